Source: an optimization exercise on an open RTL-to-GDS flow (aim: small area). Production flows keep margins and buffers that such runs may drop. RTL that was checked went through simulation tests only; none was proved equivalent to the original. Order is by start time. A run may have started before the one above it ended, and the first run may already hold edits. Some runs may be left out. An edit can pass the tests and still lose a function that they never use. The RTL of runs 6 to 9 and 40 to 42 was laid out without a check of its function. No activity file was given, so power comes from the tool's default toggle rates.

<file path="flow/design.v">
module cluster_centroid_n #(
  parameter int IMG_WIDTH    = 640,
  parameter int IMG_HEIGHT   = 480,
  parameter int NUM_CLUSTERS = 3,
  parameter int COLOR_W      = 12,
  parameter int DIST_THRESH  = 64,
  parameter int MIN_COUNT    = 4,
  localparam int XW = $clog2(IMG_WIDTH),
  localparam int YW = $clog2(IMG_HEIGHT),
  localparam int IW = (NUM_CLUSTERS > 1) ? $clog2(NUM_CLUSTERS) : 1
) (
  input  logic                         clk,
  input  logic                         rst,
  input  logic signed [COLOR_W-1:0]    pixel_r,
  input  logic signed [COLOR_W-1:0]    pixel_g,
  input  logic signed [COLOR_W-1:0]    pixel_b,
  input  logic                         pixel_valid,
  input  logic [XW-1:0]                x,
  input  logic [YW-1:0]                y,
  input  logic                         ref_wr_en,
  input  logic [IW-1:0]                ref_wr_idx,
  input  logic signed [COLOR_W-1:0]    ref_wr_r,
  input  logic signed [COLOR_W-1:0]    ref_wr_g,
  input  logic signed [COLOR_W-1:0]    ref_wr_b,
  output logic [NUM_CLUSTERS*XW-1:0]   centroid_x,
  output logic [NUM_CLUSTERS*YW-1:0]   centroid_y,
  output logic [NUM_CLUSTERS-1:0]      found,
  output logic                         frame_done,
  output logic                         busy,
  output logic                         overrun
);
  localparam int DW       = COLOR_W + 3;
  localparam int CW       = $clog2(IMG_WIDTH * IMG_HEIGHT + 1);
  localparam int SUM_W    = $clog2(IMG_WIDTH * IMG_WIDTH * IMG_HEIGHT);
  localparam int QW       = (XW > YW) ? XW : YW;
  localparam int SW       = $clog2(2 * NUM_CLUSTERS);
  localparam int BW       = $clog2(SUM_W);
  localparam logic [SW-1:0] LAST_SEL = SW'(2 * NUM_CLUSTERS - 1);
  localparam logic [BW-1:0] LAST_BIT = BW'(SUM_W - 1);
  localparam logic signed [DW-1:0] THRESH = DW'(DIST_THRESH);
  typedef enum logic [1:0] {S_IDLE, S_DIV, S_LOAD} state_t;
  function automatic logic signed [DW-1:0] abs_diff(
    input logic signed [COLOR_W-1:0] a,
    input logic signed [COLOR_W-1:0] b
  );
    logic signed [DW-1:0] t;
    t = {{3{a[COLOR_W-1]}}, a} - {{3{b[COLOR_W-1]}}, b};
    abs_diff = t[DW-1] ? -t : t;
  endfunction
  logic signed [COLOR_W-1:0] r_ref_r [NUM_CLUSTERS];
  logic signed [COLOR_W-1:0] r_ref_g [NUM_CLUSTERS];
  logic signed [COLOR_W-1:0] r_ref_b [NUM_CLUSTERS];
  logic                 r_s1_valid, r_s1_eof;
  logic [XW-1:0]        r_s1_x;
  logic [YW-1:0]        r_s1_y;
  logic signed [DW-1:0] r_s1_d [NUM_CLUSTERS];
  logic                 w_match;
  logic [IW-1:0]        w_win;
  logic signed [DW-1:0] w_best;
  logic                 r_s2_hit, r_s2_eof;
  logic [IW-1:0]        r_s2_idx;
  logic [XW-1:0]        r_s2_x;
  logic [YW-1:0]        r_s2_y;
  logic [CW-1:0]    r_cnt [NUM_CLUSTERS];
  logic [SUM_W-1:0] r_sx  [NUM_CLUSTERS];
  logic [SUM_W-1:0] r_sy  [NUM_CLUSTERS];
  logic [NUM_CLUSTERS-1:0] w_hit;
  logic [CW-1:0]    w_fin_cnt [NUM_CLUSTERS];
  logic [SUM_W-1:0] w_fin_sx  [NUM_CLUSTERS];
  logic [SUM_W-1:0] w_fin_sy  [NUM_CLUSTERS];
  logic [CW-1:0]    r_snap_cnt [NUM_CLUSTERS];
  logic [SUM_W-1:0] r_snap_sx  [NUM_CLUSTERS];
  logic [SUM_W-1:0] r_snap_sy  [NUM_CLUSTERS];
  state_t           r_state;
  logic [SW-1:0]    r_sel;
  logic [BW-1:0]    r_bit;
  logic [SUM_W-1:0] r_dvd;
  logic [CW-1:0]    r_rem;
  logic [QW-1:0]    r_quo;
  logic [XW-1:0]    r_qx [NUM_CLUSTERS];
  logic [YW-1:0]    r_qy [NUM_CLUSTERS];
  logic [IW-1:0]    w_cl;
  logic             w_last_bit, w_snap_go, w_ge;
  logic [SUM_W-1:0] w_dvd_in;
  logic [CW-1:0]    w_rem_in, w_divisor, w_rem_nx;
  logic [CW:0]      w_rem_sh;
  logic [QW-1:0]    w_quo_in, w_quo_nx;
  logic [NUM_CLUSTERS*XW-1:0] r_centroid_x;
  logic [NUM_CLUSTERS*YW-1:0] r_centroid_y;
  logic [NUM_CLUSTERS-1:0]    r_found;
  logic                       r_frame_done, r_busy, r_overrun;
  always_ff @(posedge clk) begin
    if (rst) begin
      for (int k = 0; k < NUM_CLUSTERS; k++) begin
        r_ref_r[k] <= COLOR_W'(50  + 450 * k);
        r_ref_g[k] <= COLOR_W'(100 + 450 * k);
        r_ref_b[k] <= COLOR_W'(150 + 450 * k);
      end
    end else begin
      for (int k = 0; k < NUM_CLUSTERS; k++) begin
        if (ref_wr_en && ref_wr_idx == IW'(k)) begin
          r_ref_r[k] <= ref_wr_r;
          r_ref_g[k] <= ref_wr_g;
          r_ref_b[k] <= ref_wr_b;
        end
      end
    end
  end
  always_ff @(posedge clk) begin
    if (rst) begin
      r_s1_valid <= 1'b0;
      r_s1_eof   <= 1'b0;
      r_s2_hit   <= 1'b0;
      r_s2_eof   <= 1'b0;
    end else begin
      r_s1_valid <= pixel_valid;
      r_s1_eof   <= pixel_valid && x == XW'(IMG_WIDTH - 1) && y == YW'(IMG_HEIGHT - 1);
      r_s2_hit   <= r_s1_valid && w_match;
      r_s2_eof   <= r_s1_eof;
    end
  end
  always_ff @(posedge clk) begin
    r_s1_x   <= x;
    r_s1_y   <= y;
    for (int k = 0; k < NUM_CLUSTERS; k++)
      r_s1_d[k] <= abs_diff(pixel_r, r_ref_r[k]) + abs_diff(pixel_g, r_ref_g[k])
                 + abs_diff(pixel_b, r_ref_b[k]);
    r_s2_idx <= w_win;
    r_s2_x   <= r_s1_x;
    r_s2_y   <= r_s1_y;
  end
  always_comb begin
    w_match = 1'b0;
    w_win   = '0;
    w_best  = '0;
    for (int k = 0; k < NUM_CLUSTERS; k++) begin
      if (r_s1_d[k] <= THRESH && (!w_match || r_s1_d[k] < w_best)) begin
        w_match = 1'b1;
        w_win   = IW'(k);
        w_best  = r_s1_d[k];
      end
    end
  end
  always_comb begin
    for (int k = 0; k < NUM_CLUSTERS; k++) begin
      w_hit[k]     = r_s2_hit && r_s2_idx == IW'(k);
      w_fin_cnt[k] = r_cnt[k] + (w_hit[k] ? CW'(1) : CW'(0));
      w_fin_sx[k]  = r_sx[k] + (w_hit[k] ? SUM_W'(r_s2_x) : SUM_W'(0));
      w_fin_sy[k]  = r_sy[k] + (w_hit[k] ? SUM_W'(r_s2_y) : SUM_W'(0));
    end
  end
  always_ff @(posedge clk) begin
    for (int k = 0; k < NUM_CLUSTERS; k++) begin
      if (rst || r_s2_eof) begin
        r_cnt[k] <= '0;
        r_sx[k]  <= '0;
        r_sy[k]  <= '0;
      end else begin
        r_cnt[k] <= w_fin_cnt[k];
        r_sx[k]  <= w_fin_sx[k];
        r_sy[k]  <= w_fin_sy[k];
      end
    end
  end
  assign w_snap_go = r_s2_eof && r_state == S_IDLE;
  always_ff @(posedge clk) begin
    if (w_snap_go) begin
      for (int k = 0; k < NUM_CLUSTERS; k++) begin
        r_snap_cnt[k] <= w_fin_cnt[k];
        r_snap_sx[k]  <= w_fin_sx[k];
        r_snap_sy[k]  <= w_fin_sy[k];
      end
    end
  end
  always_comb begin
    w_cl       = IW'(r_sel >> 1);
    w_last_bit = r_bit == LAST_BIT;
    w_divisor  = r_snap_cnt[w_cl];
    if (r_bit == '0) begin
      w_dvd_in = r_sel[0] ? r_snap_sy[w_cl] : r_snap_sx[w_cl];
      w_rem_in = '0;
      w_quo_in = '0;
    end else begin
      w_dvd_in = r_dvd;
      w_rem_in = r_rem;
      w_quo_in = r_quo;
    end
    w_rem_sh = {w_rem_in, w_dvd_in[SUM_W-1]};
    w_ge     = w_rem_sh >= {1'b0, w_divisor};
    w_rem_nx = w_ge ? CW'(w_rem_sh - {1'b0, w_divisor}) : w_rem_sh[CW-1:0];
    w_quo_nx = (w_quo_in << 1) | QW'(w_ge);
  end
  always_ff @(posedge clk) begin
    if (r_state == S_DIV) begin
      r_dvd <= w_dvd_in << 1;
      r_rem <= w_rem_nx;
      r_quo <= w_quo_nx;
      if (w_last_bit) begin
        if (r_sel[0]) r_qy[w_cl] <= (w_divisor == '0) ? '0 : w_quo_nx[YW-1:0];
        else          r_qx[w_cl] <= (w_divisor == '0) ? '0 : w_quo_nx[XW-1:0];
      end
    end
  end
  always_ff @(posedge clk) begin
    if (rst) begin
      r_state      <= S_IDLE;
      r_sel        <= '0;
      r_bit        <= '0;
      r_busy       <= 1'b0;
      r_frame_done <= 1'b0;
      r_overrun    <= 1'b0;
      r_found      <= '0;
      r_centroid_x <= '0;
      r_centroid_y <= '0;
    end else begin
      r_frame_done <= 1'b0;
      if (r_s2_eof && r_state != S_IDLE) r_overrun <= 1'b1;
      case (r_state)
        S_IDLE: begin
          if (w_snap_go) begin
            r_state <= S_DIV;
            r_sel   <= '0;
            r_bit   <= '0;
            r_busy  <= 1'b1;
          end
        end
        S_DIV: begin
          if (w_last_bit) begin
            r_bit <= '0;
            if (r_sel == LAST_SEL) r_state <= S_LOAD;
            else                   r_sel   <= r_sel + SW'(1);
          end else begin
            r_bit <= r_bit + BW'(1);
          end
        end
        S_LOAD: begin
          for (int k = 0; k < NUM_CLUSTERS; k++) begin
            r_found[k] <= r_snap_cnt[k] >= CW'(MIN_COUNT);
            if (r_snap_cnt[k] >= CW'(MIN_COUNT)) begin
              r_centroid_x[k*XW +: XW] <= r_qx[k];
              r_centroid_y[k*YW +: YW] <= r_qy[k];
            end
          end
          r_frame_done <= 1'b1;
          r_busy       <= 1'b0;
          r_state      <= S_IDLE;
        end
        default: r_state <= S_IDLE;
      endcase
    end
  end
  assign centroid_x = r_centroid_x;
  assign centroid_y = r_centroid_y;
  assign found      = r_found;
  assign frame_done = r_frame_done;
  assign busy       = r_busy;
  assign overrun    = r_overrun;
endmodule
</file>
<file path="flow/config.mk">
export PLATFORM = sky130hd
export DESIGN_NAME = cluster_centroid_n
export DESIGN_NICKNAME = cluster_centroid_n
export VERILOG_FILES = /design/flow/design.v
export SDC_FILE = /design/flow/constraint.sdc
export NUM_CORES = 4
export LEC_CHECK = 0
export CAP_MARGIN = 20
export CORE_MARGIN = 2
export CORE_UTILIZATION = 40
export SLEW_MARGIN = 20
</file>
<file path="flow/run.sh">
#!/bin/bash
# synth_recipe.tcl (not shown) runs the flow's synth.tcl, then flattens the netlist and writes it again
# the make line also repeats each setting of config.mk as NAME=value (left out here)
make -C /OpenROAD-flow-scripts/flow DESIGN_CONFIG=/design/flow/config.mk WORK_HOME=/design/flow/orfs CLKGATE_MAP_FILE= SYNTH_SCRIPT=/design/flow/synth_recipe.tcl finish
</file>
<file path="flow/constraint.sdc">
create_clock -name core_clock -period 8.0 [get_ports {clk}]
set_input_delay 1.6000 -clock core_clock [delete_from_list [all_inputs] [get_ports {clk}]]
set_output_delay 1.6000 -clock core_clock [all_outputs]
set_load 0.01 [all_outputs]
</file>
==> run summary, run 1 <==
setup TNS: 0 ps
GP Congestion: 0.923
# IOs: 160
CP max FO: 12
post-cts resize count: 0
reg2reg setup slack: 2100 ps
DR iter-0 viols: 2181
Post-Syn Area: 44300 um2
root buf cell: clkbuf_16
CTS tree: done
post-synthesis cell count: 4505
clock share of power: 34.9%
antenna cells: 0
pre-CTS setup slack: 786 ps
Final Core Density: 46.1%
Std-Cell Core Area: 110000 um2
Routed WL: 112000 um
Mean Syn Cell Area: 9.83 um2
status: complete, no violations
sw frac: 31.2%
total CTS buffers: 93
row count: 122
crit end category: flop
vias in the first global route: 31701
H-tree levels: 3
die area: 113000 um2
number of synthesized flops with an enable pin: 337
gr usage total: 19.7%
Comb pwr share: 27.9%
drt first pass iters: 6
Initial Util: 40.2%
WL/cell: 18.0 um
Die X-Extent: 337 um
pin count of the biggest net entering global routing: 181
Clock transition at path regs: 60 ps
Worst EP arrival: 7200 ps
CP max stage cell: a2111oi_0
fin area: 50800 um2
DRC: 0
first-pass GRT wire length: 176000 um
Worst EP required: 8600 ps
total net switching power: 3.98 mW
fraction of registers with async set/reset: 0%
Slew @ Worst Pin: 1100 ps
total gr overflow: 0
Area Growth Syn to Fin: 14.7%
final setup violation count: 0
crit path time final: 6600 ps
Cell variety after synth: 86
PwrDens: 251 nW/um2
final setup margin: 1400 ps
fill count: 10471
Reg area: 20000 um2
area of the multi-input gates: 22800 um2
register area share after synthesis: 45.2%
Clock Tree Buf Depth: 3
Placed Area: 47500 um2
# clock sinks: 832
Leak: 20.2 nW
CP Launch Type: primary input
Clock Skews: 32.6 ps
CP peak stage delay: 590 ps
Hold WS: 320 ps
Hold Buf Count CTS: 0
top_reg_cell synth: dfxtp_1
Internal Dissipation: 8.78 mW
CP Class: primary input to flop
setup bufs post-CTS: 0
Final Hold Vio Count: 0
vias per std cell: 5.19
Max Slew Vio Count: 0
achievable clock frequency: 151 MHz
share of power burned in registers: 37.2%
YS warnings: 14
Yosys reg bits: 832
RSZ-0062 raised after global routing: false
post-DP HPWL: 80900 um
vias: 32265
I/O Buffers: 159
nets: 5079
relative slew slack: 24.5%
period utilisation layout: 82.5%
antenna-violating nets left: 0
clock latency on the worst-skew pair: 690 ps
Max Cap Viol: 0
Die Y: 337 um
initial antenna violation count: 4
proportion of layout cells with a drive suffix above 1: 5.80%
peak supply drop: 0.179 mV
worst min-delay path class: flop to flop
==> critical path, delay by kind of cell <==
kind / cells / cell delay (ps)
simple gates: 3 / 320
buf+inv: 5 / 810
fa+ha+maj: 5 / 1700
mux: 1 / 290
xor+xnor: 1 / 180
compound gates: 10 / 2270
==> per-stage QoR <==
step | total power, mW | cells
floorplan | 7.47 | 4512
global placement | 8.33 | 6041
detailed placement | 8.35 | 6041
CTS | 12.9 | 6216
global route | 13.5 | 6216
finish | 12.8 | 6216
==> power by group through the flow <==
stage | Clock, mW | Sequential [mW] | Combinational, mW
global route | 4.73 | 4.77 | 4.01
global placement | 0 | 4.84 | 3.48
CTS | 4.57 | 4.75 | 3.54
finish | 4.45 | 4.75 | 3.56
detailed placement | 0 | 4.84 | 3.51
floorplan | 0 | 4.76 | 2.71
==> synthesized netlist by cell type (21+ instances only) <==
cell type / n / area share [%]
a211o_1: 31 / 0.61
a211oi_1: 48 / 0.81
a21o_1: 47 / 0.80
a21oi_1: 307 / 3.5
a22oi_1: 77 / 1.3
a31oi_1: 28 / 0.40
and2_1: 310 / 4.4
and3_1: 66 / 0.93
clkbuf_1: 138 / 1.2
dfxtp_1: 495 / 22
edfxtp_1: 337 / 23
fa_1: 61 / 2.8
ha_1: 273 / 7.7
inv_1: 255 / 2.2
mux2_2: 21 / 0.53
mux2i_1: 73 / 1.7
nand2_1: 382 / 3.2
nand2b_1: 26 / 0.37
nand3_1: 92 / 1.0
nand4_1: 33 / 0.47
nor2_1: 348 / 3.0
nor2b_1: 39 / 0.55
nor3_1: 75 / 0.85
nor4_1: 24 / 0.34
o21a_1: 33 / 0.56
o21ai_0: 135 / 1.5
or2_2: 24 / 0.34
or3_1: 29 / 0.41
xnor2_1: 276 / 5.5
xor2_1: 141 / 2.8
==> layout make-up <==
cell class                      instances  area share [%]
Timing Repair Buffer                  193            3.69
Clock buffer                          132            5.32
Multi-Input combinational cell       3273            45.0
Clock inverter                         43            1.02
Tap cell                             1488            3.67
Inverter                              255            1.89
Sequential cell                       832            39.5
==> state kept, by name, indices dropped and copies added (netlist names), 27 cells and up <==
register,count
r_qy,27
r_ref_r,36
r_sx,84
r_cnt,57
r_centroid_y,27
r_ref_b,36
r_ref_g,36
r_sy,84
r_snap_cnt,57
r_s1_d,45
r_snap_sx,84
r_qx,30
r_centroid_x,30
r_dvd,27
r_snap_sy,84
==> kinds of logic (layout without fill, tap and decap cells) <==
logic type,count (synthesis),after routing,share of synthesized area [%]
fa+ha+maj,334,334,10.5
simple gates,1541,1541,17.6
buf+inv,407,623,3.46
flops,832,832,45.2
mux,94,94,2.18
other cells,2,9,0.0170
xor+xnor,418,418,8.29
compound gates,877,877,12.7
==> path summary, 6_finish.rpt <==
path | start | to | cells past startpoint
worst min-delay path | r_s1_y[2]$_DFF_P_ | r_s2_y[2]$_DFF_P_ | 0
worst max register to register | r_s1_d[0][0]$_DFF_P_ | r_s2_idx[0]$_SDFF_PP0_ | 22
worst max-delay path | pixel_g[0] | r_s1_d[2][13]$_DFF_P_ | 25
worst min register to register | r_s1_y[2]$_DFF_P_ | r_s2_y[2]$_DFF_P_ | 0
==> layer usage <==
metal / GRT usage, % / part of all wire (%)
met1: 25.4 / 45
met2: 33.8 / 48
met3: 3.27 / 4.2
met4: 5.84 / 2.7
met5: 0 / 0.026
==> layout by cell type (no fill, tap or decap), types with 39 or more instances in the layout <==
cell type and instances:
nand2_1 382, xnor2_1 276, o21ai_0 135, ha_1 270, a22oi_1 77, mux2i_1 73, dfxtp_1 494, xor2_1 141
a21oi_1 307, a21o_1 47, nor2b_1 39, nor2_1 346, a211oi_1 48, nand3_1 92, fa_1 61, clkbuf_16 97
and3_1 66, nor3_1 75, clkdlybuf4s50_1 158, inv_1 254, and2_1 310, edfxtp_1 337
==> inputs of run 2 (changes only) <==
==> flow/design.v (replaced) <==
module cluster_centroid_n #(
  parameter int IMG_WIDTH    = 640,
  parameter int IMG_HEIGHT   = 480,
  parameter int NUM_CLUSTERS = 3,
  parameter int COLOR_W      = 12,
  parameter int DIST_THRESH  = 64,
  parameter int MIN_COUNT    = 4,
  localparam int XW = $clog2(IMG_WIDTH),
  localparam int YW = $clog2(IMG_HEIGHT),
  localparam int IW = (NUM_CLUSTERS > 1) ? $clog2(NUM_CLUSTERS) : 1
) (
  input  logic                         clk,
  input  logic                         rst,
  input  logic signed [COLOR_W-1:0]    pixel_r,
  input  logic signed [COLOR_W-1:0]    pixel_g,
  input  logic signed [COLOR_W-1:0]    pixel_b,
  input  logic                         pixel_valid,
  input  logic [XW-1:0]                x,
  input  logic [YW-1:0]                y,
  input  logic                         ref_wr_en,
  input  logic [IW-1:0]                ref_wr_idx,
  input  logic signed [COLOR_W-1:0]    ref_wr_r,
  input  logic signed [COLOR_W-1:0]    ref_wr_g,
  input  logic signed [COLOR_W-1:0]    ref_wr_b,
  output logic [NUM_CLUSTERS*XW-1:0]   centroid_x,
  output logic [NUM_CLUSTERS*YW-1:0]   centroid_y,
  output logic [NUM_CLUSTERS-1:0]      found,
  output logic                         frame_done,
  output logic                         busy,
  output logic                         overrun
);
  localparam int CW    = $clog2(IMG_WIDTH * IMG_HEIGHT + 1);
  localparam int SUM_W = $clog2(IMG_WIDTH * IMG_WIDTH * IMG_HEIGHT);
  localparam int SW    = $clog2(2 * NUM_CLUSTERS + 1);
  localparam int BW    = $clog2(SUM_W);
  localparam int NDIV  = 2 * NUM_CLUSTERS;
  localparam int CH_W  = NDIV * SUM_W;            
  localparam int MW    = $clog2(DIST_THRESH + 1);  
  localparam logic signed [COLOR_W:0] THRESH = (COLOR_W+1)'(DIST_THRESH);
  localparam logic [SW-1:0] LOAD_SEL = SW'(NDIV);
  localparam logic [BW-1:0] LAST_BIT = BW'(SUM_W - 1);
  function automatic logic [MW:0] chan_dist(
    input logic signed [COLOR_W-1:0] a,
    input logic signed [COLOR_W-1:0] b
  );
    logic signed [COLOR_W:0] t;
    logic [MW-1:0] m;
    logic ok;
    t = {a[COLOR_W-1], a} - {b[COLOR_W-1], b};
    if (t[COLOR_W]) begin
      ok = t >= -THRESH;
      m  = -t[MW-1:0];
    end else begin
      ok = t <= THRESH;
      m  = t[MW-1:0];
    end
    chan_dist = {ok, m};
  endfunction
  logic signed [COLOR_W-1:0] r_ref_r [NUM_CLUSTERS];
  logic signed [COLOR_W-1:0] r_ref_g [NUM_CLUSTERS];
  logic signed [COLOR_W-1:0] r_ref_b [NUM_CLUSTERS];
  logic [MW+1:0]           w_d  [NUM_CLUSTERS];
  logic [NUM_CLUSTERS-1:0] w_in;
  logic [NUM_CLUSTERS-1:0] w_cls;
  logic [NUM_CLUSTERS-1:0] r_hit;
  logic                    r_eof, r_s2_eof;
  logic [XW-1:0]           r_x;
  logic [YW-1:0]           r_y;
  logic [CW-1:0]    r_cnt [NUM_CLUSTERS];
  logic [SUM_W-1:0] r_sx  [NUM_CLUSTERS];
  logic [SUM_W-1:0] r_sy  [NUM_CLUSTERS];
  logic [CW-1:0]    w_fin_cnt [NUM_CLUSTERS];
  logic [SUM_W-1:0] w_fin_sx  [NUM_CLUSTERS];
  logic [SUM_W-1:0] w_fin_sy  [NUM_CLUSTERS];
  logic [CW-1:0]    r_snap_cnt [NUM_CLUSTERS];
  logic [CH_W:0]    r_ch;
  logic [CH_W-1:0]  w_ch_load;
  logic             r_busy;
  logic [SW-1:0]    r_sel;
  logic [BW-1:0]    r_bit;
  logic [CW-1:0]    r_rem;
  logic             w_load, w_div, w_last, w_idle_nx, w_snap, w_ge;
  logic [CW-1:0]    w_divisor;
  logic [CW:0]      w_rem_sh;
  logic [CW-1:0]    w_rem_nx;
  logic [NUM_CLUSTERS*XW-1:0] r_centroid_x;
  logic [NUM_CLUSTERS*YW-1:0] r_centroid_y;
  logic [NUM_CLUSTERS-1:0]    r_found;
  logic                       r_frame_done, r_overrun;
  always_ff @(posedge clk) begin
    if (rst) begin
      for (int k = 0; k < NUM_CLUSTERS; k++) begin
        r_ref_r[k] <= COLOR_W'(50  + 450 * k);
        r_ref_g[k] <= COLOR_W'(100 + 450 * k);
        r_ref_b[k] <= COLOR_W'(150 + 450 * k);
      end
    end else begin
      for (int k = 0; k < NUM_CLUSTERS; k++) begin
        if (ref_wr_en && ref_wr_idx == IW'(k)) begin
          r_ref_r[k] <= ref_wr_r;
          r_ref_g[k] <= ref_wr_g;
          r_ref_b[k] <= ref_wr_b;
        end
      end
    end
  end
  always_comb begin
    for (int k = 0; k < NUM_CLUSTERS; k++) begin
      logic [MW:0] dr, dg, db;
      dr = chan_dist(pixel_r, r_ref_r[k]);
      dg = chan_dist(pixel_g, r_ref_g[k]);
      db = chan_dist(pixel_b, r_ref_b[k]);
      w_d[k]  = (MW+2)'(dr[MW-1:0]) + (MW+2)'(dg[MW-1:0]) + (MW+2)'(db[MW-1:0]);
      w_in[k] = dr[MW] && dg[MW] && db[MW] && w_d[k] <= (MW+2)'(DIST_THRESH);
    end
  end
  always_comb begin
    logic          match;
    logic [MW-1:0] best;
    match = 1'b0;
    best  = '0;
    w_cls = '0;
    for (int k = 0; k < NUM_CLUSTERS; k++) begin
      if (w_in[k] && (!match || w_d[k][MW-1:0] < best)) begin
        match = 1'b1;
        best  = w_d[k][MW-1:0];
        w_cls = '0;
        w_cls[k] = 1'b1;
      end
    end
  end
  always_ff @(posedge clk) begin
    r_hit    <= (rst || !pixel_valid) ? '0 : w_cls;
    r_eof    <= !rst && pixel_valid && x == XW'(IMG_WIDTH - 1) && y == YW'(IMG_HEIGHT - 1);
    r_s2_eof <= !rst && r_eof;
    r_x      <= x;
    r_y      <= y;
  end
  always_comb begin
    for (int k = 0; k < NUM_CLUSTERS; k++) begin
      w_fin_cnt[k] = r_cnt[k] + CW'(r_hit[k]);
      w_fin_sx[k]  = r_sx[k] + (r_hit[k] ? SUM_W'(r_x) : SUM_W'(0));
      w_fin_sy[k]  = r_sy[k] + (r_hit[k] ? SUM_W'(r_y) : SUM_W'(0));
    end
  end
  always_ff @(posedge clk) begin
    for (int k = 0; k < NUM_CLUSTERS; k++) begin
      if (rst || r_eof) begin
        r_cnt[k] <= '0;
        r_sx[k]  <= '0;
        r_sy[k]  <= '0;
      end else begin
        r_cnt[k] <= w_fin_cnt[k];
        r_sx[k]  <= w_fin_sx[k];
        r_sy[k]  <= w_fin_sy[k];
      end
    end
  end
  assign w_load    = r_busy && r_sel == LOAD_SEL;
  assign w_div     = r_busy && !w_load;
  assign w_last    = r_bit == LAST_BIT;
  assign w_idle_nx = (!r_busy && !r_s2_eof) || w_load;
  assign w_snap    = r_eof && w_idle_nx;
  always_comb begin
    for (int k = 0; k < NUM_CLUSTERS; k++) begin
      w_ch_load[CH_W - (2*k+1)*SUM_W +: SUM_W] = w_fin_sx[k];
      w_ch_load[CH_W - (2*k+2)*SUM_W +: SUM_W] = w_fin_sy[k];
    end
  end
  always_comb begin
    w_divisor = r_snap_cnt[r_sel >> 1];
    w_rem_sh  = {r_rem, r_ch[CH_W]};
    w_ge      = w_rem_sh >= {1'b0, w_divisor};
    w_rem_nx  = w_ge ? CW'(w_rem_sh - {1'b0, w_divisor}) : w_rem_sh[CW-1:0];
  end
  always_ff @(posedge clk) begin
    r_ch[CH_W] <= r_ch[CH_W-1];
    if (w_snap) r_ch[CH_W-1:0] <= w_ch_load;
    else        r_ch[CH_W-1:0] <= {r_ch[CH_W-2:0], w_ge};
    r_rem <= (!w_div || w_last) ? '0 : w_rem_nx;
    if (w_snap)
      for (int k = 0; k < NUM_CLUSTERS; k++) r_snap_cnt[k] <= w_fin_cnt[k];
  end
  always_ff @(posedge clk) begin
    if (rst) begin
      r_busy       <= 1'b0;
      r_sel        <= '0;
      r_bit        <= '0;
      r_frame_done <= 1'b0;
      r_overrun    <= 1'b0;
      r_found      <= '0;
      r_centroid_x <= '0;
      r_centroid_y <= '0;
    end else begin
      r_frame_done <= w_load;
      if (r_s2_eof && r_busy) r_overrun <= 1'b1;
      if (!r_busy) begin
        if (r_s2_eof) begin
          r_busy <= 1'b1;
          r_sel  <= '0;
          r_bit  <= '0;
        end
      end else if (w_load) begin
        r_busy <= 1'b0;
        for (int k = 0; k < NUM_CLUSTERS; k++) begin
          r_found[k] <= r_snap_cnt[k] >= CW'(MIN_COUNT);
          if (r_snap_cnt[k] >= CW'(MIN_COUNT)) begin
            r_centroid_x[k*XW +: XW] <= r_ch[CH_W - (2*k+1)*SUM_W +: XW];
            r_centroid_y[k*YW +: YW] <= r_ch[CH_W - (2*k+2)*SUM_W +: YW];
          end
        end
      end else if (w_last) begin
        r_bit <= '0;
        r_sel <= r_sel + SW'(1);
      end else begin
        r_bit <= r_bit + BW'(1);
      end
    end
  end
  assign centroid_x = r_centroid_x;
  assign centroid_y = r_centroid_y;
  assign found      = r_found;
  assign frame_done = r_frame_done;
  assign busy       = r_busy;
  assign overrun    = r_overrun;
endmodule
==> run summary, run 2 <==
antenna-violating nets left: 0 (unchanged)
post-synth top area cell: dfxtp_1
fraction of registers with async set/reset: 0% (unchanged)
r2r worst-path depth: 42 (+91%)
Non-Filler Instances: 5879 (-5.4%)
row count: 109 (-11%)
Clock transition at path regs: 60 ps (about the same)
commonest non-fill, non-tap cell in the layout: dfxtp_1
number of synthesized flops with an enable pin: 57 (-83%)
Initial Util: 40.3% (+0.14 points)
pin count of the biggest net entering global routing: 114 (-37%)
DR iter-0 viols: 1591 (-27%)
hold_sp: r_ch[167]$_DFF_P_
achievable clock frequency: 117 MHz (-23%)
CTS tree: done
peak supply drop: 0.249 mV (+39%)
register area share after synthesis: 39.5% (-5.8 points)
max reg flops: 169
biggest regs: r_ch (169), r_sx (84), r_sy (84)
crit path launch: pixel_b[0]
Area Growth Syn to Fin: 25.0%
vias per std cell: 5.02 (-3.2%)
R2R Path Start: r_ref_b[0][0]$_SDFFE_PP0P_
clock latency on the worst-skew pair: 640 ps (-50 ps)
H-tree levels: 3 (unchanged)
proportion of layout cells with a drive suffix above 1: 14.4% (+8.6 points)
post-DP HPWL: 69100 um (-15%)
CP max stage cell: fa_1
RSZ-0062 raised after global routing: true
I/O Buffers: 159 (unchanged)
gr usage total: 20.1% (+0.35 points)
Post-synth top cells: dfxtp_1 (616), nor2_1 (461), nand2_1 (459)
Mean Syn Cell Area: 8.63 um2 (-12%)
most frequent cells in the layout: dfxtp_1 (616), nand2_1 (458), nor2_1 (452), buf_4 (426), inv_1 (265)
Yosys reg bits: 673 (-19%)
# IOs: 160 (unchanged)
period utilisation layout: 107% (+24 points)
initial antenna violation count: 1 (-3)
Reg area: 14000 um2 (-30%)
Synth area leaders: dfxtp_1 (35%), ha_1 (8.2%), xnor2_1 (5.3%)
CP Launch Type: primary input
Clock Tree Buf Depth: 3 (unchanged)
die area: 91300 um2 (-19%)
CP max FO: 3 (-9)
Cell variety after synth: 98 (+14%)
area of the multi-input gates: 20400 um2 (-11%)
WL/cell: 15.7 um (-13%)
total gr overflow: 0 (unchanged)
YS warnings: 12 (-2)
total CTS buffers: 78 (-16%)
Leak: 18.5 nW (-8.4%)
reg2reg setup slack: 150 ps (-1950 ps)
drt first pass iters: 7 (+1)
share of the synthesized area in the top cell type: 34.7% (+12 points)
DP Cell Count: 5693 (-5.8%)
post-synthesis cell count: 4122 (-8.5%)
Slew @ Worst Pin: 1050 ps (-59.3 ps)
status: failed layout checks
pre-CTS setup slack: -1480 ps (-2260 ps)
Std-Cell Core Area: 88200 um2 (-20%)
PwrDens: 229 nW/um2 (-9.0%)
most flop-heavy register: r_ch
Routed WL: 92100 um (-18%)
Final Hold Vio Count: 0 (unchanged)
Pwr Total: 10.2 mW (-20%)
Die Y: 302 um (-10%)
fill count: 8402 (-20%)
CP Class: primary input to flop
crit end category: flop
final setup violation count: 3 (+3)
vias in the first global route: 28755 (-9.3%)
Reg2Reg Capture Point: r_hit[0]$_SDFF_PP0_
Die X-Extent: 302 um (-10%)
Worst EP required: 8550 ps (-50 ps)
CP peak stage delay: 550 ps (-40 ps)
most used cell, CP: buf_4
GP Congestion: 0.900 (-2.5%)
root buf cell: clkbuf_16
Post-Syn Area: 35600 um2 (-20%)
# clock sinks: 673 (-19%)
Max Slew Vio Count: 0 (unchanged)
top_reg_cell synth: dfxtp_1
Clock Skews: 34.7 ps (+2.09 ps)
Layout Check Fails: negative setup slack
nets: 5023 (-1.1%)
first-pass GRT wire length: 148000 um (-16%)
final setup margin: -556 ps (-1950 ps)
relative slew slack: 30.3% (+5.9 points)
most numerous cell in the Yosys netlist: dfxtp_1
vias: 29540 (-8.4%)
worst min-delay path class: flop to flop
crit path time final: 8560 ps (+1950 ps)
Worst EP arrival: 9110 ps (+1910 ps)
DRC: 0 (unchanged)
Max Cap Viol: 0 (unchanged)
CP endpoint: r_hit[0]$_SDFF_PP0_
## run 2: cell types whose count changed after synthesis, moves of 39 or more
cell	delta
a21oi_1	-76
and2_1	-184
a22oi_1	-55
o21ai_0	+110
edfxtp_1	-280
nor2_1	+113
xnor2_1	-62
nand2_1	+77
dfxtp_1	+121
ha_1	-39
## run 2: worst min path at each step
stage | endpoint | slack (ps) | depth (start not counted)
final | r_ch[168]$_DFF_P_ | 330 | 0
after global routing | r_ch[168]$_DFF_P_ | 340 | 0
after CTS | r_ch[168]$_DFF_P_ | 330 | 0
after detailed placement | r_ch[168]$_DFF_P_ | 310 | 0
after global placement | r_ch[168]$_DFF_P_ | 310 | 0
after floorplan | r_ch[168]$_DFF_P_ | 310 | 0
## run 2: timing repair
| action | in CTS | in global routing |
|---|---|---|
| setup endpoints to repair | 3 | 3 |
| resized for setup | 70 | 17 |
| hold buffers | 0 | 0 |
| setup buffers | 38 | 9 |
| pin swaps | 57 | 33 |
## run 2: area by class of cell
| type | count | area share, % |
|---|---|---|
| clock inverter | 34 | 1.08 |
| tap | 1165 | 3.28 |
| antenna | 1 | 0.00563 |
| multi-input combinational | 3038 | 45.8 |
| clock buffer | 107 | 5.16 |
| inverter | 276 | 2.36 |
| timing repair buffer | 585 | 10.7 |
| sequential | 673 | 31.6 |
## run 2: power by group
part           leakage (nW)  internal, mW  switching [mW]
Sequential             5.62          3.42          0.0161
Clock                  1.34          2.26            1.49
Combinational          11.5          1.55            1.44
## run 2: layer usage
metal  track usage [%]  vias to the layer above  wire length [um]
li1                  -                    15208                 -
met1              27.1                    13707             44300
met2              32.8                      477             41400
met3              3.07                      148              3640
met4              6.40                        0              2710
met5                 0                        -                 0
## run 2: cell families after synthesis
kind of cell               after synthesis  share of synthesized area (%)
AOI/OAI and AO/OA                      831                           14.9
xor gates and xnor gates               337                           8.30
adders and majority gates              274                           10.5
buffers and inverters                  411                           4.37
DFF                                    673                           39.5
muxes                                   82                           2.32
and+or+nand+nor                       1514                           20.2
## run 2: critical path, delay by kind of cell
| family | cells | cell delay [ps] |
|---|---|---|
| XOR/XNOR | 1 | 170 |
| AND/OR/NAND/NOR | 8 | 1630 |
| multiplexers | 1 | 190 |
| adder cells (fa/ha/maj) | 6 | 1940 |
| buffers and inverters | 20 | 2240 |
| AO/OA/AOI/OAI | 8 | 1340 |
## run 2: stage by stage
step	setup TNS [ps]	hold WS [ps]	cell area [um2]	util [%]
6_report	-1660	327	44500	50.4
5_1_grt	-2580	336	44500	50.4
4_1_cts	-1170	328	44300	50.2
3_5_place_dp	-4310	315	41100	46.6
3_3_place_gp	-3690	313	41100	46.6
2_1_floorplan	-1970	310	35700	-
==> inputs of run 3 (changes only) <==
--- a/flow/design.v
+++ b/flow/design.v
@@ -36,29 +36,27 @@
   localparam int NDIV  = 2 * NUM_CLUSTERS;
   localparam int CH_W  = NDIV * SUM_W;            
-  localparam int MW    = $clog2(DIST_THRESH + 1);  
-  localparam logic signed [COLOR_W:0] THRESH = (COLOR_W+1)'(DIST_THRESH);
   localparam logic [SW-1:0] LOAD_SEL = SW'(NDIV);
   localparam logic [BW-1:0] LAST_BIT = BW'(SUM_W - 1);
-  function automatic logic [MW:0] chan_dist(
-    input logic signed [COLOR_W-1:0] a,
-    input logic signed [COLOR_W-1:0] b
+  function automatic logic [7:0] chan_dist(
+    input logic [COLOR_W-1:0] a,
+    input logic [COLOR_W-1:0] b
   );
-    logic signed [COLOR_W:0] t;
-    logic [MW-1:0] m;
-    logic ok;
-    t = {a[COLOR_W-1], a} - {b[COLOR_W-1], b};
-    if (t[COLOR_W]) begin
-      ok = t >= -THRESH;
-      m  = -t[MW-1:0];
-    end else begin
-      ok = t <= THRESH;
-      m  = t[MW-1:0];
-    end
-    chan_dist = {ok, m};
+    logic [COLOR_W:0] u;
+    logic c, ok;
+    c = 1'b0;
+    for (int i = 0; i <= COLOR_W; i++) begin
+      logic ai, bi;
+      ai = ~a[i >= COLOR_W ? COLOR_W-1 : i];
+      bi = b[i >= COLOR_W ? COLOR_W-1 : i];
+      u[i] = ai ^ bi ^ c;
+      c = (ai & bi) | (ai & c) | (bi & c);
+    end
+    ok = (u[COLOR_W:7] == '1 && (u[6] || u[5:0] == '1)) || (u[COLOR_W:7] == '0 && !u[6]);
+    chan_dist = {ok, ~u[6], u[5:0] ^ {6{u[6]}}};
   endfunction
   logic signed [COLOR_W-1:0] r_ref_r [NUM_CLUSTERS];
   logic signed [COLOR_W-1:0] r_ref_g [NUM_CLUSTERS];
   logic signed [COLOR_W-1:0] r_ref_b [NUM_CLUSTERS];
-  logic [MW+1:0]           w_d  [NUM_CLUSTERS];
+  logic [7:0]              w_d  [NUM_CLUSTERS];
   logic [NUM_CLUSTERS-1:0] w_in;
   logic [NUM_CLUSTERS-1:0] w_cls;
@@ -107,26 +105,20 @@
   always_comb begin
     for (int k = 0; k < NUM_CLUSTERS; k++) begin
-      logic [MW:0] dr, dg, db;
+      logic [7:0] dr, dg, db;
       dr = chan_dist(pixel_r, r_ref_r[k]);
       dg = chan_dist(pixel_g, r_ref_g[k]);
       db = chan_dist(pixel_b, r_ref_b[k]);
-      w_d[k]  = (MW+2)'(dr[MW-1:0]) + (MW+2)'(dg[MW-1:0]) + (MW+2)'(db[MW-1:0]);
-      w_in[k] = dr[MW] && dg[MW] && db[MW] && w_d[k] <= (MW+2)'(DIST_THRESH);
-    end
-  end
-  always_comb begin
-    logic          match;
-    logic [MW-1:0] best;
-    match = 1'b0;
-    best  = '0;
-    w_cls = '0;
-    for (int k = 0; k < NUM_CLUSTERS; k++) begin
-      if (w_in[k] && (!match || w_d[k][MW-1:0] < best)) begin
-        match = 1'b1;
-        best  = w_d[k][MW-1:0];
-        w_cls = '0;
-        w_cls[k] = 1'b1;
-      end
-    end
+      w_d[k]  = 8'(dr[5:0]) + 8'(dg[5:0]) + 8'(db[5:0]) + 8'(dr[6]) + 8'(dg[6]) + 8'(db[6]);
+      w_in[k] = dr[7] && dg[7] && db[7] && w_d[k] <= 8'(DIST_THRESH);
+    end
+  end
+  always_comb begin
+    logic le01, le02, le12;
+    le01 = w_d[0][6:0] <= w_d[1][6:0];
+    le02 = w_d[0][6:0] <= w_d[2][6:0];
+    le12 = w_d[1][6:0] <= w_d[2][6:0];
+    w_cls[0] = w_in[0] && (!w_in[1] || le01) && (!w_in[2] || le02);
+    w_cls[1] = w_in[1] && !(w_in[0] && le01) && (!w_in[2] || le12);
+    w_cls[2] = w_in[2] && !(w_in[0] && le02) && !(w_in[1] && le12);
   end
   always_ff @(posedge clk) begin
@@ -137,9 +129,32 @@
     r_y      <= y;
   end
-  always_comb begin
-    for (int k = 0; k < NUM_CLUSTERS; k++) begin
-      w_fin_cnt[k] = r_cnt[k] + CW'(r_hit[k]);
-      w_fin_sx[k]  = r_sx[k] + (r_hit[k] ? SUM_W'(r_x) : SUM_W'(0));
-      w_fin_sy[k]  = r_sy[k] + (r_hit[k] ? SUM_W'(r_y) : SUM_W'(0));
+  function automatic logic [SUM_W-1:0] acc_add(
+    input logic [SUM_W-1:0] acc,
+    input logic [XW-1:0]    v
+  );
+    logic [SUM_W-1:0] r;
+    logic c;
+    c = 1'b0;
+    for (int i = 0; i < XW; i++) begin
+      r[i] = acc[i] ^ v[i] ^ c;
+      c = (acc[i] & v[i]) | (acc[i] & c) | (v[i] & c);
+    end
+    for (int i = XW; i < SUM_W; i++) begin
+      if (i == (XW + SUM_W) / 2) c = c & (&acc[(XW + SUM_W) / 2 - 1:XW]);
+      r[i] = acc[i] ^ c;
+      if (i != (XW + SUM_W) / 2 - 1) c = acc[i] & c;
+    end
+    acc_add = r;
+  endfunction
+  always_comb begin
+    for (int k = 0; k < NUM_CLUSTERS; k++) begin
+      logic c;
+      c = r_hit[k];
+      for (int i = 0; i < CW; i++) begin
+        w_fin_cnt[k][i] = r_cnt[k][i] ^ c;
+        c = r_cnt[k][i] & c;
+      end
+      w_fin_sx[k] = acc_add(r_sx[k], r_hit[k] ? r_x : '0);
+      w_fin_sy[k] = acc_add(r_sy[k], r_hit[k] ? XW'(r_y) : '0);
     end
   end
@@ -169,8 +184,27 @@
   end
   always_comb begin
+    logic [CW:0] nd, diff, d0, d1;
+    logic c, c0, c1;
     w_divisor = r_snap_cnt[r_sel >> 1];
     w_rem_sh  = {r_rem, r_ch[CH_W]};
-    w_ge      = w_rem_sh >= {1'b0, w_divisor};
-    w_rem_nx  = w_ge ? CW'(w_rem_sh - {1'b0, w_divisor}) : w_rem_sh[CW-1:0];
+    nd = ~{1'b0, w_divisor};
+    c  = 1'b1;
+    for (int i = 0; i < CW/2; i++) begin
+      diff[i] = w_rem_sh[i] ^ nd[i] ^ c;
+      c = (w_rem_sh[i] & nd[i]) | (w_rem_sh[i] & c) | (nd[i] & c);
+    end
+    c0 = 1'b0;
+    c1 = 1'b1;
+    for (int i = CW/2; i <= CW; i++) begin
+      d0[i] = w_rem_sh[i] ^ nd[i] ^ c0;
+      c0 = (w_rem_sh[i] & nd[i]) | (w_rem_sh[i] & c0) | (nd[i] & c0);
+      d1[i] = w_rem_sh[i] ^ nd[i] ^ c1;
+      c1 = (w_rem_sh[i] & nd[i]) | (w_rem_sh[i] & c1) | (nd[i] & c1);
+    end
+    for (int i = CW/2; i <= CW; i++) diff[i] = c ? d1[i] : d0[i];
+    d0[CW/2-1:0] = '0;
+    d1[CW/2-1:0] = '0;
+    w_ge     = c ? c1 : c0;
+    w_rem_nx = w_ge ? diff[CW-1:0] : w_rem_sh[CW-1:0];
   end
   always_ff @(posedge clk) begin
==> run summary, run 3 <==
crit path time final: 7810 ps (-747 ps)
Post-Syn Area: 30900 um2 (-13%)
mux share of post-synthesis cell area: 7.98% (+5.7 points)
# IOs: 160 (unchanged)
YS warnings: 12 (unchanged)
Clock transition at path regs: 60 ps (about the same)
vias: 20074 (-32%)
CP peak stage delay: 600 ps (+50 ps)
Die Y: 282 um (-6.8%)
area of the multi-input gates: 16200 um2 (-20%)
fin area: 36900 um2 (-17%)
clock latency on the worst-skew pair: 620 ps (-20 ps)
area fraction in compound gates after synthesis: 5.52% (-9.4 points)
Non-Filler Instances: 4029 (-31%)
Routed WL: 73000 um (-21%)
CP bufs+invs: 6 (-70%)
Max Cap Viol: 0 (unchanged)
first-pass GRT wire length: 116000 um (-21%)
Adder-Cell Fraction of Synth Area: 21.2% (+11 points)
RSZ-0062 raised after global routing: true
DR iter-0 viols: 1043 (-34%)
period utilisation layout: 97.6% (-9.3 points)
most used cell, CP: fa_2
pre-CTS setup slack: -755 ps (+723 ps)
Synth area leaders: dfxtp_1 (40%), fa_1 (11%), ha_1 (9.8%)
root buf cell: clkbuf_16
Initial Util: 40.5% (+0.18 points)
xor and xnor fraction of the mapped netlist area: 2.70% (-5.6 points)
Slew @ Worst Pin: 1040 ps (-7.32 ps)
WL/cell: 18.1 um (+16%)
total gr overflow: 0 (unchanged)
PwrDens: 323 nW/um2 (+41%)
critical-path cell list: clkdlybuf4s50_1 -> inv_1 -> ha_1 -> fa_2 -> fa_1 -> fa_1 -> fa_2 -> fa_2 -> fa_2 -> xnor2_2 -> fa_1 -> inv_1 -> ha_4 -> fa_2 -> a211o_1 -> a2111o_1 -> o311ai_2 -> inv_1 -> buf_4 -> ha_1 -> and4_1 -> buf_4 -> a41o_1 -> a211oi_1
DRC: 0 (unchanged)
delay-heaviest family, CP: adder cells
gr usage total: 18.7% (-1.3 points)
post-synthesis simple-gate area fraction: 13.9% (-6.3 points)
I/O Buffers: 159 (unchanged)
CP max FO: 3 (unchanged)
Placed Area: 34100 um2 (-17%)
Clock Tree Buf Depth: 3 (unchanged)
Final Hold Vio Count: 0 (unchanged)
Die X-Extent: 282 um (-6.8%)
setup TNS: 0 ps (+1660 ps)
Clock Skews: 31.1 ps (-3.63 ps)
commonest non-fill, non-tap cell in the layout: dfxtp_1
Mean Syn Cell Area: 11.4 um2 (+32%)
fill count: 6810 (-19%)
max reg flops: 169 (unchanged)
most flop-heavy register: r_ch
final setup margin: 191 ps (+747 ps)
register area share after synthesis: 45.5% (+6.0 points)
worst min-delay path class: flop to flop
Hold Buf Count CTS: 0 (unchanged)
largest family of logic cells by synthesized area: adder cells
share of the synthesized area in the top cell type: 40.0% (+5.3 points)
CP Launch Type: primary input
CP Class: primary input to flop
initial antenna violation count: 0 (-1)
antenna-violating nets left: 0 (unchanged)
proportion of layout cells with a drive suffix above 1: 16.8% (+2.4 points)
Cell variety after synth: 77 (-21%)
Reg area: 14100 um2 (about the same)
fraction of registers with async set/reset: 0% (unchanged)
Max Slew Vio Count: 0 (unchanged)
achievable clock frequency: 128 MHz (+9.6%)
post-DP HPWL: 53200 um (-23%)
Worst EP required: 8520 ps (-30 ps)
top_reg_cell synth: dfxtp_1
H-tree levels: 3 (unchanged)
# clock sinks: 673 (unchanged)
nets: 3459 (-31%)
Leak: 16.3 nW (-12%)
status: complete, no violations
drt first pass iters: 7 (unchanged)
Worst EP arrival: 8330 ps (-780 ps)
Yosys reg bits: 673 (unchanged)
number of synthesized flops with an enable pin: 57 (unchanged)
post-synth top area cell: dfxtp_1
vias per std cell: 4.98 (-0.84%)
GP Congestion: 0.924 (+2.7%)
DP Cell Count: 3895 (-32%)
most frequent cells in the layout: dfxtp_1 (613), and2_1 (266), nand2_1 (256), ha_1 (236), clkdlybuf4s50_1 (158)
post-synthesis cell count: 2715 (-34%)
biggest regs: r_ch (169), r_sx (84), r_sy (84)
crit end category: flop
vias in the first global route: 21230 (-26%)
row count: 101 (-7.3%)
Std-Cell Core Area: 76200 um2 (-14%)
die area: 79400 um2 (-13%)
CTS tree: done
CP max stage cell: fa_2
Post-synth top cells: dfxtp_1 (616), and2_1 (266), nand2_1 (256)
peak supply drop: 0.479 mV (+92%)
Area Growth Syn to Fin: 19.4%
total CTS buffers: 75 (-3.8%)
relative slew slack: 30.8% (+0.49 points)
most numerous cell in the Yosys netlist: dfxtp_1
final setup violation count: 0 (-3)
Final Core Density: 48.4% (-2.0 points)
pin count of the biggest net entering global routing: 142 (+25%)
[run 3: cell types whose count changed after synthesis, sizes merged, moves of 41 or more]
cell | before | now
and3 | 45 | 3
xor2 | 123 | 19
a21oi | 236 | 102
a211o | 46 | 3
nor2 | 461 | 120
xnor2 | 214 | 76
nand3 | 103 | 8
o21ai | 257 | 43
and2 | 128 | 266
nand2 | 459 | 256
fa | 40 | 176
clkbuf | 125 | 84
inv | 274 | 124
mux2 | 0 | 153
[run 3: path summary, 6_finish.rpt]
path / from / end / depth (start not counted) / slack (ps)
worst min register to register: r_ch[167]$_DFF_P_ / r_ch[168]$_DFF_P_ / 0 / 340
worst max register to register: r_hit[2]$_SDFF_PN0_ / r_ch[26]$_DFF_P_ / 30 / 250
worst max-delay path: pixel_r[0] / r_hit[2]$_SDFF_PN0_ / 24 / 190
worst min-delay path: r_ch[167]$_DFF_P_ / r_ch[168]$_DFF_P_ / 0 / 340
[run 3: power by group]
group | switching, mW | total, mW | internal, mW
clock | 1.42 | 3.33 | 1.91
sequential | 0.0269 | 3.45 | 3.42
combinational | 2.49 | 5.13 | 2.64
total | 3.94 | 11.9 | 7.97
[run 3: per-stage QoR]
stage	total power, mW	hold slack [ps]
floorplan	6.31	310
global placement	8.01	320
detailed placement	8.14	327
CTS	11.6	341
global route	12.8	348
finish	11.9	336
[run 3: area by class of cell]
cell class	instances	share of cell area [%]
inverter	124	1.28
timing repair buffer	268	6.58
antenna	1	0.00679
sequential	673	38.1
clock inverter	26	0.777
clock buffer	105	5.67
tap	1030	3.50
multi-input combinational	1802	44.0
[run 3: timing repair]
| action | CTS | global route |
|---|---|---|
| pin swaps | 6 | 19 |
| resized for setup | 22 | 82 |
| cloned | 0 | 0 |
| hold endpoints to repair | 0 | 0 |
| endpoints found under the setup margin | 28 | 31 |
| setup buffers | 0 | 2 |
[run 3: kinds of logic (layout without fill, tap and decap cells)]
family          after synthesis  count (layout)
flops                       673             673
other cells                   0               1
xor+xnor                     95              95
fa+ha+maj                   418             418
mux                         227             227
simple gates                814             814
buf+inv                     240             523
compound gates              248             248
[run 3: per-layer routing]
layer,routed length (um),global-route usage [%],up-vias
li1,-,-,9635
met1,34100,25.4,9978
met2,34300,31.0,355
met3,3070,3.08,106
met4,1580,4.98,0
met5,0,0,-
==> inputs of run 4 (changes only) <==
--- a/flow/config.mk
+++ b/flow/config.mk
@@ -8,4 +8,5 @@
 export CAP_MARGIN = 20
 export CORE_MARGIN = 2
-export CORE_UTILIZATION = 40
+export CORE_UTILIZATION = 60
+export CTS_BUF_LIST = sky130_fd_sc_hd__clkbuf_4
 export SLEW_MARGIN = 20
==> run summary, run 4 <==
worst min-delay path class: flop to flop
Worst EP required: 8900 ps (+380 ps)
Routed WL: 67600 um (-7.4%)
CP Class: primary input to flop
post-DP HPWL: 49100 um (-7.6%)
most numerous cell in the Yosys netlist: dfxtp_1
initial antenna violation count: 1 (+1)
r2r worst-path depth: 32 (+6.7%)
total CTS buffers: 171 (+130%)
number of synthesized flops with an enable pin: 57 (unchanged)
pin count of the biggest net entering global routing: 138 (-2.8%)
Max Cap Viol: 0 (unchanged)
setup TNS: 0 ps (unchanged)
Clock Tree Buf Depth: 3 (unchanged)
Die Y: 231 um (-18%)
Worst EP arrival: 8660 ps (+330 ps)
die area: 53300 um2 (-33%)
fraction of registers with async set/reset: 0% (unchanged)
Clock transition at path regs: 60 ps (about the same)
Slew @ Worst Pin: 1110 ps (+72.8 ps)
xor and xnor fraction of the mapped netlist area: 2.70% (unchanged)
clock latency on the worst-skew pair: 1010 ps (+390 ps)
Pwr Total: 11.2 mW (-6.3%)
drt first pass iters: 5 (-2)
area fraction in compound gates after synthesis: 5.52% (unchanged)
first-pass GRT wire length: 111000 um (-4.6%)
vias per std cell: 5.30 (+6.4%)
CP peak stage delay: 630 ps (+30 ps)
post-synth top area cell: dfxtp_1
DR iter-0 viols: 1144 (+9.7%)
post-synthesis simple-gate area fraction: 13.9% (unchanged)
RSZ-0062 raised after global routing: false
Hold Crit Endpoint: r_ch[168]$_DFF_P_
antenna-violating nets left: 0 (unchanged)
Post-Syn Area: 30900 um2 (unchanged)
Hold Buf Count CTS: 0 (unchanged)
Top Metal Used: met4
# IOs: 160 (unchanged)
# clock sinks: 673 (unchanged)
crit end category: flop
final setup violation count: 0 (unchanged)
DP Cell Count: 3556 (-8.7%)
DRC: 0 (unchanged)
WL/cell: 17.6 um (-3.1%)
vias: 20403 (+1.6%)
vias in the first global route: 21735 (+2.4%)
Die X-Extent: 231 um (-18%)
share of the synthesized area in the top cell type: 40.0% (unchanged)
crit path time final: 7760 ps (-49.8 ps)
YS warnings: 12 (unchanged)
commonest non-fill, non-tap cell in the layout: dfxtp_1
proportion of layout cells with a drive suffix above 1: 19.9% (+3.1 points)
Reg2Reg Capture Point: r_ch[54]$_DFF_P_
most frequent cells in the layout: dfxtp_1 (612), and2_1 (266), nand2_1 (256), clkbuf_4 (247), ha_1 (240)
Final Core Density: 70.6% (+22 points)
Leak: 16.5 nW (+0.77%)
biggest regs: r_ch (169), r_sx (84), r_sy (84)
Non-Filler Instances: 3850 (-4.4%)
period utilisation layout: 97.0% (-0.62 points)
total gr overflow: 0 (unchanged)
hold_sp: r_ch[167]$_DFF_P_
fill count: 3889 (-43%)
Std-Cell Core Area: 51100 um2 (-33%)
Post-synth top cells: dfxtp_1 (616), and2_1 (266), nand2_1 (256)
Cell variety after synth: 77 (unchanged)
routed length on met1: 30100 um (-12%)
Adder-Cell Fraction of Synth Area: 21.2% (unchanged)
Synth area leaders: dfxtp_1 (40%), fa_1 (11%), ha_1 (9.8%)
most used cell, CP: fa_1
CTS tree: done
post-synthesis cell count: 2715 (unchanged)
Mean Syn Cell Area: 11.4 um2 (unchanged)
Initial Util: 60.4% (+20 points)
Cells on Worst Hold Path: 0 (unchanged)
status: complete, no violations
H-tree levels: 4 (+1)
I/O Buffers: 159 (unchanged)
root buf cell: clkbuf_4
Hold WS: 338 ps (+1.52 ps)
max reg flops: 169 (unchanged)
Yosys reg bits: 673 (unchanged)
R2R Path Start: r_hit[2]$_SDFF_PN0_
GP Congestion: 0.899 (-2.7%)
CP max FO: 4 (+1)
nets: 3565 (+3.1%)
top_reg_cell synth: dfxtp_1
achievable clock frequency: 129 MHz (+0.64%)
largest family of logic cells by synthesized area: adder cells
relative slew slack: 26.0% (-4.9 points)
CP max stage cell: fa_2
mux share of post-synthesis cell area: 7.98% (unchanged)
Clock Skews: 46.7 ps (+15.6 ps)
critical-path cell list: clkdlybuf4s50_1 -> inv_1 -> ha_1 -> fa_1 -> fa_1 -> fa_1 -> fa_1 -> fa_1 -> fa_2 -> xnor2_1 -> fa_1 -> inv_1 -> ha_1 -> fa_2 -> a211o_1 -> a2111o_1 -> o311ai_1 -> inv_1 -> ha_1 -> and4_1 -> a221oi_2 -> a41oi_1 -> and2_1 -> a2111oi_2
peak supply drop: 0.442 mV (-7.7%)
Area Growth Syn to Fin: 16.9%
Final Hold Vio Count: 0 (unchanged)
gr usage total: 26.6% (+7.9 points)
PwrDens: 309 nW/um2 (-4.3%)
row count: 83 (-18%)
DR WL met3: 2910 um (-5.2%)
DR WL met2: 32800 um (-4.4%)
reg2reg setup slack: 290 ps (+40 ps)
most flop-heavy register: r_ch
CP Launch Type: primary input
register area share after synthesis: 45.5% (unchanged)
Max Slew Vio Count: 0 (unchanged)
## run 4: cell counts after synthesis
No cell type changed its count.
## run 4: metrics by stage
step / cell area (um2) / setup slack (ps)
5_1_grt: 36100 / 4.33
4_1_cts: 35900 / 5.59
3_5_place_dp: 33700 / -850
2_1_floorplan: 30900 / 17.9
3_3_place_gp: 33700 / -714
6_report: 36100 / 241
## run 4: timing repair
item | CTS | global route
setup endpoints to repair | 23 | 29
setup buffers | 0 | 1
gates resized for setup | 20 | 41
pin swaps | 2 | 10
## run 4: worst max-delay path by stage
stage                        startpoint  depth (start not counted)  slack (ps)                  end
floorplan                    pixel_r[0]                         24          20  r_hit[1]$_SDFF_PN0_
global placement             pixel_r[0]                         24        -710  r_hit[1]$_SDFF_PN0_
detailed placement           pixel_r[0]                         24        -850  r_hit[1]$_SDFF_PN0_
CTS                 r_hit[2]$_SDFF_PN0_                         31           6     r_ch[27]$_DFF_P_
global route                 pixel_r[0]                         24           4  r_hit[1]$_SDFF_PN0_
finish                       pixel_r[0]                         24         240  r_hit[1]$_SDFF_PN0_
## run 4: final cells by class
cell class	instances	area [um2]	share of cell area [%]
Clock inverter	41	292	0.808
Multi-Input combinational cell	1802	16100	44.5
Inverter	124	473	1.31
Timing Repair Buffer	278	2490	6.90
Sequential cell	673	14100	39.0
Tap cell	680	851	2.36
Clock buffer	247	1850	5.14
Antenna cell	5	12.5	0.0347
## run 4: critical path: cells and delay by family
| family | cells | cell delay, ps |
|---|---|---|
| fa+ha+maj | 11 | 4450 |
| compound gates | 6 | 1390 |
| buf+inv | 4 | 720 |
| simple gates | 2 | 350 |
| xor+xnor | 1 | 120 |
## run 4: cells by family after synthesis
kind of cell | count (synthesis)
xor+xnor | 95
mux | 227
compound gates | 248
simple gates | 814
buf+inv | 240
fa+ha+maj | 418
flops | 673
## run 4: layer usage
metal	track usage, %	vias up
li1	-	9956
met1	33.7	9923
met2	44.5	419
met3	5.83	105
met4	10.4	0
met5	0	-
## run 4: where the power goes
part	leakage, nW	internal [mW]	switching (mW)	total (mW)
combinational	9.58	2.50	2.33	4.83
sequential	5.62	3.42	0.0241	3.44
clock	1.27	1.51	1.36	2.88
==> inputs of run 5 (changes only) <==
--- a/flow/config.mk
+++ b/flow/config.mk
@@ -9,4 +9,6 @@
 export CORE_MARGIN = 2
 export CORE_UTILIZATION = 60
-export CTS_BUF_LIST = sky130_fd_sc_hd__clkbuf_4
+export CTS_CLUSTER_DIAMETER = 100
+export CTS_CLUSTER_SIZE = 30
+export GPL_TIMING_DRIVEN = 0
 export SLEW_MARGIN = 20
==> run summary, run 5 <==
biggest regs: r_ch (169), r_sx (84), r_sy (84)
CP max stage cell: or4b_2
YS warnings: 12 (unchanged)
Die X-Extent: 231 um (unchanged)
root buf cell: clkbuf_16
Non-Filler Instances: 3627 (-5.8%)
CP max FO: 3 (-1)
Slew @ Worst Pin: 1040 ps (-73.2 ps)
delay-heaviest family, CP: adder cells
DRC: 0 (unchanged)
proportion of layout cells with a drive suffix above 1: 14.1% (-5.8 points)
relative slew slack: 30.8% (+4.9 points)
most flop-heavy register: r_ch
Clock Tree Buf Depth: 3 (unchanged)
first-pass GRT wire length: 118000 um (+5.9%)
R2R Path Start: r_hit[1]$_SDFF_PN0_
post-synth top area cell: dfxtp_1
top_reg_cell synth: dfxtp_1
RSZ-0062 raised after global routing: true
CP Class: primary input to flop
GP Congestion: 0.996 (+11%)
CP Launch Type: primary input
drt first pass iters: 5 (unchanged)
die area: 53300 um2 (unchanged)
I/O Buffers: 159 (unchanged)
reg2reg setup slack: 240 ps (-50 ps)
xor and xnor fraction of the mapped netlist area: 2.70% (unchanged)
Hold Crit Endpoint: r_ch[168]$_DFF_P_
# IOs: 160 (unchanged)
PwrDens: 287 nW/um2 (-7.3%)
antenna-violating nets left: 0 (unchanged)
DR iter-0 viols: 1122 (-1.9%)
Leak: 15.5 nW (-5.7%)
crit path time final: 7920 ps (+164 ps)
Yosys reg bits: 673 (unchanged)
share of the synthesized area in the top cell type: 40.0% (unchanged)
vias: 20273 (-0.64%)
initial antenna violation count: 1 (unchanged)
Mean Syn Cell Area: 11.4 um2 (unchanged)
worst min-delay path class: flop to flop
peak supply drop: 0.538 mV (+22%)
area of the multi-input gates: 16500 um2 (+2.6%)
Routed WL: 75400 um (+11%)
Std-Cell Core Area: 51100 um2 (unchanged)
Worst EP required: 8530 ps (-370 ps)
number of synthesized flops with an enable pin: 57 (unchanged)
clock latency on the worst-skew pair: 620 ps (-390 ps)
row count: 83 (unchanged)
total gr overflow: 0 (unchanged)
post-DP HPWL: 57700 um (+18%)
vias per std cell: 5.59 (+5.5%)
Reg area: 14100 um2 (about the same)
pin count of the biggest net entering global routing: 59 (-57%)
H-tree levels: 1 (-3)
WL/cell: 20.8 um (+18%)
final setup violation count: 0 (unchanged)
most used cell, CP: fa_1
total CTS buffers: 27 (-84%)
DP Cell Count: 3555 (-0.028%)
most frequent cells in the layout: dfxtp_1 (613), and2_1 (265), nand2_1 (256), ha_1 (233), clkdlybuf4s50_1 (158)
most numerous cell in the Yosys netlist: dfxtp_1
vias in the first global route: 20973 (-3.5%)
status: complete, no violations
mux share of post-synthesis cell area: 7.98% (unchanged)
max reg flops: 169 (unchanged)
r2r worst-path depth: 34 (+6.3%)
Die Y: 231 um (unchanged)
Max Slew Vio Count: 0 (unchanged)
critical-path cell list: clkdlybuf4s50_1 -> inv_1 -> ha_1 -> fa_1 -> fa_2 -> fa_1 -> fa_2 -> fa_2 -> fa_1 -> fa_1 -> fa_1 -> fa_1 -> fa_1 -> fa_1 -> or4b_2 -> nor4_2 -> o2111ai_2 -> a221oi_4 -> nand2_1 -> a211oi_2
commonest non-fill, non-tap cell in the layout: dfxtp_1
fraction of registers with async set/reset: 0% (unchanged)
area fraction in compound gates after synthesis: 5.52% (unchanged)
Post-synth top cells: dfxtp_1 (616), and2_1 (266), nand2_1 (256)
Area Growth Syn to Fin: 13.6%
Cells on Worst Hold Path: 0 (unchanged)
gr usage total: 28.6% (+2.0 points)
Clock transition at path regs: 110 ps (+50 ps)
period utilisation layout: 99.0% (+2.0 points)
CP peak stage delay: 670 ps (+40 ps)
post-synthesis cell count: 2715 (unchanged)
Synth area leaders: dfxtp_1 (40%), fa_1 (11%), ha_1 (9.8%)
Max Cap Viol: 0 (unchanged)
Cell variety after synth: 77 (unchanged)
register area share after synthesis: 45.5% (unchanged)
Post-Syn Area: 30900 um2 (unchanged)
CTS tree: done
largest family of logic cells by synthesized area: adder cells
Clock Skews: 31.5 ps (-15.1 ps)
Final Hold Vio Count: 0 (unchanged)
hold_sp: r_ch[167]$_DFF_P_
CP bufs+invs: 2 (-2)
# clock sinks: 673 (unchanged)
crit end category: flop
Adder-Cell Fraction of Synth Area: 21.2% (unchanged)
Initial Util: 60.4% (unchanged)
achievable clock frequency: 126 MHz (-2.1%)
fill count: 3965 (+2.0%)
Final Core Density: 68.6% (-2.0 points)
nets: 3449 (-3.3%)
Reg2Reg Capture Point: r_ch[111]$_DFF_P_
post-synthesis simple-gate area fraction: 13.9% (unchanged)
Worst EP arrival: 8450 ps (-210 ps)
==> run 5: cell counts after synthesis <==
No cell type changed its count.
==> run 5: repair_timing <==
action,in CTS,in global routing
hold buffers,0,0
resized for setup,78,66
endpoints found under the setup margin,43,31
endpoints found under the hold margin,0,0
pin swaps,16,25
setup buffers,27,8
==> run 5: metal layers <==
| metal | track usage, % | vias to the layer above | routed length (um) |
|---|---|---|---|
| met5 | 0 | - | 0 |
| met4 | 7.42 | 0 | 1940 |
| met3 | 4.13 | 107 | 3960 |
| met2 | 50.0 | 494 | 36900 |
| met1 | 37.3 | 10098 | 32600 |
| li1 | - | 9574 | - |
==> run 5: report_power, final <==
part / switching, mW / internal [mW]
registers: 0.0264 / 3.42
clock network: 1.05 / 0.657
logic: 2.62 / 2.27
==> run 5: worst max-delay path by stage <==
stage / startpoint / to / slack [ps] / cells past startpoint
after detailed placement: pixel_b[0] / r_hit[1]$_SDFF_PN0_ / -1210 / 27
after CTS: pixel_r[0] / r_hit[1]$_SDFF_PN0_ / 0.08 / 25
after global routing: pixel_b[0] / r_hit[1]$_SDFF_PN0_ / -70 / 26
final: pixel_g[0] / r_hit[2]$_SDFF_PN0_ / 80 / 20
after floorplan: pixel_r[0] / r_hit[1]$_SDFF_PN0_ / 20 / 24
after global placement: pixel_r[0] / r_hit[1]$_SDFF_PN0_ / -1160 / 25
==> run 5: layout make-up <==
cell class                 count  area share (%)
inverter                     124            1.33
sequential                   673            40.1
buffer                       111            1.52
clock buffer                  34            2.06
clock inverter                 7           0.182
antenna                        1         0.00714
tap                          680            2.43
timing repair buffer         195            5.38
multi-input combinational   1802            47.0
==> run 5: through the flow <==
stage	setup WS, ps	cell area, um2	power [mW]	hold WS, ps	setup TNS (ps)
4_1_cts	0.0764	34600	9.42	357	0
3_5_place_dp	-1210	33400	7.26	335	-14360
6_report	77.1	35000	10.0	350	0
2_1_floorplan	17.9	30900	6.31	310	0
3_3_place_gp	-1160	33300	7.16	345	-12180
5_1_grt	-72.5	35000	10.7	361	-114
==> run 5: cell families after synthesis <==
| family | after synthesis |
|---|---|
| AO/OA/AOI/OAI | 248 |
| XOR/XNOR | 95 |
| adder cells (fa/ha/maj) | 418 |
| buffers and inverters | 240 |
| flip-flops | 673 |
| multiplexers | 227 |
| AND/OR/NAND/NOR | 814 |
==> inputs of run 6 (changes only) <==
--- a/flow/design.v
+++ b/flow/design.v
@@ -40,22 +40,32 @@
   function automatic logic [7:0] chan_dist(
     input logic [COLOR_W-1:0] a,
-    input logic [COLOR_W-1:0] b
+    input logic [COLOR_W-1:0] nb
   );
-    logic [COLOR_W:0] u;
-    logic c, ok;
-    c = 1'b0;
-    for (int i = 0; i <= COLOR_W; i++) begin
+    logic [6:0] l;
+    logic [5:0] xh;
+    logic c, cx, x0, x1, xm1, hz, hm;
+    c = 1'b1;
+    for (int i = 0; i < 7; i++) begin
+      l[i] = a[i] ^ nb[i] ^ c;
+      c = (a[i] & nb[i]) | (a[i] & c) | (nb[i] & c);
+    end
+    cx = 1'b1;
+    for (int i = 0; i < 6; i++) begin
       logic ai, bi;
-      ai = ~a[i >= COLOR_W ? COLOR_W-1 : i];
-      bi = b[i >= COLOR_W ? COLOR_W-1 : i];
-      u[i] = ai ^ bi ^ c;
-      c = (ai & bi) | (ai & c) | (bi & c);
-    end
-    ok = (u[COLOR_W:7] == '1 && (u[6] || u[5:0] == '1)) || (u[COLOR_W:7] == '0 && !u[6]);
-    chan_dist = {ok, ~u[6], u[5:0] ^ {6{u[6]}}};
+      ai = a[i > 4 ? COLOR_W-1 : 7 + i];
+      bi = nb[i > 4 ? COLOR_W-1 : 7 + i];
+      xh[i] = ai ^ bi ^ cx;
+      cx = (ai & bi) | (ai & cx) | (bi & cx);
+    end
+    x0  = xh[5:1] == '0 && !xh[0];
+    x1  = xh[5:1] == '0 && xh[0];
+    xm1 = xh[5:1] == '1 && xh[0];
+    hz  = c ? x0 : x1;    
+    hm  = c ? xm1 : x0;   
+    chan_dist = {(hz && (!l[6] || l[5:0] == '0)) || (hm && l[6]), l[6], l[5:0] ^ {6{l[6]}}};
   endfunction
-  logic signed [COLOR_W-1:0] r_ref_r [NUM_CLUSTERS];
-  logic signed [COLOR_W-1:0] r_ref_g [NUM_CLUSTERS];
-  logic signed [COLOR_W-1:0] r_ref_b [NUM_CLUSTERS];
+  logic [COLOR_W-1:0] r_ref_r [NUM_CLUSTERS];
+  logic [COLOR_W-1:0] r_ref_g [NUM_CLUSTERS];
+  logic [COLOR_W-1:0] r_ref_b [NUM_CLUSTERS];
   logic [7:0]              w_d  [NUM_CLUSTERS];
   logic [NUM_CLUSTERS-1:0] w_in;
@@ -89,14 +99,14 @@
     if (rst) begin
       for (int k = 0; k < NUM_CLUSTERS; k++) begin
-        r_ref_r[k] <= COLOR_W'(50  + 450 * k);
-        r_ref_g[k] <= COLOR_W'(100 + 450 * k);
-        r_ref_b[k] <= COLOR_W'(150 + 450 * k);
+        r_ref_r[k] <= ~COLOR_W'(50  + 450 * k);
+        r_ref_g[k] <= ~COLOR_W'(100 + 450 * k);
+        r_ref_b[k] <= ~COLOR_W'(150 + 450 * k);
       end
     end else begin
       for (int k = 0; k < NUM_CLUSTERS; k++) begin
         if (ref_wr_en && ref_wr_idx == IW'(k)) begin
-          r_ref_r[k] <= ref_wr_r;
-          r_ref_g[k] <= ref_wr_g;
-          r_ref_b[k] <= ref_wr_b;
+          r_ref_r[k] <= ~ref_wr_r;
+          r_ref_g[k] <= ~ref_wr_g;
+          r_ref_b[k] <= ~ref_wr_b;
         end
       end
==> run summary, run 6 <==
status: complete, no violations
RSZ-0062 raised after global routing: true
Non-Filler Instances: 3665 (+1.0%)
Cell variety after synth: 68 (-12%)
top_reg_cell synth: dfxtp_1
pre-CTS setup slack: -1110 ps (+107 ps)
CP max FO: 6 (+3)
worst min-delay path class: flop to flop
Hold Crit Endpoint: r_ch[168]$_DFF_P_
area fraction in compound gates after synthesis: 7.13% (+1.6 points)
hold_sp: r_ch[167]$_DFF_P_
DRC: 0 (unchanged)
DR iter-0 viols: 1119 (-0.27%)
gr usage total: 27.6% (-1.0 points)
post-synthesis cell count: 2749 (+1.3%)
PwrDens: 305 nW/um2 (+6.3%)
Max Cap Viol: 0 (unchanged)
most numerous cell in the Yosys netlist: dfxtp_1
max reg flops: 169 (unchanged)
share of the synthesized area in the top cell type: 39.8% (-0.20 points)
peak supply drop: 0.492 mV (-8.5%)
Die Y: 231 um (+0.25%)
final setup margin: 129 ps (+52.2 ps)
R2R Path Start: r_hit[0]$_SDFF_PN0_
crit end category: flop
commonest non-fill, non-tap cell in the layout: dfxtp_1
Mean Syn Cell Area: 11.3 um2 (-0.74%)
vias per std cell: 5.56 (-0.60%)
I/O Buffers: 159 (unchanged)
Placed Area: 33600 um2 (+0.58%)
initial antenna violation count: 2 (+1)
Yosys reg bits: 673 (unchanged)
antenna-violating nets left: 0 (unchanged)
post-DP HPWL: 57300 um (-0.70%)
Final Core Density: 69.1% (+0.51 points)
biggest regs: r_ch (169), r_sx (84), r_sy (84)
antenna cells: 0 (-1)
WL/cell: 20.0 um (-3.8%)
relative slew slack: 25.1% (-5.7 points)
register area share after synthesis: 45.3% (-0.23 points)
total CTS buffers: 26 (-3.7%)
CP bufs+invs: 5 (+3)
Synth area leaders: dfxtp_1 (40%), fa_1 (11%), ha_1 (10%)
most flop-heavy register: r_ch
reg2reg setup slack: 290 ps (+50 ps)
Clock transition at path regs: 120 ps (about the same)
GP Congestion: 0.937 (-5.9%)
first-pass GRT wire length: 115000 um (-2.5%)
largest family of logic cells by synthesized area: adder cells
clock latency on the worst-skew pair: 600 ps (-20 ps)
YS warnings: 12 (unchanged)
Post-synth top cells: dfxtp_1 (616), and2_1 (265), ha_1 (251)
fin area: 35400 um2 (+0.95%)
Worst EP required: 8510 ps (-20 ps)
proportion of layout cells with a drive suffix above 1: 13.7% (-0.39 points)
post-synthesis simple-gate area fraction: 12.0% (-1.9 points)
vias in the first global route: 21135 (+0.77%)
fraction of registers with async set/reset: 0% (unchanged)
Adder-Cell Fraction of Synth Area: 20.9% (-0.32 points)
delay-heaviest family, CP: adder cells
Final Hold Vio Count: 0 (unchanged)
Routed WL: 73300 um (-2.8%)
CTS tree: done
number of synthesized flops with an enable pin: 57 (unchanged)
Die X-Extent: 231 um (+0.25%)
Area Growth Syn to Fin: 14.1%
DP Cell Count: 3590 (+0.98%)
# clock sinks: 673 (unchanged)
crit path time final: 7870 ps (-52.2 ps)
die area: 53500 um2 (+0.49%)
Reg2Reg Capture Point: r_ch[166]$_DFF_P_
CP peak stage delay: 510 ps (-160 ps)
CP max stage cell: fa_1
period utilisation layout: 98.4% (-0.65 points)
Initial Util: 60.6% (+0.18 points)
Std-Cell Core Area: 51200 um2 (+0.20%)
Post-Syn Area: 31000 um2 (+0.50%)
xor and xnor fraction of the mapped netlist area: 2.60% (-0.098 points)
achievable clock frequency: 127 MHz (+0.66%)
vias: 20363 (+0.44%)
# IOs: 160 (unchanged)
CP Launch Type: primary input
post-synth top area cell: dfxtp_1
CP Class: primary input to flop
most frequent cells in the layout: dfxtp_1 (613), and2_1 (265), ha_1 (233), nor2_1 (226), inv_1 (216)
Slew @ Worst Pin: 1120 ps (+85.5 ps)
row count: 83 (unchanged)
pin count of the biggest net entering global routing: 32 (-46%)
r2r worst-path depth: 32 (-5.9%)
total gr overflow: 0 (unchanged)
Hold Buf Count CTS: 0 (unchanged)
final setup violation count: 0 (unchanged)
Clock Tree Buf Depth: 3 (unchanged)
Cells on Worst Hold Path: 0 (unchanged)
root buf cell: clkbuf_16
Leak: 15.8 nW (+1.8%)
Worst EP arrival: 8380 ps (-70 ps)
Max Slew Vio Count: 0 (unchanged)
nets: 3492 (+1.2%)
drt first pass iters: 7 (+2)
mux share of post-synthesis cell area: 7.91% (-0.076 points)
H-tree levels: 1 (unchanged)
Clock Skews: 17.9 ps (-13.6 ps)
most used cell, CP: fa_2
[run 6: per-layer routing]
layer	up-vias	global-route usage (%)	part of all wire, %
met1	10008	34.5	42
li1	9722	-	-
met4	2	9.46	3.6
met5	-	0	0.018
met2	480	48.3	49
met3	151	4.85	5.5
[run 6: how the worst max path moves through the flow]
| stage | endpoint | depth (start not counted) | slack (ps) | start |
|---|---|---|---|---|
| after floorplan | r_hit[2]$_SDFF_PN0_ | 25 | 10 | pixel_r[0] |
| after global placement | r_hit[2]$_SDFF_PN0_ | 26 | -1060 | pixel_g[0] |
| after detailed placement | r_hit[2]$_SDFF_PN0_ | 26 | -1110 | pixel_g[0] |
| after CTS | r_hit[2]$_SDFF_PN0_ | 27 | 2 | pixel_b[0] |
| after global routing | r_hit[2]$_SDFF_PN0_ | 27 | -60 | pixel_g[0] |
| final | r_hit[2]$_SDFF_PN0_ | 27 | 130 | pixel_g[0] |
[run 6: worst reg2reg max path, delay by kind of cell, from the launching register on]
| kind | cells | cell delay [ps] |
|---|---|---|
| mux | 1 | 260 |
| fa+ha+maj | 26 | 6570 |
| simple gates | 3 | 270 |
| buf+inv | 2 | 130 |
| flops | 1 | 400 |
[run 6: area by class of cell]
| type | count | area, um2 |
|---|---|---|
| fill | 3934 | 15800 |
| multi-input combinational | 1738 | 16400 |
| tap | 680 | 851 |
| clock inverter | 3 | 43.8 |
| inverter | 222 | 833 |
| timing repair buffer | 204 | 1970 |
| clock buffer | 33 | 708 |
| buffer | 112 | 533 |
| sequential | 673 | 14100 |
[run 6: repair_timing]
item | CTS | global route
cloned | 0 | 0
pin swaps | 15 | 61
resized for setup | 75 | 94
endpoints found under the setup margin | 42 | 37
setup buffers | 18 | 25
[run 6: kinds of logic after synthesis]
logic type      count (synthesis)
simple gates                  701
flops                         673
fa+ha+maj                     418
buf+inv                       338
compound gates                301
mux                           226
xor+xnor                       92
[run 6: stage by stage]
stage	hold WS, ps	total power, mW	TNS, ps
2_1_floorplan	310	6.59	0
3_3_place_gp	313	7.43	-10020
3_5_place_dp	312	7.60	-13360
4_1_cts	339	9.58	0
5_1_grt	347	11.5	-70.1
6_report	337	10.8	0
[run 6: report_power, final]
| part | total (mW) | leakage [nW] | internal, mW | switching [mW] |
|---|---|---|---|---|
| clock network | 1.66 | 0.365 | 0.664 | 1.00 |
| logic | 5.66 | 9.81 | 2.81 | 2.86 |
| registers | 3.45 | 5.64 | 3.42 | 0.0218 |
| total | 10.8 | 15.8 | 6.90 | 3.88 |
==> inputs of run 7 (changes only) <==
==> flow/flow/run.sh (new file) <==
#!/bin/bash
# The standard layout, with the smallest buffer on the input and output ports.
set -euo pipefail
export BUFFER_PORTS_ARGS="-buffer_cell sky130_fd_sc_hd__buf_1"
bash standard.sh > flow_make.log 2>&1
==> flow/standard.sh (new file) <==
#!/bin/bash
# synth_recipe.tcl (not shown) runs the flow's synth.tcl, then flattens the netlist and writes it again
# the make line also repeats each setting of config.mk as NAME=value (left out here)
make -C /OpenROAD-flow-scripts/flow DESIGN_CONFIG=/design/flow/config.mk WORK_HOME=/design/flow/orfs CLKGATE_MAP_FILE= SYNTH_SCRIPT=/design/flow/synth_recipe.tcl "${@:-finish}"
removed: flow/run.sh
==> run summary, run 7 <==
status: complete, no violations
final setup margin: 172 ps (+42.8 ps)
Die Y: 231 um (unchanged)
met2 Resource Use GR: 48.2% (-0.17 points)
max reg flops: 169 (unchanged)
most numerous cell in the Yosys netlist: dfxtp_1
RSZ-0062 raised after global routing: true
Post-synth top cells: dfxtp_1 (616), and2_1 (265), ha_1 (251)
# clock sinks: 673 (unchanged)
Top Metal Used: met4
proportion of layout cells with a drive suffix above 1: 10.9% (-2.8 points)
routed length on met1: 31500 um (+3.2%)
Most Used Layer, Global Route: met2
WL/cell: 20.1 um (+0.37%)
Synth area leaders: dfxtp_1 (40%), fa_1 (11%), ha_1 (10%)
DR iter-0 viols: 1167 (+4.3%)
total gr overflow: 0 (unchanged)
commonest non-fill, non-tap cell in the layout: dfxtp_1
Post-Syn Area: 31000 um2 (unchanged)
area of the multi-input gates: 16000 um2 (-2.6%)
Routed WL: 73000 um (-0.32%)
period utilisation layout: 97.8% (-0.54 points)
Yosys reg bits: 673 (unchanged)
Area Growth Syn to Fin: 8.70%
GP Congestion: 0.967 (+3.2%)
drt first pass iters: 6 (-1)
row count: 83 (unchanged)
met1 Use GR: 35.9% (+1.4 points)
vias in the first global route: 20919 (-1.0%)
Die X-Extent: 231 um (unchanged)
peak supply drop: 0.549 mV (+12%)
biggest regs: r_ch (169), r_sx (84), r_sy (84)
relative slew slack: 26.7% (+1.6 points)
Mean Syn Cell Area: 11.3 um2 (unchanged)
post-synthesis cell count: 2749 (unchanged)
register area share after synthesis: 45.3% (unchanged)
Initial Util: 60.6% (unchanged)
clock latency on the worst-skew pair: 610 ps (about the same)
Slew @ Worst Pin: 1100 ps (-23.3 ps)
CTS tree: done
post-DP HPWL: 57500 um (+0.36%)
share of the synthesized area in the top cell type: 39.8% (unchanged)
CP Class: primary input to flop
I/O Buffers: 159 (unchanged)
nets: 3468 (-0.69%)
die area: 53500 um2 (unchanged)
post-synth top area cell: dfxtp_1
# IOs: 160 (unchanged)
pre-CTS setup slack: -723 ps (+383 ps)
Leak: 15.2 nW (-3.8%)
most flop-heavy register: r_ch
Cell variety after synth: 68 (unchanged)
Max Cap Viol: 0 (unchanged)
grt met3 use: 3.57% (-1.3 points)
Worst EP required: 8510 ps (about the same)
final setup violation count: 0 (unchanged)
fill count: 4160 (+5.7%)
first-pass GRT wire length: 114000 um (-0.46%)
total CTS buffers: 26 (unchanged)
Reg area: 14100 um2 (unchanged)
fraction of registers with async set/reset: 0% (unchanged)
initial antenna violation count: 0 (-2)
Max Slew Vio Count: 0 (unchanged)
Clock transition at path regs: 120 ps (about the same)
gr usage total: 27.6% (-0.060 points)
H-tree levels: 1 (unchanged)
vias per std cell: 5.56 (about the same)
Clock Skews: 17.4 ps (-0.513 ps)
DR WL met3: 3570 um (-12%)
most frequent cells in the layout: dfxtp_1 (613), and2_1 (265), ha_1 (248), nor2_1 (226), inv_1 (217)
CP Launch Type: primary input
Final Hold Vio Count: 0 (unchanged)
PwrDens: 286 nW/um2 (-6.2%)
YS warnings: 12 (unchanged)
number of synthesized flops with an enable pin: 57 (unchanged)
vias: 20244 (-0.58%)
worst min-delay path class: flop to flop
achievable clock frequency: 128 MHz (+0.55%)
Pwr Total: 9.63 mW (-11%)
antenna-violating nets left: 0 (unchanged)
crit end category: flop
root buf cell: clkbuf_16
DR WL met2: 36000 um (-0.33%)
CP max FO: 10 (+4)
Worst EP arrival: 8340 ps (-40 ps)
top_reg_cell synth: dfxtp_1
pin count of the biggest net entering global routing: 32 (unchanged)
antenna cells: 0 (unchanged)
crit path time final: 7830 ps (-42.8 ps)
DRC: 0 (unchanged)
Std-Cell Core Area: 51200 um2 (unchanged)
Clock Tree Buf Depth: 3 (unchanged)
## run 7: cell count changes in the layout (fill, tap and decap cells not counted), moves of 12 or more
cell             previous run  this run
fa_2                       75        49
clkdlybuf4s50_1           158         0
ha_4                       14         2
fa_1                       92       118
xnor2_1                    50        63
ha_1                      233       248
buf_4                      39        21
buf_1                       1       160
## run 7: cell families after synthesis
group	count (synthesis)	share of synthesized area, %
AND/OR/NAND/NOR	701	12.0
flip-flops	673	45.3
adder cells (fa/ha/maj)	418	20.9
buffers and inverters	338	4.18
AO/OA/AOI/OAI	301	7.13
multiplexers	226	7.91
XOR/XNOR	92	2.60
## run 7: timing repair
item | 4_1_cts | 5_1_grt
setup endpoints to repair | 39 | 33
hold buffers | 0 | 0
pin swaps | 5 | 17
setup buffers | 6 | 12
resized for setup | 29 | 69
## run 7: stage by stage
stage / hold WS (ps) / instance area [um2] / instances / setup TNS (ps) / util (%)
detailed placement: 314 / 32600 / 3590 / -10130 / 63.6
floorplan: 310 / 31100 / 2749 / 0 / -
CTS: 339 / 33400 / 3628 / 0 / 65.3
global placement: 311 / 32500 / 3588 / -8010 / 63.5
finish: 338 / 33700 / 3640 / 0 / 65.8
global route: 345 / 33700 / 3640 / -97.5 / 65.8
## run 7: layout make-up
cell class | count | share of cell area, %
inverters | 222 | 2.47
repair buffers | 179 | 2.33
clock buffers | 31 | 2.05
clock inverters | 4 | 0.0742
flip-flops and latches | 673 | 41.7
well taps | 680 | 2.52
plain buffers | 113 | 1.51
multi-input cells | 1738 | 47.3
## run 7: worst paths after layout
path,from,endpoint,slack (ps),cells past startpoint
setup / recovery,pixel_g[0],r_hit[0]$_SDFF_PN0_,170,27
hold / removal,r_ch[167]$_DFF_P_,r_ch[168]$_DFF_P_,340,0
setup reg to reg,r_hit[2]$_SDFF_PN0_,r_ch[54]$_DFF_P_,310,33
hold reg to reg,r_ch[167]$_DFF_P_,r_ch[168]$_DFF_P_,340,0
## run 7: worst max-delay path: stages
cell and delay [ps]:
buf_1 90, inv_2 70, ha_1 200, fa_1 390, fa_1 390, fa_1 390, fa_1 420, fa_1 430
fa_1 530, buf_4 220, xnor2_1 120, fa_1 520, inv_1 50, ha_1 300, fa_1 410, a21o_1 200
a21oi_2 170, o21bai_1 80, a21oi_1 240, xnor2_2 200, ha_1 300, and4_1 200, o21ai_0 80, nand2_1 70
o21ai_1 220, nor4_1 100, a2111oi_2 330
## run 7: power breakdown
part	total (mW)	switching, mW	internal (mW)
sequential	3.45	0.0219	3.42
clock	1.64	1.02	0.622
combinational	4.55	2.55	2.00
==> inputs of run 8 (changes only) <==
==> flow/flow/run.sh (replaced) <==
#!/bin/bash
# The standard layout, with the smallest buffer on the input and output ports
# and the synthesis buffers taken out before placement.
set -euo pipefail
export BUFFER_PORTS_ARGS="-buffer_cell sky130_fd_sc_hd__buf_1"
export REMOVE_ABC_BUFFERS=1
bash standard.sh > flow_make.log 2>&1
--- a/flow/config.mk
+++ b/flow/config.mk
@@ -8,5 +8,5 @@
 export CAP_MARGIN = 20
 export CORE_MARGIN = 2
-export CORE_UTILIZATION = 60
+export CORE_UTILIZATION = 70
 export CTS_CLUSTER_DIAMETER = 100
 export CTS_CLUSTER_SIZE = 30
==> run summary, run 8 <==
root buf cell: clkbuf_16
CP Launch Type: primary input
Worst EP required: 8520 ps (about the same)
nets: 3400 (-2.0%)
WL/cell: 18.3 um (-8.7%)
H-tree levels: 1 (unchanged)
achievable clock frequency: 128 MHz (-0.15%)
first-pass GRT wire length: 104000 um (-8.6%)
proportion of layout cells with a drive suffix above 1: 12.2% (+1.3 points)
PwrDens: 289 nW/um2 (+1.1%)
Leak: 15.3 nW (+0.42%)
total CTS buffers: 27 (+3.8%)
most frequent cells in the layout: dfxtp_1 (613), and2_1 (265), ha_1 (245), nor2_1 (224), inv_1 (219)
Max Cap Viol: 0 (unchanged)
Hold Buf Count CTS: 0 (unchanged)
drt first pass iters: 5 (-1)
Die Y: 214 um (-7.3%)
Synth area leaders: dfxtp_1 (40%), fa_1 (11%), ha_1 (10%)
DR iter-0 viols: 1182 (+1.3%)
post-DP HPWL: 47600 um (-17%)
fraction of registers with async set/reset: 0% (unchanged)
hold_sp: r_ch[167]$_DFF_P_
initial antenna violation count: 2 (+2)
# IOs: 160 (unchanged)
Final Hold Vio Count: 0 (unchanged)
Clock transition at path regs: 110 ps (about the same)
register area share after synthesis: 45.3% (unchanged)
pin count of the biggest net entering global routing: 105 (+230%)
Slew @ Worst Pin: 882 ps (-217 ps)
mux share of post-synthesis cell area: 7.91% (unchanged)
most flop-heavy register: r_ch
row count: 77 (-7.2%)
max reg flops: 169 (unchanged)
most numerous cell in the Yosys netlist: dfxtp_1
crit path time final: 7840 ps (+12.1 ps)
Post-synth top cells: dfxtp_1 (616), and2_1 (265), ha_1 (251)
period utilisation layout: 98.0% (+0.15 points)
RSZ-0062 raised after global routing: true
Initial Util: 70.6% (+10 points)
vias: 19758 (-2.4%)
die area: 46000 um2 (-14%)
Final Core Density: 76.8% (+11 points)
Routed WL: 63900 um (-12%)
Cell variety after synth: 68 (unchanged)
clock latency on the worst-skew pair: 630 ps (+20 ps)
CTS tree: done
sw frac: 37.3% (about the same)
Area Growth Syn to Fin: 8.74% (about the same)
total gr overflow: 0 (unchanged)
Max Slew Vio Count: 0 (unchanged)
r2r worst-path depth: 31 (-6.1%)
Worst EP arrival: 8360 ps (+20 ps)
area fraction in compound gates after synthesis: 7.13% (unchanged)
reg2reg setup slack: 290 ps (-20 ps)
setup bufs post-CTS: 15 (+9)
post-synthesis cell count: 2749 (unchanged)
CP Class: primary input to flop
Mean Syn Cell Area: 11.3 um2 (unchanged)
Adder-Cell Fraction of Synth Area: 20.9% (unchanged)
worst min-delay path class: flop to flop
total net switching power: 3.64 mW (+1.2%)
post-cts resize count: 33 (+14%)
Post-Syn Area: 31000 um2 (unchanged)
DRC: 0 (unchanged)
top_reg_cell synth: dfxtp_1
Internal Dissipation: 6.10 mW (+1.1%)
post-synth top area cell: dfxtp_1
Comb pwr share: 47.2% (about the same)
pre-CTS setup slack: -992 ps (-270 ps)
number of synthesized flops with an enable pin: 57 (unchanged)
status: complete, no violations
crit end category: flop
final setup margin: 160 ps (-12.1 ps)
vias per std cell: 5.66 (+1.8%)
commonest non-fill, non-tap cell in the layout: dfxtp_1
I/O Buffers: 159 (unchanged)
Hold Crit Endpoint: r_ch[168]$_DFF_P_
Clock Tree Buf Depth: 3 (unchanged)
Reg2Reg Capture Point: r_ch[139]$_DFF_P_
xor and xnor fraction of the mapped netlist area: 2.60% (unchanged)
setup TNS: 0 ps (unchanged)
biggest regs: r_ch (169), r_sx (84), r_sy (84)
Yosys reg bits: 673 (unchanged)
largest family of logic cells by synthesized area: adder cells
gr usage total: 28.1% (+0.56 points)
post-synthesis simple-gate area fraction: 12.0% (unchanged)
Die X-Extent: 214 um (-7.3%)
peak supply drop: 0.430 mV (-22%)
relative slew slack: 41.2% (+14 points)
GP Congestion: 0.885 (-8.5%)
clock share of power: 17.5% (+0.5 points)
Clock Skews: 25.2 ps (+7.79 ps)
share of the synthesized area in the top cell type: 39.8% (unchanged)
share of power burned in registers: 35.4% (-0.4 points)
R2R Path Start: r_hit[0]$_SDFF_PN0_
Cells on Worst Hold Path: 0 (unchanged)
antenna-violating nets left: 0 (unchanged)
Std-Cell Core Area: 43900 um2 (-14%)
YS warnings: 12 (unchanged)
fill count: 3002 (-28%)
vias in the first global route: 20428 (-2.3%)
# clock sinks: 673 (unchanged)
final setup violation count: 0 (unchanged)
CP max FO: 3 (-7)
run 8: cell count changes in the layout (fill, tap and decap cells not counted), sizes merged:
| cell | previous run | this run |
|---|---|---|
| clkbuf | 122 | 36 |
| diode | 0 | 2 |
| inv | 223 | 224 |
| buf | 201 | 223 |
| clkinv | 3 | 2 |
run 8: how the worst max path moves through the flow:
stage	from	depth (start not counted)	slack, ps	endpoint
floorplan	pixel_g[0]	24	-290	r_hit[2]$_SDFF_PN0_
global placement	rst	3	-16330	r_sx[0][7]$_SDFF_PP0_
detailed placement	pixel_g[0]	25	-990	r_hit[2]$_SDFF_PN0_
CTS	r_hit[0]$_SDFF_PN0_	32	6	r_ch[166]$_DFF_P_
global route	pixel_r[0]	26	-60	r_hit[0]$_SDFF_PN0_
finish	pixel_r[0]	26	160	r_hit[2]$_SDFF_PN0_
run 8: worst max-delay path, cell delays in order:
cell      delay [ps]
buf_1             70
inv_1            100
ha_1             240
fa_1             380
fa_1             390
fa_1             400
fa_2             380
fa_1             400
fa_2             610
xnor2_1          120
fa_1             540
inv_1             40
ha_1             340
fa_2             430
a21o_1           220
a21oi_4          170
o21bai_1         110
a21oi_2          180
xnor2_2          170
inv_2             90
ha_1             290
nand4_1          100
o21ai_0          100
o22a_1           200
or4_1            520
o2111a_1         160
run 8: stage by stage:
stage / cells / hold slack, ps / power (mW) / instance area, um2
6_report: 3490 / 366 / 9.74 / 33700
5_1_grt: 3490 / 369 / 10.4 / 33700
4_1_cts: 3475 / 364 / 9.36 / 33400
3_5_place_dp: 3420 / 339 / 7.56 / 32400
3_3_place_gp: 3384 / 320 / 7.41 / 31900
2_1_floorplan: 2633 / 310 / 6.54 / 30500
run 8: area by class of cell:
cell class	count	area, um2	area share (%)
diodes	2	5.00	0.0148
clock buffers	36	719	2.13
clock inverters	4	77.6	0.230
inverters	222	841	2.49
multi-input cells	1738	16000	47.5
flip-flops and latches	673	14100	41.7
well taps	592	741	2.20
repair buffers	223	1280	3.78
run 8: cells by family after synthesis:
family / after synthesis
simple gates: 701
flops: 673
fa+ha+maj: 418
buf+inv: 338
compound gates: 301
mux: 226
xor+xnor: 92
run 8: power by group through the flow:
stage               clock network, mW  registers, mW  logic (mW)
floorplan                           0           3.51        3.02
global placement                    0           3.52        3.89
detailed placement                  0           3.52        4.04
CTS                              1.74           3.44        4.17
global route                     1.84           3.45        5.15
finish                           1.70           3.44        4.59
run 8: routing by layer:
layer / up-vias / routed length, um / track usage [%]
li1: 9541 / - / -
met1: 9677 / 28000 / 37.5
met2: 426 / 30800 / 48.0
met3: 114 / 3110 / 3.99
met4: 0 / 1930 / 8.40
met5: - / 0 / 0
==> inputs of run 9 (changes only) <==
--- a/flow/config.mk
+++ b/flow/config.mk
@@ -8,7 +8,7 @@
 export CAP_MARGIN = 20
 export CORE_MARGIN = 2
-export CORE_UTILIZATION = 70
-export CTS_CLUSTER_DIAMETER = 100
-export CTS_CLUSTER_SIZE = 30
+export CORE_UTILIZATION = 60
+export CTS_CLUSTER_DIAMETER = 80
+export CTS_CLUSTER_SIZE = 24
 export GPL_TIMING_DRIVEN = 0
 export SLEW_MARGIN = 20
==> run summary, run 9 <==
Post-Syn Area: 31000 um2 (unchanged)
vias: 19721 (-0.19%)
Std-Cell Core Area: 51200 um2 (+17%)
Synth area leaders: dfxtp_1 (40%), fa_1 (11%), ha_1 (10%)
Cell variety after synth: 68 (unchanged)
biggest regs: r_ch (169), r_sx (84), r_sy (84)
CP max FO: 4 (+1)
Max Slew Vio Count: 0 (unchanged)
reg2reg setup slack: 340 ps (+50 ps)
relative slew slack: 43.2% (+2.0 points)
YS warnings: 12 (unchanged)
R2R Path Start: r_hit[1]$_SDFF_PN0_
fraction of registers with async set/reset: 0% (unchanged)
H-tree levels: 2 (+1)
commonest non-fill, non-tap cell in the layout: dfxtp_1
post-synthesis cell count: 2749 (unchanged)
pin count of the biggest net entering global routing: 93 (-11%)
number of synthesized flops with an enable pin: 57 (unchanged)
vias in the first global route: 20061 (-1.8%)
CP Launch Type: primary input
CTS tree: done
Clock transition at path regs: 90 ps (-20 ps)
Slew @ Worst Pin: 853 ps (-29.3 ps)
antenna-violating nets left: 0 (unchanged)
Die Y: 231 um (+7.9%)
gr usage total: 24.8% (-3.3 points)
Worst EP required: 8470 ps (-50 ps)
total gr overflow: 0 (unchanged)
crit path launch: pixel_r[0]
DRC: 0 (unchanged)
Post-synth top cells: dfxtp_1 (616), and2_1 (265), ha_1 (251)
setup TNS: 0 ps (unchanged)
total CTS buffers: 37 (+37%)
first-pass GRT wire length: 105000 um (+0.50%)
period utilisation layout: 97.6% (-0.42 points)
DP Cell Count: 3509 (+2.6%)
register area share after synthesis: 45.3% (unchanged)
Final Core Density: 67.0% (-9.8 points)
Non-Filler Instances: 3597 (+3.1%)
top_reg_cell synth: dfxtp_1
worst min-delay path class: flop to flop
most numerous cell in the Yosys netlist: dfxtp_1
crit path time final: 7810 ps (-33.8 ps)
status: complete, no violations
crit end category: flop
row count: 83 (+7.8%)
post-synth top area cell: dfxtp_1
most frequent cells in the layout: dfxtp_1 (612), and2_1 (265), ha_1 (246), nor2_1 (224), inv_1 (219)
achievable clock frequency: 128 MHz (+0.43%)
Worst EP arrival: 8280 ps (-80 ps)
r2r worst-path depth: 31 (unchanged)
Area Growth Syn to Fin: 10.6%
I/O Buffers: 159 (unchanged)
hold_sp: r_ch[167]$_DFF_P_
Leak: 15.5 nW (+1.5%)
initial antenna violation count: 2 (unchanged)
# clock sinks: 673 (unchanged)
Initial Util: 60.6% (-10 points)
Clock Tree Buf Depth: 3 (unchanged)
proportion of layout cells with a drive suffix above 1: 13.5% (+1.3 points)
share of the synthesized area in the top cell type: 39.8% (unchanged)
WL/cell: 18.2 um (-0.51%)
Mean Syn Cell Area: 11.3 um2 (unchanged)
Clock Skews: 23.9 ps (-1.37 ps)
Die X-Extent: 231 um (+7.9%)
Max Cap Viol: 0 (unchanged)
DR iter-0 viols: 999 (-15%)
PwrDens: 301 nW/um2 (+4.1%)
post-DP HPWL: 48300 um (+1.5%)
nets: 3416 (+0.47%)
Pwr Total: 10.3 mW (+5.9%)
CP Class: primary input to flop
GP Congestion: 0.913 (+3.2%)
Hold Crit Endpoint: r_ch[168]$_DFF_P_
most flop-heavy register: r_ch
die area: 53500 um2 (+16%)
Yosys reg bits: 673 (unchanged)
root buf cell: clkbuf_16
final setup violation count: 0 (unchanged)
Routed WL: 65600 um (+2.5%)
# IOs: 160 (unchanged)
Reg2Reg Capture Point: r_ch[83]$_DFF_P_
Hold Buf Count CTS: 0 (unchanged)
drt first pass iters: 5 (unchanged)
clock latency on the worst-skew pair: 580 ps (-50 ps)
Cells on Worst Hold Path: 0 (unchanged)
vias per std cell: 5.48 (-3.2%)
Final Hold Vio Count: 0 (unchanged)
max reg flops: 169 (unchanged)
peak supply drop: 0.439 mV (+2.0%)
## run 9: cell types whose count changed in the layout (fill, tap and decap cells not counted), sizes merged
cell | previous run | this run
clkbuf | 36 | 45
buf | 223 | 229
inv | 224 | 228
clkinv | 2 | 3
diode | 2 | 1
## run 9: power by group
| part | switching, mW | internal [mW] |
|---|---|---|
| clock network | 1.13 | 0.911 |
| logic | 2.69 | 2.14 |
| registers | 0.0213 | 3.42 |
## run 9: final cells by class
cell class | instances | area, um2
repair buffers | 229 | 1350
multi-input cells | 1738 | 16100
inverters | 222 | 841
flip-flops and latches | 673 | 14100
diodes | 1 | 2.50
fillers | 3995 | 16900
clock buffers | 45 | 997
clock inverters | 9 | 104
well taps | 680 | 851
## run 9: what timing repair did
action / 4_1_cts / 5_1_grt
resized for setup: 28 / 73
setup buffers: 23 / 10
pin swaps: 11 / 17
setup endpoints to repair: 46 / 34
## run 9: how the worst max path moves through the flow
stage,endpoint,slack [ps],depth (start not counted)
floorplan,r_hit[2]$_SDFF_PN0_,-290,24
global placement,r_sx[0][8]$_SDFF_PP0_,-19260,3
detailed placement,r_hit[2]$_SDFF_PN0_,-1080,25
CTS,r_hit[2]$_SDFF_PN0_,6,26
global route,r_hit[2]$_SDFF_PN0_,-20,26
finish,r_hit[2]$_SDFF_PN0_,190,27
## run 9: per-stage QoR
step / setup slack, ps / instance area [um2] / hold WS, ps
after floorplan: -286 / 30500 / 310
after global placement: -19260 / 32000 / 318
after detailed placement: -1080 / 32500 / 332
after CTS: 5.59 / 33900 / 354
after global routing: -18.5 / 34300 / 357
final: 194 / 34300 / 349
## run 9: per-layer routing
metal  wire [um]  vias to the layer above  track usage (%)
met1       30000                     9671             33.7
li1            -                     9591                -
met3        3210                       87             4.10
met2       30800                      372             41.2
met4        1470                        0             6.61
met5           0                        -                0
## run 9: cell families after synthesis
logic type,Yosys count,share of synthesized area [%]
buffers and inverters,338,4.18
AOI/OAI and AO/OA,301,7.13
muxes,226,7.91
and+or+nand+nor,701,12.0
DFF,673,45.3
xor gates and xnor gates,92,2.60
adders and majority gates,418,20.9
## run 9: worst max-delay path, cell delays in order
cell       delay, ps
buf_1             70
inv_1            100
ha_1             230
fa_1             400
fa_2             350
fa_1             380
fa_1             390
fa_2             350
fa_2             580
buf_4            140
xnor2_1           80
fa_1             540
inv_1             50
ha_1             320
ha_4             270
a21o_1           180
a21oi_4          190
nor4b_1           80
a2111oi_2        340
buf_4            190
inv_1             50
ha_1             300
nand4_1          100
o21ai_0          100
o22a_1           210
or4_1            530
o2111a_1         150
==> inputs of run 10 (changes only) <==
==> flow/design.v: back to that of run 3 <==
==> flow/flow/run.sh (replaced) <==
#!/bin/bash
# The standard layout, with the smallest buffer on the input and output ports.
set -euo pipefail
export BUFFER_PORTS_ARGS="-buffer_cell sky130_fd_sc_hd__buf_1"
bash standard.sh > flow_make.log 2>&1
--- a/flow/config.mk
+++ b/flow/config.mk
@@ -9,6 +9,6 @@
 export CORE_MARGIN = 2
 export CORE_UTILIZATION = 60
-export CTS_CLUSTER_DIAMETER = 80
-export CTS_CLUSTER_SIZE = 24
+export CTS_CLUSTER_DIAMETER = 100
+export CTS_CLUSTER_SIZE = 30
 export GPL_TIMING_DRIVEN = 0
 export SLEW_MARGIN = 20
==> run summary, run 10 <==
status: complete, no violations
GP Congestion: 0.935 (+2.4%)
Final Hold Vio Count: 0 (unchanged)
WL/cell: 20.6 um (+13%)
period utilisation layout: 97.6% (about the same)
Clock Tree Buf Depth: 3 (unchanged)
CP max stage cell: fa_1
CP Launch Type: primary input
# clock sinks: 673 (unchanged)
Die X-Extent: 231 um (-0.25%)
drt first pass iters: 5 (unchanged)
Max Slew Vio Count: 0 (unchanged)
CP max FO: 10 (+6)
DRC: 0 (unchanged)
most flop-heavy register: r_ch
delay-heaviest family, CP: adder cells
share of the synthesized area in the top cell type: 40.0% (+0.20 points)
relative slew slack: 30.7% (-12 points)
total CTS buffers: 27 (-27%)
worst min-delay path class: flop to flop
Routed WL: 74500 um (+14%)
gr usage total: 28.2% (+3.4 points)
most frequent cells in the layout: dfxtp_1 (613), and2_1 (265), nand2_1 (256), ha_1 (237), buf_1 (162)
CP bufs+invs: 4 (-2)
Pwr Total: 9.45 mW (-8.4%)
# IOs: 160 (unchanged)
register area share after synthesis: 45.5% (+0.23 points)
post-synthesis cell count: 2715 (-1.2%)
RSZ-0062 raised after global routing: false
Area Growth Syn to Fin: 9.19%
total gr overflow: 0 (unchanged)
Placed Area: 32400 um2 (-0.55%)
vias in the first global route: 20510 (+2.2%)
YS warnings: 12 (unchanged)
H-tree levels: 1 (-1)
Worst EP arrival: 8320 ps (+40 ps)
top_reg_cell synth: dfxtp_1
PwrDens: 280 nW/um2 (-6.8%)
Worst EP required: 8510 ps (+40 ps)
clock latency on the worst-skew pair: 620 ps (+40 ps)
crit path launch: pixel_g[0]
post-DP HPWL: 57600 um (+19%)
root buf cell: clkbuf_16
biggest regs: r_ch (169), r_sx (84), r_sy (84)
die area: 53300 um2 (-0.49%)
max reg flops: 169 (unchanged)
CTS tree: done
Die Y: 231 um (-0.25%)
final setup margin: 192 ps (-1.53 ps)
fill count: 4117 (+3.1%)
most numerous cell in the Yosys netlist: dfxtp_1
peak supply drop: 0.465 mV (+5.9%)
CP peak stage delay: 530 ps (-50 ps)
Initial Util: 60.4% (-0.18 points)
most used cell, CP: fa_1
Post-Syn Area: 30900 um2 (-0.50%)
nets: 3429 (+0.38%)
hold_sp: r_ch[167]$_DFF_P_
DR iter-0 viols: 1116 (+12%)
Slew @ Worst Pin: 1040 ps (+187 ps)
Post-synth top cells: dfxtp_1 (616), and2_1 (266), nand2_1 (256)
crit path time final: 7810 ps (+1.53 ps)
initial antenna violation count: 7 (+5)
Cell variety after synth: 77 (+13%)
I/O Buffers: 159 (unchanged)
Final Core Density: 65.9% (-1.1 points)
setup TNS: 0 ps (unchanged)
Synth area leaders: dfxtp_1 (40%), fa_1 (11%), ha_1 (9.8%)
Leak: 15.0 nW (-3.4%)
antenna-violating nets left: 0 (unchanged)
crit end category: flop
CP Class: primary input to flop
proportion of layout cells with a drive suffix above 1: 12.2% (-1.3 points)
pre-CTS setup slack: -867 ps (+212 ps)
Yosys reg bits: 673 (unchanged)
pin count of the biggest net entering global routing: 60 (-35%)
Clock transition at path regs: 110 ps (+20 ps)
Std-Cell Core Area: 51100 um2 (-0.20%)
first-pass GRT wire length: 116000 um (+10%)
vias per std cell: 5.56 (+1.4%)
achievable clock frequency: 128 MHz (about the same)
critical path depth: 26 (-3.7%)
r2r worst-path depth: 31 (unchanged)
final setup violation count: 0 (unchanged)
fraction of registers with async set/reset: 0% (unchanged)
R2R Path Start: r_hit[1]$_SDFF_PN0_
post-synth top area cell: dfxtp_1
Clock Skews: 18.1 ps (-5.80 ps)
Mean Syn Cell Area: 11.4 um2 (+0.75%)
commonest non-fill, non-tap cell in the layout: dfxtp_1
fin area: 33700 um2 (-1.8%)
Cells on Worst Hold Path: 0 (unchanged)
vias: 20050 (+1.7%)
row count: 83 (unchanged)
Max Cap Viol: 0 (unchanged)
number of synthesized flops with an enable pin: 57 (unchanged)
==> run 10: cell count changes after synthesis, sizes merged, moves of 18 or more <==
cell / previous run / this run
nand3b: 3 / 43
inv: 222 / 124
buf: 14 / 32
a211o: 43 / 3
clkbuf: 102 / 84
a21oi: 43 / 102
nor2: 226 / 120
nand2: 54 / 256
a211oi: 78 / 13
==> run 10: path summary, 6_finish.rpt <==
| path | to | slack [ps] |
|---|---|---|
| max reg2reg | r_ch[82]$_DFF_P_ | 320 |
| min reg2reg | r_ch[168]$_DFF_P_ | 370 |
| max | r_hit[1]$_SDFF_PN0_ | 190 |
| min | r_ch[168]$_DFF_P_ | 370 |
==> run 10: where the power goes <==
group	switching, mW	total (mW)	internal [mW]	leakage (nW)
clock network	1.05	1.73	0.682	0.390
registers	0.0255	3.44	3.42	5.62
logic	2.36	4.27	1.91	8.97
total	3.44	9.45	6.01	15.0
==> run 10: layer usage <==
layer	vias up	track usage (%)	share of wire (%)
met5	-	0	0
met2	439	48.2	48
met1	9974	38.7	45
met4	0	6.59	2.3
li1	9538	-	-
met3	99	2.85	4.4
==> run 10: what timing repair did <==
item / in CTS / in global routing
setup buffers: 7 / 7
cloned: 0 / 1
endpoints found under the hold margin: 0 / 0
gates resized for setup: 50 / 54
hold buffers: 0 / 0
setup endpoints to repair: 43 / 32
pin swaps: 5 / 16
==> run 10: worst register-to-register path, delay by kind of cell, from the launching register on <==
family | cells | cell delay [ps]
adders and majority gates | 26 | 6440
buffers and inverters | 1 | 180
DFF | 1 | 400
muxes | 1 | 260
and+or+nand+nor | 3 | 300
==> run 10: logic make-up after synthesis <==
kind of cell / Yosys count / share of synthesized area (%)
simple gates: 814 / 13.9
xor+xnor: 95 / 2.70
buf+inv: 240 / 3.14
flops: 673 / 45.5
fa+ha+maj: 418 / 21.2
mux: 227 / 7.98
compound gates: 248 / 5.52
==> run 10: layout make-up <==
| class | instances | area (um2) | area share [%] |
|---|---|---|---|
| multi-input combinational | 1802 | 16200 | 48.2 |
| sequential | 673 | 14100 | 41.7 |
| tap | 680 | 851 | 2.53 |
| timing repair buffer | 175 | 736 | 2.18 |
| clock buffer | 34 | 712 | 2.11 |
| buffer | 111 | 537 | 1.59 |
| inverter | 124 | 465 | 1.38 |
| clock inverter | 6 | 87.6 | 0.260 |
| antenna | 3 | 7.51 | 0.0223 |
==> run 10: stage by stage <==
| step | hold slack, ps | std cells |
|---|---|---|
| 6_report | 366 | 3608 |
| 5_1_grt | 368 | 3608 |
| 2_1_floorplan | 310 | 2715 |
| 4_1_cts | 353 | 3598 |
| 3_5_place_dp | 329 | 3555 |
| 3_3_place_gp | 326 | 3554 |
==> inputs of run 11 (changes only) <==
--- a/flow/design.v
+++ b/flow/design.v
@@ -42,16 +42,28 @@
     input logic [COLOR_W-1:0] b
   );
-    logic [COLOR_W:0] u;
-    logic c, ok;
+    logic [6:0] u;
+    logic [5:0] xu;
+    logic c, cx, x0, x1, xm1, hz, hm;
     c = 1'b0;
-    for (int i = 0; i <= COLOR_W; i++) begin
+    for (int i = 0; i < 7; i++) begin
+      logic ai;
+      ai = ~a[i];
+      u[i] = ai ^ b[i] ^ c;
+      c = (ai & b[i]) | (ai & c) | (b[i] & c);
+    end
+    cx = 1'b0;
+    for (int i = 0; i < 6; i++) begin
       logic ai, bi;
-      ai = ~a[i >= COLOR_W ? COLOR_W-1 : i];
-      bi = b[i >= COLOR_W ? COLOR_W-1 : i];
-      u[i] = ai ^ bi ^ c;
-      c = (ai & bi) | (ai & c) | (bi & c);
-    end
-    ok = (u[COLOR_W:7] == '1 && (u[6] || u[5:0] == '1)) || (u[COLOR_W:7] == '0 && !u[6]);
-    chan_dist = {ok, ~u[6], u[5:0] ^ {6{u[6]}}};
+      ai = ~a[i > 4 ? COLOR_W-1 : 7 + i];
+      bi = b[i > 4 ? COLOR_W-1 : 7 + i];
+      xu[i] = ai ^ bi ^ cx;
+      cx = (ai & bi) | (ai & cx) | (bi & cx);
+    end
+    x0  = xu == '1;
+    x1  = xu == 6'b111110;
+    xm1 = xu == '0;
+    hz  = c ? x1 : x0;    
+    hm  = c ? x0 : xm1;   
+    chan_dist = {(hz && (u[6] || u[5:0] == '1)) || (hm && !u[6]), ~u[6], u[5:0] ^ {6{u[6]}}};
   endfunction
   logic signed [COLOR_W-1:0] r_ref_r [NUM_CLUSTERS];
--- a/flow/config.mk
+++ b/flow/config.mk
@@ -9,6 +9,6 @@
 export CORE_MARGIN = 2
 export CORE_UTILIZATION = 60
-export CTS_CLUSTER_DIAMETER = 100
-export CTS_CLUSTER_SIZE = 30
+export CTS_CLUSTER_DIAMETER = 70
+export CTS_CLUSTER_SIZE = 28
 export GPL_TIMING_DRIVEN = 0
 export SLEW_MARGIN = 20
==> run summary, run 11 <==
status: complete, no violations
Max Slew Vio Count: 0 (unchanged)
max reg flops: 169 (unchanged)
CP max FO: 11 (+1)
CTS tree: done
clock latency on the worst-skew pair: 610 ps (about the same)
relative slew slack: 28.0% (-2.8 points)
YS warnings: 12 (unchanged)
Worst EP arrival: 8320 ps (about the same)
Pwr Total: 9.44 mW (about the same)
fill count: 4185 (+1.7%)
Area Growth Syn to Fin: 9.67%
most flop-heavy register: r_ch
most numerous cell in the Yosys netlist: dfxtp_1
Hold Buf Count CTS: 0 (unchanged)
# clock sinks: 673 (unchanged)
achievable clock frequency: 128 MHz (about the same)
Die X-Extent: 231 um (+0.25%)
Initial Util: 60.6% (+0.19 points)
WL/cell: 20.2 um (-2.2%)
total gr overflow: 0 (unchanged)
Routed WL: 75000 um (+0.72%)
pin count of the biggest net entering global routing: 58 (-3.3%)
nets: 3523 (+2.7%)
gr usage total: 28.3% (+0.063 points)
die area: 53500 um2 (+0.50%)
CP bufs+invs: 5 (+1)
# IOs: 160 (unchanged)
PwrDens: 278 nW/um2 (-1.0%)
post-synthesis cell count: 2807 (+3.4%)
row count: 83 (unchanged)
biggest regs: r_ch (169), r_sx (84), r_sy (84)
Std-Cell Core Area: 51200 um2 (+0.20%)
GP Congestion: 0.959 (+2.6%)
initial antenna violation count: 2 (-5)
Final Hold Vio Count: 0 (unchanged)
DR iter-0 viols: 1173 (+5.1%)
share of the synthesized area in the top cell type: 39.8% (-0.20 points)
Cell variety after synth: 73 (-5.2%)
total CTS buffers: 39 (+44%)
most used cell, CP: fa_1
antenna-violating nets left: 0 (unchanged)
vias: 20584 (+2.7%)
CP Launch Type: primary input
crit path time final: 7810 ps (+5.24 ps)
period utilisation layout: 97.7% (about the same)
top_reg_cell synth: dfxtp_1
register area share after synthesis: 45.3% (-0.23 points)
CP peak stage delay: 800 ps (+270 ps)
worst min-delay path class: flop to flop
Leak: 15.2 nW (+1.6%)
drt first pass iters: 5 (unchanged)
proportion of layout cells with a drive suffix above 1: 10.5% (-1.7 points)
Clock Skews: 33.9 ps (+15.9 ps)
Die Y: 231 um (+0.25%)
Post-synth top cells: dfxtp_1 (616), nand2_1 (277), and2_1 (266)
Post-Syn Area: 31000 um2 (+0.51%)
number of synthesized flops with an enable pin: 57 (unchanged)
Clock Tree Buf Depth: 3 (unchanged)
post-DP HPWL: 58500 um (+1.6%)
fraction of registers with async set/reset: 0% (unchanged)
final setup violation count: 0 (unchanged)
CP max stage cell: fa_2
Yosys reg bits: 673 (unchanged)
root buf cell: clkbuf_16
Clock transition at path regs: 100 ps (about the same)
vias per std cell: 5.54 (-0.35%)
Max Cap Viol: 0 (unchanged)
DRC: 0 (unchanged)
peak supply drop: 0.328 mV (-30%)
delay-heaviest family, CP: adder cells
Slew @ Worst Pin: 1080 ps (+41.4 ps)
first-pass GRT wire length: 116000 um (-0.13%)
most frequent cells in the layout: dfxtp_1 (611), nand2_1 (277), and2_1 (266), ha_1 (251), buf_1 (163)
CP Class: primary input to flop
crit end category: flop
Mean Syn Cell Area: 11.0 um2 (-2.8%)
post-synth top area cell: dfxtp_1
reg2reg setup slack: 330 ps (about the same)
H-tree levels: 2 (+1)
Synth area leaders: dfxtp_1 (40%), fa_1 (11%), ha_1 (10%)
Hold WS: 354 ps (-11.8 ps)
I/O Buffers: 159 (unchanged)
commonest non-fill, non-tap cell in the layout: dfxtp_1
Worst EP required: 8500 ps (about the same)
vias in the first global route: 20753 (+1.2%)
[run 11: cell type report]
class                           count  area (um2)  area share, %
Clock inverter                     24         304          0.894
Antenna cell                        1        2.50        0.00736
Inverter                          162         608           1.79
Sequential cell                   673       14100           41.3
Multi-Input combinational cell   1852       16000           47.1
Buffer                            114         472           1.39
Tap cell                          680         851           2.50
Timing Repair Buffer              166         669           1.97
Clock buffer                       45        1020           2.99
[run 11: what timing repair did]
action | 4_1_cts | 5_1_grt
gates cloned | 0 | 0
setup endpoints to repair | 31 | 33
pin swaps | 0 | 4
gates resized for setup | 20 | 49
setup buffers | 4 | 2
[run 11: kinds of logic (layout without fill, tap and decap cells)]
logic type	Yosys count	in the layout	synth area share, %
compound gates	285	285	6.08
xor+xnor	90	90	2.54
fa+ha+maj	420	420	21.0
buf+inv	282	511	3.51
flops	673	673	45.3
mux	213	213	7.49
other cells	0	1	0
simple gates	844	844	14.1
[run 11: power breakdown]
group | leakage, nW | internal [mW] | total, mW | switching (mW)
combinational | 8.94 | 1.59 | 3.74 | 2.15
clock | 0.642 | 0.991 | 2.26 | 1.27
sequential | 5.64 | 3.42 | 3.44 | 0.0256
total | 15.2 | 6.00 | 9.44 | 3.44
[run 11: stage by stage]
step           instance area (um2)  util, %  std cells  setup TNS (ps)  worst slack (ps)
3_5_place_dp                 32500     63.5       3647           -6380              -917
2_1_floorplan                31000        -       2807               0               108
3_3_place_gp                 32500     63.4       3646           -4050              -850
4_1_cts                      33900     66.2       3719               0              5.50
6_report                     34000     66.4       3717               0               187
5_1_grt                      34000     66.4       3716           -4.80             -4.80
[run 11: worst paths after layout]
kind                        from                  end  cells after the start
max                   pixel_g[0]  r_hit[0]$_SDFF_PN0_                     26
min            r_ch[167]$_DFF_P_    r_ch[168]$_DFF_P_                      0
max reg2reg  r_hit[1]$_SDFF_PN0_    r_ch[110]$_DFF_P_                     32
min reg2reg    r_ch[167]$_DFF_P_    r_ch[168]$_DFF_P_                      0
[run 11: per-layer routing]
metal | vias up | global-route usage [%] | wire length (um)
met5 | - | 0 | 0
met4 | 0 | 10.4 | 2920
met3 | 145 | 5.18 | 4440
met2 | 565 | 47.0 | 35500
met1 | 10062 | 36.9 | 32200
li1 | 9812 | - | -
[run 11: worst register-to-register path, delay by kind of cell, from the launching register on]
family,cells,cell delay [ps]
mux,1,260
fa+ha+maj,26,6490
simple gates,3,310
flops,1,380
buf+inv,2,140
==> inputs of run 12 (changes only) <==
--- a/flow/config.mk
+++ b/flow/config.mk
@@ -9,6 +9,6 @@
 export CORE_MARGIN = 2
 export CORE_UTILIZATION = 60
-export CTS_CLUSTER_DIAMETER = 70
-export CTS_CLUSTER_SIZE = 28
+export CTS_CLUSTER_DIAMETER = 90
+export CTS_CLUSTER_SIZE = 26
 export GPL_TIMING_DRIVEN = 0
 export SLEW_MARGIN = 20
==> run summary, run 12 <==
status: complete, no violations
vias in the first global route: 20702 (-0.25%)
initial antenna violation count: 2 (unchanged)
fill count: 4207 (+0.53%)
Routed WL: 74800 um (-0.30%)
number of synthesized flops with an enable pin: 57 (unchanged)
peak supply drop: 0.323 mV (-1.3%)
Area Growth Syn to Fin: 9.08%
Final Hold Vio Count: 0 (unchanged)
register area share after synthesis: 45.3% (unchanged)
Post-synth top cells: dfxtp_1 (616), nand2_1 (277), and2_1 (266)
crit path time final: 7730 ps (-83.7 ps)
most used cell, CP: fa_1
relative slew slack: 27.9% (-0.076 points)
gr usage total: 28.3% (+0.062 points)
Clock Tree Buf Depth: 3 (unchanged)
achievable clock frequency: 129 MHz (+1.1%)
YS warnings: 12 (unchanged)
DRC: 0 (unchanged)
# clock sinks: 673 (unchanged)
final setup violation count: 0 (unchanged)
period utilisation layout: 96.6% (-1.0 points)
proportion of layout cells with a drive suffix above 1: 10.1% (-0.38 points)
I/O Buffers: 159 (unchanged)
post-synth top area cell: dfxtp_1
vias: 20570 (-0.068%)
Std-Cell Core Area: 51200 um2 (unchanged)
max reg flops: 169 (unchanged)
delay-heaviest family, CP: adder cells
die area: 53500 um2 (unchanged)
pre-CTS setup slack: -917 ps (unchanged)
Die X-Extent: 231 um (unchanged)
most flop-heavy register: r_ch
CP max FO: 10 (-1)
row count: 83 (unchanged)
CP Class: primary input to flop
DR iter-0 viols: 1275 (+8.7%)
first-pass GRT wire length: 116000 um (about the same)
CP peak stage delay: 530 ps (-270 ps)
Die Y: 231 um (unchanged)
Clock transition at path regs: 100 ps (about the same)
antenna-violating nets left: 0 (unchanged)
Final Core Density: 66.1% (-0.36 points)
CP max stage cell: fa_1
Synth area leaders: dfxtp_1 (40%), fa_1 (11%), ha_1 (10%)
post-DP HPWL: 58500 um (unchanged)
# IOs: 160 (unchanged)
Yosys reg bits: 673 (unchanged)
vias per std cell: 5.56 (+0.36%)
PwrDens: 273 nW/um2 (-1.6%)
drt first pass iters: 6 (+1)
Hold WS: 359 ps (+5.10 ps)
Worst EP required: 8530 ps (+30 ps)
Pwr Total: 9.24 mW (-2.2%)
Max Cap Viol: 0 (unchanged)
WL/cell: 20.2 um (+0.13%)
post-synthesis cell count: 2807 (unchanged)
top_reg_cell synth: dfxtp_1
root buf cell: clkbuf_16
Mean Syn Cell Area: 11.0 um2 (unchanged)
Initial Util: 60.6% (unchanged)
total gr overflow: 0 (unchanged)
Max Slew Vio Count: 0 (unchanged)
H-tree levels: 2 (unchanged)
pin count of the biggest net entering global routing: 58 (unchanged)
CTS tree: done
Post-Syn Area: 31000 um2 (unchanged)
fraction of registers with async set/reset: 0% (unchanged)
Reg area: 14100 um2 (unchanged)
nets: 3521 (-0.057%)
CP bufs+invs: 6 (+1)
biggest regs: r_ch (169), r_sx (84), r_sy (84)
Clock Skews: 22.0 ps (-11.9 ps)
GP Congestion: 0.959 (unchanged)
area of the multi-input gates: 16000 um2 (+0.12%)
CP Launch Type: primary input
commonest non-fill, non-tap cell in the layout: dfxtp_1
most numerous cell in the Yosys netlist: dfxtp_1
crit end category: flop
Slew @ Worst Pin: 1080 ps (+1.15 ps)
Leak: 15.1 nW (-0.59%)
worst min-delay path class: flop to flop
clock latency on the worst-skew pair: 590 ps (-20 ps)
antenna cells: 0 (-1)
share of the synthesized area in the top cell type: 39.8% (unchanged)
Cell variety after synth: 73 (unchanged)
total CTS buffers: 35 (-10%)
final setup margin: 271 ps (+83.7 ps)
Worst EP arrival: 8260 ps (-60 ps)
most frequent cells in the layout: dfxtp_1 (611), nand2_1 (277), and2_1 (266), ha_1 (251), buf_1 (163)
[run 12: cell counts after synthesis]
Identical to the previous run, type by type.
[run 12: metal layers]
| metal | share of wire, % | global-route usage (%) | vias to the layer above | routed length (um) |
|---|---|---|---|---|
| met5 | 0.011 | 0 | - | 8 |
| met4 | 3.8 | 10.4 | 2 | 2880 |
| met3 | 6.1 | 5.46 | 132 | 4560 |
| met2 | 47 | 46.9 | 542 | 35400 |
| met1 | 43 | 37.0 | 10092 | 32000 |
| li1 | - | - | 9802 | - |
[run 12: area by class of cell]
class	count	share of cell area, %
multi-input combinational	1852	47.4
clock inverter	8	0.388
clock buffer	44	2.87
timing repair buffer	168	2.02
tap	680	2.52
buffer	114	1.40
inverter	162	1.80
sequential	673	41.6
[run 12: final timing paths]
check / from / endpoint / slack, ps / cells past startpoint
setup / recovery: pixel_g[0] / r_hit[1]$_SDFF_PN0_ / 270 / 29
hold / removal: r_ch[167]$_DFF_P_ / r_ch[168]$_DFF_P_ / 360 / 0
setup reg to reg: r_hit[2]$_SDFF_PN0_ / r_ch[54]$_DFF_P_ / 310 / 32
hold reg to reg: r_ch[167]$_DFF_P_ / r_ch[168]$_DFF_P_ / 360 / 0
[run 12: through the flow]
| step | cells | TNS (ps) | area [um2] |
|---|---|---|---|
| floorplan | 2807 | 0 | 31000 |
| global placement | 3646 | -4050 | 32500 |
| detailed placement | 3647 | -6380 | 32500 |
| CTS | 3702 | 0 | 33700 |
| global route | 3701 | -0.278 | 33800 |
| finish | 3701 | 0 | 33800 |
[run 12: repair_timing]
action | 4_1_cts | 5_1_grt
endpoints found under the setup margin | 31 | 36
setup buffers | 4 | 4
gates resized for setup | 20 | 53
hold buffers | 0 | 0
pin swaps | 0 | 6
[run 12: cell families (layout without fill, tap and decap cells)]
kind of cell / count (synthesis) / after routing / synth area share, %
flip-flops: 673 / 673 / 45.3
AO/OA/AOI/OAI: 285 / 285 / 6.08
adder cells (fa/ha/maj): 420 / 420 / 21.0
AND/OR/NAND/NOR: 844 / 844 / 14.1
buffers and inverters: 282 / 496 / 3.51
multiplexers: 213 / 213 / 7.49
XOR/XNOR: 90 / 90 / 2.54
[run 12: power breakdown]
| part | internal, mW | switching [mW] |
|---|---|---|
| Sequential | 3.42 | 0.0254 |
| Clock | 0.897 | 1.15 |
| Combinational | 1.60 | 2.15 |
| Total | 5.91 | 3.33 |
[run 12: worst register-to-register path, delay by kind of cell, from the launching register on]
family	cells	cell delay, ps
adder cells (fa/ha/maj)	26	6490
buffers and inverters	2	150
AND/OR/NAND/NOR	3	310
multiplexers	1	260
flip-flops	1	390
==> inputs of run 13 (changes only) <==
--- a/flow/config.mk
+++ b/flow/config.mk
@@ -8,5 +8,5 @@
 export CAP_MARGIN = 20
 export CORE_MARGIN = 2
-export CORE_UTILIZATION = 60
+export CORE_UTILIZATION = 70
 export CTS_CLUSTER_DIAMETER = 90
 export CTS_CLUSTER_SIZE = 26
==> run summary, run 13 <==
status: complete, no violations
share of the synthesized area in the top cell type: 39.8% (unchanged)
commonest non-fill, non-tap cell in the layout: dfxtp_1
Pwr Total: 9.20 mW (-0.38%)
post-synth top area cell: dfxtp_1
Clock Skews: 13.9 ps (-8.15 ps)
vias per std cell: 5.78 (+3.9%)
post-synthesis cell count: 2807 (unchanged)
root buf cell: clkbuf_16
CP Class: flop to flop
Post-Syn Area: 31000 um2 (unchanged)
peak supply drop: 0.666 mV (+110%)
period utilisation layout: 96.9% (+0.31 points)
final setup margin: 246 ps (-24.6 ps)
worst min-delay path class: flop to flop
total gr overflow: 0 (unchanged)
PwrDens: 274 nW/um2 (+0.37%)
DR iter-0 viols: 1421 (+11%)
crit path launch: r_hit[2]$_SDFF_PN0_
# clock sinks: 673 (unchanged)
Clock Tree Buf Depth: 3 (unchanged)
proportion of layout cells with a drive suffix above 1: 10.0% (-0.099 points)
Final Hold Vio Count: 0 (unchanged)
crit path time final: 7750 ps (+24.6 ps)
DRC: 0 (unchanged)
CP max FO: 6 (-4)
Hold WS: 329 ps (-30.7 ps)
pin count of the biggest net entering global routing: 58 (unchanged)
pre-CTS setup slack: -854 ps (+62.7 ps)
most used cell, CP: ha_1
Clock transition at path regs: 100 ps (about the same)
Die Y: 214 um (-7.3%)
Max Slew Vio Count: 0 (unchanged)
CP max stage cell: fa_1
drt first pass iters: 5 (-1)
Cell variety after synth: 73 (unchanged)
top_reg_cell synth: dfxtp_1
I/O Buffers: 159 (unchanged)
Post-synth top cells: dfxtp_1 (616), nand2_1 (277), and2_1 (266)
Initial Util: 70.6% (+10 points)
Placed Area: 32400 um2 (-0.34%)
DP Cell Count: 3559 (-2.4%)
Max Cap Viol: 0 (unchanged)
setup TNS: 0 ps (unchanged)
Mean Syn Cell Area: 11.0 um2 (unchanged)
achievable clock frequency: 129 MHz (-0.32%)
CP Launch Type: flop
hold_sp: r_ch[167]$_DFF_P_
r2r worst-path depth: 32 (unchanged)
Std-Cell Core Area: 43900 um2 (-14%)
most flop-heavy register: r_ch
Hold Buf Count CTS: 0 (unchanged)
die area: 46000 um2 (-14%)
number of synthesized flops with an enable pin: 57 (unchanged)
Cells on Worst Hold Path: 0 (unchanged)
gr usage total: 32.0% (+3.7 points)
clock latency on the worst-skew pair: 630 ps (+40 ps)
fin area: 33600 um2 (-0.75%)
Die X-Extent: 214 um (-7.3%)
nets: 3515 (-0.17%)
row count: 77 (-7.2%)
Non-Filler Instances: 3605 (-2.6%)
register area share after synthesis: 45.3% (unchanged)
Worst EP arrival: 8270 ps (about the same)
fraction of registers with async set/reset: 0% (unchanged)
Area Growth Syn to Fin: 8.26%
Yosys reg bits: 673 (unchanged)
Final Core Density: 76.4% (+10 points)
first-pass GRT wire length: 115000 um (-0.75%)
WL/cell: 20.5 um (+1.4%)
post-DP HPWL: 57000 um (-2.5%)
Routed WL: 73900 um (-1.2%)
Synth area leaders: dfxtp_1 (40%), fa_1 (11%), ha_1 (10%)
total CTS buffers: 30 (-14%)
most numerous cell in the Yosys netlist: dfxtp_1
R2R Path Start: r_hit[2]$_SDFF_PN0_
max reg flops: 169 (unchanged)
biggest regs: r_ch (169), r_sx (84), r_sy (84)
# IOs: 160 (unchanged)
Worst EP required: 8510 ps (-20 ps)
Slew @ Worst Pin: 1030 ps (-49.0 ps)
H-tree levels: 1 (-1)
CTS tree: done
initial antenna violation count: 5 (+3)
YS warnings: 12 (unchanged)
crit end category: flop
CP peak stage delay: 420 ps (-110 ps)
final setup violation count: 0 (unchanged)
most frequent cells in the layout: dfxtp_1 (613), nand2_1 (277), and2_1 (266), ha_1 (251), buf_1 (163)
vias in the first global route: 21631 (+4.5%)
relative slew slack: 31.1% (+3.3 points)
Leak: 15.0 nW (-0.70%)
GP Congestion: 0.954 (-0.51%)
antenna-violating nets left: 0 (unchanged)
vias: 20825 (+1.2%)
run 13: cell counts after synthesis:
No cell type changed its count.
run 13: kinds of logic (layout without fill, tap and decap cells):
logic type | count (synthesis) | after routing | share of synthesized area (%)
AOI/OAI and AO/OA | 285 | 285 | 6.08
xor gates and xnor gates | 90 | 90 | 2.54
adders and majority gates | 420 | 420 | 21.0
buffers and inverters | 282 | 486 | 3.51
DFF | 673 | 673 | 45.3
muxes | 213 | 213 | 7.49
other | 0 | 2 | 0
and+or+nand+nor | 844 | 844 | 14.1
run 13: area by class of cell:
type                    count  area (um2)
clock inverters             4        63.8
fillers                  3081       10400
plain buffers             114         482
inverters                 162         608
flip-flops and latches    673       14100
multi-input cells        1852       16100
diodes                      2        5.00
repair buffers            167         674
clock buffers              39         837
well taps                 592         741
run 13: worst paths after layout:
check / endpoint / slack (ps)
worst max register to register: r_ch[54]$_DFF_P_ / 250
worst min-delay path: r_ch[168]$_DFF_P_ / 330
worst max-delay path: r_ch[54]$_DFF_P_ / 250
worst min register to register: r_ch[168]$_DFF_P_ / 330
run 13: worst max-delay path: cells and delay by family, from the launching register on:
| family | cells | cell delay [ps] |
|---|---|---|
| buffers and inverters | 2 | 140 |
| adder cells (fa/ha/maj) | 26 | 6490 |
| AND/OR/NAND/NOR | 3 | 320 |
| flip-flops | 1 | 400 |
| multiplexers | 1 | 270 |
run 13: what timing repair did:
item                       CTS  global route
pin swaps                    0             5
setup endpoints to repair   37            51
setup buffers                5             2
gates resized for setup     28            55
run 13: routing by layer:
layer	routed length, um	vias up	track usage [%]
li1	-	9796	-
met1	29700	10179	39.6
met2	35700	656	55.0
met3	4750	188	5.53
met4	3690	6	14.7
met5	50	-	0.417
run 13: power breakdown:
group / leakage (nW) / switching (mW) / internal [mW]
clock network: 0.440 / 1.05 / 0.775
logic: 8.95 / 2.28 / 1.66
registers: 5.64 / 0.0255 / 3.42
==> inputs of run 14 (changes only) <==
--- a/flow/config.mk
+++ b/flow/config.mk
@@ -8,5 +8,6 @@
 export CAP_MARGIN = 20
 export CORE_MARGIN = 2
-export CORE_UTILIZATION = 70
+export CORE_UTILIZATION = 60
+export CTS_BUF_LIST = sky130_fd_sc_hd__clkbuf_8 sky130_fd_sc_hd__clkbuf_16
 export CTS_CLUSTER_DIAMETER = 90
 export CTS_CLUSTER_SIZE = 26
==> run summary, run 14 <==
Worst EP required: 8480 ps (-30 ps)
Cell variety after synth: 73 (unchanged)
pre-CTS setup slack: -917 ps (-62.7 ps)
CP max FO: 11 (+5)
period utilisation layout: 96.7% (-0.18 points)
row count: 83 (+7.8%)
register area share after synthesis: 45.3% (unchanged)
post-synthesis cell count: 2807 (unchanged)
post-synth top area cell: dfxtp_1
first-pass GRT wire length: 116000 um (+0.75%)
antenna cells: 0 (-2)
drt first pass iters: 5 (unchanged)
total gr overflow: 0 (unchanged)
# IOs: 160 (unchanged)
vias per std cell: 5.55 (-3.9%)
Pwr Total: 9.23 mW (+0.33%)
vias: 20553 (-1.3%)
Clock Skews: 22.0 ps (+8.15 ps)
most flop-heavy register: r_ch
status: complete, no violations
CTS tree: done
crit path time final: 7740 ps (-14.5 ps)
gr usage total: 28.3% (-3.7 points)
crit path launch: pixel_g[0]
Leak: 15.2 nW (+0.84%)
commonest non-fill, non-tap cell in the layout: dfxtp_1
fraction of registers with async set/reset: 0% (unchanged)
final setup margin: 261 ps (+14.5 ps)
Hold Crit Endpoint: r_ch[168]$_DFF_P_
hold_sp: r_ch[167]$_DFF_P_
PwrDens: 273 nW/um2 (-0.42%)
Slew @ Worst Pin: 1080 ps (+48.0 ps)
achievable clock frequency: 129 MHz (+0.19%)
Max Cap Viol: 0 (unchanged)
Post-synth top cells: dfxtp_1 (616), nand2_1 (277), and2_1 (266)
DRC: 0 (unchanged)
Initial Util: 60.6% (-10 points)
Synth area leaders: dfxtp_1 (40%), fa_1 (11%), ha_1 (10%)
clock latency on the worst-skew pair: 590 ps (-40 ps)
Reg2Reg Capture Point: r_ch[54]$_DFF_P_
Yosys reg bits: 673 (unchanged)
CP endpoint: r_hit[0]$_SDFF_PN0_
Final Hold Vio Count: 0 (unchanged)
WL/cell: 20.2 um (-1.4%)
Worst EP arrival: 8220 ps (-50 ps)
Die X-Extent: 231 um (+7.9%)
nets: 3521 (+0.17%)
total CTS buffers: 35 (+17%)
Cells on Worst Hold Path: 0 (unchanged)
Routed WL: 74800 um (+1.2%)
most frequent cells in the layout: dfxtp_1 (611), nand2_1 (277), and2_1 (266), ha_1 (251), inv_1 (165)
DR iter-0 viols: 1281 (-9.9%)
proportion of layout cells with a drive suffix above 1: 10.1% (+0.099 points)
Clock transition at path regs: 100 ps (about the same)
root buf cell: clkbuf_16
crit end category: flop
pin count of the biggest net entering global routing: 58 (unchanged)
biggest regs: r_ch (169), r_sx (84), r_sy (84)
share of the synthesized area in the top cell type: 39.8% (unchanged)
worst min-delay path class: flop to flop
peak supply drop: 0.323 mV (-52%)
vias in the first global route: 20702 (-4.3%)
CP Launch Type: primary input
most numerous cell in the Yosys netlist: dfxtp_1
Mean Syn Cell Area: 11.0 um2 (unchanged)
top_reg_cell synth: dfxtp_1
I/O Buffers: 159 (unchanged)
number of synthesized flops with an enable pin: 57 (unchanged)
CP Class: primary input to flop
initial antenna violation count: 2 (-3)
R2R Path Start: r_hit[2]$_SDFF_PN0_
Hold Buf Count CTS: 0 (unchanged)
die area: 53500 um2 (+16%)
Area Growth Syn to Fin: 9.08%
antenna-violating nets left: 0 (unchanged)
H-tree levels: 2 (+1)
r2r worst-path depth: 32 (unchanged)
# clock sinks: 673 (unchanged)
fill count: 4207 (+37%)
GP Congestion: 0.959 (+0.51%)
final setup violation count: 0 (unchanged)
Max Slew Vio Count: 0 (unchanged)
post-DP HPWL: 58500 um (+2.6%)
max reg flops: 169 (unchanged)
Post-Syn Area: 31000 um2 (unchanged)
Std-Cell Core Area: 51200 um2 (+17%)
Die Y: 231 um (+7.9%)
Final Core Density: 66.1% (-10 points)
relative slew slack: 27.9% (-3.2 points)
Clock Tree Buf Depth: 3 (unchanged)
YS warnings: 12 (unchanged)
reg2reg setup slack: 310 ps (+60 ps)
run 14: cell count changes in the layout (fill, tap and decap cells not counted), moves of 3 or more:
cell	delta
clkbuf_16	+5
xor2_1	+3
fa_2	-7
fa_1	+7
buf_4	+3
xor2_2	-3
inv_1	+5
clkbuf_2	+3
clkbuf_1	-7
run 14: logic make-up after synthesis:
family | Yosys count | synth area share (%)
muxes | 213 | 7.49
AOI/OAI and AO/OA | 285 | 6.08
xor gates and xnor gates | 90 | 2.54
and+or+nand+nor | 844 | 14.1
adders and majority gates | 420 | 21.0
buffers and inverters | 282 | 3.51
DFF | 673 | 45.3
run 14: layer usage:
metal | track usage [%] | part of all wire (%) | routed length [um]
met1 | 37.0 | 43 | 31900
met2 | 46.9 | 47 | 35400
met3 | 5.46 | 6.3 | 4690
met4 | 10.4 | 3.8 | 2880
met5 | 0 | 0.011 | 8
run 14: what timing repair did:
action,4_1_cts,5_1_grt
pin swaps,0,6
setup endpoints to repair,31,36
setup buffers,4,4
resized for setup,20,53
run 14: area by class of cell:
| cell class | count | area, um2 | share of cell area (%) |
|---|---|---|---|
| timing repair buffer | 168 | 684 | 2.02 |
| multi-input combinational | 1852 | 16000 | 47.4 |
| clock inverter | 13 | 150 | 0.444 |
| tap | 680 | 851 | 2.52 |
| buffer | 114 | 474 | 1.40 |
| sequential | 673 | 14100 | 41.6 |
| clock buffer | 39 | 953 | 2.82 |
| inverter | 162 | 608 | 1.80 |
run 14: power breakdown:
part / leakage [nW] / switching, mW / internal [mW] / total, mW
combinational: 8.96 / 2.16 / 1.60 / 3.75
clock: 0.556 / 1.15 / 0.891 / 2.04
sequential: 5.64 / 0.0254 / 3.42 / 3.44
run 14: metrics by stage:
step | TNS, ps | instance area, um2 | hold WS (ps) | std cells
final | 0 | 33800 | 360 | 3701
after global routing | -0.278 | 33800 | 363 | 3701
after CTS | 0 | 33700 | 353 | 3702
after detailed placement | -6380 | 32500 | 327 | 3647
after global placement | -4050 | 32500 | 316 | 3646
after floorplan | 0 | 31000 | 310 | 2807
run 14: worst max-delay path: stages:
cell and delay, ps:
buf_1 70, inv_1 70, ha_1 200, inv_1 60
fa_1 160, inv_1 50, fa_1 370, fa_1 400
fa_1 390, fa_1 410, fa_2 800, xor2_1 160
fa_1 530, inv_1 50, ha_1 340, fa_1 490
a21o_1 170, a21oi_1 170, xor2_1 360, ha_1 320
a21oi_1 130, nor2b_1 50, o21ai_0 120, o21ai_0 100
o22ai_1 210, nor2b_1 100, a2111oi_2 330
==> inputs of run 15 (changes only) <==
--- a/flow/config.mk
+++ b/flow/config.mk
@@ -8,6 +8,5 @@
 export CAP_MARGIN = 20
 export CORE_MARGIN = 2
-export CORE_UTILIZATION = 60
-export CTS_BUF_LIST = sky130_fd_sc_hd__clkbuf_8 sky130_fd_sc_hd__clkbuf_16
+export CORE_UTILIZATION = 50
 export CTS_CLUSTER_DIAMETER = 90
 export CTS_CLUSTER_SIZE = 26
==> run summary, run 15 <==
die area: 64000 um2 (+20%)
proportion of layout cells with a drive suffix above 1: 9.87% (-0.23 points)
most frequent cells in the layout: dfxtp_1 (612), nand2_1 (277), and2_1 (266), ha_1 (250), buf_1 (163)
r2r worst-path depth: 32 (unchanged)
Cells on Worst Hold Path: 0 (unchanged)
hold_sp: r_ch[167]$_DFF_P_
PwrDens: 264 nW/um2 (-3.1%)
total CTS buffers: 31 (-11%)
pre-CTS setup slack: -823 ps (+93.7 ps)
fin area: 33800 um2 (about the same)
I/O Buffers: 159 (unchanged)
Die X-Extent: 253 um (+9.4%)
WL/cell: 20.1 um (-0.72%)
Comb pwr share: 41.2% (+0.5 points)
DR iter-0 viols: 1174 (-8.4%)
most flop-heavy register: r_ch
peak supply drop: 0.297 mV (-8.0%)
most used cell, CP: ha_1
Non-Filler Instances: 3811 (+3.0%)
GP Congestion: 0.951 (-0.81%)
gr usage total: 24.2% (-4.2 points)
sw frac: 36.1% (+0.041 points)
setup TNS: 0 ps (unchanged)
worst min-delay path class: flop to flop
antenna-violating nets left: 0 (unchanged)
DRC: 0 (unchanged)
CTS tree: done
R2R Path Start: r_hit[0]$_SDFF_PN0_
pin count of the biggest net entering global routing: 54 (-6.9%)
Worst EP required: 8520 ps (+40 ps)
CP Class: flop to flop
Std-Cell Core Area: 61500 um2 (+20%)
Hold WS: 335 ps (-24.8 ps)
CP max stage cell: fa_1
total gr overflow: 0 (unchanged)
H-tree levels: 1 (-1)
Hold Buf Count CTS: 0 (unchanged)
initial antenna violation count: 2 (unchanged)
clock share of power: 20.3% (-1.8 points)
Die Y: 253 um (+9.4%)
post-synth top area cell: dfxtp_1
CP peak stage delay: 420 ps (-380 ps)
post-DP HPWL: 60200 um (+2.9%)
share of the synthesized area in the top cell type: 39.8% (unchanged)
Final Hold Vio Count: 0 (unchanged)
vias in the first global route: 20593 (-0.53%)
Yosys reg bits: 673 (unchanged)
Hold Crit Endpoint: r_ch[168]$_DFF_P_
Final Core Density: 55.0% (-11 points)
biggest regs: r_ch (169), r_sx (84), r_sy (84)
share of power burned in registers: 38.5% (+1.2 points)
Area Growth Syn to Fin: 8.98% (about the same)
number of synthesized flops with an enable pin: 57 (unchanged)
DP Cell Count: 3757 (+3.0%)
Clock transition at path regs: 100 ps (about the same)
Slew @ Worst Pin: 1130 ps (+47.4 ps)
Placed Area: 32600 um2 (+0.45%)
# IOs: 160 (unchanged)
Initial Util: 50.4% (-10 points)
reg2reg setup slack: 280 ps (-30 ps)
Cell variety after synth: 73 (unchanged)
Pwr Total: 8.94 mW (-3.2%)
Clock Tree Buf Depth: 3 (unchanged)
Routed WL: 76500 um (+2.2%)
final setup margin: 281 ps (+20.6 ps)
Synth area leaders: dfxtp_1 (40%), fa_1 (11%), ha_1 (10%)
Leak: 15.1 nW (-0.60%)
Post-synth top cells: dfxtp_1 (616), nand2_1 (277), and2_1 (266)
relative slew slack: 24.8% (-3.2 points)
vias: 20362 (-0.93%)
row count: 91 (+9.6%)
crit path time final: 7720 ps (-20.6 ps)
# clock sinks: 673 (unchanged)
max reg flops: 169 (unchanged)
CP Launch Type: flop
most numerous cell in the Yosys netlist: dfxtp_1
Post-Syn Area: 31000 um2 (unchanged)
RSZ-0062 raised after global routing: true
Worst EP arrival: 8240 ps (+20 ps)
Max Slew Vio Count: 0 (unchanged)
Reg2Reg Capture Point: r_ch[166]$_DFF_P_
Internal Dissipation: 5.71 mW (-3.3%)
clock latency on the worst-skew pair: 630 ps (+40 ps)
Max Cap Viol: 0 (unchanged)
YS warnings: 12 (unchanged)
Mean Syn Cell Area: 11.0 um2 (unchanged)
achievable clock frequency: 130 MHz (+0.27%)
final setup violation count: 0 (unchanged)
fraction of registers with async set/reset: 0% (unchanged)
commonest non-fill, non-tap cell in the layout: dfxtp_1
Clock Skews: 20.0 ps (-2.03 ps)
post-synthesis cell count: 2807 (unchanged)
vias per std cell: 5.34 (-3.8%)
total net switching power: 3.23 mW (-3.1%)
drt first pass iters: 5 (unchanged)
register area share after synthesis: 45.3% (unchanged)
top_reg_cell synth: dfxtp_1
first-pass GRT wire length: 118000 um (+2.3%)
CP max FO: 5 (-6)
status: complete, no violations
crit end category: flop
root buf cell: clkbuf_16
nets: 3523 (+0.057%)
period utilisation layout: 96.5% (-0.26 points)
[run 15: changes by cell type in the layout (fill, tap and decap cells not counted), moves of 3 or more]
cell	previous run	this run
buf_4	10	13
clkbuf_1	89	97
clkbuf_16	37	31
fa_2	36	31
fa_1	131	136
xor2_1	23	20
inv_1	165	160
xor2_2	0	3
[run 15: power groups by stage]
stage	Clock [mW]	Sequential (mW)	Combinational, mW
2_1_floorplan	0	3.51	2.64
3_3_place_gp	0	3.52	3.38
3_5_place_dp	0	3.52	3.53
4_1_cts	1.88	3.44	3.56
5_1_grt	1.99	3.45	4.16
6_report	1.82	3.44	3.68
[run 15: worst max-delay path by stage]
stage,end,slack (ps),cells past startpoint,from
after floorplan,r_hit[1]$_SDFF_PN0_,110,28,pixel_g[0]
after CTS,r_hit[0]$_SDFF_PN0_,8,27,pixel_g[0]
final,r_ch[166]$_DFF_P_,280,32,r_hit[0]$_SDFF_PN0_
after detailed placement,r_hit[0]$_SDFF_PN0_,-820,28,pixel_g[0]
after global routing,r_hit[0]$_SDFF_PN0_,-50,28,pixel_r[0]
after global placement,r_hit[1]$_SDFF_PN0_,-630,29,pixel_g[0]
[run 15: worst max-delay path, delay by kind of cell (launching register included)]
| kind | cells | cell delay [ps] |
|---|---|---|
| buffers and inverters | 2 | 130 |
| AND/OR/NAND/NOR | 3 | 300 |
| flip-flops | 1 | 390 |
| multiplexers | 1 | 260 |
| adder cells (fa/ha/maj) | 26 | 6520 |
[run 15: what timing repair did]
action,4_1_cts,5_1_grt
gates resized for setup,15,52
setup buffers,7,5
setup endpoints to repair,31,32
hold endpoints to repair,0,0
pin swaps,2,5
[run 15: final cells by class]
cell class                 count  area (um2)
timing repair buffer         172         714
antenna                        1        2.50
sequential                   673       14100
multi-input combinational   1852       16100
clock buffer                  39         816
fill                        5441       27700
tap                          790         988
clock inverter                 6        72.6
buffer                       116         480
inverter                     162         608
[run 15: cell families (layout without fill, tap and decap cells)]
logic type / Yosys count / count (layout) / synth area share [%]
buf+inv: 282 / 495 / 3.51
other cells: 0 / 1 / 0
mux: 213 / 213 / 7.49
xor+xnor: 90 / 90 / 2.54
compound gates: 285 / 285 / 6.08
simple gates: 844 / 844 / 14.1
flops: 673 / 673 / 45.3
fa+ha+maj: 420 / 420 / 21.0
[run 15: metal layers]
metal	share of wire [%]	global-route usage (%)	vias to the layer above
li1	-	-	9814
met1	44	31.8	9998
met2	49	41.9	447
met3	4.7	3.09	99
met4	2.6	6.32	4
met5	0.024	0	-
==> inputs of run 16 (changes only) <==
--- a/flow/config.mk
+++ b/flow/config.mk
@@ -8,7 +8,8 @@
 export CAP_MARGIN = 20
 export CORE_MARGIN = 2
-export CORE_UTILIZATION = 50
+export CORE_UTILIZATION = 60
 export CTS_CLUSTER_DIAMETER = 90
 export CTS_CLUSTER_SIZE = 26
 export GPL_TIMING_DRIVEN = 0
+export PLACE_DENSITY = 0.8
 export SLEW_MARGIN = 20
==> run summary, run 16 <==
Internal Dissipation: 5.74 mW (+0.51%)
Cell variety after synth: 73 (unchanged)
xor and xnor fraction of the mapped netlist area: 2.54% (unchanged)
biggest regs: r_ch (169), r_sx (84), r_sy (84)
Reg2Reg Capture Point: r_ch[110]$_DFF_P_
status: complete, no violations
Clock Tree Buf Depth: 3 (unchanged)
CTS tree: done
area fraction in compound gates after synthesis: 6.08% (unchanged)
total net switching power: 3.24 mW (+0.48%)
Initial Util: 60.6% (+10 points)
RSZ-0062 raised after global routing: false
row count: 83 (-8.8%)
PwrDens: 267 nW/um2 (+0.94%)
CP max stage cell: fa_1
Adder-Cell Fraction of Synth Area: 21.0% (unchanged)
Std-Cell Core Area: 51200 um2 (-17%)
setup TNS: 0 ps (unchanged)
Clock transition at path regs: 110 ps (about the same)
worst min-delay path class: flop to flop
sw frac: 36.1% (about the same)
drt first pass iters: 5 (unchanged)
Worst EP required: 8520 ps (about the same)
DP Cell Count: 3646 (-3.0%)
DR iter-0 viols: 1490 (+27%)
CP Launch Type: primary input
register area share after synthesis: 45.3% (unchanged)
H-tree levels: 1 (unchanged)
final setup violation count: 0 (unchanged)
r2r worst-path depth: 32 (unchanged)
fin area: 33600 um2 (-0.44%)
max reg flops: 169 (unchanged)
CP Class: primary input to flop
Mean Syn Cell Area: 11.0 um2 (unchanged)
nets: 3521 (-0.057%)
vias: 20669 (+1.5%)
Die Y: 231 um (-8.6%)
die area: 53500 um2 (-16%)
DRC: 0 (unchanged)
largest family of logic cells by synthesized area: adder cells
final setup margin: 293 ps (+11.7 ps)
delay-heaviest family, CP: adder cells
Slew @ Worst Pin: 1180 ps (+53.5 ps)
R2R Path Start: r_hit[1]$_SDFF_PN0_
most used cell, CP: fa_1
Hold Buf Count CTS: 0 (unchanged)
share of the synthesized area in the top cell type: 39.8% (unchanged)
Max Cap Viol: 0 (unchanged)
relative slew slack: 21.2% (-3.6 points)
Hold WS: 398 ps (+63.3 ps)
Max Slew Vio Count: 0 (unchanged)
CP max FO: 9 (+4)
most numerous cell in the Yosys netlist: dfxtp_1
Final Hold Vio Count: 0 (unchanged)
clock latency on the worst-skew pair: 620 ps (about the same)
post-synthesis cell count: 2807 (unchanged)
mux share of post-synthesis cell area: 7.49% (unchanged)
# clock sinks: 673 (unchanged)
Leak: 15.0 nW (-0.35%)
achievable clock frequency: 130 MHz (+0.15%)
antenna-violating nets left: 0 (unchanged)
first-pass GRT wire length: 114000 um (-3.7%)
clock share of power: 19.5% (-0.8 points)
Post-Syn Area: 31000 um2 (unchanged)
Non-Filler Instances: 3705 (-2.8%)
Die X-Extent: 231 um (-8.6%)
total CTS buffers: 30 (-3.2%)
root buf cell: clkbuf_16
peak supply drop: 0.346 mV (+16%)
pre-CTS setup slack: -764 ps (+58.7 ps)
pin count of the biggest net entering global routing: 67 (+24%)
most flop-heavy register: r_ch
Comb pwr share: 42.2% (+1.0 points)
number of synthesized flops with an enable pin: 57 (unchanged)
period utilisation layout: 96.3% (-0.15 points)
initial antenna violation count: 5 (+3)
CP bufs+invs: 7 (+5)
vias in the first global route: 21127 (+2.6%)
crit path launch: pixel_r[0]
proportion of layout cells with a drive suffix above 1: 10.2% (+0.38 points)
vias per std cell: 5.58 (+4.4%)
Final Core Density: 65.7% (+11 points)
total gr overflow: 0 (unchanged)
Clock Skews: 19.2 ps (-0.803 ps)
Pwr Total: 8.98 mW (+0.50%)
Worst EP arrival: 8230 ps (about the same)
GP Congestion: 0.951 (about the same)
reg2reg setup slack: 350 ps (+70 ps)
area of the multi-input gates: 16100 um2 (+0.25%)
YS warnings: 12 (unchanged)
Synth area leaders: dfxtp_1 (40%), fa_1 (11%), ha_1 (10%)
post-synthesis simple-gate area fraction: 14.1% (unchanged)
share of power burned in registers: 38.3% (-0.2 points)
I/O Buffers: 159 (unchanged)
top_reg_cell synth: dfxtp_1
Area Growth Syn to Fin: 8.50%
post-synth top area cell: dfxtp_1
WL/cell: 19.8 um (-1.3%)
critical path depth: 28 (-13%)
Yosys reg bits: 673 (unchanged)
CP endpoint: r_hit[0]$_SDFF_PN0_
crit path time final: 7710 ps (-11.7 ps)
Placed Area: 32500 um2 (-0.53%)
most frequent cells in the layout: dfxtp_1 (613), nand2_1 (277), and2_1 (266), ha_1 (249), buf_1 (163)
fill count: 3922 (-28%)
commonest non-fill, non-tap cell in the layout: dfxtp_1
crit end category: flop
CP peak stage delay: 530 ps (+110 ps)
Post-synth top cells: dfxtp_1 (616), nand2_1 (277), and2_1 (266)
fraction of registers with async set/reset: 0% (unchanged)
gr usage total: 27.3% (+3.2 points)
# IOs: 160 (unchanged)
post-DP HPWL: 57200 um (-5.0%)
Reg area: 14100 um2 (about the same)
Routed WL: 73400 um (-4.0%)
==> run 16: cells by family (layout without fill, tap and decap cells) <==
group           after synthesis  after routing
simple gates                844            844
flops                       673            673
fa+ha+maj                   420            420
compound gates              285            285
buf+inv                     282            491
mux                         213            213
xor+xnor                     90             90
other cells                   0              9
==> run 16: cell type report <==
type / count / area share, %
inverters: 162 / 1.81
repair buffers: 172 / 2.06
clock inverters: 5 / 0.152
clock buffers: 37 / 2.34
plain buffers: 115 / 1.42
multi-input cells: 1852 / 47.8
diodes: 9 / 0.0669
well taps: 680 / 2.53
flip-flops and latches: 673 / 41.8
==> run 16: worst min-delay path by stage <==
| stage | startpoint | to | slack, ps | cells after the start |
|---|---|---|---|---|
| floorplan | r_ch[167]$_DFF_P_ | r_ch[168]$_DFF_P_ | 310 | 0 |
| global placement | r_ch[167]$_DFF_P_ | r_ch[168]$_DFF_P_ | 390 | 0 |
| detailed placement | r_ch[167]$_DFF_P_ | r_ch[168]$_DFF_P_ | 390 | 0 |
| CTS | r_ch[167]$_DFF_P_ | r_ch[168]$_DFF_P_ | 390 | 0 |
| global route | r_ch[167]$_DFF_P_ | r_ch[168]$_DFF_P_ | 400 | 0 |
| finish | r_ch[167]$_DFF_P_ | r_ch[168]$_DFF_P_ | 400 | 0 |
==> run 16: routing by layer <==
metal | part of all wire [%] | global-route usage [%] | up-vias
met5 | 0 | 0 | -
met4 | 3.5 | 9.54 | 0
met3 | 7.5 | 4.44 | 137
met2 | 48 | 46.5 | 639
met1 | 41 | 35.4 | 10087
li1 | - | - | 9806
==> run 16: power by group through the flow <==
stage / combinational (mW) / clock (mW) / sequential, mW
floorplan: 2.64 / 0 / 3.51
global placement: 3.35 / 0 / 3.52
detailed placement: 3.50 / 0 / 3.52
CTS: 3.56 / 1.78 / 3.44
global route: 4.26 / 1.89 / 3.44
finish: 3.79 / 1.75 / 3.44
==> run 16: worst register-to-register path: cells and delay by family, from the launching register on <==
family                   cells  cell delay, ps
adder cells (fa/ha/maj)     26            6420
buffers and inverters        2             140
flip-flops                   1             410
AND/OR/NAND/NOR              3             330
multiplexers                 1             270
==> run 16: timing repair <==
item	CTS	global route
endpoints found under the hold margin	0	0
pin swaps	1	15
gates resized for setup	24	63
setup buffers	5	8
endpoints found under the setup margin	33	44
==> inputs of run 17 (changes only) <==
==> flow/flow/run.sh (replaced) <==
#!/bin/bash
# The standard layout, with the smallest buffer on the input and output ports
# and the synthesis buffers taken out before placement.
set -euo pipefail
export BUFFER_PORTS_ARGS="-buffer_cell sky130_fd_sc_hd__buf_1"
export REMOVE_ABC_BUFFERS=1
bash standard.sh > flow_make.log 2>&1
--- a/flow/config.mk
+++ b/flow/config.mk
@@ -12,4 +12,3 @@
 export CTS_CLUSTER_SIZE = 26
 export GPL_TIMING_DRIVEN = 0
-export PLACE_DENSITY = 0.8
 export SLEW_MARGIN = 20
==> run summary, run 17 <==
vias: 19832 (-4.0%)
CP endpoint: r_hit[0]$_SDFF_PN0_
Post-Syn Area: 31000 um2 (unchanged)
status: complete, no violations
CP Class: primary input to flop
Clock Tree Buf Depth: 3 (unchanged)
pre-CTS setup slack: -788 ps (-23.8 ps)
drt first pass iters: 5 (unchanged)
pin count of the biggest net entering global routing: 105 (+57%)
crit end category: flop
proportion of layout cells with a drive suffix above 1: 12.3% (+2.0 points)
delay-heaviest family, CP: adder cells
post-DP HPWL: 48000 um (-16%)
relative slew slack: 34.1% (+13 points)
Leak: 15.3 nW (+1.7%)
Placed Area: 32500 um2 (+0.15%)
vias per std cell: 5.43 (-2.6%)
worst min-delay path class: flop to flop
Initial Util: 60.6% (unchanged)
Clock transition at path regs: 100 ps (about the same)
# IOs: 160 (unchanged)
biggest regs: r_ch (169), r_sx (84), r_sy (84)
first-pass GRT wire length: 105000 um (-7.8%)
Worst EP required: 8460 ps (-60 ps)
gr usage total: 24.7% (-2.6 points)
Reg2Reg Capture Point: r_ch[82]$_DFF_P_
most frequent cells in the layout: dfxtp_1 (613), nand2_1 (276), and2_1 (266), ha_1 (249), inv_1 (160)
CP max stage cell: fa_2
share of the synthesized area in the top cell type: 39.8% (unchanged)
fin area: 34100 um2 (+1.2%)
Area Growth Syn to Fin: 9.83%
top_reg_cell synth: dfxtp_1
Cell variety after synth: 73 (unchanged)
Synth area leaders: dfxtp_1 (40%), fa_1 (11%), ha_1 (10%)
Std-Cell Core Area: 51200 um2 (unchanged)
die area: 53500 um2 (unchanged)
YS warnings: 12 (unchanged)
initial antenna violation count: 4 (-1)
critical path depth: 27 (-3.6%)
Yosys reg bits: 673 (unchanged)
CP peak stage delay: 720 ps (+190 ps)
Max Slew Vio Count: 0 (unchanged)
nets: 3472 (-1.4%)
CP bufs+invs: 5 (-2)
Hold Buf Count CTS: 0 (unchanged)
final setup margin: 239 ps (-54.1 ps)
fraction of registers with async set/reset: 0% (unchanged)
post-synthesis cell count: 2807 (unchanged)
commonest non-fill, non-tap cell in the layout: dfxtp_1
Worst EP arrival: 8220 ps (about the same)
CP max FO: 9 (unchanged)
register area share after synthesis: 45.3% (unchanged)
R2R Path Start: r_hit[1]$_SDFF_PN0_
# clock sinks: 673 (unchanged)
peak supply drop: 0.404 mV (+17%)
total gr overflow: 0 (unchanged)
number of synthesized flops with an enable pin: 57 (unchanged)
total CTS buffers: 34 (+13%)
most flop-heavy register: r_ch
Final Hold Vio Count: 0 (unchanged)
WL/cell: 18.0 um (-9.3%)
CTS tree: done
Clock Skews: 22.2 ps (+2.98 ps)
Max Cap Viol: 0 (unchanged)
most used cell, CP: fa_1
Die Y: 231 um (unchanged)
Post-synth top cells: dfxtp_1 (616), nand2_1 (277), and2_1 (266)
DRC: 0 (unchanged)
Slew @ Worst Pin: 989 ps (-193 ps)
vias in the first global route: 20197 (-4.4%)
achievable clock frequency: 129 MHz (-0.70%)
antenna-violating nets left: 0 (unchanged)
r2r worst-path depth: 30 (-6.3%)
reg2reg setup slack: 370 ps (+20 ps)
crit path time final: 7760 ps (+54.1 ps)
post-synth top area cell: dfxtp_1
DR iter-0 viols: 992 (-33%)
PwrDens: 267 nW/um2 (about the same)
I/O Buffers: 159 (unchanged)
CP Launch Type: primary input
row count: 83 (unchanged)
root buf cell: clkbuf_16
clock latency on the worst-skew pair: 580 ps (-40 ps)
crit path launch: pixel_b[0]
final setup violation count: 0 (unchanged)
Routed WL: 65600 um (-11%)
Mean Syn Cell Area: 11.0 um2 (unchanged)
most numerous cell in the Yosys netlist: dfxtp_1
max reg flops: 169 (unchanged)
period utilisation layout: 97.0% (+0.68 points)
GP Congestion: 0.864 (-9.2%)
Cells on Worst Hold Path: 0 (unchanged)
fill count: 4101 (+4.6%)
H-tree levels: 2 (+1)
Die X-Extent: 231 um (unchanged)
## run 17: worst min path at each step
stage	start	to	slack, ps
5_1_grt	r_ch[167]$_DFF_P_	r_ch[168]$_DFF_P_	380
3_3_place_gp	r_ch[167]$_DFF_P_	r_ch[168]$_DFF_P_	360
2_1_floorplan	r_ch[167]$_DFF_P_	r_ch[168]$_DFF_P_	310
4_1_cts	r_ch[167]$_DFF_P_	r_ch[168]$_DFF_P_	380
6_report	r_ch[167]$_DFF_P_	r_ch[168]$_DFF_P_	370
3_5_place_dp	r_ch[167]$_DFF_P_	r_ch[168]$_DFF_P_	360
## run 17: where the power goes
| part | total, mW | switching, mW | internal, mW |
|---|---|---|---|
| combinational | 3.71 | 2.08 | 1.63 |
| sequential | 3.44 | 0.0221 | 3.42 |
| clock | 1.94 | 1.11 | 0.832 |
## run 17: cell families after synthesis
logic type      Yosys count  synth area share, %
xor+xnor                 90                 2.54
buf+inv                 282                 3.51
simple gates            844                 14.1
flops                   673                 45.3
mux                     213                 7.49
compound gates          285                 6.08
fa+ha+maj               420                 21.0
## run 17: routing by layer
layer | global-route usage (%) | routed length, um | up-vias
met5 | 0 | 13 | -
met4 | 6.59 | 1590 | 2
met3 | 3.65 | 2500 | 104
met2 | 42.1 | 31600 | 337
met1 | 33.1 | 29900 | 9687
li1 | - | - | 9702
## run 17: layout make-up
class                   count  area (um2)  share of cell area (%)
diodes                      1        2.50                 0.00735
clock buffers              41         898                    2.64
clock inverters             8         110                   0.323
inverters                 162         616                    1.81
multi-input cells        1853       16200                    47.4
flip-flops and latches    673       14100                    41.3
well taps                 680         851                    2.50
repair buffers            233        1370                    4.02
## run 17: metrics by stage
| step | total power [mW] | std cells | TNS, ps | util, % | hold slack, ps |
|---|---|---|---|---|---|
| global placement | 6.83 | 3526 | -3800850 | 62.5 | 359 |
| finish | 9.09 | 3651 | 0 | 66.5 | 370 |
| global route | 9.70 | 3651 | -21.1 | 66.5 | 384 |
| detailed placement | 6.98 | 3562 | -13980 | 63.5 | 365 |
| floorplan | 6.13 | 2687 | 0 | - | 310 |
| CTS | 8.95 | 3616 | 0 | 65.7 | 376 |
## run 17: what timing repair did
| action | CTS | global route |
|---|---|---|
| setup endpoints to repair | 47 | 51 |
| setup buffers | 5 | 33 |
| gates cloned | 0 | 1 |
| gates resized for setup | 28 | 44 |
| pin swaps | 2 | 17 |
==> inputs of run 18 (changes only) <==
--- a/flow/config.mk
+++ b/flow/config.mk
@@ -12,3 +12,4 @@
 export CTS_CLUSTER_SIZE = 26
 export GPL_TIMING_DRIVEN = 0
+export PLACE_DENSITY = 0.8
 export SLEW_MARGIN = 20
==> run summary, run 18 <==
initial antenna violation count: 2 (-2)
CP Launch Type: primary input
pin count of the biggest net entering global routing: 110 (+4.8%)
achievable clock frequency: 129 MHz (+0.45%)
drt first pass iters: 6 (+1)
GP Congestion: 0.889 (+2.9%)
clock share of power: 19.5% (-1.9 points)
post-synth top area cell: dfxtp_1
Synth area leaders: dfxtp_1 (40%), fa_1 (11%), ha_1 (10%)
proportion of layout cells with a drive suffix above 1: 11.0% (-1.3 points)
# IOs: 160 (unchanged)
Most Used Layer, Global Route: met2
met1 Use GR: 33.8% (+0.77 points)
pre-CTS setup slack: -721 ps (+66.8 ps)
root buf cell: clkbuf_16
CP peak stage delay: 790 ps (+70 ps)
Post-synth top cells: dfxtp_1 (616), nand2_1 (277), and2_1 (266)
CP Class: primary input to flop
row count: 83 (unchanged)
share of the synthesized area in the top cell type: 39.8% (unchanged)
Worst EP required: 8530 ps (+70 ps)
most numerous cell in the Yosys netlist: dfxtp_1
Slew @ Worst Pin: 968 ps (-21.3 ps)
gr usage total: 25.1% (+0.39 points)
Area Growth Syn to Fin: 8.45%
CP max FO: 12 (+3)
total net switching power: 3.28 mW (+2.0%)
# clock sinks: 673 (unchanged)
antenna-violating nets left: 0 (unchanged)
share of power burned in registers: 38.2% (+0.4 points)
crit path time final: 7730 ps (-34.5 ps)
CP max stage cell: fa_2
max reg flops: 169 (unchanged)
I/O Buffers: 159 (unchanged)
grt met3 use: 2.49% (-1.2 points)
vias per std cell: 5.61 (+3.2%)
Max Slew Vio Count: 0 (unchanged)
most used cell, CP: fa_1
CP bufs+invs: 5 (unchanged)
delay-heaviest family, CP: adder cells
relative slew slack: 35.5% (+1.4 points)
Initial Util: 60.6% (unchanged)
met2 Resource Use GR: 42.7% (+0.68 points)
final setup violation count: 0 (unchanged)
Die X-Extent: 231 um (unchanged)
DR iter-0 viols: 1355 (+37%)
biggest regs: r_ch (169), r_sx (84), r_sy (84)
Post-Syn Area: 31000 um2 (unchanged)
post-DP HPWL: 50300 um (+4.7%)
number of synthesized flops with an enable pin: 57 (unchanged)
Clock Skews: 36.1 ps (+13.9 ps)
Die Y: 231 um (unchanged)
top_reg_cell synth: dfxtp_1
nets: 3441 (-0.89%)
register area share after synthesis: 45.3% (unchanged)
Final Hold Vio Count: 0 (unchanged)
H-tree levels: 1 (-1)
worst min-delay path class: flop to flop
crit end category: flop
Worst EP arrival: 8250 ps (+30 ps)
Comb pwr share: 42.3% (+1.5 points)
Mean Syn Cell Area: 11.0 um2 (unchanged)
Cell variety after synth: 73 (unchanged)
vias in the first global route: 20925 (+3.6%)
commonest non-fill, non-tap cell in the layout: dfxtp_1
sw frac: 36.4% (+1.0 points)
Leak: 15.0 nW (-1.4%)
fraction of registers with async set/reset: 0% (unchanged)
first-pass GRT wire length: 108000 um (+2.8%)
Internal Dissipation: 5.73 mW (-2.5%)
post-synthesis cell count: 2807 (unchanged)
Max Cap Viol: 0 (unchanged)
Placed Area: 32500 um2 (-0.17%)
YS warnings: 12 (unchanged)
Routed WL: 67700 um (+3.1%)
PwrDens: 268 nW/um2 (+0.37%)
status: complete, no violations
Std-Cell Core Area: 51200 um2 (unchanged)
total CTS buffers: 30 (-12%)
peak supply drop: 0.400 mV (-1.1%)
final setup margin: 273 ps (+34.5 ps)
Yosys reg bits: 673 (unchanged)
most frequent cells in the layout: dfxtp_1 (613), nand2_1 (276), and2_1 (266), ha_1 (249), inv_1 (160)
Clock transition at path regs: 100 ps (about the same)
clock latency on the worst-skew pair: 640 ps (+60 ps)
DRC: 0 (unchanged)
period utilisation layout: 96.6% (-0.43 points)
die area: 53500 um2 (unchanged)
total gr overflow: 0 (unchanged)
Clock Tree Buf Depth: 3 (unchanged)
fin area: 33600 um2 (-1.3%)
vias: 20292 (+2.3%)
most flop-heavy register: r_ch
WL/cell: 18.7 um (+4.1%)
CTS tree: done
## run 18: per-layer routing
metal | part of all wire, % | wire length [um]
met1 | 44 | 30000
met2 | 48 | 32400
met3 | 4.5 | 3050
met4 | 3.3 | 2230
met5 | 0 | 0
## run 18: worst paths after layout
path,slack (ps),to,startpoint,cells past startpoint
max,270,r_hit[0]$_SDFF_PN0_,pixel_g[0],27
min,330,r_ch[168]$_DFF_P_,r_ch[167]$_DFF_P_,0
min reg2reg,330,r_ch[168]$_DFF_P_,r_ch[167]$_DFF_P_,0
max reg2reg,290,r_ch[110]$_DFF_P_,r_hit[1]$_SDFF_PN0_,32
## run 18: final cells by class
type / instances / area [um2]
fillers: 3825 / 17600
repair buffers: 207 / 1140
flip-flops and latches: 673 / 14100
clock buffers: 39 / 795
inverters: 162 / 616
clock inverters: 4 / 58.8
multi-input cells: 1852 / 16100
diodes: 2 / 5.00
well taps: 680 / 851
## run 18: logic make-up after synthesis
| group | share of synthesized area [%] |
|---|---|
| xor+xnor | 2.54 |
| buf+inv | 3.51 |
| fa+ha+maj | 21.0 |
| mux | 7.49 |
| compound gates | 6.08 |
| flops | 45.3 |
| simple gates | 14.1 |
## run 18: per-stage QoR
step	power, mW	hold WS, ps	util, %	instances	setup TNS, ps
finish	9.01	335	65.7	3619	0
global route	9.62	348	65.7	3618	-22.2
CTS	8.81	337	65.2	3604	0
detailed placement	7.07	313	63.4	3558	-11020
global placement	6.96	314	62.5	3526	-3258490
floorplan	6.13	310	-	2687	0
## run 18: power by group through the flow
| stage | logic (mW) | registers [mW] | clock network [mW] |
|---|---|---|---|
| after floorplan | 2.63 | 3.51 | 0 |
| after global placement | 3.44 | 3.51 | 0 |
| after detailed placement | 3.56 | 3.52 | 0 |
| after CTS | 3.59 | 3.44 | 1.79 |
| after global routing | 4.27 | 3.44 | 1.91 |
| final | 3.81 | 3.44 | 1.76 |
## run 18: what timing repair did
action / 4_1_cts / 5_1_grt
pin swaps: 2 / 9
setup buffers: 3 / 13
gates resized for setup: 19 / 45
setup endpoints to repair: 41 / 50
hold buffers: 0 / 0
==> inputs of run 19 (changes only) <==
==> flow/flow/run.sh (replaced) <==
#!/bin/bash
# The standard layout, with the smallest buffer on the input and output ports.
set -euo pipefail
export BUFFER_PORTS_ARGS="-buffer_cell sky130_fd_sc_hd__buf_1"
bash standard.sh > flow_make.log 2>&1
--- a/flow/config.mk
+++ b/flow/config.mk
@@ -9,6 +9,6 @@
 export CORE_MARGIN = 2
 export CORE_UTILIZATION = 60
-export CTS_CLUSTER_DIAMETER = 90
-export CTS_CLUSTER_SIZE = 26
+export CTS_CLUSTER_DIAMETER = 60
+export CTS_CLUSTER_SIZE = 30
 export GPL_TIMING_DRIVEN = 0
 export PLACE_DENSITY = 0.8
==> run summary, run 19 <==
die area: 53500 um2 (unchanged)
vias per std cell: 5.57 (-0.63%)
register area share after synthesis: 45.3% (unchanged)
total CTS buffers: 43 (+43%)
antenna-violating nets left: 0 (unchanged)
Worst EP arrival: 8210 ps (-40 ps)
post-DP HPWL: 57200 um (+14%)
xor and xnor fraction of the mapped netlist area: 2.54% (unchanged)
largest family of logic cells by synthesized area: adder cells
share of the synthesized area in the top cell type: 39.8% (unchanged)
R2R Path Start: r_hit[2]$_SDFF_PN0_
Clock transition at path regs: 100 ps (about the same)
crit end category: flop
Non-Filler Instances: 3736 (+3.2%)
H-tree levels: 2 (+1)
gr usage total: 27.8% (+2.7 points)
total net switching power: 3.55 mW (+8.5%)
peak supply drop: 0.340 mV (-15%)
Slew @ Worst Pin: 1170 ps (+205 ps)
Final Hold Vio Count: 0 (unchanged)
CP max FO: 7 (-5)
PwrDens: 284 nW/um2 (+5.9%)
Placed Area: 32500 um2 (about the same)
final setup violation count: 0 (unchanged)
Leak: 15.4 nW (+2.1%)
post-synth top area cell: dfxtp_1
clock latency on the worst-skew pair: 640 ps (about the same)
DR iter-0 viols: 1502 (+11%)
Pwr Total: 9.74 mW (+8.2%)
Routed WL: 74200 um (+9.6%)
most flop-heavy register: r_ch
post-synthesis cell count: 2807 (unchanged)
CP Launch Type: primary input
fraction of registers with async set/reset: 0% (unchanged)
drt first pass iters: 6 (unchanged)
Area Growth Syn to Fin: 10.8%
most frequent cells in the layout: dfxtp_1 (613), nand2_1 (277), and2_1 (266), ha_1 (250), buf_1 (163)
worst min-delay path class: flop to flop
relative slew slack: 20.8% (-15 points)
biggest regs: r_ch (169), r_sx (84), r_sy (84)
crit path launch: pixel_r[0]
CTS tree: done
Synth area leaders: dfxtp_1 (40%), fa_1 (11%), ha_1 (10%)
fill count: 3817 (-0.21%)
Cell variety after synth: 73 (unchanged)
Clock Skews: 48.0 ps (+11.9 ps)
Clock Tree Buf Depth: 3 (unchanged)
Worst EP required: 8500 ps (-30 ps)
Reg2Reg Capture Point: r_ch[54]$_DFF_P_
clock share of power: 25.6% (+6.1 points)
Hold WS: 429 ps (+94.1 ps)
share of power burned in registers: 35.3% (-2.9 points)
number of synthesized flops with an enable pin: 57 (unchanged)
WL/cell: 19.9 um (+6.2%)
Max Cap Viol: 0 (unchanged)
YS warnings: 12 (unchanged)
total gr overflow: 0 (unchanged)
fin area: 34400 um2 (+2.1%)
reg2reg setup slack: 320 ps (+30 ps)
most numerous cell in the Yosys netlist: dfxtp_1
nets: 3532 (+2.6%)
CP Class: primary input to flop
proportion of layout cells with a drive suffix above 1: 11.4% (+0.41 points)
Post-synth top cells: dfxtp_1 (616), nand2_1 (277), and2_1 (266)
# clock sinks: 673 (unchanged)
area fraction in compound gates after synthesis: 6.08% (unchanged)
DRC: 0 (unchanged)
post-synthesis simple-gate area fraction: 14.1% (unchanged)
r2r worst-path depth: 32 (unchanged)
pin count of the biggest net entering global routing: 67 (-39%)
Final Core Density: 67.1% (+1.4 points)
Die X-Extent: 231 um (unchanged)
vias in the first global route: 21337 (+2.0%)
Die Y: 231 um (unchanged)
row count: 83 (unchanged)
vias: 20816 (+2.6%)
Initial Util: 60.6% (unchanged)
Comb pwr share: 39.1% (-3.2 points)
crit path time final: 7710 ps (-20.1 ps)
Adder-Cell Fraction of Synth Area: 21.0% (unchanged)
CP endpoint: r_hit[0]$_SDFF_PN0_
mux share of post-synthesis cell area: 7.49% (unchanged)
commonest non-fill, non-tap cell in the layout: dfxtp_1
I/O Buffers: 159 (unchanged)
status: complete, no violations
GP Congestion: 0.951 (+7.0%)
Yosys reg bits: 673 (unchanged)
initial antenna violation count: 4 (+2)
Post-Syn Area: 31000 um2 (unchanged)
root buf cell: clkbuf_16
period utilisation layout: 96.3% (-0.25 points)
# IOs: 160 (unchanged)
top_reg_cell synth: dfxtp_1
Internal Dissipation: 6.19 mW (+8.0%)
first-pass GRT wire length: 115000 um (+6.4%)
Std-Cell Core Area: 51200 um2 (unchanged)
sw frac: 36.5% (+0.12 points)
max reg flops: 169 (unchanged)
Mean Syn Cell Area: 11.0 um2 (unchanged)
DP Cell Count: 3646 (+2.5%)
Max Slew Vio Count: 0 (unchanged)
achievable clock frequency: 130 MHz (+0.26%)
-- run 19: cell counts after synthesis --
Identical to the previous run, type by type.
-- run 19: final cells by class --
class	count	area [um2]	share of cell area [%]
tap	680	851	2.48
clock buffer	48	1150	3.34
inverter	162	608	1.77
sequential	673	14100	40.9
antenna	5	12.5	0.0364
buffer	115	483	1.41
clock inverter	31	423	1.23
timing repair buffer	170	679	1.98
multi-input combinational	1852	16100	46.9
-- run 19: kinds of logic after synthesis --
group	count (synthesis)
simple gates	844
flops	673
fa+ha+maj	420
compound gates	285
buf+inv	282
mux	213
xor+xnor	90
-- run 19: repair_timing --
item | in CTS | in global routing
gates cloned | 0 | 0
endpoints found under the setup margin | 28 | 45
hold buffers | 0 | 0
setup buffers | 1 | 10
pin swaps | 1 | 10
resized for setup | 22 | 64
-- run 19: worst min-delay path by stage --
stage | to | start | cells after the start
6_report | r_ch[72]$_DFF_P_ | r_ch[71]$_DFF_P_ | 1
5_1_grt | r_ch[72]$_DFF_P_ | r_ch[71]$_DFF_P_ | 1
3_5_place_dp | r_ch[168]$_DFF_P_ | r_ch[167]$_DFF_P_ | 0
4_1_cts | r_ch[72]$_DFF_P_ | r_ch[71]$_DFF_P_ | 1
3_3_place_gp | r_ch[168]$_DFF_P_ | r_ch[167]$_DFF_P_ | 0
2_1_floorplan | r_ch[168]$_DFF_P_ | r_ch[167]$_DFF_P_ | 0
-- run 19: stage by stage --
step	setup TNS, ps	setup WS [ps]
finish	0	293
CTS	0	2.07
floorplan	0	108
global route	-1.48	-1.48
detailed placement	-5310	-764
global placement	-3740	-864
-- run 19: worst max-delay path, cell delays in order --
cell	delay, ps
buf_1	130
inv_1	100
ha_1	200
inv_1	60
fa_1	150
inv_1	50
fa_1	380
fa_1	410
fa_1	390
fa_1	410
fa_2	720
xnor2_1	200
fa_1	560
inv_1	40
ha_1	280
ha_1	390
o21ai_0	150
or2_2	300
a221o_1	400
ha_1	310
nor2b_1	140
o21ai_0	130
o21ai_0	120
o22ai_2	180
nor2b_1	80
a2111oi_2	320
-- run 19: per-layer routing --
layer	vias up	wire (um)	track usage, %
li1	9868	-	-
met1	10138	30200	34.5
met2	633	35500	47.0
met3	175	5380	6.08
met4	2	3030	11.4
met5	-	14	0
-- run 19: power by group through the flow --
stage	Clock [mW]	Sequential [mW]	Combinational, mW
finish	2.50	3.44	3.81
global route	2.65	3.44	4.28
CTS	2.53	3.44	3.56
detailed placement	0	3.52	3.50
global placement	0	3.52	3.35
floorplan	0	3.51	2.64
==> inputs of run 20 (changes only) <==
--- a/flow/config.mk
+++ b/flow/config.mk
@@ -9,6 +9,6 @@
 export CORE_MARGIN = 2
 export CORE_UTILIZATION = 60
-export CTS_CLUSTER_DIAMETER = 60
-export CTS_CLUSTER_SIZE = 30
+export CTS_CLUSTER_DIAMETER = 50
+export CTS_CLUSTER_SIZE = 36
 export GPL_TIMING_DRIVEN = 0
 export PLACE_DENSITY = 0.8
==> run summary, run 20 <==
total CTS buffers: 53 (+23%)
Worst EP arrival: 8280 ps (+70 ps)
H-tree levels: 2 (unchanged)
commonest non-fill, non-tap cell in the layout: dfxtp_1
Leak: 15.5 nW (+0.99%)
post-synthesis cell count: 2807 (unchanged)
hold_sp: r_ch[129]$_DFF_P_
first-pass GRT wire length: 116000 um (+0.76%)
antenna-violating nets left: 0 (unchanged)
gr usage total: 28.0% (+0.16 points)
YS warnings: 12 (unchanged)
vias: 20926 (+0.53%)
GP Congestion: 0.951 (unchanged)
mux share of post-synthesis cell area: 7.49% (unchanged)
achievable clock frequency: 129 MHz (-0.33%)
worst min-delay path class: flop to flop
Pwr Total: 10.0 mW (+3.0%)
clock latency on the worst-skew pair: 650 ps (about the same)
CP max FO: 7 (unchanged)
clock share of power: 27.9% (+2.3 points)
total gr overflow: 0 (unchanged)
WL/cell: 19.9 um (+0.43%)
die area: 53500 um2 (unchanged)
period utilisation layout: 96.6% (+0.31 points)
# clock sinks: 673 (unchanged)
Synth area leaders: dfxtp_1 (40%), fa_1 (11%), ha_1 (10%)
status: complete, no violations
Final Hold Vio Count: 0 (unchanged)
CP peak stage delay: 720 ps (about the same)
row count: 83 (unchanged)
Die X-Extent: 231 um (unchanged)
post-synthesis simple-gate area fraction: 14.1% (unchanged)
Slew @ Worst Pin: 1230 ps (+61.4 ps)
most used cell, CP: fa_1
Die Y: 231 um (unchanged)
most frequent cells in the layout: dfxtp_1 (613), nand2_1 (277), and2_1 (266), ha_1 (250), buf_1 (163)
DR iter-0 viols: 1469 (-2.2%)
total net switching power: 3.65 mW (+2.7%)
top_reg_cell synth: dfxtp_1
I/O Buffers: 159 (unchanged)
register area share after synthesis: 45.3% (unchanged)
Cell variety after synth: 73 (unchanged)
Clock transition at path regs: 90 ps (about the same)
Yosys reg bits: 673 (unchanged)
vias per std cell: 5.57 (about the same)
biggest regs: r_ch (169), r_sx (84), r_sy (84)
CP Launch Type: primary input
# IOs: 160 (unchanged)
proportion of layout cells with a drive suffix above 1: 11.8% (+0.39 points)
share of the synthesized area in the top cell type: 39.8% (unchanged)
vias in the first global route: 21480 (+0.67%)
crit path launch: pixel_r[0]
most flop-heavy register: r_ch
Clock Tree Buf Depth: 3 (unchanged)
post-DP HPWL: 57200 um (unchanged)
most numerous cell in the Yosys netlist: dfxtp_1
share of power burned in registers: 34.3% (-1.0 points)
Internal Dissipation: 6.39 mW (+3.2%)
post-synth top area cell: dfxtp_1
Comb pwr share: 37.8% (-1.3 points)
PwrDens: 290 nW/um2 (+2.2%)
Max Cap Viol: 0 (unchanged)
pin count of the biggest net entering global routing: 67 (unchanged)
Max Slew Vio Count: 0 (unchanged)
Clock Skews: 43.0 ps (-5.00 ps)
number of synthesized flops with an enable pin: 57 (unchanged)
xor and xnor fraction of the mapped netlist area: 2.54% (unchanged)
Routed WL: 74900 um (+0.91%)
largest family of logic cells by synthesized area: adder cells
Area Growth Syn to Fin: 11.7%
RSZ-0062 raised after global routing: true
root buf cell: clkbuf_16
max reg flops: 169 (unchanged)
peak supply drop: 0.360 mV (+5.8%)
Non-Filler Instances: 3754 (+0.48%)
Initial Util: 60.6% (unchanged)
Adder-Cell Fraction of Synth Area: 21.0% (unchanged)
Std-Cell Core Area: 51200 um2 (unchanged)
fraction of registers with async set/reset: 0% (unchanged)
CTS tree: done
R2R Path Start: r_hit[1]$_SDFF_PN0_
relative slew slack: 17.7% (-3.1 points)
Post-synth top cells: dfxtp_1 (616), nand2_1 (277), and2_1 (266)
nets: 3540 (+0.23%)
drt first pass iters: 5 (-1)
sw frac: 36.4% (-0.12 points)
DRC: 0 (unchanged)
crit end category: flop
Worst EP required: 8550 ps (+50 ps)
crit path time final: 7730 ps (+25.2 ps)
final setup violation count: 0 (unchanged)
Mean Syn Cell Area: 11.0 um2 (unchanged)
DP Cell Count: 3646 (unchanged)
Post-Syn Area: 31000 um2 (unchanged)
CP max stage cell: fa_2
initial antenna violation count: 4 (unchanged)
area fraction in compound gates after synthesis: 6.08% (unchanged)
CP Class: primary input to flop
-- run 20: cell counts after synthesis --
No cell type changed its count.
-- run 20: kinds of logic after synthesis --
group | after synthesis
AOI/OAI and AO/OA | 285
xor gates and xnor gates | 90
adders and majority gates | 420
buffers and inverters | 282
DFF | 673
muxes | 213
and+or+nand+nor | 844
-- run 20: cell type report --
class / instances / area (um2)
repair buffers: 168 / 664
diodes: 4 / 10.0
flip-flops and latches: 673 / 14100
inverters: 162 / 608
clock inverters: 44 / 509
plain buffers: 115 / 479
fillers: 3802 / 16600
well taps: 680 / 851
multi-input cells: 1852 / 16100
clock buffers: 56 / 1370
-- run 20: per-layer routing --
metal | vias to the layer above | wire length [um] | share of wire [%] | global-route usage [%]
li1 | 9900 | - | - | -
met1 | 10134 | 30000 | 40 | 35.5
met2 | 739 | 36100 | 48 | 47.1
met3 | 149 | 6050 | 8.1 | 5.45
met4 | 4 | 2600 | 3.5 | 11.0
met5 | - | 110 | 0.15 | 0
-- run 20: power groups by stage --
stage	Sequential [mW]	Combinational [mW]	Clock (mW)
3_3_place_gp	3.52	3.35	0
2_1_floorplan	3.51	2.64	0
5_1_grt	3.44	4.26	2.96
3_5_place_dp	3.52	3.50	0
4_1_cts	3.44	3.56	2.84
6_report	3.44	3.80	2.80
-- run 20: worst paths after layout --
path,endpoint,slack (ps),cells after the start
min,r_ch[130]$_DFF_P_,450,2
min reg2reg,r_ch[130]$_DFF_P_,450,2
max reg2reg,r_ch[110]$_DFF_P_,320,32
max,r_hit[1]$_SDFF_PN0_,270,28
-- run 20: metrics by stage --
step	instance area (um2)	hold slack, ps	setup TNS [ps]	setup WS (ps)	utilization [%]
after floorplan	31000	310	0	108	-
after global placement	32500	395	-3740	-864	63.4
after detailed placement	32500	390	-5310	-764	63.4
after CTS	34400	447	0	1.15	67.2
after global routing	34600	459	-130	-63.5	67.6
final	34600	446	0	268	67.6
-- run 20: critical path: cells and delay by family --
| kind | cells | cell delay (ps) |
|---|---|---|
| AOI/OAI and AO/OA | 6 | 1020 |
| xor gates and xnor gates | 2 | 340 |
| adders and majority gates | 11 | 4320 |
| buffers and inverters | 6 | 520 |
| and+or+nand+nor | 3 | 460 |
-- run 20: repair_timing --
item	in CTS	in global routing
setup buffers	2	7
resized for setup	23	57
hold buffers	0	0
pin swaps	1	10
setup endpoints to repair	28	43
hold endpoints to repair	0	0
==> inputs of run 21 (changes only) <==
--- a/flow/design.v
+++ b/flow/design.v
@@ -77,5 +77,9 @@
   logic [XW-1:0]           r_x;
   logic [YW-1:0]           r_y;
+  localparam int SCW = $clog2(NDIV * SUM_W + 3);
+  logic             r_frz;
   logic [CW-1:0]    r_cnt [NUM_CLUSTERS];
+  logic [SCW-1:0]   r_scnt [NUM_CLUSTERS];
+  logic [SCW-1:0]   w_fin_scnt [NUM_CLUSTERS];
   logic [SUM_W-1:0] r_sx  [NUM_CLUSTERS];
   logic [SUM_W-1:0] r_sy  [NUM_CLUSTERS];
@@ -83,5 +87,4 @@
   logic [SUM_W-1:0] w_fin_sx  [NUM_CLUSTERS];
   logic [SUM_W-1:0] w_fin_sy  [NUM_CLUSTERS];
-  logic [CW-1:0]    r_snap_cnt [NUM_CLUSTERS];
   logic [CH_W:0]    r_ch;
   logic [CH_W-1:0]  w_ch_load;
@@ -162,9 +165,14 @@
     for (int k = 0; k < NUM_CLUSTERS; k++) begin
       logic c;
-      c = r_hit[k];
+      c = r_hit[k] && !r_frz;
       for (int i = 0; i < CW; i++) begin
         w_fin_cnt[k][i] = r_cnt[k][i] ^ c;
         c = r_cnt[k][i] & c;
       end
+      c = r_hit[k] && r_frz;
+      for (int i = 0; i < SCW; i++) begin
+        w_fin_scnt[k][i] = r_scnt[k][i] ^ c;
+        c = r_scnt[k][i] & c;
+      end
       w_fin_sx[k] = acc_add(r_sx[k], r_hit[k] ? r_x : '0);
       w_fin_sy[k] = acc_add(r_sy[k], r_hit[k] ? XW'(r_y) : '0);
@@ -172,14 +180,18 @@
   end
   always_ff @(posedge clk) begin
+    r_frz <= !rst && (w_snap || (r_frz && !w_load));
     for (int k = 0; k < NUM_CLUSTERS; k++) begin
       if (rst || r_eof) begin
-        r_cnt[k] <= '0;
         r_sx[k]  <= '0;
         r_sy[k]  <= '0;
       end else begin
-        r_cnt[k] <= w_fin_cnt[k];
         r_sx[k]  <= w_fin_sx[k];
         r_sy[k]  <= w_fin_sy[k];
       end
+      if (rst)         r_cnt[k] <= '0;
+      else if (w_load) r_cnt[k] <= CW'(w_fin_scnt[k]);
+      else             r_cnt[k] <= w_fin_cnt[k];
+      if (rst || r_eof || w_load) r_scnt[k] <= '0;
+      else                        r_scnt[k] <= w_fin_scnt[k];
     end
   end
@@ -198,5 +210,5 @@
     logic [CW:0] nd, diff, d0, d1;
     logic c, c0, c1;
-    w_divisor = r_snap_cnt[r_sel >> 1];
+    w_divisor = r_cnt[r_sel >> 1];
     w_rem_sh  = {r_rem, r_ch[CH_W]};
     nd = ~{1'b0, w_divisor};
@@ -225,6 +237,4 @@
     else        r_ch[CH_W-1:0] <= {r_ch[CH_W-2:0], w_ge};
     r_rem <= (!w_div || w_last) ? '0 : w_rem_nx;
-    if (w_snap)
-      for (int k = 0; k < NUM_CLUSTERS; k++) r_snap_cnt[k] <= w_fin_cnt[k];
   end
   always_ff @(posedge clk) begin
@@ -250,6 +260,6 @@
         r_busy <= 1'b0;
         for (int k = 0; k < NUM_CLUSTERS; k++) begin
-          r_found[k] <= r_snap_cnt[k] >= CW'(MIN_COUNT);
-          if (r_snap_cnt[k] >= CW'(MIN_COUNT)) begin
+          r_found[k] <= r_cnt[k] >= CW'(MIN_COUNT);
+          if (r_cnt[k] >= CW'(MIN_COUNT)) begin
             r_centroid_x[k*XW +: XW] <= r_ch[CH_W - (2*k+1)*SUM_W +: XW];
             r_centroid_y[k*YW +: YW] <= r_ch[CH_W - (2*k+2)*SUM_W +: YW];
--- a/flow/config.mk
+++ b/flow/config.mk
@@ -9,7 +9,6 @@
 export CORE_MARGIN = 2
 export CORE_UTILIZATION = 60
-export CTS_CLUSTER_DIAMETER = 50
-export CTS_CLUSTER_SIZE = 36
+export CTS_CLUSTER_DIAMETER = 90
+export CTS_CLUSTER_SIZE = 26
 export GPL_TIMING_DRIVEN = 0
-export PLACE_DENSITY = 0.8
 export SLEW_MARGIN = 20
==> run summary, run 21 <==
status: complete, no violations
CP max FO: 9 (+2)
WL/cell: 20.1 um (+0.68%)
Reg2Reg Capture Point: r_ch[110]$_DFF_P_
worst min-delay path class: flop to flop
gr usage total: 28.7% (+0.78 points)
Hold Crit Endpoint: r_ch[168]$_DFF_P_
post-DP HPWL: 59300 um (+3.7%)
row count: 82 (-1.2%)
commonest non-fill, non-tap cell in the layout: dfxtp_1
antenna cells: 0 (-4)
Worst EP arrival: 8280 ps (about the same)
Adder-Cell Fraction of Synth Area: 22.2% (+1.2 points)
Clock Skews: 26.6 ps (-16.4 ps)
post-synthesis simple-gate area fraction: 14.8% (+0.69 points)
pin count of the biggest net entering global routing: 27 (-60%)
clock latency on the worst-skew pair: 590 ps (-60 ps)
Mean Syn Cell Area: 10.7 um2 (-3.5%)
Final Core Density: 66.4% (-1.2 points)
# IOs: 160 (unchanged)
register area share after synthesis: 42.0% (-3.3 points)
Non-Filler Instances: 3744 (-0.27%)
Die Y: 230 um (-0.73%)
GP Congestion: 0.933 (-2.0%)
initial antenna violation count: 0 (-4)
H-tree levels: 2 (unchanged)
final setup violation count: 0 (unchanged)
crit end category: flop
Routed WL: 75200 um (+0.42%)
fraction of registers with async set/reset: 0% (unchanged)
Pwr Total: 9.30 mW (-7.4%)
Placed Area: 32000 um2 (-1.5%)
area fraction in compound gates after synthesis: 6.44% (+0.36 points)
largest family of logic cells by synthesized area: adder cells
vias: 20856 (-0.33%)
mux share of post-synthesis cell area: 8.06% (+0.58 points)
Yosys reg bits: 641 (-4.8%)
area of the multi-input gates: 16800 um2 (+4.5%)
Clock Tree Buf Depth: 3 (unchanged)
I/O Buffers: 159 (unchanged)
Leak: 15.0 nW (-3.6%)
crit path time final: 7810 ps (+78.1 ps)
share of the synthesized area in the top cell type: 42.0% (+2.2 points)
Area Growth Syn to Fin: 9.13%
reg2reg setup slack: 280 ps (-40 ps)
CP peak stage delay: 480 ps (-240 ps)
nets: 3597 (+1.6%)
Synth area leaders: dfxtp_1 (42%), ha_1 (11%), fa_1 (11%)
most frequent cells in the layout: dfxtp_1 (638), nand2_1 (290), ha_1 (270), and2_1 (263), buf_1 (168)
setup TNS: 0 ps (unchanged)
hold_sp: r_ch[167]$_DFF_P_
relative slew slack: 25.0% (+7.3 points)
Slew @ Worst Pin: 1120 ps (-110 ps)
vias per std cell: 5.57 (about the same)
achievable clock frequency: 128 MHz (-1.0%)
total gr overflow: 0 (unchanged)
most numerous cell in the Yosys netlist: dfxtp_1
most flop-heavy register: r_ch
Max Slew Vio Count: 0 (unchanged)
DP Cell Count: 3697 (+1.4%)
CP Launch Type: primary input
CTS tree: done
xor and xnor fraction of the mapped netlist area: 2.72% (+0.18 points)
biggest regs: r_ch (169), r_sx (84), r_sy (84)
Cell variety after synth: 73 (unchanged)
YS warnings: 13 (+1)
post-synth top area cell: dfxtp_1
r2r worst-path depth: 33 (+3.1%)
Std-Cell Core Area: 50200 um2 (-2.0%)
top_reg_cell synth: dfxtp_1
DR iter-0 viols: 1227 (-16%)
pre-CTS setup slack: -932 ps (-168 ps)
vias in the first global route: 21769 (+1.3%)
DRC: 0 (unchanged)
die area: 52700 um2 (-1.5%)
Hold Buf Count CTS: 0 (unchanged)
fill count: 4068 (+7.0%)
CP max stage cell: fa_1
drt first pass iters: 5 (unchanged)
Max Cap Viol: 0 (unchanged)
period utilisation layout: 97.6% (+0.98 points)
proportion of layout cells with a drive suffix above 1: 10.7% (-1.1 points)
Post-synth top cells: dfxtp_1 (641), nand2_1 (290), ha_1 (272)
first-pass GRT wire length: 118000 um (+1.6%)
Hold WS: 345 ps (-101 ps)
number of synthesized flops with an enable pin: 0 (-100%)
R2R Path Start: r_hit[1]$_SDFF_PN0_
Final Hold Vio Count: 0 (unchanged)
Initial Util: 60.9% (+0.32 points)
fin area: 33300 um2 (-3.7%)
Die X-Extent: 230 um (-0.73%)
Reg area: 12800 um2 (-8.6%)
CP Class: primary input to flop
RSZ-0062 raised after global routing: true
most used cell, CP: fa_1
root buf cell: clkbuf_16
peak supply drop: 0.386 mV (+7.1%)
Post-Syn Area: 30500 um2 (-1.5%)
antenna-violating nets left: 0 (unchanged)
Worst EP required: 8470 ps (-80 ps)
final setup margin: 190 ps (-78.1 ps)
# clock sinks: 641 (-4.8%)
max reg flops: 169 (unchanged)
post-synthesis cell count: 2866 (+2.1%)
Clock transition at path regs: 100 ps (about the same)
Cells on Worst Hold Path: 0 (-2)
PwrDens: 279 nW/um2 (-3.8%)
total CTS buffers: 34 (-36%)
run 21: logic make-up after synthesis:
logic type,count (synthesis)
buffers and inverters,289
and+or+nand+nor,873
muxes,227
AOI/OAI and AO/OA,299
DFF,641
xor gates and xnor gates,95
adders and majority gates,442
run 21: cell type report:
type                    count  share of cell area (%)
multi-input cells        1936                    50.4
repair buffers            164                    1.90
flip-flops and latches    641                    38.5
well taps                 672                    2.52
clock inverters             9                   0.413
inverters                 160                    1.80
clock buffers              38                    2.69
plain buffers             124                    1.72
run 21: timing repair:
action,CTS,global route
pin swaps,3,17
endpoints found under the setup margin,46,32
setup buffers,3,2
hold endpoints to repair,0,0
resized for setup,43,50
cloned,0,0
run 21: critical path, delay by kind of cell:
kind / cells / cell delay, ps
simple gates: 2 / 350
buf+inv: 6 / 670
fa+ha+maj: 11 / 3830
xor+xnor: 2 / 430
compound gates: 7 / 1360
run 21: how the worst max path moves through the flow:
stage | startpoint | end | slack [ps] | cells after the start
after floorplan | pixel_r[0] | r_hit[1]$_SDFF_PN0_ | 110 | 27
after global placement | pixel_g[0] | r_hit[1]$_SDFF_PN0_ | -780 | 28
after detailed placement | pixel_g[0] | r_hit[1]$_SDFF_PN0_ | -930 | 28
after CTS | pixel_g[0] | r_hit[1]$_SDFF_PN0_ | 10 | 28
after global routing | pixel_r[0] | r_hit[1]$_SDFF_PN0_ | -40 | 28
final | pixel_b[0] | r_hit[1]$_SDFF_PN0_ | 190 | 28
run 21: report_power, final:
group,internal (mW),switching (mW),total (mW),leakage [nW]
combinational,1.73,2.37,4.10,9.26
clock,0.862,1.08,1.95,0.503
sequential,3.22,0.0230,3.25,5.19
total,5.82,3.48,9.30,15.0
run 21: per-layer routing:
metal	global-route usage, %	wire length [um]	part of all wire, %	vias up
met1	35.7	31600	42	10206
met5	0	0	0	-
met3	4.83	4080	5.4	155
met4	11.7	3170	4.2	0
met2	49.7	36300	48	522
li1	-	-	-	9973
==> inputs of run 22 (changes only) <==
--- a/flow/config.mk
+++ b/flow/config.mk
@@ -12,3 +12,4 @@
 export CTS_CLUSTER_SIZE = 26
 export GPL_TIMING_DRIVEN = 0
+export PLACE_DENSITY = 0.8
 export SLEW_MARGIN = 20
==> run summary, run 22 <==
Die Y: 230 um (unchanged)
total gr overflow: 0 (unchanged)
most frequent cells in the layout: dfxtp_1 (638), nand2_1 (290), ha_1 (270), and2_1 (263), buf_1 (167)
antenna cells: 0 (unchanged)
final setup violation count: 0 (unchanged)
fin area: 33200 um2 (-0.31%)
GP Congestion: 1.01 (+8.2%)
Pwr Total: 8.97 mW (-3.6%)
Initial Util: 60.9% (unchanged)
Yosys reg bits: 641 (unchanged)
crit path time final: 7740 ps (-70.4 ps)
Clock Tree Buf Depth: 3 (unchanged)
PwrDens: 270 nW/um2 (-3.3%)
CTS tree: done
Routed WL: 73100 um (-2.7%)
CP max FO: 5 (-4)
Area Growth Syn to Fin: 8.79%
post-DP HPWL: 57000 um (-3.9%)
Final Core Density: 66.2% (-0.21 points)
nets: 3598 (+0.028%)
Max Cap Viol: 0 (unchanged)
Hold WS: 375 ps (+29.9 ps)
WL/cell: 19.5 um (-2.8%)
Post-Syn Area: 30500 um2 (unchanged)
proportion of layout cells with a drive suffix above 1: 10.8% (+0.12 points)
Worst EP required: 8540 ps (+70 ps)
final setup margin: 260 ps (+70.4 ps)
hold_sp: r_ch[167]$_DFF_P_
initial antenna violation count: 1 (+1)
clock latency on the worst-skew pair: 650 ps (+60 ps)
CP Launch Type: primary input
biggest regs: r_ch (169), r_sx (84), r_sy (84)
# clock sinks: 641 (unchanged)
fraction of registers with async set/reset: 0% (unchanged)
most flop-heavy register: r_ch
Std-Cell Core Area: 50200 um2 (unchanged)
post-synth top area cell: dfxtp_1
share of the synthesized area in the top cell type: 42.0% (unchanged)
antenna-violating nets left: 0 (unchanged)
most numerous cell in the Yosys netlist: dfxtp_1
achievable clock frequency: 129 MHz (+0.91%)
setup TNS: 0 ps (unchanged)
Non-Filler Instances: 3746 (+0.053%)
I/O Buffers: 159 (unchanged)
peak supply drop: 0.387 mV (+0.22%)
YS warnings: 13 (unchanged)
DRC: 0 (unchanged)
drt first pass iters: 5 (unchanged)
worst min-delay path class: flop to flop
pin count of the biggest net entering global routing: 27 (unchanged)
Leak: 14.9 nW (-0.14%)
number of synthesized flops with an enable pin: 0 (unchanged)
Final Hold Vio Count: 0 (unchanged)
post-synthesis cell count: 2866 (unchanged)
Cell variety after synth: 73 (unchanged)
die area: 52700 um2 (unchanged)
CP peak stage delay: 660 ps (+180 ps)
CP Class: primary input to flop
area of the multi-input gates: 16800 um2 (-0.16%)
total CTS buffers: 31 (-8.8%)
Reg area: 12800 um2 (about the same)
relative slew slack: 37.7% (+13 points)
first-pass GRT wire length: 117000 um (-0.87%)
H-tree levels: 1 (-1)
Max Slew Vio Count: 0 (unchanged)
DR iter-0 viols: 1415 (+15%)
Synth area leaders: dfxtp_1 (42%), ha_1 (11%), fa_1 (11%)
Mean Syn Cell Area: 10.7 um2 (unchanged)
row count: 82 (unchanged)
crit path launch: pixel_b[0]
# IOs: 160 (unchanged)
max reg flops: 169 (unchanged)
Post-synth top cells: dfxtp_1 (641), nand2_1 (290), ha_1 (272)
crit end category: flop
Placed Area: 32000 um2 (about the same)
Die X-Extent: 230 um (unchanged)
Hold Buf Count CTS: 0 (unchanged)
Slew @ Worst Pin: 925 ps (-199 ps)
top_reg_cell synth: dfxtp_1
Clock Skews: 34.9 ps (+8.38 ps)
period utilisation layout: 96.7% (-0.88 points)
pre-CTS setup slack: -833 ps (+99.4 ps)
delay-heaviest family, CP: adder cells
status: complete, no violations
CP max stage cell: fa_2
CP bufs+invs: 6 (unchanged)
vias per std cell: 5.59 (+0.36%)
R2R Path Start: r_hit[1]$_SDFF_PN0_
Worst EP arrival: 8280 ps (about the same)
fill count: 3836 (-5.7%)
Clock transition at path regs: 110 ps (about the same)
DP Cell Count: 3697 (unchanged)
root buf cell: clkbuf_16
commonest non-fill, non-tap cell in the layout: dfxtp_1
vias in the first global route: 21645 (-0.57%)
gr usage total: 28.0% (-0.78 points)
register area share after synthesis: 42.0% (unchanged)
vias: 20942 (+0.41%)
most used cell, CP: fa_1
==> run 22: cell count changes in the layout (fill, tap and decap cells not counted), moves of 2 or more <==
cell / delta
clkbuf_1: -5
clkbuf_16: -4
clkbuf_2: +5
clkinvlp_4: +2
clkinv_2: +4
a21oi_2: -2
fa_2: -3
clkinv_4: +2
clkinv_8: -4
fa_1: +3
buf_4: +3
o21ai_1: +2
o21ai_0: -2
==> run 22: final cells by class <==
cell class	count	share of cell area [%]
plain buffers	124	1.74
clock buffers	32	2.35
clock inverters	13	0.410
inverters	160	1.81
multi-input cells	1936	50.5
flip-flops and latches	641	38.6
well taps	672	2.53
repair buffers	168	2.04
==> run 22: power breakdown <==
part | switching, mW | internal (mW) | total (mW) | leakage (nW)
Clock | 1.07 | 0.728 | 1.80 | 0.445
Combinational | 2.21 | 1.71 | 3.92 | 9.30
Sequential | 0.0247 | 3.22 | 3.25 | 5.19
==> run 22: what timing repair did <==
item | 4_1_cts | 5_1_grt
setup buffers | 2 | 7
gates cloned | 0 | 0
endpoints found under the setup margin | 42 | 33
pin swaps | 1 | 20
resized for setup | 34 | 53
==> run 22: path summary, 6_finish.rpt <==
check | endpoint | slack, ps | cells past startpoint
setup / recovery | r_hit[1]$_SDFF_PN0_ | 260 | 27
hold / removal | r_ch[168]$_DFF_P_ | 370 | 0
hold reg to reg | r_ch[168]$_DFF_P_ | 370 | 0
setup reg to reg | r_ch[110]$_DFF_P_ | 270 | 33
==> run 22: per-layer routing <==
layer	GRT usage, %	wire length (um)	up-vias
met1	35.7	30800	10229
met3	4.64	4530	154
met2	48.7	35200	589
met5	0	0	-
met4	8.26	2650	0
li1	-	-	9970
==> run 22: cells by family (layout without fill, tap and decap cells) <==
logic type	after synthesis	count (layout)	synth area share, %
compound gates	299	299	6.44
simple gates	873	873	14.8
buf+inv	289	497	3.78
mux	227	227	8.06
xor+xnor	95	95	2.72
fa+ha+maj	442	442	22.2
flops	641	641	42.0
==> inputs of run 23 (changes only) <==
==> flow/flow/run.sh (replaced) <==
#!/bin/bash
# The standard synthesis; then each 2:1 multiplexer cell is rewritten as
# the smaller AND-OR cell of the same function (see muxopt.py); then the standard flow's
# standard layout, with the smallest buffer on the ports.
# Every tool writes its full output to a log file in this folder.
set -euo pipefail
export BUFFER_PORTS_ARGS="-buffer_cell sky130_fd_sc_hd__buf_1"
R="$PWD/orfs/results/${FLOW_PLATFORM}/cluster_centroid_n/base"
bash standard.sh "$R/1_2_yosys.v" > flow_synth.log 2>&1
python3 flow/muxopt.py "$R/1_2_yosys.v" "$R/1_2_yosys.mux.v" > flow_muxopt.log 2>&1
mv "$R/1_2_yosys.mux.v" "$R/1_2_yosys.v"
bash standard.sh > flow_make.log 2>&1
==> flow/flow/muxopt.py (new file) <==
#!/usr/bin/env python3
"""Rewrite a flat gate netlist (Yosys write_verilog of sky130hd cells): each
2:1 multiplexer cell becomes an AND-OR cell of the same function, which is
smaller: mux2 (X = S ? A1 : A0) -> a22o (X = S&A1 | ~S&A0), mux2i -> a22oi.
One inverter per select net gives ~S."""
import re, sys

src = open(sys.argv[1]).read()
out_path = sys.argv[2]
m = re.search(r'^module\s+(\S+)\s*\((.*?)\);', src, re.S | re.M)
body_start = m.end()
end_idx = src.rindex('endmodule')
header = src[:body_start]
body = src[body_start:end_idx]
decl_re = re.compile(r'^\s*(input|output|wire|inout)\b[^;]*;', re.M)
cell_re = re.compile(r'^\s*(sky130_fd_sc_hd__\w+)\s+(\S+)\s*\((.*?)\);', re.S | re.M)
pin_re = re.compile(r'\.(\w+)\(\s*(.*?)\s*\)\s*(?:,|$)', re.S)
decls = [d.group(0) for d in decl_re.finditer(body)]
cells = []
for c in cell_re.finditer(body):
    pins = [(p, n.strip()) for p, n in pin_re.findall(c.group(3) + ',')]
    cells.append([c.group(1), c.group(2), pins])
rest = cell_re.sub('', decl_re.sub('', body)).strip()
if rest:
    sys.exit('unexpected netlist content: ' + rest[:200])

def net(n):
    return n + (' ' if n.startswith('\\') else '')

nsel = {}
new_decls, new_cells, lines = [], [], []
count = 0
for t, n, pins in cells:
    mm = re.match(r'sky130_fd_sc_hd__(mux2i?)_\d+$', t)
    if mm:
        d = dict(pins)
        s = d['S']
        if s.startswith("1'"):
            mm = None
    if mm:
        if s not in nsel:
            k = len(nsel) + 1
            nsel[s] = f'_muxopt_nsel{k}_'
            new_decls.append(f'  wire {nsel[s]};')
            new_cells.append(f'  sky130_fd_sc_hd__inv_1 _muxopt_inv{k}_ (\n    .A({net(s)}),\n    .Y({nsel[s]})\n  );')
        inv = mm.group(1) == 'mux2i'
        newt = 'sky130_fd_sc_hd__a22oi_1' if inv else 'sky130_fd_sc_hd__a22o_1'
        outp = 'Y' if inv else 'X'
        lines.append(f'  {newt} {n} (\n    .A1({net(s)}),\n    .A2({net(d["A1"])}),\n    .B1({nsel[s]}),\n    .B2({net(d["A0"])}),\n    .{outp}({net(d[outp])})\n  );')
        count += 1
        continue
    ps = [f'    .{p}({net(x)})' for p, x in pins]
    lines.append(f'  {t} {n} (\n' + ',\n'.join(ps) + '\n  );')
print(f'multiplexers rewritten: {count}, select inverters: {len(nsel)}', file=sys.stderr)
with open(out_path, 'w') as f:
    f.write(header + '\n' + '\n'.join(decls) + '\n' + '\n'.join(new_decls) + '\n' + '\n'.join(lines) + '\n' + '\n'.join(new_cells) + '\nendmodule\n')
--- a/flow/config.mk
+++ b/flow/config.mk
@@ -12,4 +12,3 @@
 export CTS_CLUSTER_SIZE = 26
 export GPL_TIMING_DRIVEN = 0
-export PLACE_DENSITY = 0.8
 export SLEW_MARGIN = 20
==> run summary, run 23 <==
DR iter-0 viols: 1338 (-5.4%)
reg2reg setup slack: 330 ps (+60 ps)
status: complete, no violations
CP endpoint: r_hit[1]$_SDFF_PN0_
YS warnings: 13 (unchanged)
Routed WL: 77500 um (+6.0%)
WL/cell: 20.6 um (+5.4%)
CTS tree: done
antenna-violating nets left: 0 (unchanged)
Slew @ Worst Pin: 1090 ps (+160 ps)
commonest non-fill, non-tap cell in the layout: dfxtp_1
vias per std cell: 5.73 (+2.6%)
crit path time final: 7780 ps (+35.5 ps)
peak supply drop: 0.474 mV (+23%)
nets: 3626 (+0.78%)
Worst EP arrival: 8290 ps (about the same)
Clock Tree Buf Depth: 3 (unchanged)
# clock sinks: 641 (unchanged)
worst min-delay path class: flop to flop
pre-CTS setup slack: -869 ps (-36.0 ps)
achievable clock frequency: 129 MHz (-0.46%)
I/O Buffers: 159 (unchanged)
Die X-Extent: 228 um (-0.73%)
post-synthesis cell count: 2897 (+1.1%)
drt first pass iters: 5 (unchanged)
initial antenna violation count: 1 (unchanged)
max reg flops: 169 (unchanged)
Worst EP required: 8510 ps (-30 ps)
row count: 82 (unchanged)
Clock transition at path regs: 100 ps (about the same)
crit path launch: pixel_b[0]
root buf cell: clkbuf_16
final setup margin: 225 ps (-35.5 ps)
relative slew slack: 27.3% (-10 points)
Hold Buf Count CTS: 0 (unchanged)
crit end category: flop
Area Growth Syn to Fin: 8.83% (about the same)
Clock Skews: 28.3 ps (-6.67 ps)
proportion of layout cells with a drive suffix above 1: 5.56% (-5.2 points)
CP Class: primary input to flop
H-tree levels: 1 (unchanged)
final setup violation count: 0 (unchanged)
Mean Syn Cell Area: 10.4 um2 (-2.5%)
most frequent cells in the layout: dfxtp_1 (638), nand2_1 (290), ha_1 (268), and2_1 (263), inv_1 (191)
fill count: 4132 (+7.7%)
pin count of the biggest net entering global routing: 27 (unchanged)
GP Congestion: 0.989 (-2.0%)
total gr overflow: 0 (unchanged)
vias: 21608 (+3.2%)
Initial Util: 60.4% (-0.53 points)
most flop-heavy register: r_ch
first-pass GRT wire length: 122000 um (+4.9%)
Leak: 14.3 nW (-4.2%)
Final Hold Vio Count: 0 (unchanged)
die area: 52000 um2 (-1.5%)
biggest regs: r_ch (169), r_sx (84), r_sy (84)
antenna cells: 0 (unchanged)
Std-Cell Core Area: 49900 um2 (-0.61%)
setup TNS: 0 ps (unchanged)
Post-Syn Area: 30100 um2 (-1.5%)
DRC: 0 (unchanged)
Max Slew Vio Count: 0 (unchanged)
Die Y: 228 um (-0.73%)
CP max FO: 7 (+2)
Max Cap Viol: 0 (unchanged)
total CTS buffers: 31 (unchanged)
Reg2Reg Capture Point: r_ch[167]$_DFF_P_
CP Launch Type: primary input
post-DP HPWL: 60800 um (+6.6%)
PwrDens: 276 nW/um2 (+2.2%)
vias in the first global route: 22029 (+1.8%)
R2R Path Start: r_hit[0]$_SDFF_PN0_
# IOs: 160 (unchanged)
gr usage total: 29.8% (+1.9 points)
clock latency on the worst-skew pair: 610 ps (-40 ps)
period utilisation layout: 97.2% (+0.44 points)
r2r worst-path depth: 34 (+3.0%)
==> run 23: critical path: stages <==
cell,delay [ps]
buf_1,140
inv_1,110
ha_1,200
inv_1,60
fa_1,160
inv_1,50
fa_1,380
fa_1,400
fa_1,400
fa_1,410
fa_2,710
xnor2_1,250
fa_1,480
inv_1,70
ha_1,230
ha_1,380
o21ai_0,130
or2_2,300
a221o_1,410
ha_1,340
nor2b_1,140
o21ai_0,130
o21ai_0,100
o22ai_1,170
and3b_1,220
a2111oi_2,320
==> run 23: cell type report <==
type,count,area [um2],area share [%]
clock buffers,32,790,2.41
flip-flops and latches,641,12800,39.2
inverters,191,717,2.19
plain buffers,124,563,1.72
well taps,672,841,2.57
multi-input cells,1936,16300,49.6
repair buffers,165,642,1.96
clock inverters,7,104,0.317
==> run 23: worst min path at each step <==
stage	endpoint	cells after the start	slack, ps	start
after floorplan	r_ch[168]$_DFF_P_	0	310	r_ch[167]$_DFF_P_
after global placement	r_ch[168]$_DFF_P_	0	310	r_ch[167]$_DFF_P_
after detailed placement	r_ch[168]$_DFF_P_	0	310	r_ch[167]$_DFF_P_
after CTS	r_ch[168]$_DFF_P_	0	340	r_ch[167]$_DFF_P_
after global routing	r_ch[168]$_DFF_P_	0	350	r_ch[167]$_DFF_P_
final	r_ch[168]$_DFF_P_	0	340	r_ch[167]$_DFF_P_
==> run 23: power breakdown <==
group          internal (mW)  switching (mW)  total [mW]
Sequential              3.22          0.0269        3.25
Clock                  0.732            1.05        1.79
Combinational           1.76            2.23        4.00
==> run 23: what timing repair did <==
action | in CTS | in global routing
gates cloned | 0 | 0
pin swaps | 5 | 16
setup buffers | 0 | 6
gates resized for setup | 31 | 63
setup endpoints to repair | 37 | 34
==> run 23: per-stage QoR <==
| stage | cell area [um2] | cells | util, % | hold slack, ps | total power, mW |
|---|---|---|---|---|---|
| floorplan | 30100 | 2897 | - | 310 | 6.09 |
| global placement | 31500 | 3728 | 63.2 | 312 | 6.82 |
| detailed placement | 31500 | 3728 | 63.2 | 312 | 7.00 |
| CTS | 32500 | 3765 | 65.2 | 336 | 8.77 |
| global route | 32800 | 3768 | 65.7 | 347 | 9.68 |
| finish | 32800 | 3768 | 65.7 | 337 | 9.04 |
==> run 23: layer usage <==
layer	global-route usage (%)	vias to the layer above	share of wire (%)
met1	38.8	10706	43
met4	10.4	2	3.8
met2	51.4	515	48
met3	3.62	147	4.9
met5	0	-	0.017
li1	-	10238	-
==> inputs of run 24 (changes only) <==
==> flow/flow/run.sh (replaced) <==
#!/bin/bash
# The standard synthesis; then two rewrites of the gate netlist that keep
# its function and its registers: each 2:1 multiplexer cell becomes the
# smaller AND-OR cell of the same function (muxopt.py), and each full adder is
# set in the polarity that needs the fewest inverters (polopt.py); then the standard flow's
# standard layout, with the smallest buffer on the ports.
# Every tool writes its full output to a log file in this folder.
set -euo pipefail
export BUFFER_PORTS_ARGS="-buffer_cell sky130_fd_sc_hd__buf_1"
R="$PWD/orfs/results/${FLOW_PLATFORM}/cluster_centroid_n/base"
bash standard.sh "$R/1_2_yosys.v" > flow_synth.log 2>&1
cp "$R/1_2_yosys.v" "$R/1_2_yosys.std.v"
python3 flow/muxopt.py "$R/1_2_yosys.std.v" "$R/1_2_yosys.mux.v" > flow_muxopt.log 2>&1
python3 flow/polopt.py "$R/1_2_yosys.mux.v" "$R/1_2_yosys.pol.v" > flow_polopt.log 2>&1
mv "$R/1_2_yosys.pol.v" "$R/1_2_yosys.v"
bash standard.sh > flow_make.log 2>&1
==> flow/flow/polopt.py (new file) <==
#!/usr/bin/env python3
"""Rewrite a flat gate netlist (Yosys write_verilog of sky130hd cells) so that full
adders take whichever polarity needs the fewest inverters. A full adder is
self-dual: FA(~a,~b,~c) = (~sum, ~cout). Inverters are removed, each full adder
gets a polarity flag, and one shared inverter is put back for every net whose
complement some pin then needs."""
import re, sys, collections

src = open(sys.argv[1]).read()
out_path = sys.argv[2]

m = re.search(r'^module\s+(\S+)\s*\((.*?)\);', src, re.S | re.M)
body_start = m.end()
end_idx = src.rindex('endmodule')
header = src[:body_start]
body = src[body_start:end_idx]

decl_re = re.compile(r'^\s*(input|output|wire|inout)\b[^;]*;', re.M)
cell_re = re.compile(r'^\s*(sky130_fd_sc_hd__\w+)\s+(\S+)\s*\((.*?)\);', re.S | re.M)
pin_re = re.compile(r'\.(\w+)\(\s*(.*?)\s*\)\s*(?:,|$)', re.S)

decls = [d.group(0) for d in decl_re.finditer(body)]
ports = set()
for d in decls:
    mm = re.match(r'\s*(input|output|inout)\s*(\[[^\]]*\])?\s*(\S+?)\s*;', d)
    if mm:
        ports.add(mm.group(3))
cells = []
for c in cell_re.finditer(body):
    pins = [(p, n.strip()) for p, n in pin_re.findall(c.group(3) + ',')]
    cells.append([c.group(1), c.group(2), pins])
rest = cell_re.sub('', decl_re.sub('', body)).strip()
if rest:
    sys.exit('unexpected netlist content: ' + rest[:200])

OUTP = {'X', 'Y', 'Q', 'Q_N', 'SUM', 'COUT', 'HI', 'LO'}
def base_port(net):
    n = net.lstrip('\\').split('[')[0].strip()
    return n
def is_port_net(net):
    return base_port(net) in ports

is_inv = lambda t: re.match(r'sky130_fd_sc_hd__(inv|clkinv)_\d+$', t) is not None
is_fa = lambda t: re.match(r'sky130_fd_sc_hd__fa_\d+$', t) is not None
# xor2/xnor2 take an inverted input by swapping one for the other (same area)
is_x = lambda t: re.match(r'sky130_fd_sc_hd__x(n?)or2_\d+$', t) is not None

driver = {}
for i, (t, n, pins) in enumerate(cells):
    for p, net in pins:
        if p in OUTP:
            driver[net] = (i, p)

# Inverters we can dissolve: output not a port net.
dissolve = set()
for i, (t, n, pins) in enumerate(cells):
    if is_inv(t):
        y = dict(pins)['Y']
        if not is_port_net(y) and not y.startswith("1'"):
            dissolve.add(i)

def root(net):
    """(root net, parity) following dissolved inverters."""
    par = 0
    seen = 0
    while net in driver and driver[net][0] in dissolve:
        net = dict(cells[driver[net][0]][2])['A']
        par ^= 1
        seen += 1
        if seen > 100: break
    return net, par

# Pins of kept cells, as literals
uses = []   # (cell index, pin, root, parity)
for i, (t, n, pins) in enumerate(cells):
    if i in dissolve: continue
    for p, net in pins:
        if p in OUTP: continue
        if net.startswith("1'") or net == '':
            continue
        r, par = root(net)
        uses.append((i, p, r, par))
# Port nets driven by dissolved inverters never happen (excluded). Output port nets
# read as themselves.

fa_cells = [i for i, c in enumerate(cells) if is_fa(c[0]) and i not in dissolve]
flip = collections.defaultdict(int)
# FAs driving a port net are not flipped
noflip = set()
for i in fa_cells:
    for p, net in cells[i][2]:
        if p in OUTP and is_port_net(net): noflip.add(i)

def drv_flip(r):
    d = driver.get(r)
    return flip[d[0]] if d else 0

uses_by_root = collections.defaultdict(list)
uses_by_cell = collections.defaultdict(list)
for u in uses:
    uses_by_root[u[2]].append(u)
    uses_by_cell[u[0]].append(u)

def need(u):
    i, p, r, par = u
    return par ^ flip[i] * is_fa(cells[i][0]) ^ drv_flip(r)

def root_cost(r):
    return 1 if any(need(u) and not is_x(cells[u[0]][0]) for u in uses_by_root[r]) else 0

def cost_all():
    return sum(root_cost(r) for r in uses_by_root)

before = sum(1 for i in dissolve)
cur = cost_all()
print('inverters before', before, 'after dissolving, needed', cur, file=sys.stderr)
improved = True
it = 0
while improved and it < 50:
    improved = False
    it += 1
    for i in fa_cells:
        if i in noflip: continue
        roots = set(u[2] for u in uses_by_cell[i])
        outs = [net for p, net in cells[i][2] if p in OUTP]
        roots |= set(outs)
        old = sum(root_cost(r) for r in roots)
        flip[i] ^= 1
        new = sum(root_cost(r) for r in roots)
        if new < old:
            improved = True
        else:
            flip[i] ^= 1
print('inverters needed after flipping', cost_all(), 'flipped', sum(flip[i] for i in fa_cells), file=sys.stderr)

# Emit
inv_net = {}
new_decls = []
new_cells = []
k = 0
for r in uses_by_root:
    if root_cost(r):
        k += 1
        nn = f'_polinv{k}_'
        inv_net[r] = nn
        new_decls.append(f'  wire {nn};')
        new_cells.append(f'  sky130_fd_sc_hd__inv_1 _polinv_cell{k}_ (\n    .A({r}' + (' ' if r.startswith('\\') else '') + f'),\n    .Y({nn})\n  );')
use_map = {}
xpar = collections.defaultdict(int)
for u in uses:
    if is_x(cells[u[0]][0]):
        use_map[(u[0], u[1])] = u[2]
        xpar[u[0]] ^= need(u)
    else:
        use_map[(u[0], u[1])] = inv_net[u[2]] if need(u) else u[2]
for i, par in xpar.items():
    if par:
        t = cells[i][0]
        if '__xor2_' in t:
            cells[i][0] = t.replace('__xor2_', '__xnor2_')
            cells[i][2] = [('Y' if p == 'X' else p, x) for p, x in cells[i][2]]
        else:
            cells[i][0] = t.replace('__xnor2_', '__xor2_')
            cells[i][2] = [('X' if p == 'Y' else p, x) for p, x in cells[i][2]]
lines = []
for i, (t, n, pins) in enumerate(cells):
    if i in dissolve: continue
    ps = []
    for p, net in pins:
        if p not in OUTP and (i, p) in use_map:
            net = use_map[(i, p)]
        ps.append(f'    .{p}({net}' + (' ' if net.startswith('\\') else '') + ')')
    lines.append(f'  {t} {n} (\n' + ',\n'.join(ps) + '\n  );')
with open(out_path, 'w') as f:
    f.write(header + '\n' + '\n'.join(decls) + '\n' + '\n'.join(new_decls) + '\n' + '\n'.join(lines) + '\n' + '\n'.join(new_cells) + '\nendmodule\n')
--- a/flow/config.mk
+++ b/flow/config.mk
@@ -12,3 +12,4 @@
 export CTS_CLUSTER_SIZE = 26
 export GPL_TIMING_DRIVEN = 0
+export SETUP_SLACK_MARGIN = 0.1
 export SLEW_MARGIN = 20
==> run summary, run 24 <==
Pwr Total: 9.32 mW (+3.1%)
Worst EP arrival: 8240 ps (-50 ps)
vias per std cell: 5.77 (+0.60%)
Hold Buf Count CTS: 0 (unchanged)
PwrDens: 284 nW/um2 (+2.8%)
drt first pass iters: 6 (+1)
die area: 51800 um2 (-0.31%)
R2R Path Start: r_hit[2]$_SDFF_PN0_
Die X-Extent: 228 um (-0.15%)
fin area: 32800 um2 (+0.27%)
DR iter-0 viols: 1595 (+19%)
most frequent cells in the layout: dfxtp_1 (638), nand2_1 (290), and2_1 (263), ha_1 (263), buf_1 (167)
max reg flops: 169 (unchanged)
first-pass GRT wire length: 120000 um (-1.9%)
Hold Crit Endpoint: r_ch[168]$_DFF_P_
vias: 21605 (-0.014%)
CP Launch Type: primary input
antenna cells: 0 (unchanged)
hold_sp: r_ch[167]$_DFF_P_
Clock Tree Buf Depth: 3 (unchanged)
Clock transition at path regs: 100 ps (about the same)
CP max FO: 6 (-1)
antenna-violating nets left: 0 (unchanged)
YS warnings: 13 (unchanged)
Placed Area: 31400 um2 (-0.28%)
pre-CTS setup slack: -963 ps (-94.7 ps)
# IOs: 160 (unchanged)
Std-Cell Core Area: 49200 um2 (-1.4%)
H-tree levels: 1 (unchanged)
crit path time final: 7700 ps (-71.0 ps)
Max Cap Viol: 0 (unchanged)
Die Y: 228 um (-0.15%)
clock latency on the worst-skew pair: 640 ps (+30 ps)
reg2reg setup slack: 340 ps (about the same)
Routed WL: 77900 um (+0.59%)
biggest regs: r_ch (169), r_sx (84), r_sy (84)
peak supply drop: 0.434 mV (-8.5%)
vias in the first global route: 21619 (-1.9%)
Mean Syn Cell Area: 10.4 um2 (+0.56%)
final setup violation count: 0 (unchanged)
Max Slew Vio Count: 0 (unchanged)
Leak: 14.4 nW (+0.62%)
relative slew slack: 23.3% (-4.0 points)
worst min-delay path class: flop to flop
WL/cell: 20.8 um (+1.2%)
Slew @ Worst Pin: 1150 ps (+64.5 ps)
DRC: 0 (unchanged)
gr usage total: 30.1% (+0.32 points)
CP Class: primary input to flop
period utilisation layout: 96.3% (-0.89 points)
pin count of the biggest net entering global routing: 27 (unchanged)
Initial Util: 61.0% (+0.68 points)
initial antenna violation count: 0 (-1)
row count: 81 (-1.2%)
# clock sinks: 641 (unchanged)
achievable clock frequency: 130 MHz (+0.92%)
total CTS buffers: 31 (unchanged)
most flop-heavy register: r_ch
root buf cell: clkbuf_16
RSZ-0062 raised after global routing: true
post-synthesis cell count: 2872 (-0.86%)
post-DP HPWL: 60700 um (-0.18%)
Area Growth Syn to Fin: 9.46%
I/O Buffers: 159 (unchanged)
status: complete, no violations
crit end category: flop
nets: 3606 (-0.55%)
Post-Syn Area: 30000 um2 (-0.31%)
Cells on Worst Hold Path: 0 (unchanged)
GP Congestion: 0.928 (-6.1%)
r2r worst-path depth: 32 (-5.9%)
proportion of layout cells with a drive suffix above 1: 6.59% (+1.0 points)
Clock Skews: 16.3 ps (-12.0 ps)
Final Hold Vio Count: 0 (unchanged)
commonest non-fill, non-tap cell in the layout: dfxtp_1
CTS tree: done
final setup margin: 296 ps (+71.0 ps)
Reg2Reg Capture Point: r_ch[55]$_DFF_P_
Worst EP required: 8540 ps (+30 ps)
total gr overflow: 0 (unchanged)
run 24: cell types whose count changed in the layout (fill, tap and decap cells not counted), moves of 6 or more:
| cell | delta |
|---|---|
| fa_1 | -11 |
| o21ai_1 | +6 |
| fa_2 | +11 |
| o21ai_0 | -6 |
| inv_1 | -25 |
| xnor2_2 | +6 |
run 24: critical path, stage by stage:
cell and delay, ps:
buf_1 90, inv_1 80, ha_1 210, fa_1 380
fa_1 390, fa_1 390, fa_1 410, fa_2 380
fa_2 590, buf_12 150, xnor2_2 120, fa_1 530
inv_1 40, ha_1 310, ha_2 380, o21ai_1 90
or2_2 290, a221o_1 370, ha_1 310, nor2b_1 130
o21ai_0 130, o21ai_0 120, o22ai_1 190, and3b_1 220
a2111oi_2 330
run 24: layout make-up:
type,instances,area [um2]
well taps,664,831
clock inverters,9,140
clock buffers,35,811
plain buffers,129,623
flip-flops and latches,641,12800
multi-input cells,1936,16300
fillers,3993,16300
inverters,166,623
repair buffers,165,642
run 24: per-layer routing:
| layer | vias up | wire, um | part of all wire, % | GRT usage (%) |
|---|---|---|---|---|
| met1 | 10670 | 33500 | 43 | 39.4 |
| met5 | - | 0 | 0 | 0 |
| met2 | 599 | 37200 | 48 | 51.7 |
| met3 | 128 | 4280 | 5.5 | 3.82 |
| met4 | 0 | 3010 | 3.9 | 10.4 |
| li1 | 10208 | - | - | - |
run 24: worst max-delay path by stage:
stage,from,to
6_report,pixel_g[0],r_hit[1]$_SDFF_PN0_
3_3_place_gp,pixel_g[0],r_hit[1]$_SDFF_PN0_
2_1_floorplan,pixel_g[0],r_hit[0]$_SDFF_PN0_
5_1_grt,pixel_r[0],r_hit[1]$_SDFF_PN0_
3_5_place_dp,pixel_g[0],r_hit[1]$_SDFF_PN0_
4_1_cts,r_hit[1]$_SDFF_PN0_,r_ch[111]$_DFF_P_
run 24: report_power, final:
group          total [mW]  leakage, nW  internal, mW  switching (mW)
logic                4.19         8.74          1.85            2.34
registers            3.25         5.19          3.22          0.0282
clock network        1.87        0.466         0.783            1.09
total                9.32         14.4          5.86            3.46
run 24: metrics by stage:
step / std cells / TNS [ps] / utilization [%] / hold WS [ps]
3_3_place_gp: 3695 / -10980 / 64.0 / 314
3_5_place_dp: 3695 / -13730 / 64.0 / 323
4_1_cts: 3740 / 0 / 66.3 / 348
2_1_floorplan: 2872 / 0 / - / 310
5_1_grt: 3745 / 0 / 66.8 / 350
6_report: 3745 / 0 / 66.8 / 353
run 24: what timing repair did:
item / CTS / global route
setup buffers: 1 / 5
setup endpoints to repair: 51 / 34
endpoints found under the hold margin: 0 / 0
gates resized for setup: 64 / 69
pin swaps: 8 / 41
==> inputs of run 25 (changes only) <==
--- a/flow/config.mk
+++ b/flow/config.mk
@@ -12,4 +12,3 @@
 export CTS_CLUSTER_SIZE = 26
 export GPL_TIMING_DRIVEN = 0
-export SETUP_SLACK_MARGIN = 0.1
 export SLEW_MARGIN = 20
==> run summary, run 25 <==
routed length on met1: 33500 um (+0.27%)
worst min-delay path class: flop to flop
Clock Tree Buf Depth: 3 (unchanged)
nets: 3607 (+0.028%)
crit end category: flop
PwrDens: 281 nW/um2 (-0.90%)
Mean Syn Cell Area: 10.4 um2 (unchanged)
# IOs: 160 (unchanged)
commonest non-fill, non-tap cell in the layout: dfxtp_1
final setup violation count: 0 (unchanged)
vias in the first global route: 21515 (-0.48%)
total CTS buffers: 30 (-3.2%)
Worst EP arrival: 8310 ps (+70 ps)
Leak: 14.4 nW (about the same)
Top Metal Used: met4
DRC: 0 (unchanged)
DR WL met3: 3690 um (-14%)
setup TNS: 0 ps (unchanged)
achievable clock frequency: 128 MHz (-1.2%)
relative slew slack: 23.6% (+0.30 points)
crit path time final: 7800 ps (+92.0 ps)
YS warnings: 13 (unchanged)
Pwr Total: 9.21 mW (-1.1%)
pin count of the biggest net entering global routing: 27 (unchanged)
most frequent cells in the layout: dfxtp_1 (637), nand2_1 (290), ha_1 (268), and2_1 (263), buf_1 (168)
post-DP HPWL: 60300 um (-0.65%)
Placed Area: 31400 um2 (about the same)
antenna-violating nets left: 0 (unchanged)
Area Growth Syn to Fin: 9.23%
vias: 21423 (-0.84%)
Clock transition at path regs: 100 ps (about the same)
Non-Filler Instances: 3742 (-0.080%)
Post-Syn Area: 30000 um2 (unchanged)
status: complete, no violations
Worst EP required: 8520 ps (-20 ps)
GP Congestion: 0.941 (+1.3%)
antenna cells: 0 (unchanged)
CP Launch Type: primary input
biggest regs: r_ch (169), r_sx (84), r_sy (84)
Routed WL: 77500 um (-0.52%)
proportion of layout cells with a drive suffix above 1: 5.98% (-0.61 points)
DR WL met2: 37400 um (+0.44%)
drt first pass iters: 5 (-1)
max reg flops: 169 (unchanged)
root buf cell: clkbuf_16
WL/cell: 20.7 um (-0.44%)
vias per std cell: 5.73 (-0.76%)
Die X-Extent: 228 um (unchanged)
period utilisation layout: 97.4% (+1.1 points)
Std-Cell Core Area: 49200 um2 (unchanged)
Initial Util: 61.0% (unchanged)
clock latency on the worst-skew pair: 660 ps (+20 ps)
Hold Buf Count CTS: 0 (unchanged)
initial antenna violation count: 0 (unchanged)
Die Y: 228 um (unchanged)
H-tree levels: 1 (unchanged)
first-pass GRT wire length: 120000 um (+0.41%)
# clock sinks: 641 (unchanged)
Hold WS: 374 ps (+21.4 ps)
most flop-heavy register: r_ch
Clock Skews: 53.0 ps (+36.7 ps)
row count: 81 (unchanged)
Max Slew Vio Count: 0 (unchanged)
Max Cap Viol: 0 (unchanged)
post-synthesis cell count: 2872 (unchanged)
peak supply drop: 0.506 mV (+17%)
DP Cell Count: 3695 (unchanged)
Final Hold Vio Count: 0 (unchanged)
total gr overflow: 0 (unchanged)
CP Class: primary input to flop
fin area: 32800 um2 (-0.21%)
die area: 51800 um2 (unchanged)
DR iter-0 viols: 1507 (-5.5%)
CTS tree: done
CP max FO: 9 (+3)
I/O Buffers: 159 (unchanged)
gr usage total: 30.3% (+0.15 points)
Slew @ Worst Pin: 1150 ps (-4.55 ps)
==> run 25: cell count changes in the layout (fill, tap and decap cells not counted), sizes merged <==
cell / previous run / this run
buf: 202 / 205
bufinv: 1 / 2
clkbuf: 127 / 122
clkinv: 2 / 3
inv: 172 / 169
==> run 25: critical path, stage by stage <==
cell and delay (ps):
buf_1 70, inv_1 90, ha_1 230, fa_1 410, fa_1 420, fa_1 440
fa_2 390, fa_1 420, fa_1 480, buf_6 160, xnor2_1 150, fa_1 540
inv_1 40, ha_1 330, fa_2 410, a21o_1 200, a21oi_2 200, o21bai_1 100
a21oi_2 190, xnor2_2 170, ha_1 290, nand4_1 120, o21ai_0 100, o22ai_1 190
and3b_1 240, a2111oi_4 320
==> run 25: layer usage <==
layer / GRT usage, % / up-vias
met3: 3.69 / 130
met2: 52.1 / 527
met5: 0 / -
li1: - / 10195
met1: 39.6 / 10571
met4: 10.6 / 0
==> run 25: cell type report <==
type                    count  area [um2]
clock inverters             8         153
flip-flops and latches    641       12800
fillers                  4008       16400
repair buffers            172         694
plain buffers             124         584
multi-input cells        1936       16300
well taps                 664         831
inverters                 166         623
clock buffers              31         764
==> run 25: metrics by stage <==
| stage | setup WS, ps | util (%) |
|---|---|---|
| floorplan | 22.5 | - |
| global placement | -985 | 64.0 |
| detailed placement | -1060 | 64.0 |
| CTS | 10.4 | 66.1 |
| global route | -22.8 | 66.7 |
| finish | 204 | 66.7 |
==> run 25: final timing paths <==
kind | slack, ps | depth (start not counted) | startpoint | end
max reg2reg | 300 | 31 | r_hit[1]$_SDFF_PN0_ | r_ch[82]$_DFF_P_
min | 370 | 0 | r_ch[167]$_DFF_P_ | r_ch[168]$_DFF_P_
min reg2reg | 370 | 0 | r_ch[167]$_DFF_P_ | r_ch[168]$_DFF_P_
max | 200 | 26 | pixel_r[0] | r_hit[1]$_SDFF_PN0_
==> run 25: power by group <==
group | internal [mW] | switching (mW) | leakage [nW] | total, mW
Sequential | 3.22 | 0.0284 | 5.19 | 3.25
Combinational | 1.82 | 2.31 | 8.76 | 4.13
Clock | 0.771 | 1.06 | 0.446 | 1.83
==> run 25: what timing repair did <==
item | CTS | global route
resized for setup | 40 | 61
pin swaps | 7 | 18
setup buffers | 6 | 7
setup endpoints to repair | 42 | 34
==> inputs of run 26 (changes only) <==
--- a/flow/flow/run.sh
+++ b/flow/flow/run.sh
@@ -8,4 +8,5 @@
 set -euo pipefail
 export BUFFER_PORTS_ARGS="-buffer_cell sky130_fd_sc_hd__buf_1"
+export RECOVER_POWER=100
 R="$PWD/orfs/results/${FLOW_PLATFORM}/cluster_centroid_n/base"
 bash standard.sh "$R/1_2_yosys.v" > flow_synth.log 2>&1
==> run summary, run 26 <==
r2r worst-path depth: 32 (+3.2%)
# clock sinks: 641 (unchanged)
Die Y: 228 um (unchanged)
Leak: 14.3 nW (-0.55%)
Hold WS: 369 ps (-5.34 ps)
post-synthesis cell count: 2872 (unchanged)
most flop-heavy register: r_ch
Cells on Worst Hold Path: 0 (unchanged)
Reg2Reg Capture Point: r_ch[167]$_DFF_P_
Slew @ Worst Pin: 1390 ps (+239 ps)
# IOs: 160 (unchanged)
clock share of power: 19.8% (about the same)
total net switching power: 3.39 mW (-0.12%)
most frequent cells in the layout: dfxtp_1 (637), nand2_1 (290), ha_1 (269), and2_1 (204), inv_1 (166)
PwrDens: 282 nW/um2 (+0.18%)
setup TNS: 0 ps (unchanged)
antenna cells: 0 (unchanged)
drt first pass iters: 6 (+1)
die area: 51800 um2 (unchanged)
biggest regs: r_ch (169), r_sx (84), r_sy (84)
post-DP HPWL: 60300 um (unchanged)
DR iter-0 viols: 1481 (-1.7%)
I/O Buffers: 159 (unchanged)
total CTS buffers: 30 (unchanged)
Clock transition at path regs: 100 ps (about the same)
relative slew slack: 7.66% (-16 points)
fin area: 32700 um2 (-0.20%)
WL/cell: 20.7 um (about the same)
root buf cell: clkbuf_16
CP Launch Type: primary input
Post-Syn Area: 30000 um2 (unchanged)
hold_sp: r_ch[167]$_DFF_P_
Routed WL: 77600 um (about the same)
CTS tree: done
CP max FO: 4 (-5)
Area Growth Syn to Fin: 9.01%
setup bufs post-CTS: 6 (unchanged)
vias: 21463 (+0.19%)
max reg flops: 169 (unchanged)
crit path launch: pixel_b[0]
worst min-delay path class: flop to flop
vias per std cell: 5.74 (+0.19%)
nets: 3607 (unchanged)
Hold Buf Count CTS: 0 (unchanged)
R2R Path Start: r_hit[0]$_SDFF_PN0_
share of power burned in registers: 35.3% (about the same)
status: complete, no violations
period utilisation layout: 97.6% (+0.10 points)
sw frac: 36.8% (-0.037 points)
GP Congestion: 0.941 (unchanged)
clock latency on the worst-skew pair: 660 ps (about the same)
crit end category: flop
Max Cap Viol: 0 (unchanged)
first-pass GRT wire length: 120000 um (unchanged)
crit path time final: 7800 ps (+8.32 ps)
row count: 81 (unchanged)
Max Slew Vio Count: 0 (unchanged)
Clock Tree Buf Depth: 3 (unchanged)
Mean Syn Cell Area: 10.4 um2 (unchanged)
Std-Cell Core Area: 49200 um2 (unchanged)
post-cts resize count: 40 (unchanged)
peak supply drop: 0.505 mV (-0.27%)
DRC: 0 (unchanged)
achievable clock frequency: 128 MHz (-0.11%)
CP Class: primary input to flop
reg2reg setup slack: 280 ps (-20 ps)
H-tree levels: 1 (unchanged)
Comb pwr share: 44.9% (about the same)
proportion of layout cells with a drive suffix above 1: 5.52% (-0.45 points)
final setup violation count: 0 (unchanged)
Placed Area: 31400 um2 (unchanged)
total gr overflow: 0 (unchanged)
YS warnings: 13 (unchanged)
Internal Dissipation: 5.82 mW (about the same)
Worst EP arrival: 8320 ps (about the same)
Hold Crit Endpoint: r_ch[168]$_DFF_P_
commonest non-fill, non-tap cell in the layout: dfxtp_1
vias in the first global route: 21515 (unchanged)
antenna-violating nets left: 0 (unchanged)
Final Hold Vio Count: 0 (unchanged)
Clock Skews: 53.5 ps (+0.516 ps)
initial antenna violation count: 0 (unchanged)
Worst EP required: 8520 ps (about the same)
Die X-Extent: 228 um (unchanged)
Initial Util: 61.0% (unchanged)
pin count of the biggest net entering global routing: 27 (unchanged)
gr usage total: 30.3% (unchanged)
==> run 26: cell types whose count changed in the layout (fill, tap and decap cells not counted), moves of 2 or more <==
cell	before	now
buf_1	168	156
and2_1	263	204
a211oi_2	8	6
buf_2	15	10
and2_0	0	59
clkbuf_1	86	105
a211oi_1	9	11
==> run 26: routing by layer <==
| metal | wire [um] | share of wire, % | vias to the layer above | global-route usage (%) |
|---|---|---|---|---|
| met5 | 0 | 0 | - | 0 |
| met4 | 2920 | 3.8 | 0 | 10.6 |
| met3 | 3950 | 5.1 | 127 | 3.69 |
| met2 | 37500 | 48 | 537 | 52.1 |
| met1 | 33200 | 43 | 10593 | 39.6 |
| li1 | - | - | 10206 | - |
==> run 26: critical path, cell delays in order <==
cell	delay, ps
buf_1	120
inv_1	120
ha_1	240
fa_1	380
fa_1	390
fa_1	390
fa_1	390
fa_1	400
fa_2	620
buf_4	180
xnor2_2	100
fa_1	490
inv_1	50
ha_1	280
ha_1	350
o21ai_0	120
or2_2	300
a221o_1	360
ha_1	310
nor2b_1	140
o21ai_0	130
o21ai_0	100
o22ai_1	190
and3b_1	240
a2111oi_4	320
==> run 26: per-stage QoR <==
stage,instances,util [%],worst slack (ps),power (mW)
after detailed placement,3695,64.0,-1060,7.01
after CTS,3737,66.1,10.4,8.85
after global routing,3742,66.5,-22.8,9.83
final,3742,66.5,196,9.21
after global placement,3695,64.0,-985,6.85
after floorplan,2872,-,22.5,6.11
==> run 26: power by group through the flow <==
| stage | clock network, mW | logic [mW] | registers, mW |
|---|---|---|---|
| after floorplan | 0 | 2.79 | 3.32 |
| after global placement | 0 | 3.52 | 3.33 |
| after detailed placement | 0 | 3.68 | 3.33 |
| after CTS | 1.86 | 3.74 | 3.25 |
| after global routing | 1.97 | 4.61 | 3.26 |
| final | 1.82 | 4.13 | 3.25 |
==> run 26: area by class of cell <==
class / count / area (um2)
plain buffers: 124 / 577
clock buffers: 31 / 764
clock inverters: 8 / 153
fillers: 4024 / 16400
inverters: 166 / 623
multi-input cells: 1936 / 16200
flip-flops and latches: 641 / 12800
well taps: 664 / 831
repair buffers: 172 / 691
==> run 26: worst max path at each step <==
| stage | end | slack, ps | cells after the start |
|---|---|---|---|
| 2_1_floorplan | r_hit[1]$_SDFF_PN0_ | 20 | 25 |
| 3_3_place_gp | r_hit[1]$_SDFF_PN0_ | -980 | 26 |
| 3_5_place_dp | r_hit[1]$_SDFF_PN0_ | -1060 | 26 |
| 4_1_cts | r_ch[83]$_DFF_P_ | 10 | 32 |
| 5_1_grt | r_hit[1]$_SDFF_PN0_ | -20 | 26 |
| 6_report | r_hit[1]$_SDFF_PN0_ | 200 | 25 |
==> inputs of run 27 (changes only) <==
--- a/flow/config.mk
+++ b/flow/config.mk
@@ -8,5 +8,5 @@
 export CAP_MARGIN = 20
 export CORE_MARGIN = 2
-export CORE_UTILIZATION = 60
+export CORE_UTILIZATION = 70
 export CTS_CLUSTER_DIAMETER = 90
 export CTS_CLUSTER_SIZE = 26
==> run summary, run 27 <==
relative slew slack: 19.6% (+12 points)
Max Slew Vio Count: 0 (unchanged)
WL/cell: 21.6 um (+4.1%)
Max Cap Viol: 0 (unchanged)
final setup margin: 232 ps (+36.4 ps)
vias in the first global route: 22388 (+4.1%)
proportion of layout cells with a drive suffix above 1: 5.96% (+0.44 points)
Pwr Total: 8.94 mW (-2.9%)
pre-CTS setup slack: -795 ps (+265 ps)
most flop-heavy register: r_ch
Reg2Reg Capture Point: r_ch[167]$_DFF_P_
H-tree levels: 1 (unchanged)
most used cell, CP: ha_1
vias: 22022 (+2.6%)
crit path time final: 7770 ps (-36.4 ps)
peak supply drop: 0.404 mV (-20%)
Mean Syn Cell Area: 10.4 um2 (unchanged)
clock latency on the worst-skew pair: 630 ps (-30 ps)
Area Growth Syn to Fin: 8.20%
first-pass GRT wire length: 121000 um (+0.37%)
# IOs: 160 (unchanged)
drt first pass iters: 6 (unchanged)
setup TNS: 0 ps (unchanged)
pin count of the biggest net entering global routing: 27 (unchanged)
row count: 75 (-7.4%)
YS warnings: 13 (unchanged)
nets: 3601 (-0.17%)
CP max stage cell: fa_2
antenna cells: 0 (unchanged)
most frequent cells in the layout: dfxtp_1 (638), nand2_1 (290), ha_1 (263), and2_1 (217), inv_1 (166)
DRC: 0 (unchanged)
Std-Cell Core Area: 42100 um2 (-14%)
Clock Tree Buf Depth: 3 (unchanged)
total gr overflow: 0 (unchanged)
initial antenna violation count: 1 (+1)
Final Hold Vio Count: 0 (unchanged)
post-DP HPWL: 59900 um (-0.71%)
GP Congestion: 0.999 (+6.2%)
I/O Buffers: 159 (unchanged)
Post-Syn Area: 30000 um2 (unchanged)
r2r worst-path depth: 32 (unchanged)
CP max FO: 10 (+6)
CP Class: flop to flop
Hold Crit Endpoint: r_ch[168]$_DFF_P_
post-synthesis cell count: 2872 (unchanged)
total CTS buffers: 29 (-3.3%)
PwrDens: 275 nW/um2 (-2.2%)
vias per std cell: 6.11 (+6.4%)
Worst EP required: 8490 ps (-30 ps)
DR iter-0 viols: 1444 (-2.5%)
Cells on Worst Hold Path: 0 (unchanged)
Initial Util: 71.2% (+10 points)
commonest non-fill, non-tap cell in the layout: dfxtp_1
period utilisation layout: 97.1% (-0.46 points)
root buf cell: clkbuf_16
Clock Skews: 22.6 ps (-31.0 ps)
die area: 44500 um2 (-14%)
final setup violation count: 0 (unchanged)
biggest regs: r_ch (169), r_sx (84), r_sy (84)
crit end category: flop
worst min-delay path class: flop to flop
Slew @ Worst Pin: 1210 ps (-179 ps)
CP Launch Type: flop
Worst EP arrival: 8260 ps (-60 ps)
status: complete, no violations
Routed WL: 77900 um (+0.37%)
hold_sp: r_ch[167]$_DFF_P_
Clock transition at path regs: 100 ps (about the same)
achievable clock frequency: 129 MHz (+0.47%)
reg2reg setup slack: 230 ps (-50 ps)
R2R Path Start: r_hit[0]$_SDFF_PN0_
antenna-violating nets left: 0 (unchanged)
Die X-Extent: 211 um (-7.3%)
max reg flops: 169 (unchanged)
Leak: 14.2 nW (-0.66%)
gr usage total: 35.1% (+4.8 points)
Die Y: 211 um (-7.3%)
CP peak stage delay: 380 ps (-240 ps)
# clock sinks: 641 (unchanged)
CTS tree: done
run 27: what timing repair did:
item / 4_1_cts / 5_1_grt
endpoints found under the setup margin: 43 / 32
resized for setup: 59 / 56
hold buffers: 0 / 0
pin swaps: 4 / 31
gates cloned: 0 / 0
setup buffers: 0 / 7
run 27: stage by stage:
| step | cells | hold slack [ps] | instance area [um2] | util, % |
|---|---|---|---|---|
| after floorplan | 2872 | 310 | 30000 | - |
| after global placement | 3570 | 313 | 31300 | 74.2 |
| after detailed placement | 3570 | 316 | 31300 | 74.2 |
| after CTS | 3602 | 340 | 32200 | 76.5 |
| after global routing | 3607 | 362 | 32500 | 77.1 |
| final | 3607 | 339 | 32500 | 77.1 |
run 27: worst max-delay path: cells and delay by family, from the launching register on:
family,cells,cell delay [ps]
xor gates and xnor gates,1,200
AOI/OAI and AO/OA,1,100
buffers and inverters,1,170
adders and majority gates,26,6490
and+or+nand+nor,3,320
DFF,1,350
run 27: layout make-up:
class | count | area (um2)
clock buffers | 29 | 726
inverters | 166 | 623
multi-input cells | 1936 | 16300
well taps | 539 | 674
fillers | 2893 | 9670
clock inverters | 5 | 66.3
flip-flops and latches | 641 | 12800
plain buffers | 125 | 569
repair buffers | 166 | 649
run 27: routing by layer:
layer,up-vias,GRT usage (%),wire length [um]
met1,10775,43.8,31000
met2,819,59.6,37500
met5,-,0,13
met4,2,17.9,4380
met3,229,4.91,4960
li1,10197,-,-
run 27: where the power goes:
group	internal [mW]	leakage, nW	switching (mW)
clock	0.666	0.389	1.02
combinational	1.77	8.64	2.23
sequential	3.22	5.19	0.0279
run 27: how the worst max path moves through the flow:
stage | startpoint | depth (start not counted) | endpoint | slack, ps
6_report | r_hit[0]$_SDFF_PN0_ | 32 | r_ch[167]$_DFF_P_ | 230
5_1_grt | r_hit[2]$_SDFF_PN0_ | 32 | r_sx[2][27]$_SDFF_PP0_ | -10
4_1_cts | r_hit[2]$_SDFF_PN0_ | 32 | r_ch[55]$_DFF_P_ | 3
3_5_place_dp | pixel_b[0] | 26 | r_hit[1]$_SDFF_PN0_ | -800
3_3_place_gp | pixel_b[0] | 25 | r_hit[1]$_SDFF_PN0_ | -700
2_1_floorplan | pixel_r[0] | 25 | r_hit[1]$_SDFF_PN0_ | 20
==> inputs of run 28 (changes only) <==
--- a/flow/config.mk
+++ b/flow/config.mk
@@ -8,7 +8,8 @@
 export CAP_MARGIN = 20
 export CORE_MARGIN = 2
-export CORE_UTILIZATION = 70
-export CTS_CLUSTER_DIAMETER = 90
-export CTS_CLUSTER_SIZE = 26
+export CORE_UTILIZATION = 60
+export CTS_BUF_LIST = sky130_fd_sc_hd__clkbuf_8
+export CTS_CLUSTER_DIAMETER = 60
+export CTS_CLUSTER_SIZE = 14
 export GPL_TIMING_DRIVEN = 0
 export SLEW_MARGIN = 20
==> run summary, run 28 <==
status: complete, no violations
antenna cells: 0 (unchanged)
vias: 21608 (-1.9%)
crit end category: flop
relative slew slack: 11.8% (-7.8 points)
Die Y: 228 um (+7.9%)
total gr overflow: 0 (unchanged)
proportion of layout cells with a drive suffix above 1: 6.66% (+0.70 points)
Clock transition at path regs: 90 ps (about the same)
total CTS buffers: 54 (+86%)
Area Growth Syn to Fin: 9.20%
Hold Buf Count CTS: 0 (unchanged)
Routed WL: 78200 um (+0.44%)
Leak: 14.4 nW (+1.0%)
Clock Tree Buf Depth: 3 (unchanged)
achievable clock frequency: 128 MHz (-0.53%)
Initial Util: 61.0% (-10 points)
Mean Syn Cell Area: 10.4 um2 (unchanged)
DRC: 0 (unchanged)
Die X-Extent: 228 um (+7.9%)
Worst EP arrival: 8390 ps (+130 ps)
Non-Filler Instances: 3771 (+4.5%)
first-pass GRT wire length: 121000 um (+0.25%)
PwrDens: 277 nW/um2 (+0.56%)
nets: 3631 (+0.83%)
peak supply drop: 0.430 mV (+6.6%)
initial antenna violation count: 0 (-1)
vias in the first global route: 21769 (-2.8%)
Slew @ Worst Pin: 1320 ps (+117 ps)
Max Slew Vio Count: 0 (unchanged)
most flop-heavy register: r_ch
final setup margin: 191 ps (-41.4 ps)
H-tree levels: 2 (+1)
# IOs: 160 (unchanged)
clock latency on the worst-skew pair: 700 ps (+70 ps)
I/O Buffers: 159 (unchanged)
pre-CTS setup slack: -1060 ps (-265 ps)
fill count: 4047 (+40%)
Worst EP required: 8580 ps (+90 ps)
Hold WS: 369 ps (+29.3 ps)
period utilisation layout: 97.6% (+0.52 points)
drt first pass iters: 6 (unchanged)
crit path time final: 7810 ps (+41.4 ps)
post-synthesis cell count: 2872 (unchanged)
Post-Syn Area: 30000 um2 (unchanged)
pin count of the biggest net entering global routing: 16 (-41%)
DP Cell Count: 3695 (+3.5%)
Clock Skews: 31.2 ps (+8.65 ps)
Max Cap Viol: 0 (unchanged)
GP Congestion: 0.941 (-5.8%)
row count: 81 (+8.0%)
vias per std cell: 5.73 (-6.1%)
CP max FO: 7 (-3)
gr usage total: 30.6% (-4.5 points)
max reg flops: 169 (unchanged)
Final Hold Vio Count: 0 (unchanged)
YS warnings: 13 (unchanged)
Std-Cell Core Area: 49200 um2 (+17%)
antenna-violating nets left: 0 (unchanged)
setup TNS: 0 ps (unchanged)
CTS tree: done
die area: 51800 um2 (+16%)
# clock sinks: 641 (unchanged)
root buf cell: clkbuf_8
Final Core Density: 66.7% (-10 points)
DR iter-0 viols: 1492 (+3.3%)
CP Class: primary input to flop
biggest regs: r_ch (169), r_sx (84), r_sy (84)
worst min-delay path class: flop to flop
final setup violation count: 0 (unchanged)
WL/cell: 20.7 um (-3.9%)
post-DP HPWL: 60300 um (+0.71%)
most frequent cells in the layout: dfxtp_1 (640), nand2_1 (290), ha_1 (266), and2_1 (240), inv_1 (167)
commonest non-fill, non-tap cell in the layout: dfxtp_1
CP Launch Type: primary input
==> run 28: worst max-delay path, stage by stage <==
cell and delay [ps]:
buf_1 120, inv_1 120, ha_1 230, fa_1 370
fa_1 390, fa_1 390, fa_1 390, fa_1 420
fa_2 690, buf_4 160, xnor2_2 90, fa_1 490
inv_1 50, ha_1 280, ha_1 350, o21ai_0 120
or2_2 300, a221o_1 380, ha_1 310, nor2b_1 130
o21ai_0 130, o21ai_0 100, o22ai_1 190, and3b_1 240
a2111oi_4 320
==> run 28: final timing paths <==
check / from / endpoint / slack, ps / cells past startpoint
worst max-delay path: pixel_b[0] / r_hit[1]$_SDFF_PN0_ / 190 / 25
worst min-delay path: r_ch[167]$_DFF_P_ / r_ch[168]$_DFF_P_ / 370 / 0
worst max register to register: r_hit[0]$_SDFF_PN0_ / r_ch[167]$_DFF_P_ / 310 / 32
worst min register to register: r_ch[167]$_DFF_P_ / r_ch[168]$_DFF_P_ / 370 / 0
==> run 28: where the power goes <==
part	switching (mW)	leakage (nW)	internal (mW)
clock	1.09	0.474	0.709
sequential	0.0284	5.18	3.22
combinational	2.27	8.71	1.76
total	3.38	14.4	5.69
==> run 28: final cells by class <==
type | count | area, um2 | share of cell area (%)
inverter | 166 | 623 | 1.90
timing repair buffer | 171 | 687 | 2.10
sequential | 641 | 12800 | 39.2
clock buffer | 56 | 771 | 2.35
buffer | 125 | 582 | 1.78
tap | 664 | 831 | 2.54
multi-input combinational | 1936 | 16300 | 49.7
clock inverter | 12 | 140 | 0.428
==> run 28: through the flow <==
stage | cell area [um2] | total power [mW]
after floorplan | 30000 | 6.11
after global placement | 31400 | 6.85
after detailed placement | 31400 | 7.01
after CTS | 32500 | 8.82
after global routing | 32800 | 9.71
final | 32800 | 9.08
==> run 28: timing repair <==
action | in CTS | in global routing
pin swaps | 6 | 23
gates resized for setup | 47 | 58
hold endpoints to repair | 0 | 0
endpoints found under the setup margin | 47 | 31
setup buffers | 0 | 12
==> run 28: layer usage <==
layer	share of wire, %	wire length [um]	global-route usage, %
met1	43	33400	39.2
met2	48	37700	52.2
met3	5.3	4140	4.91
met4	3.7	2930	11.3
met5	0	0	0
==> inputs of run 29 (changes only) <==
--- a/flow/config.mk
+++ b/flow/config.mk
@@ -9,7 +9,8 @@
 export CORE_MARGIN = 2
 export CORE_UTILIZATION = 60
-export CTS_BUF_LIST = sky130_fd_sc_hd__clkbuf_8
-export CTS_CLUSTER_DIAMETER = 60
-export CTS_CLUSTER_SIZE = 14
+export CTS_CLUSTER_DIAMETER = 90
+export CTS_CLUSTER_SIZE = 26
 export GPL_TIMING_DRIVEN = 0
+export PLACE_DENSITY = 0.8
+export SETUP_SLACK_MARGIN = 0.05
 export SLEW_MARGIN = 20
==> run summary, run 29 <==
delay-heaviest family, CP: adder cells
Final Core Density: 66.5% (-0.13 points)
worst min-delay path class: flop to flop
nets: 3608 (-0.63%)
most flop-heavy register: r_ch
Hold Buf Count CTS: 0 (unchanged)
fin area: 32700 um2 (-0.20%)
Slew @ Worst Pin: 1070 ps (-249 ps)
Post-Syn Area: 30000 um2 (unchanged)
gr usage total: 29.4% (-1.1 points)
R2R Path Start: r_hit[2]$_SDFF_PN0_
first-pass GRT wire length: 118000 um (-2.5%)
Placed Area: 31400 um2 (about the same)
Leak: 14.3 nW (-0.72%)
Worst EP arrival: 8260 ps (-130 ps)
Area Growth Syn to Fin: 8.98%
Cells on Worst Hold Path: 0 (unchanged)
CP max FO: 10 (+3)
DRC: 0 (unchanged)
Clock transition at path regs: 100 ps (about the same)
Mean Syn Cell Area: 10.4 um2 (unchanged)
achievable clock frequency: 129 MHz (+0.72%)
vias per std cell: 5.82 (+1.6%)
antenna-violating nets left: 0 (unchanged)
DR iter-0 viols: 1481 (-0.74%)
Routed WL: 75600 um (-3.3%)
r2r worst-path depth: 32 (unchanged)
Clock Tree Buf Depth: 3 (unchanged)
post-synthesis cell count: 2872 (unchanged)
vias in the first global route: 22292 (+2.4%)
reg2reg setup slack: 250 ps (-60 ps)
Std-Cell Core Area: 49200 um2 (unchanged)
Clock Skews: 34.4 ps (+3.20 ps)
total CTS buffers: 30 (-44%)
total gr overflow: 0 (unchanged)
peak supply drop: 0.385 mV (-11%)
Final Hold Vio Count: 0 (unchanged)
final setup violation count: 0 (unchanged)
Max Slew Vio Count: 0 (unchanged)
vias: 21802 (+0.90%)
Die Y: 228 um (unchanged)
row count: 81 (unchanged)
status: complete, no violations
root buf cell: clkbuf_16
clock latency on the worst-skew pair: 650 ps (-50 ps)
CP peak stage delay: 420 ps (-270 ps)
Reg2Reg Capture Point: r_ch[55]$_DFF_P_
Max Cap Viol: 0 (unchanged)
I/O Buffers: 159 (unchanged)
CP max stage cell: fa_1
Die X-Extent: 228 um (unchanged)
period utilisation layout: 96.9% (-0.70 points)
relative slew slack: 28.3% (+17 points)
WL/cell: 20.2 um (-2.6%)
max reg flops: 169 (unchanged)
most used cell, CP: ha_1
post-DP HPWL: 58800 um (-2.5%)
RSZ-0062 raised after global routing: true
CP Launch Type: flop
GP Congestion: 1.01 (+7.1%)
CTS tree: done
CP Class: flop to flop
YS warnings: 13 (unchanged)
# IOs: 160 (unchanged)
proportion of layout cells with a drive suffix above 1: 5.85% (-0.82 points)
die area: 51800 um2 (unchanged)
pin count of the biggest net entering global routing: 27 (+11)
crit path time final: 7750 ps (-56.0 ps)
Hold Crit Endpoint: r_ch[168]$_DFF_P_
commonest non-fill, non-tap cell in the layout: dfxtp_1
most frequent cells in the layout: dfxtp_1 (640), nand2_1 (290), ha_1 (267), and2_1 (193), inv_1 (165)
crit end category: flop
Initial Util: 61.0% (unchanged)
biggest regs: r_ch (169), r_sx (84), r_sy (84)
H-tree levels: 1 (-1)
hold_sp: r_ch[167]$_DFF_P_
PwrDens: 278 nW/um2 (+0.25%)
Worst EP required: 8510 ps (-70 ps)
initial antenna violation count: 1 (+1)
CP bufs+invs: 1 (-3)
drt first pass iters: 5 (-1)
# clock sinks: 641 (unchanged)
## run 29: worst max path at each step
stage	from	endpoint	cells after the start
6_report	r_hit[2]$_SDFF_PN0_	r_ch[55]$_DFF_P_	32
5_1_grt	r_hit[2]$_SDFF_PN0_	r_ch[55]$_DFF_P_	32
4_1_cts	r_hit[0]$_SDFF_PN0_	r_ch[167]$_DFF_P_	32
3_5_place_dp	pixel_b[0]	r_hit[1]$_SDFF_PN0_	26
3_3_place_gp	pixel_b[0]	r_hit[1]$_SDFF_PN0_	26
2_1_floorplan	pixel_r[0]	r_hit[1]$_SDFF_PN0_	25
## run 29: what timing repair did
| action | in CTS | in global routing |
|---|---|---|
| resized for setup | 46 | 65 |
| setup buffers | 3 | 9 |
| gates cloned | 0 | 0 |
| setup endpoints to repair | 44 | 34 |
| pin swaps | 4 | 27 |
## run 29: layer usage
metal  up-vias  GRT usage [%]  wire [um]
met5         -              0          0
li1      10203              -          -
met3       186           6.04       5870
met2       751           49.6      35600
met1     10662           37.1      30600
met4         0           11.9       3580
## run 29: where the power goes
part           switching (mW)  total [mW]  internal, mW
registers              0.0285        3.25          3.23
clock network            1.04        1.74         0.707
logic                    2.23        4.08          1.85
total                    3.30        9.08          5.79
## run 29: cell type report
type / count / area (um2)
Buffer: 126 / 588
Fill cell: 3838 / 16500
Antenna cell: 1 / 2.50
Clock buffer: 31 / 764
Multi-Input combinational cell: 1936 / 16300
Sequential cell: 641 / 12800
Clock inverter: 8 / 105
Inverter: 166 / 623
Timing Repair Buffer: 171 / 687
Tap cell: 664 / 831
## run 29: metrics by stage
stage          power (mW)  hold WS, ps  setup slack (ps)  setup TNS (ps)  cells
5_1_grt              9.70          364             -19.8           -19.8   3743
3_5_place_dp         6.96          314             -1050          -11880   3695
4_1_cts              8.72          354              50.8               0   3735
6_report             9.08          351               247               0   3744
2_1_floorplan        6.11          310              79.6               0   2872
3_3_place_gp         6.80          313              -846           -7530   3695
==> inputs of run 30 (changes only) <==
--- a/flow/flow/run.sh
+++ b/flow/flow/run.sh
@@ -4,5 +4,6 @@
 # smaller AND-OR cell of the same function (muxopt.py), and each full adder is
 # set in the polarity that needs the fewest inverters (polopt.py); then the standard flow's
-# standard layout, with the smallest buffer on the ports.
+# standard layout, with the smallest buffer on the ports and power recovery
+# (downsizing gates off the critical paths) after global routing.
 # Every tool writes its full output to a log file in this folder.
 set -euo pipefail
--- a/flow/config.mk
+++ b/flow/config.mk
@@ -8,9 +8,7 @@
 export CAP_MARGIN = 20
 export CORE_MARGIN = 2
-export CORE_UTILIZATION = 60
+export CORE_UTILIZATION = 70
 export CTS_CLUSTER_DIAMETER = 90
 export CTS_CLUSTER_SIZE = 26
 export GPL_TIMING_DRIVEN = 0
-export PLACE_DENSITY = 0.8
-export SETUP_SLACK_MARGIN = 0.05
 export SLEW_MARGIN = 20
==> run summary, run 30 <==
antenna-violating nets left: 0 (unchanged)
achievable clock frequency: 129 MHz (-0.19%)
antenna cells: 0 (-1)
clock share of power: 18.9% (-0.3 points)
worst min-delay path class: flop to flop
pin count of the biggest net entering global routing: 27 (unchanged)
total net switching power: 3.28 mW (-0.50%)
total CTS buffers: 29 (-3.3%)
hold_sp: r_ch[167]$_DFF_P_
clock latency on the worst-skew pair: 630 ps (-20 ps)
CP peak stage delay: 380 ps (-40 ps)
Clock Tree Buf Depth: 3 (unchanged)
reg2reg setup slack: 230 ps (about the same)
drt first pass iters: 6 (+1)
commonest non-fill, non-tap cell in the layout: dfxtp_1
Worst EP required: 8490 ps (-20 ps)
Std-Cell Core Area: 42100 um2 (-14%)
most used cell, CP: ha_1
share of power burned in registers: 36.4% (+0.6 points)
PwrDens: 275 nW/um2 (-0.81%)
Worst EP arrival: 8260 ps (about the same)
vias: 22022 (+1.0%)
CP bufs+invs: 1 (unchanged)
post-synthesis cell count: 2872 (unchanged)
CP endpoint: r_ch[167]$_DFF_P_
r2r worst-path depth: 32 (unchanged)
Max Slew Vio Count: 0 (unchanged)
YS warnings: 13 (unchanged)
I/O Buffers: 159 (unchanged)
proportion of layout cells with a drive suffix above 1: 5.96% (+0.12 points)
H-tree levels: 1 (unchanged)
most frequent cells in the layout: dfxtp_1 (638), nand2_1 (290), ha_1 (263), and2_1 (217), inv_1 (166)
Most Used Layer, Global Route: met2
crit path time final: 7770 ps (+14.6 ps)
most flop-heavy register: r_ch
Post-Syn Area: 30000 um2 (unchanged)
crit end category: flop
die area: 44500 um2 (-14%)
CTS tree: done
CP Launch Type: flop
Initial Util: 71.2% (+10 points)
vias per std cell: 6.11 (+4.8%)
Comb pwr share: 44.8% (-0.2 points)
setup TNS: 0 ps (unchanged)
CP max stage cell: fa_2
root buf cell: clkbuf_16
# IOs: 160 (unchanged)
Mean Syn Cell Area: 10.4 um2 (unchanged)
first-pass GRT wire length: 121000 um (+2.3%)
met2 Resource Use GR: 59.6% (+10 points)
Placed Area: 31300 um2 (-0.51%)
fin area: 32500 um2 (-0.72%)
CP max FO: 10 (unchanged)
vias in the first global route: 22388 (+0.43%)
Clock Skews: 22.6 ps (-11.8 ps)
biggest regs: r_ch (169), r_sx (84), r_sy (84)
crit path launch: r_hit[0]$_SDFF_PN0_
row count: 75 (-7.4%)
sw frac: 36.7% (+0.38 points)
DRC: 0 (unchanged)
Die X-Extent: 211 um (-7.3%)
Slew @ Worst Pin: 1210 ps (+132 ps)
# clock sinks: 641 (unchanged)
grt met3 use: 4.91% (-1.1 points)
DR iter-0 viols: 1444 (-2.5%)
status: complete, no violations
Internal Dissipation: 5.66 mW (-2.1%)
total gr overflow: 0 (unchanged)
GP Congestion: 0.999 (-0.91%)
Reg2Reg Capture Point: r_ch[167]$_DFF_P_
initial antenna violation count: 1 (unchanged)
gr usage total: 35.1% (+5.6 points)
Leak: 14.2 nW (-0.32%)
relative slew slack: 19.6% (-8.8 points)
final setup violation count: 0 (unchanged)
pre-CTS setup slack: -795 ps (+258 ps)
R2R Path Start: r_hit[0]$_SDFF_PN0_
Final Core Density: 77.1% (+11 points)
Area Growth Syn to Fin: 8.20%
met1 Use GR: 43.8% (+6.7 points)
Routed WL: 77900 um (+2.9%)
critical path depth: 32 (unchanged)
nets: 3601 (-0.19%)
Die Y: 211 um (-7.3%)
delay-heaviest family, CP: adder cells
peak supply drop: 0.404 mV (+5.0%)
period utilisation layout: 97.1% (+0.18 points)
Hold Buf Count CTS: 0 (unchanged)
Clock transition at path regs: 100 ps (about the same)
post-DP HPWL: 59900 um (+1.8%)
CP Class: flop to flop
WL/cell: 21.6 um (+6.9%)
max reg flops: 169 (unchanged)
final setup margin: 232 ps (-14.6 ps)
Max Cap Viol: 0 (unchanged)
Final Hold Vio Count: 0 (unchanged)
-- run 30: cell type report --
type	instances	area (um2)
tap	539	674
inverter	166	623
clock inverter	5	66.3
sequential	641	12800
clock buffer	29	726
buffer	125	569
fill	2893	9670
timing repair buffer	166	649
multi-input combinational	1936	16300
-- run 30: power groups by stage --
stage / clock (mW) / combinational, mW / sequential, mW
final: 1.69 / 4.00 / 3.25
after global routing: 1.80 / 4.45 / 3.26
after CTS: 1.69 / 3.70 / 3.25
after detailed placement: 0 / 3.65 / 3.33
after global placement: 0 / 3.48 / 3.33
after floorplan: 0 / 2.79 / 3.32
-- run 30: metrics by stage --
stage / std cells / power (mW) / hold WS [ps]
2_1_floorplan: 2872 / 6.11 / 310
3_3_place_gp: 3570 / 6.81 / 313
3_5_place_dp: 3570 / 6.97 / 316
4_1_cts: 3602 / 8.64 / 340
5_1_grt: 3607 / 9.51 / 362
6_report: 3607 / 8.94 / 339
-- run 30: timing repair --
action | 4_1_cts | 5_1_grt
resized for setup | 59 | 56
endpoints found under the setup margin | 43 | 32
pin swaps | 4 | 31
setup buffers | 0 | 7
-- run 30: worst min-delay path by stage --
stage | endpoint | slack (ps) | cells after the start
floorplan | r_ch[168]$_DFF_P_ | 310 | 0
global placement | r_ch[168]$_DFF_P_ | 310 | 0
detailed placement | r_ch[168]$_DFF_P_ | 320 | 0
CTS | r_ch[168]$_DFF_P_ | 340 | 0
global route | r_ch[168]$_DFF_P_ | 360 | 0
finish | r_ch[168]$_DFF_P_ | 340 | 0
-- run 30: layer usage --
metal  up-vias  part of all wire (%)
met2       819                    48
met1     10775                    40
met5         -                 0.017
met3       229                   6.4
met4         2                   5.6
li1      10197                     -
==> inputs of run 31 (changes only) <==
--- a/flow/config.mk
+++ b/flow/config.mk
@@ -9,6 +9,6 @@
 export CORE_MARGIN = 2
 export CORE_UTILIZATION = 70
-export CTS_CLUSTER_DIAMETER = 90
-export CTS_CLUSTER_SIZE = 26
+export CTS_CLUSTER_DIAMETER = 80
+export CTS_CLUSTER_SIZE = 28
 export GPL_TIMING_DRIVEN = 0
 export SLEW_MARGIN = 20
==> run summary, run 31 <==
status: complete, no violations
Worst EP required: 8510 ps (+20 ps)
biggest regs: r_ch (169), r_sx (84), r_sy (84)
RSZ-0062 raised after global routing: true
Slew @ Worst Pin: 1210 ps (+6.86 ps)
drt first pass iters: 5 (-1)
peak supply drop: 0.409 mV (+1.2%)
worst min-delay path class: flop to flop
# IOs: 160 (unchanged)
Hold Buf Count CTS: 0 (unchanged)
Max Slew Vio Count: 0 (unchanged)
post-synthesis cell count: 2872 (unchanged)
DRC: 0 (unchanged)
final setup violation count: 0 (unchanged)
die area: 44500 um2 (unchanged)
antenna cells: 0 (unchanged)
Std-Cell Core Area: 42100 um2 (unchanged)
Final Hold Vio Count: 0 (unchanged)
DR iter-0 viols: 1394 (-3.5%)
first-pass GRT wire length: 121000 um (about the same)
I/O Buffers: 159 (unchanged)
Clock Skews: 35.6 ps (+13.1 ps)
YS warnings: 13 (unchanged)
Clock Tree Buf Depth: 3 (unchanged)
most frequent cells in the layout: dfxtp_1 (638), nand2_1 (290), ha_1 (263), and2_1 (259), buf_1 (167)
Non-Filler Instances: 3624 (+0.47%)
hold_sp: r_ch[167]$_DFF_P_
Mean Syn Cell Area: 10.4 um2 (unchanged)
row count: 75 (unchanged)
PwrDens: 276 nW/um2 (+0.17%)
clock latency on the worst-skew pair: 640 ps (about the same)
CP max FO: 7 (-3)
most flop-heavy register: r_ch
Die X-Extent: 211 um (unchanged)
CP Class: primary input to flop
Max Cap Viol: 0 (unchanged)
achievable clock frequency: 129 MHz (about the same)
total CTS buffers: 29 (unchanged)
period utilisation layout: 97.1% (about the same)
# clock sinks: 641 (unchanged)
commonest non-fill, non-tap cell in the layout: dfxtp_1
proportion of layout cells with a drive suffix above 1: 6.58% (+0.62 points)
gr usage total: 35.0% (-0.046 points)
vias in the first global route: 22360 (-0.13%)
crit path time final: 7770 ps (+0.667 ps)
CP Launch Type: primary input
vias: 22030 (+0.036%)
initial antenna violation count: 0 (-1)
total gr overflow: 0 (unchanged)
Hold WS: 341 ps (+1.34 ps)
relative slew slack: 19.1% (-0.46 points)
Area Growth Syn to Fin: 8.72%
GP Congestion: 0.999 (unchanged)
Worst EP arrival: 8280 ps (+20 ps)
vias per std cell: 6.08 (-0.43%)
DP Cell Count: 3570 (unchanged)
pin count of the biggest net entering global routing: 29 (+7.4%)
antenna-violating nets left: 0 (unchanged)
Initial Util: 71.2% (unchanged)
crit end category: flop
R2R Path Start: r_hit[2]$_SDFF_PN0_
crit path launch: pixel_b[0]
Die Y: 211 um (unchanged)
Routed WL: 77800 um (-0.12%)
Clock transition at path regs: 100 ps (about the same)
post-DP HPWL: 59900 um (unchanged)
Final Core Density: 77.4% (+0.37 points)
root buf cell: clkbuf_16
H-tree levels: 1 (unchanged)
nets: 3609 (+0.22%)
Leak: 14.3 nW (+0.90%)
CTS tree: done
Post-Syn Area: 30000 um2 (unchanged)
max reg flops: 169 (unchanged)
WL/cell: 21.5 um (-0.59%)
run 31: repair_timing:
item                       in CTS  in global routing
setup buffers                   0                 15
pin swaps                       4                 29
setup endpoints to repair      43                 31
gates resized for setup        61                 54
run 31: power by group:
| part | switching (mW) | leakage, nW | internal, mW |
|---|---|---|---|
| combinational | 2.20 | 8.73 | 1.78 |
| sequential | 0.0283 | 5.19 | 3.22 |
| clock | 1.06 | 0.434 | 0.709 |
| total | 3.29 | 14.3 | 5.71 |
run 31: path summary, 6_finish.rpt:
kind                                 end  slack [ps]  cells after the start
setup / recovery     r_hit[1]$_SDFF_PN0_         230                     25
hold / removal         r_ch[168]$_DFF_P_         340                      0
setup reg to reg  r_sx[2][27]$_SDFF_PP0_         240                     32
hold reg to reg        r_ch[168]$_DFF_P_         340                      0
run 31: layout make-up:
class | instances | area [um2]
timing repair buffer | 174 | 709
tap | 539 | 674
inverter | 166 | 623
buffer | 125 | 576
sequential | 641 | 12800
clock buffer | 33 | 761
clock inverter | 10 | 123
multi-input combinational | 1936 | 16300
fill | 2883 | 9510
run 31: metal layers:
layer	track usage, %	wire length, um	up-vias
met5	0	0	-
met4	16.9	4300	0
met3	4.65	4870	227
met2	59.7	37200	758
met1	44.3	31400	10830
li1	-	-	10215
run 31: per-stage QoR:
| step | instance area, um2 | setup TNS (ps) | worst slack (ps) | total power [mW] |
|---|---|---|---|---|
| global route | 32600 | -189 | -56.4 | 9.59 |
| finish | 32600 | 0 | 231 | 9.00 |
| floorplan | 30000 | 0 | 22.5 | 6.11 |
| CTS | 32300 | 0 | 7.48 | 8.71 |
| detailed placement | 31300 | -14180 | -795 | 6.97 |
| global placement | 31300 | -9070 | -701 | 6.81 |
run 31: critical path, cell delays in order:
cell       delay [ps]
buf_1             110
inv_1             110
ha_1              230
fa_1              380
fa_1              390
fa_1              390
fa_1              390
fa_2              380
fa_2              720
buf_4             170
xnor2_1            70
fa_1              490
inv_1              40
ha_1              320
ha_4              310
o21ai_0           130
or2_2             310
a221o_1           350
ha_1              310
nor2b_1           130
o21ai_0           120
o21ai_0           100
o22ai_1           180
and3b_1           220
a2111oi_2         330
==> inputs of run 32 (changes only) <==
--- a/flow/config.mk
+++ b/flow/config.mk
@@ -8,7 +8,7 @@
 export CAP_MARGIN = 20
 export CORE_MARGIN = 2
-export CORE_UTILIZATION = 70
-export CTS_CLUSTER_DIAMETER = 80
-export CTS_CLUSTER_SIZE = 28
+export CORE_UTILIZATION = 75
+export CTS_CLUSTER_DIAMETER = 90
+export CTS_CLUSTER_SIZE = 26
 export GPL_TIMING_DRIVEN = 0
 export SLEW_MARGIN = 20
==> run summary, run 32 <==
status: complete, no violations
vias per std cell: 6.17 (+1.5%)
area of the multi-input gates: 16300 um2 (about the same)
achievable clock frequency: 128 MHz (-0.32%)
pin count of the biggest net entering global routing: 27 (-6.9%)
# clock sinks: 641 (unchanged)
Die X-Extent: 204 um (-3.3%)
Worst EP arrival: 8290 ps (about the same)
total gr overflow: 0 (unchanged)
Final Hold Vio Count: 0 (unchanged)
post-DP HPWL: 59300 um (-1.0%)
Post-Syn Area: 30000 um2 (unchanged)
biggest regs: r_ch (169), r_sx (84), r_sy (84)
crit end category: flop
commonest non-fill, non-tap cell in the layout: dfxtp_1
worst min-delay path class: flop to flop
GP Congestion: 0.995 (-0.32%)
setup TNS: 0 ps (unchanged)
Leak: 14.2 nW (-1.0%)
vias in the first global route: 22633 (+1.2%)
relative slew slack: 27.6% (+8.5 points)
max reg flops: 169 (unchanged)
Clock transition at path regs: 100 ps (about the same)
clock latency on the worst-skew pair: 620 ps (-20 ps)
nets: 3600 (-0.25%)
CTS tree: done
final setup margin: 207 ps (-24.8 ps)
reg2reg setup slack: 220 ps (-20 ps)
Std-Cell Core Area: 39600 um2 (-5.9%)
antenna cells: 0 (unchanged)
die area: 41600 um2 (-6.5%)
WL/cell: 21.6 um (+0.52%)
Worst EP required: 8490 ps (-20 ps)
most flop-heavy register: r_ch
YS warnings: 13 (unchanged)
post-synthesis cell count: 2872 (unchanged)
final setup violation count: 0 (unchanged)
CP Class: primary input to flop
peak supply drop: 0.483 mV (+18%)
Mean Syn Cell Area: 10.4 um2 (unchanged)
Initial Util: 75.7% (+4.5 points)
total CTS buffers: 28 (-3.4%)
Max Cap Viol: 0 (unchanged)
vias: 22149 (+0.54%)
I/O Buffers: 159 (unchanged)
Clock Tree Buf Depth: 3 (unchanged)
Routed WL: 77500 um (-0.39%)
row count: 73 (-2.7%)
Max Slew Vio Count: 0 (unchanged)
fill count: 2478 (-14%)
CP max FO: 8 (+1)
root buf cell: clkbuf_16
proportion of layout cells with a drive suffix above 1: 5.74% (-0.84 points)
Die Y: 204 um (-3.3%)
drt first pass iters: 6 (+1)
DR iter-0 viols: 1781 (+28%)
period utilisation layout: 97.4% (+0.31 points)
crit path time final: 7790 ps (+24.8 ps)
# IOs: 160 (unchanged)
first-pass GRT wire length: 121000 um (-0.22%)
Reg area: 12800 um2 (about the same)
Area Growth Syn to Fin: 7.99%
CP Launch Type: primary input
most frequent cells in the layout: dfxtp_1 (640), nand2_1 (290), ha_1 (266), and2_1 (213), inv_1 (166)
Slew @ Worst Pin: 1070 ps (-142 ps)
antenna-violating nets left: 0 (unchanged)
DRC: 0 (unchanged)
H-tree levels: 1 (unchanged)
RSZ-0062 raised after global routing: true
initial antenna violation count: 0 (unchanged)
gr usage total: 37.4% (+2.3 points)
Pwr Total: 8.92 mW (-0.93%)
pre-CTS setup slack: -855 ps (-60.2 ps)
PwrDens: 275 nW/um2 (-0.25%)
Clock Skews: 26.1 ps (-9.56 ps)
[run 32: repair_timing]
action	CTS	global route
gates resized for setup	59	52
endpoints found under the hold margin	0	0
endpoints found under the setup margin	46	32
hold buffers	0	0
setup buffers	0	7
pin swaps	4	26
[run 32: worst paths after layout]
check	startpoint	to	depth (start not counted)
worst max-delay path	pixel_r[0]	r_hit[1]$_SDFF_PN0_	24
worst min register to register	r_ch[167]$_DFF_P_	r_ch[168]$_DFF_P_	0
worst min-delay path	r_ch[167]$_DFF_P_	r_ch[168]$_DFF_P_	0
worst max register to register	r_hit[1]$_SDFF_PN0_	r_ch[83]$_DFF_P_	32
[run 32: metrics by stage]
| step | instances | instance area [um2] | hold WS (ps) | utilization (%) |
|---|---|---|---|---|
| global route | 3591 | 32400 | 364 | 81.7 |
| detailed placement | 3556 | 31300 | 327 | 78.9 |
| global placement | 3556 | 31300 | 312 | 78.9 |
| CTS | 3586 | 32200 | 350 | 81.2 |
| floorplan | 2872 | 30000 | 310 | - |
| finish | 3591 | 32400 | 352 | 81.7 |
[run 32: report_power, final]
group | internal [mW] | total [mW] | switching (mW)
combinational | 1.79 | 4.02 | 2.23
sequential | 3.22 | 3.25 | 0.0297
clock | 0.669 | 1.64 | 0.974
total | 5.68 | 8.92 | 3.24
[run 32: cell type report]
class                           instances  share of cell area (%)
Buffer                                125                    1.76
Tap cell                              525                    2.03
Multi-Input combinational cell       1936                    50.3
Sequential cell                       641                    39.6
Clock inverter                          1                  0.0232
Timing Repair Buffer                  166                    2.00
Clock buffer                           31                    2.32
Inverter                              166                    1.92
[run 32: worst max-delay path, cell delays in order]
cell and delay (ps):
buf_1 70, inv_1 90, ha_1 220, fa_1 400, fa_1 410, fa_1 420
fa_1 400, fa_2 360, fa_2 720, xnor2_2 110, fa_1 550, inv_1 50
ha_1 330, ha_1 330, a211oi_2 230, o21ai_0 160, a221o_1 430, ha_1 310
nor2b_1 140, o21ai_0 120, o21ai_0 90, o22ai_1 200, and3b_1 230, a2111oi_2 310
[run 32: metal layers]
layer | up-vias | global-route usage (%) | part of all wire (%)
li1 | 10201 | - | -
met1 | 10739 | 46.1 | 39
met2 | 957 | 63.1 | 47
met3 | 252 | 5.99 | 7.7
met4 | 0 | 20.1 | 6.0
met5 | - | 0 | 0
==> inputs of run 33 (changes only) <==
--- a/flow/config.mk
+++ b/flow/config.mk
@@ -9,6 +9,6 @@
 export CORE_MARGIN = 2
 export CORE_UTILIZATION = 75
-export CTS_CLUSTER_DIAMETER = 90
-export CTS_CLUSTER_SIZE = 26
+export CTS_CLUSTER_DIAMETER = 100
+export CTS_CLUSTER_SIZE = 24
 export GPL_TIMING_DRIVEN = 0
 export SLEW_MARGIN = 20
==> run summary, run 33 <==
Reg2Reg Capture Point: r_ch[83]$_DFF_P_
status: complete, no violations
Mean Syn Cell Area: 10.4 um2 (unchanged)
vias in the first global route: 22838 (+0.91%)
Worst EP arrival: 8320 ps (+30 ps)
r2r worst-path depth: 32 (unchanged)
Non-Filler Instances: 3591 (unchanged)
DR iter-0 viols: 1881 (+5.6%)
CP Launch Type: primary input
RSZ-0062 raised after global routing: true
worst min-delay path class: flop to flop
Die Y: 204 um (unchanged)
Leak: 14.2 nW (-0.29%)
reg2reg setup slack: 220 ps (about the same)
die area: 41600 um2 (unchanged)
# IOs: 160 (unchanged)
proportion of layout cells with a drive suffix above 1: 5.35% (-0.39 points)
most frequent cells in the layout: dfxtp_1 (640), nand2_1 (290), ha_1 (265), and2_1 (192), inv_1 (166)
Area Growth Syn to Fin: 7.74%
Std-Cell Core Area: 39600 um2 (unchanged)
total gr overflow: 0 (unchanged)
Pwr Total: 8.90 mW (-0.18%)
biggest regs: r_ch (169), r_sx (84), r_sy (84)
Clock Skews: 26.8 ps (+0.781 ps)
relative slew slack: 32.1% (+4.4 points)
most flop-heavy register: r_ch
max reg flops: 169 (unchanged)
Max Slew Vio Count: 0 (unchanged)
setup TNS: 0 ps (unchanged)
PwrDens: 275 nW/um2 (about the same)
Die X-Extent: 204 um (unchanged)
initial antenna violation count: 0 (unchanged)
Max Cap Viol: 0 (unchanged)
Placed Area: 31300 um2 (unchanged)
crit end category: flop
vias: 22285 (+0.61%)
fin area: 32300 um2 (-0.22%)
DRC: 0 (unchanged)
Clock transition at path regs: 100 ps (about the same)
I/O Buffers: 159 (unchanged)
CP max FO: 9 (+1)
clock latency on the worst-skew pair: 630 ps (about the same)
Final Hold Vio Count: 0 (unchanged)
H-tree levels: 1 (unchanged)
row count: 73 (unchanged)
antenna-violating nets left: 0 (unchanged)
CTS tree: done
post-DP HPWL: 59300 um (unchanged)
achievable clock frequency: 128 MHz (-0.16%)
vias per std cell: 6.21 (+0.61%)
post-synthesis cell count: 2872 (unchanged)
CP Class: primary input to flop
CP endpoint: r_hit[1]$_SDFF_PN0_
total CTS buffers: 30 (+7.1%)
Post-Syn Area: 30000 um2 (unchanged)
Initial Util: 75.7% (unchanged)
YS warnings: 13 (unchanged)
GP Congestion: 0.995 (unchanged)
crit path time final: 7810 ps (+12.4 ps)
Routed WL: 78100 um (+0.89%)
Clock Tree Buf Depth: 3 (unchanged)
Final Core Density: 81.6% (-0.18 points)
Worst EP required: 8520 ps (+30 ps)
commonest non-fill, non-tap cell in the layout: dfxtp_1
root buf cell: clkbuf_16
R2R Path Start: r_hit[1]$_SDFF_PN0_
nets: 3600 (unchanged)
Hold Buf Count CTS: 0 (unchanged)
final setup violation count: 0 (unchanged)
pin count of the biggest net entering global routing: 25 (-7.4%)
period utilisation layout: 97.6% (+0.16 points)
gr usage total: 37.5% (+0.16 points)
peak supply drop: 0.444 mV (-8.2%)
WL/cell: 21.8 um (+0.89%)
first-pass GRT wire length: 121000 um (+0.59%)
DP Cell Count: 3556 (unchanged)
# clock sinks: 641 (unchanged)
Slew @ Worst Pin: 1010 ps (-65.8 ps)
crit path launch: pixel_b[0]
drt first pass iters: 6 (unchanged)
run 33: per-layer routing:
metal / routed length [um] / track usage (%)
met4: 4690 / 19.9
met5: 0 / 0
met2: 37100 / 63.5
met1: 30500 / 46.4
met3: 5910 / 5.96
run 33: cell type report:
cell class,instances,area [um2]
multi-input combinational,1936,16200
sequential,641,12800
fill,2432,7310
clock buffer,32,790
tap,525,657
timing repair buffer,164,634
inverter,166,623
buffer,125,563
clock inverter,1,7.51
antenna,1,2.50
run 33: worst max-delay path, stage by stage:
cell and delay, ps:
buf_1 80, inv_1 100, ha_1 240, fa_1 410, fa_1 390, fa_1 400, fa_1 390, fa_1 390
fa_1 420, buf_2 220, xnor2_1 390, fa_1 490, inv_1 70, ha_1 260, fa_2 410, a21o_1 190
a21oi_2 200, o21bai_1 100, a21oi_2 190, xnor2_2 180, ha_1 290, nand4_1 110, o21ai_0 90, o22ai_1 180
and3b_1 220, a2111oi_2 310
run 33: how the worst min path moves through the flow:
stage | start | end | slack (ps) | depth (start not counted)
5_1_grt | r_ch[167]$_DFF_P_ | r_ch[168]$_DFF_P_ | 360 | 0
2_1_floorplan | r_ch[167]$_DFF_P_ | r_ch[168]$_DFF_P_ | 310 | 0
3_5_place_dp | r_ch[167]$_DFF_P_ | r_ch[168]$_DFF_P_ | 330 | 0
6_report | r_ch[167]$_DFF_P_ | r_ch[168]$_DFF_P_ | 350 | 0
3_3_place_gp | r_ch[167]$_DFF_P_ | r_ch[168]$_DFF_P_ | 310 | 0
4_1_cts | r_ch[167]$_DFF_P_ | r_ch[168]$_DFF_P_ | 350 | 0
run 33: where the power goes:
part           total, mW  internal, mW  switching [mW]
registers           3.25          3.22          0.0300
logic               3.95          1.75            2.20
clock network       1.69         0.700           0.991
run 33: through the flow:
stage	setup WS, ps	hold slack (ps)
2_1_floorplan	22.5	310
6_report	194	355
3_5_place_dp	-855	327
4_1_cts	0.822	349
3_3_place_gp	-835	312
5_1_grt	-103	363
run 33: repair_timing:
item	in CTS	in global routing
endpoints found under the setup margin	48	31
setup buffers	0	5
gates resized for setup	56	51
pin swaps	5	29
==> inputs of run 34 (changes only) <==
--- a/flow/config.mk
+++ b/flow/config.mk
@@ -8,7 +8,7 @@
 export CAP_MARGIN = 20
 export CORE_MARGIN = 2
-export CORE_UTILIZATION = 75
-export CTS_CLUSTER_DIAMETER = 100
-export CTS_CLUSTER_SIZE = 24
-export GPL_TIMING_DRIVEN = 0
+export CORE_UTILIZATION = 70
+export CTS_CLUSTER_DIAMETER = 90
+export CTS_CLUSTER_SIZE = 26
+export GPL_TIMING_DRIVEN = 1
 export SLEW_MARGIN = 20
==> run summary, run 34 <==
Initial Util: 71.2% (-4.5 points)
pin count of the biggest net entering global routing: 166 (+560%)
most used cell, CP: ha_1
Final Hold Vio Count: 0 (unchanged)
Std-Cell Core Area: 42100 um2 (+6.3%)
Layout Check Fails: max-capacitance violations, max-slew violations
Max Slew Vio Count: 413 (+413)
PwrDens: 287 nW/um2 (+4.4%)
met2 Resource Use GR: 53.7% (-9.8 points)
pre-CTS setup slack: -380 ps (+475 ps)
Cells on Worst Hold Path: 0 (unchanged)
CP Class: flop to flop
post-synthesis cell count: 2872 (unchanged)
DR iter-0 viols: 1401 (-26%)
max reg flops: 169 (unchanged)
Mean Syn Cell Area: 10.4 um2 (unchanged)
root buf cell: clkbuf_16
total CTS buffers: 29 (-3.3%)
status: failed layout checks
worst min-delay path class: flop to flop
Slew @ Worst Pin: 3030 ps (+2020 ps)
DP Cell Count: 3522 (-0.96%)
Clock Tree Buf Depth: 3 (unchanged)
Most Used Layer, Global Route: met2
CTS tree: done
post-DP HPWL: 50300 um (-15%)
reg2reg setup slack: 270 ps (+50 ps)
vias per std cell: 5.89 (-5.0%)
Hold Buf Count CTS: 0 (unchanged)
gr usage total: 31.1% (-6.4 points)
# IOs: 160 (unchanged)
die area: 44500 um2 (+7.0%)
Post-Syn Area: 30000 um2 (unchanged)
# clock sinks: 641 (unchanged)
relative slew slack: -102% (-130 points)
H-tree levels: 1 (unchanged)
initial antenna violation count: 3 (+3)
CP Launch Type: flop
Clock transition at path regs: 100 ps (about the same)
crit path time final: 7730 ps (-74.2 ps)
proportion of layout cells with a drive suffix above 1: 6.53% (+1.2 points)
YS warnings: 13 (unchanged)
setup bufs post-CTS: 0 (unchanged)
DRC: 0 (unchanged)
Reg area: 12800 um2 (about the same)
setup TNS: 0 ps (unchanged)
I/O Buffers: 159 (unchanged)
Die X-Extent: 211 um (+3.4%)
Routed WL: 68300 um (-13%)
Pwr Total: 9.28 mW (+4.3%)
Worst EP required: 8500 ps (-20 ps)
Max Cap Viol: 7 (+7)
area of the multi-input gates: 16200 um2 (-0.25%)
Hold WS: 335 ps (-19.5 ps)
crit end category: flop
grt met3 use: 3.51% (-2.5 points)
first-pass GRT wire length: 111000 um (-8.5%)
nets: 3550 (-1.4%)
final setup violation count: 0 (unchanged)
Die Y: 211 um (+3.4%)
CP max FO: 2 (-7)
met1 Use GR: 41.7% (-4.6 points)
drt first pass iters: 5 (-1)
total gr overflow: 0 (unchanged)
most flop-heavy register: r_ch
Clock Skews: 28.7 ps (+1.87 ps)
biggest regs: r_ch (169), r_sx (84), r_sy (84)
peak supply drop: 0.368 mV (-17%)
WL/cell: 19.2 um (-12%)
CP max stage cell: fa_1
achievable clock frequency: 129 MHz (+0.96%)
r2r worst-path depth: 30 (-6.3%)
final setup margin: 268 ps (+74.2 ps)
fill count: 2913 (+20%)
Non-Filler Instances: 3559 (-0.89%)
most frequent cells in the layout: dfxtp_1 (639), nand2_1 (290), ha_1 (271), and2_1 (172), inv_1 (166)
Worst EP arrival: 8230 ps (-90 ps)
clock latency on the worst-skew pair: 610 ps (-20 ps)
Leak: 14.3 nW (+1.1%)
GP Congestion: 0.939 (-5.6%)
Area Growth Syn to Fin: 7.67% (about the same)
row count: 75 (+2.7%)
vias in the first global route: 21386 (-6.4%)
CP peak stage delay: 420 ps (-70 ps)
antenna-violating nets left: 0 (unchanged)
period utilisation layout: 96.6% (-0.93 points)
commonest non-fill, non-tap cell in the layout: dfxtp_1
vias: 20977 (-5.9%)
RSZ-0062 raised after global routing: false
-- run 34: cell types whose count changed in the layout (fill, tap and decap cells not counted), moves of 11 or more --
cell / previous run / this run
fa_2: 56 / 45
clkbuf_1: 102 / 3
buf_2: 11 / 0
fa_1: 111 / 122
and2_0: 71 / 91
and2_1: 192 / 172
buf_4: 9 / 69
-- run 34: repair_timing --
action / in CTS / in global routing
pin swaps: 6 / 9
gates cloned: 0 / 0
resized for setup: 21 / 39
setup endpoints to repair: 27 / 31
endpoints found under the hold margin: 0 / 0
-- run 34: routing by layer --
| metal | share of wire [%] | routed length (um) |
|---|---|---|
| met4 | 2.8 | 1940 |
| met1 | 44 | 29900 |
| met2 | 49 | 33400 |
| met3 | 4.6 | 3110 |
| met5 | 0 | 0 |
-- run 34: where the power goes --
group / internal (mW) / switching (mW)
clock: 0.662 / 0.980
combinational: 2.11 / 2.28
sequential: 3.23 / 0.0261
total: 6.00 / 3.29
-- run 34: stage by stage --
stage,area [um2],utilization [%]
3_5_place_dp,31400,74.5
3_3_place_gp,31400,74.5
6_report,32300,76.7
5_1_grt,32300,76.7
2_1_floorplan,30000,-
4_1_cts,32200,76.5
-- run 34: area by class of cell --
type / instances / share of cell area (%)
sequential: 641 / 39.7
multi-input combinational: 1936 / 50.1
clock inverter: 5 / 0.155
antenna: 3 / 0.0232
inverter: 166 / 1.93
timing repair buffer: 240 / 3.76
clock buffer: 29 / 2.25
tap: 539 / 2.09
-- run 34: path summary, 6_finish.rpt --
check	start	to
worst max-delay path	r_hit[0]$_SDFF_PN0_	r_ch[166]$_DFF_P_
worst min register to register	r_ch[167]$_DFF_P_	r_ch[168]$_DFF_P_
worst min-delay path	r_ch[167]$_DFF_P_	r_ch[168]$_DFF_P_
worst max register to register	r_hit[0]$_SDFF_PN0_	r_ch[166]$_DFF_P_
-- run 34: critical path, delay by kind of cell, from the launching register on --
kind	cells	cell delay, ps
simple gates	3	300
flops	1	350
compound gates	1	210
fa+ha+maj	26	6760
==> inputs of run 35 (changes only) <==
--- a/flow/config.mk
+++ b/flow/config.mk
@@ -8,7 +8,7 @@
 export CAP_MARGIN = 20
 export CORE_MARGIN = 2
-export CORE_UTILIZATION = 70
+export CORE_UTILIZATION = 80
 export CTS_CLUSTER_DIAMETER = 90
 export CTS_CLUSTER_SIZE = 26
-export GPL_TIMING_DRIVEN = 1
+export GPL_TIMING_DRIVEN = 0
 export SLEW_MARGIN = 20
==> run summary, run 35 <==
total gr overflow: 0 (unchanged)
Area Growth Syn to Fin: 8.41%
Clock Skews: 21.6 ps (-7.09 ps)
Die Y: 198 um (-6.3%)
fin area: 32500 um2 (+0.69%)
period utilisation layout: 97.6% (+0.99 points)
CTS tree: done
achievable clock frequency: 128 MHz (-1.0%)
Clock transition at path regs: 100 ps (about the same)
DR iter-0 viols: 2206 (+57%)
Leak: 14.3 nW (-0.38%)
vias: 23256 (+11%)
row count: 70 (-6.7%)
vias per std cell: 6.57 (+11%)
commonest non-fill, non-tap cell in the layout: dfxtp_1
YS warnings: 13 (unchanged)
Post-Syn Area: 30000 um2 (unchanged)
antenna-violating nets left: 0 (unchanged)
die area: 39100 um2 (-12%)
Initial Util: 81.6% (+10 points)
drt first pass iters: 8 (+3)
CP max FO: 4 (+2)
biggest regs: r_ch (169), r_sx (84), r_sy (84)
Routed WL: 85200 um (+25%)
Final Hold Vio Count: 0 (unchanged)
crit path time final: 7810 ps (+79.2 ps)
Mean Syn Cell Area: 10.4 um2 (unchanged)
pin count of the biggest net entering global routing: 27 (-84%)
worst min-delay path class: flop to flop
CP Class: primary input to flop
root buf cell: clkbuf_16
CP Launch Type: primary input
GP Congestion: 1.05 (+12%)
vias in the first global route: 24137 (+13%)
H-tree levels: 1 (unchanged)
clock latency on the worst-skew pair: 600 ps (about the same)
most flop-heavy register: r_ch
post-synthesis cell count: 2872 (unchanged)
RSZ-0062 raised after global routing: true
Std-Cell Core Area: 36800 um2 (-13%)
initial antenna violation count: 2 (-1)
Placed Area: 31200 um2 (-0.66%)
Hold Buf Count CTS: 0 (unchanged)
WL/cell: 24.1 um (+25%)
post-DP HPWL: 60200 um (+20%)
gr usage total: 43.2% (+12 points)
Pwr Total: 9.17 mW (-1.3%)
proportion of layout cells with a drive suffix above 1: 6.71% (+0.18 points)
Max Slew Vio Count: 0 (-100%)
peak supply drop: 0.452 mV (+23%)
relative slew slack: 27.0% (+130 points)
status: complete, no violations
Clock Tree Buf Depth: 3 (unchanged)
most frequent cells in the layout: dfxtp_1 (638), nand2_1 (290), ha_1 (256), and2_1 (252), buf_1 (167)
# clock sinks: 641 (unchanged)
Slew @ Worst Pin: 1100 ps (-1930 ps)
PwrDens: 282 nW/um2 (-1.9%)
# IOs: 160 (unchanged)
Die X-Extent: 198 um (-6.3%)
Worst EP required: 8500 ps (about the same)
final setup violation count: 0 (unchanged)
DRC: 0 (unchanged)
max reg flops: 169 (unchanged)
crit end category: flop
nets: 3604 (+1.5%)
total CTS buffers: 28 (-3.4%)
I/O Buffers: 159 (unchanged)
first-pass GRT wire length: 129000 um (+16%)
Worst EP arrival: 8310 ps (+80 ps)
Max Cap Viol: 0 (-7)
## run 35: layout make-up
| class | count | area, um2 |
|---|---|---|
| Antenna cell | 2 | 5.00 |
| Tap cell | 468 | 586 |
| Inverter | 166 | 623 |
| Clock buffer | 29 | 726 |
| Buffer | 125 | 589 |
| Fill cell | 1722 | 4260 |
| Clock inverter | 2 | 13.8 |
| Sequential cell | 641 | 12800 |
| Multi-Input combinational cell | 1936 | 16500 |
| Timing Repair Buffer | 170 | 683 |
## run 35: final timing paths
check	start	end	slack, ps	depth (start not counted)
worst min register to register	r_ch[167]$_DFF_P_	r_ch[168]$_DFF_P_	350	0
worst max register to register	r_hit[1]$_SDFF_PN0_	r_ch[83]$_DFF_P_	200	32
worst max-delay path	pixel_b[0]	r_hit[1]$_SDFF_PN0_	190	25
worst min-delay path	r_ch[167]$_DFF_P_	r_ch[168]$_DFF_P_	350	0
## run 35: timing repair
action                     4_1_cts  5_1_grt
setup endpoints to repair       50       35
cloned                           0        0
setup buffers                    4        7
pin swaps                        7       50
resized for setup               67       74
## run 35: report_power, final
group / switching (mW) / total [mW] / leakage (nW) / internal [mW]
clock network: 0.989 / 1.64 / 0.365 / 0.652
logic: 2.38 / 4.27 / 8.71 / 1.89
registers: 0.0304 / 3.26 / 5.19 / 3.22
total: 3.40 / 9.17 / 14.3 / 5.77
## run 35: routing by layer
layer	up-vias	share of wire [%]	track usage [%]	wire length, um
met2	1334	48	72.4	41100
met3	409	9.5	10.7	8090
met5	-	0.013	0	11
met4	2	6.8	28.8	5750
li1	10204	-	-	-
met1	11307	36	49.0	30300
## run 35: through the flow
step	hold slack (ps)	cells	utilization [%]	worst slack, ps	TNS (ps)
3_5_place_dp	315	3499	84.8	-1200	-14210
5_1_grt	345	3538	88.4	-69.8	-193
4_1_cts	337	3532	87.4	0.537	0
3_3_place_gp	314	3499	84.8	-987	-8050
2_1_floorplan	310	2872	-	22.5	0
6_report	347	3539	88.4	189	0
## run 35: critical path: stages
cell and delay [ps]:
buf_1 90, inv_1 120, ha_1 240, fa_1 400, fa_1 410, fa_1 390, fa_1 390, fa_2 390
fa_2 710, buf_6 180, xnor2_1 80, fa_1 490, inv_1 40, ha_1 320, ha_4 300, o21ai_0 100
or2_2 300, a221o_1 380, ha_1 310, nor2b_1 130, o21ai_0 140, o21ai_0 100, o22ai_1 170, and3b_1 230
a2111oi_4 310
==> inputs of run 36 (changes only) <==
--- a/flow/design.v
+++ b/flow/design.v
@@ -78,5 +78,5 @@
   logic [YW-1:0]           r_y;
   localparam int SCW = $clog2(NDIV * SUM_W + 3);
-  logic             r_frz;
+  logic             w_frz;
   logic [CW-1:0]    r_cnt [NUM_CLUSTERS];
   logic [SCW-1:0]   r_scnt [NUM_CLUSTERS];
@@ -165,10 +165,10 @@
     for (int k = 0; k < NUM_CLUSTERS; k++) begin
       logic c;
-      c = r_hit[k] && !r_frz;
+      c = r_hit[k] && !w_frz;
       for (int i = 0; i < CW; i++) begin
         w_fin_cnt[k][i] = r_cnt[k][i] ^ c;
         c = r_cnt[k][i] & c;
       end
-      c = r_hit[k] && r_frz;
+      c = r_hit[k] && w_frz;
       for (int i = 0; i < SCW; i++) begin
         w_fin_scnt[k][i] = r_scnt[k][i] ^ c;
@@ -180,5 +180,4 @@
   end
   always_ff @(posedge clk) begin
-    r_frz <= !rst && (w_snap || (r_frz && !w_load));
     for (int k = 0; k < NUM_CLUSTERS; k++) begin
       if (rst || r_eof) begin
@@ -196,4 +195,5 @@
     end
   end
+  assign w_frz = r_busy || r_s2_eof;
   assign w_load    = r_busy && r_sel == LOAD_SEL;
   assign w_div     = r_busy && !w_load;
@@ -210,5 +210,5 @@
     logic [CW:0] nd, diff, d0, d1;
     logic c, c0, c1;
-    w_divisor = r_cnt[r_sel >> 1];
+    w_divisor = r_cnt[r_sel[SW-1] ? NUM_CLUSTERS-1 : int'(r_sel[SW-2])];
     w_rem_sh  = {r_rem, r_ch[CH_W]};
     nd = ~{1'b0, w_divisor};
--- a/flow/config.mk
+++ b/flow/config.mk
@@ -8,7 +8,7 @@
 export CAP_MARGIN = 20
 export CORE_MARGIN = 2
-export CORE_UTILIZATION = 80
-export CTS_CLUSTER_DIAMETER = 90
-export CTS_CLUSTER_SIZE = 26
+export CORE_UTILIZATION = 75
+export CTS_CLUSTER_DIAMETER = 100
+export CTS_CLUSTER_SIZE = 24
 export GPL_TIMING_DRIVEN = 0
 export SLEW_MARGIN = 20
==> run summary, run 36 <==
worst min-delay path class: flop to flop
Reg area: 12800 um2 (-0.20%)
die area: 41600 um2 (+6.4%)
vias: 22484 (-3.3%)
DRC: 0 (unchanged)
gr usage total: 37.9% (-5.3 points)
Worst EP required: 8510 ps (about the same)
row count: 73 (+4.3%)
Slew @ Worst Pin: 1070 ps (-21.3 ps)
Clock Tree Buf Depth: 3 (unchanged)
DP Cell Count: 3573 (+2.1%)
RSZ-0062 raised after global routing: true
relative slew slack: 28.4% (+1.4 points)
total gr overflow: 0 (unchanged)
total CTS buffers: 30 (+7.1%)
CTS tree: done
I/O Buffers: 158 (-0.63%)
most frequent cells in the layout: dfxtp_1 (638), nand2_1 (286), ha_1 (262), and2_1 (207), inv_1 (166)
Initial Util: 75.7% (-5.8 points)
Post-Syn Area: 30000 um2 (-0.17%)
vias in the first global route: 23145 (-4.1%)
Max Slew Vio Count: 0 (unchanged)
period utilisation layout: 98.3% (+0.64 points)
drt first pass iters: 9 (+1)
Leak: 14.1 nW (-1.2%)
root buf cell: clkbuf_16
CP bufs+invs: 4 (unchanged)
most used cell, CP: fa_1
# clock sinks: 640 (-0.16%)
Area Growth Syn to Fin: 8.15%
CP Launch Type: primary input
status: complete, no violations
Clock transition at path regs: 90 ps (about the same)
fill count: 2477 (+44%)
first-pass GRT wire length: 122000 um (-5.1%)
CP peak stage delay: 690 ps (-20 ps)
Die X-Extent: 204 um (+3.1%)
DR iter-0 viols: 1867 (-15%)
WL/cell: 21.8 um (-9.2%)
Placed Area: 31200 um2 (about the same)
pin count of the biggest net entering global routing: 25 (-7.4%)
Max Cap Viol: 0 (unchanged)
peak supply drop: 0.391 mV (-14%)
CP Class: primary input to flop
most flop-heavy register: r_ch
post-DP HPWL: 59100 um (-1.9%)
vias per std cell: 6.22 (-5.3%)
Clock Skews: 15.2 ps (-6.43 ps)
Non-Filler Instances: 3612 (+2.1%)
pre-CTS setup slack: -957 ps (+241 ps)
final setup violation count: 0 (unchanged)
final setup margin: 138 ps (-51.6 ps)
Worst EP arrival: 8370 ps (+60 ps)
clock latency on the worst-skew pair: 620 ps (+20 ps)
crit path time final: 7860 ps (+51.6 ps)
Die Y: 204 um (+3.1%)
crit end category: flop
Pwr Total: 8.79 mW (-4.1%)
nets: 3618 (+0.39%)
post-synthesis cell count: 2890 (+0.63%)
Std-Cell Core Area: 39500 um2 (+7.5%)
max reg flops: 169 (unchanged)
CP max FO: 5 (+1)
initial antenna violation count: 2 (unchanged)
Final Hold Vio Count: 0 (unchanged)
biggest regs: r_ch (169), r_sx (84), r_sy (84)
Mean Syn Cell Area: 10.4 um2 (-0.79%)
antenna-violating nets left: 0 (unchanged)
YS warnings: 13 (unchanged)
achievable clock frequency: 127 MHz (-0.66%)
fin area: 32400 um2 (-0.42%)
# IOs: 160 (unchanged)
CP max stage cell: fa_2
area of the multi-input gates: 16200 um2 (-1.3%)
GP Congestion: 0.974 (-7.1%)
proportion of layout cells with a drive suffix above 1: 5.28% (-1.4 points)
H-tree levels: 1 (unchanged)
commonest non-fill, non-tap cell in the layout: dfxtp_1
Routed WL: 78900 um (-7.4%)
Hold Buf Count CTS: 0 (unchanged)
delay-heaviest family, CP: adder cells
PwrDens: 271 nW/um2 (-3.7%)
run 36: per-layer routing:
| layer | wire length [um] | up-vias | part of all wire [%] | track usage [%] |
|---|---|---|---|---|
| li1 | - | 10229 | - | - |
| met1 | 29600 | 11028 | 37 | 45.2 |
| met3 | 6230 | 288 | 7.9 | 7.21 |
| met4 | 4510 | 0 | 5.7 | 19.8 |
| met5 | 0 | - | 0 | 0 |
| met2 | 38600 | 939 | 49 | 65.1 |
run 36: cell type report:
cell class	instances	share of cell area [%]
tap	525	2.03
timing repair buffer	167	2.04
clock inverter	2	0.185
sequential	640	39.6
antenna	2	0.0155
clock buffer	31	2.39
buffer	127	1.71
inverter	166	1.92
multi-input combinational	1952	50.1
run 36: power by group:
group	leakage (nW)	total, mW	switching, mW	internal (mW)
Combinational	8.51	3.81	2.23	1.58
Clock	0.410	1.75	0.991	0.754
Sequential	5.18	3.24	0.0265	3.21
Total	14.1	8.79	3.24	5.55
run 36: worst paths after layout:
kind	endpoint	slack (ps)	cells past startpoint	start
setup / recovery	r_hit[1]$_SDFF_PN0_	140	25	pixel_b[0]
hold / removal	r_ch[168]$_DFF_P_	350	0	r_ch[167]$_DFF_P_
setup reg to reg	r_ch[83]$_DFF_P_	200	32	r_hit[1]$_SDFF_PN0_
hold reg to reg	r_ch[168]$_DFF_P_	350	0	r_ch[167]$_DFF_P_
run 36: repair_timing:
item / CTS / global route
resized for setup: 53 / 52
pin swaps: 7 / 28
setup buffers: 0 / 9
gates cloned: 0 / 0
hold endpoints to repair: 0 / 0
endpoints found under the setup margin: 48 / 34
run 36: metrics by stage:
step | utilization [%] | TNS, ps | hold WS (ps)
2_1_floorplan | - | 0 | 310
3_3_place_gp | 78.9 | -8600 | 318
3_5_place_dp | 78.9 | -14890 | 336
4_1_cts | 81.4 | 0 | 354
5_1_grt | 81.9 | -206 | 351
6_report | 81.9 | 0 | 351
==> inputs of run 37 (changes only) <==
--- a/flow/config.mk
+++ b/flow/config.mk
@@ -8,7 +8,7 @@
 export CAP_MARGIN = 20
 export CORE_MARGIN = 2
-export CORE_UTILIZATION = 75
-export CTS_CLUSTER_DIAMETER = 100
-export CTS_CLUSTER_SIZE = 24
+export CORE_UTILIZATION = 70
+export CTS_CLUSTER_DIAMETER = 90
+export CTS_CLUSTER_SIZE = 26
 export GPL_TIMING_DRIVEN = 0
 export SLEW_MARGIN = 20
==> run summary, run 37 <==
status: complete, no violations
root buf cell: clkbuf_16
r2r worst-path depth: 32 (unchanged)
post-DP HPWL: 58400 um (-1.2%)
die area: 44500 um2 (+7.0%)
Clock Skews: 32.4 ps (+17.2 ps)
Worst EP required: 8520 ps (about the same)
relative slew slack: 23.4% (-5.0 points)
commonest non-fill, non-tap cell in the layout: dfxtp_1
WL/cell: 20.9 um (-4.5%)
Hold WS: 337 ps (-13.7 ps)
crit path launch: pixel_b[0]
R2R Path Start: r_hit[1]$_SDFF_PN0_
most frequent cells in the layout: dfxtp_1 (637), nand2_1 (286), ha_1 (268), and2_1 (229), inv_1 (166)
total gr overflow: 0 (unchanged)
DRC: 0 (unchanged)
# IOs: 160 (unchanged)
most flop-heavy register: r_ch
Die X-Extent: 211 um (+3.4%)
H-tree levels: 1 (unchanged)
Reg2Reg Capture Point: r_ch[111]$_DFF_P_
Mean Syn Cell Area: 10.4 um2 (unchanged)
post-synthesis cell count: 2890 (unchanged)
drt first pass iters: 6 (-3)
vias per std cell: 6.06 (-2.6%)
Worst EP arrival: 8300 ps (-70 ps)
vias: 22002 (-2.1%)
Slew @ Worst Pin: 1150 ps (+74.8 ps)
PwrDens: 271 nW/um2 (-0.31%)
biggest regs: r_ch (169), r_sx (84), r_sy (84)
worst min-delay path class: flop to flop
clock latency on the worst-skew pair: 620 ps (about the same)
Pwr Total: 8.76 mW (-0.42%)
nets: 3616 (-0.055%)
antenna-violating nets left: 0 (unchanged)
Initial Util: 71.1% (-4.6 points)
proportion of layout cells with a drive suffix above 1: 4.89% (-0.39 points)
reg2reg setup slack: 250 ps (+50 ps)
pin count of the biggest net entering global routing: 27 (+8.0%)
setup TNS: 0 ps (unchanged)
GP Congestion: 0.986 (+1.2%)
Leak: 14.1 nW (+0.32%)
Clock Tree Buf Depth: 3 (unchanged)
# clock sinks: 640 (unchanged)
total CTS buffers: 30 (unchanged)
max reg flops: 169 (unchanged)
Hold Buf Count CTS: 0 (unchanged)
Post-Syn Area: 30000 um2 (unchanged)
crit end category: flop
CP Class: primary input to flop
YS warnings: 13 (unchanged)
Max Cap Viol: 0 (unchanged)
CP Launch Type: primary input
Routed WL: 75700 um (-4.1%)
gr usage total: 34.4% (-3.5 points)
Clock transition at path regs: 110 ps (+20 ps)
Final Hold Vio Count: 0 (unchanged)
Die Y: 211 um (+3.4%)
first-pass GRT wire length: 119000 um (-3.0%)
CP max FO: 6 (+1)
peak supply drop: 0.456 mV (+16%)
CP endpoint: r_hit[0]$_SDFF_PN0_
I/O Buffers: 158 (unchanged)
final setup violation count: 0 (unchanged)
Max Slew Vio Count: 0 (unchanged)
achievable clock frequency: 129 MHz (+1.1%)
vias in the first global route: 22344 (-3.5%)
row count: 75 (+2.7%)
CTS tree: done
crit path time final: 7780 ps (-84.0 ps)
DR iter-0 viols: 1607 (-14%)
period utilisation layout: 97.2% (-1.0 points)
initial antenna violation count: 2 (unchanged)
Area Growth Syn to Fin: 8.02%
Std-Cell Core Area: 42100 um2 (+6.5%)
-- run 37: metal layers --
layer	up-vias	part of all wire, %	global-route usage (%)
li1	10249	-	-
met1	10762	40	43.0
met2	796	48	59.3
met3	195	7.0	5.20
met4	0	4.9	14.8
met5	-	0	0
-- run 37: worst min-delay path by stage --
stage / start / to / slack [ps] / depth (start not counted)
2_1_floorplan: r_ch[167]$_DFF_P_ / r_ch[168]$_DFF_P_ / 310 / 0
3_3_place_gp: r_ch[167]$_DFF_P_ / r_ch[168]$_DFF_P_ / 310 / 0
3_5_place_dp: r_ch[167]$_DFF_P_ / r_ch[168]$_DFF_P_ / 320 / 0
4_1_cts: r_ch[167]$_DFF_P_ / r_ch[168]$_DFF_P_ / 340 / 0
5_1_grt: r_ch[167]$_DFF_P_ / r_ch[168]$_DFF_P_ / 350 / 0
6_report: r_ch[167]$_DFF_P_ / r_ch[168]$_DFF_P_ / 340 / 0
-- run 37: worst max-delay path: stages --
cell and delay [ps]:
buf_1 120, inv_1 110, ha_1 230, fa_1 380
fa_1 380, fa_1 390, fa_1 400, fa_2 420
fa_2 700, xnor2_1 130, fa_1 490, inv_1 40
ha_1 350, fa_2 440, a21o_1 190, a21oi_1 270
xor2_2 330, nand4b_1 160, a2111oi_2 700, o221ai_1 260
o2111a_1 200
-- run 37: final cells by class --
type	count	area, um2
timing repair buffer	166	653
multi-input combinational	1952	16200
clock buffer	31	776
clock inverter	6	77.6
buffer	126	539
fill	2964	9780
tap	539	674
inverter	166	623
sequential	640	12800
antenna	3	7.51
-- run 37: where the power goes --
part / leakage (nW) / switching (mW) / internal [mW] / total, mW
registers: 5.18 / 0.0253 / 3.21 / 3.24
logic: 8.55 / 2.19 / 1.59 / 3.78
clock network: 0.414 / 1.03 / 0.712 / 1.74
-- run 37: through the flow --
stage / util (%) / setup WS [ps] / area [um2] / std cells
floorplan: - / 35.4 / 30000 / 2890
global placement: 74.1 / -749 / 31200 / 3587
detailed placement: 74.1 / -965 / 31200 / 3587
CTS: 76.4 / 0.918 / 32200 / 3621
global route: 76.8 / -33.5 / 32400 / 3628
finish: 76.8 / 222 / 32400 / 3629
-- run 37: timing repair --
item	4_1_cts	5_1_grt
endpoints found under the setup margin	46	33
setup buffers	1	7
pin swaps	3	18
resized for setup	43	45
==> inputs of run 38 (changes only) <==
--- a/flow/design.v
+++ b/flow/design.v
@@ -149,5 +149,5 @@
   );
     logic [SUM_W-1:0] r;
-    logic c;
+    logic c, c_lo;
     c = 1'b0;
     for (int i = 0; i < XW; i++) begin
@@ -155,6 +155,7 @@
       c = (acc[i] & v[i]) | (acc[i] & c) | (v[i] & c);
     end
+    c_lo = c;
     for (int i = XW; i < SUM_W; i++) begin
-      if (i == (XW + SUM_W) / 2) c = c & (&acc[(XW + SUM_W) / 2 - 1:XW]);
+      if (i == (XW + SUM_W) / 2) c = c_lo & (&acc[(XW + SUM_W) / 2 - 1:XW]);
       r[i] = acc[i] ^ c;
       if (i != (XW + SUM_W) / 2 - 1) c = acc[i] & c;
--- a/flow/config.mk
+++ b/flow/config.mk
@@ -8,7 +8,7 @@
 export CAP_MARGIN = 20
 export CORE_MARGIN = 2
-export CORE_UTILIZATION = 70
-export CTS_CLUSTER_DIAMETER = 90
-export CTS_CLUSTER_SIZE = 26
+export CORE_UTILIZATION = 75
+export CTS_CLUSTER_DIAMETER = 100
+export CTS_CLUSTER_SIZE = 24
 export GPL_TIMING_DRIVEN = 0
 export SLEW_MARGIN = 20
==> run summary, run 38 <==
most frequent cells in the layout: dfxtp_1 (640), nand2_1 (313), ha_1 (270), and2_1 (168), fa_1 (165)
CP bufs+invs: 4 (+1)
root buf cell: clkbuf_16
GP Congestion: 0.967 (-1.9%)
row count: 73 (-2.7%)
pin count of the biggest net entering global routing: 25 (-7.4%)
most used cell, CP: fa_1
Cells on Worst Hold Path: 0 (unchanged)
worst min-delay path class: flop to flop
DRC: 0 (unchanged)
drt first pass iters: 6 (unchanged)
RSZ-0062 raised after global routing: false
peak supply drop: 0.403 mV (-11%)
Worst EP required: 8460 ps (-60 ps)
period utilisation layout: 97.1% (about the same)
I/O Buffers: 159 (+0.63%)
Slew @ Worst Pin: 1350 ps (+204 ps)
reg2reg setup slack: 470 ps (+220 ps)
YS warnings: 13 (unchanged)
Reg2Reg Capture Point: r_rem[15]$_SDFF_PP0_
vias: 22240 (+1.1%)
crit path time final: 7770 ps (-7.40 ps)
Final Hold Vio Count: 0 (unchanged)
Clock transition at path regs: 90 ps (-20 ps)
commonest non-fill, non-tap cell in the layout: dfxtp_1
total CTS buffers: 30 (unchanged)
most flop-heavy register: r_ch
Routed WL: 78500 um (+3.7%)
DP Cell Count: 3563 (-0.67%)
DR iter-0 viols: 1717 (+6.8%)
CP Launch Type: primary input
antenna-violating nets left: 0 (unchanged)
Clock Skews: 16.6 ps (-15.8 ps)
biggest regs: r_ch (169), r_sx (84), r_sy (84)
relative slew slack: 8.59% (-15 points)
max reg flops: 169 (unchanged)
Die Y: 204 um (-3.3%)
Die X-Extent: 204 um (-3.3%)
PwrDens: 280 nW/um2 (+3.4%)
Hold Buf Count CTS: 0 (unchanged)
Max Cap Viol: 0 (unchanged)
r2r worst-path depth: 23 (-28%)
Max Slew Vio Count: 0 (unchanged)
nets: 3600 (-0.44%)
hold_sp: r_ch[167]$_DFF_P_
vias in the first global route: 22707 (+1.6%)
vias per std cell: 6.18 (+2.0%)
post-synthesis cell count: 2878 (-0.42%)
Clock Tree Buf Depth: 3 (unchanged)
initial antenna violation count: 4 (+2)
achievable clock frequency: 129 MHz (about the same)
Worst EP arrival: 8230 ps (-70 ps)
clock latency on the worst-skew pair: 620 ps (about the same)
Initial Util: 75.7% (+4.6 points)
post-DP HPWL: 60000 um (+2.8%)
WL/cell: 21.8 um (+4.7%)
setup bufs post-CTS: 0 (-1)
CTS tree: done
Post-Syn Area: 30000 um2 (about the same)
CP max stage cell: fa_1
crit end category: flop
Final Core Density: 80.9% (+4.1 points)
gr usage total: 37.8% (+3.4 points)
R2R Path Start: r_sel[2]$_SDFFE_PP0P_
Non-Filler Instances: 3596 (-0.91%)
# clock sinks: 640 (unchanged)
first-pass GRT wire length: 122000 um (+2.6%)
CP Class: primary input to flop
die area: 41500 um2 (-6.5%)
CP peak stage delay: 490 ps (-210 ps)
CP max FO: 9 (+3)
H-tree levels: 1 (unchanged)
status: complete, no violations
Mean Syn Cell Area: 10.4 um2 (+0.41%)
Std-Cell Core Area: 39500 um2 (-6.1%)
delay-heaviest family, CP: adder cells
total gr overflow: 0 (unchanged)
proportion of layout cells with a drive suffix above 1: 2.45% (-2.4 points)
Area Growth Syn to Fin: 6.83%
Hold Crit Endpoint: r_ch[168]$_DFF_P_
final setup violation count: 0 (unchanged)
Leak: 14.0 nW (-1.1%)
# IOs: 160 (unchanged)
==> run 38: power breakdown <==
group | switching (mW) | internal (mW) | total, mW
clock | 0.988 | 0.701 | 1.69
sequential | 0.0249 | 3.21 | 3.24
combinational | 2.38 | 1.64 | 4.03
==> run 38: layout make-up <==
| cell class | count | area (um2) |
|---|---|---|
| clock buffer | 32 | 790 |
| tap | 525 | 657 |
| timing repair buffer | 160 | 601 |
| fill | 2500 | 7550 |
| buffer | 122 | 497 |
| clock inverter | 1 | 8.76 |
| antenna | 4 | 10.0 |
| sequential | 640 | 12800 |
| inverter | 140 | 526 |
| multi-input combinational | 1972 | 16100 |
==> run 38: how the worst max path moves through the flow <==
stage	cells after the start	from	endpoint
6_report	25	pixel_b[0]	r_hit[2]$_SDFF_PN0_
5_1_grt	24	pixel_b[0]	r_hit[0]$_SDFF_PN0_
4_1_cts	23	pixel_r[0]	r_hit[2]$_SDFF_PN0_
3_5_place_dp	24	pixel_r[0]	r_hit[2]$_SDFF_PN0_
3_3_place_gp	24	pixel_r[0]	r_hit[2]$_SDFF_PN0_
2_1_floorplan	23	pixel_r[0]	r_hit[1]$_SDFF_PN0_
==> run 38: what timing repair did <==
action                     4_1_cts  5_1_grt
resized for setup                0        7
setup endpoints to repair        3        3
pin swaps                        0        0
gates cloned                     0        0
==> run 38: metal layers <==
| metal | track usage (%) | share of wire (%) |
|---|---|---|
| met5 | 0 | 0 |
| met3 | 4.59 | 6.7 |
| met1 | 47.1 | 39 |
| met2 | 65.7 | 49 |
| met4 | 17.7 | 4.9 |
==> run 38: metrics by stage <==
step           setup slack, ps  total power [mW]  hold WS [ps]  area, um2  setup TNS, ps
2_1_floorplan              106              6.18           310      30000              0
3_5_place_dp              -674              7.12           391      31200          -1940
6_report                   229              8.95           416      32000              0
4_1_cts                    103              8.79           403      32000              0
3_3_place_gp              -609              6.98           389      31200          -1790
5_1_grt                   32.1              9.50           400      32000              0
==> inputs of run 39 (changes only) <==
--- a/flow/config.mk
+++ b/flow/config.mk
@@ -8,7 +8,7 @@
 export CAP_MARGIN = 20
 export CORE_MARGIN = 2
-export CORE_UTILIZATION = 75
-export CTS_CLUSTER_DIAMETER = 100
-export CTS_CLUSTER_SIZE = 24
+export CORE_UTILIZATION = 70
+export CTS_CLUSTER_DIAMETER = 90
+export CTS_CLUSTER_SIZE = 26
 export GPL_TIMING_DRIVEN = 0
 export SLEW_MARGIN = 20
==> run summary, run 39 <==
total CTS buffers: 29 (-3.3%)
relative slew slack: 26.8% (+18 points)
achievable clock frequency: 129 MHz (+0.34%)
CP bufs+invs: 5 (+1)
pin count of the biggest net entering global routing: 27 (+8.0%)
final setup violation count: 0 (unchanged)
row count: 75 (+2.7%)
vias: 22121 (-0.54%)
die area: 44500 um2 (+7.0%)
crit end category: flop
Area Growth Syn to Fin: 6.97%
antenna-violating nets left: 0 (unchanged)
fill count: 2910 (+16%)
first-pass GRT wire length: 121000 um (-0.58%)
proportion of layout cells with a drive suffix above 1: 2.61% (+0.16 points)
CP max stage cell: fa_1
post-synthesis cell count: 2878 (unchanged)
Hold WS: 398 ps (-17.8 ps)
hold_sp: r_ch[167]$_DFF_P_
H-tree levels: 1 (unchanged)
post-DP HPWL: 59700 um (-0.58%)
Die X-Extent: 211 um (+3.4%)
PwrDens: 278 nW/um2 (-0.68%)
Non-Filler Instances: 3609 (+0.36%)
DR iter-0 viols: 1939 (+13%)
Leak: 14.0 nW (+0.19%)
initial antenna violation count: 0 (-4)
R2R Path Start: r_sel[2]$_SDFFE_PP0P_
CP Class: primary input to flop
CP Launch Type: primary input
Reg2Reg Capture Point: r_rem[3]$_SDFF_PP0_
biggest regs: r_ch (169), r_sx (84), r_sy (84)
most frequent cells in the layout: dfxtp_1 (640), nand2_1 (313), ha_1 (270), and2_1 (180), fa_1 (165)
Clock Skews: 16.2 ps (-0.399 ps)
DRC: 0 (unchanged)
WL/cell: 21.3 um (-2.6%)
peak supply drop: 0.372 mV (-7.7%)
Clock Tree Buf Depth: 3 (unchanged)
reg2reg setup slack: 400 ps (-70 ps)
# clock sinks: 640 (unchanged)
gr usage total: 34.9% (-2.9 points)
root buf cell: clkbuf_16
Std-Cell Core Area: 42100 um2 (+6.5%)
Final Hold Vio Count: 0 (unchanged)
DP Cell Count: 3577 (+0.39%)
CP max FO: 9 (unchanged)
period utilisation layout: 96.8% (-0.33 points)
Mean Syn Cell Area: 10.4 um2 (unchanged)
Cells on Worst Hold Path: 0 (unchanged)
Final Core Density: 76.0% (-4.9 points)
Hold Crit Endpoint: r_ch[168]$_DFF_P_
delay-heaviest family, CP: adder cells
YS warnings: 13 (unchanged)
vias in the first global route: 22535 (-0.76%)
GP Congestion: 0.948 (-1.9%)
vias per std cell: 6.13 (-0.89%)
max reg flops: 169 (unchanged)
total gr overflow: 0 (unchanged)
Pwr Total: 8.91 mW (-0.55%)
Max Cap Viol: 0 (unchanged)
CP peak stage delay: 450 ps (-40 ps)
drt first pass iters: 6 (unchanged)
crit path launch: pixel_b[0]
status: complete, no violations
antenna cells: 0 (-4)
Slew @ Worst Pin: 1100 ps (-257 ps)
r2r worst-path depth: 23 (unchanged)
commonest non-fill, non-tap cell in the layout: dfxtp_1
CTS tree: done
# IOs: 160 (unchanged)
Clock transition at path regs: 100 ps (about the same)
Post-Syn Area: 30000 um2 (unchanged)
most flop-heavy register: r_ch
Initial Util: 71.1% (-4.6 points)
Die Y: 211 um (+3.4%)
Worst EP required: 8500 ps (+40 ps)
most used cell, CP: fa_1
nets: 3601 (+0.028%)
Max Slew Vio Count: 0 (unchanged)
Worst EP arrival: 8250 ps (+20 ps)
Routed WL: 76800 um (-2.2%)
RSZ-0062 raised after global routing: false
clock latency on the worst-skew pair: 640 ps (+20 ps)
crit path time final: 7740 ps (-26.1 ps)
I/O Buffers: 159 (unchanged)
worst min-delay path class: flop to flop
[run 39: cell type report]
class	instances	area, um2	area share, %
buffer	122	489	1.53
clock buffer	30	729	2.28
clock inverter	4	63.8	0.199
inverter	140	526	1.64
multi-input combinational	1972	16100	50.3
sequential	640	12800	40.0
tap	539	674	2.10
timing repair buffer	162	616	1.92
[run 39: worst reg2reg max path, cell delays in order, from the launching register on]
cell and delay [ps]:
dfxtp_1 320, clkbuf_1 510, clkbuf_1 460, clkbuf_1 420, nand2_1 90, o21ai_0 120
ha_1 180, inv_1 50, fa_1 420, fa_1 430, fa_1 440, fa_1 440
fa_1 440, fa_1 430, fa_1 430, fa_1 470, inv_1 80, a22oi_1 130
a211oi_4 380, o31ai_4 120, o21a_4 260, o21ai_2 290, clkbuf_2 390, o21ai_0 170
[run 39: power breakdown]
part | total, mW | internal, mW | switching (mW)
clock network | 1.69 | 0.668 | 1.02
logic | 3.97 | 1.63 | 2.34
registers | 3.24 | 3.22 | 0.0251
total | 8.91 | 5.52 | 3.39
[run 39: worst max path at each step]
stage	cells past startpoint	slack, ps	endpoint
final	25	260	r_hit[0]$_SDFF_PN0_
after global routing	25	10	r_hit[2]$_SDFF_PN0_
after CTS	25	70	r_hit[0]$_SDFF_PN0_
after detailed placement	24	-600	r_hit[1]$_SDFF_PN0_
after global placement	24	-450	r_hit[1]$_SDFF_PN0_
after floorplan	23	110	r_hit[1]$_SDFF_PN0_
[run 39: metal layers]
metal	up-vias	global-route usage [%]	wire length, um	share of wire [%]
met5	-	0	0	0
met4	0	16.1	4060	5.3
met3	209	4.25	4850	6.3
met2	772	59.6	36600	48
met1	10895	44.6	31300	41
li1	10245	-	-	-
[run 39: what timing repair did]
action | in CTS | in global routing
setup buffers | 0 | 2
setup endpoints to repair | 0 | 3
gates resized for setup | 0 | 10
hold buffers | 0 | 0
endpoints found under the hold margin | 0 | 0
[run 39: per-stage QoR]
step                      setup TNS (ps)  cell area (um2)  setup slack (ps)
after floorplan                        0            30000               106
after global placement             -1330            31200              -454
after detailed placement           -1780            31200              -604
after CTS                              0            32000              71.8
after global routing                   0            32000              13.1
final                                  0            32000               255
==> inputs of run 40 (changes only) <==
--- a/flow/design.v
+++ b/flow/design.v
@@ -38,4 +38,5 @@
   localparam logic [SW-1:0] LOAD_SEL = SW'(NDIV);
   localparam logic [BW-1:0] LAST_BIT = BW'(SUM_W - 1);
+  localparam int DSPLIT = CW - 9;                   
   function automatic logic [7:0] chan_dist(
     input logic [COLOR_W-1:0] a,
@@ -215,5 +216,5 @@
     nd = ~{1'b0, w_divisor};
     c  = 1'b1;
-    for (int i = 0; i < CW/2; i++) begin
+    for (int i = 0; i < DSPLIT; i++) begin
       diff[i] = w_rem_sh[i] ^ nd[i] ^ c;
       c = (w_rem_sh[i] & nd[i]) | (w_rem_sh[i] & c) | (nd[i] & c);
@@ -221,5 +222,5 @@
     c0 = 1'b0;
     c1 = 1'b1;
-    for (int i = CW/2; i <= CW; i++) begin
+    for (int i = DSPLIT; i <= CW; i++) begin
       d0[i] = w_rem_sh[i] ^ nd[i] ^ c0;
       c0 = (w_rem_sh[i] & nd[i]) | (w_rem_sh[i] & c0) | (nd[i] & c0);
@@ -227,7 +228,7 @@
       c1 = (w_rem_sh[i] & nd[i]) | (w_rem_sh[i] & c1) | (nd[i] & c1);
     end
-    for (int i = CW/2; i <= CW; i++) diff[i] = c ? d1[i] : d0[i];
-    d0[CW/2-1:0] = '0;
-    d1[CW/2-1:0] = '0;
+    for (int i = DSPLIT; i <= CW; i++) diff[i] = c ? d1[i] : d0[i];
+    d0[DSPLIT-1:0] = '0;
+    d1[DSPLIT-1:0] = '0;
     w_ge     = c ? c1 : c0;
     w_rem_nx = w_ge ? diff[CW-1:0] : w_rem_sh[CW-1:0];
==> run summary, run 40 <==
status: complete, no violations
Leak: 14.0 nW (+0.13%)
pin count of the biggest net entering global routing: 27 (unchanged)
relative slew slack: 21.4% (-5.4 points)
Placed Area: 31100 um2 (-0.47%)
Most Used Layer, Global Route: met2
nets: 3595 (-0.17%)
Final Hold Vio Count: 0 (unchanged)
Mean Syn Cell Area: 10.4 um2 (-0.30%)
drt first pass iters: 8 (+2)
total CTS buffers: 29 (unchanged)
r2r worst-path depth: 24 (+4.3%)
commonest non-fill, non-tap cell in the layout: dfxtp_1
gr usage total: 34.4% (-0.53 points)
final setup violation count: 0 (unchanged)
post-DP HPWL: 59000 um (-1.1%)
most used cell, CP: fa_1
Pwr Total: 8.68 mW (-2.5%)
PwrDens: 271 nW/um2 (-2.3%)
grt met3 use: 5.72% (+1.5 points)
Clock transition at path regs: 100 ps (about the same)
CP max FO: 9 (unchanged)
met2 Resource Use GR: 59.6% (about the same)
Post-Syn Area: 29800 um2 (-0.44%)
period utilisation layout: 97.7% (+0.87 points)
met1 Use GR: 43.2% (-1.4 points)
Slew @ Worst Pin: 1160 ps (+68.1 ps)
DP Cell Count: 3572 (-0.14%)
post-synthesis cell count: 2874 (-0.14%)
CP max stage cell: fa_2
Clock Skews: 39.0 ps (+22.8 ps)
vias per std cell: 6.04 (-1.4%)
first-pass GRT wire length: 119000 um (-1.9%)
WL/cell: 20.9 um (-1.9%)
H-tree levels: 1 (unchanged)
antenna-violating nets left: 0 (unchanged)
GP Congestion: 0.972 (+2.5%)
max reg flops: 169 (unchanged)
Area Growth Syn to Fin: 7.28%
biggest regs: r_ch (169), r_sx (84), r_sy (84)
fin area: 32000 um2 (-0.16%)
# clock sinks: 640 (unchanged)
setup bufs post-CTS: 0 (unchanged)
CP Class: primary input to flop
proportion of layout cells with a drive suffix above 1: 2.71% (+0.10 points)
vias: 21779 (-1.5%)
crit end category: flop
Std-Cell Core Area: 42000 um2 (-0.22%)
root buf cell: clkbuf_16
Die X-Extent: 210 um (-0.22%)
peak supply drop: 0.367 mV (-1.4%)
worst min-delay path class: flop to flop
DR iter-0 viols: 1614 (-17%)
Worst EP required: 8520 ps (+20 ps)
# IOs: 160 (unchanged)
setup TNS: 0 ps (unchanged)
crit path time final: 7810 ps (+70.0 ps)
Worst EP arrival: 8340 ps (+90 ps)
Max Slew Vio Count: 0 (unchanged)
CP Launch Type: primary input
Non-Filler Instances: 3605 (-0.11%)
die area: 44300 um2 (-0.44%)
CTS tree: done
I/O Buffers: 158 (-0.63%)
achievable clock frequency: 128 MHz (-0.90%)
Initial Util: 70.9% (-0.16 points)
Clock Tree Buf Depth: 3 (unchanged)
Max Cap Viol: 0 (unchanged)
initial antenna violation count: 1 (+1)
vias in the first global route: 22456 (-0.35%)
most flop-heavy register: r_ch
CP peak stage delay: 740 ps (+290 ps)
Routed WL: 75200 um (-2.0%)
DRC: 0 (unchanged)
Die Y: 210 um (-0.22%)
critical-path cell list: buf_1 -> inv_1 -> ha_1 -> fa_1 -> fa_1 -> fa_1 -> fa_1 -> fa_1 -> fa_2 -> xor2_2 -> fa_1 -> ha_1 -> fa_1 -> a211oi_1 -> o21bai_1 -> a21oi_1 -> xor2_1 -> ha_1 -> o22a_1 -> o31ai_2 -> nor2b_1 -> a2111oi_2
most frequent cells in the layout: dfxtp_1 (640), nand2_1 (316), ha_1 (268), and2_1 (170), fa_1 (167)
total gr overflow: 0 (unchanged)
row count: 75 (unchanged)
clock latency on the worst-skew pair: 620 ps (-20 ps)
Cells on Worst Hold Path: 0 (unchanged)
YS warnings: 13 (unchanged)
==> run 40: critical path, delay by kind of cell <==
| family | cells | cell delay (ps) |
|---|---|---|
| buffers and inverters | 2 | 220 |
| AOI/OAI and AO/OA | 6 | 1180 |
| adders and majority gates | 11 | 4590 |
| and+or+nand+nor | 1 | 90 |
| xor gates and xnor gates | 2 | 620 |
==> run 40: final timing paths <==
| path | startpoint | slack [ps] | to |
|---|---|---|---|
| worst min register to register | r_ch[167]$_DFF_P_ | 340 | r_ch[168]$_DFF_P_ |
| worst min-delay path | r_ch[167]$_DFF_P_ | 340 | r_ch[168]$_DFF_P_ |
| worst max register to register | r_sel[2]$_SDFFE_PP0P_ | 410 | r_rem[8]$_SDFF_PP0_ |
| worst max-delay path | pixel_r[0] | 190 | r_hit[1]$_SDFF_PN0_ |
==> run 40: through the flow <==
step	hold slack, ps	worst slack, ps	util [%]
global placement	313	-592	73.9
detailed placement	320	-674	74.0
global route	355	-30.6	76.1
CTS	344	36.3	75.9
finish	341	185	76.1
floorplan	310	88.3	-
==> run 40: what timing repair did <==
| action | CTS | global route |
|---|---|---|
| hold buffers | 0 | 0 |
| setup endpoints to repair | 1 | 19 |
| gates resized for setup | 0 | 24 |
==> run 40: final cells by class <==
type | instances | area (um2)
Buffer | 127 | 510
Multi-Input combinational cell | 1968 | 16100
Clock inverter | 6 | 78.8
Inverter | 136 | 510
Sequential cell | 640 | 12800
Clock buffer | 29 | 726
Tap cell | 539 | 674
Antenna cell | 1 | 2.50
Timing Repair Buffer | 159 | 597
Fill cell | 2960 | 10100
==> run 40: where the power goes <==
part	switching, mW	total, mW	internal, mW	leakage [nW]
sequential	0.0257	3.24	3.21	5.18
combinational	2.15	3.74	1.60	8.46
clock	1.00	1.70	0.696	0.397
total	3.18	8.68	5.51	14.0
==> run 40: metal layers <==
layer	part of all wire [%]	up-vias
met4	4.3	2
li1	-	10179
met1	40	10709
met2	49	697
met3	7.0	192
met5	0.013	-
==> inputs of run 41 (changes only) <==
--- a/flow/design.v
+++ b/flow/design.v
@@ -38,5 +38,5 @@
   localparam logic [SW-1:0] LOAD_SEL = SW'(NDIV);
   localparam logic [BW-1:0] LAST_BIT = BW'(SUM_W - 1);
-  localparam int DSPLIT = CW - 9;                   
+  localparam int DSPLIT = CW - 7;                   
   function automatic logic [7:0] chan_dist(
     input logic [COLOR_W-1:0] a,
==> run summary, run 41 <==
status: failed layout checks
Layout Check Fails: max-capacitance violations, max-slew violations
Max Cap Viol: 1 (+1)
pre-CTS setup slack: -1120 ps (-446 ps)
CTS tree: done
vias per std cell: 6.06 (+0.32%)
gr usage total: 35.6% (+1.3 points)
drt first pass iters: 6 (-2)
peak supply drop: 0.374 mV (+1.8%)
Area Growth Syn to Fin: 7.86%
Reg2Reg Capture Point: r_rem[5]$_SDFF_PP0_
proportion of layout cells with a drive suffix above 1: 3.23% (+0.52 points)
WL/cell: 21.6 um (+3.4%)
Post-Syn Area: 29700 um2 (-0.30%)
share of power burned in registers: 35.5% (-1.8 points)
DP Cell Count: 3569 (-0.084%)
Comb pwr share: 45.3% (+2.2 points)
fin area: 32100 um2 (+0.25%)
r2r worst-path depth: 25 (+4.2%)
post-synthesis cell count: 2872 (-0.070%)
Mean Syn Cell Area: 10.4 um2 (-0.23%)
clock latency on the worst-skew pair: 640 ps (+20 ps)
Hold Crit Endpoint: r_ch[168]$_DFF_P_
CP max FO: 9 (unchanged)
Non-Filler Instances: 3610 (+0.14%)
Worst EP arrival: 8280 ps (-60 ps)
Final Hold Vio Count: 0 (unchanged)
setup TNS: 0 ps (unchanged)
commonest non-fill, non-tap cell in the layout: dfxtp_1
Placed Area: 31000 um2 (-0.23%)
Routed WL: 77900 um (+3.6%)
DRC: 0 (unchanged)
CP Class: primary input to flop
most frequent cells in the layout: dfxtp_1 (639), nand2_1 (296), ha_1 (267), and2_1 (189), nor2_1 (168)
pin count of the biggest net entering global routing: 27 (unchanged)
vias in the first global route: 22692 (+1.1%)
# IOs: 160 (unchanged)
biggest regs: r_ch (169), r_sx (84), r_sy (84)
CP Launch Type: primary input
final setup margin: 265 ps (+80.1 ps)
Internal Dissipation: 5.67 mW (+3.0%)
Pwr Total: 9.13 mW (+5.2%)
Die X-Extent: 210 um (-0.14%)
Final Core Density: 76.4% (+0.36 points)
initial antenna violation count: 2 (+1)
Initial Util: 70.9% (about the same)
most flop-heavy register: r_ch
Worst EP required: 8540 ps (+20 ps)
crit end category: flop
die area: 44100 um2 (-0.29%)
max reg flops: 169 (unchanged)
worst min-delay path class: flop to flop
H-tree levels: 1 (unchanged)
Hold Buf Count CTS: 0 (unchanged)
Clock Tree Buf Depth: 3 (unchanged)
setup bufs post-CTS: 2 (+2)
crit path time final: 7730 ps (-80.1 ps)
fill count: 2913 (-1.6%)
Die Y: 210 um (-0.14%)
total net switching power: 3.46 mW (+8.9%)
sw frac: 37.9% (+1.3 points)
Max Slew Vio Count: 10 (+10)
Slew @ Worst Pin: 1960 ps (+795 ps)
post-DP HPWL: 59800 um (+1.3%)
post-cts resize count: 15 (+15)
Std-Cell Core Area: 41900 um2 (-0.22%)
GP Congestion: 0.991 (+2.0%)
total gr overflow: 0 (unchanged)
vias: 21879 (+0.46%)
Clock transition at path regs: 100 ps (about the same)
row count: 75 (unchanged)
first-pass GRT wire length: 122000 um (+2.7%)
DR iter-0 viols: 1751 (+8.5%)
Clock Skews: 32.5 ps (-6.47 ps)
R2R Path Start: r_sel[1]$_SDFFE_PP0P_
Cells on Worst Hold Path: 0 (unchanged)
YS warnings: 13 (unchanged)
Hold WS: 352 ps (+11.3 ps)
final setup violation count: 0 (unchanged)
relative slew slack: -32.0% (-53 points)
clock share of power: 19.2% (-0.3 points)
hold_sp: r_ch[167]$_DFF_P_
period utilisation layout: 96.7% (-1.0 points)
reg2reg setup slack: 280 ps (-130 ps)
root buf cell: clkbuf_16
Leak: 14.2 nW (+0.99%)
I/O Buffers: 158 (unchanged)
total CTS buffers: 29 (unchanged)
# clock sinks: 640 (unchanged)
achievable clock frequency: 129 MHz (+1.0%)
nets: 3599 (+0.11%)
antenna-violating nets left: 0 (unchanged)
PwrDens: 285 nW/um2 (+4.9%)
==> run 41: cell types whose count changed in the layout (fill, tap and decap cells not counted), sizes merged, moves of 8 or more <==
| cell | change |
|---|---|
| a21oi | -12 |
| xor2 | +11 |
| o21ai | -18 |
| xnor2 | -12 |
| nand2 | -20 |
| buf | +8 |
| and2 | +8 |
| clkbuf | -8 |
| nor2 | +25 |
| inv | +30 |
| o211ai | -9 |
| a22oi | +14 |
==> run 41: final cells by class <==
| class | count | area (um2) | share of cell area, % |
|---|---|---|---|
| Clock inverter | 6 | 114 | 0.355 |
| Clock buffer | 29 | 726 | 2.26 |
| Multi-Input combinational cell | 1938 | 15900 | 49.6 |
| Timing Repair inverter | 1 | 7.51 | 0.0234 |
| Timing Repair Buffer | 169 | 672 | 2.10 |
| Buffer | 117 | 495 | 1.55 |
| Tap cell | 539 | 674 | 2.10 |
| Sequential cell | 640 | 12800 | 40.0 |
| Inverter | 169 | 642 | 2.00 |
| Antenna cell | 2 | 5.00 | 0.0156 |
==> run 41: how the worst max path moves through the flow <==
stage | startpoint | endpoint | slack (ps) | depth (start not counted)
after detailed placement | pixel_r[0] | r_hit[1]$_SDFF_PN0_ | -1120 | 26
after CTS | r_sel[1]$_SDFFE_PP0P_ | r_rem[4]$_SDFF_PP0_ | 20 | 25
final | pixel_r[0] | r_hit[0]$_SDFF_PN0_ | 270 | 26
after global placement | pixel_g[0] | r_hit[1]$_SDFF_PN0_ | -1060 | 26
after floorplan | pixel_r[0] | r_hit[1]$_SDFF_PN0_ | 0.8 | 25
after global routing | pixel_r[0] | r_hit[0]$_SDFF_PN0_ | -60 | 26
==> run 41: critical path, stage by stage <==
cell and delay, ps:
buf_1 80, inv_1 110, ha_1 250, fa_1 430, fa_1 430, fa_1 430
fa_1 440, fa_1 400, inv_1 80, fa_2 540, xor2_1 220, fa_1 550
inv_1 50, ha_1 330, ha_1 310, a211oi_2 280, o21ai_2 130, a211oi_2 350
inv_1 80, ha_1 290, nor2b_1 130, o21ai_0 130, o21ai_0 120, o22ai_2 180
nor2_1 90, nor4b_2 270
==> run 41: routing by layer <==
metal	wire [um]	global-route usage (%)	share of wire, %
met4	4310	17.3	5.5
met2	36600	59.6	47
met1	30700	44.3	39
met3	6290	7.27	8.1
met5	0	0	0
==> run 41: power by group through the flow <==
stage               Clock, mW  Sequential (mW)  Combinational, mW
finish                   1.75             3.24               4.14
floorplan                   0             3.30               2.64
CTS                      1.76             3.24               3.72
global route             1.87             3.24               4.62
global placement            0             3.31               3.37
detailed placement          0             3.31               3.53
==> inputs of run 42 (changes only) <==
--- a/flow/design.v
+++ b/flow/design.v
@@ -38,5 +38,4 @@
   localparam logic [SW-1:0] LOAD_SEL = SW'(NDIV);
   localparam logic [BW-1:0] LAST_BIT = BW'(SUM_W - 1);
-  localparam int DSPLIT = CW - 7;                   
   function automatic logic [7:0] chan_dist(
     input logic [COLOR_W-1:0] a,
@@ -103,18 +102,14 @@
   logic                       r_frame_done, r_overrun;
   always_ff @(posedge clk) begin
-    if (rst) begin
-      for (int k = 0; k < NUM_CLUSTERS; k++) begin
-        r_ref_r[k] <= COLOR_W'(50  + 450 * k);
-        r_ref_g[k] <= COLOR_W'(100 + 450 * k);
-        r_ref_b[k] <= COLOR_W'(150 + 450 * k);
-      end
-    end else begin
-      for (int k = 0; k < NUM_CLUSTERS; k++) begin
-        if (ref_wr_en && ref_wr_idx == IW'(k)) begin
-          r_ref_r[k] <= ref_wr_r;
-          r_ref_g[k] <= ref_wr_g;
-          r_ref_b[k] <= ref_wr_b;
-        end
-      end
+    for (int k = 0; k < NUM_CLUSTERS; k++) begin
+      logic ld, hold;
+      ld   = ref_wr_en && ref_wr_idx == IW'(k) && !rst;
+      hold = !ld && !rst;
+      r_ref_r[k] <= (ref_wr_r & {COLOR_W{ld}}) | (r_ref_r[k] & {COLOR_W{hold}})
+                  | (COLOR_W'(50  + 450 * k) & {COLOR_W{rst}});
+      r_ref_g[k] <= (ref_wr_g & {COLOR_W{ld}}) | (r_ref_g[k] & {COLOR_W{hold}})
+                  | (COLOR_W'(100 + 450 * k) & {COLOR_W{rst}});
+      r_ref_b[k] <= (ref_wr_b & {COLOR_W{ld}}) | (r_ref_b[k] & {COLOR_W{hold}})
+                  | (COLOR_W'(150 + 450 * k) & {COLOR_W{rst}});
     end
   end
@@ -216,5 +211,5 @@
     nd = ~{1'b0, w_divisor};
     c  = 1'b1;
-    for (int i = 0; i < DSPLIT; i++) begin
+    for (int i = 0; i < CW/2; i++) begin
       diff[i] = w_rem_sh[i] ^ nd[i] ^ c;
       c = (w_rem_sh[i] & nd[i]) | (w_rem_sh[i] & c) | (nd[i] & c);
@@ -222,5 +217,5 @@
     c0 = 1'b0;
     c1 = 1'b1;
-    for (int i = DSPLIT; i <= CW; i++) begin
+    for (int i = CW/2; i <= CW; i++) begin
       d0[i] = w_rem_sh[i] ^ nd[i] ^ c0;
       c0 = (w_rem_sh[i] & nd[i]) | (w_rem_sh[i] & c0) | (nd[i] & c0);
@@ -228,7 +223,7 @@
       c1 = (w_rem_sh[i] & nd[i]) | (w_rem_sh[i] & c1) | (nd[i] & c1);
     end
-    for (int i = DSPLIT; i <= CW; i++) diff[i] = c ? d1[i] : d0[i];
-    d0[DSPLIT-1:0] = '0;
-    d1[DSPLIT-1:0] = '0;
+    for (int i = CW/2; i <= CW; i++) diff[i] = c ? d1[i] : d0[i];
+    d0[CW/2-1:0] = '0;
+    d1[CW/2-1:0] = '0;
     w_ge     = c ? c1 : c0;
     w_rem_nx = w_ge ? diff[CW-1:0] : w_rem_sh[CW-1:0];
--- a/flow/config.mk
+++ b/flow/config.mk
@@ -8,7 +8,7 @@
 export CAP_MARGIN = 20
 export CORE_MARGIN = 2
-export CORE_UTILIZATION = 70
-export CTS_CLUSTER_DIAMETER = 90
-export CTS_CLUSTER_SIZE = 26
+export CORE_UTILIZATION = 75
+export CTS_CLUSTER_DIAMETER = 100
+export CTS_CLUSTER_SIZE = 24
 export GPL_TIMING_DRIVEN = 0
 export SLEW_MARGIN = 20
==> run summary, run 42 <==
row count: 72 (-4.0%)
clock share of power: 19.7% (+0.5 points)
# clock sinks: 640 (unchanged)
DP Cell Count: 3374 (-5.5%)
vias per std cell: 6.33 (+4.5%)
Mean Syn Cell Area: 10.9 um2 (+5.6%)
Max Slew Vio Count: 9 (-1)
first-pass GRT wire length: 117000 um (-4.0%)
Comb pwr share: 42.3% (-3.0 points)
crit end category: flop
WL/cell: 21.7 um (+0.67%)
Std-Cell Core Area: 38700 um2 (-7.7%)
Final Core Density: 81.5% (+5.0 points)
die area: 40900 um2 (-7.3%)
antenna cells: 0 (-2)
hold_sp: r_ch[167]$_DFF_P_
crit path time final: 7810 ps (+70.2 ps)
vias: 21577 (-1.4%)
most used cell, CP: fa_1
post-DP HPWL: 56200 um (-6.0%)
Non-Filler Instances: 3406 (-5.7%)
pre-CTS setup slack: -714 ps (+406 ps)
Die X-Extent: 202 um (-3.7%)
pin count of the biggest net entering global routing: 25 (-7.4%)
Clock Skews: 19.2 ps (-13.3 ps)
Pwr Total: 8.52 mW (-6.7%)
relative slew slack: -5.63% (+26 points)
max reg flops: 169 (unchanged)
most flop-heavy register: r_ch
clock latency on the worst-skew pair: 620 ps (-20 ps)
initial antenna violation count: 1 (-1)
reg2reg setup slack: 410 ps (+130 ps)
most frequent cells in the layout: dfxtp_1 (640), ha_1 (270), a22o_1 (216), and2_1 (167), fa_1 (165)
proportion of layout cells with a drive suffix above 1: 2.84% (-0.39 points)
Clock transition at path regs: 100 ps (about the same)
r2r worst-path depth: 23 (-8.0%)
R2R Path Start: r_sel[2]$_SDFFE_PP0P_
peak supply drop: 0.439 mV (+17%)
post-synthesis cell count: 2698 (-6.1%)
sw frac: 36.5% (-1.4 points)
nets: 3422 (-4.9%)
total gr overflow: 0 (unchanged)
Hold Crit Endpoint: r_ch[168]$_DFF_P_
commonest non-fill, non-tap cell in the layout: dfxtp_1
Initial Util: 76.1% (+5.2 points)
DRC: 0 (unchanged)
drt first pass iters: 8 (+2)
period utilisation layout: 97.6% (+0.88 points)
Post-Syn Area: 29500 um2 (-0.84%)
Routed WL: 74000 um (-5.0%)
PwrDens: 270 nW/um2 (-5.2%)
Slew @ Worst Pin: 1570 ps (-387 ps)
H-tree levels: 1 (unchanged)
antenna-violating nets left: 0 (unchanged)
CP Class: primary input to flop
CP peak stage delay: 450 ps (-100 ps)
total net switching power: 3.11 mW (-10%)
worst min-delay path class: flop to flop
biggest regs: r_ch (169), r_sx (84), r_sy (84)
status: failed layout checks
YS warnings: 13 (unchanged)
DR WL met3: 6650 um (+5.7%)
final setup violation count: 0 (unchanged)
share of power burned in registers: 38.0% (+2.5 points)
I/O Buffers: 158 (unchanged)
Cells on Worst Hold Path: 0 (unchanged)
vias in the first global route: 22048 (-2.8%)
root buf cell: clkbuf_16
Internal Dissipation: 5.41 mW (-4.6%)
gr usage total: 36.3% (+0.65 points)
total CTS buffers: 30 (+3.4%)
routed length on met1: 30100 um (-2.1%)
Layout Check Fails: max-capacitance violations, max-slew violations
GP Congestion: 0.974 (-1.7%)
# IOs: 160 (unchanged)
Leak: 13.8 nW (-2.8%)
CTS tree: done
Worst EP required: 8540 ps (about the same)
Die Y: 202 um (-3.7%)
Top Metal Used: met5
RSZ-0062 raised after global routing: true
setup TNS: 0 ps (unchanged)
DR iter-0 viols: 1921 (+9.7%)
Reg2Reg Capture Point: r_ch[0]$_DFF_P_
Area Growth Syn to Fin: 7.06%
Clock Tree Buf Depth: 3 (unchanged)
CP max FO: 10 (+1)
Worst EP arrival: 8350 ps (+70 ps)
achievable clock frequency: 128 MHz (-0.90%)
Max Cap Viol: 1 (unchanged)
CP Launch Type: primary input
DR WL met2: 34600 um (-5.6%)
CP max stage cell: fa_1
final setup margin: 195 ps (-70.2 ps)
Final Hold Vio Count: 0 (unchanged)
[run 42: power by group through the flow]
stage	Sequential, mW	Clock [mW]	Combinational, mW
after global routing	3.24	1.78	4.09
final	3.23	1.68	3.61
after global placement	3.31	0	3.34
after floorplan	3.30	0	2.61
after CTS	3.23	1.67	3.52
after detailed placement	3.31	0	3.47
[run 42: worst max path at each step]
| stage | start | end | slack (ps) |
|---|---|---|---|
| global route | pixel_g[0] | r_hit[1]$_SDFF_PN0_ | -30 |
| finish | pixel_g[0] | r_hit[1]$_SDFF_PN0_ | 190 |
| CTS | pixel_r[0] | r_hit[1]$_SDFF_PN0_ | 80 |
| detailed placement | pixel_g[0] | r_hit[1]$_SDFF_PN0_ | -710 |
| floorplan | pixel_r[0] | r_hit[1]$_SDFF_PN0_ | 160 |
| global placement | pixel_r[0] | r_hit[1]$_SDFF_PN0_ | -590 |
[run 42: layout make-up]
type	count	area (um2)
tap	518	648
inverter	150	563
fill	2386	7180
timing repair buffer	162	623
multi-input combinational	1794	15700
buffer	110	450
clock inverter	1	8.76
sequential	640	12800
clock buffer	31	776
[run 42: stage by stage]
step | hold WS, ps | cell area (um2)
2_1_floorplan | 310 | 29500
3_3_place_gp | 318 | 30700
3_5_place_dp | 318 | 30700
4_1_cts | 338 | 31500
5_1_grt | 351 | 31600
6_report | 338 | 31600
[run 42: worst max-delay path: cells and delay by family]
family,cells,cell delay (ps)
AND/OR/NAND/NOR,2,420
XOR/XNOR,2,520
buffers and inverters,4,530
AO/OA/AOI/OAI,7,1290
adder cells (fa/ha/maj),11,3970
[run 42: per-layer routing]
metal,vias to the layer above,global-route usage (%)
met5,-,0
met2,1034,60.4
li1,9792,-
met1,10560,48.0
met3,189,6.19
met4,2,12.9
[run 42: timing repair]
item	4_1_cts	5_1_grt
setup buffers	0	4
pin swaps	0	3
endpoints found under the setup margin	2	3
hold buffers	0	0
gates resized for setup	1	11
==> inputs of run 43 (changes only) <==
--- a/flow/design.v
+++ b/flow/design.v
@@ -227,5 +227,6 @@
     d1[CW/2-1:0] = '0;
     w_ge     = c ? c1 : c0;
-    w_rem_nx = w_ge ? diff[CW-1:0] : w_rem_sh[CW-1:0];
+    w_rem_nx = (diff[CW-1:0] & {CW{w_ge && w_div && !w_last}})
+             | (w_rem_sh[CW-1:0] & {CW{!w_ge && w_div && !w_last}});
   end
   always_ff @(posedge clk) begin
@@ -233,5 +234,5 @@
     if (w_snap) r_ch[CH_W-1:0] <= w_ch_load;
     else        r_ch[CH_W-1:0] <= {r_ch[CH_W-2:0], w_ge};
-    r_rem <= (!w_div || w_last) ? '0 : w_rem_nx;
+    r_rem <= w_rem_nx;
   end
   always_ff @(posedge clk) begin
==> flow/config.mk (replaced) <==
export PLATFORM = sky130hd
export DESIGN_NAME = cluster_centroid_n
export DESIGN_NICKNAME = cluster_centroid_n
export VERILOG_FILES = /design/flow/design.v
export SDC_FILE = /design/flow/constraint.sdc
export NUM_CORES = 4
export LEC_CHECK = 0
export CAP_MARGIN = 40
export CORE_MARGIN = 2
export CORE_UTILIZATION = 70
export CTS_CLUSTER_DIAMETER = 90
export CTS_CLUSTER_SIZE = 26
export GPL_TIMING_DRIVEN = 0
export SLEW_MARGIN = 40
==> run summary, run 43 <==
status: complete, no violations
YS warnings: 13 (unchanged)
root buf cell: clkbuf_16
# clock sinks: 640 (unchanged)
Clock Skews: 20.0 ps (+0.752 ps)
vias per std cell: 6.02 (-5.0%)
vias: 20745 (-3.9%)
CP max FO: 9 (-1)
initial antenna violation count: 0 (-1)
GP Congestion: 0.923 (-5.2%)
max reg flops: 169 (unchanged)
I/O Buffers: 158 (unchanged)
CP Class: primary input to flop
DR iter-0 viols: 1550 (-19%)
PwrDens: 269 nW/um2 (-0.16%)
post-DP HPWL: 54000 um (-3.9%)
relative slew slack: 13.5% (+19 points)
die area: 43700 um2 (+6.8%)
pin count of the biggest net entering global routing: 27 (+8.0%)
crit end category: flop
Initial Util: 70.6% (-5.5 points)
most frequent cells in the layout: dfxtp_1 (640), ha_1 (270), a22o_1 (216), and2_1 (177), fa_1 (165)
Leak: 13.9 nW (+0.99%)
total CTS buffers: 29 (-3.3%)
nets: 3437 (+0.44%)
DRC: 0 (unchanged)
final setup margin: 240 ps (+45.1 ps)
Clock transition at path regs: 100 ps (about the same)
CP Launch Type: primary input
gr usage total: 32.3% (-3.9 points)
final setup violation count: 0 (unchanged)
Slew @ Worst Pin: 1290 ps (-284 ps)
Routed WL: 69900 um (-5.5%)
H-tree levels: 1 (unchanged)
worst min-delay path class: flop to flop
achievable clock frequency: 129 MHz (+0.58%)
RSZ-0062 raised after global routing: true
pre-CTS setup slack: -1060 ps (-347 ps)
Max Cap Viol: 0 (-1)
WL/cell: 20.3 um (-6.6%)
Worst EP required: 8480 ps (-60 ps)
DP Cell Count: 3413 (+1.2%)
Hold Buf Count CTS: 0 (unchanged)
period utilisation layout: 97.0% (-0.56 points)
# IOs: 160 (unchanged)
commonest non-fill, non-tap cell in the layout: dfxtp_1
antenna-violating nets left: 0 (unchanged)
first-pass GRT wire length: 112000 um (-4.6%)
peak supply drop: 0.428 mV (-2.5%)
Die Y: 209 um (+3.3%)
row count: 75 (+4.2%)
crit path time final: 7760 ps (-45.1 ps)
most flop-heavy register: r_ch
drt first pass iters: 5 (-3)
clock latency on the worst-skew pair: 600 ps (-20 ps)
post-synthesis cell count: 2716 (+0.67%)
Area Growth Syn to Fin: 7.39%
antenna cells: 0 (unchanged)
total gr overflow: 0 (unchanged)
vias in the first global route: 20871 (-5.3%)
Clock Tree Buf Depth: 3 (unchanged)
Mean Syn Cell Area: 10.8 um2 (-0.88%)
Die X-Extent: 209 um (+3.3%)
Std-Cell Core Area: 41700 um2 (+7.6%)
proportion of layout cells with a drive suffix above 1: 2.68% (-0.16 points)
biggest regs: r_ch (169), r_sx (84), r_sy (84)
Max Slew Vio Count: 0 (-9)
Non-Filler Instances: 3446 (+1.2%)
CTS tree: done
Worst EP arrival: 8240 ps (-110 ps)
Post-Syn Area: 29400 um2 (-0.22%)
Final Hold Vio Count: 0 (unchanged)
==> run 43: cell types whose count changed in the layout (fill, tap and decap cells not counted), sizes merged, moves of 6 or more <==
cell,delta
xor2,-8
buf,-7
a211oi,-7
inv,+14
nand2,+26
o211ai,-12
nand4,-9
a31oi,+6
a22oi,+15
==> run 43: path summary, 6_finish.rpt <==
| path | startpoint | endpoint | slack [ps] | cells past startpoint |
|---|---|---|---|---|
| max reg2reg | r_sel[2]$_SDFFE_PP0P_ | r_rem[14]$_DFF_P_ | 390 | 23 |
| min | r_ch[167]$_DFF_P_ | r_ch[168]$_DFF_P_ | 340 | 0 |
| max | pixel_b[0] | r_hit[2]$_SDFF_PN0_ | 240 | 26 |
| min reg2reg | r_ch[167]$_DFF_P_ | r_ch[168]$_DFF_P_ | 340 | 0 |
==> run 43: final cells by class <==
type | count | area (um2)
inverter | 163 | 612
sequential | 640 | 12800
fill | 2877 | 10100
buffer | 110 | 454
timing repair buffer | 160 | 608
tap | 539 | 674
clock inverter | 4 | 63.8
clock buffer | 31 | 743
multi-input combinational | 1799 | 15600
==> run 43: per-stage QoR <==
step / util (%) / TNS, ps / hold WS, ps / total power, mW / area (um2)
2_1_floorplan: - / 0 / 310 / 5.79 / 29400
3_3_place_gp: 73.6 / -2270 / 317 / 6.53 / 30700
3_5_place_dp: 73.7 / -2580 / 314 / 6.66 / 30700
4_1_cts: 75.7 / 0 / 336 / 8.38 / 31500
5_1_grt: 75.8 / -235 / 344 / 9.11 / 31600
6_report: 75.8 / 0 / 337 / 8.51 / 31600
==> run 43: metal layers <==
metal | vias to the layer above | GRT usage, % | part of all wire, %
li1 | 9770 | - | -
met1 | 10187 | 44.6 | 44
met2 | 664 | 53.9 | 47
met3 | 124 | 3.19 | 5.7
met4 | 0 | 11.0 | 3.5
met5 | - | 0 | 0
==> run 43: what timing repair did <==
item,CTS,global route
setup buffers,0,2
resized for setup,6,15
setup endpoints to repair,3,12
pin swaps,1,1
==> run 43: report_power, final <==
part | total [mW] | internal, mW | switching, mW
registers | 3.24 | 3.22 | 0.0233
clock network | 1.70 | 0.704 | 0.993
logic | 3.57 | 1.48 | 2.09
==> run 43: worst max-delay path: stages <==
cell       delay, ps
buf_1            160
inv_1            120
ha_1             230
fa_1             380
fa_1             390
fa_1             410
fa_1             420
fa_1             370
inv_1             80
fa_2             560
xnor2_1          280
fa_1             430
ha_1             320
ha_1             310
a211oi_1         220
o21ai_0          120
a21oi_1          270
xor2_2           290
inv_1             90
ha_1             290
o21ai_0           80
a21oi_1          130
nor3_1            60
nor2_1           160
nor2b_1           80
a2111oi_2        400
==> inputs of run 44 (changes only) <==
--- a/flow/config.mk
+++ b/flow/config.mk
@@ -6,5 +6,5 @@
 export NUM_CORES = 4
 export LEC_CHECK = 0
-export CAP_MARGIN = 40
+export CAP_MARGIN = 30
 export CORE_MARGIN = 2
 export CORE_UTILIZATION = 70
@@ -12,3 +12,3 @@
 export CTS_CLUSTER_SIZE = 26
 export GPL_TIMING_DRIVEN = 0
-export SLEW_MARGIN = 40
+export SLEW_MARGIN = 30
==> run summary, run 44 <==
vias per std cell: 6.00 (-0.34%)
CP peak stage delay: 490 ps (-70 ps)
die area: 43700 um2 (unchanged)
CP max stage cell: fa_1
Clock transition at path regs: 100 ps (about the same)
Die Y: 209 um (unchanged)
antenna-violating nets left: 0 (unchanged)
YS warnings: 13 (unchanged)
Reg area: 12800 um2 (unchanged)
most used cell, CP: fa_1
Comb pwr share: 42.0% (about the same)
I/O Buffers: 158 (unchanged)
peak supply drop: 0.455 mV (+6.4%)
Routed WL: 70000 um (about the same)
Final Hold Vio Count: 0 (unchanged)
Non-Filler Instances: 3443 (-0.087%)
post-synthesis cell count: 2716 (unchanged)
crit end category: flop
post-DP HPWL: 54000 um (about the same)
antenna cells: 0 (unchanged)
Placed Area: 30700 um2 (about the same)
worst min-delay path class: flop to flop
# clock sinks: 640 (unchanged)
root buf cell: clkbuf_16
Max Cap Viol: 0 (unchanged)
max reg flops: 169 (unchanged)
Mean Syn Cell Area: 10.8 um2 (unchanged)
Internal Dissipation: 5.35 mW (-1.0%)
share of power burned in registers: 38.4% (+0.3 points)
CTS tree: done
Std-Cell Core Area: 41700 um2 (unchanged)
clock latency on the worst-skew pair: 610 ps (about the same)
Worst EP required: 8480 ps (about the same)
proportion of layout cells with a drive suffix above 1: 2.62% (-0.066 points)
most frequent cells in the layout: dfxtp_1 (640), ha_1 (270), a22o_1 (216), and2_1 (171), fa_1 (164)
gr usage total: 32.3% (about the same)
Hold Buf Count CTS: 0 (unchanged)
area of the multi-input gates: 15600 um2 (about the same)
DRC: 0 (unchanged)
total net switching power: 3.10 mW (-0.18%)
Pwr Total: 8.45 mW (-0.73%)
CP Launch Type: primary input
H-tree levels: 1 (unchanged)
nets: 3436 (-0.029%)
Initial Util: 70.6% (unchanged)
Leak: 13.9 nW (-0.18%)
Area Growth Syn to Fin: 7.25%
most flop-heavy register: r_ch
Slew @ Worst Pin: 1350 ps (+61.8 ps)
GP Congestion: 0.923 (unchanged)
Final Core Density: 75.7% (-0.10 points)
Die X-Extent: 209 um (unchanged)
status: complete, no violations
Post-Syn Area: 29400 um2 (unchanged)
total CTS buffers: 29 (unchanged)
period utilisation layout: 97.0% (about the same)
# IOs: 160 (unchanged)
initial antenna violation count: 1 (+1)
PwrDens: 268 nW/um2 (-0.60%)
DP Cell Count: 3413 (unchanged)
sw frac: 36.7% (+0.20 points)
delay-heaviest family, CP: adder cells
commonest non-fill, non-tap cell in the layout: dfxtp_1
pre-CTS setup slack: -1040 ps (+19.0 ps)
biggest regs: r_ch (169), r_sx (84), r_sy (84)
Max Slew Vio Count: 0 (unchanged)
drt first pass iters: 5 (unchanged)
Clock Tree Buf Depth: 3 (unchanged)
first-pass GRT wire length: 111000 um (-0.47%)
final setup margin: 239 ps (-1.36 ps)
final setup violation count: 0 (unchanged)
crit path time final: 7760 ps (+1.36 ps)
clock share of power: 19.6% (-0.3 points)
CP bufs+invs: 5 (+1)
DR iter-0 viols: 1536 (-0.90%)
CP max FO: 9 (unchanged)
vias: 20656 (-0.43%)
vias in the first global route: 20884 (+0.062%)
row count: 75 (unchanged)
fill count: 2892 (+0.52%)
achievable clock frequency: 129 MHz (about the same)
pin count of the biggest net entering global routing: 27 (unchanged)
Worst EP arrival: 8250 ps (about the same)
relative slew slack: 9.31% (-4.2 points)
total gr overflow: 0 (unchanged)
WL/cell: 20.3 um (+0.16%)
CP Class: primary input to flop
fin area: 31500 um2 (-0.13%)
Clock Skews: 15.7 ps (-4.27 ps)
## run 44: power groups by stage
stage | combinational [mW] | sequential (mW) | clock [mW]
2_1_floorplan | 2.49 | 3.31 | 0
3_3_place_gp | 3.21 | 3.31 | 0
3_5_place_dp | 3.35 | 3.31 | 0
4_1_cts | 3.43 | 3.24 | 1.68
5_1_grt | 3.99 | 3.24 | 1.79
6_report | 3.55 | 3.24 | 1.66
## run 44: worst paths after layout
check	startpoint	end	slack, ps	cells past startpoint
min reg2reg	r_ch[167]$_DFF_P_	r_ch[168]$_DFF_P_	340	0
max	pixel_b[0]	r_hit[2]$_SDFF_PN0_	240	26
max reg2reg	r_sel[2]$_SDFFE_PP0P_	r_rem[14]$_DFF_P_	510	23
min	r_ch[167]$_DFF_P_	r_ch[168]$_DFF_P_	340	0
## run 44: stage by stage
stage	TNS, ps	hold slack (ps)
2_1_floorplan	0	310
3_3_place_gp	-2270	317
3_5_place_dp	-2620	314
4_1_cts	0	336
5_1_grt	-59.7	343
6_report	0	337
## run 44: worst register-to-register path: stages, from the launching register on
cell and delay, ps:
dfxtp_1 330, clkbuf_1 480, clkbuf_1 460, clkbuf_1 350, o21ai_0 170, ha_1 220, fa_1 410, fa_1 430
fa_1 430, fa_1 420, fa_1 420, fa_1 430, fa_1 420, fa_1 450, o21ai_1 260, nand2_1 80
o2bb2ai_1 160, or2_4 300, o311ai_4 350, a21oi_2 100, buf_6 160, buf_8 160, inv_1 230, a22oi_1 150
## run 44: area by class of cell
type	instances	share of cell area, %
timing repair buffer	159	1.90
clock inverter	4	0.143
clock buffer	29	2.30
tap	539	2.14
sequential	640	40.6
buffer	110	1.44
inverter	163	1.94
multi-input combinational	1799	49.5
## run 44: timing repair
action	CTS	global route
setup buffers	0	1
resized for setup	8	13
pin swaps	1	1
setup endpoints to repair	3	12
cloned	0	0
## run 44: routing by layer
metal  vias up  GRT usage, %  share of wire [%]  wire (um)
met2       636          53.6                 47      32600
li1       9783             -                  -          -
met1     10083          43.5                 43      30300
met4         0          11.6                4.0       2770
met5         -             0                  0          0
met3       154          4.70                6.1       4300
==> inputs of run 45 (changes only) <==
--- a/flow/config.mk
+++ b/flow/config.mk
@@ -8,7 +8,7 @@
 export CAP_MARGIN = 30
 export CORE_MARGIN = 2
-export CORE_UTILIZATION = 70
-export CTS_CLUSTER_DIAMETER = 90
-export CTS_CLUSTER_SIZE = 26
+export CORE_UTILIZATION = 75
+export CTS_CLUSTER_DIAMETER = 100
+export CTS_CLUSTER_SIZE = 24
 export GPL_TIMING_DRIVEN = 0
 export SLEW_MARGIN = 30
==> run summary, run 45 <==
status: complete, no violations
pre-CTS setup slack: -737 ps (+305 ps)
Area Growth Syn to Fin: 7.20% (about the same)
CP Launch Type: primary input
Max Slew Vio Count: 0 (unchanged)
most frequent cells in the layout: dfxtp_1 (640), ha_1 (270), a22o_1 (216), and2_1 (173), inv_1 (163)
die area: 40800 um2 (-6.5%)
drt first pass iters: 5 (unchanged)
Max Cap Viol: 0 (unchanged)
Leak: 13.9 nW (about the same)
CP max FO: 9 (unchanged)
gr usage total: 35.3% (+3.0 points)
initial antenna violation count: 1 (unchanged)
post-synthesis cell count: 2716 (unchanged)
final setup violation count: 0 (unchanged)
Clock Skews: 21.3 ps (+5.59 ps)
first-pass GRT wire length: 114000 um (+2.7%)
CP max stage cell: fa_2
vias per std cell: 6.17 (+2.9%)
vias: 21128 (+2.3%)
YS warnings: 13 (unchanged)
Clock Tree Buf Depth: 3 (unchanged)
GP Congestion: 0.948 (+2.7%)
proportion of layout cells with a drive suffix above 1: 2.75% (+0.14 points)
most flop-heavy register: r_ch
final setup margin: 176 ps (-62.5 ps)
worst min-delay path class: flop to flop
H-tree levels: 1 (unchanged)
Hold WS: 353 ps (+16.0 ps)
Post-Syn Area: 29400 um2 (unchanged)
clock latency on the worst-skew pair: 620 ps (about the same)
fill count: 2401 (-17%)
# clock sinks: 640 (unchanged)
period utilisation layout: 97.8% (+0.78 points)
I/O Buffers: 158 (unchanged)
Slew @ Worst Pin: 1390 ps (+39.0 ps)
total CTS buffers: 30 (+3.4%)
Initial Util: 76.1% (+5.5 points)
crit end category: flop
PwrDens: 269 nW/um2 (+0.47%)
commonest non-fill, non-tap cell in the layout: dfxtp_1
WL/cell: 20.8 um (+2.5%)
Die X-Extent: 202 um (-3.3%)
total gr overflow: 0 (unchanged)
peak supply drop: 0.277 mV (-39%)
post-DP HPWL: 54600 um (+1.1%)
Final Hold Vio Count: 0 (unchanged)
crit path time final: 7820 ps (+62.5 ps)
Std-Cell Core Area: 38600 um2 (-7.2%)
relative slew slack: 7.06% (-2.3 points)
biggest regs: r_ch (169), r_sx (84), r_sy (84)
row count: 72 (-4.0%)
critical-path cell list: buf_1 -> inv_1 -> ha_1 -> fa_1 -> fa_1 -> fa_1 -> fa_1 -> fa_1 -> inv_1 -> fa_2 -> xnor2_2 -> fa_1 -> ha_1 -> ha_1 -> a211oi_1 -> o21bai_1 -> a21oi_1 -> xnor2_1 -> or4_1 -> a221oi_2 -> o21ai_0 -> and4_1
Mean Syn Cell Area: 10.8 um2 (unchanged)
Worst EP required: 8500 ps (+20 ps)
CP peak stage delay: 570 ps (+80 ps)
CTS tree: done
Pwr Total: 8.48 mW (+0.42%)
DRC: 0 (unchanged)
Worst EP arrival: 8320 ps (+70 ps)
most used cell, CP: fa_1
antenna-violating nets left: 0 (unchanged)
nets: 3439 (+0.087%)
Die Y: 202 um (-3.3%)
CP Class: primary input to flop
# IOs: 160 (unchanged)
vias in the first global route: 21647 (+3.7%)
max reg flops: 169 (unchanged)
Clock transition at path regs: 90 ps (about the same)
pin count of the biggest net entering global routing: 25 (-7.4%)
Hold Buf Count CTS: 0 (unchanged)
root buf cell: clkbuf_16
DR iter-0 viols: 1573 (+2.4%)
achievable clock frequency: 128 MHz (-0.80%)
Routed WL: 71300 um (+1.9%)
[run 45: metal layers]
layer | GRT usage [%] | share of wire (%) | vias up
met5 | 0 | 0 | -
met4 | 11.9 | 3.8 | 0
met3 | 4.29 | 7.0 | 146
met2 | 59.0 | 47 | 773
met1 | 48.1 | 42 | 10444
li1 | - | - | 9765
[run 45: what timing repair did]
action	in CTS	in global routing
endpoints found under the hold margin	0	0
pin swaps	1	2
endpoints found under the setup margin	3	3
gates resized for setup	3	17
setup buffers	2	2
[run 45: area by class of cell]
class | instances | area (um2) | share of cell area, %
Multi-Input combinational cell | 1799 | 15600 | 49.5
Antenna cell | 1 | 2.50 | 0.00794
Sequential cell | 640 | 12800 | 40.6
Buffer | 109 | 450 | 1.43
Inverter | 163 | 612 | 1.94
Timing Repair Buffer | 162 | 623 | 1.98
Clock inverter | 1 | 8.76 | 0.0278
Tap cell | 518 | 648 | 2.06
Clock buffer | 31 | 776 | 2.46
[run 45: worst paths after layout]
check | startpoint | endpoint | slack (ps) | cells past startpoint
worst max register to register | r_sel[1]$_SDFFE_PP0P_ | r_rem[11]$_DFF_P_ | 350 | 24
worst min-delay path | r_ch[167]$_DFF_P_ | r_ch[168]$_DFF_P_ | 350 | 0
worst min register to register | r_ch[167]$_DFF_P_ | r_ch[168]$_DFF_P_ | 350 | 0
worst max-delay path | pixel_b[0] | r_hit[1]$_SDFF_PN0_ | 180 | 22
[run 45: report_power, final]
part	switching, mW	leakage (nW)	total, mW	internal [mW]
clock network	0.988	0.387	1.68	0.692
logic	2.04	8.34	3.56	1.53
registers	0.0230	5.17	3.24	3.22
total	3.05	13.9	8.48	5.44
[run 45: worst max-delay path: cells and delay by family]
kind                     cells  cell delay [ps]
AND/OR/NAND/NOR              2              810
AO/OA/AOI/OAI                5             1240
buffers and inverters        3              370
XOR/XNOR                     2              400
adder cells (fa/ha/maj)     10             3880
[run 45: metrics by stage]
| step | TNS, ps | util (%) | instance area, um2 | cells |
|---|---|---|---|---|
| 2_1_floorplan | 0 | - | 29400 | 2716 |
| 3_3_place_gp | -1720 | 79.3 | 30700 | 3392 |
| 3_5_place_dp | -2060 | 79.4 | 30700 | 3392 |
| 4_1_cts | 0 | 81.5 | 31500 | 3425 |
| 5_1_grt | -6.91 | 81.6 | 31500 | 3424 |
| 6_report | 0 | 81.6 | 31500 | 3424 |
==> inputs of run 46 (changes only) <==
--- a/flow/config.mk
+++ b/flow/config.mk
@@ -8,7 +8,8 @@
 export CAP_MARGIN = 30
 export CORE_MARGIN = 2
-export CORE_UTILIZATION = 75
-export CTS_CLUSTER_DIAMETER = 100
-export CTS_CLUSTER_SIZE = 24
+export CORE_UTILIZATION = 70
+export CTS_CLUSTER_DIAMETER = 90
+export CTS_CLUSTER_SIZE = 26
 export GPL_TIMING_DRIVEN = 0
+export PLACE_DENSITY = 0.8
 export SLEW_MARGIN = 30
==> run summary, run 46 <==
achievable clock frequency: 129 MHz (+0.73%)
CTS tree: done
R2R Path Start: r_sel[2]$_SDFFE_PP0P_
crit path time final: 7770 ps (-57.1 ps)
setup bufs post-CTS: 0 (-2)
RSZ-0062 raised after global routing: false
Final Core Density: 75.6% (-6.0 points)
Die Y: 209 um (+3.4%)
vias in the first global route: 21244 (-1.9%)
proportion of layout cells with a drive suffix above 1: 2.41% (-0.34 points)
hold_sp: r_ch[167]$_DFF_P_
Mean Syn Cell Area: 10.8 um2 (unchanged)
total gr overflow: 0 (unchanged)
CP max FO: 9 (unchanged)
CP Class: primary input to flop
CP max stage cell: fa_1
antenna cells: 0 (-1)
max reg flops: 169 (unchanged)
Hold Crit Endpoint: r_ch[168]$_DFF_P_
H-tree levels: 1 (unchanged)
clock share of power: 20.1% (+0.3 points)
WL/cell: 20.3 um (-2.8%)
Slew @ Worst Pin: 1370 ps (-17.7 ps)
Final Hold Vio Count: 0 (unchanged)
pre-CTS setup slack: -1060 ps (-324 ps)
commonest non-fill, non-tap cell in the layout: dfxtp_1
DRC: 0 (unchanged)
most used cell, CP: fa_1
peak supply drop: 0.275 mV (-0.63%)
most flop-heavy register: r_ch
period utilisation layout: 97.1% (-0.71 points)
Max Slew Vio Count: 0 (unchanged)
status: complete, no violations
Reg2Reg Capture Point: r_rem[8]$_DFF_P_
CP Launch Type: primary input
Worst EP arrival: 8270 ps (-50 ps)
reg2reg setup slack: 550 ps (+200 ps)
Internal Dissipation: 5.32 mW (-2.2%)
relative slew slack: 7.88% (+0.82 points)
CP peak stage delay: 440 ps (-130 ps)
Comb pwr share: 40.8% (-1.2 points)
GP Congestion: 0.916 (-3.4%)
sw frac: 35.9% (about the same)
gr usage total: 32.1% (-3.2 points)
# clock sinks: 640 (unchanged)
final setup margin: 233 ps (+57.1 ps)
vias per std cell: 6.05 (-1.9%)
YS warnings: 13 (unchanged)
fill count: 3016 (+26%)
I/O Buffers: 158 (unchanged)
drt first pass iters: 5 (unchanged)
pin count of the biggest net entering global routing: 27 (+8.0%)
biggest regs: r_ch (169), r_sx (84), r_sy (84)
total CTS buffers: 29 (-3.3%)
Worst EP required: 8500 ps (about the same)
Initial Util: 70.6% (-5.5 points)
Area Growth Syn to Fin: 7.13% (about the same)
Leak: 13.9 nW (-0.13%)
Max Cap Viol: 0 (unchanged)
fin area: 31500 um2 (about the same)
most frequent cells in the layout: dfxtp_1 (640), ha_1 (270), a22o_1 (216), and2_1 (178), fa_1 (165)
DP Cell Count: 3413 (+0.62%)
row count: 75 (+4.2%)
worst min-delay path class: flop to flop
Placed Area: 30700 um2 (about the same)
Routed WL: 69700 um (-2.2%)
initial antenna violation count: 0 (-1)
Clock Skews: 30.7 ps (+9.40 ps)
Std-Cell Core Area: 41700 um2 (+7.8%)
total net switching power: 2.98 mW (-2.3%)
first-pass GRT wire length: 111000 um (-2.3%)
DR iter-0 viols: 1399 (-11%)
Clock Tree Buf Depth: 3 (unchanged)
nets: 3435 (-0.12%)
die area: 43700 um2 (+7.0%)
Post-Syn Area: 29400 um2 (unchanged)
antenna-violating nets left: 0 (unchanged)
post-DP HPWL: 54300 um (-0.64%)
final setup violation count: 0 (unchanged)
Non-Filler Instances: 3444 (+0.58%)
PwrDens: 263 nW/um2 (-2.2%)
crit end category: flop
Clock transition at path regs: 100 ps (about the same)
# IOs: 160 (unchanged)
post-synthesis cell count: 2716 (unchanged)
root buf cell: clkbuf_16
Cells on Worst Hold Path: 0 (unchanged)
r2r worst-path depth: 23 (-4.2%)
share of power burned in registers: 39.1% (+0.9 points)
clock latency on the worst-skew pair: 610 ps (about the same)
Die X-Extent: 209 um (+3.4%)
vias: 20850 (-1.3%)
run 46: cell types whose count changed in the layout (fill, tap and decap cells not counted), sizes merged:
cell      previous run  this run
buf                175       169
clkbuf             127       129
clkinv               0         2
clkinvlp             0         1
diode                1         0
inv                164       165
run 46: repair_timing:
action	CTS	global route
resized for setup	5	9
hold buffers	0	0
setup endpoints to repair	3	8
pin swaps	0	1
run 46: final cells by class:
class	instances	area, um2	share of cell area [%]
inverters	163	612	1.94
multi-input cells	1799	15600	49.4
clock buffers	30	739	2.35
clock inverters	5	53.8	0.171
plain buffers	110	447	1.42
well taps	539	674	2.14
repair buffers	158	593	1.88
flip-flops and latches	640	12800	40.7
run 46: how the worst max path moves through the flow:
stage               startpoint                  end  slack [ps]  cells past startpoint
floorplan           pixel_r[0]  r_hit[2]$_SDFF_PN0_         300                     25
global placement    pixel_b[0]  r_hit[0]$_SDFF_PN0_        -940                     24
detailed placement  pixel_b[0]  r_hit[0]$_SDFF_PN0_       -1060                     24
CTS                 pixel_b[0]  r_hit[2]$_SDFF_PN0_          20                     27
global route        pixel_b[0]  r_hit[2]$_SDFF_PN0_           5                     26
finish              pixel_b[0]  r_hit[2]$_SDFF_PN0_         230                     26
run 46: critical path: cells and delay by family:
kind                       cells  cell delay [ps]
xor gates and xnor gates       2              490
adders and majority gates     11             4020
and+or+nand+nor                3              330
buffers and inverters          4              630
AOI/OAI and AO/OA              6             1200
run 46: per-stage QoR:
stage / hold slack (ps) / power (mW) / TNS, ps
after floorplan: 310 / 5.79 / 0
after global placement: 317 / 6.46 / -2370
after detailed placement: 318 / 6.56 / -2710
after CTS: 339 / 8.23 / 0
after global routing: 346 / 8.89 / 0
final: 340 / 8.29 / 0
run 46: power by group through the flow:
stage               Combinational [mW]  Sequential (mW)  Clock (mW)
global placement                  3.14             3.31           0
finish                            3.38             3.24        1.67
detailed placement                3.25             3.31           0
floorplan                         2.49             3.31           0
CTS                               3.30             3.24        1.69
global route                      3.85             3.25        1.79
run 46: per-layer routing:
layer	global-route usage (%)	wire [um]	up-vias
li1	-	-	9766
met1	43.8	30500	10262
met2	54.1	32900	691
met3	3.98	4150	131
met4	9.43	2240	0
met5	0	0	-
==> inputs of run 47 (changes only) <==
==> flow/flow/run.sh (replaced) <==
#!/bin/bash
# The standard synthesis; then each 2:1 multiplexer cell of the gate
# netlist becomes the smaller AND-OR cell of the same function (muxopt.py),
# keeping its function and its registers; then the standard layout, with
# the smallest buffer on the ports and power recovery (downsizing gates off
# the critical paths) after global routing.
# Every tool writes its full output to a log file in this folder.
set -euo pipefail
export BUFFER_PORTS_ARGS="-buffer_cell sky130_fd_sc_hd__buf_1"
export RECOVER_POWER=100
R="$PWD/orfs/results/${FLOW_PLATFORM}/cluster_centroid_n/base"
bash standard.sh "$R/1_2_yosys.v" > flow_synth.log 2>&1
cp "$R/1_2_yosys.v" "$R/1_2_yosys.std.v"
python3 flow/muxopt.py "$R/1_2_yosys.std.v" "$R/1_2_yosys.mux.v" > flow_muxopt.log 2>&1
mv "$R/1_2_yosys.mux.v" "$R/1_2_yosys.v"
bash standard.sh > flow_make.log 2>&1
--- a/flow/config.mk
+++ b/flow/config.mk
@@ -12,4 +12,3 @@
 export CTS_CLUSTER_SIZE = 26
 export GPL_TIMING_DRIVEN = 0
-export PLACE_DENSITY = 0.8
 export SLEW_MARGIN = 30
removed: flow/flow/polopt.py
==> run summary, run 47 <==
status: complete, no violations
reg2reg setup slack: 490 ps (-60 ps)
antenna cells: 0 (unchanged)
Post-Syn Area: 29400 um2 (+0.11%)
CP max stage cell: fa_1
Cells on Worst Hold Path: 0 (unchanged)
most frequent cells in the layout: dfxtp_1 (640), ha_1 (270), a22o_1 (216), and2_1 (178), inv_1 (172)
YS warnings: 13 (unchanged)
Final Hold Vio Count: 0 (unchanged)
GP Congestion: 0.934 (+2.0%)
fill count: 2989 (-0.90%)
vias: 20750 (-0.48%)
Reg2Reg Capture Point: r_rem[14]$_DFF_P_
biggest regs: r_ch (169), r_sx (84), r_sy (84)
crit end category: flop
max reg flops: 169 (unchanged)
Pwr Total: 8.52 mW (+2.7%)
H-tree levels: 1 (unchanged)
Clock Skews: 31.1 ps (+0.413 ps)
Std-Cell Core Area: 41800 um2 (+0.23%)
final setup margin: 116 ps (-117 ps)
CTS tree: done
pin count of the biggest net entering global routing: 27 (unchanged)
Hold Crit Endpoint: r_ch[168]$_DFF_P_
CP Class: primary input to flop
drt first pass iters: 6 (+1)
root buf cell: clkbuf_16
fin area: 31600 um2 (+0.18%)
relative slew slack: 6.01% (-1.9 points)
gr usage total: 32.4% (+0.32 points)
vias in the first global route: 21081 (-0.77%)
pre-CTS setup slack: -951 ps (+110 ps)
post-synthesis cell count: 2725 (+0.33%)
post-DP HPWL: 54100 um (-0.30%)
Slew @ Worst Pin: 1400 ps (+27.9 ps)
Clock Tree Buf Depth: 3 (unchanged)
Worst EP required: 8500 ps (about the same)
Placed Area: 30700 um2 (+0.14%)
DRC: 0 (unchanged)
most used cell, CP: fa_1
clock latency on the worst-skew pair: 640 ps (+30 ps)
PwrDens: 270 nW/um2 (+2.5%)
# clock sinks: 640 (unchanged)
DR iter-0 viols: 1463 (+4.6%)
period utilisation layout: 98.5% (+1.5 points)
Die X-Extent: 209 um (about the same)
Mean Syn Cell Area: 10.8 um2 (-0.22%)
Leak: 13.9 nW (about the same)
row count: 75 (unchanged)
Max Cap Viol: 0 (unchanged)
nets: 3444 (+0.26%)
CP peak stage delay: 680 ps (+240 ps)
total gr overflow: 0 (unchanged)
RSZ-0062 raised after global routing: false
critical-path cell list: buf_1 -> inv_1 -> ha_1 -> fa_1 -> fa_1 -> fa_1 -> fa_1 -> fa_1 -> inv_1 -> fa_1 -> xnor2_2 -> fa_1 -> ha_1 -> ha_1 -> a211oi_1 -> o21bai_1 -> a21oi_1 -> xnor2_1 -> or4_1 -> a221oi_2 -> o21ai_0 -> and4_1
r2r worst-path depth: 23 (unchanged)
# IOs: 160 (unchanged)
R2R Path Start: r_sel[2]$_SDFFE_PP0P_
vias per std cell: 6.01 (-0.71%)
hold_sp: r_ch[167]$_DFF_P_
proportion of layout cells with a drive suffix above 1: 2.54% (+0.13 points)
commonest non-fill, non-tap cell in the layout: dfxtp_1
Area Growth Syn to Fin: 7.21% (about the same)
Initial Util: 70.5% (-0.078 points)
setup bufs post-CTS: 0 (unchanged)
most flop-heavy register: r_ch
worst min-delay path class: flop to flop
die area: 43700 um2 (+0.11%)
final setup violation count: 0 (unchanged)
WL/cell: 20.3 um (+0.23%)
first-pass GRT wire length: 112000 um (+0.50%)
Worst EP arrival: 8390 ps (+120 ps)
CP Launch Type: primary input
crit path time final: 7880 ps (+117 ps)
crit path launch: pixel_b[0]
total CTS buffers: 29 (unchanged)
antenna-violating nets left: 0 (unchanged)
I/O Buffers: 158 (unchanged)
setup TNS: 0 ps (unchanged)
Die Y: 209 um (about the same)
Routed WL: 70100 um (+0.46%)
achievable clock frequency: 127 MHz (-1.5%)
peak supply drop: 0.453 mV (+65%)
CP max FO: 9 (unchanged)
Hold Buf Count CTS: 0 (unchanged)
initial antenna violation count: 2 (+2)
Clock transition at path regs: 100 ps (about the same)
Max Slew Vio Count: 0 (unchanged)
## run 47: through the flow
stage / util (%) / hold WS, ps / cells
global route: 75.6 / 350 / 3452
finish: 75.6 / 350 / 3452
global placement: 73.6 / 314 / 3422
CTS: 75.6 / 341 / 3455
detailed placement: 73.6 / 318 / 3422
floorplan: - / 310 / 2725
## run 47: worst max-delay path by stage
stage               slack (ps)                  end  cells after the start
CTS                          2  r_hit[0]$_SDFF_PN0_                     24
finish                     120  r_hit[1]$_SDFF_PN0_                     22
detailed placement        -950  r_hit[2]$_SDFF_PN0_                     27
global route                 1  r_hit[0]$_SDFF_PN0_                     22
global placement          -860  r_hit[2]$_SDFF_PN0_                     27
floorplan                  300  r_hit[2]$_SDFF_PN0_                     25
## run 47: final cells by class
class	count	area, um2	area share [%]
flip-flops and latches	640	12800	40.6
multi-input cells	1799	15600	49.4
repair buffers	158	593	1.88
inverters	172	646	2.05
clock buffers	29	726	2.30
clock inverters	5	63.8	0.202
plain buffers	110	450	1.43
well taps	539	674	2.14
## run 47: power by group
group	internal, mW	total, mW	switching, mW	leakage (nW)
combinational	1.48	3.59	2.11	8.33
clock	0.668	1.68	1.01	0.385
sequential	3.22	3.24	0.0225	5.17
## run 47: timing repair
action	CTS	global route
pin swaps	0	1
setup endpoints to repair	3	12
resized for setup	7	9
## run 47: worst max-delay path: cells and delay by family
family | cells | cell delay, ps
xor gates and xnor gates | 2 | 510
AOI/OAI and AO/OA | 5 | 1190
adders and majority gates | 10 | 3900
buffers and inverters | 3 | 340
and+or+nand+nor | 2 | 830
## run 47: routing by layer
layer / GRT usage [%] / wire [um]
met5: 0 / 13
met4: 10.7 / 2160
met3: 4.54 / 4530
met2: 53.6 / 32500
met1: 44.3 / 30900
==> inputs of run 48 (changes only) <==
--- a/flow/flow/run.sh
+++ b/flow/flow/run.sh
@@ -9,4 +9,5 @@
 export BUFFER_PORTS_ARGS="-buffer_cell sky130_fd_sc_hd__buf_1"
 export RECOVER_POWER=100
+export REMOVE_ABC_BUFFERS=1
 R="$PWD/orfs/results/${FLOW_PLATFORM}/cluster_centroid_n/base"
 bash standard.sh "$R/1_2_yosys.v" > flow_synth.log 2>&1
==> run summary, run 48 <==
Worst EP required: 8490 ps (about the same)
crit path time final: 7770 ps (-115 ps)
initial antenna violation count: 4 (+2)
fin area: 31400 um2 (-0.62%)
period utilisation layout: 97.1% (-1.4 points)
CTS tree: done
proportion of layout cells with a drive suffix above 1: 2.57% (+0.027 points)
Post-Syn Area: 29400 um2 (unchanged)
# clock sinks: 640 (unchanged)
Leak: 13.8 nW (-0.51%)
row count: 75 (unchanged)
Std-Cell Core Area: 41800 um2 (unchanged)
Hold Buf Count CTS: 0 (unchanged)
biggest regs: r_ch (169), r_sx (84), r_sy (84)
Pwr Total: 8.43 mW (-1.0%)
setup TNS: 0 ps (unchanged)
DRC: 0 (unchanged)
most flop-heavy register: r_ch
CP Class: primary input to flop
vias per std cell: 5.98 (-0.55%)
nets: 3370 (-2.1%)
crit end category: flop
post-synthesis cell count: 2725 (unchanged)
worst min-delay path class: flop to flop
pin count of the biggest net entering global routing: 62 (+130%)
Placed Area: 30900 um2 (+0.42%)
max reg flops: 169 (unchanged)
status: failed layout checks
WL/cell: 19.4 um (-4.4%)
Cells on Worst Hold Path: 0 (unchanged)
Initial Util: 70.5% (unchanged)
Max Slew Vio Count: 239 (+239)
Clock Skews: 29.0 ps (-2.13 ps)
Final Hold Vio Count: 0 (unchanged)
vias: 20230 (-2.5%)
CP Launch Type: primary input
Routed WL: 65600 um (-6.3%)
r2r worst-path depth: 18 (-22%)
Clock Tree Buf Depth: 3 (unchanged)
Die Y: 209 um (unchanged)
PwrDens: 269 nW/um2 (-0.39%)
root buf cell: clkbuf_16
YS warnings: 13 (unchanged)
die area: 43700 um2 (unchanged)
total CTS buffers: 31 (+6.9%)
fill count: 2923 (-2.2%)
DR iter-0 viols: 1568 (+7.2%)
Clock transition at path regs: 90 ps (about the same)
antenna-violating nets left: 0 (unchanged)
I/O Buffers: 159 (+0.63%)
peak supply drop: 0.425 mV (-6.3%)
Layout Check Fails: max-capacitance violations, max-slew violations
DP Cell Count: 3342 (-2.3%)
Non-Filler Instances: 3384 (-2.0%)
achievable clock frequency: 129 MHz (+1.5%)
total gr overflow: 0 (unchanged)
GP Congestion: 0.896 (-4.0%)
clock latency on the worst-skew pair: 620 ps (-20 ps)
Area Growth Syn to Fin: 6.54%
most frequent cells in the layout: dfxtp_1 (639), ha_1 (270), a22o_1 (216), inv_1 (172), and2_1 (171)
# IOs: 160 (unchanged)
drt first pass iters: 5 (-1)
Slew @ Worst Pin: 2760 ps (+1360 ps)
Max Cap Viol: 6 (+6)
commonest non-fill, non-tap cell in the layout: dfxtp_1
final setup violation count: 0 (unchanged)
CP max FO: 9 (unchanged)
gr usage total: 30.2% (-2.2 points)
Worst EP arrival: 8260 ps (-130 ps)
relative slew slack: -83.9% (-90 points)
H-tree levels: 1 (unchanged)
Mean Syn Cell Area: 10.8 um2 (unchanged)
post-DP HPWL: 50100 um (-7.4%)
first-pass GRT wire length: 107000 um (-4.7%)
Die X-Extent: 209 um (unchanged)
vias in the first global route: 20653 (-2.0%)
run 48: cell type report:
type | count | area, um2 | share of cell area, %
flip-flops and latches | 640 | 12800 | 40.8
clock buffers | 32 | 779 | 2.48
repair buffers | 192 | 753 | 2.40
diodes | 2 | 5.00 | 0.0160
well taps | 539 | 674 | 2.15
multi-input cells | 1799 | 15600 | 49.7
clock inverters | 8 | 113 | 0.359
inverters | 172 | 646 | 2.06
run 48: where the power goes:
group | internal (mW) | switching [mW]
logic | 1.45 | 1.99
clock network | 0.724 | 1.03
registers | 3.22 | 0.0229
run 48: what timing repair did:
| item | in CTS | in global routing |
|---|---|---|
| setup endpoints to repair | 1 | 4 |
| gates resized for setup | 1 | 11 |
| setup buffers | 0 | 0 |
| gates cloned | 0 | 0 |
run 48: worst paths after layout:
check / start / to / slack (ps)
worst max register to register: r_sel[2]$_SDFFE_PP0P_ / r_rem[12]$_DFF_P_ / 720
worst min-delay path: r_ch[167]$_DFF_P_ / r_ch[168]$_DFF_P_ / 340
worst min register to register: r_ch[167]$_DFF_P_ / r_ch[168]$_DFF_P_ / 340
worst max-delay path: pixel_b[0] / r_hit[0]$_SDFF_PN0_ / 230
run 48: worst max-delay path, cell delays in order:
cell       delay [ps]
buf_1             170
inv_1             110
ha_1              230
fa_1              380
fa_1              380
fa_1              390
fa_1              390
fa_1              370
inv_1              80
fa_1              600
xnor2_1           360
fa_1              440
ha_1              310
inv_1              60
fa_1              400
nor2b_1           130
o21ai_1           110
a21o_1            220
a211oi_2          260
a31oi_1            80
a2111oi_0         600
or3b_1            420
o2111a_1          140
run 48: per-layer routing:
| metal | vias up | global-route usage [%] | share of wire, % |
|---|---|---|---|
| met5 | - | 0 | 0.049 |
| met4 | 4 | 7.96 | 2.9 |
| met3 | 119 | 4.12 | 5.3 |
| met2 | 518 | 50.4 | 47 |
| met1 | 9944 | 41.8 | 45 |
| li1 | 9645 | - | - |
run 48: through the flow:
step                setup WS (ps)  util (%)  hold WS (ps)
global placement            -6880      72.4           323
CTS                          43.9      76.1           342
floorplan                     405         -           310
finish                        231      75.1           338
global route                -44.4      75.1           354
detailed placement           -693      73.9           319

-- afterwards: timing with drivers on the ports --
How much do the figures lean on ideal ports? The routed layouts below were timed once more, with nothing changed but the port constraints.
Step 1 sets driving cells, clkbuf_16 on the clock port and buf_2 on the other inputs (assumed; they add their load-dependent delay and slew).
Step 2, shift: input delay + t, output delay - t, t = (earliest + latest rising clock arrival at the registers) / 2. This alone moves slack from input paths to output paths.
Slacks: ideal ports / drivers / drivers and shift; pairs: ideal ports / drivers.
| run | t (ns) | slack for setup (ns) | hold WS [ns] | worst setup path at the end |
|---|---|---|---|---|
| run 1 | 0.732 | 1.398 / 1.444 / 0.712 | 0.320 / 0.320 / 0.320 | input to register |
| run 2 | 0.698 | -0.556 / -0.525 / -1.223 | 0.327 / 0.327 / 0.327 | input to register |
| run 3 | 0.671 | 0.191 / 0.225 / -0.446 | 0.336 / 0.336 / 0.336 | input to register |
| run 4 | 1.044 | 0.241 / 0.276 / -0.769 | 0.338 / 0.338 / 0.338 | input to register |
| run 5 | 0.661 | 0.077 / 0.112 / -0.549 | 0.350 / 0.350 / 0.350 | input to register |
| run 6 | 0.649 | 0.129 / 0.165 / -0.484 | 0.337 / 0.337 / 0.337 | input to register |
| run 7 | 0.666 | 0.172 / 0.214 / -0.452 | 0.338 / 0.338 / 0.338 | input to register |
| run 8 | 0.673 | 0.160 / 0.194 / -0.480 | 0.366 / 0.366 / 0.366 | input to register |
| run 9 | 0.629 | 0.194 / 0.229 / -0.401 | 0.349 / 0.349 / 0.349 | input to register |
| run 10 | 0.663 | 0.192 / 0.229 / -0.434 | 0.366 / 0.366 / 0.366 | input to register |
| run 11 | 0.657 | 0.187 / 0.220 / -0.437 | 0.354 / 0.354 / 0.354 | input to register |
| run 12 | 0.638 | 0.271 / 0.304 / -0.334 | 0.359 / 0.359 / 0.359 | input to register |
| run 13 | 0.677 | 0.246 / 0.246 / -0.369 | 0.329 / 0.329 / 0.329 | input to register |
| run 14 | 0.637 | 0.261 / 0.294 / -0.343 | 0.360 / 0.360 / 0.360 | input to register |
| run 15 | 0.683 | 0.281 / 0.281 / -0.350 | 0.335 / 0.335 / 0.335 | input to register |
| run 16 | 0.672 | 0.293 / 0.323 / -0.349 | 0.398 / 0.398 / 0.398 | input to register |
| run 17 | 0.625 | 0.239 / 0.274 / -0.351 | 0.370 / 0.370 / 0.370 | input to register |
| run 18 | 0.681 | 0.273 / 0.291 / -0.378 | 0.335 / 0.335 / 0.335 | input to register |
| run 19 | 0.674 | 0.293 / 0.320 / -0.346 | 0.429 / 0.429 / 0.429 | input to register |
| run 20 | 0.689 | 0.268 / 0.304 / -0.385 | 0.446 / 0.446 / 0.446 | input to register |
| run 21 | 0.629 | 0.190 / 0.224 / -0.405 | 0.345 / 0.345 / 0.345 | input to register |
| run 22 | 0.690 | 0.260 / 0.271 / -0.393 | 0.375 / 0.375 / 0.375 | input to register |
| run 23 | 0.664 | 0.225 / 0.264 / -0.400 | 0.337 / 0.337 / 0.337 | input to register |
| run 24 | 0.703 | 0.296 / 0.335 / -0.368 | 0.353 / 0.353 / 0.353 | input to register |
| run 25 | 0.691 | 0.204 / 0.237 / -0.453 | 0.374 / 0.374 / 0.374 | input to register |
| run 26 | 0.689 | 0.196 / 0.231 / -0.458 | 0.369 / 0.369 / 0.369 | input to register |
| run 27 | 0.681 | 0.232 / 0.232 / -0.417 | 0.339 / 0.339 / 0.339 | input to register |
| run 28 | 0.740 | 0.191 / 0.224 / -0.516 | 0.369 / 0.369 / 0.369 | input to register |
| run 29 | 0.689 | 0.247 / 0.247 / -0.384 | 0.351 / 0.351 / 0.351 | input to register |
| run 30 | 0.681 | 0.232 / 0.232 / -0.417 | 0.339 / 0.339 / 0.339 | input to register |
| run 31 | 0.684 | 0.231 / 0.239 / -0.426 | 0.341 / 0.341 / 0.341 | input to register |
| run 32 | 0.660 | 0.207 / 0.222 / -0.429 | 0.352 / 0.352 / 0.352 | input to register |
| run 33 | 0.674 | 0.194 / 0.218 / -0.456 | 0.355 / 0.355 / 0.355 | input to register |
| run 34 | 0.655 | 0.268 / 0.268 / -0.301 | 0.335 / 0.335 / 0.335 | input to register |
| run 35 | 0.652 | 0.189 / 0.198 / -0.449 | 0.347 / 0.347 / 0.347 | input to register |
| run 36 | 0.673 | 0.138 / 0.171 / -0.501 | 0.351 / 0.351 / 0.351 | input to register |
| run 37 | 0.661 | 0.222 / 0.247 / -0.403 | 0.337 / 0.337 / 0.337 | input to register |
| run 38 | 0.669 | 0.229 / 0.266 / -0.404 | 0.416 / 0.416 / 0.416 | input to register |
| run 39 | 0.689 | 0.255 / 0.285 / -0.403 | 0.398 / 0.398 / 0.398 | input to register |
| run 40 | 0.660 | 0.185 / 0.206 / -0.454 | 0.341 / 0.341 / 0.341 | input to register |
| run 41 | 0.680 | 0.265 / 0.278 / -0.387 | 0.352 / 0.352 / 0.352 | input to register |
| run 42 | 0.663 | 0.195 / 0.223 / -0.440 | 0.338 / 0.338 / 0.338 | input to register |
| run 43 | 0.653 | 0.240 / 0.277 / -0.376 | 0.337 / 0.337 / 0.337 | input to register |
| run 44 | 0.657 | 0.239 / 0.274 / -0.382 | 0.337 / 0.337 / 0.337 | input to register |
| run 45 | 0.665 | 0.176 / 0.197 / -0.468 | 0.353 / 0.353 / 0.353 | input to register |
| run 46 | 0.653 | 0.233 / 0.265 / -0.388 | 0.340 / 0.340 / 0.340 | input to register |
| run 47 | 0.678 | 0.116 / 0.153 / -0.525 | 0.350 / 0.350 / 0.350 | input to register |
| run 48 | 0.667 | 0.231 / 0.270 / -0.397 | 0.338 / 0.338 / 0.338 | input to register |
For run 4, which loses most, drivers alone change the setup slack by +0.035 ns; drivers and shift together by -1.010 ns.
